Background: an optimization exercise with open tools, aiming at small area and a short achievable clock period. Do not read the settings as production practice. The RTL was checked by simulation tests, not by an equivalence proof against the original design. Runs are listed by start time; runs that overlapped did not see each other's results, and the first one shown may already differ from the original design. Not every run is shown, and edits may drop behaviour that the tests do not exercise. No activity file was given, so power comes from the tool's default toggle rates.

## flow/config.mk

```make
export PLATFORM = sky130hd
export DESIGN_NAME = smc_top
export DESIGN_NICKNAME = smc_top
export VERILOG_FILES = /design/flow/design.v
export SDC_FILE = /design/flow/constraint.sdc
export NUM_CORES = 4
export LEC_CHECK = 0
export CAP_MARGIN = 20
export CORE_MARGIN = 2
export CORE_UTILIZATION = 40
export SLEW_MARGIN = 20
```

## flow/constraint.sdc

```tcl
create_clock -name core_clock -period 25.0 [get_ports {i_clk}]
set_input_delay 5.0000 -clock core_clock [delete_from_list [all_inputs] [get_ports {i_clk}]]
set_output_delay 5.0000 -clock core_clock [all_outputs]
set_load 0.01 [all_outputs]
```

## flow/design.v

```verilog
`timescale 1ns/1ps
`default_nettype none
module smc_top (
    input  wire         i_clk,
    input  wire         i_reset,
    input  wire         i_in_valid,
    input  wire  [1:0]  i_mode,
    input  wire  [17:0] i_w,
    input  wire  [17:0] i_vgs,
    input  wire  [17:0] i_vds,
    output logic        o_out_valid,
    output logic [7:0]  o_out_n
);
    function automatic [9:0] radd(input [9:0] a, input [9:0] b, input ci);
        logic c;
        c = ci;
        for (int i = 0; i < 10; i++) begin
            radd[i] = a[i] ^ b[i] ^ c;
            c       = (a[i] & b[i]) | (c & (a[i] ^ b[i]));
        end
    endfunction
    function automatic [19:0] csa(input [9:0] a, input [9:0] b, input [9:0] c);
        logic [9:0] s, k;
        s = a ^ b ^ c;
        k = (a & b) | (c & (a ^ b));
        csa = {k[8:0], 1'b0, s};
    endfunction
    function automatic ge(input [6:0] a, input [6:0] b);
        logic g;
        g = 1'b1;
        for (int i = 0; i < 7; i++) g = b[i] ? (a[i] & g) : (a[i] | g);
        ge = g;
    endfunction
    function automatic [7:0] div3(input [7:0] x);
        logic [1:0] r;
        r = 2'd0;
        for (int i = 7; i >= 0; i--) begin
            div3[i] = (r == 2'd2) | (r == 2'd1 & x[i]);
            r = (r == 2'd0) ? {1'b0, x[i]} : (r == 2'd1) ? (x[i] ? 2'd0 : 2'd2) : (x[i] ? 2'd2 : 2'd1);
        end
    endfunction
    logic [6:0] b [6];
    for (genvar d = 0; d < 6; d++) begin : g_dev
        wire [2:0] w   = i_w[3*d +: 3];
        wire [2:0] vgs = i_vgs[3*d +: 3];
        wire [2:0] vds = i_vds[3*d +: 3];
        logic [3:0] q;
        logic [1:0] s;
        logic [2:0] t;
        always_comb begin
            case ({i_mode[0], vgs, vds})
                7'd  0: begin q = 4'd0; s = 2'd0; end
                7'd  1: begin q = 4'd0; s = 2'd0; end
                7'd  2: begin q = 4'd0; s = 2'd0; end
                7'd  3: begin q = 4'd0; s = 2'd0; end
                7'd  4: begin q = 4'd0; s = 2'd0; end
                7'd  5: begin q = 4'd0; s = 2'd0; end
                7'd  6: begin q = 4'd0; s = 2'd0; end
                7'd  7: begin q = 4'd0; s = 2'd0; end
                7'd  8: begin q = 4'd0; s = 2'd0; end
                7'd  9: begin q = 4'd0; s = 2'd0; end
                7'd 10: begin q = 4'd0; s = 2'd0; end
                7'd 11: begin q = 4'd0; s = 2'd0; end
                7'd 12: begin q = 4'd0; s = 2'd0; end
                7'd 13: begin q = 4'd0; s = 2'd0; end
                7'd 14: begin q = 4'd0; s = 2'd0; end
                7'd 15: begin q = 4'd0; s = 2'd0; end
                7'd 16: begin q = 4'd0; s = 2'd0; end
                7'd 17: begin q = 4'd0; s = 2'd2; end
                7'd 18: begin q = 4'd0; s = 2'd2; end
                7'd 19: begin q = 4'd0; s = 2'd2; end
                7'd 20: begin q = 4'd0; s = 2'd2; end
                7'd 21: begin q = 4'd0; s = 2'd2; end
                7'd 22: begin q = 4'd0; s = 2'd2; end
                7'd 23: begin q = 4'd0; s = 2'd2; end
                7'd 24: begin q = 4'd0; s = 2'd0; end
                7'd 25: begin q = 4'd0; s = 2'd2; end
                7'd 26: begin q = 4'd1; s = 2'd1; end
                7'd 27: begin q = 4'd1; s = 2'd1; end
                7'd 28: begin q = 4'd1; s = 2'd1; end
                7'd 29: begin q = 4'd1; s = 2'd1; end
                7'd 30: begin q = 4'd1; s = 2'd1; end
                7'd 31: begin q = 4'd1; s = 2'd1; end
                7'd 32: begin q = 4'd0; s = 2'd0; end
                7'd 33: begin q = 4'd0; s = 2'd2; end
                7'd 34: begin q = 4'd1; s = 2'd1; end
                7'd 35: begin q = 4'd2; s = 2'd0; end
                7'd 36: begin q = 4'd2; s = 2'd0; end
                7'd 37: begin q = 4'd2; s = 2'd0; end
                7'd 38: begin q = 4'd2; s = 2'd0; end
                7'd 39: begin q = 4'd2; s = 2'd0; end
                7'd 40: begin q = 4'd0; s = 2'd0; end
                7'd 41: begin q = 4'd0; s = 2'd2; end
                7'd 42: begin q = 4'd1; s = 2'd1; end
                7'd 43: begin q = 4'd2; s = 2'd0; end
                7'd 44: begin q = 4'd2; s = 2'd2; end
                7'd 45: begin q = 4'd2; s = 2'd2; end
                7'd 46: begin q = 4'd2; s = 2'd2; end
                7'd 47: begin q = 4'd2; s = 2'd2; end
                7'd 48: begin q = 4'd0; s = 2'd0; end
                7'd 49: begin q = 4'd0; s = 2'd2; end
                7'd 50: begin q = 4'd1; s = 2'd1; end
                7'd 51: begin q = 4'd2; s = 2'd0; end
                7'd 52: begin q = 4'd2; s = 2'd2; end
                7'd 53: begin q = 4'd3; s = 2'd1; end
                7'd 54: begin q = 4'd3; s = 2'd1; end
                7'd 55: begin q = 4'd3; s = 2'd1; end
                7'd 56: begin q = 4'd0; s = 2'd0; end
                7'd 57: begin q = 4'd0; s = 2'd2; end
                7'd 58: begin q = 4'd1; s = 2'd1; end
                7'd 59: begin q = 4'd2; s = 2'd0; end
                7'd 60: begin q = 4'd2; s = 2'd2; end
                7'd 61: begin q = 4'd3; s = 2'd1; end
                7'd 62: begin q = 4'd4; s = 2'd0; end
                7'd 63: begin q = 4'd4; s = 2'd0; end
                7'd 64: begin q = 4'd0; s = 2'd0; end
                7'd 65: begin q = 4'd0; s = 2'd0; end
                7'd 66: begin q = 4'd0; s = 2'd0; end
                7'd 67: begin q = 4'd0; s = 2'd0; end
                7'd 68: begin q = 4'd0; s = 2'd0; end
                7'd 69: begin q = 4'd0; s = 2'd0; end
                7'd 70: begin q = 4'd0; s = 2'd0; end
                7'd 71: begin q = 4'd0; s = 2'd0; end
                7'd 72: begin q = 4'd0; s = 2'd0; end
                7'd 73: begin q = 4'd0; s = 2'd0; end
                7'd 74: begin q = 4'd0; s = 2'd0; end
                7'd 75: begin q = 4'd0; s = 2'd0; end
                7'd 76: begin q = 4'd0; s = 2'd0; end
                7'd 77: begin q = 4'd0; s = 2'd0; end
                7'd 78: begin q = 4'd0; s = 2'd0; end
                7'd 79: begin q = 4'd0; s = 2'd0; end
                7'd 80: begin q = 4'd0; s = 2'd0; end
                7'd 81: begin q = 4'd0; s = 2'd1; end
                7'd 82: begin q = 4'd0; s = 2'd1; end
                7'd 83: begin q = 4'd0; s = 2'd1; end
                7'd 84: begin q = 4'd0; s = 2'd1; end
                7'd 85: begin q = 4'd0; s = 2'd1; end
                7'd 86: begin q = 4'd0; s = 2'd1; end
                7'd 87: begin q = 4'd0; s = 2'd1; end
                7'd 88: begin q = 4'd0; s = 2'd0; end
                7'd 89: begin q = 4'd1; s = 2'd0; end
                7'd 90: begin q = 4'd1; s = 2'd1; end
                7'd 91: begin q = 4'd1; s = 2'd1; end
                7'd 92: begin q = 4'd1; s = 2'd1; end
                7'd 93: begin q = 4'd1; s = 2'd1; end
                7'd 94: begin q = 4'd1; s = 2'd1; end
                7'd 95: begin q = 4'd1; s = 2'd1; end
                7'd 96: begin q = 4'd0; s = 2'd0; end
                7'd 97: begin q = 4'd1; s = 2'd2; end
                7'd 98: begin q = 4'd2; s = 2'd2; end
                7'd 99: begin q = 4'd3; s = 2'd0; end
                7'd100: begin q = 4'd3; s = 2'd0; end
                7'd101: begin q = 4'd3; s = 2'd0; end
                7'd102: begin q = 4'd3; s = 2'd0; end
                7'd103: begin q = 4'd3; s = 2'd0; end
                7'd104: begin q = 4'd0; s = 2'd0; end
                7'd105: begin q = 4'd2; s = 2'd1; end
                7'd106: begin q = 4'd4; s = 2'd0; end
                7'd107: begin q = 4'd5; s = 2'd0; end
                7'd108: begin q = 4'd5; s = 2'd1; end
                7'd109: begin q = 4'd5; s = 2'd1; end
                7'd110: begin q = 4'd5; s = 2'd1; end
                7'd111: begin q = 4'd5; s = 2'd1; end
                7'd112: begin q = 4'd0; s = 2'd0; end
                7'd113: begin q = 4'd3; s = 2'd0; end
                7'd114: begin q = 4'd5; s = 2'd1; end
                7'd115: begin q = 4'd7; s = 2'd0; end
                7'd116: begin q = 4'd8; s = 2'd0; end
                7'd117: begin q = 4'd8; s = 2'd1; end
                7'd118: begin q = 4'd8; s = 2'd1; end
                7'd119: begin q = 4'd8; s = 2'd1; end
                7'd120: begin q = 4'd0; s = 2'd0; end
                7'd121: begin q = 4'd3; s = 2'd2; end
                7'd122: begin q = 4'd6; s = 2'd2; end
                7'd123: begin q = 4'd9; s = 2'd0; end
                7'd124: begin q = 4'd10; s = 2'd2; end
                7'd125: begin q = 4'd11; s = 2'd2; end
                7'd126: begin q = 4'd12; s = 2'd0; end
                7'd127: begin q = 4'd12; s = 2'd0; end
                default: begin q = 4'd0; s = 2'd0; end
            endcase
        end
        always_comb begin
            case ({s, w})
                5'd 0: t = 3'd0;
                5'd 1: t = 3'd0;
                5'd 2: t = 3'd0;
                5'd 3: t = 3'd0;
                5'd 4: t = 3'd0;
                5'd 5: t = 3'd0;
                5'd 6: t = 3'd0;
                5'd 7: t = 3'd0;
                5'd 8: t = 3'd0;
                5'd 9: t = 3'd0;
                5'd10: t = 3'd0;
                5'd11: t = 3'd1;
                5'd12: t = 3'd1;
                5'd13: t = 3'd1;
                5'd14: t = 3'd2;
                5'd15: t = 3'd2;
                5'd16: t = 3'd0;
                5'd17: t = 3'd0;
                5'd18: t = 3'd1;
                5'd19: t = 3'd2;
                5'd20: t = 3'd2;
                5'd21: t = 3'd3;
                5'd22: t = 3'd4;
                5'd23: t = 3'd4;
                default: t = 3'd0;
            endcase
        end
        wire [9:0] p0 = {6'b0, q & {4{w[0]}}};
        wire [9:0] p1 = {5'b0, q & {4{w[1]}}, 1'b0};
        wire [9:0] p2 = {4'b0, q & {4{w[2]}}, 2'b0};
        wire [9:0] p3 = {7'b0, t};
        wire [19:0] c1 = csa(p0, p1, p2);
        wire [19:0] c2 = csa(c1[9:0], c1[19:10], p3);
        wire [9:0]  bs = radd(c2[9:0], c2[19:10], 1'b0);
        assign b[d] = bs[6:0];
    end
    logic ahead [6][6];
    always_comb begin
        for (int i = 0; i < 6; i++) begin
            ahead[i][i] = 1'b0;
            for (int j = i + 1; j < 6; j++) begin
                ahead[i][j] = ge(b[i], b[j]) ^ ~i_mode[1];
                ahead[j][i] = ~ahead[i][j];
            end
        end
    end
    logic [5:0] sel, is0, is2;
    for (genvar d = 0; d < 6; d++) begin : g_rank
        logic any1, atl2, atl3;
        always_comb begin
            any1 = 1'b0; atl2 = 1'b0; atl3 = 1'b0;
            for (int j = 0; j < 6; j++) begin
                for (int k = j + 1; k < 6; k++) begin
                    atl2 = atl2 | (ahead[j][d] & ahead[k][d]);
                    for (int l = k + 1; l < 6; l++)
                        atl3 = atl3 | (ahead[j][d] & ahead[k][d] & ahead[l][d]);
                end
                any1 = any1 | ahead[j][d];
            end
        end
        assign sel[d] = ~atl3;
        assign is0[d] = ~any1;
        assign is2[d] = atl2 & ~atl3;
    end
    logic [9:0] kb [6];
    logic [6:0] p, q2;
    always_comb begin
        p = '0; q2 = '0;
        for (int d = 0; d < 6; d++) begin
            kb[d] = sel[d] ? {3'b0, b[d]} : 10'd0;
            p  = p  | (is0[d] ? b[d] : 7'd0);
            q2 = q2 | (is2[d] ? b[d] : 7'd0);
        end
    end
    wire [19:0] s1 = csa(kb[0], kb[1], kb[2]);
    wire [19:0] s2 = csa(kb[3], kb[4], kb[5]);
    wire [19:0] s3 = csa(s1[9:0], s1[19:10], s2[9:0]);
    wire [19:0] s4 = csa(s3[9:0], s3[19:10], s2[19:10]);
    wire [9:0]  sum = radd(s4[9:0], s4[19:10], 1'b0);
    wire [6:0]  hi = i_mode[1] ? p : q2;
    wire [6:0]  lo = i_mode[1] ? q2 : p;
    wire [19:0] s5 = csa({sum[7:0], 2'b00}, {3'b0, lo}, ~{3'b0, hi});
    wire [9:0]  t4 = radd(s5[9:0], s5[19:10], 1'b1);
    wire [7:0]  x  = i_mode[0] ? t4[9:2] : sum[7:0];
    always_ff @(posedge i_clk) begin
        o_out_valid <= i_in_valid & ~i_reset;
        o_out_n     <= div3(x);
    end
endmodule
`default_nettype wire
```

## flow/run.sh

```bash
#!/bin/bash
# synth_recipe.tcl (not shown) runs the flow's synth.tcl, then flattens the netlist and writes it again
# the make line also repeats each setting of config.mk as NAME=value (left out here)
make -C /OpenROAD-flow-scripts/flow DESIGN_CONFIG=/design/flow/config.mk WORK_HOME=/design/flow/orfs CLKGATE_MAP_FILE= SYNTH_SCRIPT=/design/flow/synth_recipe.tcl finish
```

==> qor_table.md, run 1 <==
| Quantity | Reported | Unit |
|---|---|---|
| Outcome | finished clean | - |
| Overall fraction of global-route tracks in use | 0.221 | - |
| Proportion of register bits with asynchronous set or reset after synthesis | 0 | - |
| Post-detailed-route count of antenna-violating nets | 0 | - |
| Yosys synthesis warning count | 4 | - |
| Total DRC errors in the routed layout | 0 | - |
| Class of the most critical setup path | in2reg | - |
| Die area | 0.0284 | mm² |
| Most common cell after layout, fill and taps aside | sky130_fd_sc_hd__nand2_1 | - |
| Peak clock frequency supported by timing | 47.0 | MHz |
| Most frequent cells in the layout | 234 x sky130_fd_sc_hd__nand2_1, 168 x sky130_fd_sc_hd__inv_1, 105 x sky130_fd_sc_hd__o21ai_0 | - |
| Most frequently used flop master after synthesis | sky130_fd_sc_hd__dfxtp_1 | - |
| Count of standard-cell rows | 60 | - |
| Total grt overflow | 0 | - |
| Setup violation total in the final timing report | 0 | - |
| Maximum number of pins on one net before global-route repair | 40 | - |
| Data required time of the critical path | 25.16 | ns |
| WL/cell | 17.3 | µm |
| Antenna cells | 0 | - |
| Final Hold Violating Endpoints | 0 | - |
| Period utilisation layout | 0.852 | - |
| Total number of vias | 11500 | - |
| Max-Cap Viols | 0 | - |
| Post-synthesis instance total | 1573 | - |
| Final max-slew violation count | 0 | - |
| Port Buffers | 66 | - |
| RSZ-0062 raised after global routing | false | - |
| Sequential fraction of the synthesis area | 0.0148 | - |
| Quantity of gates resized following cts | 0 | - |
| Count of flip-flops with a built-in enable after synthesis | 0 | - |
| Crit-path max cell delay | 0.98 | ns |
| Slowest CP cell | sky130_fd_sc_hd__fa_1 | - |
| Signal arrival time at the worst endpoint | 21.46 | ns |
| Synthesized area per cell | 6.89 | µm² |
| Die H | 169 | µm |
| Fraction of layout cells with a size suffix above 1 | 0.0431 | - |
| Level count of the clock H-tree | 1 | - |
| Maximum fanout along the worst path | 22 | - |
| Ranking of synthesized cells by area | sky130_fd_sc_hd__fa_1 16%, sky130_fd_sc_hd__ha_1 11%, sky130_fd_sc_hd__nand2_1 8.1% | - |
| Drt pass-1 iters | 8 | - |
| Worst hold path type | in2reg | - |
| Initial Utilization | 0.405 | - |
| Hold_buf cts | 0 | - |
| Vias per Instance | 6.04 | - |
| Total half-perimeter wirelength after legalization and detailed placement | 25500 | µm |
| Global placement routability congestion | 0.995 | - |
| Detailed-route wire length | 32800 | µm |
| Final critical path time including I/O delays and setup | 21.30 | ns |
| Worst-margin pin slew | 1.15 | ns |
| Number of antenna violations at the first check in global routing | 0 | - |
| Maximum number of buffers from clock root to sink | 2 | - |
| Number of clock buffers inserted by TritonCTS | 3 | - |
| Type of element capturing the critical path | flop | - |
| Min Hold Slack | 5.31 | ns |
| Total negative slack | 0 | ns |
| TritonCTS clock tree | built | - |
| Total nets after synthesis | 1808 | - |
| Number of global-route vias before repair | 10500 | - |
| Net count reported at finish | 1791 | - |
| Cell repeated most along the worst path | sky130_fd_sc_hd__fa_1 | - |
| Area growth syn-to-layout | 7.60 | % |
| Number of distinct standard cells referenced by the synthesized netlist | 94 | - |
| Post-CTS Repair Setup Buffers | 0 | - |
| Wire length of the first global-routing pass | 52600 | µm |
| Worst rel slew slack | 0.229 | - |
| Post-synthesis instance area | 0.0108 | mm² |
| Launching element type of the critical path | primary input | - |
| Initial DRC Count | 1003 | - |
| Num ports | 68 | - |
| Core area | 0.0268 | mm² |
| Final-layout fill cell count | 2763 | - |
| Cell taking the most area after synthesis | sky130_fd_sc_hd__fa_1 | - |
| Flop and latch count out of synthesis | 8 | - |
| Clk root buf | sky130_fd_sc_hd__clkbuf_16 | - |
| Num Clock Sinks | 8 | - |
| Share of the synthesized area in the top cell type | 0.157 | - |
| Die span in x | 169 | µm |
| Clock-pin transition on the worst setup and hold timing paths | 0.04 | ns |
[stage by stage]
step	worst slack, ns	util	cells	area (µm²)
after CTS	3.82	0.435	1895	11700
after floorplan	5.30	-	1573	10800
final	3.70	0.435	1895	11700
after global placement	3.82	0.432	1891	11600
after global routing	2.59	0.435	1895	11700
after detailed placement	3.61	0.433	1892	11600
[final timing paths]
| kind | start | to | slack, ns | cells after the start |
|---|---|---|---|---|
| max | i_vgs[12] | o_out_n[0] | 3.70 | 64 |
| min | i_reset | o_out_valid | 5.31 | 2 |
[logic make-up (layout without fill, tap and decap cells)]
logic type,Yosys count,count (layout),synth area share
simple gates,600,600,0.265
compound gates,438,438,0.285
buf+inv,269,250,0.0976
fa+ha+maj,197,197,0.282
mux,31,31,0.0294
xor+xnor,29,29,0.0258
flops,8,8,0.0148
other cells,1,1,0.000346
[routing by layer]
metal,wire [µm],GRT usage,vias up
met2,14700,0.368,510
met3,2530,0.0283,97
li1,-,-,5529
met1,14300,0.295,5318
met5,0,0,-
met4,1220,0.0806,0
[Yosys cell counts, drive strengths merged, types with 9 or more instances]
master	count
clkbuf	64
o22ai	19
buf	35
ha	91
mux2i	24
o211ai	23
o311ai	15
or3	9
nand2b	43
nor3	35
nand2	234
a211oi	15
nand4	15
o32ai	9
a21oi	60
a31oi	21
o21ai	113
a221o	10
nor2b	30
xor2	10
or2	19
xnor2	19
a21boi	10
and3	11
nand3	44
a22oi	14
a222oi	12
nor2	97
o31ai	20
fa	85
maj3	21
and2	37
inv	170
[critical path, delay by kind of cell]
| kind | cells | cell delay (ns) |
|---|---|---|
| AO/OA/AOI/OAI | 14 | 3.00 |
| multiplexers | 2 | 0.29 |
| adder cells (fa/ha/maj) | 23 | 8.69 |
| buffers and inverters | 6 | 1.17 |
| AND/OR/NAND/NOR | 16 | 2.80 |
| XOR/XNOR | 3 | 0.52 |
[registers in the layout, indices dropped and copies added, names as in the netlist]
signal       cells
o_out_valid      1
o_out_n          7
[cell type report]
cell class / count / area (µm²) / area share
Clock buffer: 3 / 75.1 / 0.00643
Inverter: 170 / 638 / 0.0547
Sequential cell: 8 / 160 / 0.0137
Multi-Input combinational cell: 1296 / 9630 / 0.826
Timing Repair Buffer: 77 / 736 / 0.0631
Tap cell: 341 / 427 / 0.0366
Power of run 1 is left out: the tool's default activity adds up to more than one toggle a clock period on the data nets, which glitch-free logic cannot reach.
==> run 2: changes to the inputs <==
==> flow/design.v (replaced) <==
`timescale 1ns/1ps
`default_nettype none
module smc_top (
    input  wire         i_clk,
    input  wire         i_reset,
    input  wire         i_in_valid,
    input  wire  [1:0]  i_mode,
    input  wire  [17:0] i_w,
    input  wire  [17:0] i_vgs,
    input  wire  [17:0] i_vds,
    output logic        o_out_valid,
    output logic [7:0]  o_out_n
);
    function automatic [9:0] radd(input [9:0] a, input [9:0] b, input ci);
        logic c;
        c = ci;
        for (int i = 0; i < 10; i++) begin
            radd[i] = a[i] ^ b[i] ^ c;
            c       = (a[i] & b[i]) | (c & (a[i] ^ b[i]));
        end
    endfunction
    function automatic [19:0] csa(input [9:0] a, input [9:0] b, input [9:0] c);
        logic [9:0] s, k;
        s = a ^ b ^ c;
        k = (a & b) | (c & (a ^ b));
        csa = {k[8:0], 1'b0, s};
    endfunction
    function automatic ge(input [7:0] a, input [7:0] b);
        logic g;
        g = 1'b1;
        for (int i = 0; i < 8; i++) g = b[i] ? (a[i] & g) : (a[i] | g);
        ge = g;
    endfunction
    function automatic [7:0] div3(input [7:0] x);
        logic r1, r0, n1, n0;
        r1 = 1'b0; r0 = 1'b0;
        for (int i = 7; i >= 0; i--) begin
            div3[i] = r1 | (r0 & x[i]);
            n1 = x[i] ? r1 : r0;
            n0 = x[i] ? ~(r1 | r0) : r1;
            r1 = n1; r0 = n0;
        end
    endfunction
    localparam logic [63:0] F0 = 64'h2aea0afa02fe0000;
    localparam logic [63:0] F1 = 64'h2a000a0002000000;
    localparam logic [63:0] F2 = 64'hc4080e02fc000000;
    localparam logic [63:0] F3 = 64'h0af20cfc00000000;
    localparam logic [63:0] F4 = 64'h0cfcf00000000000;
    localparam logic [63:0] F5 = 64'hf000000000000000;
    localparam logic [63:0] M0 = 64'h2aea0afa02fe0000;
    localparam logic [63:0] M1 = 64'hcc0c0cfcfc000000;
    localparam logic [63:0] M2 = 64'hf0f0f00000000000;
    logic [7:0] x [6];
    logic       v0, v1, v2;
    logic [1:0] md0, md1, md2;
    logic [17:0] w0, vgs0, vds0;
    always_ff @(posedge i_clk) begin
        v0   <= i_in_valid & ~i_reset;
        md0  <= i_mode;
        w0   <= i_w;
        vgs0 <= i_vgs;
        vds0 <= i_vds;
    end
    for (genvar d = 0; d < 6; d++) begin : g_dev
        wire [2:0] w   = w0[3*d +: 3];
        wire [2:0] vgs = vgs0[3*d +: 3];
        wire [2:0] vds = vds0[3*d +: 3];
        logic [5:0] f;
        logic [2:0] m;
        wire [5:0] idx = {vgs, vds};
        assign f = {F5[idx], F4[idx], F3[idx], F2[idx], F1[idx], F0[idx]};
        assign m = {M2[idx], M1[idx], M0[idx]};
        wire [5:0] g = md0[0] ? f : {2'b0, m, 1'b0};
        assign x[d] = w * g;
    end
    logic ahead [6][6];
    always_comb begin
        for (int i = 0; i < 6; i++) begin
            ahead[i][i] = 1'b0;
            for (int j = i + 1; j < 6; j++) begin
                ahead[i][j] = ge(x[i], x[j]) ^ ~md0[1];
                ahead[j][i] = ~ahead[i][j];
            end
        end
    end
    logic [5:0] pos [3];
    for (genvar d = 0; d < 6; d++) begin : g_rank
        logic any1, atl2, atl3;
        always_comb begin
            any1 = 1'b0; atl2 = 1'b0; atl3 = 1'b0;
            for (int j = 0; j < 6; j++) begin
                for (int k = j + 1; k < 6; k++) begin
                    atl2 = atl2 | (ahead[j][d] & ahead[k][d]);
                    for (int l = k + 1; l < 6; l++)
                        atl3 = atl3 | (ahead[j][d] & ahead[k][d] & ahead[l][d]);
                end
                any1 = any1 | ahead[j][d];
            end
        end
        assign pos[0][d] = ~any1;
        assign pos[1][d] = any1 & ~atl2;
        assign pos[2][d] = atl2 & ~atl3;
    end
    logic [7:0] rc [3];
    logic [7:0] r [3];
    logic [7:0] bq [3];
    always_comb begin
        for (int k = 0; k < 3; k++) begin
            rc[k] = '0;
            for (int d = 0; d < 6; d++) rc[k] = rc[k] | (pos[k][d] ? x[d] : 8'd0);
        end
    end
    always_ff @(posedge i_clk) begin
        v1  <= v0 & ~i_reset;
        md1 <= md0;
        for (int k = 0; k < 3; k++) r[k] <= rc[k];
    end
    always_comb begin
        for (int k = 0; k < 3; k++) bq[k] = div3(r[k]);
    end
    wire [19:0] s1  = csa({2'b0, bq[0]}, {2'b0, bq[1]}, {2'b0, bq[2]});
    wire [9:0]  sum = radd(s1[9:0], s1[19:10], 1'b0);
    wire [7:0]  hi = md1[1] ? bq[0] : bq[2];
    wire [7:0]  lo = md1[1] ? bq[2] : bq[0];
    wire [19:0] s2 = csa({sum[7:0], 2'b00}, {2'b0, lo}, ~{2'b0, hi});
    wire [9:0]  t4 = radd(s2[9:0], s2[19:10], 1'b1);
    wire [7:0]  y  = md1[0] ? t4[9:2] : sum[7:0];
    logic [7:0] y2;
    always_ff @(posedge i_clk) begin
        v2 <= v1 & ~i_reset;
        y2 <= y;
    end
    always_ff @(posedge i_clk) begin
        o_out_valid <= v2 & ~i_reset;
        o_out_n     <= div3(y2);
    end
endmodule
`default_nettype wire
--- a/flow/config.mk
+++ b/flow/config.mk
@@ -11 +11,2 @@
 export SLEW_MARGIN = 20
+export SYNTH_MEMORY_MAX_BITS = 100000
==> run 2 against run 1 <==
Area after synthesis grew 19%. Worst hold slack lost 4.9 ns. Final area increased by 20%. Core utilization rose by 0.58 points. First-iteration DRC count grew 23%. Critical endpoint is now r[2][6]. Highest routed layer is now met5.
==> qor_table.md, run 2 <==
| Quantity | Reported | Unit | Delta |
|---|---|---|---|
| Overall fraction of global-route tracks in use | 0.235 | - | was 0.221 |
| Leakage | 0.00561 | µW |  |
| Number of distinct standard cells referenced by the synthesized netlist | 104 | - | was 94 |
| Count of flip-flops with a built-in enable after synthesis | 0 | - | unchanged |
| Cell family with most CP delay | compound AO/OA/AOI/OAI gates | - | was adder cells |
| Sequential fraction of the synthesis area | 0.157 | - | was 0.0148 |
| Num Clock Sinks | 101 | - | was 8 |
| Share of the synthesized area in the top cell type | 0.157 | - | about the same |
| Worst-margin pin slew | 1.10 | ns | was 1.15 ns |
| Quantity of gates resized following cts | 0 | - | unchanged |
| Min Hold Slack | 0.442 | ns | was 5.31 ns |
| Fraction of layout cells with a size suffix above 1 | 0.0651 | - | was 0.0431 |
| Core area | 0.0316 | mm² | was 0.0268 mm² |
| Internal power component | 767 | µW |  |
| Maximum number of pins on one net before global-route repair | 62 | - | was 40 |
| RSZ-0062 raised after global routing | false | - | unchanged |
| Post-detailed-route count of antenna-violating nets | 0 | - | unchanged |
| Final standard cell count with taps included and fillers excluded | 2060 | - | was 1895 |
| Portion of total power attributed to the clock network | 0.098 | - |  |
| Clock-pin transition on the worst setup and hold timing paths | 0.08 | ns | was 0.04 ns |
| Die area | 0.0336 | mm² | was 0.0284 mm² |
| Final-layout fill cell count | 3196 | - | was 2763 |
| Crit-path max cell delay | 0.74 | ns | was 0.98 ns |
| Final max-slew violation count | 0 | - | unchanged |
| Period utilisation layout | 0.284 | - | was 0.852 |
| Number of global-route vias before repair | 11900 | - | was 10500 |
| Type of element capturing the critical path | flop | - | unchanged |
| Data required time of the critical path | 25.31 | ns | was 25.16 ns |
| Post-CTS Repair Setup Buffers | 0 | - | unchanged |
| Worst rel slew slack | 0.264 | - | was 0.229 |
| Num ports | 68 | - | unchanged |
| Placed Instances | 2044 | - | was 1892 |
| Clk root buf | sky130_fd_sc_hd__clkbuf_16 | - | unchanged |
| Count of standard-cell rows | 65 | - | was 60 |
| Count of buffering cells on the critical path with inverters included | 3 | - | was 6 |
| Most common cell after layout, fill and taps aside | sky130_fd_sc_hd__nand2_1 | - | unchanged |
| WL/cell | 19.2 | µm | was 17.3 µm |
| Total number of vias | 12800 | - | was 11500 |
| Die span in x | 183 | µm | was 169 µm |
| Final Hold Violating Endpoints | 0 | - | unchanged |
| Worst setup skew after layout | 0.0177 | ns |  |
| Total grt overflow | 0 | - | unchanged |
| Yosys synthesis warning count | 7 | - | was 4 |
| Post-Place Cell Area | 0.0137 | mm² | was 0.0116 mm² |
| Outcome | finished clean | - | unchanged |
| Post-synthesis instance area | 0.0129 | mm² | was 0.0108 mm² |
| Die H | 183 | µm | was 169 µm |
| Total DRC errors in the routed layout | 0 | - | unchanged |
| Most frequent cells in the layout | 173 x sky130_fd_sc_hd__nand2_1, 117 x sky130_fd_sc_hd__nor2_1, 115 x sky130_fd_sc_hd__inv_1 | - | was 234 x sky130_fd_sc_hd__nand2_1, 168 x sky130_fd_sc_hd__inv_1, 105 x sky130_fd_sc_hd__o21ai_0 |
| Top register by number of flip-flops | r | - | was o_out_n |
| Peak VDD IR | 0.0000859 | V |  |
| Max-Cap Viols | 0 | - | unchanged |
| Signal arrival time at the worst endpoint | 7.40 | ns | was 21.46 ns |
| Drt pass-1 iters | 8 | - | unchanged |
| Part of the total power dissipated in combinational logic | 0.738 | - |  |
| Total power density per cell area | 107 | mW/mm² |  |
| Maximum number of buffers from clock root to sink | 2 | - | unchanged |
| Proportion of register bits with asynchronous set or reset after synthesis | 0 | - | unchanged |
| Number of clock buffers inserted by TritonCTS | 9 | - | was 3 |
| Most frequently used flop master after synthesis | sky130_fd_sc_hd__dfxtp_1 | - | unchanged |
| Final critical path time including I/O delays and setup | 7.09 | ns | was 21.30 ns |
| Hold_buf cts | 0 | - | unchanged |
| Port Buffers | 66 | - | unchanged |
| Worst hold path type | reg2reg | - | was in2reg |
| Total half-perimeter wirelength after legalization and detailed placement | 30400 | µm | was 25500 µm |
| Wire length of the first global-routing pass | 62700 | µm | was 52600 µm |
| Power, Total | 1490 | µW |  |
| Class of the most critical setup path | reg2reg | - | was in2reg |
| Slowest CP cell | sky130_fd_sc_hd__fa_1 | - | unchanged |
| Area growth syn-to-layout | 8.39 | % | was 7.60% |
| Final Cell Area | 0.0140 | mm² | was 0.0117 mm² |
| Cell repeated most along the worst path | sky130_fd_sc_hd__a21oi_1 | - | was sky130_fd_sc_hd__fa_1 |
| Detailed-route wire length | 39600 | µm | was 32800 µm |
| Peak clock frequency supported by timing | 141 | MHz | was 47.0 MHz |
| Level count of the clock H-tree | 3 | - | was 1 |
| Top-count cell post-synth | sky130_fd_sc_hd__nand2_1 | - | unchanged |
| Antenna cells | 0 | - | unchanged |
| Maximum fanout along the worst path | 61 | - | was 22 |
| Vias per Instance | 6.22 | - | was 6.04 |
| Most frequent cells after synthesis | 173 x sky130_fd_sc_hd__nand2_1, 117 x sky130_fd_sc_hd__nor2_1, 115 x sky130_fd_sc_hd__inv_1 | - | was 234 x sky130_fd_sc_hd__nand2_1, 168 x sky130_fd_sc_hd__inv_1, 105 x sky130_fd_sc_hd__o21ai_0 |
| Cell taking the most area after synthesis | sky130_fd_sc_hd__dfxtp_1 | - | was sky130_fd_sc_hd__fa_1 |
| Clock network latency to the later pin of the worst-skew pair | 0.39 | ns |  |
| Flop and latch count out of synthesis | 101 | - | was 8 |
| Net switching power of the design | 728 | µW |  |
| Setup violation total in the final timing report | 0 | - | unchanged |
| Total nets after synthesis | 1836 | - | was 1808 |
| Ranking of synthesized cells by area | sky130_fd_sc_hd__dfxtp_1 16%, sky130_fd_sc_hd__fa_1 8.4%, sky130_fd_sc_hd__ha_1 5.6% | - | was sky130_fd_sc_hd__fa_1 16%, sky130_fd_sc_hd__ha_1 11%, sky130_fd_sc_hd__nand2_1 8.1% |
| Initial DRC Count | 1234 | - | was 1003 |
| Post-synthesis instance total | 1665 | - | was 1573 |
| Net count reported at finish | 1824 | - | was 1791 |
| Launching element type of the critical path | flop | - | was primary input |
| Initial Utilization | 0.407 | - | was 0.405 |
| Net switching share of the total power | 0.487 | - |  |
| Sequential fraction of design power | 0.164 | - |  |
| Global placement routability congestion | 1.04 | - | was 0.995 |
| Number of antenna violations at the first check in global routing | 0 | - | unchanged |
| Synthesized area per cell | 7.73 | µm² | was 6.89 µm² |
| Flip-flop count of the largest register after layout | 24 | - | was 7 |
| Total negative slack | 0 | ns | unchanged |
| TritonCTS clock tree | built | - | unchanged |
-- run 2: area by class of cell --
cell class	instances	area, µm²	area share
flip-flops and latches	101	2020	0.145
clock buffers	12	256	0.0184
repair buffers	77	743	0.0533
clock inverters	4	38.8	0.00278
well taps	402	503	0.0360
inverters	119	448	0.0321
multi-input cells	1345	9940	0.712
-- run 2: kinds of logic after synthesis --
group / after synthesis / synth area share
xor+xnor: 83 / 0.0588
compound gates: 468 / 0.272
mux: 34 / 0.0278
buf+inv: 219 / 0.0719
simple gates: 606 / 0.239
flops: 101 / 0.157
fa+ha+maj: 153 / 0.173
other cells: 1 / 0.000291
-- run 2: power groups by stage --
stage                     Clock, µW  Sequential (µW)  Combinational, µW
after floorplan                   0              225                873
after global placement            0              248               1060
after detailed placement          0              249               1100
after CTS                       150              245               1110
after global routing            156              252               1250
final                           146              246               1100
-- run 2: worst register-to-register path, delay by kind of cell, from the launching register on --
| family | cells | cell delay (ns) |
|---|---|---|
| fa+ha+maj | 3 | 1.36 |
| mux | 1 | 0.30 |
| simple gates | 6 | 1.43 |
| buf+inv | 3 | 0.58 |
| compound gates | 12 | 3.05 |
| flops | 1 | 0.31 |
-- run 2: per-layer routing --
metal	wire length (µm)	global-route usage
met2	17800	0.375
met1	16400	0.297
met4	1930	0.119
met3	3450	0.0517
met5	41	0
-- run 2: worst paths after layout --
| check | startpoint | to | slack [ns] | cells after the start |
|---|---|---|---|---|
| setup / recovery | md0[0] | r[2][6] | 17.91 | 25 |
| hold / removal | v0 | v1 | 0.44 | 1 |
| hold reg to reg | v0 | v1 | 0.44 | 1 |
| setup reg to reg | md0[0] | r[2][6] | 17.91 | 25 |
-- run 2: metrics by stage --
stage	setup slack (ns)	utilization
3_5_place_dp	18.13	0.432
2_1_floorplan	19.07	-
4_1_cts	18.09	0.441
6_report	17.91	0.441
5_1_grt	17.37	0.441
3_3_place_gp	18.10	0.431
==> run 3: changes to the inputs <==
--- a/flow/design.v
+++ b/flow/design.v
@@ -43,11 +43,8 @@
     endfunction
-    localparam logic [63:0] F0 = 64'h2aea0afa02fe0000;
-    localparam logic [63:0] F1 = 64'h2a000a0002000000;
-    localparam logic [63:0] F2 = 64'hc4080e02fc000000;
-    localparam logic [63:0] F3 = 64'h0af20cfc00000000;
-    localparam logic [63:0] F4 = 64'h0cfcf00000000000;
-    localparam logic [63:0] F5 = 64'hf000000000000000;
-    localparam logic [63:0] M0 = 64'h2aea0afa02fe0000;
-    localparam logic [63:0] M1 = 64'hcc0c0cfcfc000000;
-    localparam logic [63:0] M2 = 64'hf0f0f00000000000;
+    localparam logic [127:0] G0 = 128'h2aea0afa02fe00000000000000000000;
+    localparam logic [127:0] G1 = 128'h2a000a00020000002aea0afa02fe0000;
+    localparam logic [127:0] G2 = 128'hc4080e02fc000000cc0c0cfcfc000000;
+    localparam logic [127:0] G3 = 128'h0af20cfc00000000f0f0f00000000000;
+    localparam logic [127:0] G4 = 128'h0cfcf000000000000000000000000000;
+    localparam logic [127:0] G5 = 128'hf0000000000000000000000000000000;
     logic [7:0] x [6];
@@ -55,3 +52,4 @@
     logic [1:0] md0, md1, md2;
-    logic [17:0] w0, vgs0, vds0;
+    logic [17:0] w0;
+    logic [5:0]  g0 [6];
     always_ff @(posedge i_clk) begin
@@ -60,16 +58,8 @@
         w0   <= i_w;
-        vgs0 <= i_vgs;
-        vds0 <= i_vds;
     end
     for (genvar d = 0; d < 6; d++) begin : g_dev
-        wire [2:0] w   = w0[3*d +: 3];
-        wire [2:0] vgs = vgs0[3*d +: 3];
-        wire [2:0] vds = vds0[3*d +: 3];
-        logic [5:0] f;
-        logic [2:0] m;
-        wire [5:0] idx = {vgs, vds};
-        assign f = {F5[idx], F4[idx], F3[idx], F2[idx], F1[idx], F0[idx]};
-        assign m = {M2[idx], M1[idx], M0[idx]};
-        wire [5:0] g = md0[0] ? f : {2'b0, m, 1'b0};
-        assign x[d] = w * g;
+        wire [6:0] idx = {i_mode[0], i_vgs[3*d +: 3], i_vds[3*d +: 3]};
+        always_ff @(posedge i_clk)
+            g0[d] <= {G5[idx], G4[idx], G3[idx], G2[idx], G1[idx], G0[idx]};
+        assign x[d] = w0[3*d +: 3] * g0[d];
     end
==> run 3 against run 2 <==
Clock skew down 0.0059 ns. Largest power group unchanged. Sequential share of layout area is 0.60 points higher. Die area decreased by 4.5%. Clock power barely moved. Routed wire length fell by 9.4%. Still clean on timing, DRC and antenna. Highest routed layer is now met4. Cell count is 3.4% lower. First-iteration DRC count fell by 7.5%. Non-clock buffer count is 2 lower. Combinational power decreased by 5%.
==> qor_table.md, run 3 <==
| Quantity | Reported | Unit | Delta |
|---|---|---|---|
| Maximum number of pins on one net before global-route repair | 45 | - | was 62 |
| Final Cell Area | 0.0134 | mm² | was 0.0140 mm² |
| Most common cell after layout, fill and taps aside | sky130_fd_sc_hd__nand2_1 | - | unchanged |
| Type of element capturing the critical path | flop | - | unchanged |
| Worst Setup SP | r[0][6] | - | was md0[0] |
| Post-CTS Repair Setup Buffers | 0 | - | unchanged |
| Proportion of register bits with asynchronous set or reset after synthesis | 0 | - | unchanged |
| Die area | 0.0321 | mm² | was 0.0336 mm² |
| Drt pass-1 iters | 7 | - | was 8 |
| Overall fraction of global-route tracks in use | 0.223 | - | was 0.235 |
| Clk root buf | sky130_fd_sc_hd__clkbuf_16 | - | unchanged |
| Maximum fanout along the worst path | 7 | - | was 61 |
| Registers with the highest flip-flop counts | g0 x36, r x24, w0 x18 | - |  |
| Total power density per cell area | 107 | mW/mm² | about the same |
| Synthesized area per cell | 7.68 | µm² | was 7.73 µm² |
| Wire length of the first global-routing pass | 57100 | µm | was 62700 µm |
| Most frequent cells in the layout | 151 x sky130_fd_sc_hd__nand2_1, 107 x sky130_fd_sc_hd__inv_1, 104 x sky130_fd_sc_hd__nor2_1 | - | was 173 x sky130_fd_sc_hd__nand2_1, 117 x sky130_fd_sc_hd__nor2_1, 115 x sky130_fd_sc_hd__inv_1 |
| Global placement routability congestion | 1.04 | - | about the same |
| Worst hold path type | reg2reg | - | unchanged |
| Total DRC errors in the routed layout | 0 | - | unchanged |
| Number of clock buffers inserted by TritonCTS | 9 | - | unchanged |
| Level count of the clock H-tree | 3 | - | unchanged |
| Final standard cell count with taps included and fillers excluded | 1990 | - | was 2060 |
| Total nets after synthesis | 1770 | - | was 1836 |
| Share of the synthesized area in the top cell type | 0.165 | - | was 0.157 |
| Number of antenna violations at the first check in global routing | 0 | - | unchanged |
| Peak clock frequency supported by timing | 155 | MHz | was 141 MHz |
| Leakage | 0.00538 | µW | was 0.00561 µW |
| Die H | 179 | µm | was 183 µm |
| Top-count cell post-synth | sky130_fd_sc_hd__nand2_1 | - | unchanged |
| Die span in x | 179 | µm | was 183 µm |
| Worst Setup Slack post-DPL | 18.19 | ns | was 18.13 ns |
| Cell taking the most area after synthesis | sky130_fd_sc_hd__dfxtp_1 | - | unchanged |
| Post-synthesis instance total | 1600 | - | was 1665 |
| Post-synthesis instance area | 0.0123 | mm² | was 0.0129 mm² |
| Worst setup skew after layout | 0.0118 | ns | was 0.0177 ns |
| Max-Cap Viols | 0 | - | unchanged |
| Hold_buf cts | 0 | - | unchanged |
| Worst rel slew slack | 0.257 | - | was 0.264 |
| RSZ-0062 raised after global routing | false | - | unchanged |
| Antenna cells | 0 | - | unchanged |
| Flop and latch count out of synthesis | 101 | - | unchanged |
| WL/cell | 18.0 | µm | was 19.2 µm |
| Peak VDD IR | 0.0000907 | V | was 0.0000859 V |
| Count of flip-flops with a built-in enable after synthesis | 0 | - | unchanged |
| Final max-slew violation count | 0 | - | unchanged |
| Ranking of synthesized cells by area | sky130_fd_sc_hd__dfxtp_1 16%, sky130_fd_sc_hd__fa_1 8.6%, sky130_fd_sc_hd__ha_1 5.9% | - | was sky130_fd_sc_hd__dfxtp_1 16%, sky130_fd_sc_hd__fa_1 8.4%, sky130_fd_sc_hd__ha_1 5.6% |
| Class of the most critical setup path | reg2reg | - | unchanged |
| Net count reported at finish | 1760 | - | was 1824 |
| Num Clock Sinks | 101 | - | unchanged |
| Post-detailed-route count of antenna-violating nets | 0 | - | unchanged |
| Area growth syn-to-layout | 9.06 | % | was 8.39% |
| Count of standard-cell rows | 64 | - | was 65 |
| Clock network latency to the later pin of the worst-skew pair | 0.36 | ns | was 0.39 ns |
| Number of distinct standard cells referenced by the synthesized netlist | 94 | - | was 104 |
| Launching element type of the critical path | flop | - | unchanged |
| Sequential fraction of the synthesis area | 0.165 | - | was 0.157 |
| Yosys synthesis warning count | 8 | - | was 7 |
| Outcome | finished clean | - | unchanged |
| Top register by number of flip-flops | g0 | - | was r |
| Final critical path time including I/O delays and setup | 6.47 | ns | was 7.09 ns |
| Flip-flop count of the largest register after layout | 36 | - | was 24 |
| Total half-perimeter wirelength after legalization and detailed placement | 27400 | µm | was 30400 µm |
| Initial DRC Count | 1141 | - | was 1234 |
| Worst flop-to-flop path startpoint | r[0][6] | - | was md0[0] |
| Post-Place Cell Area | 0.0131 | mm² | was 0.0137 mm² |
| Clock-pin transition on the worst setup and hold timing paths | 0.07 | ns | was 0.08 ns |
| Fin util | 0.440 | - | was 0.441 |
| Worst-margin pin slew | 1.11 | ns | was 1.10 ns |
| Most frequent cells after synthesis | 151 x sky130_fd_sc_hd__nand2_1, 107 x sky130_fd_sc_hd__inv_1, 104 x sky130_fd_sc_hd__nor2_1 | - | was 173 x sky130_fd_sc_hd__nand2_1, 117 x sky130_fd_sc_hd__nor2_1, 115 x sky130_fd_sc_hd__inv_1 |
| Final Hold Violating Endpoints | 0 | - | unchanged |
| Period utilisation layout | 0.259 | - | was 0.284 |
| Quantity of gates resized following cts | 0 | - | unchanged |
| Total number of vias | 12100 | - | was 12800 |
| Num ports | 68 | - | unchanged |
| Port Buffers | 66 | - | unchanged |
| Fraction of layout cells with a size suffix above 1 | 0.0445 | - | was 0.0651 |
| Signal arrival time at the worst endpoint | 6.72 | ns | was 7.40 ns |
| Maximum number of buffers from clock root to sink | 2 | - | unchanged |
| Placed Instances | 1975 | - | was 2044 |
| Vias per Instance | 6.10 | - | was 6.22 |
| Initial Utilization | 0.404 | - | was 0.407 |
| Minimum setup slack in the final design | 18.53 | ns | was 17.91 ns |
| Data required time of the critical path | 25.25 | ns | was 25.31 ns |
| Number of global-route vias before repair | 11100 | - | was 11900 |
| Most frequently used flop master after synthesis | sky130_fd_sc_hd__dfxtp_1 | - | unchanged |
| Launch instance of the worst min-delay path | md0[0] | - | was v0 |
| TritonCTS clock tree | built | - | unchanged |
| Total negative slack | 0 | ns | unchanged |
| Setup violation total in the final timing report | 0 | - | unchanged |
| Total grt overflow | 0 | - | unchanged |
| Core area | 0.0304 | mm² | was 0.0316 mm² |
| Detailed-route wire length | 35900 | µm | was 39600 µm |
-- run 3: cell types whose count changed in the layout (fill, tap and decap cells not counted), sizes merged, moves of 10 or more --
| cell | before | now |
|---|---|---|
| nor2 | 119 | 104 |
| and2 | 37 | 73 |
| maj3 | 41 | 20 |
| nand2b | 53 | 25 |
| o221ai | 20 | 31 |
| and3 | 17 | 7 |
| nand2 | 174 | 151 |
| inv | 119 | 109 |
| o21ai | 63 | 99 |
| nor2b | 48 | 36 |
| xnor2 | 49 | 34 |
| a221o | 9 | 19 |
-- run 3: worst paths after layout --
path         endpoint  slack (ns)  cells after the start
max             y2[7]       18.53                     25
min            md1[0]        0.39                      0
max reg2reg     y2[7]       18.53                     25
min reg2reg    md1[0]        0.39                      0
-- run 3: critical path, stage by stage, from the launching register on --
cell                       delay, ns
sky130_fd_sc_hd__dfxtp_1        0.39
sky130_fd_sc_hd__inv_1          0.06
sky130_fd_sc_hd__ha_1           0.41
sky130_fd_sc_hd__nand2_1        0.07
sky130_fd_sc_hd__mux2_2         0.26
sky130_fd_sc_hd__a21oi_1        0.14
sky130_fd_sc_hd__mux2i_1        0.14
sky130_fd_sc_hd__a21o_1         0.21
sky130_fd_sc_hd__a221oi_1       0.42
sky130_fd_sc_hd__fa_1           0.49
sky130_fd_sc_hd__inv_1          0.06
sky130_fd_sc_hd__ha_1           0.13
sky130_fd_sc_hd__inv_1          0.05
sky130_fd_sc_hd__fa_1           0.45
sky130_fd_sc_hd__fa_1           0.47
sky130_fd_sc_hd__fa_1           0.58
sky130_fd_sc_hd__inv_1          0.06
sky130_fd_sc_hd__fa_1           0.42
sky130_fd_sc_hd__inv_1          0.07
sky130_fd_sc_hd__fa_1           0.15
sky130_fd_sc_hd__inv_1          0.06
sky130_fd_sc_hd__fa_1           0.45
sky130_fd_sc_hd__fa_1           0.44
sky130_fd_sc_hd__xnor2_1        0.14
sky130_fd_sc_hd__nand2_1        0.08
sky130_fd_sc_hd__xnor2_1        0.14
-- run 3: per-stage QoR --
step | power [µW] | hold slack, ns
floorplan | 1060 | 0.310
global placement | 1270 | 0.393
detailed placement | 1290 | 0.385
finish | 1440 | 0.386
global route | 1590 | 0.385
CTS | 1440 | 0.386
-- run 3: final cells by class --
| type | instances | area, µm² |
|---|---|---|
| clock inverter | 5 | 60.1 |
| fill | 3059 | 17000 |
| multi-input combinational | 1295 | 9460 |
| clock buffer | 10 | 229 |
| sequential | 101 | 2020 |
| tap | 396 | 495 |
| inverter | 108 | 405 |
| timing repair buffer | 75 | 728 |
-- run 3: layer usage --
layer | routed length, µm | GRT usage | vias to the layer above | share of wire
li1 | - | - | 5882 | -
met1 | 15100 | 0.278 | 5665 | 0.42
met2 | 16900 | 0.383 | 488 | 0.47
met3 | 2360 | 0.0310 | 97 | 0.066
met4 | 1540 | 0.0951 | 0 | 0.043
met5 | 0 | 0 | - | 0
-- run 3: where the power goes --
group	internal (µW)	leakage, µW	switching (µW)	total (µW)
logic	448	0.00440	601	1050
clock network	77.7	0.000139	66.3	144
registers	202	0.000838	40.8	243
-- run 3: cell families (layout without fill, tap and decap cells) --
group / Yosys count / after routing / synth area share
adders and majority gates: 131 / 131 / 0.162
other: 1 / 1 / 0.000305
AOI/OAI and AO/OA: 523 / 523 / 0.304
buffers and inverters: 204 / 198 / 0.0656
DFF: 101 / 101 / 0.165
muxes: 41 / 41 / 0.0346
xor gates and xnor gates: 63 / 63 / 0.0474
and+or+nand+nor: 536 / 536 / 0.221
==> run 4: changes to the inputs <==
--- a/flow/config.mk
+++ b/flow/config.mk
@@ -7,2 +7,3 @@
 export LEC_CHECK = 0
+export ABC_AREA = 1
 export CAP_MARGIN = 20
==> run 4 against run 3 <==
Maximum frequency is 7.0% lower. First-iteration DRC count fell by 11%. Still clean. Critical endpoint is now g0[2][2]. Sequential power shrank 9.1%. Clock skew shrank 0.0011 ns. Die area is 1.2% lower.
==> qor_table.md, run 4 <==
| Quantity | Reported | Unit | Delta |
|---|---|---|---|
| Maximum fanout along the worst path | 28 | - | was 7 |
| Proportion of register bits with asynchronous set or reset after synthesis | 0 | - | unchanged |
| Total number of vias | 12700 | - | was 12100 |
| Max-Cap Viols | 0 | - | unchanged |
| Quantity of gates resized following cts | 0 | - | unchanged |
| Most frequent cells in the layout | 669 x sky130_fd_sc_hd__nand2_1, 305 x sky130_fd_sc_hd__inv_1, 143 x sky130_fd_sc_hd__nor2_1 | - | was 151 x sky130_fd_sc_hd__nand2_1, 107 x sky130_fd_sc_hd__inv_1, 104 x sky130_fd_sc_hd__nor2_1 |
| Initial DRC Count | 1020 | - | was 1141 |
| Sequential cell area | 0.00202 | mm² | unchanged |
| Top-count cell post-synth | sky130_fd_sc_hd__nand2_1 | - | unchanged |
| Peak VDD IR | 0.000110 | V | was 0.0000907 V |
| Num ports | 68 | - | unchanged |
| Worst hold path type | reg2reg | - | unchanged |
| Final max-slew violation count | 0 | - | unchanged |
| Area growth syn-to-layout | 10.4 | % | was 9.06% |
| Share of the synthesized area in the top cell type | 0.207 | - | was 0.165 |
| Count of standard-cell rows | 63 | - | was 64 |
| Xor and xnor fraction of the mapped netlist area | 0.0190 | - | was 0.0474 |
| Synthesized-area fraction occupied by adder cells | 0.147 | - | was 0.162 |
| Total area of multi-input combinational cells | 0.00866 | mm² | was 0.00946 mm² |
| TritonCTS clock tree | built | - | unchanged |
| Signal arrival time at the worst endpoint | 7.20 | ns | was 6.72 ns |
| Number of distinct standard cells referenced by the synthesized netlist | 62 | - | was 94 |
| Fraction of layout cells with a size suffix above 1 | 0.0679 | - | was 0.0445 |
| Overall fraction of global-route tracks in use | 0.230 | - | was 0.223 |
| Total grt overflow | 0 | - | unchanged |
| Total DRC errors in the routed layout | 0 | - | unchanged |
| Type of element capturing the critical path | flop | - | unchanged |
| Clock network latency to the later pin of the worst-skew pair | 0.36 | ns | about the same |
| Proportion of synthesized area in mux cells | 0 | - | was 0.0346 |
| Die area | 0.0317 | mm² | was 0.0321 mm² |
| Final-layout fill cell count | 3111 | - | was 3059 |
| Fin util | 0.451 | - | was 0.440 |
| Flip-flop count of the largest register after layout | 36 | - | unchanged |
| Wire length of the first global-routing pass | 58300 | µm | was 57100 µm |
| Simple-gate share of the synthesized area | 0.405 | - | was 0.221 |
| Clock-pin transition on the worst setup and hold timing paths | 0.07 | ns | about the same |
| Port Buffers | 66 | - | unchanged |
| Num Clock Sinks | 101 | - | unchanged |
| Detailed-route wire length | 35800 | µm | was 35900 µm |
| Die H | 178 | µm | was 179 µm |
| Final Hold Violating Endpoints | 0 | - | unchanged |
| Total power density per cell area | 105 | mW/mm² | was 107 mW/mm² |
| Antenna cells | 0 | - | unchanged |
| Count of flip-flops with a built-in enable after synthesis | 0 | - | unchanged |
| Number of global-route vias before repair | 11700 | - | was 11100 |
| RSZ-0062 raised after global routing | false | - | unchanged |
| Class of the most critical setup path | in2reg | - | was reg2reg |
| Setup violation total in the final timing report | 0 | - | unchanged |
| Core area | 0.0297 | mm² | was 0.0304 mm² |
| WL/cell | 14.7 | µm | was 18.0 µm |
| Yosys synthesis warning count | 8 | - | unchanged |
| Ranking of synthesized cells by area | sky130_fd_sc_hd__nand2_1 21%, sky130_fd_sc_hd__dfxtp_1 17%, sky130_fd_sc_hd__inv_1 9.4% | - | was sky130_fd_sc_hd__dfxtp_1 16%, sky130_fd_sc_hd__fa_1 8.6%, sky130_fd_sc_hd__ha_1 5.9% |
| Initial Utilization | 0.408 | - | was 0.404 |
| Cell taking the most area after synthesis | sky130_fd_sc_hd__nand2_1 | - | was sky130_fd_sc_hd__dfxtp_1 |
| Number of clock buffers inserted by TritonCTS | 9 | - | unchanged |
| Maximum number of pins on one net before global-route repair | 29 | - | was 45 |
| Global placement routability congestion | 0.970 | - | was 1.04 |
| Post-synthesis instance area | 0.0121 | mm² | was 0.0123 mm² |
| Launching element type of the critical path | primary input | - | was flop |
| Level count of the clock H-tree | 3 | - | unchanged |
| Synthesized area per cell | 6.07 | µm² | was 7.68 µm² |
| Data required time of the critical path | 25.25 | ns | about the same |
| Period utilisation layout | 0.278 | - | was 0.259 |
| Most frequent cells after synthesis | 669 x sky130_fd_sc_hd__nand2_1, 305 x sky130_fd_sc_hd__inv_1, 143 x sky130_fd_sc_hd__nor2_1 | - | was 151 x sky130_fd_sc_hd__nand2_1, 107 x sky130_fd_sc_hd__inv_1, 104 x sky130_fd_sc_hd__nor2_1 |
| Drt pass-1 iters | 5 | - | was 7 |
| Complex-gate fraction of the synthesized area | 0.142 | - | was 0.304 |
| Die span in x | 178 | µm | was 179 µm |
| Final critical path time including I/O delays and setup | 6.96 | ns | was 6.47 ns |
| Total half-perimeter wirelength after legalization and detailed placement | 28700 | µm | was 27400 µm |
| Flop and latch count out of synthesis | 101 | - | unchanged |
| Top register by number of flip-flops | g0 | - | unchanged |
| Leakage | 0.00731 | µW | was 0.00538 µW |
| Peak clock frequency supported by timing | 144 | MHz | was 155 MHz |
| Worst-margin pin slew | 1.10 | ns | was 1.11 ns |
| Total negative slack | 0 | ns | unchanged |
| Worst setup skew after layout | 0.0107 | ns | was 0.0118 ns |
| Post-detailed-route count of antenna-violating nets | 0 | - | unchanged |
| Sequential fraction of the synthesis area | 0.167 | - | was 0.165 |
| Registers with the highest flip-flop counts | g0 x36, r x24, w0 x18 | - | unchanged |
| Total nets after synthesis | 2168 | - | was 1770 |
| Most common cell after layout, fill and taps aside | sky130_fd_sc_hd__nand2_1 | - | unchanged |
| Maximum number of buffers from clock root to sink | 2 | - | unchanged |
| Vias per Instance | 5.21 | - | was 6.10 |
| Hold_buf cts | 0 | - | unchanged |
| Net count reported at finish | 2211 | - | was 1760 |
| Post-CTS Repair Setup Buffers | 0 | - | unchanged |
| Outcome | finished clean | - | unchanged |
| Post-synthesis instance total | 1998 | - | was 1600 |
| Worst rel slew slack | 0.263 | - | was 0.257 |
| Largest family of logic cells by synthesized area | simple AND/OR/NAND/NOR gates | - | was compound AO/OA/AOI/OAI gates |
| Clk root buf | sky130_fd_sc_hd__clkbuf_16 | - | unchanged |
| Most frequently used flop master after synthesis | sky130_fd_sc_hd__dfxtp_1 | - | unchanged |
| Number of antenna violations at the first check in global routing | 0 | - | unchanged |
[run 4: path summary, 6_finish.rpt]
path              startpoint       end  slack [ns]  cells after the start
setup / recovery   i_mode[0]  g0[2][2]       18.04                      6
hold / removal        md0[0]    md1[0]        0.34                      0
setup reg to reg     r[0][6]     y2[7]       18.36                     29
hold reg to reg       md0[0]    md1[0]        0.34                      0
[run 4: cell families (layout without fill, tap and decap cells)]
group,after synthesis,after routing
AND/OR/NAND/NOR,1107,1107
buffers and inverters,367,415
AO/OA/AOI/OAI,292,292
adder cells (fa/ha/maj),111,111
flip-flops,101,101
XOR/XNOR,19,19
other,1,1
[run 4: critical path: stages]
cell and delay [ns]:
sky130_fd_sc_hd__clkdlybuf4s50_1 0.46, sky130_fd_sc_hd__buf_4 0.33, sky130_fd_sc_hd__clkinv_1 0.75, sky130_fd_sc_hd__a21oi_1 0.34
sky130_fd_sc_hd__nand2_1 0.09, sky130_fd_sc_hd__a32o_1 0.22
[run 4: routing by layer]
metal | up-vias | wire [µm] | global-route usage | share of wire
met1 | 5775 | 15400 | 0.285 | 0.43
met4 | 0 | 919 | 0.0714 | 0.026
met3 | 59 | 2000 | 0.0296 | 0.056
li1 | 6453 | - | - | -
met5 | - | 0 | 0 | 0
met2 | 394 | 17400 | 0.413 | 0.49
[run 4: layout make-up]
cell class | instances | area share
clock inverters | 7 | 0.00505
flip-flops and latches | 101 | 0.151
clock buffers | 9 | 0.0168
repair buffers | 68 | 0.0505
multi-input cells | 1530 | 0.647
well taps | 390 | 0.0364
inverters | 331 | 0.0930
[run 4: metrics by stage]
stage / setup WS, ns / instances / instance area, µm² / hold slack [ns] / power [µW]
6_report: 18.04 / 2436 / 13400 / 0.339 / 1410
5_1_grt: 17.83 / 2436 / 13400 / 0.347 / 1600
4_1_cts: 18.02 / 2436 / 13400 / 0.343 / 1440
3_5_place_dp: 17.65 / 2420 / 13100 / 0.324 / 1290
3_3_place_gp: 17.72 / 2420 / 13100 / 0.323 / 1260
2_1_floorplan: 18.98 / 1998 / 12100 / 0.310 / 1020
[run 4: report_power, final]
group	total, µW	switching [µW]	internal [µW]
Sequential	221	19.8	201
Clock	140	69.3	70.2
Combinational	1050	660	392
Total	1410	749	663
==> run 5: changes to the inputs <==
==> flow/flow/run.sh (new file) <==
#!/bin/bash
# Standard layout, with the port buffers made from the smallest buffer cell.
export BUFFER_PORTS_ARGS="-buffer_cell sky130_fd_sc_hd__buf_1"
bash standard.sh > standard.log 2>&1
==> flow/standard.sh (new file) <==
#!/bin/bash
# synth_recipe.tcl (not shown) runs the flow's synth.tcl, then flattens the netlist and writes it again
# the make line also repeats each setting of config.mk as NAME=value (left out here)
make -C /OpenROAD-flow-scripts/flow DESIGN_CONFIG=/design/flow/config.mk WORK_HOME=/design/flow/orfs CLKGATE_MAP_FILE= SYNTH_SCRIPT=/design/flow/synth_recipe.tcl "${@:-finish}"
--- a/flow/config.mk
+++ b/flow/config.mk
@@ -7,3 +7,2 @@
 export LEC_CHECK = 0
-export ABC_AREA = 1
 export CAP_MARGIN = 20
@@ -11,2 +10,3 @@
 export CORE_UTILIZATION = 40
+export CTS_BUF_LIST = sky130_fd_sc_hd__clkbuf_4 sky130_fd_sc_hd__clkbuf_8
 export SLEW_MARGIN = 20
removed: flow/run.sh
==> run 5 against run 4 <==
Clock power shrank 21%. Maximum frequency increased by 6.9%. Via count decreased by 4.0%. Flip-flop and latch count did not move. Critical endpoint is now y2[7].
==> qor_table.md, run 5 <==
| Quantity | Reported | Unit | Delta |
|---|---|---|---|
| Registers with the highest flip-flop counts | g0 x36, r x24, w0 x18 | - | unchanged |
| Launching element type of the critical path | flop | - | was primary input |
| Num Clock Sinks | 101 | - | unchanged |
| Flop and latch count out of synthesis | 101 | - | unchanged |
| Total negative slack | 0 | ns | unchanged |
| Data required time of the critical path | 25.32 | ns | was 25.25 ns |
| Count of standard-cell rows | 64 | - | was 63 |
| Setup violation total in the final timing report | 0 | - | unchanged |
| Fin util | 0.424 | - | was 0.451 |
| Final Cell Area | 0.0129 | mm² | was 0.0134 mm² |
| Worst setup skew after layout | 0.0153 | ns | was 0.0107 ns |
| Ranking of synthesized cells by area | sky130_fd_sc_hd__dfxtp_1 16%, sky130_fd_sc_hd__fa_1 8.6%, sky130_fd_sc_hd__ha_1 5.9% | - | was sky130_fd_sc_hd__nand2_1 21%, sky130_fd_sc_hd__dfxtp_1 17%, sky130_fd_sc_hd__inv_1 9.4% |
| Level count of the clock H-tree | 3 | - | unchanged |
| Total number of vias | 12200 | - | was 12700 |
| Num ports | 68 | - | unchanged |
| Post-synthesis instance total | 1600 | - | was 1998 |
| Worst hold path type | reg2reg | - | unchanged |
| Number of clock buffers inserted by TritonCTS | 9 | - | unchanged |
| Maximum number of buffers from clock root to sink | 2 | - | unchanged |
| Clock network latency to the later pin of the worst-skew pair | 0.42 | ns | was 0.36 ns |
| Most common cell after layout, fill and taps aside | sky130_fd_sc_hd__nand2_1 | - | unchanged |
| Peak VDD IR | 0.0000980 | V | was 0.000110 V |
| Die H | 179 | µm | was 178 µm |
| Vias per Instance | 6.12 | - | was 5.21 |
| TritonCTS clock tree | built | - | unchanged |
| Yosys synthesis warning count | 8 | - | unchanged |
| Post-detailed-route count of antenna-violating nets | 0 | - | unchanged |
| Cell taking the most area after synthesis | sky130_fd_sc_hd__dfxtp_1 | - | was sky130_fd_sc_hd__nand2_1 |
| Class of the most critical setup path | reg2reg | - | was in2reg |
| Area growth syn-to-layout | 5.03 | % | was 10.4% |
| Most frequent cells in the layout | 151 x sky130_fd_sc_hd__nand2_1, 107 x sky130_fd_sc_hd__inv_1, 104 x sky130_fd_sc_hd__nor2_1 | - | was 669 x sky130_fd_sc_hd__nand2_1, 305 x sky130_fd_sc_hd__inv_1, 143 x sky130_fd_sc_hd__nor2_1 |
| Fraction of layout cells with a size suffix above 1 | 0.0464 | - | was 0.0679 |
| Post-synthesis instance area | 0.0123 | mm² | was 0.0121 mm² |
| Initial Utilization | 0.404 | - | was 0.408 |
| Flip-flop count of the largest register after layout | 36 | - | unchanged |
| Core area | 0.0304 | mm² | was 0.0297 mm² |
| RSZ-0062 raised after global routing | false | - | unchanged |
| Type of element capturing the critical path | flop | - | unchanged |
| Outcome | finished clean | - | unchanged |
| Leakage | 0.00516 | µW | was 0.00731 µW |
| Maximum fanout along the worst path | 6 | - | was 28 |
| Max-Cap Viols | 0 | - | unchanged |
| Initial DRC Count | 1202 | - | was 1020 |
| Peak clock frequency supported by timing | 154 | MHz | was 144 MHz |
| Global placement routability congestion | 0.989 | - | was 0.970 |
| Power, Total | 1400 | µW | was 1410 µW |
| Drt pass-1 iters | 10 | - | was 5 |
| Port Buffers | 66 | - | unchanged |
| Clk root buf | sky130_fd_sc_hd__clkbuf_8 | - | was sky130_fd_sc_hd__clkbuf_16 |
| Worst-margin pin slew | 1.20 | ns | was 1.10 ns |
| Die area | 0.0321 | mm² | was 0.0317 mm² |
| Hold_buf cts | 0 | - | unchanged |
| Total grt overflow | 0 | - | unchanged |
| Most frequent cells after synthesis | 151 x sky130_fd_sc_hd__nand2_1, 107 x sky130_fd_sc_hd__inv_1, 104 x sky130_fd_sc_hd__nor2_1 | - | was 669 x sky130_fd_sc_hd__nand2_1, 305 x sky130_fd_sc_hd__inv_1, 143 x sky130_fd_sc_hd__nor2_1 |
| Final Hold Violating Endpoints | 0 | - | unchanged |
| Signal arrival time at the worst endpoint | 6.83 | ns | was 7.20 ns |
| Maximum number of pins on one net before global-route repair | 45 | - | was 29 |
| Share of the synthesized area in the top cell type | 0.165 | - | was 0.207 |
| Total nets after synthesis | 1770 | - | was 2168 |
| Number of global-route vias before repair | 11400 | - | was 11700 |
| Proportion of register bits with asynchronous set or reset after synthesis | 0 | - | unchanged |
| Overall fraction of global-route tracks in use | 0.225 | - | was 0.230 |
| Post-Place Cell Area | 0.0127 | mm² | was 0.0131 mm² |
| Clock-pin transition on the worst setup and hold timing paths | 0.11 | ns | was 0.07 ns |
| Period utilisation layout | 0.260 | - | was 0.278 |
| Total power density per cell area | 109 | mW/mm² | was 105 mW/mm² |
| Final max-slew violation count | 0 | - | unchanged |
| Worst rel slew slack | 0.196 | - | was 0.263 |
| Post-CTS Repair Setup Buffers | 0 | - | unchanged |
| Worst hold path stage count | 0 | - | unchanged |
| Total DRC errors in the routed layout | 0 | - | unchanged |
| Synthesized area per cell | 7.68 | µm² | was 6.07 µm² |
| Number of antenna violations at the first check in global routing | 0 | - | unchanged |
| Detailed-route wire length | 35300 | µm | was 35800 µm |
| Antenna cells | 0 | - | unchanged |
| Net count reported at finish | 1759 | - | was 2211 |
| Quantity of gates resized following cts | 0 | - | unchanged |
| Count of flip-flops with a built-in enable after synthesis | 0 | - | unchanged |
| Total half-perimeter wirelength after legalization and detailed placement | 27500 | µm | was 28700 µm |
| Sequential fraction of the synthesis area | 0.165 | - | was 0.167 |
| Number of distinct standard cells referenced by the synthesized netlist | 94 | - | was 62 |
| Final critical path time including I/O delays and setup | 6.51 | ns | was 6.96 ns |
| Top-count cell post-synth | sky130_fd_sc_hd__nand2_1 | - | unchanged |
| FF-to-FF path depth | 25 | - | was 29 |
| Placed Instances | 1974 | - | was 2420 |
| WL/cell | 17.7 | µm | was 14.7 µm |
| Most frequently used flop master after synthesis | sky130_fd_sc_hd__dfxtp_1 | - | unchanged |
| Die span in x | 179 | µm | was 178 µm |
| Final standard cell count with taps included and fillers excluded | 1990 | - | was 2436 |
| Wire length of the first global-routing pass | 58000 | µm | was 58300 µm |
| Top register by number of flip-flops | g0 | - | unchanged |
[run 5: cell count changes in the layout (fill, tap and decap cells not counted), sizes merged, moves of 21 or more]
cell,delta
xnor2,+29
clkdlybuf4s50,-66
nand4,-28
inv,-218
nand2b,+25
mux2i,+29
nand3,-120
a211oi,+21
buf,+72
nand2,-569
and2,+73
nor2,-55
nor2b,+36
o221ai,+29
[run 5: final timing paths]
path | startpoint | to | slack (ns)
min | md0[0] | md1[0] | 0.41
max | r[2][6] | y2[7] | 18.49
max reg2reg | r[2][6] | y2[7] | 18.49
min reg2reg | md0[0] | md1[0] | 0.41
[run 5: report_power, final]
part	switching [µW]	internal, µW	leakage (µW)	total [µW]
Sequential	40.8	202	0.000838	243
Combinational	606	443	0.00422	1050
Clock	62.8	47.5	0.000101	110
[run 5: logic make-up (layout without fill, tap and decap cells)]
family / Yosys count / after routing / share of synthesized area
AO/OA/AOI/OAI: 523 / 523 / 0.304
XOR/XNOR: 63 / 63 / 0.0474
adder cells (fa/ha/maj): 131 / 131 / 0.162
buffers and inverters: 204 / 198 / 0.0656
flip-flops: 101 / 101 / 0.165
multiplexers: 41 / 41 / 0.0346
other: 1 / 1 / 0.000305
AND/OR/NAND/NOR: 536 / 536 / 0.221
[run 5: layer usage]
| layer | vias up | GRT usage | wire length, µm |
|---|---|---|---|
| met5 | - | 0 | 0 |
| met4 | 0 | 0.0961 | 1530 |
| met3 | 110 | 0.0394 | 2430 |
| met2 | 480 | 0.385 | 16500 |
| met1 | 5713 | 0.277 | 14900 |
| li1 | 5875 | - | - |
[run 5: area by class of cell]
| class | count | area, µm² |
|---|---|---|
| timing repair buffer | 74 | 308 |
| sequential | 101 | 2020 |
| multi-input combinational | 1295 | 9470 |
| fill | 3140 | 17500 |
| tap | 396 | 495 |
| clock inverter | 7 | 81.3 |
| inverter | 108 | 405 |
| clock buffer | 9 | 124 |
[run 5: stage by stage]
stage | setup slack, ns | hold WS (ns)
after floorplan | 18.89 | 0.310
after global placement | 18.60 | 0.392
after detailed placement | 18.46 | 0.382
after CTS | 18.48 | 0.404
after global routing | 18.03 | 0.424
final | 18.49 | 0.405
[run 5: worst max-delay path, stage by stage, from the launching register on]
cell,delay (ns)
sky130_fd_sc_hd__dfxtp_1,0.38
sky130_fd_sc_hd__inv_1,0.06
sky130_fd_sc_hd__ha_1,0.38
sky130_fd_sc_hd__nand2_1,0.09
sky130_fd_sc_hd__mux2_2,0.27
sky130_fd_sc_hd__a21oi_1,0.17
sky130_fd_sc_hd__mux2i_1,0.16
sky130_fd_sc_hd__a21o_1,0.21
sky130_fd_sc_hd__a221oi_1,0.46
sky130_fd_sc_hd__fa_1,0.48
sky130_fd_sc_hd__inv_1,0.07
sky130_fd_sc_hd__ha_1,0.13
sky130_fd_sc_hd__inv_1,0.05
sky130_fd_sc_hd__fa_1,0.44
sky130_fd_sc_hd__fa_1,0.47
sky130_fd_sc_hd__fa_1,0.57
sky130_fd_sc_hd__inv_1,0.06
sky130_fd_sc_hd__fa_1,0.43
sky130_fd_sc_hd__inv_1,0.08
sky130_fd_sc_hd__fa_1,0.16
sky130_fd_sc_hd__inv_1,0.05
sky130_fd_sc_hd__fa_1,0.45
sky130_fd_sc_hd__fa_1,0.44
sky130_fd_sc_hd__xnor2_1,0.14
sky130_fd_sc_hd__nand2_1,0.08
sky130_fd_sc_hd__xnor2_1,0.14
==> run 6: changes to the inputs <==
==> flow/flow/run.sh (replaced) <==
#!/bin/bash
# Standard layout, with the port buffers made from a small buffer cell.
export BUFFER_PORTS_ARGS="-buffer_cell sky130_fd_sc_hd__buf_2"
bash standard.sh > standard.log 2>&1
--- a/flow/config.mk
+++ b/flow/config.mk
@@ -9,4 +9,4 @@
 export CORE_MARGIN = 2
-export CORE_UTILIZATION = 40
-export CTS_BUF_LIST = sky130_fd_sc_hd__clkbuf_4 sky130_fd_sc_hd__clkbuf_8
+export CORE_UTILIZATION = 60
+export PLACE_DENSITY = 0.75
 export SLEW_MARGIN = 20
==> run 6 against run 5 <==
Still clean on timing, DRC and antenna. Die area shrank 33%. Sequential power is essentially flat. Flip-flop and latch count is the same. Critical endpoint is now r[1][5].
==> qor_table.md, run 6 <==
| Quantity | Reported | Unit | Delta |
|---|---|---|---|
| Sequential fraction of the synthesis area | 0.165 | - | unchanged |
| Count of buffering cells on the critical path with inverters included | 1 | - | was 6 |
| Simple-gate share of the synthesized area | 0.221 | - | unchanged |
| Antenna cells | 0 | - | unchanged |
| RSZ-0062 raised after global routing | false | - | unchanged |
| Maximum number of pins on one net before global-route repair | 45 | - | unchanged |
| Total half-perimeter wirelength after legalization and detailed placement | 26200 | µm | was 27500 µm |
| Sequential cell area | 0.00202 | mm² | unchanged |
| Synthesized-area fraction occupied by adder cells | 0.162 | - | unchanged |
| Peak VDD IR | 0.000137 | V | was 0.0000980 V |
| Complex-gate fraction of the synthesized area | 0.304 | - | unchanged |
| Initial DRC Count | 1467 | - | was 1202 |
| Hold_buf cts | 0 | - | unchanged |
| Quantity of gates resized following cts | 0 | - | unchanged |
| Final Hold Violating Endpoints | 0 | - | unchanged |
| Num ports | 68 | - | unchanged |
| Flop and latch count out of synthesis | 101 | - | unchanged |
| Maximum fanout along the worst path | 13 | - | was 6 |
| Worst-margin pin slew | 1.20 | ns | about the same |
| Post-CTS Repair Setup Buffers | 0 | - | unchanged |
| Largest family of logic cells by synthesized area | compound AO/OA/AOI/OAI gates | - | unchanged |
| Proportion of register bits with asynchronous set or reset after synthesis | 0 | - | unchanged |
| TritonCTS clock tree | built | - | unchanged |
| Wire length of the first global-routing pass | 57400 | µm | was 58000 µm |
| Post-synthesis instance area | 0.0123 | mm² | unchanged |
| Maximum number of buffers from clock root to sink | 2 | - | unchanged |
| Detailed-route wire length | 34900 | µm | was 35300 µm |
| Count of flip-flops with a built-in enable after synthesis | 0 | - | unchanged |
| Final Cell Area | 0.0129 | mm² | about the same |
| Total nets after synthesis | 1770 | - | unchanged |
| Number of clock buffers inserted by TritonCTS | 9 | - | unchanged |
| Initial Utilization | 0.609 | - | was 0.404 |
| Setup violation total in the final timing report | 0 | - | unchanged |
| Most common cell after layout, fill and taps aside | sky130_fd_sc_hd__nand2_1 | - | unchanged |
| Fraction of layout cells with a size suffix above 1 | 0.0867 | - | was 0.0464 |
| Final max-slew violation count | 0 | - | unchanged |
| Max-Cap Viols | 0 | - | unchanged |
| Worst-path cell chain | and2_1 -> fa_1 -> ha_1 -> inv_1 -> fa_1 -> xnor2_1 -> o221ai_1 -> a41oi_1 -> o31ai_1 -> maj3_1 -> a21oi_1 -> nand3b_1 -> nor2_1 -> o21ai_0 -> o211ai_1 -> a222oi_1 -> o211ai_1 | - |  |
| Slowest CP cell | sky130_fd_sc_hd__xnor2_1 | - | was sky130_fd_sc_hd__fa_1 |
| WL/cell | 18.8 | µm | was 17.7 µm |
| Type of element capturing the critical path | flop | - | unchanged |
| Synthesized area per cell | 7.68 | µm² | unchanged |
| Clock network latency to the later pin of the worst-skew pair | 0.36 | ns | was 0.42 ns |
| Crit-path max cell delay | 0.88 | ns | was 0.57 ns |
| Outcome | finished clean | - | unchanged |
| Global placement routability congestion | 1.09 | - | was 0.989 |
| Die H | 147 | µm | was 179 µm |
| Top register by number of flip-flops | g0 | - | unchanged |
| Cell taking the most area after synthesis | sky130_fd_sc_hd__dfxtp_1 | - | unchanged |
| Worst Setup Slack post-DPL | 18.47 | ns | was 18.46 ns |
| Core area | 0.0202 | mm² | was 0.0304 mm² |
| Area growth syn-to-layout | 5.19 | % | was 5.03% |
| Cell family with most CP delay | compound AO/OA/AOI/OAI gates | - | was adder cells |
| Most frequent cells after synthesis | 151 x sky130_fd_sc_hd__nand2_1, 107 x sky130_fd_sc_hd__inv_1, 104 x sky130_fd_sc_hd__nor2_1 | - | unchanged |
| Post-detailed-route count of antenna-violating nets | 0 | - | unchanged |
| Xor and xnor fraction of the mapped netlist area | 0.0474 | - | unchanged |
| Total grt overflow | 0 | - | unchanged |
| Number of distinct standard cells referenced by the synthesized netlist | 94 | - | unchanged |
| Total power density per cell area | 115 | mW/mm² | was 109 mW/mm² |
| Port Buffers | 66 | - | unchanged |
| Minimum setup slack in the final design | 18.47 | ns | was 18.49 ns |
| Post-Place Cell Area | 0.0126 | mm² | was 0.0127 mm² |
| Ranking of synthesized cells by area | sky130_fd_sc_hd__dfxtp_1 16%, sky130_fd_sc_hd__fa_1 8.6%, sky130_fd_sc_hd__ha_1 5.9% | - | unchanged |
| Signal arrival time at the worst endpoint | 6.71 | ns | was 6.83 ns |
| Vias per Instance | 6.68 | - | was 6.12 |
| Net count reported at finish | 1757 | - | was 1759 |
| Share of the synthesized area in the top cell type | 0.165 | - | unchanged |
| Total DRC errors in the routed layout | 0 | - | unchanged |
| Total number of vias | 12400 | - | was 12200 |
| Post-synthesis instance total | 1600 | - | unchanged |
| Total negative slack | 0 | ns | unchanged |
| Worst setup skew after layout | 0.0105 | ns | was 0.0153 ns |
| Die span in x | 147 | µm | was 179 µm |
| Die area | 0.0216 | mm² | was 0.0321 mm² |
| Peak clock frequency supported by timing | 153 | MHz | was 154 MHz |
| Proportion of synthesized area in mux cells | 0.0346 | - | unchanged |
| Drt pass-1 iters | 8 | - | was 10 |
| Top-count cell post-synth | sky130_fd_sc_hd__nand2_1 | - | unchanged |
| Flip-flop count of the largest register after layout | 36 | - | unchanged |
| Number of antenna violations at the first check in global routing | 0 | - | unchanged |
| Num Clock Sinks | 101 | - | unchanged |
| Overall fraction of global-route tracks in use | 0.322 | - | was 0.225 |
| Yosys synthesis warning count | 8 | - | unchanged |
| Registers with the highest flip-flop counts | g0 x36, r x24, w0 x18 | - | unchanged |
| Data required time of the critical path | 25.18 | ns | was 25.32 ns |
| Clock-pin transition on the worst setup and hold timing paths | 0.08 | ns | was 0.11 ns |
| Total area of multi-input combinational cells | 0.00947 | mm² | unchanged |
| Final-layout fill cell count | 1817 | - | was 3140 |
| Count of standard-cell rows | 52 | - | was 64 |
| Clk root buf | sky130_fd_sc_hd__clkbuf_16 | - | was sky130_fd_sc_hd__clkbuf_8 |
| Number of global-route vias before repair | 11700 | - | was 11400 |
| Class of the most critical setup path | reg2reg | - | unchanged |
| Period utilisation layout | 0.261 | - | was 0.260 |
| Launching element type of the critical path | flop | - | unchanged |
| Worst hold path type | reg2reg | - | unchanged |
| Level count of the clock H-tree | 3 | - | unchanged |
| Fin util | 0.641 | - | was 0.424 |
| Worst rel slew slack | 0.200 | - | was 0.196 |
| Leakage | 0.00539 | µW | was 0.00516 µW |
| Most frequent cells in the layout | 151 x sky130_fd_sc_hd__nand2_1, 107 x sky130_fd_sc_hd__inv_1, 104 x sky130_fd_sc_hd__nor2_1 | - | unchanged |
| Most frequently used flop master after synthesis | sky130_fd_sc_hd__dfxtp_1 | - | unchanged |
| Final critical path time including I/O delays and setup | 6.53 | ns | was 6.51 ns |
run 6: cell counts after synthesis:
Identical to the previous run, type by type.
run 6: power by group:
part | switching [µW] | internal, µW | total (µW) | leakage [µW]
clock network | 66.9 | 82.2 | 149 | 0.000156
registers | 41.6 | 202 | 243 | 0.000838
logic | 643 | 448 | 1090 | 0.00440
total | 751 | 732 | 1480 | 0.00539
run 6: worst paths after layout:
path,endpoint,cells after the start,from,slack [ns]
worst max register to register,r[1][5],17,w0[0],18.47
worst max-delay path,r[1][5],17,w0[0],18.47
worst min-delay path,md1[0],0,md0[0],0.40
worst min register to register,md1[0],0,md0[0],0.40
run 6: cells by family after synthesis:
kind of cell | after synthesis
and+or+nand+nor | 536
AOI/OAI and AO/OA | 523
buffers and inverters | 204
adders and majority gates | 131
DFF | 101
xor gates and xnor gates | 63
muxes | 41
other | 1
run 6: through the flow:
stage	instances	total power, µW	hold WS (ns)
6_report	1862	1480	0.397
2_1_floorplan	1600	1060	0.310
3_3_place_gp	1846	1280	0.369
4_1_cts	1862	1470	0.393
5_1_grt	1862	1640	0.398
3_5_place_dp	1846	1310	0.382
run 6: area by class of cell:
type | count | share of cell area
Sequential cell | 101 | 0.156
Inverter | 108 | 0.0314
Clock inverter | 6 | 0.00591
Tap cell | 270 | 0.0261
Timing Repair Buffer | 72 | 0.0291
Multi-Input combinational cell | 1295 | 0.733
Clock buffer | 10 | 0.0185
run 6: layer usage:
metal  track usage  share of wire  up-vias
li1              -              -     5873
met3        0.0547          0.080      149
met4         0.146          0.047        0
met1         0.420           0.41     5807
met2         0.524           0.46      615
met5             0              0        -
==> run 7: changes to the inputs <==
--- a/flow/design.v
+++ b/flow/design.v
@@ -20,2 +20,9 @@
         end
+    endfunction
+    function automatic [9:0] cadd(input [9:0] a, input [9:0] b, input ci);
+        logic [9:0] lo, h0, h1;
+        lo = radd({5'b0, a[4:0]}, {5'b0, b[4:0]}, ci);
+        h0 = radd({5'b0, a[9:5]}, {5'b0, b[9:5]}, 1'b0);
+        h1 = radd({5'b0, a[9:5]}, {5'b0, b[9:5]}, 1'b1);
+        cadd = {lo[5] ? h1[4:0] : h0[4:0], lo[4:0]};
     endfunction
@@ -114,4 +121,5 @@
     wire [7:0]  lo = md1[1] ? bq[2] : bq[0];
-    wire [19:0] s2 = csa({sum[7:0], 2'b00}, {2'b0, lo}, ~{2'b0, hi});
-    wire [9:0]  t4 = radd(s2[9:0], s2[19:10], 1'b1);
+    wire [19:0] s2 = csa({s1[7:0], 2'b00}, {s1[17:10], 2'b00}, {2'b0, lo});
+    wire [19:0] s3 = csa(s2[9:0], s2[19:10], ~{2'b0, hi});
+    wire [9:0]  t4 = cadd(s3[9:0], s3[19:10], 1'b1);
     wire [7:0]  y  = md1[0] ? t4[9:2] : sum[7:0];
==> flow/flow/run.sh (replaced) <==
#!/bin/bash
# Standard layout, with the port buffers made from the smallest buffer cell.
export BUFFER_PORTS_ARGS="-buffer_cell sky130_fd_sc_hd__buf_1"
bash standard.sh > standard.log 2>&1
--- a/flow/config.mk
+++ b/flow/config.mk
@@ -9,4 +9,4 @@
 export CORE_MARGIN = 2
-export CORE_UTILIZATION = 60
-export PLACE_DENSITY = 0.75
+export CORE_UTILIZATION = 40
+export CTS_BUF_LIST = sky130_fd_sc_hd__clkbuf_4 sky130_fd_sc_hd__clkbuf_8
 export SLEW_MARGIN = 20
==> run 7 against run 6 <==
Core utilization shrank 21 points. Die area grew 54%. Worst setup slack gained 0.23 ns. Cell count grew 11%. Critical path depth grew 10. Global-route usage shrank 9.2 points. Register-to-register slack gained 0.23 ns. Final area grew 3.4%. Worst hold slack lost 0.0056 ns. Maximum frequency grew 3.7%.
==> qor_table.md, run 7 <==
| Quantity | Reported | Unit | Delta |
|---|---|---|---|
| Outcome | finished clean | - | unchanged |
| Die area | 0.0332 | mm² | was 0.0216 mm² |
| Part of the total power dissipated in combinational logic | 0.763 | - | was 0.735 |
| Registers with the highest flip-flop counts | g0 x36, r x24, w0 x18 | - | unchanged |
| Clock-pin transition on the worst setup and hold timing paths | 0.11 | ns | was 0.08 ns |
| Top-count cell post-synth | sky130_fd_sc_hd__nand2_1 | - | unchanged |
| Overall fraction of global-route tracks in use | 0.230 | - | was 0.322 |
| Synthesized-area fraction occupied by adder cells | 0.167 | - | was 0.162 |
| Final-layout fill cell count | 3230 | - | was 1817 |
| Total negative slack | 0 | ns | unchanged |
| Complex-gate fraction of the synthesized area | 0.304 | - | about the same |
| Maximum number of pins on one net before global-route repair | 53 | - | was 45 |
| Post-CTS Repair Setup Buffers | 0 | - | unchanged |
| Worst flop-to-flop path startpoint | r[2][7] | - | was w0[0] |
| Peak VDD IR | 0.0000869 | V | was 0.000137 V |
| Yosys synthesis warning count | 8 | - | unchanged |
| Signal arrival time at the worst endpoint | 6.62 | ns | was 6.71 ns |
| RSZ-0062 raised after global routing | false | - | unchanged |
| Port Buffers | 66 | - | unchanged |
| Worst rel slew slack | 0.257 | - | was 0.200 |
| Initial Utilization | 0.405 | - | was 0.609 |
| Period utilisation layout | 0.252 | - | was 0.261 |
| Net count reported at finish | 1833 | - | was 1757 |
| Reg-to-reg setup timing slack | 18.70 | ns | was 18.47 ns |
| Most frequent cells after synthesis | 182 x sky130_fd_sc_hd__nand2_1, 122 x sky130_fd_sc_hd__nor2_1, 104 x sky130_fd_sc_hd__inv_1 | - | was 151 x sky130_fd_sc_hd__nand2_1, 107 x sky130_fd_sc_hd__inv_1, 104 x sky130_fd_sc_hd__nor2_1 |
| Final max-slew violation count | 0 | - | unchanged |
| Total power density per cell area | 117 | mW/mm² | was 115 mW/mm² |
| Worst-margin pin slew | 1.11 | ns | was 1.20 ns |
| Quantity of gates resized following cts | 0 | - | unchanged |
| TritonCTS clock tree | built | - | unchanged |
| Maximum number of buffers from clock root to sink | 2 | - | unchanged |
| Worst Setup SP | r[2][7] | - | was w0[0] |
| Number of distinct standard cells referenced by the synthesized netlist | 109 | - | was 94 |
| Max-Cap Viols | 0 | - | unchanged |
| Proportion of synthesized area in mux cells | 0.0295 | - | was 0.0346 |
| Number of global-route vias before repair | 11800 | - | was 11700 |
| Final critical path time including I/O delays and setup | 6.30 | ns | was 6.53 ns |
| Count of buffering cells on the critical path with inverters included | 5 | - | was 1 |
| Number of clock buffers inserted by TritonCTS | 9 | - | unchanged |
| Proportion of register bits with asynchronous set or reset after synthesis | 0 | - | unchanged |
| Wire length of the first global-routing pass | 61600 | µm | was 57400 µm |
| Most frequent cells in the layout | 182 x sky130_fd_sc_hd__nand2_1, 122 x sky130_fd_sc_hd__nor2_1, 104 x sky130_fd_sc_hd__inv_1 | - | was 151 x sky130_fd_sc_hd__nand2_1, 107 x sky130_fd_sc_hd__inv_1, 104 x sky130_fd_sc_hd__nor2_1 |
| Hold_buf cts | 0 | - | unchanged |
| Drt pass-1 iters | 9 | - | was 8 |
| Initial DRC Count | 1393 | - | was 1467 |
| Top register by number of flip-flops | g0 | - | unchanged |
| Synthesized area per cell | 7.68 | µm² | about the same |
| Crit-path max cell delay | 0.51 | ns | was 0.88 ns |
| Placed Instances | 2043 | - | was 1846 |
| Simple-gate share of the synthesized area | 0.233 | - | was 0.221 |
| Path length in cells of the critical path | 27 | - | was 17 |
| FF-to-FF path depth | 27 | - | was 17 |
| Detailed-route wire length | 37900 | µm | was 34900 µm |
| Clock network latency to the later pin of the worst-skew pair | 0.44 | ns | was 0.36 ns |
| Launching element type of the critical path | flop | - | unchanged |
| Count of flip-flops with a built-in enable after synthesis | 0 | - | unchanged |
| Core area | 0.0314 | mm² | was 0.0202 mm² |
| Post-synthesis instance total | 1655 | - | was 1600 |
| Most frequently used flop master after synthesis | sky130_fd_sc_hd__dfxtp_1 | - | unchanged |
| Worst hold path type | reg2reg | - | unchanged |
| Post-detailed-route count of antenna-violating nets | 0 | - | unchanged |
| R2r endpoint | y2[7] | - | was r[1][5] |
| Leakage | 0.00541 | µW | was 0.00539 µW |
| Type of element capturing the critical path | flop | - | unchanged |
| Cell repeated most along the worst path | sky130_fd_sc_hd__fa_1 | - |  |
| Share of the synthesized area in the top cell type | 0.159 | - | was 0.165 |
| Peak clock frequency supported by timing | 159 | MHz | was 153 MHz |
| Clk root buf | sky130_fd_sc_hd__clkbuf_8 | - | was sky130_fd_sc_hd__clkbuf_16 |
| Area growth syn-to-layout | 5.11 | % | was 5.19% |
| Portion of total power attributed to the clock network | 0.078 | - | was 0.101 |
| Net switching share of the total power | 0.508 | - | was 0.506 |
| Flop and latch count out of synthesis | 101 | - | unchanged |
| Cell taking the most area after synthesis | sky130_fd_sc_hd__dfxtp_1 | - | unchanged |
| Internal power component | 767 | µW | was 732 µW |
| Num Clock Sinks | 101 | - | unchanged |
| Total number of vias | 12600 | - | was 12400 |
| Class of the most critical setup path | reg2reg | - | unchanged |
| Sequential fraction of design power | 0.158 | - | was 0.164 |
| Minimum setup slack in the final design | 18.70 | ns | was 18.47 ns |
| Total nets after synthesis | 1836 | - | was 1770 |
| Largest family of logic cells by synthesized area | compound AO/OA/AOI/OAI gates | - | unchanged |
| Final Hold Violating Endpoints | 0 | - | unchanged |
| Sequential fraction of the synthesis area | 0.159 | - | was 0.165 |
| Num ports | 68 | - | unchanged |
| Net switching power of the design | 792 | µW | was 751 µW |
| Ranking of synthesized cells by area | sky130_fd_sc_hd__dfxtp_1 16%, sky130_fd_sc_hd__fa_1 8.8%, sky130_fd_sc_hd__ha_1 6.5% | - | was sky130_fd_sc_hd__dfxtp_1 16%, sky130_fd_sc_hd__fa_1 8.6%, sky130_fd_sc_hd__ha_1 5.9% |
| Post-synthesis instance area | 0.0127 | mm² | was 0.0123 mm² |
| Slowest CP cell | sky130_fd_sc_hd__fa_1 | - | was sky130_fd_sc_hd__xnor2_1 |
| Worst setup skew after layout | 0.0202 | ns | was 0.0105 ns |
| Total half-perimeter wirelength after legalization and detailed placement | 29300 | µm | was 26200 µm |
| Maximum fanout along the worst path | 9 | - | was 13 |
| Global placement routability congestion | 0.974 | - | was 1.09 |
| Data required time of the critical path | 25.32 | ns | was 25.18 ns |
| Cell family with most CP delay | adder cells | - | was compound AO/OA/AOI/OAI gates |
| Sequential cell area | 0.00202 | mm² | unchanged |
| WL/cell | 18.4 | µm | was 18.8 µm |
| Worst Setup Slack post-DPL | 18.42 | ns | was 18.47 ns |
| Setup violation total in the final timing report | 0 | - | unchanged |
| Total grt overflow | 0 | - | unchanged |
| Antenna cells | 0 | - | unchanged |
| Most common cell after layout, fill and taps aside | sky130_fd_sc_hd__nand2_1 | - | unchanged |
| Count of standard-cell rows | 65 | - | was 52 |
| Total DRC errors in the routed layout | 0 | - | unchanged |
| Worst setup path end | y2[7] | - | was r[1][5] |
| Level count of the clock H-tree | 3 | - | unchanged |
| Final standard cell count with taps included and fillers excluded | 2058 | - | was 1862 |
| Vias per Instance | 6.15 | - | was 6.68 |
| Total area of multi-input combinational cells | 0.00996 | mm² | was 0.00947 mm² |
| Xor and xnor fraction of the mapped netlist area | 0.0481 | - | was 0.0474 |
| Flip-flop count of the largest register after layout | 36 | - | unchanged |
| Die span in x | 182 | µm | was 147 µm |
| Number of antenna violations at the first check in global routing | 0 | - | unchanged |
| Die H | 182 | µm | was 147 µm |
| Fraction of layout cells with a size suffix above 1 | 0.0616 | - | was 0.0867 |
[run 7: cell count changes in the layout (fill, tap and decap cells not counted), sizes merged, moves of 18 or more]
cell	before	now
a21oi	84	105
a222oi	13	34
nand2	151	183
nand3	34	55
nor2	104	125
nor3	27	45
o221ai	31	8
[run 7: final cells by class]
| class | instances | area share |
|---|---|---|
| multi-input cells | 1365 | 0.745 |
| clock inverters | 5 | 0.00637 |
| repair buffers | 67 | 0.0192 |
| flip-flops and latches | 101 | 0.151 |
| inverters | 108 | 0.0303 |
| well taps | 402 | 0.0376 |
| clock buffers | 10 | 0.00983 |
[run 7: cell families (layout without fill, tap and decap cells)]
| family | Yosys count | in the layout |
|---|---|---|
| fa+ha+maj | 139 | 139 |
| mux | 36 | 36 |
| compound gates | 527 | 527 |
| buf+inv | 189 | 190 |
| xor+xnor | 60 | 60 |
| other cells | 1 | 1 |
| flops | 101 | 101 |
| simple gates | 602 | 602 |
[run 7: worst min path at each step]
stage / endpoint / cells after the start / startpoint / slack (ns)
2_1_floorplan: md1[0] / 0 / md0[0] / 0.31
3_3_place_gp: md1[0] / 0 / md0[0] / 0.38
3_5_place_dp: md1[0] / 0 / md0[0] / 0.37
4_1_cts: md1[0] / 0 / md0[0] / 0.39
5_1_grt: md1[0] / 0 / md0[0] / 0.39
6_report: md1[0] / 0 / md0[0] / 0.39
[run 7: power groups by stage]
stage	Combinational, µW	Clock (µW)	Sequential, µW
final	1190	122	247
after floorplan	958	0	228
after CTS	1200	125	247
after global placement	1150	0	248
after detailed placement	1190	0	251
after global routing	1370	131	254
[run 7: through the flow]
step                      hold WS [ns]  instance area [µm²]  power [µW]   util
after global placement           0.379                13100        1400  0.418
after CTS                        0.389                13300        1570  0.425
after floorplan                  0.310                12700        1190      -
after global routing             0.394                13400        1750  0.426
final                            0.391                13400        1560  0.426
after detailed placement         0.374                13100        1440  0.418
[run 7: routing by layer]
metal / share of wire / wire length (µm) / vias to the layer above / GRT usage
li1: - / - / 6057 / -
met1: 0.42 / 16000 / 5973 / 0.291
met2: 0.47 / 17700 / 504 / 0.385
met3: 0.066 / 2500 / 115 / 0.0323
met4: 0.043 / 1610 / 0 / 0.112
met5: 0 / 0 / - / 0
==> run 8: changes to the inputs <==
--- a/flow/design.v
+++ b/flow/design.v
@@ -41,9 +41,11 @@
     function automatic [7:0] div3(input [7:0] x);
-        logic r1, r0, n1, n0;
-        r1 = 1'b0; r0 = 1'b0;
-        for (int i = 7; i >= 0; i--) begin
-            div3[i] = r1 | (r0 & x[i]);
-            n1 = x[i] ? r1 : r0;
-            n0 = x[i] ? ~(r1 | r0) : r1;
-            r1 = n1; r0 = n0;
+        localparam logic [15:0] Q0 = 16'h0e38, Q1 = 16'h0fc0;
+        localparam logic [15:0] R0 = 16'h0492, R1 = 16'h0924;
+        logic [1:0] r;
+        logic [3:0] i;
+        r = 2'd0;
+        for (int k = 3; k >= 0; k--) begin
+            i = {r, x[2*k +: 2]};
+            div3[2*k +: 2] = {Q1[i], Q0[i]};
+            r = {R1[i], R0[i]};
         end
==> run 8 against run 7 <==
Global-route usage down 0.95 points. Non-clock buffer count up 4. Critical path depth down 2. Worst setup slack worse by 0.34 ns. Via count down 4.7%. Area after synthesis down 1.1%. Clock skew up 0.0038 ns. Worst hold slack worse by 0.055 ns. Final area down 1.5%. Die area down 1.1%. Highest routed layer unchanged.
==> qor_table.md, run 8 <==
| Quantity | Reported | Unit | Delta |
|---|---|---|---|
| Maximum number of pins on one net before global-route repair | 46 | - | was 53 |
| Launching element type of the critical path | flop | - | unchanged |
| Yosys synthesis warning count | 8 | - | unchanged |
| Number of antenna violations at the first check in global routing | 0 | - | unchanged |
| Total grt overflow | 0 | - | unchanged |
| Die span in x | 181 | µm | was 182 µm |
| Period utilisation layout | 0.265 | - | was 0.252 |
| Post-synthesis instance area | 0.0126 | mm² | was 0.0127 mm² |
| Final Hold Violating Endpoints | 0 | - | unchanged |
| Worst rel slew slack | 0.241 | - | was 0.257 |
| Fraction of layout cells with a size suffix above 1 | 0.0616 | - | about the same |
| Flip-flop count of the largest register after layout | 36 | - | unchanged |
| Detailed-route wire length | 36000 | µm | was 37900 µm |
| Maximum number of buffers from clock root to sink | 2 | - | unchanged |
| Number of clock buffers inserted by TritonCTS | 9 | - | unchanged |
| Type of element capturing the critical path | flop | - | unchanged |
| Peak VDD IR | 0.0000956 | V | was 0.0000869 V |
| Num ports | 68 | - | unchanged |
| Proportion of register bits with asynchronous set or reset after synthesis | 0 | - | unchanged |
| Top register by number of flip-flops | g0 | - | unchanged |
| Detailed-route wire length on metal 1 | 15500 | µm | was 16000 µm |
| WL met2 | 16500 | µm | was 17700 µm |
| Post-synthesis instance total | 1623 | - | was 1655 |
| Drt pass-1 iters | 19 | - | was 9 |
| Max-Cap Viols | 0 | - | unchanged |
| Worst hold path type | reg2reg | - | unchanged |
| RSZ-0062 raised after global routing | false | - | unchanged |
| Share of the synthesized area in the top cell type | 0.161 | - | was 0.159 |
| Antenna cells | 0 | - | unchanged |
| Peak clock frequency supported by timing | 151 | MHz | was 159 MHz |
| Sequential fraction of the synthesis area | 0.161 | - | was 0.159 |
| Total DRC errors in the routed layout | 0 | - | unchanged |
| Reg-to-reg setup timing slack | 18.36 | ns | was 18.70 ns |
| Core area | 0.0307 | mm² | was 0.0314 mm² |
| Clock network latency to the later pin of the worst-skew pair | 0.44 | ns | about the same |
| Port Buffers | 66 | - | unchanged |
| Area growth syn-to-layout | 4.65 | % | was 5.11% |
| Registers with the highest flip-flop counts | g0 x36, r x24, w0 x18 | - | unchanged |
| Die area | 0.0329 | mm² | was 0.0332 mm² |
| Worst setup skew after layout | 0.0240 | ns | was 0.0202 ns |
| Number of global-route vias before repair | 11400 | - | was 11800 |
| Final max-slew violation count | 0 | - | unchanged |
| Overall fraction of global-route tracks in use | 0.220 | - | was 0.230 |
| Num Clock Sinks | 101 | - | unchanged |
| Total negative slack | 0 | ns | unchanged |
| Quantity of gates resized following cts | 0 | - | unchanged |
| Final critical path time including I/O delays and setup | 6.64 | ns | was 6.30 ns |
| Worst-margin pin slew | 1.14 | ns | was 1.11 ns |
| Class of the most critical setup path | reg2reg | - | unchanged |
| Total nets after synthesis | 1824 | - | was 1836 |
| Level count of the clock H-tree | 3 | - | unchanged |
| Initial DRC Count | 978 | - | was 1393 |
| Vias per Instance | 5.97 | - | was 6.15 |
| Total power density per cell area | 110 | mW/mm² | was 117 mW/mm² |
| Post-CTS Repair Setup Buffers | 0 | - | unchanged |
| Total half-perimeter wirelength after legalization and detailed placement | 27900 | µm | was 29300 µm |
| Ranking of synthesized cells by area | sky130_fd_sc_hd__dfxtp_1 16%, sky130_fd_sc_hd__fa_1 8.9%, sky130_fd_sc_hd__ha_1 8.6% | - | was sky130_fd_sc_hd__dfxtp_1 16%, sky130_fd_sc_hd__fa_1 8.8%, sky130_fd_sc_hd__ha_1 6.5% |
| Most frequently used flop master after synthesis | sky130_fd_sc_hd__dfxtp_1 | - | unchanged |
| Maximum fanout along the worst path | 7 | - | was 9 |
| Signal arrival time at the worst endpoint | 6.96 | ns | was 6.62 ns |
| Number of distinct standard cells referenced by the synthesized netlist | 109 | - | unchanged |
| Leakage | 0.00534 | µW | was 0.00541 µW |
| Die H | 181 | µm | was 182 µm |
| Synthesized area per cell | 7.75 | µm² | was 7.68 µm² |
| Most frequent cells in the layout | 175 x sky130_fd_sc_hd__nand2_1, 121 x sky130_fd_sc_hd__nor2_1, 117 x sky130_fd_sc_hd__inv_1 | - | was 182 x sky130_fd_sc_hd__nand2_1, 122 x sky130_fd_sc_hd__nor2_1, 104 x sky130_fd_sc_hd__inv_1 |
| Global placement routability congestion | 0.964 | - | was 0.974 |
| DR WL met3 | 2470 | µm | was 2500 µm |
| Wire length of the first global-routing pass | 58600 | µm | was 61600 µm |
| Cell taking the most area after synthesis | sky130_fd_sc_hd__dfxtp_1 | - | unchanged |
| Sequential cell area | 0.00202 | mm² | unchanged |
| Data required time of the critical path | 25.32 | ns | about the same |
| Total number of vias | 12100 | - | was 12600 |
| Final-layout fill cell count | 3210 | - | was 3230 |
| Outcome | finished clean | - | unchanged |
| Clk root buf | sky130_fd_sc_hd__clkbuf_8 | - | unchanged |
| Power, Total | 1440 | µW | was 1560 µW |
| Flop and latch count out of synthesis | 101 | - | unchanged |
| Most frequent cells after synthesis | 175 x sky130_fd_sc_hd__nand2_1, 121 x sky130_fd_sc_hd__nor2_1, 117 x sky130_fd_sc_hd__inv_1 | - | was 182 x sky130_fd_sc_hd__nand2_1, 122 x sky130_fd_sc_hd__nor2_1, 104 x sky130_fd_sc_hd__inv_1 |
| WL/cell | 17.8 | µm | was 18.4 µm |
| Top-count cell post-synth | sky130_fd_sc_hd__nand2_1 | - | unchanged |
| Hold_buf cts | 0 | - | unchanged |
| TritonCTS clock tree | built | - | unchanged |
| Min Hold Slack | 0.337 | ns | was 0.391 ns |
| Uppermost signal routing layer after detailed routing | met4 | - | unchanged |
| Clock-pin transition on the worst setup and hold timing paths | 0.10 | ns | was 0.11 ns |
| Count of flip-flops with a built-in enable after synthesis | 0 | - | unchanged |
| Most common cell after layout, fill and taps aside | sky130_fd_sc_hd__nand2_1 | - | unchanged |
| Initial Utilization | 0.409 | - | was 0.405 |
| Post-detailed-route count of antenna-violating nets | 0 | - | unchanged |
| Setup violation total in the final timing report | 0 | - | unchanged |
| Total area of multi-input combinational cells | 0.00974 | mm² | was 0.00996 mm² |
| Net count reported at finish | 1821 | - | was 1833 |
| Count of standard-cell rows | 64 | - | was 65 |
-- run 8: cell types whose count changed in the layout (fill, tap and decap cells not counted), sizes merged, moves of 8 or more --
| cell | before | now |
|---|---|---|
| inv | 105 | 119 |
| o31ai | 14 | 6 |
| a222oi | 34 | 13 |
| a31oi | 13 | 22 |
| a221oi | 11 | 19 |
| a2111oi | 17 | 8 |
| nor3 | 45 | 31 |
| o21ai | 100 | 91 |
| a22oi | 23 | 42 |
| nand2 | 183 | 175 |
| ha | 66 | 86 |
| o22ai | 28 | 37 |
| a21o | 22 | 11 |
-- run 8: logic make-up (layout without fill, tap and decap cells) --
family,after synthesis,in the layout,synth area share
buf+inv,202,203,0.0644
flops,101,101,0.161
fa+ha+maj,164,164,0.193
simple gates,572,572,0.223
mux,39,39,0.0327
other cells,1,1,0.000298
compound gates,490,490,0.280
xor+xnor,54,54,0.0454
-- run 8: final timing paths --
kind | from | endpoint | depth (start not counted)
setup / recovery | r[1][5] | y2[7] | 25
hold reg to reg | md0[0] | md1[0] | 0
hold / removal | md0[0] | md1[0] | 0
setup reg to reg | r[1][5] | y2[7] | 25
-- run 8: worst max-delay path, stage by stage (launching register included) --
cell	delay [ns]
sky130_fd_sc_hd__dfxtp_1	0.39
sky130_fd_sc_hd__inv_1	0.07
sky130_fd_sc_hd__ha_1	0.19
sky130_fd_sc_hd__mux2_2	0.27
sky130_fd_sc_hd__o21ai_1	0.39
sky130_fd_sc_hd__a21oi_1	0.14
sky130_fd_sc_hd__o21ai_0	0.39
sky130_fd_sc_hd__maj3_1	0.26
sky130_fd_sc_hd__nand2_1	0.05
sky130_fd_sc_hd__o31ai_1	0.14
sky130_fd_sc_hd__fa_1	0.52
sky130_fd_sc_hd__ha_1	0.31
sky130_fd_sc_hd__ha_1	0.28
sky130_fd_sc_hd__inv_1	0.05
sky130_fd_sc_hd__fa_1	0.38
sky130_fd_sc_hd__fa_1	0.46
sky130_fd_sc_hd__fa_1	0.48
sky130_fd_sc_hd__nand2_1	0.08
sky130_fd_sc_hd__o21ai_0	0.12
sky130_fd_sc_hd__fa_1	0.47
sky130_fd_sc_hd__fa_1	0.42
sky130_fd_sc_hd__inv_1	0.09
sky130_fd_sc_hd__fa_1	0.19
sky130_fd_sc_hd__xnor2_1	0.12
sky130_fd_sc_hd__a21oi_1	0.09
sky130_fd_sc_hd__xor2_1	0.16
-- run 8: per-layer routing --
metal / track usage / vias up
li1: - / 5832
met3: 0.0429 / 108
met4: 0.102 / 0
met1: 0.274 / 5671
met5: 0 / -
met2: 0.367 / 446
-- run 8: stage by stage --
step | cell area, µm² | utilization | setup WS (ns) | cells
final | 13200 | 0.428 | 18.36 | 2020
after global routing | 13200 | 0.428 | 17.82 | 2020
after CTS | 13200 | 0.428 | 18.32 | 2019
after detailed placement | 13000 | 0.422 | 18.34 | 2004
after global placement | 13000 | 0.422 | 18.51 | 2004
after floorplan | 12600 | - | 18.78 | 1623
-- run 8: power breakdown --
part	internal (µW)	switching, µW	total, µW
clock network	36.6	65.3	102
logic	468	643	1110
registers	203	29.4	232
total	707	738	1440
-- run 8: cell type report --
| class | count | area share |
|---|---|---|
| Clock buffer | 9 | 0.00941 |
| Sequential cell | 101 | 0.154 |
| Inverter | 117 | 0.0334 |
| Timing Repair Buffer | 71 | 0.0218 |
| Multi-Input combinational cell | 1320 | 0.740 |
| Tap cell | 396 | 0.0376 |
| Clock inverter | 6 | 0.00371 |
==> run 9: changes to the inputs <==
--- a/flow/design.v
+++ b/flow/design.v
@@ -41,12 +41,9 @@
     function automatic [7:0] div3(input [7:0] x);
-        localparam logic [15:0] Q0 = 16'h0e38, Q1 = 16'h0fc0;
-        localparam logic [15:0] R0 = 16'h0492, R1 = 16'h0924;
-        logic [1:0] r;
-        logic [3:0] i;
-        r = 2'd0;
-        for (int k = 3; k >= 0; k--) begin
-            i = {r, x[2*k +: 2]};
-            div3[2*k +: 2] = {Q1[i], Q0[i]};
-            r = {R1[i], R0[i]};
-        end
+        localparam logic [15:0] A0 = 16'h8e38, A1 = 16'h0fc0, A2 = 16'hf000;
+        localparam logic [15:0] C0 = 16'h2492, C1 = 16'h4924;
+        localparam logic [63:0] T0 = 64'h0000e38e38e38e38, T1 = 64'h0000fc0fc0fc0fc0;
+        localparam logic [63:0] T2 = 64'h0000fff000fff000, T3 = 64'h0000ffffff000000;
+        logic [5:0] i;
+        i = {C1[x[7:4]], C0[x[7:4]], x[3:0]};
+        div3 = {1'b0, A2[x[7:4]], A1[x[7:4]], A0[x[7:4]], T3[i], T2[i], T1[i], T0[i]};
     endfunction
==> run 9 against run 8 <==
Clock power grew 13%. Synthesized cell count increased by 1.7%. Die area grew 0.29%. Routed wire length rose by 2.3%. Critical path depth rose by 1. Highest routed layer unchanged. Non-clock buffer count is 2 higher. Combinational power is essentially flat. Via count grew 4.6%. Global-route usage grew 0.36 points. Critical endpoint unchanged.
==> qor_table.md, run 9 <==
| Quantity | Reported | Unit | Delta |
|---|---|---|---|
| Outcome | finished clean | - | unchanged |
| Post-synthesis instance area | 0.0126 | mm² | about the same |
| Hold_buf cts | 0 | - | unchanged |
| Most frequent cells in the layout | 171 x sky130_fd_sc_hd__nand2_1, 115 x sky130_fd_sc_hd__inv_1, 114 x sky130_fd_sc_hd__nor2_1 | - | was 175 x sky130_fd_sc_hd__nand2_1, 121 x sky130_fd_sc_hd__nor2_1, 117 x sky130_fd_sc_hd__inv_1 |
| Level count of the clock H-tree | 3 | - | unchanged |
| Final max-slew violation count | 0 | - | unchanged |
| Yosys synthesis warning count | 8 | - | unchanged |
| Cell family with most CP delay | adder cells | - | unchanged |
| Fraction of layout cells with a size suffix above 1 | 0.0563 | - | was 0.0616 |
| Count of standard-cell rows | 65 | - | was 64 |
| Sequential fraction of the synthesis area | 0.160 | - | was 0.161 |
| Peak clock frequency supported by timing | 153 | MHz | was 151 MHz |
| Worst rel slew slack | 0.279 | - | was 0.241 |
| Launching element type of the critical path | flop | - | unchanged |
| Total nets after synthesis | 1835 | - | was 1824 |
| RSZ-0062 raised after global routing | false | - | unchanged |
| Die area | 0.0330 | mm² | was 0.0329 mm² |
| Path length in cells of the critical path | 26 | - | was 25 |
| Final-layout fill cell count | 3196 | - | was 3210 |
| Minimum setup slack in the final design | 18.46 | ns | was 18.36 ns |
| Reg-to-reg setup timing slack | 18.46 | ns | was 18.36 ns |
| Post-detailed-route count of antenna-violating nets | 0 | - | unchanged |
| Worst Setup Slack post-DPL | 18.48 | ns | was 18.34 ns |
| Post-CTS Repair Setup Buffers | 0 | - | unchanged |
| Vias per Instance | 6.14 | - | was 5.97 |
| Most frequent cells after synthesis | 171 x sky130_fd_sc_hd__nand2_1, 115 x sky130_fd_sc_hd__inv_1, 114 x sky130_fd_sc_hd__nor2_1 | - | was 175 x sky130_fd_sc_hd__nand2_1, 121 x sky130_fd_sc_hd__nor2_1, 117 x sky130_fd_sc_hd__inv_1 |
| Portion of total power attributed to the clock network | 0.080 | - | was 0.071 |
| Most common cell after layout, fill and taps aside | sky130_fd_sc_hd__nand2_1 | - | unchanged |
| Antenna cells | 0 | - | unchanged |
| Number of global-route vias before repair | 11700 | - | was 11400 |
| Cell taking the most area after synthesis | sky130_fd_sc_hd__dfxtp_1 | - | unchanged |
| Period utilisation layout | 0.262 | - | was 0.265 |
| Clock network latency to the later pin of the worst-skew pair | 0.43 | ns | was 0.44 ns |
| Num ports | 68 | - | unchanged |
| Top-count cell post-synth | sky130_fd_sc_hd__nand2_1 | - | unchanged |
| Clock-pin transition on the worst setup and hold timing paths | 0.12 | ns | was 0.10 ns |
| Count of flip-flops with a built-in enable after synthesis | 0 | - | unchanged |
| Slowest CP cell | sky130_fd_sc_hd__a21oi_1 | - | was sky130_fd_sc_hd__fa_1 |
| Maximum number of buffers from clock root to sink | 2 | - | unchanged |
| Part of the total power dissipated in combinational logic | 0.751 | - | was 0.769 |
| Detailed-route wire length | 36900 | µm | was 36000 µm |
| Registers with the highest flip-flop counts | g0 x36, r x24, w0 x18 | - | unchanged |
| Global placement routability congestion | 1.03 | - | was 0.964 |
| Crit-path max cell delay | 0.63 | ns | was 0.52 ns |
| Net count reported at finish | 1833 | - | was 1821 |
| Max-Cap Viols | 0 | - | unchanged |
| Final Cell Area | 0.0133 | mm² | was 0.0132 mm² |
| Setup violation total in the final timing report | 0 | - | unchanged |
| Quantity of gates resized following cts | 0 | - | unchanged |
| Wire length of the first global-routing pass | 60000 | µm | was 58600 µm |
| Top register by number of flip-flops | g0 | - | unchanged |
| Port Buffers | 66 | - | unchanged |
| Ranking of synthesized cells by area | sky130_fd_sc_hd__dfxtp_1 16%, sky130_fd_sc_hd__fa_1 8.9%, sky130_fd_sc_hd__ha_1 6.9% | - | was sky130_fd_sc_hd__dfxtp_1 16%, sky130_fd_sc_hd__fa_1 8.9%, sky130_fd_sc_hd__ha_1 8.6% |
| Maximum number of pins on one net before global-route repair | 52 | - | was 46 |
| Proportion of register bits with asynchronous set or reset after synthesis | 0 | - | unchanged |
| Post-synthesis instance total | 1650 | - | was 1623 |
| Total power density per cell area | 108 | mW/mm² | was 110 mW/mm² |
| Final Hold Violating Endpoints | 0 | - | unchanged |
| Peak VDD IR | 0.0000941 | V | was 0.0000956 V |
| Overall fraction of global-route tracks in use | 0.224 | - | was 0.220 |
| Count of buffering cells on the critical path with inverters included | 6 | - | was 3 |
| Area growth syn-to-layout | 5.34 | % | was 4.65% |
| Worst-margin pin slew | 1.05 | ns | was 1.14 ns |
| Core area | 0.0313 | mm² | was 0.0307 mm² |
| Total grt overflow | 0 | - | unchanged |
| Total half-perimeter wirelength after legalization and detailed placement | 28900 | µm | was 27900 µm |
| Data required time of the critical path | 25.37 | ns | was 25.32 ns |
| Post-Place Cell Area | 0.0131 | mm² | was 0.0130 mm² |
| Initial Utilization | 0.403 | - | was 0.409 |
| Class of the most critical setup path | reg2reg | - | unchanged |
| Net switching power of the design | 739 | µW | was 738 µW |
| Signal arrival time at the worst endpoint | 6.91 | ns | was 6.96 ns |
| Worst setup skew after layout | 0.0205 | ns | was 0.0240 ns |
| Flip-flop count of the largest register after layout | 36 | - | unchanged |
| Internal power component | 702 | µW | was 707 µW |
| Sequential cell area | 0.00202 | mm² | unchanged |
| Synthesized area per cell | 7.64 | µm² | was 7.75 µm² |
| WL/cell | 17.9 | µm | was 17.8 µm |
| Share of the synthesized area in the top cell type | 0.160 | - | was 0.161 |
| FF-to-FF path depth | 26 | - | was 25 |
| Die span in x | 182 | µm | was 181 µm |
| TritonCTS clock tree | built | - | unchanged |
| Drt pass-1 iters | 6 | - | was 19 |
| Total negative slack | 0 | ns | unchanged |
| Net switching share of the total power | 0.513 | - | was 0.511 |
| Total DRC errors in the routed layout | 0 | - | unchanged |
| Maximum fanout along the worst path | 11 | - | was 7 |
| Worst hold path type | reg2reg | - | unchanged |
| Flop and latch count out of synthesis | 101 | - | unchanged |
| Leakage | 0.00529 | µW | was 0.00534 µW |
| Worst hold path stage count | 0 | - | unchanged |
| Total area of multi-input combinational cells | 0.00981 | mm² | was 0.00974 mm² |
| Die H | 182 | µm | was 181 µm |
| Total number of vias | 12600 | - | was 12100 |
| Type of element capturing the critical path | flop | - | unchanged |
| Initial DRC Count | 1100 | - | was 978 |
| Most frequently used flop master after synthesis | sky130_fd_sc_hd__dfxtp_1 | - | unchanged |
| Final critical path time including I/O delays and setup | 6.54 | ns | was 6.64 ns |
| Number of antenna violations at the first check in global routing | 0 | - | unchanged |
| Number of distinct standard cells referenced by the synthesized netlist | 104 | - | was 109 |
| Sequential fraction of design power | 0.169 | - | was 0.161 |
| Clk root buf | sky130_fd_sc_hd__clkbuf_8 | - | unchanged |
| Cell repeated most along the worst path | sky130_fd_sc_hd__fa_1 | - | unchanged |
| Num Clock Sinks | 101 | - | unchanged |
| Number of clock buffers inserted by TritonCTS | 9 | - | unchanged |
## run 9: changes by cell type in the layout (fill, tap and decap cells not counted), sizes merged, moves of 8 or more
cell    change
ha         -16
and3        +8
a222oi     -10
o221ai     +21
nor2b      +10
o22ai      +15
nand3      -14
nor3       +10
a22oi      -13
## run 9: cell families (layout without fill, tap and decap cells)
family	count (synthesis)	after routing	synth area share
AND/OR/NAND/NOR	576	576	0.227
multiplexers	33	33	0.0281
buffers and inverters	205	208	0.0627
XOR/XNOR	58	58	0.0462
AO/OA/AOI/OAI	533	533	0.303
other	1	1	0.000297
adder cells (fa/ha/maj)	143	143	0.172
flip-flops	101	101	0.160
## run 9: layout make-up
class / count / area share
Inverter: 119 / 0.0336
Timing Repair Buffer: 73 / 0.0227
Multi-Input combinational cell: 1344 / 0.738
Tap cell: 402 / 0.0379
Clock inverter: 7 / 0.00631
Clock buffer: 9 / 0.00932
Sequential cell: 101 / 0.152
## run 9: through the flow
stage	power, µW	utilization	std cells	hold WS (ns)
floorplan	1100	-	1650	0.310
global placement	1300	0.418	2039	0.348
detailed placement	1330	0.418	2039	0.336
CTS	1450	0.424	2055	0.343
global route	1640	0.424	2055	0.360
finish	1440	0.424	2055	0.351
## run 9: worst paths after layout
check                from     end
setup reg to reg  r[2][4]   y2[7]
hold reg to reg    md0[0]  md1[0]
hold / removal     md0[0]  md1[0]
setup / recovery  r[2][4]   y2[7]
## run 9: power by group through the flow
stage	Clock, µW	Combinational (µW)	Sequential (µW)
after floorplan	0	875	220
after global placement	0	1050	245
after detailed placement	0	1080	247
final	115	1080	243
after CTS	121	1090	243
after global routing	126	1270	249
## run 9: layer usage
layer / vias up / GRT usage / routed length (µm)
met2: 523 / 0.369 / 17000
met4: 0 / 0.114 / 1600
met1: 5958 / 0.286 / 15800
met5: - / 0 / 0
li1: 6035 / - / -
met3: 98 / 0.0333 / 2410
## run 9: worst register-to-register path, stage by stage (launching register included)
cell and delay, ns:
sky130_fd_sc_hd__dfxtp_1 0.39, sky130_fd_sc_hd__inv_1 0.08, sky130_fd_sc_hd__ha_1 0.22, sky130_fd_sc_hd__mux2_2 0.28, sky130_fd_sc_hd__a21oi_1 0.63, sky130_fd_sc_hd__nor2_1 0.08, sky130_fd_sc_hd__o32a_1 0.20, sky130_fd_sc_hd__o221ai_1 0.24
sky130_fd_sc_hd__inv_1 0.12, sky130_fd_sc_hd__fa_1 0.56, sky130_fd_sc_hd__inv_1 0.05, sky130_fd_sc_hd__ha_1 0.31, sky130_fd_sc_hd__ha_1 0.29, sky130_fd_sc_hd__inv_1 0.05, sky130_fd_sc_hd__fa_1 0.39, sky130_fd_sc_hd__fa_1 0.43
sky130_fd_sc_hd__inv_1 0.09, sky130_fd_sc_hd__fa_1 0.23, sky130_fd_sc_hd__nor2_1 0.06, sky130_fd_sc_hd__a21oi_1 0.18, sky130_fd_sc_hd__fa_1 0.20, sky130_fd_sc_hd__inv_1 0.05, sky130_fd_sc_hd__fa_1 0.44, sky130_fd_sc_hd__fa_1 0.44
sky130_fd_sc_hd__xnor2_1 0.13, sky130_fd_sc_hd__a21oi_1 0.17, sky130_fd_sc_hd__xor2_1 0.16
==> run 10: changes to the inputs <==
--- a/flow/design.v
+++ b/flow/design.v
@@ -34,6 +34,6 @@
     endfunction
-    function automatic ge(input [7:0] a, input [7:0] b);
+    function automatic ge(input [6:0] a, input [6:0] b);
         logic g;
         g = 1'b1;
-        for (int i = 0; i < 8; i++) g = b[i] ? (a[i] & g) : (a[i] | g);
+        for (int i = 0; i < 7; i++) g = b[i] ? (a[i] & g) : (a[i] | g);
         ge = g;
@@ -41,19 +41,23 @@
     function automatic [7:0] div3(input [7:0] x);
-        localparam logic [15:0] A0 = 16'h8e38, A1 = 16'h0fc0, A2 = 16'hf000;
-        localparam logic [15:0] C0 = 16'h2492, C1 = 16'h4924;
-        localparam logic [63:0] T0 = 64'h0000e38e38e38e38, T1 = 64'h0000fc0fc0fc0fc0;
-        localparam logic [63:0] T2 = 64'h0000fff000fff000, T3 = 64'h0000ffffff000000;
-        logic [5:0] i;
-        i = {C1[x[7:4]], C0[x[7:4]], x[3:0]};
-        div3 = {1'b0, A2[x[7:4]], A1[x[7:4]], A0[x[7:4]], T3[i], T2[i], T1[i], T0[i]};
+        logic r1, r0, n1, n0;
+        r1 = 1'b0; r0 = 1'b0;
+        for (int i = 7; i >= 0; i--) begin
+            div3[i] = r1 | (r0 & x[i]);
+            n1 = x[i] ? r1 : r0;
+            n0 = x[i] ? ~(r1 | r0) : r1;
+            r1 = n1; r0 = n0;
+        end
     endfunction
-    localparam logic [127:0] G0 = 128'h2aea0afa02fe00000000000000000000;
-    localparam logic [127:0] G1 = 128'h2a000a00020000002aea0afa02fe0000;
-    localparam logic [127:0] G2 = 128'hc4080e02fc000000cc0c0cfcfc000000;
-    localparam logic [127:0] G3 = 128'h0af20cfc00000000f0f0f00000000000;
-    localparam logic [127:0] G4 = 128'h0cfcf000000000000000000000000000;
-    localparam logic [127:0] G5 = 128'hf0000000000000000000000000000000;
-    logic [7:0] x [6];
-    logic       v0, v1, v2;
-    logic [1:0] md0, md1, md2;
+    localparam logic [127:0] G0 = 128'h2a0ef8fafe00000024e40404fc000000;
+    localparam logic [127:0] G1 = 128'h360a02fc0000000038f8f8f800000000;
+    localparam logic [127:0] G2 = 128'hc40cfc0000000000c000000000000000;
+    localparam logic [127:0] G3 = 128'hf8f00000000000000000000000000000;
+    localparam logic [127:0] G4 = 128'h00e4f200fcfe000024e40404fc000000;
+    localparam logic [127:0] G5 = 128'h36000006000000001212f20202fe0000;
+    localparam logic [31:0] T0 = 32'h00243800;
+    localparam logic [31:0] T1 = 32'h0038c000;
+    localparam logic [31:0] T2 = 32'h00c00000;
+    logic [6:0] x [6];
+    logic       v0, v1;
+    logic [1:0] md0, md1;
     logic [17:0] w0;
@@ -69,3 +73,6 @@
             g0[d] <= {G5[idx], G4[idx], G3[idx], G2[idx], G1[idx], G0[idx]};
-        assign x[d] = w0[3*d +: 3] * g0[d];
+        wire [2:0] w  = w0[3*d +: 3];
+        wire [4:0] ti = {g0[d][5:4], w};
+        wire [6:0] t  = {4'b0, T2[ti], T1[ti], T0[ti]};
+        assign x[d] = w * g0[d][3:0] + t;
     end
@@ -99,5 +106,5 @@
     end
-    logic [7:0] rc [3];
-    logic [7:0] r [3];
-    logic [7:0] bq [3];
+    logic [6:0] rc [3];
+    logic [6:0] r [3];
+    logic [6:0] bq [3];
     always_comb begin
@@ -105,3 +112,3 @@
             rc[k] = '0;
-            for (int d = 0; d < 6; d++) rc[k] = rc[k] | (pos[k][d] ? x[d] : 8'd0);
+            for (int d = 0; d < 6; d++) rc[k] = rc[k] | (pos[k][d] ? x[d] : 7'd0);
         end
@@ -114,20 +121,15 @@
     always_comb begin
-        for (int k = 0; k < 3; k++) bq[k] = div3(r[k]);
+        for (int k = 0; k < 3; k++) bq[k] = r[k];
     end
-    wire [19:0] s1  = csa({2'b0, bq[0]}, {2'b0, bq[1]}, {2'b0, bq[2]});
+    wire [19:0] s1  = csa({3'b0, bq[0]}, {3'b0, bq[1]}, {3'b0, bq[2]});
     wire [9:0]  sum = radd(s1[9:0], s1[19:10], 1'b0);
-    wire [7:0]  hi = md1[1] ? bq[0] : bq[2];
-    wire [7:0]  lo = md1[1] ? bq[2] : bq[0];
-    wire [19:0] s2 = csa({s1[7:0], 2'b00}, {s1[17:10], 2'b00}, {2'b0, lo});
-    wire [19:0] s3 = csa(s2[9:0], s2[19:10], ~{2'b0, hi});
+    wire [6:0]  hi = md1[1] ? bq[0] : bq[2];
+    wire [6:0]  lo = md1[1] ? bq[2] : bq[0];
+    wire [19:0] s2 = csa({s1[7:0], 2'b00}, {s1[17:10], 2'b00}, {3'b0, lo});
+    wire [19:0] s3 = csa(s2[9:0], s2[19:10], ~{3'b0, hi});
     wire [9:0]  t4 = cadd(s3[9:0], s3[19:10], 1'b1);
     wire [7:0]  y  = md1[0] ? t4[9:2] : sum[7:0];
-    logic [7:0] y2;
     always_ff @(posedge i_clk) begin
-        v2 <= v1 & ~i_reset;
-        y2 <= y;
-    end
-    always_ff @(posedge i_clk) begin
-        o_out_valid <= v2 & ~i_reset;
-        o_out_n     <= div3(y2);
+        o_out_valid <= v1 & ~i_reset;
+        o_out_n     <= div3(y);
     end
--- a/flow/config.mk
+++ b/flow/config.mk
@@ -10,3 +10,3 @@
 export CORE_UTILIZATION = 40
-export CTS_BUF_LIST = sky130_fd_sc_hd__clkbuf_4 sky130_fd_sc_hd__clkbuf_8
+export CTS_BUF_LIST = sky130_fd_sc_hd__clkbuf_8 sky130_fd_sc_hd__clkbuf_16
 export SLEW_MARGIN = 20
==> run 10 against run 9 <==
First-iteration DRC count rose by 11%. Sequential share of layout area decreased by 1.8 points. Clock skew shrank 0.0082 ns. Clock-buffer cell count is the same. Highest routed layer unchanged. Critical path depth grew 1. Still clean. Die area down 0.42%. Clock power up 18%.
==> qor_table.md, run 10 <==
| Quantity | Reported | Unit | Delta |
|---|---|---|---|
| Xor and xnor fraction of the mapped netlist area | 0.0368 | - | was 0.0462 |
| Synthesized-area fraction occupied by adder cells | 0.211 | - | was 0.172 |
| Cell repeated most along the worst path | sky130_fd_sc_hd__fa_1 | - | unchanged |
| Number of global-route vias before repair | 11200 | - | was 11700 |
| Total grt overflow | 0 | - | unchanged |
| Total number of vias | 12100 | - | was 12600 |
| Post-synthesis instance area | 0.0126 | mm² | about the same |
| Period utilisation layout | 0.254 | - | was 0.262 |
| Global placement routability congestion | 0.973 | - | was 1.03 |
| Slowest CP cell | sky130_fd_sc_hd__fa_1 | - | was sky130_fd_sc_hd__a21oi_1 |
| Data required time of the critical path | 25.25 | ns | was 25.37 ns |
| Port Buffers | 66 | - | unchanged |
| Peak clock frequency supported by timing | 157 | MHz | was 153 MHz |
| Number of clock buffers inserted by TritonCTS | 9 | - | unchanged |
| FF-to-FF path depth | 27 | - | was 26 |
| Maximum fanout along the worst path | 5 | - | was 11 |
| Worst setup skew after layout | 0.0123 | ns | was 0.0205 ns |
| Count of flip-flops with a built-in enable after synthesis | 0 | - | unchanged |
| Core area | 0.0307 | mm² | was 0.0313 mm² |
| Worst rel slew slack | 0.241 | - | was 0.279 |
| Peak VDD IR | 0.000153 | V | was 0.0000941 V |
| Most common cell after layout, fill and taps aside | sky130_fd_sc_hd__nand2_1 | - | unchanged |
| Worst-margin pin slew | 1.13 | ns | was 1.05 ns |
| WL/cell | 16.8 | µm | was 17.9 µm |
| Type of element capturing the critical path | flop | - | unchanged |
| Class of the most critical setup path | reg2reg | - | unchanged |
| Maximum number of buffers from clock root to sink | 2 | - | unchanged |
| Clk root buf | sky130_fd_sc_hd__clkbuf_16 | - | was sky130_fd_sc_hd__clkbuf_8 |
| Count of standard-cell rows | 64 | - | was 65 |
| Launch instance of the worst min-delay path | md0[0] | - | unchanged |
| Overall fraction of global-route tracks in use | 0.206 | - | was 0.224 |
| Reg-to-reg setup timing slack | 18.64 | ns | was 18.46 ns |
| Share of the synthesized area in the top cell type | 0.142 | - | was 0.160 |
| Fraction of layout cells with a size suffix above 1 | 0.0539 | - | was 0.0563 |
| Final max-slew violation count | 0 | - | unchanged |
| Clock network latency to the later pin of the worst-skew pair | 0.37 | ns | was 0.43 ns |
| Sequential fraction of the synthesis area | 0.142 | - | was 0.160 |
| Total nets after synthesis | 1844 | - | was 1835 |
| Maximum number of pins on one net before global-route repair | 63 | - | was 52 |
| Post-detailed-route count of antenna-violating nets | 0 | - | unchanged |
| Net count reported at finish | 1836 | - | was 1833 |
| Area growth syn-to-layout | 5.56 | % | was 5.34% |
| Max-Cap Viols | 0 | - | unchanged |
| Proportion of register bits with asynchronous set or reset after synthesis | 0 | - | unchanged |
| Total DRC errors in the routed layout | 0 | - | unchanged |
| Largest family of logic cells by synthesized area | compound AO/OA/AOI/OAI gates | - | unchanged |
| Top-count cell post-synth | sky130_fd_sc_hd__nand2_1 | - | unchanged |
| Synthesized area per cell | 7.76 | µm² | was 7.64 µm² |
| Num ports | 68 | - | unchanged |
| Initial DRC Count | 1224 | - | was 1100 |
| Clock-pin transition on the worst setup and hold timing paths | 0.08 | ns | was 0.12 ns |
| Power, Total | 1530 | µW | was 1440 µW |
| Crit-path max cell delay | 0.55 | ns | was 0.63 ns |
| Flip-flop count of the largest register after layout | 36 | - | unchanged |
| Wire length of the first global-routing pass | 56200 | µm | was 60000 µm |
| Post-CTS Repair Setup Buffers | 0 | - | unchanged |
| Signal arrival time at the worst endpoint | 6.61 | ns | was 6.91 ns |
| Total half-perimeter wirelength after legalization and detailed placement | 26100 | µm | was 28900 µm |
| Antenna cells | 0 | - | unchanged |
| Cell taking the most area after synthesis | sky130_fd_sc_hd__dfxtp_1 | - | unchanged |
| Leakage | 0.00541 | µW | was 0.00529 µW |
| Yosys synthesis warning count | 8 | - | unchanged |
| Complex-gate fraction of the synthesized area | 0.263 | - | was 0.303 |
| Post-synthesis instance total | 1618 | - | was 1650 |
| Vias per Instance | 6.00 | - | was 6.14 |
| Drt pass-1 iters | 7 | - | was 6 |
| Top register by number of flip-flops | g0 | - | unchanged |
| Worst hold path stage count | 0 | - | unchanged |
| Final-layout fill cell count | 3187 | - | was 3196 |
| End point of the worst hold path | md1[0] | - | unchanged |
| Number of antenna violations at the first check in global routing | 0 | - | unchanged |
| TritonCTS clock tree | built | - | unchanged |
| Quantity of gates resized following cts | 0 | - | unchanged |
| Die area | 0.0328 | mm² | was 0.0330 mm² |
| Die span in x | 181 | µm | was 182 µm |
| Final critical path time including I/O delays and setup | 6.36 | ns | was 6.54 ns |
| Launching element type of the critical path | flop | - | unchanged |
| Flop and latch count out of synthesis | 89 | - | was 101 |
| R2r endpoint | o_out_n[0] | - | was y2[7] |
| Setup violation total in the final timing report | 0 | - | unchanged |
| Initial Utilization | 0.408 | - | was 0.403 |
| Proportion of synthesized area in mux cells | 0.0354 | - | was 0.0281 |
| Most frequent cells after synthesis | 146 x sky130_fd_sc_hd__nand2_1, 117 x sky130_fd_sc_hd__ha_1, 111 x sky130_fd_sc_hd__nor2_1 | - | was 171 x sky130_fd_sc_hd__nand2_1, 115 x sky130_fd_sc_hd__inv_1, 114 x sky130_fd_sc_hd__nor2_1 |
| Total negative slack | 0 | ns | unchanged |
| Most frequent cells in the layout | 146 x sky130_fd_sc_hd__nand2_1, 117 x sky130_fd_sc_hd__ha_1, 111 x sky130_fd_sc_hd__nor2_1 | - | was 171 x sky130_fd_sc_hd__nand2_1, 115 x sky130_fd_sc_hd__inv_1, 114 x sky130_fd_sc_hd__nor2_1 |
| Sequential cell area | 0.00178 | mm² | was 0.00202 mm² |
| Worst flop-to-flop path startpoint | r[0][1] | - | was r[2][4] |
| Worst hold path type | reg2reg | - | unchanged |
| Total area of multi-input combinational cells | 0.0100 | mm² | was 0.00981 mm² |
| Most frequently used flop master after synthesis | sky130_fd_sc_hd__dfxtp_1 | - | unchanged |
| Level count of the clock H-tree | 3 | - | unchanged |
| Ranking of synthesized cells by area | sky130_fd_sc_hd__dfxtp_1 14%, sky130_fd_sc_hd__ha_1 12%, sky130_fd_sc_hd__fa_1 8.0% | - | was sky130_fd_sc_hd__dfxtp_1 16%, sky130_fd_sc_hd__fa_1 8.9%, sky130_fd_sc_hd__ha_1 6.9% |
| Registers with the highest flip-flop counts | g0 x36, r x21, w0 x18 | - | was g0 x36, r x24, w0 x18 |
| Detailed-route wire length | 33800 | µm | was 36900 µm |
| Final Hold Violating Endpoints | 0 | - | unchanged |
| Hold_buf cts | 0 | - | unchanged |
| Num Clock Sinks | 89 | - | was 101 |
| Number of distinct standard cells referenced by the synthesized netlist | 97 | - | was 104 |
| RSZ-0062 raised after global routing | false | - | unchanged |
| Total power density per cell area | 115 | mW/mm² | was 108 mW/mm² |
| Outcome | finished clean | - | unchanged |
| Die H | 181 | µm | was 182 µm |
| Simple-gate share of the synthesized area | 0.251 | - | was 0.227 |
run 10: cell types whose count changed in the layout (fill, tap and decap cells not counted), moves of 15 or more:
cell                       change
sky130_fd_sc_hd__a21oi_1      -25
sky130_fd_sc_hd__a222oi_1     +20
sky130_fd_sc_hd__ha_1         +47
sky130_fd_sc_hd__inv_1        -26
sky130_fd_sc_hd__nand2_1      -25
sky130_fd_sc_hd__nand2b_1     +23
sky130_fd_sc_hd__o221ai_1     -15
sky130_fd_sc_hd__o22ai_1      -27
run 10: worst max path at each step:
stage,cells past startpoint,endpoint,start
floorplan,8,g0[3][0],i_vds[10]
global placement,8,g0[3][0],i_vds[10]
detailed placement,8,g0[3][0],i_vds[10]
CTS,26,o_out_n[0],md1[1]
global route,26,o_out_n[0],md1[1]
finish,27,o_out_n[0],r[0][1]
run 10: cell type report:
type / count / area share
multi-input cells: 1343 / 0.756
clock inverters: 7 / 0.00510
flip-flops and latches: 89 / 0.134
clock buffers: 9 / 0.0170
well taps: 396 / 0.0374
inverters: 92 / 0.0260
repair buffers: 75 / 0.0239
run 10: through the flow:
stage,hold WS [ns],utilization,cell area (µm²),instances,worst slack (ns)
after floorplan,0.310,-,12600,1618,18.61
after global placement,0.316,0.422,13000,1995,18.37
after detailed placement,0.324,0.422,13000,1995,18.27
after CTS,0.340,0.431,13300,2011,18.58
after global routing,0.350,0.431,13300,2011,17.98
final,0.333,0.431,13300,2011,18.64
run 10: logic make-up after synthesis:
logic type,Yosys count
flops,89
mux,43
buf+inv,186
fa+ha+maj,185
compound gates,465
other cells,1
simple gates,598
xor+xnor,51
run 10: power breakdown:
group	total [µW]	switching, µW	internal [µW]
combinational	1200	733	466
sequential	192	16.2	175
clock	136	65.5	70.3
run 10: per-layer routing:
metal,track usage,up-vias,part of all wire
li1,-,5931,-
met1,0.273,5594,0.45
met2,0.334,465,0.44
met3,0.0290,84,0.070
met4,0.0898,0,0.037
met5,0,-,0
run 10: worst max-delay path, delay by kind of cell, from the launching register on:
family / cells / cell delay [ns]
AOI/OAI and AO/OA: 7 / 1.22
xor gates and xnor gates: 3 / 0.49
adders and majority gates: 9 / 3.35
buffers and inverters: 5 / 0.48
DFF: 1 / 0.40
and+or+nand+nor: 3 / 0.28
==> run 11: changes to the inputs <==
--- a/flow/design.v
+++ b/flow/design.v
@@ -34,6 +34,6 @@
     endfunction
-    function automatic ge(input [6:0] a, input [6:0] b);
+    function automatic ge(input [7:0] a, input [7:0] b);
         logic g;
         g = 1'b1;
-        for (int i = 0; i < 7; i++) g = b[i] ? (a[i] & g) : (a[i] | g);
+        for (int i = 0; i < 8; i++) g = b[i] ? (a[i] & g) : (a[i] | g);
         ge = g;
@@ -50,13 +50,10 @@
     endfunction
-    localparam logic [127:0] G0 = 128'h2a0ef8fafe00000024e40404fc000000;
-    localparam logic [127:0] G1 = 128'h360a02fc0000000038f8f8f800000000;
-    localparam logic [127:0] G2 = 128'hc40cfc0000000000c000000000000000;
-    localparam logic [127:0] G3 = 128'hf8f00000000000000000000000000000;
-    localparam logic [127:0] G4 = 128'h00e4f200fcfe000024e40404fc000000;
-    localparam logic [127:0] G5 = 128'h36000006000000001212f20202fe0000;
-    localparam logic [31:0] T0 = 32'h00243800;
-    localparam logic [31:0] T1 = 32'h0038c000;
-    localparam logic [31:0] T2 = 32'h00c00000;
-    logic [6:0] x [6];
-    logic       v0, v1;
+    localparam logic [127:0] G0 = 128'h2aea0afa02fe00000000000000000000;
+    localparam logic [127:0] G1 = 128'h2a000a00020000002aea0afa02fe0000;
+    localparam logic [127:0] G2 = 128'hc4080e02fc000000cc0c0cfcfc000000;
+    localparam logic [127:0] G3 = 128'h0af20cfc00000000f0f0f00000000000;
+    localparam logic [127:0] G4 = 128'h0cfcf000000000000000000000000000;
+    localparam logic [127:0] G5 = 128'hf0000000000000000000000000000000;
+    logic [7:0] x [6];
+    logic       v0, v1, v2;
     logic [1:0] md0, md1;
@@ -73,6 +70,3 @@
             g0[d] <= {G5[idx], G4[idx], G3[idx], G2[idx], G1[idx], G0[idx]};
-        wire [2:0] w  = w0[3*d +: 3];
-        wire [4:0] ti = {g0[d][5:4], w};
-        wire [6:0] t  = {4'b0, T2[ti], T1[ti], T0[ti]};
-        assign x[d] = w * g0[d][3:0] + t;
+        assign x[d] = w0[3*d +: 3] * g0[d];
     end
@@ -106,5 +100,5 @@
     end
-    logic [6:0] rc [3];
-    logic [6:0] r [3];
-    logic [6:0] bq [3];
+    logic [7:0] rc [3];
+    logic [7:0] r [3];
+    logic [7:0] bq [3];
     always_comb begin
@@ -112,3 +106,3 @@
             rc[k] = '0;
-            for (int d = 0; d < 6; d++) rc[k] = rc[k] | (pos[k][d] ? x[d] : 7'd0);
+            for (int d = 0; d < 6; d++) rc[k] = rc[k] | (pos[k][d] ? x[d] : 8'd0);
         end
@@ -121,14 +115,22 @@
     always_comb begin
-        for (int k = 0; k < 3; k++) bq[k] = r[k];
+        for (int k = 0; k < 3; k++) bq[k] = div3(r[k]);
     end
-    wire [19:0] s1  = csa({3'b0, bq[0]}, {3'b0, bq[1]}, {3'b0, bq[2]});
-    wire [9:0]  sum = radd(s1[9:0], s1[19:10], 1'b0);
-    wire [6:0]  hi = md1[1] ? bq[0] : bq[2];
-    wire [6:0]  lo = md1[1] ? bq[2] : bq[0];
-    wire [19:0] s2 = csa({s1[7:0], 2'b00}, {s1[17:10], 2'b00}, {3'b0, lo});
-    wire [19:0] s3 = csa(s2[9:0], s2[19:10], ~{3'b0, hi});
-    wire [9:0]  t4 = cadd(s3[9:0], s3[19:10], 1'b1);
-    wire [7:0]  y  = md1[0] ? t4[9:2] : sum[7:0];
+    wire [19:0] s1  = csa({2'b0, bq[0]}, {2'b0, bq[1]}, {2'b0, bq[2]});
+    wire [9:0]  sum = cadd(s1[9:0], s1[19:10], 1'b0);
+    wire [7:0]  hi = md1[1] ? bq[0] : bq[2];
+    wire [7:0]  lo = md1[1] ? bq[2] : bq[0];
+    wire [9:0]  dif = radd({2'b0, hi}, ~{2'b0, lo}, 1'b1);
+    logic [7:0] s2r;
+    logic [6:0] d2r;
+    logic       m2;
     always_ff @(posedge i_clk) begin
-        o_out_valid <= v1 & ~i_reset;
+        v2  <= v1 & ~i_reset;
+        m2  <= md1[0];
+        s2r <= sum[7:0];
+        d2r <= dif[6:0];
+    end
+    wire [9:0]  t4 = cadd({s2r, 2'b00}, ~{3'b0, d2r}, 1'b1);
+    wire [7:0]  y  = m2 ? t4[9:2] : s2r;
+    always_ff @(posedge i_clk) begin
+        o_out_valid <= v2 & ~i_reset;
         o_out_n     <= div3(y);
==> run 11 against run 10 <==
Still clean. Non-clock buffer count is 1 lower. Die area shrank 1.4%. Via count up 3.1%. Cell count is 1.1% higher. Register-to-register slack improved by 0.30 ns. Final area shrank 0.77%. Clock skew hardly changed. Flip-flop and latch count increased by 20. Clock-buffer cell count did not move. Sequential share of layout area rose by 3.1 points. Critical path type unchanged. Critical endpoint is now r[1][3].
==> qor_table.md, run 11 <==
| Quantity | Reported | Unit | Delta |
|---|---|---|---|
| Launching element type of the critical path | flop | - | unchanged |
| Slowest CP cell | sky130_fd_sc_hd__xnor2_1 | - | was sky130_fd_sc_hd__fa_1 |
| Most common cell after layout, fill and taps aside | sky130_fd_sc_hd__nand2_1 | - | unchanged |
| Count of flip-flops with a built-in enable after synthesis | 0 | - | unchanged |
| Peak clock frequency supported by timing | 165 | MHz | was 157 MHz |
| Die span in x | 180 | µm | was 181 µm |
| Die area | 0.0324 | mm² | was 0.0328 mm² |
| Signal arrival time at the worst endpoint | 6.29 | ns | was 6.61 ns |
| Most used routing layer in global routing | met2 | - | unchanged |
| Class of the most critical setup path | reg2reg | - | unchanged |
| Total grt overflow | 0 | - | unchanged |
| Post-synthesis instance total | 1631 | - | was 1618 |
| Fraction of layout cells with a size suffix above 1 | 0.0403 | - | was 0.0539 |
| Proportion of register bits with asynchronous set or reset after synthesis | 0 | - | unchanged |
| Worst-path cell chain | and2_1 -> fa_1 -> ha_1 -> inv_1 -> fa_1 -> xnor2_1 -> o21ai_0 -> o31ai_1 -> a2111oi_0 -> nor4_2 -> o21ai_1 -> xor2_1 -> a22o_1 -> mux2_2 -> a222oi_1 -> nand3_1 | - |  |
| Number of global-route vias before repair | 11700 | - | was 11200 |
| Cell taking the most area after synthesis | sky130_fd_sc_hd__dfxtp_1 | - | unchanged |
| Level count of the clock H-tree | 3 | - | unchanged |
| Placed Instances | 2017 | - | was 1995 |
| Yosys synthesis warning count | 8 | - | unchanged |
| Port Buffers | 66 | - | unchanged |
| Count of buffering cells on the critical path with inverters included | 1 | - | was 5 |
| Post-synthesis instance area | 0.0124 | mm² | was 0.0126 mm² |
| Outcome | finished clean | - | unchanged |
| Post-detailed-route count of antenna-violating nets | 0 | - | unchanged |
| Maximum fanout along the worst path | 12 | - | was 5 |
| Final max-slew violation count | 0 | - | unchanged |
| Wire length of the first global-routing pass | 58400 | µm | was 56200 µm |
| Top-count cell post-synth | sky130_fd_sc_hd__nand2_1 | - | unchanged |
| Num Clock Sinks | 109 | - | was 89 |
| Final-layout fill cell count | 3098 | - | was 3187 |
| Total power density per cell area | 89.9 | mW/mm² | was 115 mW/mm² |
| Number of clock buffers inserted by TritonCTS | 9 | - | unchanged |
| Number of distinct standard cells referenced by the synthesized netlist | 87 | - | was 97 |
| Minimum setup slack in the final design | 18.94 | ns | was 18.64 ns |
| Final standard cell count with taps included and fillers excluded | 2033 | - | was 2011 |
| Sequential cell area | 0.00218 | mm² | was 0.00178 mm² |
| Final Cell Area | 0.0132 | mm² | was 0.0133 mm² |
| Worst rel slew slack | 0.231 | - | was 0.241 |
| Quantity of gates resized following cts | 0 | - | unchanged |
| Vias per Instance | 6.13 | - | was 6.00 |
| Worst hold path type | reg2reg | - | unchanged |
| Data required time of the critical path | 25.23 | ns | was 25.25 ns |
| Cell repeated most along the worst path | sky130_fd_sc_hd__fa_1 | - | unchanged |
| Total DRC errors in the routed layout | 0 | - | unchanged |
| Count of standard-cell rows | 64 | - | unchanged |
| Clk root buf | sky130_fd_sc_hd__clkbuf_16 | - | unchanged |
| Share of the synthesized area in the top cell type | 0.176 | - | was 0.142 |
| Initial DRC Count | 1201 | - | was 1224 |
| Crit-path max cell delay | 0.89 | ns | was 0.55 ns |
| Post-CTS Repair Setup Buffers | 0 | - | unchanged |
| Met2 Usage GRT | 0.383 | - | was 0.334 |
| Max-Cap Viols | 0 | - | unchanged |
| Hold_buf cts | 0 | - | unchanged |
| Overall fraction of global-route tracks in use | 0.217 | - | was 0.206 |
| Top register by number of flip-flops | g0 | - | unchanged |
| Fin util | 0.431 | - | about the same |
| Clock-pin transition on the worst setup and hold timing paths | 0.08 | ns | about the same |
| Net count reported at finish | 1803 | - | was 1836 |
| Most frequent cells in the layout | 167 x sky130_fd_sc_hd__nand2_1, 113 x sky130_fd_sc_hd__inv_1, 109 x sky130_fd_sc_hd__dfxtp_1 | - | was 146 x sky130_fd_sc_hd__nand2_1, 117 x sky130_fd_sc_hd__ha_1, 111 x sky130_fd_sc_hd__nor2_1 |
| Clock network latency to the later pin of the worst-skew pair | 0.38 | ns | was 0.37 ns |
| Total number of vias | 12500 | - | was 12100 |
| Ranking of synthesized cells by area | sky130_fd_sc_hd__dfxtp_1 18%, sky130_fd_sc_hd__fa_1 8.1%, sky130_fd_sc_hd__ha_1 6.3% | - | was sky130_fd_sc_hd__dfxtp_1 14%, sky130_fd_sc_hd__ha_1 12%, sky130_fd_sc_hd__fa_1 8.0% |
| Drt pass-1 iters | 7 | - | unchanged |
| Final critical path time including I/O delays and setup | 6.06 | ns | was 6.36 ns |
| Flip-flop count of the largest register after layout | 36 | - | unchanged |
| TritonCTS clock tree | built | - | unchanged |
| Total negative slack | 0 | ns | unchanged |
| Period utilisation layout | 0.243 | - | was 0.254 |
| Die H | 180 | µm | was 181 µm |
| Flop and latch count out of synthesis | 109 | - | was 89 |
| Cell family with most CP delay | compound AO/OA/AOI/OAI gates | - | was adder cells |
| Type of element capturing the critical path | flop | - | unchanged |
| Total half-perimeter wirelength after legalization and detailed placement | 27500 | µm | was 26100 µm |
| Maximum number of buffers from clock root to sink | 2 | - | unchanged |
| Setup violation total in the final timing report | 0 | - | unchanged |
| Worst Setup Slack post-DPL | 18.59 | ns | was 18.27 ns |
| Sequential fraction of the synthesis area | 0.176 | - | was 0.142 |
| Final Hold Violating Endpoints | 0 | - | unchanged |
| Initial Utilization | 0.406 | - | was 0.408 |
| Antenna cells | 0 | - | unchanged |
| Area growth syn-to-layout | 6.30 | % | was 5.56% |
| WL/cell | 17.5 | µm | was 16.8 µm |
| Maximum number of pins on one net before global-route repair | 38 | - | was 63 |
| Core area | 0.0305 | mm² | was 0.0307 mm² |
| RSZ-0062 raised after global routing | false | - | unchanged |
| Detailed-route wire length | 35500 | µm | was 33800 µm |
| Global placement routability congestion | 0.953 | - | was 0.973 |
| Worst-margin pin slew | 1.15 | ns | was 1.13 ns |
| Worst setup skew after layout | 0.0121 | ns | was 0.0123 ns |
| GR met1 Demand/Resource | 0.262 | - | was 0.273 |
| Number of antenna violations at the first check in global routing | 0 | - | unchanged |
| Leakage | 0.00541 | µW | about the same |
| Total area of multi-input combinational cells | 0.00945 | mm² | was 0.0100 mm² |
| Most frequent cells after synthesis | 167 x sky130_fd_sc_hd__nand2_1, 112 x sky130_fd_sc_hd__inv_1, 109 x sky130_fd_sc_hd__dfxtp_1 | - | was 146 x sky130_fd_sc_hd__nand2_1, 117 x sky130_fd_sc_hd__ha_1, 111 x sky130_fd_sc_hd__nor2_1 |
| Num ports | 68 | - | unchanged |
| Synthesized area per cell | 7.59 | µm² | was 7.76 µm² |
| Most frequently used flop master after synthesis | sky130_fd_sc_hd__dfxtp_1 | - | unchanged |
| Post-Place Cell Area | 0.0129 | mm² | was 0.0130 mm² |
| Total nets after synthesis | 1802 | - | was 1844 |
| Global-route met3 utilization | 0.0346 | - | was 0.0290 |
| Peak VDD IR | 0.0000851 | V | was 0.000153 V |
| Registers with the highest flip-flop counts | g0 x36, r x24, w0 x18 | - | was g0 x36, r x21, w0 x18 |
-- run 11: cell types whose count changed in the layout (fill, tap and decap cells not counted), moves of 20 or more --
cell,before,now
sky130_fd_sc_hd__nand2_1,146,167
sky130_fd_sc_hd__inv_1,89,113
sky130_fd_sc_hd__ha_1,117,62
sky130_fd_sc_hd__dfxtp_1,89,109
sky130_fd_sc_hd__a21oi_1,70,99
sky130_fd_sc_hd__nand2b_1,46,23
-- run 11: metrics by stage --
stage	hold WS, ns	power [µW]
3_3_place_gp	0.335	1010
2_1_floorplan	0.310	842
3_5_place_dp	0.334	1030
4_1_cts	0.352	1180
6_report	0.355	1180
5_1_grt	0.363	1290
-- run 11: path summary, 6_finish.rpt --
path         depth (start not counted)   start  endpoint  slack, ns
min reg2reg                          0  md1[0]        m2       0.36
max                                 16   w0[0]   r[1][3]      18.94
min                                  0  md1[0]        m2       0.36
max reg2reg                         16   w0[0]   r[1][3]      18.94
-- run 11: power by group --
| group | switching (µW) | leakage, µW | internal (µW) |
|---|---|---|---|
| registers | 33.3 | 0.000906 | 218 |
| clock network | 70.1 | 0.000153 | 78.2 |
| logic | 479 | 0.00436 | 304 |
| total | 582 | 0.00541 | 600 |
-- run 11: logic make-up (layout without fill, tap and decap cells) --
group           count (synthesis)  in the layout  share of synthesized area
mux                            36             36                     0.0304
xor+xnor                       56             56                     0.0415
other cells                     1              1                   0.000303
compound gates                524            524                      0.297
flops                         109            109                      0.176
fa+ha+maj                     135            135                      0.163
buf+inv                       196            202                     0.0606
simple gates                  574            574                      0.232
-- run 11: final cells by class --
type	instances	area share
Timing Repair Buffer	74	0.0234
Clock buffer	9	0.0171
Multi-Input combinational cell	1326	0.718
Tap cell	396	0.0377
Clock inverter	7	0.00552
Sequential cell	109	0.166
Inverter	112	0.0320
-- run 11: layer usage --
metal | wire length [µm] | part of all wire
met1 | 14800 | 0.42
met2 | 17200 | 0.48
met3 | 2200 | 0.062
met4 | 1240 | 0.035
met5 | 0 | 0
==> run 12: changes to the inputs <==
--- a/flow/config.mk
+++ b/flow/config.mk
@@ -11,3 +11,3 @@
 export CTS_BUF_LIST = sky130_fd_sc_hd__clkbuf_8 sky130_fd_sc_hd__clkbuf_16
-export SLEW_MARGIN = 20
+export SLEW_MARGIN = 60
 export SYNTH_MEMORY_MAX_BITS = 100000
==> run 12 against run 11 <==
Clock power grew 11%. Worst setup slack gained 0.17 ns. Global-route usage is essentially flat. Critical path depth shrank 10. Via count grew 0.44%. Largest cell class unchanged. Largest power group unchanged.
==> qor_table.md, run 12 <==
| Quantity | Reported | Unit | Delta |
|---|---|---|---|
| Clk root buf | sky130_fd_sc_hd__clkbuf_16 | - | unchanged |
| Worst hold path stage count | 0 | - | unchanged |
| Drt pass-1 iters | 9 | - | was 7 |
| Most frequent cells in the layout | 167 x sky130_fd_sc_hd__nand2_1, 111 x sky130_fd_sc_hd__inv_1, 107 x sky130_fd_sc_hd__dfxtp_1 | - | was 167 x sky130_fd_sc_hd__nand2_1, 113 x sky130_fd_sc_hd__inv_1, 109 x sky130_fd_sc_hd__dfxtp_1 |
| Clock network latency to the later pin of the worst-skew pair | 0.38 | ns | about the same |
| Number of antenna violations at the first check in global routing | 0 | - | unchanged |
| Class of the most critical setup path | in2reg | - | was reg2reg |
| Area growth syn-to-layout | 10.1 | % | was 6.30% |
| Overall fraction of global-route tracks in use | 0.217 | - | about the same |
| Sequential fraction of the synthesis area | 0.176 | - | unchanged |
| Slowest CP cell | sky130_fd_sc_hd__mux2_2 | - | was sky130_fd_sc_hd__xnor2_1 |
| Final Hold Violating Endpoints | 0 | - | unchanged |
| Total number of vias | 12500 | - | about the same |
| Total nets after synthesis | 1802 | - | unchanged |
| Peak VDD IR | 0.0000565 | V | was 0.0000851 V |
| Fraction of layout cells with a size suffix above 1 | 0.0773 | - | was 0.0403 |
| Launch instance of the worst min-delay path | md1[0] | - | unchanged |
| Path length in cells of the critical path | 6 | - | was 16 |
| Worst-path cell chain | buf_1 -> mux2_2 -> a21oi_1 -> o22ai_1 -> nand3_1 -> o311ai_0 | - | was and2_1 -> fa_1 -> ha_1 -> inv_1 -> fa_1 -> xnor2_1 -> o21ai_0 -> o31ai_1 -> a2111oi_0 -> nor4_2 -> o21ai_1 -> xor2_1 -> a22o_1 -> mux2_2 -> a222oi_1 -> nand3_1 |
| Worst hold path type | reg2reg | - | unchanged |
| Port Buffers | 66 | - | unchanged |
| TritonCTS clock tree | built | - | unchanged |
| Vias per Instance | 6.13 | - | about the same |
| Detailed-route wire length | 35800 | µm | was 35500 µm |
| Worst flop-to-flop path startpoint | w0[3] | - | was w0[0] |
| Count of standard-cell rows | 64 | - | unchanged |
| Post-Place Cell Area | 0.0132 | mm² | was 0.0129 mm² |
| Initial DRC Count | 1212 | - | was 1201 |
| Leakage | 0.00555 | µW | was 0.00541 µW |
| Final Cell Area | 0.0136 | mm² | was 0.0132 mm² |
| Net count reported at finish | 1810 | - | was 1803 |
| Number of global-route vias before repair | 11800 | - | was 11700 |
| Synthesized area per cell | 7.59 | µm² | unchanged |
| FF-to-FF path depth | 18 | - | was 16 |
| Period utilisation layout | 0.236 | - | was 0.243 |
| Max-Cap Viols | 0 | - | unchanged |
| Ranking of synthesized cells by area | sky130_fd_sc_hd__dfxtp_1 18%, sky130_fd_sc_hd__fa_1 8.1%, sky130_fd_sc_hd__ha_1 6.3% | - | unchanged |
| Outcome | finished clean | - | unchanged |
| Setup violation total in the final timing report | 0 | - | unchanged |
| Total negative slack | 0 | ns | unchanged |
| Total DRC errors in the routed layout | 0 | - | unchanged |
| Post-CTS Repair Setup Buffers | 0 | - | unchanged |
| Most frequent cells after synthesis | 167 x sky130_fd_sc_hd__nand2_1, 112 x sky130_fd_sc_hd__inv_1, 109 x sky130_fd_sc_hd__dfxtp_1 | - | unchanged |
| RSZ-0062 raised after global routing | false | - | unchanged |
| Number of distinct standard cells referenced by the synthesized netlist | 87 | - | unchanged |
| Maximum fanout along the worst path | 10 | - | was 12 |
| Die span in x | 180 | µm | unchanged |
| Global placement routability congestion | 0.953 | - | unchanged |
| Data required time of the critical path | 25.24 | ns | was 25.23 ns |
| Wire length of the first global-routing pass | 58700 | µm | was 58400 µm |
| Total grt overflow | 0 | - | unchanged |
| Crit-path max cell delay | 0.38 | ns | was 0.89 ns |
| Clock-pin transition on the worst setup and hold timing paths | 0.08 | ns | about the same |
| Cell taking the most area after synthesis | sky130_fd_sc_hd__dfxtp_1 | - | unchanged |
| Peak clock frequency supported by timing | 170 | MHz | was 165 MHz |
| Signal arrival time at the worst endpoint | 6.14 | ns | was 6.29 ns |
| Cell family with most CP delay | multiplexers | - | was compound AO/OA/AOI/OAI gates |
| Post-synthesis instance total | 1631 | - | unchanged |
| Top register by number of flip-flops | g0 | - | unchanged |
| Die H | 180 | µm | unchanged |
| Count of buffering cells on the critical path with inverters included | 1 | - | unchanged |
| Share of the synthesized area in the top cell type | 0.176 | - | unchanged |
| Final max-slew violation count | 0 | - | unchanged |
| Worst Setup SP | i_vds[1] | - | was w0[0] |
| Post-synthesis instance area | 0.0124 | mm² | unchanged |
| Most common cell after layout, fill and taps aside | sky130_fd_sc_hd__nand2_1 | - | unchanged |
| Final critical path time including I/O delays and setup | 5.89 | ns | was 6.06 ns |
| WL/cell | 17.5 | µm | about the same |
| Quantity of gates resized following cts | 0 | - | unchanged |
| Maximum number of buffers from clock root to sink | 2 | - | unchanged |
| Type of element capturing the critical path | flop | - | unchanged |
| Flip-flop count of the largest register after layout | 36 | - | unchanged |
| Core area | 0.0305 | mm² | unchanged |
| Launching element type of the critical path | primary input | - | was flop |
| Num ports | 68 | - | unchanged |
| Worst-margin pin slew | 0.642 | ns | was 1.15 ns |
| Number of clock buffers inserted by TritonCTS | 9 | - | unchanged |
| Hold_buf cts | 0 | - | unchanged |
| Maximum number of pins on one net before global-route repair | 38 | - | unchanged |
| Num Clock Sinks | 109 | - | unchanged |
| Proportion of register bits with asynchronous set or reset after synthesis | 0 | - | unchanged |
| Antenna cells | 0 | - | unchanged |
| Worst rel slew slack | 0.570 | - | was 0.231 |
| Worst setup skew after layout | 0.0124 | ns | was 0.0121 ns |
| Registers with the highest flip-flop counts | g0 x36, r x24, w0 x18 | - | unchanged |
| Yosys synthesis warning count | 8 | - | unchanged |
| Most frequently used flop master after synthesis | sky130_fd_sc_hd__dfxtp_1 | - | unchanged |
| Post-detailed-route count of antenna-violating nets | 0 | - | unchanged |
| Die area | 0.0324 | mm² | unchanged |
| Total power density per cell area | 90.4 | mW/mm² | was 89.9 mW/mm² |
| Flop and latch count out of synthesis | 109 | - | unchanged |
| Top-count cell post-synth | sky130_fd_sc_hd__nand2_1 | - | unchanged |
| Initial Utilization | 0.406 | - | unchanged |
| Level count of the clock H-tree | 3 | - | unchanged |
| Count of flip-flops with a built-in enable after synthesis | 0 | - | unchanged |
| Total half-perimeter wirelength after legalization and detailed placement | 27700 | µm | was 27500 µm |
==> run 12: power by group <==
| group | internal, µW | total (µW) | switching [µW] |
|---|---|---|---|
| sequential | 218 | 251 | 33.1 |
| clock | 92.4 | 164 | 71.7 |
| combinational | 322 | 817 | 495 |
| total | 632 | 1230 | 600 |
==> run 12: path summary, 6_finish.rpt <==
kind              end  slack [ns]
min                m2        0.34
max reg2reg   r[2][0]       19.40
min reg2reg        m2        0.34
max          g0[0][2]       19.11
==> run 12: cell families (layout without fill, tap and decap cells) <==
group / count (synthesis) / in the layout / share of synthesized area
AND/OR/NAND/NOR: 574 / 574 / 0.232
AO/OA/AOI/OAI: 524 / 524 / 0.297
buffers and inverters: 196 / 209 / 0.0606
adder cells (fa/ha/maj): 135 / 135 / 0.163
flip-flops: 109 / 109 / 0.176
XOR/XNOR: 56 / 56 / 0.0415
multiplexers: 36 / 36 / 0.0304
other: 1 / 1 / 0.000303
==> run 12: area by class of cell <==
type / instances / area, µm²
multi-input combinational: 1326 / 9840
tap: 396 / 495
fill: 3048 / 16900
clock buffer: 10 / 239
sequential: 109 / 2180
inverter: 112 / 420
clock inverter: 6 / 104
timing repair buffer: 81 / 349
==> run 12: per-layer routing <==
metal,GRT usage,part of all wire
met4,0.0842,0.037
met3,0.0340,0.058
met5,0,0
met1,0.263,0.42
met2,0.383,0.49
==> run 12: through the flow <==
| stage | utilization | setup slack [ns] | hold WS, ns | total power, µW | cells |
|---|---|---|---|---|---|
| 5_1_grt | 0.447 | 18.97 | 0.356 | 1340 | 2040 |
| 2_1_floorplan | - | 18.87 | 0.310 | 842 | 1631 |
| 4_1_cts | 0.442 | 19.11 | 0.353 | 1220 | 2037 |
| 3_3_place_gp | 0.421 | 18.58 | 0.335 | 1010 | 2017 |
| 6_report | 0.447 | 19.11 | 0.343 | 1230 | 2040 |
| 3_5_place_dp | 0.431 | 18.70 | 0.334 | 1050 | 2021 |
==> run 12: worst register-to-register path, stage by stage (launching register included) <==
cell	delay [ns]
sky130_fd_sc_hd__dfxtp_1	0.49
sky130_fd_sc_hd__and2_1	0.25
sky130_fd_sc_hd__fa_1	0.56
sky130_fd_sc_hd__ha_1	0.19
sky130_fd_sc_hd__inv_1	0.07
sky130_fd_sc_hd__fa_1	0.53
sky130_fd_sc_hd__nand2b_1	0.19
sky130_fd_sc_hd__a21oi_1	0.36
sky130_fd_sc_hd__xnor2_2	0.22
sky130_fd_sc_hd__buf_2	0.23
sky130_fd_sc_hd__o31a_1	0.33
sky130_fd_sc_hd__a21oi_1	0.27
sky130_fd_sc_hd__nor3_1	0.12
sky130_fd_sc_hd__or3_1	0.51
sky130_fd_sc_hd__and3_1	0.24
sky130_fd_sc_hd__nor2_1	0.12
sky130_fd_sc_hd__o21ai_2	0.14
sky130_fd_sc_hd__a222oi_1	0.43
sky130_fd_sc_hd__o2111ai_1	0.20
==> run 13: changes to the inputs <==
--- a/flow/design.v
+++ b/flow/design.v
@@ -84,17 +84,13 @@
     for (genvar d = 0; d < 6; d++) begin : g_rank
-        logic any1, atl2, atl3;
-        always_comb begin
-            any1 = 1'b0; atl2 = 1'b0; atl3 = 1'b0;
-            for (int j = 0; j < 6; j++) begin
-                for (int k = j + 1; k < 6; k++) begin
-                    atl2 = atl2 | (ahead[j][d] & ahead[k][d]);
-                    for (int l = k + 1; l < 6; l++)
-                        atl3 = atl3 | (ahead[j][d] & ahead[k][d] & ahead[l][d]);
-                end
-                any1 = any1 | ahead[j][d];
-            end
+        wire [4:0] a;
+        for (genvar j = 0; j < 5; j++) begin : g_a
+            assign a[j] = ahead[j < d ? j : j + 1][d];
         end
-        assign pos[0][d] = ~any1;
-        assign pos[1][d] = any1 & ~atl2;
-        assign pos[2][d] = atl2 & ~atl3;
+        wire s1 = a[0] ^ a[1] ^ a[2];
+        wire c1 = (a[0] & a[1]) | (a[2] & (a[0] ^ a[1]));
+        wire s0 = a[3] ^ a[4] ^ s1;
+        wire c2 = (a[3] & a[4]) | (s1 & (a[3] ^ a[4]));
+        assign pos[0][d] = ~s0 & ~c1 & ~c2;
+        assign pos[1][d] =  s0 & ~c1 & ~c2;
+        assign pos[2][d] = ~s0 & (c1 ^ c2);
     end
--- a/flow/config.mk
+++ b/flow/config.mk
@@ -11,3 +11,3 @@
 export CTS_BUF_LIST = sky130_fd_sc_hd__clkbuf_8 sky130_fd_sc_hd__clkbuf_16
-export SLEW_MARGIN = 60
+export SLEW_MARGIN = 20
 export SYNTH_MEMORY_MAX_BITS = 100000
==> run 13 against run 12 <==
Still clean. Non-clock buffer count decreased by 5. Global-route usage down 0.47 points. Critical path depth up 15. Flip-flop and latch count unchanged. Clock skew shrank 0.0020 ns. Power increased by 13%. Routed wire length fell by 15%. Maximum frequency down 14%. Via count shrank 19%. First-iteration DRC count down 37%. Worst hold slack worse by 0.010 ns. Cell count down 11%. Largest cell class unchanged. Highest routed layer unchanged.
==> qor_table.md, run 13 <==
| Quantity | Reported | Unit | Delta |
|---|---|---|---|
| Launching element type of the critical path | flop | - | was primary input |
| Quantity of gates resized following cts | 0 | - | unchanged |
| Die H | 171 | µm | was 180 µm |
| Sequential fraction of the synthesis area | 0.195 | - | was 0.176 |
| Net switching share of the total power | 0.513 | - | was 0.487 |
| Clock network latency to the later pin of the worst-skew pair | 0.37 | ns | was 0.38 ns |
| Global placement routability congestion | 0.982 | - | was 0.953 |
| Number of clock buffers inserted by TritonCTS | 9 | - | unchanged |
| Count of flip-flops with a built-in enable after synthesis | 0 | - | unchanged |
| Cell taking the most area after synthesis | sky130_fd_sc_hd__dfxtp_1 | - | unchanged |
| Setup violation total in the final timing report | 0 | - | unchanged |
| Portion of total power attributed to the clock network | 0.108 | - | was 0.133 |
| Internal power component | 679 | µW | was 632 µW |
| Hold_buf cts | 0 | - | unchanged |
| Leakage | 0.00495 | µW | was 0.00555 µW |
| Total DRC errors in the routed layout | 0 | - | unchanged |
| Most common cell after layout, fill and taps aside | sky130_fd_sc_hd__nand2_1 | - | unchanged |
| Placed Instances | 1794 | - | was 2021 |
| Num ports | 68 | - | unchanged |
| Most frequent cells after synthesis | 145 x sky130_fd_sc_hd__nand2_1, 115 x sky130_fd_sc_hd__inv_1, 109 x sky130_fd_sc_hd__dfxtp_1 | - | was 167 x sky130_fd_sc_hd__nand2_1, 112 x sky130_fd_sc_hd__inv_1, 109 x sky130_fd_sc_hd__dfxtp_1 |
| Final critical path time including I/O delays and setup | 6.87 | ns | was 5.89 ns |
| Flip-flop count of the largest register after layout | 36 | - | unchanged |
| Total half-perimeter wirelength after legalization and detailed placement | 23900 | µm | was 27700 µm |
| Minimum setup slack in the final design | 18.13 | ns | was 19.11 ns |
| Slowest CP cell | sky130_fd_sc_hd__fa_1 | - | was sky130_fd_sc_hd__mux2_2 |
| Maximum fanout along the worst path | 10 | - | unchanged |
| Overall fraction of global-route tracks in use | 0.212 | - | was 0.217 |
| Outcome | finished clean | - | unchanged |
| Cell family with most CP delay | adder cells | - | was multiplexers |
| Synthesized area per cell | 7.94 | µm² | was 7.59 µm² |
| Num Clock Sinks | 109 | - | unchanged |
| Proportion of register bits with asynchronous set or reset after synthesis | 0 | - | unchanged |
| Maximum number of pins on one net before global-route repair | 47 | - | was 38 |
| Fraction of layout cells with a size suffix above 1 | 0.0461 | - | was 0.0773 |
| Post-Place Cell Area | 0.0117 | mm² | was 0.0132 mm² |
| WL/cell | 16.7 | µm | was 17.5 µm |
| Part of the total power dissipated in combinational logic | 0.709 | - | was 0.663 |
| Net count reported at finish | 1610 | - | was 1810 |
| Sequential fraction of design power | 0.183 | - | was 0.204 |
| Worst rel slew slack | 0.323 | - | was 0.570 |
| Crit-path max cell delay | 0.74 | ns | was 0.38 ns |
| Peak VDD IR | 0.0000511 | V | was 0.0000565 V |
| Net switching power of the design | 715 | µW | was 600 µW |
| Number of global-route vias before repair | 9463 | - | was 11800 |
| Worst Setup Slack post-DPL | 18.12 | ns | was 18.70 ns |
| Yosys synthesis warning count | 8 | - | unchanged |
| Flop and latch count out of synthesis | 109 | - | unchanged |
| Worst setup skew after layout | 0.0104 | ns | was 0.0124 ns |
| Count of standard-cell rows | 61 | - | was 64 |
| Final Hold Violating Endpoints | 0 | - | unchanged |
| Worst hold path type | reg2reg | - | unchanged |
| Port Buffers | 66 | - | unchanged |
| Clk root buf | sky130_fd_sc_hd__clkbuf_16 | - | unchanged |
| Most frequent cells in the layout | 145 x sky130_fd_sc_hd__nand2_1, 115 x sky130_fd_sc_hd__inv_1, 109 x sky130_fd_sc_hd__dfxtp_1 | - | was 167 x sky130_fd_sc_hd__nand2_1, 111 x sky130_fd_sc_hd__inv_1, 107 x sky130_fd_sc_hd__dfxtp_1 |
| Top-count cell post-synth | sky130_fd_sc_hd__nand2_1 | - | unchanged |
| Die span in x | 171 | µm | was 180 µm |
| Post-CTS Repair Setup Buffers | 0 | - | unchanged |
| Peak clock frequency supported by timing | 146 | MHz | was 170 MHz |
| Class of the most critical setup path | reg2reg | - | was in2reg |
| TritonCTS clock tree | built | - | unchanged |
| Most frequently used flop master after synthesis | sky130_fd_sc_hd__dfxtp_1 | - | unchanged |
| Total power density per cell area | 116 | mW/mm² | was 90.4 mW/mm² |
| Top register by number of flip-flops | g0 | - | unchanged |
| Power, Total | 1390 | µW | was 1230 µW |
| Post-synthesis instance total | 1406 | - | was 1631 |
| Clock-pin transition on the worst setup and hold timing paths | 0.08 | ns | about the same |
| Antenna cells | 0 | - | unchanged |
| Drt pass-1 iters | 5 | - | was 9 |
| Wire length of the first global-routing pass | 49500 | µm | was 58700 µm |
| Count of buffering cells on the critical path with inverters included | 3 | - | was 1 |
| Registers with the highest flip-flop counts | g0 x36, r x24, w0 x18 | - | unchanged |
| Maximum number of buffers from clock root to sink | 2 | - | unchanged |
| Initial Utilization | 0.404 | - | was 0.406 |
| Vias per Instance | 5.60 | - | was 6.13 |
| Initial DRC Count | 769 | - | was 1212 |
| RSZ-0062 raised after global routing | false | - | unchanged |
| Total grt overflow | 0 | - | unchanged |
| Signal arrival time at the worst endpoint | 7.08 | ns | was 6.14 ns |
| Core area | 0.0276 | mm² | was 0.0305 mm² |
| Level count of the clock H-tree | 3 | - | unchanged |
| Die area | 0.0293 | mm² | was 0.0324 mm² |
| Area growth syn-to-layout | 7.69 | % | was 10.1% |
| Ranking of synthesized cells by area | sky130_fd_sc_hd__dfxtp_1 20%, sky130_fd_sc_hd__fa_1 11%, sky130_fd_sc_hd__ha_1 7.2% | - | was sky130_fd_sc_hd__dfxtp_1 18%, sky130_fd_sc_hd__fa_1 8.1%, sky130_fd_sc_hd__ha_1 6.3% |
| Max-Cap Viols | 0 | - | unchanged |
| Post-synthesis instance area | 0.0112 | mm² | was 0.0124 mm² |
| Share of the synthesized area in the top cell type | 0.195 | - | was 0.176 |
| Number of distinct standard cells referenced by the synthesized netlist | 76 | - | was 87 |
| Final standard cell count with taps included and fillers excluded | 1810 | - | was 2040 |
| Number of antenna violations at the first check in global routing | 0 | - | unchanged |
| Total negative slack | 0 | ns | unchanged |
| Worst-margin pin slew | 1.01 | ns | was 0.642 ns |
| Detailed-route wire length | 30300 | µm | was 35800 µm |
| Data required time of the critical path | 25.21 | ns | was 25.24 ns |
| Worst-path cell chain | and2_1 -> fa_1 -> ha_1 -> inv_1 -> fa_1 -> inv_1 -> nor2_1 -> o22ai_1 -> and3_1 -> maj3_1 -> maj3_1 -> maj3_1 -> maj3_1 -> xnor2_1 -> fa_1 -> inv_1 -> fa_1 -> nand2_1 -> o22ai_1 -> a211oi_1 -> o211ai_1 | - | was buf_1 -> mux2_2 -> a21oi_1 -> o22ai_1 -> nand3_1 -> o311ai_0 |
| Period utilisation layout | 0.275 | - | was 0.236 |
| Total number of vias | 10100 | - | was 12500 |
| Final Cell Area | 0.0120 | mm² | was 0.0136 mm² |
| Total nets after synthesis | 1589 | - | was 1802 |
| Post-detailed-route count of antenna-violating nets | 0 | - | unchanged |
| Type of element capturing the critical path | flop | - | unchanged |
| Final max-slew violation count | 0 | - | unchanged |
-- run 13: changes by cell type after synthesis, moves of 17 or more --
| cell | before | now |
|---|---|---|
| sky130_fd_sc_hd__maj3_1 | 19 | 49 |
| sky130_fd_sc_hd__o21ai_0 | 97 | 77 |
| sky130_fd_sc_hd__nor2_1 | 108 | 91 |
| sky130_fd_sc_hd__a222oi_1 | 32 | 0 |
| sky130_fd_sc_hd__o22ai_1 | 19 | 41 |
| sky130_fd_sc_hd__nand2_1 | 167 | 145 |
-- run 13: metrics by stage --
| step | util | hold WS (ns) |
|---|---|---|
| after floorplan | - | 0.310 |
| after global placement | 0.424 | 0.321 |
| after detailed placement | 0.424 | 0.312 |
| after CTS | 0.435 | 0.333 |
| after global routing | 0.435 | 0.338 |
| final | 0.435 | 0.333 |
-- run 13: final timing paths --
| check | to | from | slack [ns] | cells after the start |
|---|---|---|---|---|
| max | r[2][4] | w0[3] | 18.13 | 21 |
| min | m2 | md1[0] | 0.33 | 0 |
| max reg2reg | r[2][4] | w0[3] | 18.13 | 21 |
| min reg2reg | m2 | md1[0] | 0.33 | 0 |
-- run 13: layer usage --
| layer | vias up | GRT usage | wire [µm] |
|---|---|---|---|
| met2 | 286 | 0.355 | 14300 |
| met5 | - | 0 | 0 |
| met4 | 0 | 0.0888 | 1050 |
| met3 | 68 | 0.0268 | 1510 |
| li1 | 5013 | - | - |
| met1 | 4777 | 0.275 | 13400 |
-- run 13: area by class of cell --
| class | instances | area [µm²] |
|---|---|---|
| clock buffer | 9 | 225 |
| clock inverter | 7 | 88.8 |
| fill | 2840 | 15600 |
| inverter | 115 | 432 |
| multi-input combinational | 1116 | 8300 |
| sequential | 109 | 2180 |
| tap | 378 | 473 |
| timing repair buffer | 76 | 324 |
-- run 13: power by group through the flow --
stage	registers [µW]	logic (µW)	clock network [µW]
finish	255	988	150
global route	261	1110	162
CTS	255	979	155
detailed placement	259	973	0
global placement	258	965	0
floorplan	245	747	0
-- run 13: cell families after synthesis --
kind of cell | share of synthesized area
AOI/OAI and AO/OA | 0.228
adders and majority gates | 0.232
xor gates and xnor gates | 0.0601
and+or+nand+nor | 0.196
other | 0.000336
DFF | 0.195
buffers and inverters | 0.0617
muxes | 0.0262
==> run 14: changes to the inputs <==
--- a/flow/design.v
+++ b/flow/design.v
@@ -72,9 +72,9 @@
     end
-    logic ahead [6][6];
+    logic above [6][6];
     always_comb begin
         for (int i = 0; i < 6; i++) begin
-            ahead[i][i] = 1'b0;
+            above[i][i] = 1'b0;
             for (int j = i + 1; j < 6; j++) begin
-                ahead[i][j] = ge(x[i], x[j]) ^ ~md0[1];
-                ahead[j][i] = ~ahead[i][j];
+                above[i][j] = ge(x[i], x[j]);
+                above[j][i] = ~above[i][j];
             end
@@ -86,3 +86,3 @@
         for (genvar j = 0; j < 5; j++) begin : g_a
-            assign a[j] = ahead[j < d ? j : j + 1][d];
+            assign a[j] = above[j < d ? j : j + 1][d];
         end
@@ -92,5 +92,11 @@
         wire c2 = (a[3] & a[4]) | (s1 & (a[3] ^ a[4]));
-        assign pos[0][d] = ~s0 & ~c1 & ~c2;
-        assign pos[1][d] =  s0 & ~c1 & ~c2;
-        assign pos[2][d] = ~s0 & (c1 ^ c2);
+        wire n0 = ~s0 & ~c1 & ~c2;           
+        wire n1 =  s0 & ~c1 & ~c2;           
+        wire n2 = ~s0 & (c1 ^ c2);           
+        wire n3 =  s0 & (c1 ^ c2);           
+        wire n4 = ~s0 & c1 & c2;             
+        wire n5 =  s0 & c1 & c2;             
+        assign pos[0][d] = md0[1] ? n0 : n5;
+        assign pos[1][d] = md0[1] ? n1 : n4;
+        assign pos[2][d] = md0[1] ? n2 : n3;
     end
--- a/flow/config.mk
+++ b/flow/config.mk
@@ -11,3 +11,3 @@
 export CTS_BUF_LIST = sky130_fd_sc_hd__clkbuf_8 sky130_fd_sc_hd__clkbuf_16
-export SLEW_MARGIN = 20
+export SLEW_MARGIN = 60
 export SYNTH_MEMORY_MAX_BITS = 100000
==> run 14 against run 13 <==
Worst hold slack lost 0.0014 ns. Worst setup slack better by 0.33 ns. Non-clock buffer count rose by 1. Sequential power about the same. Cell count is 2.4% lower. Critical path depth fell by 2. Combinational power is 3.3% lower. Sequential share of layout area decreased by 0.26 points. Clock power is essentially flat. Final area up 1.6%. Power down 2.3%. Synthesized cell count decreased by 0.50%. Largest cell class unchanged. Highest routed layer unchanged.
==> qor_table.md, run 14 <==
| Quantity | Reported | Unit | Delta |
|---|---|---|---|
| Total number of vias | 10200 | - | was 10100 |
| Max-Cap Viols | 0 | - | unchanged |
| Share of the synthesized area in the top cell type | 0.197 | - | was 0.195 |
| Final Cell Area | 0.0122 | mm² | was 0.0120 mm² |
| Slowest CP cell | sky130_fd_sc_hd__fa_1 | - | unchanged |
| Post-detailed-route count of antenna-violating nets | 0 | - | unchanged |
| Die area | 0.0290 | mm² | was 0.0293 mm² |
| Total nets after synthesis | 1582 | - | was 1589 |
| Worst flop-to-flop path startpoint | w0[4] | - | was w0[3] |
| Core area | 0.0270 | mm² | was 0.0276 mm² |
| Post-synthesis instance area | 0.0111 | mm² | was 0.0112 mm² |
| Class of the most critical setup path | reg2reg | - | unchanged |
| Most frequent cells after synthesis | 148 x sky130_fd_sc_hd__nand2_1, 121 x sky130_fd_sc_hd__inv_1, 109 x sky130_fd_sc_hd__dfxtp_1 | - | was 145 x sky130_fd_sc_hd__nand2_1, 115 x sky130_fd_sc_hd__inv_1, 109 x sky130_fd_sc_hd__dfxtp_1 |
| Leakage | 0.00513 | µW | was 0.00495 µW |
| Sequential fraction of the synthesis area | 0.197 | - | was 0.195 |
| Ranking of synthesized cells by area | sky130_fd_sc_hd__dfxtp_1 20%, sky130_fd_sc_hd__fa_1 11%, sky130_fd_sc_hd__ha_1 7.0% | - | was sky130_fd_sc_hd__dfxtp_1 20%, sky130_fd_sc_hd__fa_1 11%, sky130_fd_sc_hd__ha_1 7.2% |
| Initial DRC Count | 820 | - | was 769 |
| Top-count cell post-synth | sky130_fd_sc_hd__nand2_1 | - | unchanged |
| Total grt overflow | 0 | - | unchanged |
| Num Clock Sinks | 109 | - | unchanged |
| Hold_buf cts | 0 | - | unchanged |
| Worst hold path stage count | 0 | - | unchanged |
| Net switching power of the design | 695 | µW | was 715 µW |
| Antenna cells | 0 | - | unchanged |
| Maximum number of buffers from clock root to sink | 2 | - | unchanged |
| End point of the worst hold path | m2 | - | unchanged |
| Die H | 170 | µm | was 171 µm |
| Port Buffers | 66 | - | unchanged |
| Data required time of the critical path | 25.21 | ns | about the same |
| Peak VDD IR | 0.0000744 | V | was 0.0000511 V |
| Most common cell after layout, fill and taps aside | sky130_fd_sc_hd__nand2_1 | - | unchanged |
| Maximum fanout along the worst path | 14 | - | was 10 |
| Overall fraction of global-route tracks in use | 0.218 | - | was 0.212 |
| Post-CTS Repair Setup Buffers | 0 | - | unchanged |
| Maximum number of pins on one net before global-route repair | 43 | - | was 47 |
| Worst-margin pin slew | 0.586 | ns | was 1.01 ns |
| Vias per Instance | 5.75 | - | was 5.60 |
| Yosys synthesis warning count | 8 | - | unchanged |
| Final Hold Violating Endpoints | 0 | - | unchanged |
| Cell taking the most area after synthesis | sky130_fd_sc_hd__dfxtp_1 | - | unchanged |
| Net switching share of the total power | 0.510 | - | was 0.513 |
| Worst-path cell chain | and2_1 -> fa_1 -> ha_1 -> inv_1 -> fa_1 -> o21ai_0 -> a211oi_1 -> a222oi_1 -> maj3_1 -> maj3_1 -> maj3_1 -> o21ai_0 -> fa_1 -> fa_1 -> nand2_1 -> o21a_1 -> o32ai_1 -> a221oi_1 -> o221ai_1 | - | was and2_1 -> fa_1 -> ha_1 -> inv_1 -> fa_1 -> inv_1 -> nor2_1 -> o22ai_1 -> and3_1 -> maj3_1 -> maj3_1 -> maj3_1 -> maj3_1 -> xnor2_1 -> fa_1 -> inv_1 -> fa_1 -> nand2_1 -> o22ai_1 -> a211oi_1 -> o211ai_1 |
| TritonCTS clock tree | built | - | unchanged |
| Flop and latch count out of synthesis | 109 | - | unchanged |
| Min Hold Slack | 0.331 | ns | was 0.333 ns |
| Proportion of register bits with asynchronous set or reset after synthesis | 0 | - | unchanged |
| Type of element capturing the critical path | flop | - | unchanged |
| Internal power component | 667 | µW | was 679 µW |
| Area growth syn-to-layout | 10.4 | % | was 7.69% |
| Signal arrival time at the worst endpoint | 6.75 | ns | was 7.08 ns |
| Top register by number of flip-flops | g0 | - | unchanged |
| Num ports | 68 | - | unchanged |
| Cell repeated most along the worst path | sky130_fd_sc_hd__fa_1 | - |  |
| WL/cell | 17.7 | µm | was 16.7 µm |
| R2r endpoint | r[1][0] | - | was r[2][4] |
| Global placement routability congestion | 0.968 | - | was 0.982 |
| Post-Place Cell Area | 0.0118 | mm² | was 0.0117 mm² |
| Wire length of the first global-routing pass | 50000 | µm | was 49500 µm |
| Count of flip-flops with a built-in enable after synthesis | 0 | - | unchanged |
| Detailed-route wire length | 31200 | µm | was 30300 µm |
| Final critical path time including I/O delays and setup | 6.54 | ns | was 6.87 ns |
| Level count of the clock H-tree | 3 | - | unchanged |
| Fraction of layout cells with a size suffix above 1 | 0.0772 | - | was 0.0461 |
| Clock-pin transition on the worst setup and hold timing paths | 0.09 | ns | was 0.08 ns |
| Peak clock frequency supported by timing | 153 | MHz | was 146 MHz |
| Synthesized area per cell | 7.91 | µm² | was 7.94 µm² |
| Sequential fraction of design power | 0.190 | - | was 0.183 |
| Initial Utilization | 0.410 | - | was 0.404 |
| Launch instance of the worst min-delay path | md1[0] | - | unchanged |
| Clock network latency to the later pin of the worst-skew pair | 0.37 | ns | about the same |
| Total DRC errors in the routed layout | 0 | - | unchanged |
| Total power density per cell area | 111 | mW/mm² | was 116 mW/mm² |
| Most frequent cells in the layout | 148 x sky130_fd_sc_hd__nand2_1, 121 x sky130_fd_sc_hd__inv_1, 106 x sky130_fd_sc_hd__dfxtp_1 | - | was 145 x sky130_fd_sc_hd__nand2_1, 115 x sky130_fd_sc_hd__inv_1, 109 x sky130_fd_sc_hd__dfxtp_1 |
| Portion of total power attributed to the clock network | 0.109 | - | was 0.108 |
| Die span in x | 170 | µm | was 171 µm |
| Worst rel slew slack | 0.608 | - | was 0.323 |
| Drt pass-1 iters | 6 | - | was 5 |
| Setup violation total in the final timing report | 0 | - | unchanged |
| Period utilisation layout | 0.262 | - | was 0.275 |
| Part of the total power dissipated in combinational logic | 0.701 | - | was 0.709 |
| Count of standard-cell rows | 60 | - | was 61 |
| Most frequently used flop master after synthesis | sky130_fd_sc_hd__dfxtp_1 | - | unchanged |
| Number of antenna violations at the first check in global routing | 0 | - | unchanged |
| Number of global-route vias before repair | 9598 | - | was 9463 |
| Reg-to-reg setup timing slack | 18.46 | ns | was 18.13 ns |
| FF-to-FF path depth | 19 | - | was 21 |
| Final max-slew violation count | 0 | - | unchanged |
| Net count reported at finish | 1603 | - | was 1610 |
| Number of clock buffers inserted by TritonCTS | 9 | - | unchanged |
| Clk root buf | sky130_fd_sc_hd__clkbuf_16 | - | unchanged |
| Flip-flop count of the largest register after layout | 36 | - | unchanged |
| Outcome | finished clean | - | unchanged |
| RSZ-0062 raised after global routing | false | - | unchanged |
| Quantity of gates resized following cts | 0 | - | unchanged |
| Total half-perimeter wirelength after legalization and detailed placement | 24600 | µm | was 23900 µm |
| Number of distinct standard cells referenced by the synthesized netlist | 67 | - | was 76 |
| Worst Setup SP | w0[4] | - | was w0[3] |
| Post-synthesis instance total | 1399 | - | was 1406 |
| Worst hold path type | reg2reg | - | unchanged |
| Registers with the highest flip-flop counts | g0 x36, r x24, w0 x18 | - | unchanged |
| Launching element type of the critical path | flop | - | unchanged |
| Total negative slack | 0 | ns | unchanged |
| Power, Total | 1360 | µW | was 1390 µW |
| Crit-path max cell delay | 0.74 | ns | about the same |
| Worst setup skew after layout | 0.0162 | ns | was 0.0104 ns |
run 14: layout make-up:
type | count | area (µm²)
Clock buffer | 9 | 225
Clock inverter | 7 | 78.8
Sequential cell | 109 | 2190
Multi-Input combinational cell | 1102 | 8520
Tap cell | 341 | 427
Inverter | 121 | 454
Timing Repair Buffer | 77 | 327
Fill cell | 2694 | 14800
run 14: routing by layer:
metal | track usage | wire [µm]
met1 | 0.287 | 13700
met2 | 0.366 | 14700
met3 | 0.0323 | 1840
met4 | 0.0743 | 942
met5 | 0 | 0
run 14: worst max-delay path by stage:
stage / slack (ns) / endpoint / cells after the start
CTS: 18.47 / r[1][0] / 19
global placement: 18.11 / r[0][0] / 18
finish: 18.46 / r[1][0] / 19
floorplan: 18.83 / r[1][7] / 20
global route: 18.13 / r[1][0] / 19
detailed placement: 18.48 / r[1][7] / 17
run 14: logic make-up (layout without fill, tap and decap cells):
family,count (synthesis),after routing,share of synthesized area
buf+inv,188,214,0.0651
fa+ha+maj,174,174,0.228
compound gates,397,397,0.239
xor+xnor,72,72,0.0570
mux,35,35,0.0328
other cells,1,1,0.000339
simple gates,423,423,0.181
flops,109,109,0.197
run 14: power groups by stage:
| stage | Clock (µW) | Combinational, µW | Sequential, µW |
|---|---|---|---|
| after global routing | 159 | 1070 | 264 |
| final | 149 | 955 | 258 |
| after detailed placement | 0 | 942 | 262 |
| after floorplan | 0 | 685 | 245 |
| after CTS | 152 | 946 | 258 |
| after global placement | 0 | 878 | 260 |
run 14: stage by stage:
step,setup WS [ns],util,std cells
floorplan,18.83,-,1399
global placement,18.11,0.427,1746
detailed placement,18.48,0.438,1750
CTS,18.47,0.450,1766
global route,18.13,0.452,1766
finish,18.46,0.452,1766
run 14: critical path: cells and delay by family (launching register included):
family / cells / cell delay [ns]
adders and majority gates: 8 / 3.67
and+or+nand+nor: 2 / 0.37
buffers and inverters: 1 / 0.06
DFF: 1 / 0.46
AOI/OAI and AO/OA: 8 / 1.81
==> run 15: changes to the inputs <==
--- a/flow/design.v
+++ b/flow/design.v
@@ -120,3 +120,3 @@
     wire [19:0] s1  = csa({2'b0, bq[0]}, {2'b0, bq[1]}, {2'b0, bq[2]});
-    wire [9:0]  sum = cadd(s1[9:0], s1[19:10], 1'b0);
+    wire [9:0]  sum = radd(s1[9:0], s1[19:10], 1'b0);
     wire [7:0]  hi = md1[1] ? bq[0] : bq[2];
@@ -133,3 +133,3 @@
     end
-    wire [9:0]  t4 = cadd({s2r, 2'b00}, ~{3'b0, d2r}, 1'b1);
+    wire [9:0]  t4 = radd({s2r, 2'b00}, ~{3'b0, d2r}, 1'b1);
     wire [7:0]  y  = m2 ? t4[9:2] : s2r;
--- a/flow/config.mk
+++ b/flow/config.mk
@@ -11,3 +11,3 @@
 export CTS_BUF_LIST = sky130_fd_sc_hd__clkbuf_8 sky130_fd_sc_hd__clkbuf_16
-export SLEW_MARGIN = 60
+export SLEW_MARGIN = 20
 export SYNTH_MEMORY_MAX_BITS = 100000
==> run 15 against run 14 <==
Still clean on timing, DRC and antenna. Combinational power shrank 2%. Final area increased by 1.6%. Die area up 5.0%. Power is 1.6% lower. Global-route usage decreased by 0.82 points. Sequential share of layout area down 0.32 points. Flip-flop and latch count unchanged. Maximum frequency shrank 1.7%. Core utilization decreased by 1.9 points. Via count is 7.0% higher. Clock power about the same. Critical path depth decreased by 1. Critical path type unchanged. Largest cell class unchanged.
==> qor_table.md, run 15 <==
| Quantity | Reported | Unit | Delta |
|---|---|---|---|
| Outcome | finished clean | - | unchanged |
| Die span in x | 175 | µm | was 170 µm |
| Most frequent cells after synthesis | 160 x sky130_fd_sc_hd__nand2_1, 111 x sky130_fd_sc_hd__inv_1, 109 x sky130_fd_sc_hd__dfxtp_1 | - | was 148 x sky130_fd_sc_hd__nand2_1, 121 x sky130_fd_sc_hd__inv_1, 109 x sky130_fd_sc_hd__dfxtp_1 |
| Total negative slack | 0 | ns | unchanged |
| Peak clock frequency supported by timing | 150 | MHz | was 153 MHz |
| Most frequent cells in the layout | 160 x sky130_fd_sc_hd__nand2_1, 111 x sky130_fd_sc_hd__inv_1, 109 x sky130_fd_sc_hd__dfxtp_1 | - | was 148 x sky130_fd_sc_hd__nand2_1, 121 x sky130_fd_sc_hd__inv_1, 106 x sky130_fd_sc_hd__dfxtp_1 |
| Count of buffering cells on the critical path with inverters included | 2 | - | was 1 |
| Post-detailed-route count of antenna-violating nets | 0 | - | unchanged |
| Overall fraction of global-route tracks in use | 0.210 | - | was 0.218 |
| Final-layout fill cell count | 2951 | - | was 2694 |
| Drt pass-1 iters | 6 | - | unchanged |
| Type of element capturing the critical path | flop | - | unchanged |
| Max-Cap Viols | 0 | - | unchanged |
| Worst-path cell chain | nand2_1 -> fa_1 -> inv_1 -> ha_1 -> fa_1 -> inv_1 -> and3_1 -> nor3_1 -> a311oi_1 -> nor2_1 -> o221a_2 -> maj3_1 -> fa_1 -> fa_1 -> xnor2_1 -> nor3_1 -> a32oi_1 -> nand3_1 | - | was and2_1 -> fa_1 -> ha_1 -> inv_1 -> fa_1 -> o21ai_0 -> a211oi_1 -> a222oi_1 -> maj3_1 -> maj3_1 -> maj3_1 -> o21ai_0 -> fa_1 -> fa_1 -> nand2_1 -> o21a_1 -> o32ai_1 -> a221oi_1 -> o221ai_1 |
| Registers with the highest flip-flop counts | g0 x36, r x24, w0 x18 | - | unchanged |
| Number of clock buffers inserted by TritonCTS | 9 | - | unchanged |
| Maximum number of buffers from clock root to sink | 2 | - | unchanged |
| Top register by number of flip-flops | g0 | - | unchanged |
| Post-synthesis instance total | 1468 | - | was 1399 |
| Die H | 175 | µm | was 170 µm |
| Flip-flop count of the largest register after layout | 36 | - | unchanged |
| Level count of the clock H-tree | 3 | - | unchanged |
| Core area | 0.0287 | mm² | was 0.0270 mm² |
| Detailed-route wire length | 31900 | µm | was 31200 µm |
| Initial DRC Count | 940 | - | was 820 |
| Share of the synthesized area in the top cell type | 0.187 | - | was 0.197 |
| Launching element type of the critical path | flop | - | unchanged |
| Hold_buf cts | 0 | - | unchanged |
| Slowest CP cell | sky130_fd_sc_hd__nor3_1 | - | was sky130_fd_sc_hd__fa_1 |
| Ranking of synthesized cells by area | sky130_fd_sc_hd__dfxtp_1 19%, sky130_fd_sc_hd__fa_1 11%, sky130_fd_sc_hd__ha_1 6.5% | - | was sky130_fd_sc_hd__dfxtp_1 20%, sky130_fd_sc_hd__fa_1 11%, sky130_fd_sc_hd__ha_1 7.0% |
| Global placement routability congestion | 0.971 | - | was 0.968 |
| Count of flip-flops with a built-in enable after synthesis | 0 | - | unchanged |
| Final max-slew violation count | 0 | - | unchanged |
| Net count reported at finish | 1665 | - | was 1603 |
| Cell taking the most area after synthesis | sky130_fd_sc_hd__dfxtp_1 | - | unchanged |
| RSZ-0062 raised after global routing | false | - | unchanged |
| Flop and latch count out of synthesis | 109 | - | unchanged |
| Clk root buf | sky130_fd_sc_hd__clkbuf_16 | - | unchanged |
| Final Cell Area | 0.0124 | mm² | was 0.0122 mm² |
| Number of global-route vias before repair | 10300 | - | was 9598 |
| Number of antenna violations at the first check in global routing | 0 | - | unchanged |
| Final critical path time including I/O delays and setup | 6.65 | ns | was 6.54 ns |
| Minimum setup slack in the final design | 18.35 | ns | was 18.46 ns |
| Yosys synthesis warning count | 8 | - | unchanged |
| Synthesized area per cell | 7.93 | µm² | was 7.91 µm² |
| Vias per Instance | 5.81 | - | was 5.75 |
| Sequential fraction of the synthesis area | 0.187 | - | was 0.197 |
| Quantity of gates resized following cts | 0 | - | unchanged |
| Worst rel slew slack | 0.190 | - | was 0.608 |
| Num Clock Sinks | 109 | - | unchanged |
| Period utilisation layout | 0.266 | - | was 0.262 |
| Cell family with most CP delay | adder cells | - | unchanged |
| Leakage | 0.00521 | µW | was 0.00513 µW |
| Fraction of layout cells with a size suffix above 1 | 0.0518 | - | was 0.0772 |
| Power, Total | 1340 | µW | was 1360 µW |
| WL/cell | 17.1 | µm | was 17.7 µm |
| Post-synthesis instance area | 0.0116 | mm² | was 0.0111 mm² |
| Class of the most critical setup path | reg2reg | - | unchanged |
| Post-CTS Repair Setup Buffers | 0 | - | unchanged |
| Total DRC errors in the routed layout | 0 | - | unchanged |
| Initial Utilization | 0.405 | - | was 0.410 |
| Crit-path max cell delay | 0.92 | ns | was 0.74 ns |
| Maximum fanout along the worst path | 9 | - | was 14 |
| Met2 Usage GRT | 0.339 | - | was 0.366 |
| Total nets after synthesis | 1651 | - | was 1582 |
| Cell repeated most along the worst path | sky130_fd_sc_hd__fa_1 | - | unchanged |
| Count of standard-cell rows | 62 | - | was 60 |
| Setup violation total in the final timing report | 0 | - | unchanged |
| Antenna cells | 0 | - | unchanged |
| Total grt overflow | 0 | - | unchanged |
| Number of distinct standard cells referenced by the synthesized netlist | 83 | - | was 67 |
| Data required time of the critical path | 25.31 | ns | was 25.21 ns |
| Worst setup skew after layout | 0.0142 | ns | was 0.0162 ns |
| Signal arrival time at the worst endpoint | 6.96 | ns | was 6.75 ns |
| Wire length of the first global-routing pass | 51900 | µm | was 50000 µm |
| Worst-margin pin slew | 1.21 | ns | was 0.586 ns |
| Total half-perimeter wirelength after legalization and detailed placement | 24700 | µm | was 24600 µm |
| Proportion of register bits with asynchronous set or reset after synthesis | 0 | - | unchanged |
| Most common cell after layout, fill and taps aside | sky130_fd_sc_hd__nand2_1 | - | unchanged |
| GR met1 Demand/Resource | 0.267 | - | was 0.287 |
| Total power density per cell area | 108 | mW/mm² | was 111 mW/mm² |
| Peak VDD IR | 0.0000628 | V | was 0.0000744 V |
| Num ports | 68 | - | unchanged |
| TritonCTS clock tree | built | - | unchanged |
| Clock network latency to the later pin of the worst-skew pair | 0.38 | ns | was 0.37 ns |
| Most frequently used flop master after synthesis | sky130_fd_sc_hd__dfxtp_1 | - | unchanged |
| Maximum number of pins on one net before global-route repair | 50 | - | was 43 |
| Top-count cell post-synth | sky130_fd_sc_hd__nand2_1 | - | unchanged |
| Worst hold path type | reg2reg | - | unchanged |
| Total number of vias | 10900 | - | was 10200 |
| Worst Setup Slack post-DPL | 18.48 | ns | about the same |
| Final Hold Violating Endpoints | 0 | - | unchanged |
| Port Buffers | 66 | - | unchanged |
| Global-route met3 utilization | 0.0457 | - | was 0.0323 |
| Die area | 0.0305 | mm² | was 0.0290 mm² |
| Post-Place Cell Area | 0.0121 | mm² | was 0.0118 mm² |
| Clock-pin transition on the worst setup and hold timing paths | 0.09 | ns | about the same |
| Most used routing layer in global routing | met2 | - | unchanged |
| Area growth syn-to-layout | 6.71 | % | was 10.4% |
run 15: through the flow:
stage,utilization,instances,hold slack (ns)
4_1_cts,0.433,1871,0.351
3_3_place_gp,0.422,1855,0.317
5_1_grt,0.433,1871,0.360
6_report,0.433,1871,0.347
3_5_place_dp,0.422,1855,0.330
2_1_floorplan,-,1468,0.310
run 15: power breakdown:
part | internal (µW) | switching [µW]
Combinational | 366 | 573
Sequential | 221 | 33.1
Clock | 70.6 | 76.1
run 15: logic make-up (layout without fill, tap and decap cells):
group,count (synthesis),count (layout),share of synthesized area
mux,41,41,0.0397
compound gates,423,423,0.255
flops,109,109,0.187
xor+xnor,60,60,0.0452
other cells,1,1,0.000322
simple gates,498,498,0.209
buf+inv,183,202,0.0629
fa+ha+maj,153,153,0.200
run 15: final timing paths:
kind	slack (ns)	from	endpoint	cells after the start
worst min register to register	0.35	md0[0]	md1[0]	0
worst min-delay path	0.35	md0[0]	md1[0]	0
worst max-delay path	18.35	w0[6]	r[2][0]	18
worst max register to register	18.35	w0[6]	r[2][0]	18
run 15: final cells by class:
type	count	area [µm²]	share of cell area
clock buffers	9	225	0.0181
multi-input cells	1176	8720	0.702
inverters	111	417	0.0335
repair buffers	75	317	0.0255
flip-flops and latches	109	2180	0.176
clock inverters	7	73.8	0.00594
well taps	384	480	0.0387
run 15: layer usage:
metal,vias to the layer above,wire [µm]
met1,5037,13600
li1,5294,-
met5,-,0
met4,0,1490
met3,105,2500
met2,429,14400
==> run 16: changes to the inputs <==
--- a/flow/config.mk
+++ b/flow/config.mk
@@ -11,3 +11,3 @@
 export CTS_BUF_LIST = sky130_fd_sc_hd__clkbuf_8 sky130_fd_sc_hd__clkbuf_16
-export SLEW_MARGIN = 20
+export SLEW_MARGIN = 60
 export SYNTH_MEMORY_MAX_BITS = 100000
==> run 16 against run 15 <==
Clock-buffer cell count unchanged. Largest cell class unchanged. Highest routed layer unchanged. Clock power about the same. Cell count up 0.43%. Largest power group unchanged.
==> qor_table.md, run 16 <==
| Quantity | Reported | Unit | Delta |
|---|---|---|---|
| Core area | 0.0287 | mm² | unchanged |
| Clock network latency to the later pin of the worst-skew pair | 0.38 | ns | about the same |
| Total power density per cell area | 109 | mW/mm² | was 108 mW/mm² |
| Final Hold Violating Endpoints | 0 | - | unchanged |
| Most frequently used flop master after synthesis | sky130_fd_sc_hd__dfxtp_1 | - | unchanged |
| Flip-flop count of the largest register after layout | 36 | - | unchanged |
| Fraction of layout cells with a size suffix above 1 | 0.0856 | - | was 0.0518 |
| Part of the total power dissipated in combinational logic | 0.711 | - | was 0.701 |
| WL/cell | 17.1 | µm | about the same |
| Worst-path cell chain | nand2_1 -> fa_1 -> inv_1 -> ha_1 -> fa_1 -> inv_1 -> and3_1 -> nor4_1 -> a311oi_1 -> o311ai_2 -> o221ai_1 -> maj3_1 -> fa_1 -> fa_1 -> nand3_1 -> o31a_1 -> o22ai_1 -> a221oi_1 -> o221ai_1 | - | was nand2_1 -> fa_1 -> inv_1 -> ha_1 -> fa_1 -> inv_1 -> and3_1 -> nor3_1 -> a311oi_1 -> nor2_1 -> o221a_2 -> maj3_1 -> fa_1 -> fa_1 -> xnor2_1 -> nor3_1 -> a32oi_1 -> nand3_1 |
| Detailed-route wire length | 32200 | µm | was 31900 µm |
| Ranking of synthesized cells by area | sky130_fd_sc_hd__dfxtp_1 19%, sky130_fd_sc_hd__fa_1 11%, sky130_fd_sc_hd__ha_1 6.5% | - | unchanged |
| Internal power component | 679 | µW | was 658 µW |
| Wire length of the first global-routing pass | 52100 | µm | was 51900 µm |
| Flop and latch count out of synthesis | 109 | - | unchanged |
| Quantity of gates resized following cts | 0 | - | unchanged |
| Die H | 175 | µm | unchanged |
| Total negative slack | 0 | ns | unchanged |
| Complex-gate fraction of the synthesized area | 0.255 | - | unchanged |
| Total DRC errors in the routed layout | 0 | - | unchanged |
| Total nets after synthesis | 1651 | - | unchanged |
| Max-Cap Viols | 0 | - | unchanged |
| Number of clock buffers inserted by TritonCTS | 9 | - | unchanged |
| Global placement routability congestion | 0.971 | - | unchanged |
| Clock-pin transition on the worst setup and hold timing paths | 0.08 | ns | was 0.09 ns |
| Launching element type of the critical path | flop | - | unchanged |
| Worst Setup SP | w0[6] | - | unchanged |
| Maximum number of buffers from clock root to sink | 2 | - | unchanged |
| Data required time of the critical path | 25.23 | ns | was 25.31 ns |
| Proportion of register bits with asynchronous set or reset after synthesis | 0 | - | unchanged |
| Simple-gate share of the synthesized area | 0.209 | - | unchanged |
| Cell taking the most area after synthesis | sky130_fd_sc_hd__dfxtp_1 | - | unchanged |
| Worst setup skew after layout | 0.0169 | ns | was 0.0142 ns |
| Worst hold path type | reg2reg | - | unchanged |
| Class of the most critical setup path | reg2reg | - | unchanged |
| Proportion of synthesized area in mux cells | 0.0397 | - | unchanged |
| Synthesized-area fraction occupied by adder cells | 0.200 | - | unchanged |
| Setup violation total in the final timing report | 0 | - | unchanged |
| Portion of total power attributed to the clock network | 0.106 | - | was 0.110 |
| Clk root buf | sky130_fd_sc_hd__clkbuf_16 | - | unchanged |
| Total grt overflow | 0 | - | unchanged |
| Signal arrival time at the worst endpoint | 6.78 | ns | was 6.96 ns |
| Net switching share of the total power | 0.512 | - | was 0.509 |
| Top register by number of flip-flops | g0 | - | unchanged |
| TritonCTS clock tree | built | - | unchanged |
| Total number of vias | 11000 | - | was 10900 |
| Slowest CP cell | sky130_fd_sc_hd__fa_1 | - | was sky130_fd_sc_hd__nor3_1 |
| Peak VDD IR | 0.0000702 | V | was 0.0000628 V |
| Most frequent cells after synthesis | 160 x sky130_fd_sc_hd__nand2_1, 111 x sky130_fd_sc_hd__inv_1, 109 x sky130_fd_sc_hd__dfxtp_1 | - | unchanged |
| Antenna cells | 0 | - | unchanged |
| RSZ-0062 raised after global routing | false | - | unchanged |
| Hold_buf cts | 0 | - | unchanged |
| Num Clock Sinks | 109 | - | unchanged |
| Vias per Instance | 5.85 | - | was 5.81 |
| Synthesized area per cell | 7.93 | µm² | unchanged |
| Share of the synthesized area in the top cell type | 0.187 | - | unchanged |
| Final critical path time including I/O delays and setup | 6.55 | ns | was 6.65 ns |
| Post-Place Cell Area | 0.0124 | mm² | was 0.0121 mm² |
| Most frequent cells in the layout | 160 x sky130_fd_sc_hd__nand2_1, 111 x sky130_fd_sc_hd__inv_1, 108 x sky130_fd_sc_hd__dfxtp_1 | - | was 160 x sky130_fd_sc_hd__nand2_1, 111 x sky130_fd_sc_hd__inv_1, 109 x sky130_fd_sc_hd__dfxtp_1 |
| Level count of the clock H-tree | 3 | - | unchanged |
| Worst rel slew slack | 0.594 | - | was 0.190 |
| Number of antenna violations at the first check in global routing | 0 | - | unchanged |
| Yosys synthesis warning count | 8 | - | unchanged |
| Initial Utilization | 0.405 | - | unchanged |
| Xor and xnor fraction of the mapped netlist area | 0.0452 | - | unchanged |
| Most common cell after layout, fill and taps aside | sky130_fd_sc_hd__nand2_1 | - | unchanged |
| Post-CTS Repair Setup Buffers | 0 | - | unchanged |
| Post-detailed-route count of antenna-violating nets | 0 | - | unchanged |
| Total half-perimeter wirelength after legalization and detailed placement | 24800 | µm | was 24700 µm |
| Post-synthesis instance total | 1468 | - | unchanged |
| Cell repeated most along the worst path | sky130_fd_sc_hd__fa_1 | - | unchanged |
| Largest family of logic cells by synthesized area | compound AO/OA/AOI/OAI gates | - | unchanged |
| Overall fraction of global-route tracks in use | 0.210 | - | about the same |
| Type of element capturing the critical path | flop | - | unchanged |
| Net switching power of the design | 712 | µW | was 682 µW |
| Crit-path max cell delay | 0.85 | ns | was 0.92 ns |
| Period utilisation layout | 0.262 | - | was 0.266 |
| Top-count cell post-synth | sky130_fd_sc_hd__nand2_1 | - | unchanged |
| Worst-margin pin slew | 0.606 | ns | was 1.21 ns |
| Die span in x | 175 | µm | unchanged |
| Final max-slew violation count | 0 | - | unchanged |
| Final Cell Area | 0.0128 | mm² | was 0.0124 mm² |
| Fin util | 0.445 | - | was 0.433 |
| Maximum number of pins on one net before global-route repair | 50 | - | unchanged |
| Count of flip-flops with a built-in enable after synthesis | 0 | - | unchanged |
| Outcome | finished clean | - | unchanged |
| Net count reported at finish | 1673 | - | was 1665 |
| Post-synthesis instance area | 0.0116 | mm² | unchanged |
| Num ports | 68 | - | unchanged |
| Leakage | 0.00536 | µW | was 0.00521 µW |
| Maximum fanout along the worst path | 9 | - | unchanged |
| Port Buffers | 66 | - | unchanged |
| Sequential fraction of design power | 0.183 | - | was 0.190 |
| Area growth syn-to-layout | 9.66 | % | was 6.71% |
| Number of distinct standard cells referenced by the synthesized netlist | 83 | - | unchanged |
| Registers with the highest flip-flop counts | g0 x36, r x24, w0 x18 | - | unchanged |
| Die area | 0.0305 | mm² | unchanged |
| Sequential fraction of the synthesis area | 0.187 | - | unchanged |
| Worst flop-to-flop path startpoint | w0[6] | - | unchanged |
| Number of global-route vias before repair | 10500 | - | was 10300 |
| Initial DRC Count | 1217 | - | was 940 |
| Launch instance of the worst min-delay path | md1[0] | - | was md0[0] |
| Count of standard-cell rows | 62 | - | unchanged |
| Drt pass-1 iters | 7 | - | was 6 |
| Peak clock frequency supported by timing | 153 | MHz | was 150 MHz |
-- run 16: cell types whose count changed in the layout (fill, tap and decap cells not counted), moves of 7 or more --
cell                      previous run  this run
sky130_fd_sc_hd__xor2_2              0         8
sky130_fd_sc_hd__xnor2_1            36        21
sky130_fd_sc_hd__xnor2_2             0        14
sky130_fd_sc_hd__xor2_1             24        16
sky130_fd_sc_hd__o21ai_2             0         7
sky130_fd_sc_hd__o21ai_1             9         2
sky130_fd_sc_hd__buf_2               0         7
-- run 16: final timing paths --
kind             end  slack, ns  cells past startpoint
min reg2reg       m2       0.33                      0
max          r[1][5]      18.45                     19
min               m2       0.33                      0
max reg2reg  r[1][5]      18.45                     19
-- run 16: metal layers --
| layer | track usage | wire [µm] | vias up |
|---|---|---|---|
| met2 | 0.340 | 14300 | 446 |
| met1 | 0.270 | 13700 | 5122 |
| li1 | - | - | 5308 |
| met3 | 0.0381 | 2560 | 109 |
| met5 | 0 | 0 | - |
| met4 | 0.107 | 1600 | 0 |
-- run 16: power groups by stage --
stage	Sequential (µW)	Clock, µW	Combinational [µW]
after global placement	258	0	911
final	255	147	988
after CTS	255	153	966
after detailed placement	259	0	961
after global routing	262	159	1090
after floorplan	246	0	710
-- run 16: worst max-delay path: cells and delay by family (launching register included) --
kind / cells / cell delay, ns
compound gates: 7 / 1.66
flops: 1 / 0.42
fa+ha+maj: 6 / 3.14
simple gates: 4 / 0.85
buf+inv: 2 / 0.32
-- run 16: metrics by stage --
| step | hold WS [ns] | worst slack [ns] | std cells | total power (µW) |
|---|---|---|---|---|
| global placement | 0.317 | 18.51 | 1855 | 1170 |
| CTS | 0.337 | 18.69 | 1879 | 1370 |
| finish | 0.333 | 18.45 | 1879 | 1390 |
| global route | 0.348 | 18.25 | 1879 | 1510 |
| floorplan | 0.310 | 18.92 | 1468 | 956 |
| detailed placement | 0.317 | 18.64 | 1863 | 1220 |
-- run 16: kinds of logic after synthesis --
kind of cell	count (synthesis)
AO/OA/AOI/OAI	423
multiplexers	41
AND/OR/NAND/NOR	498
other	1
XOR/XNOR	60
adder cells (fa/ha/maj)	153
flip-flops	109
buffers and inverters	183
-- run 16: layout make-up --
cell class | instances | area, µm²
fill | 2888 | 15900
multi-input combinational | 1176 | 9030
sequential | 109 | 2180
tap | 384 | 480
inverter | 111 | 417
timing repair buffer | 83 | 357
clock buffer | 9 | 225
clock inverter | 7 | 73.8
==> run 17: changes to the inputs <==
--- a/flow/design.v
+++ b/flow/design.v
@@ -120,3 +120,3 @@
     wire [19:0] s1  = csa({2'b0, bq[0]}, {2'b0, bq[1]}, {2'b0, bq[2]});
-    wire [9:0]  sum = radd(s1[9:0], s1[19:10], 1'b0);
+    wire [9:0]  sum = cadd(s1[9:0], s1[19:10], 1'b0);
     wire [7:0]  hi = md1[1] ? bq[0] : bq[2];
@@ -133,3 +133,3 @@
     end
-    wire [9:0]  t4 = radd({s2r, 2'b00}, ~{3'b0, d2r}, 1'b1);
+    wire [9:0]  t4 = cadd({s2r, 2'b00}, ~{3'b0, d2r}, 1'b1);
     wire [7:0]  y  = m2 ? t4[9:2] : s2r;
--- a/flow/config.mk
+++ b/flow/config.mk
@@ -7,2 +7,3 @@
 export LEC_CHECK = 0
+export ABC_AREA = 1
 export CAP_MARGIN = 20
@@ -11,3 +12,3 @@
 export CTS_BUF_LIST = sky130_fd_sc_hd__clkbuf_8 sky130_fd_sc_hd__clkbuf_16
-export SLEW_MARGIN = 60
+export SLEW_MARGIN = 20
 export SYNTH_MEMORY_MAX_BITS = 100000
==> run 17 against run 16 <==
Critical path type unchanged. Non-clock buffer count down 14. Die area shrank 5.5%. Largest power group unchanged. Maximum frequency increased by 5.2%. Critical path depth rose by 5. Still clean. Cell count rose by 12%. Largest cell class unchanged. Highest routed layer unchanged. First-iteration DRC count decreased by 34%.
==> qor_table.md, run 17 <==
| Quantity | Reported | Unit | Delta |
|---|---|---|---|
| Outcome | finished clean | - | unchanged |
| Total nets after synthesis | 1901 | - | was 1651 |
| Peak VDD IR | 0.0000532 | V | was 0.0000702 V |
| Internal power component | 627 | µW | was 679 µW |
| Top register by number of flip-flops | g0 | - | unchanged |
| Level count of the clock H-tree | 3 | - | unchanged |
| Class of the most critical setup path | reg2reg | - | unchanged |
| Part of the total power dissipated in combinational logic | 0.704 | - | was 0.711 |
| Port Buffers | 66 | - | unchanged |
| End point of the worst hold path | m2 | - | unchanged |
| Signal arrival time at the worst endpoint | 6.53 | ns | was 6.78 ns |
| Num ports | 68 | - | unchanged |
| TritonCTS clock tree | built | - | unchanged |
| Initial Utilization | 0.408 | - | was 0.405 |
| Flop and latch count out of synthesis | 109 | - | unchanged |
| Ranking of synthesized cells by area | sky130_fd_sc_hd__dfxtp_1 20%, sky130_fd_sc_hd__nand2_1 18%, sky130_fd_sc_hd__fa_1 11% | - | was sky130_fd_sc_hd__dfxtp_1 19%, sky130_fd_sc_hd__fa_1 11%, sky130_fd_sc_hd__ha_1 6.5% |
| Final max-slew violation count | 0 | - | unchanged |
| Hold_buf cts | 0 | - | unchanged |
| Worst rel slew slack | 0.349 | - | was 0.594 |
| Post-synthesis instance area | 0.0110 | mm² | was 0.0116 mm² |
| Yosys synthesis warning count | 8 | - | unchanged |
| Number of distinct standard cells referenced by the synthesized netlist | 47 | - | was 83 |
| Most frequently used flop master after synthesis | sky130_fd_sc_hd__dfxtp_1 | - | unchanged |
| Total grt overflow | 0 | - | unchanged |
| Worst flop-to-flop path startpoint | w0[0] | - | was w0[6] |
| Maximum number of pins on one net before global-route repair | 25 | - | was 50 |
| Initial DRC Count | 808 | - | was 1217 |
| Fraction of layout cells with a size suffix above 1 | 0.0271 | - | was 0.0856 |
| Detailed-route wire length | 30700 | µm | was 32200 µm |
| Clk root buf | sky130_fd_sc_hd__clkbuf_16 | - | unchanged |
| Post-CTS Repair Setup Buffers | 0 | - | unchanged |
| Count of flip-flops with a built-in enable after synthesis | 0 | - | unchanged |
| Sequential fraction of the synthesis area | 0.199 | - | was 0.187 |
| Flip-flop count of the largest register after layout | 36 | - | unchanged |
| Worst-margin pin slew | 0.973 | ns | was 0.606 ns |
| Most frequent cells in the layout | 534 x sky130_fd_sc_hd__nand2_1, 295 x sky130_fd_sc_hd__inv_1, 118 x sky130_fd_sc_hd__nor2_1 | - | was 160 x sky130_fd_sc_hd__nand2_1, 111 x sky130_fd_sc_hd__inv_1, 108 x sky130_fd_sc_hd__dfxtp_1 |
| Launch instance of the worst min-delay path | md1[0] | - | unchanged |
| Peak clock frequency supported by timing | 161 | MHz | was 153 MHz |
| Total number of vias | 11200 | - | was 11000 |
| Die area | 0.0288 | mm² | was 0.0305 mm² |
| Reg-to-reg setup timing slack | 18.78 | ns | was 18.45 ns |
| Setup violation total in the final timing report | 0 | - | unchanged |
| Post-detailed-route count of antenna-violating nets | 0 | - | unchanged |
| Max-Cap Viols | 0 | - | unchanged |
| Number of global-route vias before repair | 10500 | - | about the same |
| Period utilisation layout | 0.249 | - | was 0.262 |
| Worst hold path type | reg2reg | - | unchanged |
| Net count reported at finish | 1950 | - | was 1673 |
| Worst setup skew after layout | 0.0214 | ns | was 0.0169 ns |
| Total DRC errors in the routed layout | 0 | - | unchanged |
| Proportion of register bits with asynchronous set or reset after synthesis | 0 | - | unchanged |
| R2r endpoint | r[2][3] | - | was r[1][5] |
| Data required time of the critical path | 25.31 | ns | was 25.23 ns |
| Worst hold path stage count | 0 | - | unchanged |
| Final Cell Area | 0.0119 | mm² | was 0.0128 mm² |
| Total half-perimeter wirelength after legalization and detailed placement | 24400 | µm | was 24800 µm |
| Number of antenna violations at the first check in global routing | 0 | - | unchanged |
| Maximum fanout along the worst path | 10 | - | was 9 |
| Total power density per cell area | 115 | mW/mm² | was 109 mW/mm² |
| Global placement routability congestion | 1.01 | - | was 0.971 |
| Post-Place Cell Area | 0.0115 | mm² | was 0.0124 mm² |
| Launching element type of the critical path | flop | - | unchanged |
| Post-synthesis instance total | 1718 | - | was 1468 |
| Drt pass-1 iters | 7 | - | unchanged |
| Final Hold Violating Endpoints | 0 | - | unchanged |
| WL/cell | 14.5 | µm | was 17.1 µm |
| Area growth syn-to-layout | 8.13 | % | was 9.66% |
| RSZ-0062 raised after global routing | false | - | unchanged |
| Die H | 170 | µm | was 175 µm |
| Total negative slack | 0 | ns | unchanged |
| Registers with the highest flip-flop counts | g0 x36, r x24, w0 x18 | - | unchanged |
| Most common cell after layout, fill and taps aside | sky130_fd_sc_hd__nand2_1 | - | unchanged |
| Num Clock Sinks | 109 | - | unchanged |
| Antenna cells | 0 | - | unchanged |
| Share of the synthesized area in the top cell type | 0.199 | - | was 0.187 |
| Clock-pin transition on the worst setup and hold timing paths | 0.10 | ns | was 0.08 ns |
| Number of clock buffers inserted by TritonCTS | 9 | - | unchanged |
| Sequential fraction of design power | 0.182 | - | was 0.183 |
| Final critical path time including I/O delays and setup | 6.22 | ns | was 6.55 ns |
| Top-count cell post-synth | sky130_fd_sc_hd__nand2_1 | - | unchanged |
| Leakage | 0.00639 | µW | was 0.00536 µW |
| Cell taking the most area after synthesis | sky130_fd_sc_hd__dfxtp_1 | - | unchanged |
| Type of element capturing the critical path | flop | - | unchanged |
| Portion of total power attributed to the clock network | 0.114 | - | was 0.106 |
| Die span in x | 170 | µm | was 175 µm |
| Quantity of gates resized following cts | 0 | - | unchanged |
| Net switching share of the total power | 0.543 | - | was 0.512 |
| Vias per Instance | 5.28 | - | was 5.85 |
| Maximum number of buffers from clock root to sink | 2 | - | unchanged |
| Most frequent cells after synthesis | 534 x sky130_fd_sc_hd__nand2_1, 295 x sky130_fd_sc_hd__inv_1, 118 x sky130_fd_sc_hd__nor2_1 | - | was 160 x sky130_fd_sc_hd__nand2_1, 111 x sky130_fd_sc_hd__inv_1, 109 x sky130_fd_sc_hd__dfxtp_1 |
| Wire length of the first global-routing pass | 50500 | µm | was 52100 µm |
| Overall fraction of global-route tracks in use | 0.216 | - | was 0.210 |
| Net switching power of the design | 744 | µW | was 712 µW |
| Count of standard-cell rows | 60 | - | was 62 |
| FF-to-FF path depth | 24 | - | was 19 |
| Core area | 0.0270 | mm² | was 0.0287 mm² |
| Clock network latency to the later pin of the worst-skew pair | 0.38 | ns | about the same |
| Synthesized area per cell | 6.40 | µm² | was 7.93 µm² |
[run 17: changes by cell type in the layout (fill, tap and decap cells not counted), moves of 19 or more]
| cell | delta |
|---|---|
| sky130_fd_sc_hd__nand2_1 | +374 |
| sky130_fd_sc_hd__nand2b_1 | -24 |
| sky130_fd_sc_hd__inv_1 | +184 |
| sky130_fd_sc_hd__nor2b_1 | -40 |
| sky130_fd_sc_hd__a22oi_1 | -25 |
| sky130_fd_sc_hd__mux2i_1 | -19 |
| sky130_fd_sc_hd__maj3_1 | -21 |
| sky130_fd_sc_hd__nor2_1 | +24 |
| sky130_fd_sc_hd__and2_1 | -72 |
| sky130_fd_sc_hd__nand3_1 | +34 |
| sky130_fd_sc_hd__o21ai_0 | +56 |
[run 17: layer usage]
metal	part of all wire	track usage
met5	0	0
met4	0.028	0.0747
met3	0.055	0.0317
met2	0.49	0.389
met1	0.43	0.262
[run 17: critical path: stages (launching register included)]
cell                       delay (ns)
sky130_fd_sc_hd__dfxtp_1         0.38
sky130_fd_sc_hd__nand2_1         0.08
sky130_fd_sc_hd__inv_1           0.05
sky130_fd_sc_hd__fa_1            0.53
sky130_fd_sc_hd__ha_1            0.16
sky130_fd_sc_hd__inv_1           0.06
sky130_fd_sc_hd__fa_1            0.44
sky130_fd_sc_hd__xnor2_1         0.61
sky130_fd_sc_hd__clkinv_1        0.55
sky130_fd_sc_hd__o21ai_0         0.56
sky130_fd_sc_hd__o21ai_0         0.19
sky130_fd_sc_hd__nand2_1         0.09
sky130_fd_sc_hd__nand2_1         0.06
sky130_fd_sc_hd__nand2_1         0.06
sky130_fd_sc_hd__nand2_1         0.10
sky130_fd_sc_hd__fa_1            0.50
sky130_fd_sc_hd__inv_1           0.06
sky130_fd_sc_hd__fa_1            0.52
sky130_fd_sc_hd__nand2_1         0.14
sky130_fd_sc_hd__inv_1           0.06
sky130_fd_sc_hd__nor4_2          0.41
sky130_fd_sc_hd__inv_1           0.21
sky130_fd_sc_hd__o22ai_1         0.16
sky130_fd_sc_hd__a21oi_1         0.07
sky130_fd_sc_hd__nand2_1         0.09
[run 17: final cells by class]
type | count | area [µm²]
clock buffer | 9 | 225
clock inverter | 7 | 96.3
fill | 2817 | 15100
inverter | 306 | 1150
multi-input combinational | 1272 | 7530
sequential | 109 | 2180
tap | 341 | 427
timing repair buffer | 69 | 278
[run 17: worst max-delay path by stage]
stage / start / end / slack [ns]
CTS: i_mode[0] / g0[1][2] / 18.21
global placement: i_mode[0] / g0[1][2] / 17.84
detailed placement: i_mode[0] / g0[1][2] / 17.82
floorplan: i_vds[16] / g0[5][1] / 18.99
global route: w0[0] / r[2][4] / 18.55
finish: w0[0] / r[2][3] / 18.78
[run 17: kinds of logic (layout without fill, tap and decap cells)]
| group | after synthesis | in the layout | share of synthesized area |
|---|---|---|---|
| AOI/OAI and AO/OA | 345 | 345 | 0.190 |
| xor gates and xnor gates | 30 | 30 | 0.0297 |
| adders and majority gates | 124 | 124 | 0.184 |
| buffers and inverters | 337 | 391 | 0.117 |
| DFF | 109 | 109 | 0.199 |
| other | 1 | 1 | 0.000341 |
| and+or+nand+nor | 772 | 772 | 0.282 |
[run 17: per-stage QoR]
step | setup WS [ns] | power [µW] | hold WS (ns) | utilization | instances
after CTS | 18.21 | 1370 | 0.325 | 0.440 | 2112
after detailed placement | 17.82 | 1210 | 0.314 | 0.428 | 2096
after global routing | 18.55 | 1530 | 0.326 | 0.441 | 2113
final | 18.78 | 1370 | 0.328 | 0.441 | 2113
after global placement | 17.84 | 1190 | 0.311 | 0.428 | 2096
after floorplan | 18.99 | 963 | 0.310 | - | 1718
[run 17: power by group through the flow]
| stage | logic [µW] | clock network (µW) | registers (µW) |
|---|---|---|---|
| floorplan | 713 | 0 | 250 |
| global placement | 941 | 0 | 253 |
| detailed placement | 956 | 0 | 254 |
| CTS | 961 | 161 | 250 |
| global route | 1110 | 167 | 254 |
| finish | 966 | 156 | 249 |
==> run 18: changes to the inputs <==
--- a/flow/config.mk
+++ b/flow/config.mk
@@ -12,3 +12,3 @@
 export CTS_BUF_LIST = sky130_fd_sc_hd__clkbuf_8 sky130_fd_sc_hd__clkbuf_16
-export SLEW_MARGIN = 20
+export SLEW_MARGIN = 40
 export SYNTH_MEMORY_MAX_BITS = 100000
==> run 18 against run 17 <==
Clock power barely moved. Routed wire length shrank 0.54%. Still clean. Non-clock buffer count decreased by 1. Die area unchanged. Critical path type unchanged.
==> qor_table.md, run 18 <==
| Quantity | Reported | Unit | Delta |
|---|---|---|---|
| RSZ-0062 raised after global routing | false | - | unchanged |
| Global placement routability congestion | 1.01 | - | unchanged |
| TritonCTS clock tree | built | - | unchanged |
| Launch instance of the worst min-delay path | md1[0] | - | unchanged |
| Ranking of synthesized cells by area | sky130_fd_sc_hd__dfxtp_1 20%, sky130_fd_sc_hd__nand2_1 18%, sky130_fd_sc_hd__fa_1 11% | - | unchanged |
| Cell family with most CP delay | adder cells | - | unchanged |
| Setup violation total in the final timing report | 0 | - | unchanged |
| Count of standard-cell rows | 60 | - | unchanged |
| Sequential fraction of the synthesis area | 0.199 | - | unchanged |
| Total grt overflow | 0 | - | unchanged |
| Num ports | 68 | - | unchanged |
| Detailed-route wire length | 30500 | µm | was 30700 µm |
| Most frequently used flop master after synthesis | sky130_fd_sc_hd__dfxtp_1 | - | unchanged |
| Total number of vias | 11200 | - | about the same |
| Clock network latency to the later pin of the worst-skew pair | 0.38 | ns | about the same |
| Port Buffers | 66 | - | unchanged |
| Top register by number of flip-flops | g0 | - | unchanged |
| Maximum fanout along the worst path | 10 | - | unchanged |
| WL/cell | 14.5 | µm | about the same |
| Worst hold path type | reg2reg | - | unchanged |
| Total nets after synthesis | 1901 | - | unchanged |
| Count of buffering cells on the critical path with inverters included | 6 | - | unchanged |
| Core area | 0.0270 | mm² | unchanged |
| Leakage | 0.00639 | µW | about the same |
| Registers with the highest flip-flop counts | g0 x36, r x24, w0 x18 | - | unchanged |
| Clk root buf | sky130_fd_sc_hd__clkbuf_16 | - | unchanged |
| Drt pass-1 iters | 5 | - | was 7 |
| Maximum number of buffers from clock root to sink | 2 | - | unchanged |
| Post-Place Cell Area | 0.0116 | mm² | was 0.0115 mm² |
| Synthesized area per cell | 6.40 | µm² | unchanged |
| Worst-path cell chain | nand2_1 -> inv_1 -> fa_1 -> ha_1 -> inv_1 -> fa_1 -> xnor2_1 -> clkinv_1 -> o21ai_0 -> o21ai_0 -> nand2_1 -> nand2_1 -> nand2_1 -> nand2_1 -> fa_1 -> inv_1 -> fa_1 -> nand2_1 -> inv_1 -> nor4_2 -> inv_1 -> o22ai_1 -> a21oi_1 -> nand2_1 | - | unchanged |
| Vias per Instance | 5.28 | - | about the same |
| Most common cell after layout, fill and taps aside | sky130_fd_sc_hd__nand2_1 | - | unchanged |
| Crit-path max cell delay | 0.63 | ns | was 0.61 ns |
| Fraction of layout cells with a size suffix above 1 | 0.0288 | - | was 0.0271 |
| Number of antenna violations at the first check in global routing | 0 | - | unchanged |
| Cell taking the most area after synthesis | sky130_fd_sc_hd__dfxtp_1 | - | unchanged |
| Hold_buf cts | 0 | - | unchanged |
| Die span in x | 170 | µm | unchanged |
| Worst rel slew slack | 0.488 | - | was 0.349 |
| Post-synthesis instance total | 1718 | - | unchanged |
| Total DRC errors in the routed layout | 0 | - | unchanged |
| Class of the most critical setup path | reg2reg | - | unchanged |
| Final-layout fill cell count | 2789 | - | was 2817 |
| Launching element type of the critical path | flop | - | unchanged |
| Antenna cells | 0 | - | unchanged |
| Clock-pin transition on the worst setup and hold timing paths | 0.09 | ns | was 0.10 ns |
| Count of flip-flops with a built-in enable after synthesis | 0 | - | unchanged |
| Yosys synthesis warning count | 8 | - | unchanged |
| Peak clock frequency supported by timing | 161 | MHz | about the same |
| Level count of the clock H-tree | 3 | - | unchanged |
| Proportion of register bits with asynchronous set or reset after synthesis | 0 | - | unchanged |
| Type of element capturing the critical path | flop | - | unchanged |
| Wire length of the first global-routing pass | 50300 | µm | was 50500 µm |
| Final max-slew violation count | 0 | - | unchanged |
| Number of global-route vias before repair | 10500 | - | about the same |
| Post-detailed-route count of antenna-violating nets | 0 | - | unchanged |
| Slowest CP cell | sky130_fd_sc_hd__xnor2_1 | - | unchanged |
| Fin util | 0.441 | - | about the same |
| Most frequent cells in the layout | 534 x sky130_fd_sc_hd__nand2_1, 295 x sky130_fd_sc_hd__inv_1, 118 x sky130_fd_sc_hd__nor2_1 | - | unchanged |
| Top-count cell post-synth | sky130_fd_sc_hd__nand2_1 | - | unchanged |
| Cell repeated most along the worst path | sky130_fd_sc_hd__nand2_1 | - | unchanged |
| Number of clock buffers inserted by TritonCTS | 9 | - | unchanged |
| Max-Cap Viols | 0 | - | unchanged |
| Initial Utilization | 0.408 | - | unchanged |
| Overall fraction of global-route tracks in use | 0.216 | - | about the same |
| Outcome | finished clean | - | unchanged |
| Total power density per cell area | 115 | mW/mm² | about the same |
| Num Clock Sinks | 109 | - | unchanged |
| Period utilisation layout | 0.248 | - | was 0.249 |
| Signal arrival time at the worst endpoint | 6.51 | ns | was 6.53 ns |
| Post-CTS Repair Setup Buffers | 0 | - | unchanged |
| Most frequent cells after synthesis | 534 x sky130_fd_sc_hd__nand2_1, 295 x sky130_fd_sc_hd__inv_1, 118 x sky130_fd_sc_hd__nor2_1 | - | unchanged |
| Total negative slack | 0 | ns | unchanged |
| Worst flop-to-flop path startpoint | w0[0] | - | unchanged |
| Data required time of the critical path | 25.31 | ns | about the same |
| Worst-margin pin slew | 0.762 | ns | was 0.973 ns |
| Initial DRC Count | 753 | - | was 808 |
| Final critical path time including I/O delays and setup | 6.20 | ns | was 6.22 ns |
| Worst setup skew after layout | 0.0189 | ns | was 0.0214 ns |
| Worst Setup SP | w0[0] | - | unchanged |
| Flop and latch count out of synthesis | 109 | - | unchanged |
| Maximum number of pins on one net before global-route repair | 25 | - | unchanged |
| Share of the synthesized area in the top cell type | 0.199 | - | unchanged |
| Net count reported at finish | 1949 | - | was 1950 |
| Number of distinct standard cells referenced by the synthesized netlist | 47 | - | unchanged |
| Post-synthesis instance area | 0.0110 | mm² | unchanged |
| Total half-perimeter wirelength after legalization and detailed placement | 24400 | µm | about the same |
| Die area | 0.0288 | mm² | unchanged |
| Final Hold Violating Endpoints | 0 | - | unchanged |
| Final Cell Area | 0.0119 | mm² | about the same |
| Die H | 170 | µm | unchanged |
| Peak VDD IR | 0.0000509 | V | was 0.0000532 V |
| Area growth syn-to-layout | 8.21 | % | was 8.13% |
| Flip-flop count of the largest register after layout | 36 | - | unchanged |
| Quantity of gates resized following cts | 0 | - | unchanged |
[run 18: routing by layer]
metal  vias to the layer above  global-route usage  share of wire  routed length, µm
met5                         -                   0              0                  0
met4                         0               0.102          0.039               1200
met3                        83              0.0271          0.055               1670
met2                       401               0.379           0.48              14600
met1                      5041               0.261           0.43              13100
li1                       5631                   -              -                  -
[run 18: cells by family (layout without fill, tap and decap cells)]
logic type | Yosys count | in the layout | share of synthesized area
and+or+nand+nor | 772 | 772 | 0.282
buffers and inverters | 337 | 390 | 0.117
adders and majority gates | 124 | 124 | 0.184
AOI/OAI and AO/OA | 345 | 345 | 0.190
DFF | 109 | 109 | 0.199
other | 1 | 1 | 0.000341
xor gates and xnor gates | 30 | 30 | 0.0297
[run 18: metrics by stage]
stage                     total power [µW]  hold slack (ns)  setup slack (ns)  std cells
after floorplan                        963            0.310             18.99       1718
after global placement                1190            0.311             17.84       2096
after detailed placement              1210            0.314             18.52       2096
after CTS                             1370            0.327             18.91       2112
after global routing                  1530            0.324             18.52       2112
final                                 1370            0.328             18.80       2112
[run 18: cell type report]
cell class,instances,area (µm²),area share
Clock buffer,9,225,0.0189
Tap cell,341,427,0.0359
Inverter,306,1150,0.0966
Multi-Input combinational cell,1272,7550,0.635
Timing Repair Buffer,68,264,0.0222
Sequential cell,109,2180,0.184
Clock inverter,7,96.3,0.00810
[run 18: final timing paths]
kind         endpoint  slack [ns]  cells after the start
max           r[2][3]       18.80                     24
min                m2        0.33                      0
max reg2reg   r[2][3]       18.80                     24
min reg2reg        m2        0.33                      0
[run 18: power breakdown]
group	leakage (µW)	internal, µW	switching, µW
clock	0.000156	74.4	81.6
sequential	0.000908	226	22.7
combinational	0.00533	326	639
total	0.00639	627	743
==> run 19: changes to the inputs <==
--- a/flow/config.mk
+++ b/flow/config.mk
@@ -10,3 +10,3 @@
 export CORE_MARGIN = 2
-export CORE_UTILIZATION = 40
+export CORE_UTILIZATION = 55
 export CTS_BUF_LIST = sky130_fd_sc_hd__clkbuf_8 sky130_fd_sc_hd__clkbuf_16
==> run 19 against run 18 <==
Still clean on timing, DRC and antenna. Clock skew decreased by 0.0025 ns. Clock power hardly changed. Via count rose by 1.1%. Flip-flop and latch count did not move. Maximum frequency is 1.6% higher. Non-clock buffer count rose by 2. Area after synthesis did not move. Final area down 0.80%. Critical path type unchanged. Largest cell class unchanged. Highest routed layer unchanged.
==> qor_table.md, run 19 <==
| Quantity | Reported | Unit | Delta |
|---|---|---|---|
| Die H | 145 | µm | was 170 µm |
| Total half-perimeter wirelength after legalization and detailed placement | 23700 | µm | was 24400 µm |
| Sequential fraction of the synthesis area | 0.199 | - | unchanged |
| Worst Setup SP | w0[0] | - | unchanged |
| Clock network latency to the later pin of the worst-skew pair | 0.37 | ns | was 0.38 ns |
| Worst flop-to-flop path startpoint | w0[0] | - | unchanged |
| Placed Instances | 2022 | - | was 2096 |
| Worst setup skew after layout | 0.0164 | ns | was 0.0189 ns |
| Most frequent cells in the layout | 534 x sky130_fd_sc_hd__nand2_1, 295 x sky130_fd_sc_hd__inv_1, 118 x sky130_fd_sc_hd__nor2_1 | - | unchanged |
| Antenna cells | 0 | - | unchanged |
| Level count of the clock H-tree | 3 | - | unchanged |
| Count of flip-flops with a built-in enable after synthesis | 0 | - | unchanged |
| Post-synthesis instance area | 0.0110 | mm² | unchanged |
| Worst hold path type | reg2reg | - | unchanged |
| Global placement routability congestion | 1.01 | - | about the same |
| Total power density per cell area | 118 | mW/mm² | was 115 mW/mm² |
| Proportion of register bits with asynchronous set or reset after synthesis | 0 | - | unchanged |
| Worst hold path stage count | 0 | - | unchanged |
| Maximum number of buffers from clock root to sink | 2 | - | unchanged |
| Cell taking the most area after synthesis | sky130_fd_sc_hd__dfxtp_1 | - | unchanged |
| Vias per Instance | 5.53 | - | was 5.28 |
| Fraction of layout cells with a size suffix above 1 | 0.0288 | - | about the same |
| Peak VDD IR | 0.0000615 | V | was 0.0000509 V |
| Period utilisation layout | 0.244 | - | was 0.248 |
| Peak clock frequency supported by timing | 164 | MHz | was 161 MHz |
| Sequential cell area | 0.00218 | mm² | unchanged |
| Yosys synthesis warning count | 8 | - | unchanged |
| Reg-to-reg setup timing slack | 18.90 | ns | was 18.80 ns |
| Max-Cap Viols | 0 | - | unchanged |
| Number of global-route vias before repair | 10400 | - | was 10500 |
| Core area | 0.0195 | mm² | was 0.0270 mm² |
| Total number of vias | 11300 | - | was 11200 |
| Flip-flop count of the largest register after layout | 36 | - | unchanged |
| Die area | 0.0211 | mm² | was 0.0288 mm² |
| End point of the worst hold path | m2 | - | unchanged |
| Hold_buf cts | 0 | - | unchanged |
| FF-to-FF path depth | 24 | - | unchanged |
| Post-synthesis instance total | 1718 | - | unchanged |
| Final standard cell count with taps included and fillers excluded | 2038 | - | was 2112 |
| Worst-margin pin slew | 0.756 | ns | was 0.762 ns |
| Maximum fanout along the worst path | 10 | - | unchanged |
| Fin util | 0.604 | - | was 0.441 |
| Number of distinct standard cells referenced by the synthesized netlist | 47 | - | unchanged |
| Net count reported at finish | 1951 | - | was 1949 |
| TritonCTS clock tree | built | - | unchanged |
| Final max-slew violation count | 0 | - | unchanged |
| Top register by number of flip-flops | g0 | - | unchanged |
| Total nets after synthesis | 1901 | - | unchanged |
| Top-count cell post-synth | sky130_fd_sc_hd__nand2_1 | - | unchanged |
| Share of the synthesized area in the top cell type | 0.199 | - | unchanged |
| Sequential fraction of design power | 0.179 | - | was 0.182 |
| Initial Utilization | 0.563 | - | was 0.408 |
| Total area of multi-input combinational cells | 0.00753 | mm² | was 0.00755 mm² |
| Total negative slack | 0 | ns | unchanged |
| Wire length of the first global-routing pass | 49600 | µm | was 50300 µm |
| Num ports | 68 | - | unchanged |
| Overall fraction of global-route tracks in use | 0.284 | - | was 0.216 |
| Synthesized area per cell | 6.40 | µm² | unchanged |
| WL/cell | 14.7 | µm | was 14.5 µm |
| Final Hold Violating Endpoints | 0 | - | unchanged |
| Data required time of the critical path | 25.30 | ns | was 25.31 ns |
| Number of clock buffers inserted by TritonCTS | 9 | - | unchanged |
| Num Clock Sinks | 109 | - | unchanged |
| Most common cell after layout, fill and taps aside | sky130_fd_sc_hd__nand2_1 | - | unchanged |
| Class of the most critical setup path | reg2reg | - | unchanged |
| Count of standard-cell rows | 51 | - | was 60 |
| Ranking of synthesized cells by area | sky130_fd_sc_hd__dfxtp_1 20%, sky130_fd_sc_hd__nand2_1 18%, sky130_fd_sc_hd__fa_1 11% | - | unchanged |
| Part of the total power dissipated in combinational logic | 0.710 | - | was 0.704 |
| Setup violation total in the final timing report | 0 | - | unchanged |
| Maximum number of pins on one net before global-route repair | 25 | - | unchanged |
| Die span in x | 145 | µm | was 170 µm |
| Clock-pin transition on the worst setup and hold timing paths | 0.09 | ns | about the same |
| Most frequent cells after synthesis | 534 x sky130_fd_sc_hd__nand2_1, 295 x sky130_fd_sc_hd__inv_1, 118 x sky130_fd_sc_hd__nor2_1 | - | unchanged |
| Flop and latch count out of synthesis | 109 | - | unchanged |
| Post-detailed-route count of antenna-violating nets | 0 | - | unchanged |
| RSZ-0062 raised after global routing | false | - | unchanged |
| Launch instance of the worst min-delay path | md1[0] | - | unchanged |
| Net switching share of the total power | 0.546 | - | was 0.542 |
| Final Cell Area | 0.0118 | mm² | was 0.0119 mm² |
| Area growth syn-to-layout | 7.34 | % | was 8.21% |
| Initial DRC Count | 958 | - | was 753 |
| Type of element capturing the critical path | flop | - | unchanged |
| Portion of total power attributed to the clock network | 0.110 | - | was 0.114 |
| Drt pass-1 iters | 8 | - | was 5 |
| Outcome | finished clean | - | unchanged |
| Detailed-route wire length | 29900 | µm | was 30500 µm |
| Most frequently used flop master after synthesis | sky130_fd_sc_hd__dfxtp_1 | - | unchanged |
| Post-CTS Repair Setup Buffers | 0 | - | unchanged |
| Net switching power of the design | 756 | µW | was 743 µW |
| Internal power component | 630 | µW | was 627 µW |
| Final-layout fill cell count | 1923 | - | was 2789 |
| Launching element type of the critical path | flop | - | unchanged |
| Total grt overflow | 0 | - | unchanged |
| Signal arrival time at the worst endpoint | 6.40 | ns | was 6.51 ns |
| Total DRC errors in the routed layout | 0 | - | unchanged |
| Number of antenna violations at the first check in global routing | 0 | - | unchanged |
| Registers with the highest flip-flop counts | g0 x36, r x24, w0 x18 | - | unchanged |
| Clk root buf | sky130_fd_sc_hd__clkbuf_16 | - | unchanged |
| R2r endpoint | r[2][4] | - | was r[2][3] |
| Quantity of gates resized following cts | 0 | - | unchanged |
| Post-Place Cell Area | 0.0115 | mm² | was 0.0116 mm² |
| Final critical path time including I/O delays and setup | 6.10 | ns | was 6.20 ns |
| Worst rel slew slack | 0.496 | - | was 0.488 |
| Leakage | 0.00640 | µW | was 0.00639 µW |
| Port Buffers | 66 | - | unchanged |
-- run 19: cell counts after synthesis --
Identical to the previous run, type by type.
-- run 19: cell families after synthesis --
kind of cell,Yosys count,share of synthesized area
other cells,1,0.000341
compound gates,345,0.190
fa+ha+maj,124,0.184
flops,109,0.199
buf+inv,337,0.117
simple gates,772,0.282
xor+xnor,30,0.0297
-- run 19: worst max path at each step --
stage                to  slack [ns]
2_1_floorplan  g0[5][1]       18.99
3_3_place_gp   g0[1][2]       17.94
3_5_place_dp   g0[1][2]       18.55
4_1_cts        g0[1][2]       18.93
5_1_grt         r[2][0]       18.72
6_report        r[2][4]       18.90
-- run 19: power by group through the flow --
stage                     clock (µW)  sequential (µW)  combinational, µW
after floorplan                    0              250                713
after global placement             0              252                951
after detailed placement           0              253                964
after CTS                        156              249                970
after global routing             163              254               1120
final                            153              249                984
-- run 19: metrics by stage --
stage | setup slack [ns] | hold WS (ns) | total power, µW
2_1_floorplan | 18.99 | 0.310 | 963
3_3_place_gp | 17.94 | 0.311 | 1200
3_5_place_dp | 18.55 | 0.321 | 1220
4_1_cts | 18.93 | 0.343 | 1370
5_1_grt | 18.72 | 0.359 | 1530
6_report | 18.90 | 0.342 | 1390
-- run 19: routing by layer --
metal,up-vias,GRT usage,share of wire
met5,-,0,0
met4,0,0.115,0.039
met3,82,0.0458,0.076
met2,471,0.469,0.45
met1,5084,0.371,0.43
li1,5642,-,-
-- run 19: worst max-delay path, stage by stage (launching register included) --
cell,delay [ns]
sky130_fd_sc_hd__dfxtp_1,0.37
sky130_fd_sc_hd__nand2_1,0.08
sky130_fd_sc_hd__inv_1,0.05
sky130_fd_sc_hd__fa_1,0.53
sky130_fd_sc_hd__ha_1,0.17
sky130_fd_sc_hd__inv_1,0.07
sky130_fd_sc_hd__fa_1,0.46
sky130_fd_sc_hd__xnor2_1,0.47
sky130_fd_sc_hd__clkinv_1,0.47
sky130_fd_sc_hd__o21ai_0,0.57
sky130_fd_sc_hd__o21ai_0,0.18
sky130_fd_sc_hd__nand2_1,0.09
sky130_fd_sc_hd__nand2_1,0.08
sky130_fd_sc_hd__nand2_1,0.07
sky130_fd_sc_hd__nand2_1,0.10
sky130_fd_sc_hd__fa_1,0.49
sky130_fd_sc_hd__inv_1,0.05
sky130_fd_sc_hd__fa_1,0.52
sky130_fd_sc_hd__nand2_1,0.16
sky130_fd_sc_hd__inv_1,0.07
sky130_fd_sc_hd__nor4_2,0.42
sky130_fd_sc_hd__inv_1,0.23
sky130_fd_sc_hd__o22ai_1,0.16
sky130_fd_sc_hd__a21oi_1,0.06
sky130_fd_sc_hd__nand2_1,0.11
-- run 19: layout make-up --
type / instances / share of cell area
flip-flops and latches: 109 / 0.185
multi-input cells: 1272 / 0.639
clock buffers: 9 / 0.0191
inverters: 306 / 0.0974
repair buffers: 70 / 0.0237
well taps: 265 / 0.0281
clock inverters: 7 / 0.00817
==> run 20: changes to the inputs <==
--- a/flow/config.mk
+++ b/flow/config.mk
@@ -10,3 +10,3 @@
 export CORE_MARGIN = 2
-export CORE_UTILIZATION = 55
+export CORE_UTILIZATION = 30
 export CTS_BUF_LIST = sky130_fd_sc_hd__clkbuf_8 sky130_fd_sc_hd__clkbuf_16
==> run 20 against run 19 <==
Still clean. Maximum frequency is 1.4% higher. Synthesized cell count stayed put. Non-clock buffer count is 2 lower. Area after synthesis stayed put. Routed wire length is 1.9% higher. Register-to-register slack better by 0.10 ns. First-iteration DRC count is 6.2% lower. Critical path type is now in2reg. Largest cell class unchanged. Largest power group unchanged.
==> qor_table.md, run 20 <==
| Quantity | Reported | Unit | Delta |
|---|---|---|---|
| Num ports | 68 | - | unchanged |
| Top-count cell post-synth | sky130_fd_sc_hd__nand2_1 | - | unchanged |
| Data required time of the critical path | 25.29 | ns | was 25.30 ns |
| Synthesized area per cell | 6.40 | µm² | unchanged |
| Top register by number of flip-flops | g0 | - | unchanged |
| Ranking of synthesized cells by area | sky130_fd_sc_hd__dfxtp_1 20%, sky130_fd_sc_hd__nand2_1 18%, sky130_fd_sc_hd__fa_1 11% | - | unchanged |
| Maximum number of buffers from clock root to sink | 2 | - | unchanged |
| Peak VDD IR | 0.0000547 | V | was 0.0000615 V |
| WL/cell | 13.6 | µm | was 14.7 µm |
| Post-synthesis instance area | 0.0110 | mm² | unchanged |
| Die H | 195 | µm | was 145 µm |
| Xor and xnor fraction of the mapped netlist area | 0.0297 | - | unchanged |
| Final-layout fill cell count | 3934 | - | was 1923 |
| Final max-slew violation count | 0 | - | unchanged |
| Total DRC errors in the routed layout | 0 | - | unchanged |
| Share of the synthesized area in the top cell type | 0.199 | - | unchanged |
| Proportion of synthesized area in mux cells | 0 | - | unchanged |
| Hold_buf cts | 0 | - | unchanged |
| Most frequent cells in the layout | 534 x sky130_fd_sc_hd__nand2_1, 295 x sky130_fd_sc_hd__inv_1, 118 x sky130_fd_sc_hd__nor2_1 | - | unchanged |
| Cell family with most CP delay | buffers and inverters | - | was adder cells |
| Class of the most critical setup path | in2reg | - | was reg2reg |
| Peak clock frequency supported by timing | 166 | MHz | was 164 MHz |
| Post-detailed-route count of antenna-violating nets | 0 | - | unchanged |
| Total half-perimeter wirelength after legalization and detailed placement | 24700 | µm | was 23700 µm |
| Number of distinct standard cells referenced by the synthesized netlist | 47 | - | unchanged |
| Type of element capturing the critical path | flop | - | unchanged |
| Global placement routability congestion | 0.965 | - | was 1.01 |
| Complex-gate fraction of the synthesized area | 0.190 | - | unchanged |
| Die span in x | 195 | µm | was 145 µm |
| Flop and latch count out of synthesis | 109 | - | unchanged |
| Worst setup skew after layout | 0.0115 | ns | was 0.0164 ns |
| WL met2 | 14600 | µm | was 13500 µm |
| Port Buffers | 66 | - | unchanged |
| Die area | 0.0382 | mm² | was 0.0211 mm² |
| Largest family of logic cells by synthesized area | simple AND/OR/NAND/NOR gates | - | unchanged |
| Simple-gate share of the synthesized area | 0.282 | - | unchanged |
| Final critical path time including I/O delays and setup | 6.02 | ns | was 6.10 ns |
| Period utilisation layout | 0.241 | - | was 0.244 |
| Detailed-route wire length on metal 1 | 12700 | µm | was 13000 µm |
| Area growth syn-to-layout | 9.62 | % | was 7.34% |
| Wire length of the first global-routing pass | 50000 | µm | was 49600 µm |
| Launching element type of the critical path | primary input | - | was flop |
| Final Hold Violating Endpoints | 0 | - | unchanged |
| Clock-pin transition on the worst setup and hold timing paths | 0.08 | ns | was 0.09 ns |
| Sequential cell area | 0.00218 | mm² | unchanged |
| Core area | 0.0363 | mm² | was 0.0195 mm² |
| Worst rel slew slack | 0.442 | - | was 0.496 |
| Post-CTS Repair Setup Buffers | 0 | - | unchanged |
| Overall fraction of global-route tracks in use | 0.161 | - | was 0.284 |
| Total nets after synthesis | 1901 | - | unchanged |
| Count of standard-cell rows | 70 | - | was 51 |
| Most common cell after layout, fill and taps aside | sky130_fd_sc_hd__nand2_1 | - | unchanged |
| Drt pass-1 iters | 6 | - | was 8 |
| Max-Cap Viols | 0 | - | unchanged |
| Registers with the highest flip-flop counts | g0 x36, r x24, w0 x18 | - | unchanged |
| Clock network latency to the later pin of the worst-skew pair | 0.38 | ns | was 0.37 ns |
| Number of antenna violations at the first check in global routing | 0 | - | unchanged |
| TritonCTS clock tree | built | - | unchanged |
| Num Clock Sinks | 109 | - | unchanged |
| Uppermost signal routing layer after detailed routing | met4 | - | unchanged |
| Post-synthesis instance total | 1718 | - | unchanged |
| Cell taking the most area after synthesis | sky130_fd_sc_hd__dfxtp_1 | - | unchanged |
| Worst hold path type | reg2reg | - | unchanged |
| Initial Utilization | 0.302 | - | was 0.563 |
| Worst-path cell chain | buf_1 -> buf_4 -> inv_1 -> nor2_1 -> a221oi_1 | - | was nand2_1 -> inv_1 -> fa_1 -> ha_1 -> inv_1 -> fa_1 -> xnor2_1 -> clkinv_1 -> o21ai_0 -> o21ai_0 -> nand2_1 -> nand2_1 -> nand2_1 -> nand2_1 -> fa_1 -> inv_1 -> fa_1 -> nand2_1 -> inv_1 -> nor4_2 -> inv_1 -> o22ai_1 -> a21oi_1 -> nand2_1 |
| Maximum number of pins on one net before global-route repair | 24 | - | was 25 |
| Fraction of layout cells with a size suffix above 1 | 0.0288 | - | about the same |
| Number of global-route vias before repair | 10400 | - | about the same |
| Flip-flop count of the largest register after layout | 36 | - | unchanged |
| RSZ-0062 raised after global routing | false | - | unchanged |
| Quantity of gates resized following cts | 0 | - | unchanged |
| Synthesized-area fraction occupied by adder cells | 0.184 | - | unchanged |
| Signal arrival time at the worst endpoint | 6.30 | ns | was 6.40 ns |
| Most frequently used flop master after synthesis | sky130_fd_sc_hd__dfxtp_1 | - | unchanged |
| Number of clock buffers inserted by TritonCTS | 9 | - | unchanged |
| Slowest CP cell | sky130_fd_sc_hd__inv_1 | - | was sky130_fd_sc_hd__o21ai_0 |
| Antenna cells | 0 | - | unchanged |
| Outcome | finished clean | - | unchanged |
| Most frequent cells after synthesis | 534 x sky130_fd_sc_hd__nand2_1, 295 x sky130_fd_sc_hd__inv_1, 118 x sky130_fd_sc_hd__nor2_1 | - | unchanged |
| Total area of multi-input combinational cells | 0.00756 | mm² | was 0.00753 mm² |
| Placed Instances | 2223 | - | was 2022 |
| Maximum fanout along the worst path | 23 | - | was 10 |
| Final standard cell count with taps included and fillers excluded | 2239 | - | was 2038 |
| Initial DRC Count | 899 | - | was 958 |
| Power, Total | 1360 | µW | was 1390 µW |
| Total negative slack | 0 | ns | unchanged |
| Level count of the clock H-tree | 3 | - | unchanged |
| Crit-path max cell delay | 0.59 | ns | was 0.57 ns |
| Leakage | 0.00639 | µW | was 0.00640 µW |
| Count of flip-flops with a built-in enable after synthesis | 0 | - | unchanged |
| Total number of vias | 11100 | - | was 11300 |
| Clk root buf | sky130_fd_sc_hd__clkbuf_16 | - | unchanged |
| Setup violation total in the final timing report | 0 | - | unchanged |
| Total grt overflow | 0 | - | unchanged |
| Total power density per cell area | 113 | mW/mm² | was 118 mW/mm² |
| Yosys synthesis warning count | 8 | - | unchanged |
| DR WL met3 | 1930 | µm | was 2260 µm |
| Count of buffering cells on the critical path with inverters included | 3 | - | was 6 |
| Vias per Instance | 4.96 | - | was 5.53 |
| Sequential fraction of the synthesis area | 0.199 | - | unchanged |
| Detailed-route wire length | 30500 | µm | was 29900 µm |
| Worst-margin pin slew | 0.834 | ns | was 0.756 ns |
| Net count reported at finish | 1949 | - | was 1951 |
| Proportion of register bits with asynchronous set or reset after synthesis | 0 | - | unchanged |
-- run 20: power breakdown --
group	internal (µW)	switching [µW]
Clock	71.7	74.5
Combinational	324	636
Sequential	226	22.4
-- run 20: path summary, 6_finish.rpt --
path,slack [ns],cells past startpoint,startpoint,end
max,18.98,5,i_mode[0],g0[4][3]
min reg2reg,0.33,0,md0[0],md1[0]
min,0.33,0,md0[0],md1[0]
max reg2reg,19.00,22,w0[0],r[2][2]
-- run 20: cell type report --
cell class | count | area share
flip-flops and latches | 109 | 0.181
clock inverters | 7 | 0.00717
well taps | 468 | 0.0486
clock buffers | 9 | 0.0187
multi-input cells | 1272 | 0.627
inverters | 306 | 0.0953
repair buffers | 68 | 0.0218
-- run 20: layer usage --
metal / vias to the layer above / track usage
met1: 5001 / 0.189
met2: 386 / 0.288
li1: 5641 / -
met3: 80 / 0.0240
met4: 0 / 0.0755
met5: - / 0
-- run 20: logic make-up after synthesis --
logic type                 Yosys count
and+or+nand+nor                    772
AOI/OAI and AO/OA                  345
DFF                                109
xor gates and xnor gates            30
other                                1
buffers and inverters              337
adders and majority gates          124
-- run 20: metrics by stage --
step           area [µm²]  setup slack, ns  utilization  hold WS [ns]
6_report            12000            18.98        0.331         0.329
2_1_floorplan       11000            18.99            -         0.310
3_3_place_gp        11700            18.62        0.322         0.310
5_1_grt             12000            18.79        0.331         0.344
3_5_place_dp        11700            18.56        0.323         0.312
4_1_cts             12000            18.96        0.331         0.330
-- run 20: worst reg2reg max path, stage by stage, from the launching register on --
cell and delay [ns]:
sky130_fd_sc_hd__dfxtp_1 0.37, sky130_fd_sc_hd__nand2_1 0.08, sky130_fd_sc_hd__inv_1 0.05, sky130_fd_sc_hd__fa_1 0.54, sky130_fd_sc_hd__ha_1 0.17, sky130_fd_sc_hd__inv_1 0.06
sky130_fd_sc_hd__fa_1 0.45, sky130_fd_sc_hd__xnor2_1 0.51, sky130_fd_sc_hd__clkinv_1 0.51, sky130_fd_sc_hd__o21ai_0 0.48, sky130_fd_sc_hd__o21ai_0 0.16, sky130_fd_sc_hd__nand2_1 0.09
sky130_fd_sc_hd__nand2_1 0.06, sky130_fd_sc_hd__nand2_1 0.05, sky130_fd_sc_hd__nand2_1 0.09, sky130_fd_sc_hd__fa_1 0.49, sky130_fd_sc_hd__inv_1 0.05, sky130_fd_sc_hd__fa_1 0.51
sky130_fd_sc_hd__nand2_1 0.15, sky130_fd_sc_hd__inv_1 0.07, sky130_fd_sc_hd__nor4_2 0.41, sky130_fd_sc_hd__inv_1 0.22, sky130_fd_sc_hd__o221ai_1 0.31
==> run 21: changes to the inputs <==
--- a/flow/config.mk
+++ b/flow/config.mk
@@ -12,2 +12,4 @@
 export CTS_BUF_LIST = sky130_fd_sc_hd__clkbuf_8 sky130_fd_sc_hd__clkbuf_16
+export CTS_CLUSTER_DIAMETER = 120
+export CTS_CLUSTER_SIZE = 40
 export SLEW_MARGIN = 40
==> run 21 against run 20 <==
Clock power about the same. Clock-buffer cell count unchanged. Still clean on timing, DRC and antenna. Non-clock buffer count unchanged. Worst setup slack unchanged. Core utilization unchanged. Routed wire length unchanged. Sequential share of layout area unchanged. Highest routed layer unchanged.
==> qor_table.md, run 21 <==
| Quantity | Reported | Unit | Delta |
|---|---|---|---|
| Outcome | finished clean | - | unchanged |
| Setup violation total in the final timing report | 0 | - | unchanged |
| Most frequent cells after synthesis | 534 x sky130_fd_sc_hd__nand2_1, 295 x sky130_fd_sc_hd__inv_1, 118 x sky130_fd_sc_hd__nor2_1 | - | unchanged |
| Post-detailed-route count of antenna-violating nets | 0 | - | unchanged |
| Top-count cell post-synth | sky130_fd_sc_hd__nand2_1 | - | unchanged |
| Total negative slack | 0 | ns | unchanged |
| Total grt overflow | 0 | - | unchanged |
| Count of flip-flops with a built-in enable after synthesis | 0 | - | unchanged |
| Total half-perimeter wirelength after legalization and detailed placement | 24700 | µm | unchanged |
| TritonCTS clock tree | built | - | unchanged |
| Registers with the highest flip-flop counts | g0 x36, r x24, w0 x18 | - | unchanged |
| Final max-slew violation count | 0 | - | unchanged |
| Sequential fraction of design power | 0.184 | - | about the same |
| Net switching share of the total power | 0.541 | - | unchanged |
| Global placement routability congestion | 0.965 | - | unchanged |
| Launching element type of the critical path | primary input | - | unchanged |
| Peak clock frequency supported by timing | 166 | MHz | unchanged |
| Synthesized area per cell | 6.40 | µm² | unchanged |
| Final critical path time including I/O delays and setup | 6.02 | ns | unchanged |
| Die span in x | 195 | µm | unchanged |
| Die area | 0.0382 | mm² | unchanged |
| Overall fraction of global-route tracks in use | 0.161 | - | unchanged |
| Maximum number of pins on one net before global-route repair | 24 | - | unchanged |
| Class of the most critical setup path | in2reg | - | unchanged |
| Quantity of gates resized following cts | 0 | - | unchanged |
| Worst Setup SP | i_mode[0] | - | unchanged |
| Internal power component | 623 | µW | unchanged |
| Launch instance of the worst min-delay path | md0[0] | - | unchanged |
| Power, Total | 1360 | µW | unchanged |
| Net switching power of the design | 733 | µW | unchanged |
| Worst-margin pin slew | 0.834 | ns | unchanged |
| Total power density per cell area | 113 | mW/mm² | unchanged |
| Final Hold Violating Endpoints | 0 | - | unchanged |
| Vias per Instance | 4.96 | - | unchanged |
| Crit-path max cell delay | 0.59 | ns | about the same |
| Data required time of the critical path | 25.29 | ns | about the same |
| Initial DRC Count | 899 | - | unchanged |
| Hold_buf cts | 0 | - | unchanged |
| Ranking of synthesized cells by area | sky130_fd_sc_hd__dfxtp_1 20%, sky130_fd_sc_hd__nand2_1 18%, sky130_fd_sc_hd__fa_1 11% | - | unchanged |
| Top register by number of flip-flops | g0 | - | unchanged |
| Period utilisation layout | 0.241 | - | unchanged |
| Most common cell after layout, fill and taps aside | sky130_fd_sc_hd__nand2_1 | - | unchanged |
| Max-Cap Viols | 0 | - | unchanged |
| Total number of vias | 11100 | - | unchanged |
| Worst rel slew slack | 0.442 | - | unchanged |
| Num ports | 68 | - | unchanged |
| Drt pass-1 iters | 6 | - | unchanged |
| Signal arrival time at the worst endpoint | 6.30 | ns | about the same |
| Maximum number of buffers from clock root to sink | 2 | - | unchanged |
| Number of clock buffers inserted by TritonCTS | 9 | - | unchanged |
| Fraction of layout cells with a size suffix above 1 | 0.0288 | - | unchanged |
| Wire length of the first global-routing pass | 50000 | µm | unchanged |
| Number of distinct standard cells referenced by the synthesized netlist | 47 | - | unchanged |
| Count of standard-cell rows | 70 | - | unchanged |
| Most frequent cells in the layout | 534 x sky130_fd_sc_hd__nand2_1, 295 x sky130_fd_sc_hd__inv_1, 118 x sky130_fd_sc_hd__nor2_1 | - | unchanged |
| WL/cell | 13.6 | µm | unchanged |
| Clock-pin transition on the worst setup and hold timing paths | 0.08 | ns | about the same |
| Initial Utilization | 0.302 | - | unchanged |
| Part of the total power dissipated in combinational logic | 0.709 | - | about the same |
| Total nets after synthesis | 1901 | - | unchanged |
| Antenna cells | 0 | - | unchanged |
| Clk root buf | sky130_fd_sc_hd__clkbuf_16 | - | unchanged |
| Cell taking the most area after synthesis | sky130_fd_sc_hd__dfxtp_1 | - | unchanged |
| Sequential fraction of the synthesis area | 0.199 | - | unchanged |
| Clock network latency to the later pin of the worst-skew pair | 0.38 | ns | about the same |
| Share of the synthesized area in the top cell type | 0.199 | - | unchanged |
| Flip-flop count of the largest register after layout | 36 | - | unchanged |
| Slowest CP cell | sky130_fd_sc_hd__inv_1 | - | unchanged |
| Num Clock Sinks | 109 | - | unchanged |
| Flop and latch count out of synthesis | 109 | - | unchanged |
| Core area | 0.0363 | mm² | unchanged |
| Number of antenna violations at the first check in global routing | 0 | - | unchanged |
| Post-synthesis instance area | 0.0110 | mm² | unchanged |
| Area growth syn-to-layout | 9.62 | % | unchanged |
| Maximum fanout along the worst path | 23 | - | unchanged |
| Proportion of register bits with asynchronous set or reset after synthesis | 0 | - | unchanged |
| Leakage | 0.00639 | µW | unchanged |
| Portion of total power attributed to the clock network | 0.108 | - | about the same |
| Worst hold path type | reg2reg | - | unchanged |
| Yosys synthesis warning count | 8 | - | unchanged |
| Post-synthesis instance total | 1718 | - | unchanged |
| Total DRC errors in the routed layout | 0 | - | unchanged |
| Number of global-route vias before repair | 10400 | - | unchanged |
| Worst flop-to-flop path startpoint | w0[0] | - | unchanged |
| Minimum setup slack in the final design | 18.98 | ns | unchanged |
| Net count reported at finish | 1949 | - | unchanged |
| Die H | 195 | µm | unchanged |
| Post-CTS Repair Setup Buffers | 0 | - | unchanged |
| Worst-path cell chain | buf_1 -> buf_4 -> inv_1 -> nor2_1 -> a221oi_1 | - | unchanged |
| Level count of the clock H-tree | 3 | - | unchanged |
| Most frequently used flop master after synthesis | sky130_fd_sc_hd__dfxtp_1 | - | unchanged |
| Detailed-route wire length | 30500 | µm | unchanged |
| RSZ-0062 raised after global routing | false | - | unchanged |
| Peak VDD IR | 0.0000547 | V | unchanged |
| Worst Setup Slack post-DPL | 18.56 | ns | unchanged |
| Type of element capturing the critical path | flop | - | unchanged |
| Worst setup skew after layout | 0.0115 | ns | unchanged |
| Port Buffers | 66 | - | unchanged |
-- run 21: metrics by stage --
stage	util	instances	hold WS, ns	instance area (µm²)
2_1_floorplan	-	1718	0.310	11000
3_3_place_gp	0.322	2223	0.310	11700
3_5_place_dp	0.323	2223	0.312	11700
4_1_cts	0.331	2239	0.330	12000
5_1_grt	0.331	2239	0.344	12000
6_report	0.331	2239	0.329	12000
-- run 21: cells by family after synthesis --
kind of cell	after synthesis	synth area share
simple gates	772	0.282
other cells	1	0.000341
compound gates	345	0.190
flops	109	0.199
fa+ha+maj	124	0.184
buf+inv	337	0.117
xor+xnor	30	0.0297
-- run 21: power by group through the flow --
stage               sequential [µW]  combinational, µW  clock [µW]
floorplan                       250                713           0
global placement                252                940           0
detailed placement              254                952           0
CTS                             250                957         154
global route                    254               1110         159
finish                          249                961         146
-- run 21: worst max-delay path, delay by kind of cell --
kind	cells	cell delay, ns
buffers and inverters	3	0.87
AOI/OAI and AO/OA	1	0.29
and+or+nand+nor	1	0.11
-- run 21: final timing paths --
| check | to | slack (ns) | cells past startpoint |
|---|---|---|---|
| setup / recovery | g0[4][3] | 18.98 | 5 |
| hold / removal | md1[0] | 0.33 | 0 |
| setup reg to reg | r[2][2] | 19.00 | 22 |
| hold reg to reg | md1[0] | 0.33 | 0 |
-- run 21: area by class of cell --
cell class                      instances  area (µm²)
Fill cell                            3934       24300
Multi-Input combinational cell       1272        7560
Sequential cell                       109        2180
Inverter                              306        1150
Tap cell                              468         586
Timing Repair Buffer                   68         263
Clock buffer                            9         225
Clock inverter                          7        86.3
-- run 21: routing by layer --
layer	share of wire	track usage	vias up
met5	0	0	-
met2	0.48	0.288	386
li1	-	-	5641
met4	0.038	0.0755	0
met1	0.42	0.189	5001
met3	0.063	0.0240	80
==> run 22: changes to the inputs <==
--- a/flow/design.v
+++ b/flow/design.v
@@ -70,3 +70,7 @@
             g0[d] <= {G5[idx], G4[idx], G3[idx], G2[idx], G1[idx], G0[idx]};
-        assign x[d] = w0[3*d +: 3] * g0[d];
+        wire [2:0]  w  = w0[3*d +: 3];
+        wire [19:0] pp = csa({4'b0, g0[d] & {6{w[0]}}}, {3'b0, g0[d] & {6{w[1]}}, 1'b0},
+                             {2'b0, g0[d] & {6{w[2]}}, 2'b00});
+        wire [9:0]  xs = cadd(pp[9:0], pp[19:10], 1'b0);
+        assign x[d] = xs[7:0];
     end
--- a/flow/config.mk
+++ b/flow/config.mk
@@ -12,4 +12,2 @@
 export CTS_BUF_LIST = sky130_fd_sc_hd__clkbuf_8 sky130_fd_sc_hd__clkbuf_16
-export CTS_CLUSTER_DIAMETER = 120
-export CTS_CLUSTER_SIZE = 40
 export SLEW_MARGIN = 40
==> run 22 against run 21 <==
Critical path depth is 18 higher. Clock skew is 0.0030 ns higher. Sequential power is essentially flat. Register-to-register slack lost 0.59 ns. Die area decreased by 2.9%. Cell count fell by 6.7%. Maximum frequency down 8.7%. Clock-buffer cell count is 1 higher. Final area shrank 2.7%. Core utilization is 0.059 points higher. Largest cell class unchanged.
==> qor_table.md, run 22 <==
| Quantity | Reported | Unit | Delta |
|---|---|---|---|
| Period utilisation layout | 0.263 | - | was 0.241 |
| Die span in x | 193 | µm | was 195 µm |
| Total DRC errors in the routed layout | 0 | - | unchanged |
| Vias per Instance | 5.03 | - | was 4.96 |
| Wire length of the first global-routing pass | 50400 | µm | was 50000 µm |
| Data required time of the critical path | 25.26 | ns | was 25.29 ns |
| Global placement routability congestion | 0.951 | - | was 0.965 |
| Post-synthesis instance total | 1577 | - | was 1718 |
| Slowest CP cell | sky130_fd_sc_hd__o21ai_0 | - | was sky130_fd_sc_hd__inv_1 |
| Cell repeated most along the worst path | sky130_fd_sc_hd__fa_1 | - |  |
| Number of distinct standard cells referenced by the synthesized netlist | 53 | - | was 47 |
| Antenna cells | 0 | - | unchanged |
| Most frequent cells in the layout | 395 x sky130_fd_sc_hd__nand2_1, 309 x sky130_fd_sc_hd__inv_1, 109 x sky130_fd_sc_hd__dfxtp_1 | - | was 534 x sky130_fd_sc_hd__nand2_1, 295 x sky130_fd_sc_hd__inv_1, 118 x sky130_fd_sc_hd__nor2_1 |
| WL/cell | 14.7 | µm | was 13.6 µm |
| Quantity of gates resized following cts | 0 | - | unchanged |
| Total number of vias | 10500 | - | was 11100 |
| Sequential fraction of the synthesis area | 0.205 | - | was 0.199 |
| Type of element capturing the critical path | flop | - | unchanged |
| Post-synthesis instance area | 0.0107 | mm² | was 0.0110 mm² |
| Initial DRC Count | 782 | - | was 899 |
| Most frequently used flop master after synthesis | sky130_fd_sc_hd__dfxtp_1 | - | unchanged |
| Fraction of layout cells with a size suffix above 1 | 0.0344 | - | was 0.0288 |
| Die area | 0.0371 | mm² | was 0.0382 mm² |
| Maximum fanout along the worst path | 14 | - | was 23 |
| Post-detailed-route count of antenna-violating nets | 0 | - | unchanged |
| TritonCTS clock tree | built | - | unchanged |
| Min Hold Slack | 0.321 | ns | was 0.329 ns |
| Synthesized area per cell | 6.76 | µm² | was 6.40 µm² |
| Number of global-route vias before repair | 10100 | - | was 10400 |
| Flop and latch count out of synthesis | 109 | - | unchanged |
| Total half-perimeter wirelength after legalization and detailed placement | 24600 | µm | was 24700 µm |
| Worst-path cell chain | nand2_1 -> fa_1 -> inv_1 -> ha_1 -> inv_1 -> fa_1 -> fa_1 -> nor2_1 -> a21oi_1 -> fa_1 -> inv_1 -> xor2_1 -> inv_1 -> o21ai_0 -> fa_1 -> fa_1 -> nor2_1 -> a31oi_2 -> inv_1 -> nand2_1 -> o221ai_1 -> a21oi_1 -> o221ai_1 | - | was buf_1 -> buf_4 -> inv_1 -> nor2_1 -> a221oi_1 |
| Max-Cap Viols | 0 | - | unchanged |
| Maximum number of buffers from clock root to sink | 2 | - | unchanged |
| Most frequent cells after synthesis | 395 x sky130_fd_sc_hd__nand2_1, 309 x sky130_fd_sc_hd__inv_1, 109 x sky130_fd_sc_hd__dfxtp_1 | - | was 534 x sky130_fd_sc_hd__nand2_1, 295 x sky130_fd_sc_hd__inv_1, 118 x sky130_fd_sc_hd__nor2_1 |
| Die H | 193 | µm | was 195 µm |
| Leakage | 0.00587 | µW | was 0.00639 µW |
| Core area | 0.0353 | mm² | was 0.0363 mm² |
| Registers with the highest flip-flop counts | g0 x36, r x24, w0 x18 | - | unchanged |
| Total power density per cell area | 115 | mW/mm² | was 113 mW/mm² |
| Share of the synthesized area in the top cell type | 0.205 | - | was 0.199 |
| Post-CTS Repair Setup Buffers | 0 | - | unchanged |
| Class of the most critical setup path | reg2reg | - | was in2reg |
| Ranking of synthesized cells by area | sky130_fd_sc_hd__dfxtp_1 20%, sky130_fd_sc_hd__nand2_1 14%, sky130_fd_sc_hd__fa_1 14% | - | was sky130_fd_sc_hd__dfxtp_1 20%, sky130_fd_sc_hd__nand2_1 18%, sky130_fd_sc_hd__fa_1 11% |
| Port Buffers | 66 | - | unchanged |
| Proportion of register bits with asynchronous set or reset after synthesis | 0 | - | unchanged |
| Flip-flop count of the largest register after layout | 36 | - | unchanged |
| Peak clock frequency supported by timing | 152 | MHz | was 166 MHz |
| Crit-path max cell delay | 0.58 | ns | was 0.59 ns |
| Yosys synthesis warning count | 8 | - | unchanged |
| RSZ-0062 raised after global routing | false | - | unchanged |
| Worst hold path type | reg2reg | - | unchanged |
| Drt pass-1 iters | 6 | - | unchanged |
| Num Clock Sinks | 109 | - | unchanged |
| Initial Utilization | 0.302 | - | about the same |
| Total negative slack | 0 | ns | unchanged |
| Worst setup skew after layout | 0.0144 | ns | was 0.0115 ns |
| Signal arrival time at the worst endpoint | 6.84 | ns | was 6.30 ns |
| Peak VDD IR | 0.0000539 | V | was 0.0000547 V |
| Clock-pin transition on the worst setup and hold timing paths | 0.08 | ns | about the same |
| Level count of the clock H-tree | 3 | - | unchanged |
| Hold_buf cts | 0 | - | unchanged |
| Overall fraction of global-route tracks in use | 0.172 | - | was 0.161 |
| Cell taking the most area after synthesis | sky130_fd_sc_hd__dfxtp_1 | - | unchanged |
| Top register by number of flip-flops | g0 | - | unchanged |
| Setup violation total in the final timing report | 0 | - | unchanged |
| Clk root buf | sky130_fd_sc_hd__clkbuf_16 | - | unchanged |
| Top-count cell post-synth | sky130_fd_sc_hd__nand2_1 | - | unchanged |
| Worst-margin pin slew | 0.926 | ns | was 0.834 ns |
| Area growth syn-to-layout | 9.92 | % | was 9.62% |
| Most common cell after layout, fill and taps aside | sky130_fd_sc_hd__nand2_1 | - | unchanged |
| Final max-slew violation count | 0 | - | unchanged |
| Launching element type of the critical path | flop | - | was primary input |
| Count of flip-flops with a built-in enable after synthesis | 0 | - | unchanged |
| Number of clock buffers inserted by TritonCTS | 9 | - | unchanged |
| Final critical path time including I/O delays and setup | 6.59 | ns | was 6.02 ns |
| Number of antenna violations at the first check in global routing | 0 | - | unchanged |
| Num ports | 68 | - | unchanged |
| Outcome | finished clean | - | unchanged |
| Maximum number of pins on one net before global-route repair | 25 | - | was 24 |
| Total nets after synthesis | 1759 | - | was 1901 |
| Clock network latency to the later pin of the worst-skew pair | 0.38 | ns | about the same |
| Final Hold Violating Endpoints | 0 | - | unchanged |
| Power, Total | 1350 | µW | was 1360 µW |
| Total grt overflow | 0 | - | unchanged |
| Count of standard-cell rows | 69 | - | was 70 |
| Worst rel slew slack | 0.380 | - | was 0.442 |
| Placed Instances | 2075 | - | was 2223 |
| Final standard cell count with taps included and fillers excluded | 2090 | - | was 2239 |
| Detailed-route wire length | 30800 | µm | was 30500 µm |
| Net count reported at finish | 1807 | - | was 1949 |
## run 22: cell types whose count changed after synthesis, moves of 8 or more
cell / delta
sky130_fd_sc_hd__a21oi_1: -8
sky130_fd_sc_hd__a22oi_1: +22
sky130_fd_sc_hd__fa_1: +12
sky130_fd_sc_hd__ha_1: -13
sky130_fd_sc_hd__inv_1: +14
sky130_fd_sc_hd__nand2_1: -139
sky130_fd_sc_hd__nor2_1: -22
sky130_fd_sc_hd__o21ai_0: -13
## run 22: path summary, 6_finish.rpt
kind / depth (start not counted) / endpoint / start / slack [ns]
setup / recovery: 23 / r[1][2] / w0[3] / 18.41
hold / removal: 0 / m2 / md1[0] / 0.32
setup reg to reg: 23 / r[1][2] / w0[3] / 18.41
hold reg to reg: 0 / m2 / md1[0] / 0.32
## run 22: cell families (layout without fill, tap and decap cells)
group / Yosys count / count (layout) / synth area share
adders and majority gates: 123 / 123 / 0.196
DFF: 109 / 109 / 0.205
muxes: 1 / 1 / 0.000939
buffers and inverters: 353 / 405 / 0.126
xor gates and xnor gates: 26 / 26 / 0.0256
other: 1 / 1 / 0.000352
AOI/OAI and AO/OA: 354 / 354 / 0.207
and+or+nand+nor: 610 / 610 / 0.239
## run 22: layer usage
| metal | vias up | global-route usage | share of wire |
|---|---|---|---|
| met1 | 4864 | 0.202 | 0.42 |
| met4 | 0 | 0.0699 | 0.034 |
| li1 | 5215 | - | - |
| met3 | 63 | 0.0300 | 0.065 |
| met5 | - | 0 | 0 |
| met2 | 374 | 0.307 | 0.48 |
## run 22: worst max-delay path: cells and delay by family, from the launching register on
family	cells	cell delay (ns)
compound gates	6	1.44
fa+ha+maj	7	2.96
xor+xnor	1	0.42
buf+inv	5	0.76
flops	1	0.45
simple gates	4	0.43
## run 22: metrics by stage
step	util	cell area, µm²	worst slack (ns)
after detailed placement	0.323	11400	18.38
final	0.332	11700	18.41
after global routing	0.332	11700	17.92
after global placement	0.322	11400	18.44
after floorplan	-	10700	18.99
after CTS	0.332	11700	18.48
## run 22: cell type report
class	count	area, µm²
clock inverters	5	93.8
inverters	321	1210
repair buffers	69	270
multi-input cells	1115	7150
well taps	461	577
flip-flops and latches	109	2180
fillers	3759	23600
clock buffers	10	239
## run 22: where the power goes
part / internal (µW) / total (µW) / switching, µW
clock: 91.4 / 163 / 71.6
sequential: 225 / 247 / 22.2
combinational: 320 / 944 / 623
==> run 23: changes to the inputs <==
--- a/flow/design.v
+++ b/flow/design.v
@@ -70,7 +70,3 @@
             g0[d] <= {G5[idx], G4[idx], G3[idx], G2[idx], G1[idx], G0[idx]};
-        wire [2:0]  w  = w0[3*d +: 3];
-        wire [19:0] pp = csa({4'b0, g0[d] & {6{w[0]}}}, {3'b0, g0[d] & {6{w[1]}}, 1'b0},
-                             {2'b0, g0[d] & {6{w[2]}}, 2'b00});
-        wire [9:0]  xs = cadd(pp[9:0], pp[19:10], 1'b0);
-        assign x[d] = xs[7:0];
+        assign x[d] = w0[3*d +: 3] * g0[d];
     end
--- a/flow/config.mk
+++ b/flow/config.mk
@@ -12,3 +12,3 @@
 export CTS_BUF_LIST = sky130_fd_sc_hd__clkbuf_8 sky130_fd_sc_hd__clkbuf_16
-export SLEW_MARGIN = 40
+export SLEW_MARGIN = 60
 export SYNTH_MEMORY_MAX_BITS = 100000
==> run 23 against run 22 <==
Still clean on timing, DRC and antenna. Final area is 3.7% higher. Clock power shrank about 10%. Worst hold slack better by 0.010 ns. Worst setup slack better by 0.72 ns. Power is 0.86% higher. Sequential share of layout area shrank 0.66 points. First-iteration DRC count grew 1.2%. Critical path depth down 16. Clock-buffer cell count down 1. Routed wire length down 0.23%. Critical endpoint is now g0[5][1]. Highest routed layer unchanged.
==> qor_table.md, run 23 <==
| Quantity | Reported | Unit | Delta |
|---|---|---|---|
| Number of antenna violations at the first check in global routing | 0 | - | unchanged |
| Complex-gate fraction of the synthesized area | 0.190 | - | was 0.207 |
| Vias per Instance | 4.98 | - | was 5.03 |
| Wire length of the first global-routing pass | 50100 | µm | was 50400 µm |
| Min Hold Slack | 0.331 | ns | was 0.321 ns |
| Maximum fanout along the worst path | 8 | - | was 14 |
| Most used routing layer in global routing | met2 | - | unchanged |
| Worst flop-to-flop path startpoint | w0[6] | - | was w0[3] |
| Top register by number of flip-flops | g0 | - | unchanged |
| Fin util | 0.335 | - | was 0.332 |
| Share of the synthesized area in the top cell type | 0.199 | - | was 0.205 |
| Total half-perimeter wirelength after legalization and detailed placement | 24700 | µm | was 24600 µm |
| RSZ-0062 raised after global routing | false | - | unchanged |
| Global-route met3 utilization | 0.0288 | - | was 0.0300 |
| Most common cell after layout, fill and taps aside | sky130_fd_sc_hd__nand2_1 | - | unchanged |
| Most frequent cells after synthesis | 534 x sky130_fd_sc_hd__nand2_1, 295 x sky130_fd_sc_hd__inv_1, 118 x sky130_fd_sc_hd__nor2_1 | - | was 395 x sky130_fd_sc_hd__nand2_1, 309 x sky130_fd_sc_hd__inv_1, 109 x sky130_fd_sc_hd__dfxtp_1 |
| Die H | 195 | µm | was 193 µm |
| Internal power component | 626 | µW | was 636 µW |
| Worst-path cell chain | buf_1 -> nor2_1 -> nor2_1 -> a21boi_0 -> o221ai_1 -> o21ai_0 -> o21ai_0 | - | was nand2_1 -> fa_1 -> inv_1 -> ha_1 -> inv_1 -> fa_1 -> fa_1 -> nor2_1 -> a21oi_1 -> fa_1 -> inv_1 -> xor2_1 -> inv_1 -> o21ai_0 -> fa_1 -> fa_1 -> nor2_1 -> a31oi_2 -> inv_1 -> nand2_1 -> o221ai_1 -> a21oi_1 -> o221ai_1 |
| Xor and xnor fraction of the mapped netlist area | 0.0297 | - | was 0.0256 |
| Proportion of synthesized area in mux cells | 0 | - | was 0.000939 |
| Net switching share of the total power | 0.542 | - | was 0.530 |
| Outcome | finished clean | - | unchanged |
| Port Buffers | 66 | - | unchanged |
| Met2 Usage GRT | 0.286 | - | was 0.307 |
| Part of the total power dissipated in combinational logic | 0.711 | - | was 0.697 |
| Data required time of the critical path | 25.25 | ns | was 25.26 ns |
| Synthesized area per cell | 6.40 | µm² | was 6.76 µm² |
| Total area of multi-input combinational cells | 0.00766 | mm² | was 0.00715 mm² |
| Final max-slew violation count | 0 | - | unchanged |
| Sequential fraction of the synthesis area | 0.199 | - | was 0.205 |
| Power, Total | 1370 | µW | was 1350 µW |
| Final Hold Violating Endpoints | 0 | - | unchanged |
| Post-Place Cell Area | 0.0118 | mm² | was 0.0114 mm² |
| Clk root buf | sky130_fd_sc_hd__clkbuf_16 | - | unchanged |
| Total DRC errors in the routed layout | 0 | - | unchanged |
| Slowest CP cell | sky130_fd_sc_hd__buf_1 | - | was sky130_fd_sc_hd__o21ai_0 |
| Flip-flop count of the largest register after layout | 36 | - | unchanged |
| Net switching power of the design | 740 | µW | was 717 µW |
| Total negative slack | 0 | ns | unchanged |
| Final Cell Area | 0.0122 | mm² | was 0.0117 mm² |
| WL/cell | 13.7 | µm | was 14.7 µm |
| Most frequently used flop master after synthesis | sky130_fd_sc_hd__dfxtp_1 | - | unchanged |
| Type of element capturing the critical path | flop | - | unchanged |
| Post-synthesis instance total | 1718 | - | was 1577 |
| Area growth syn-to-layout | 10.7 | % | was 9.92% |
| Peak clock frequency supported by timing | 170 | MHz | was 152 MHz |
| Signal arrival time at the worst endpoint | 6.12 | ns | was 6.84 ns |
| Overall fraction of global-route tracks in use | 0.162 | - | was 0.172 |
| Total nets after synthesis | 1901 | - | was 1759 |
| Quantity of gates resized following cts | 0 | - | unchanged |
| Top-count cell post-synth | sky130_fd_sc_hd__nand2_1 | - | unchanged |
| Registers with the highest flip-flop counts | g0 x36, r x24, w0 x18 | - | unchanged |
| Crit-path max cell delay | 0.26 | ns | was 0.58 ns |
| Drt pass-1 iters | 6 | - | unchanged |
| Number of global-route vias before repair | 10400 | - | was 10100 |
| Largest family of logic cells by synthesized area | simple AND/OR/NAND/NOR gates | - | unchanged |
| Number of clock buffers inserted by TritonCTS | 9 | - | unchanged |
| Worst hold path type | reg2reg | - | unchanged |
| Max-Cap Viols | 0 | - | unchanged |
| Post-synthesis instance area | 0.0110 | mm² | was 0.0107 mm² |
| Setup violation total in the final timing report | 0 | - | unchanged |
| Die span in x | 195 | µm | was 193 µm |
| Launching element type of the critical path | primary input | - | was flop |
| Simple-gate share of the synthesized area | 0.282 | - | was 0.239 |
| Final-layout fill cell count | 3871 | - | was 3759 |
| Worst rel slew slack | 0.618 | - | was 0.380 |
| Maximum number of pins on one net before global-route repair | 24 | - | was 25 |
| Sequential cell area | 0.00218 | mm² | about the same |
| Detailed-route wire length | 30700 | µm | was 30800 µm |
| Flop and latch count out of synthesis | 109 | - | unchanged |
| TritonCTS clock tree | built | - | unchanged |
| Synthesized-area fraction occupied by adder cells | 0.184 | - | was 0.196 |
| Net count reported at finish | 1950 | - | was 1807 |
| Launch instance of the worst min-delay path | md0[0] | - | was md1[0] |
| Total number of vias | 11200 | - | was 10500 |
| Ranking of synthesized cells by area | sky130_fd_sc_hd__dfxtp_1 20%, sky130_fd_sc_hd__nand2_1 18%, sky130_fd_sc_hd__fa_1 11% | - | was sky130_fd_sc_hd__dfxtp_1 20%, sky130_fd_sc_hd__nand2_1 14%, sky130_fd_sc_hd__fa_1 14% |
| Maximum number of buffers from clock root to sink | 2 | - | unchanged |
| Post-CTS Repair Setup Buffers | 0 | - | unchanged |
| Period utilisation layout | 0.235 | - | was 0.263 |
| Hold_buf cts | 0 | - | unchanged |
| Count of standard-cell rows | 70 | - | was 69 |
| Worst-margin pin slew | 0.572 | ns | was 0.926 ns |
| Portion of total power attributed to the clock network | 0.107 | - | was 0.120 |
| Peak VDD IR | 0.0000535 | V | was 0.0000539 V |
| Fraction of layout cells with a size suffix above 1 | 0.0350 | - | was 0.0344 |
| Worst setup skew after layout | 0.0135 | ns | was 0.0144 ns |
| Cell taking the most area after synthesis | sky130_fd_sc_hd__dfxtp_1 | - | unchanged |
| Sequential fraction of design power | 0.182 | - | about the same |
| Final critical path time including I/O delays and setup | 5.87 | ns | was 6.59 ns |
| Most frequent cells in the layout | 534 x sky130_fd_sc_hd__nand2_1, 294 x sky130_fd_sc_hd__inv_1, 116 x sky130_fd_sc_hd__nor2_1 | - | was 395 x sky130_fd_sc_hd__nand2_1, 309 x sky130_fd_sc_hd__inv_1, 109 x sky130_fd_sc_hd__dfxtp_1 |
| Leakage | 0.00641 | µW | was 0.00587 µW |
| Proportion of register bits with asynchronous set or reset after synthesis | 0 | - | unchanged |
| Post-detailed-route count of antenna-violating nets | 0 | - | unchanged |
| GR met1 Demand/Resource | 0.188 | - | was 0.202 |
| Num Clock Sinks | 109 | - | unchanged |
| Clock-pin transition on the worst setup and hold timing paths | 0.07 | ns | was 0.08 ns |
| Initial Utilization | 0.302 | - | about the same |
| Die area | 0.0382 | mm² | was 0.0371 mm² |
| Clock network latency to the later pin of the worst-skew pair | 0.38 | ns | about the same |
| Count of flip-flops with a built-in enable after synthesis | 0 | - | unchanged |
| Total power density per cell area | 112 | mW/mm² | was 115 mW/mm² |
| Global placement routability congestion | 0.965 | - | was 0.951 |
| Level count of the clock H-tree | 3 | - | unchanged |
| Antenna cells | 0 | - | unchanged |
| Yosys synthesis warning count | 8 | - | unchanged |
| Worst Setup SP | i_vds[16] | - | was w0[3] |
| Total grt overflow | 0 | - | unchanged |
| Core area | 0.0363 | mm² | was 0.0353 mm² |
| Initial DRC Count | 791 | - | was 782 |
| Class of the most critical setup path | in2reg | - | was reg2reg |
| Number of distinct standard cells referenced by the synthesized netlist | 47 | - | was 53 |
| Num ports | 68 | - | unchanged |
==> run 23: cell types whose count changed after synthesis, sizes merged, moves of 12 or more <==
cell and delta:
a22oi -22, fa -12, ha +13, inv -13
nand2 +136, nor2 +21
==> run 23: worst paths after layout <==
path | endpoint | slack [ns] | cells past startpoint
worst max-delay path | g0[5][1] | 19.13 | 7
worst min-delay path | md1[0] | 0.33 | 0
worst max register to register | r[2][2] | 19.26 | 23
worst min register to register | md1[0] | 0.33 | 0
==> run 23: area by class of cell <==
cell class / instances / share of cell area
tap: 468 / 0.0481
timing repair buffer: 69 / 0.0222
inverter: 306 / 0.0944
clock buffer: 9 / 0.0185
multi-input combinational: 1272 / 0.630
clock inverter: 7 / 0.00710
sequential: 109 / 0.180
==> run 23: critical path, delay by kind of cell <==
kind / cells / cell delay (ns)
compound gates: 4 / 0.58
simple gates: 2 / 0.29
buf+inv: 1 / 0.26
==> run 23: power groups by stage <==
| stage | logic (µW) | registers [µW] | clock network [µW] |
|---|---|---|---|
| final | 970 | 249 | 146 |
| after global routing | 1120 | 255 | 159 |
| after CTS | 962 | 250 | 154 |
| after detailed placement | 958 | 254 | 0 |
| after global placement | 940 | 252 | 0 |
| after floorplan | 713 | 250 | 0 |
==> run 23: cells by family after synthesis <==
| logic type | count (synthesis) |
|---|---|
| other | 1 |
| AND/OR/NAND/NOR | 772 |
| adder cells (fa/ha/maj) | 124 |
| XOR/XNOR | 30 |
| flip-flops | 109 |
| buffers and inverters | 337 |
| AO/OA/AOI/OAI | 345 |
==> run 23: per-stage QoR <==
stage	setup slack, ns	instances
3_5_place_dp	18.76	2224
6_report	19.13	2240
3_3_place_gp	18.62	2223
4_1_cts	19.09	2240
2_1_floorplan	18.99	1718
5_1_grt	18.99	2240
==> run 23: routing by layer <==
metal	wire length, µm	up-vias
li1	-	5628
met1	12800	5022
met2	14500	418
met3	1970	98
met4	1360	0
met5	0	-
==> run 24: changes to the inputs <==
--- a/flow/config.mk
+++ b/flow/config.mk
@@ -12,3 +12,3 @@
 export CTS_BUF_LIST = sky130_fd_sc_hd__clkbuf_8 sky130_fd_sc_hd__clkbuf_16
-export SLEW_MARGIN = 60
+export SLEW_MARGIN = 70
 export SYNTH_MEMORY_MAX_BITS = 100000
==> run 24 against run 23 <==
Still clean on timing, DRC and antenna. Area after synthesis unchanged. Die area stayed put. Synthesized cell count unchanged. Clock power hardly changed. Global-route usage rose by 0.13 points. Flip-flop and latch count unchanged.
==> qor_table.md, run 24 <==
| Quantity | Reported | Unit | Delta |
|---|---|---|---|
| Outcome | finished clean | - | unchanged |
| Quantity of gates resized following cts | 0 | - | unchanged |
| Share of the synthesized area in the top cell type | 0.199 | - | unchanged |
| Cell family with most CP delay | buffers and inverters | - | was compound AO/OA/AOI/OAI gates |
| Maximum number of pins on one net before global-route repair | 24 | - | unchanged |
| Launch instance of the worst min-delay path | md0[0] | - | unchanged |
| Top-count cell post-synth | sky130_fd_sc_hd__nand2_1 | - | unchanged |
| Final Hold Violating Endpoints | 0 | - | unchanged |
| Power, Total | 1370 | µW | about the same |
| Signal arrival time at the worst endpoint | 6.19 | ns | was 6.12 ns |
| Worst hold path stage count | 0 | - | unchanged |
| Num ports | 68 | - | unchanged |
| Num Clock Sinks | 109 | - | unchanged |
| Vias per Instance | 4.96 | - | was 4.98 |
| Peak VDD IR | 0.0000524 | V | was 0.0000535 V |
| Fraction of layout cells with a size suffix above 1 | 0.0417 | - | was 0.0350 |
| Most common cell after layout, fill and taps aside | sky130_fd_sc_hd__nand2_1 | - | unchanged |
| Port Buffers | 66 | - | unchanged |
| Detailed-route wire length | 30800 | µm | was 30700 µm |
| Leakage | 0.00642 | µW | was 0.00641 µW |
| Sequential fraction of design power | 0.182 | - | about the same |
| Total power density per cell area | 112 | mW/mm² | about the same |
| Die H | 195 | µm | unchanged |
| Worst flop-to-flop path startpoint | w0[0] | - | was w0[6] |
| Class of the most critical setup path | in2reg | - | unchanged |
| End point of the worst hold path | md1[0] | - | unchanged |
| Top register by number of flip-flops | g0 | - | unchanged |
| Proportion of register bits with asynchronous set or reset after synthesis | 0 | - | unchanged |
| GR met1 Demand/Resource | 0.191 | - | was 0.188 |
| R2r endpoint | r[2][2] | - | unchanged |
| TritonCTS clock tree | built | - | unchanged |
| Final max-slew violation count | 0 | - | unchanged |
| Type of element capturing the critical path | flop | - | unchanged |
| Crit-path max cell delay | 0.36 | ns | was 0.26 ns |
| Wire length of the first global-routing pass | 50500 | µm | was 50100 µm |
| Area growth syn-to-layout | 11.4 | % | was 10.7% |
| Total negative slack | 0 | ns | unchanged |
| Level count of the clock H-tree | 3 | - | unchanged |
| Internal power component | 626 | µW | about the same |
| Clock network latency to the later pin of the worst-skew pair | 0.38 | ns | about the same |
| Min Hold Slack | 0.335 | ns | was 0.331 ns |
| Number of clock buffers inserted by TritonCTS | 9 | - | unchanged |
| Most used routing layer in global routing | met2 | - | unchanged |
| Launching element type of the critical path | primary input | - | unchanged |
| Maximum number of buffers from clock root to sink | 2 | - | unchanged |
| Core area | 0.0363 | mm² | unchanged |
| Antenna cells | 0 | - | unchanged |
| Most frequently used flop master after synthesis | sky130_fd_sc_hd__dfxtp_1 | - | unchanged |
| Max-Cap Viols | 0 | - | unchanged |
| Global placement routability congestion | 0.965 | - | unchanged |
| Overall fraction of global-route tracks in use | 0.163 | - | was 0.162 |
| Post-synthesis instance area | 0.0110 | mm² | unchanged |
| Maximum fanout along the worst path | 23 | - | was 8 |
| Met2 Usage GRT | 0.289 | - | was 0.286 |
| Data required time of the critical path | 25.26 | ns | was 25.25 ns |
| Setup violation total in the final timing report | 0 | - | unchanged |
| Peak clock frequency supported by timing | 169 | MHz | was 170 MHz |
| Hold_buf cts | 0 | - | unchanged |
| Drt pass-1 iters | 6 | - | unchanged |
| Slowest CP cell | sky130_fd_sc_hd__clkinv_2 | - | was sky130_fd_sc_hd__buf_1 |
| RSZ-0062 raised after global routing | false | - | unchanged |
| Cell taking the most area after synthesis | sky130_fd_sc_hd__dfxtp_1 | - | unchanged |
| Number of global-route vias before repair | 10600 | - | was 10400 |
| Yosys synthesis warning count | 8 | - | unchanged |
| Sequential fraction of the synthesis area | 0.199 | - | unchanged |
| Worst hold path type | reg2reg | - | unchanged |
| Global-route met3 utilization | 0.0264 | - | was 0.0288 |
| Net switching power of the design | 740 | µW | about the same |
| Net count reported at finish | 1953 | - | was 1950 |
| Ranking of synthesized cells by area | sky130_fd_sc_hd__dfxtp_1 20%, sky130_fd_sc_hd__nand2_1 18%, sky130_fd_sc_hd__fa_1 11% | - | unchanged |
| Minimum setup slack in the final design | 19.07 | ns | was 19.13 ns |
| Initial DRC Count | 802 | - | was 791 |
| Final critical path time including I/O delays and setup | 5.93 | ns | was 5.87 ns |
| Net switching share of the total power | 0.542 | - | about the same |
| Total DRC errors in the routed layout | 0 | - | unchanged |
| Post-CTS Repair Setup Buffers | 0 | - | unchanged |
| Clk root buf | sky130_fd_sc_hd__clkbuf_16 | - | unchanged |
| Flop and latch count out of synthesis | 109 | - | unchanged |
| Total half-perimeter wirelength after legalization and detailed placement | 24900 | µm | was 24700 µm |
| Count of buffering cells on the critical path with inverters included | 3 | - | was 1 |
| WL/cell | 13.7 | µm | about the same |
| Flip-flop count of the largest register after layout | 36 | - | unchanged |
| Most frequent cells after synthesis | 534 x sky130_fd_sc_hd__nand2_1, 295 x sky130_fd_sc_hd__inv_1, 118 x sky130_fd_sc_hd__nor2_1 | - | unchanged |
| Count of flip-flops with a built-in enable after synthesis | 0 | - | unchanged |
| Worst setup skew after layout | 0.0117 | ns | was 0.0135 ns |
| Count of standard-cell rows | 70 | - | unchanged |
| Initial Utilization | 0.302 | - | unchanged |
| Number of distinct standard cells referenced by the synthesized netlist | 47 | - | unchanged |
| Number of antenna violations at the first check in global routing | 0 | - | unchanged |
| Cell repeated most along the worst path | sky130_fd_sc_hd__nand2_1 | - |  |
| Final-layout fill cell count | 3937 | - | was 3871 |
| Most frequent cells in the layout | 530 x sky130_fd_sc_hd__nand2_1, 293 x sky130_fd_sc_hd__inv_1, 116 x sky130_fd_sc_hd__nor2_1 | - | was 534 x sky130_fd_sc_hd__nand2_1, 294 x sky130_fd_sc_hd__inv_1, 116 x sky130_fd_sc_hd__nor2_1 |
| Die span in x | 195 | µm | unchanged |
| Clock-pin transition on the worst setup and hold timing paths | 0.07 | ns | about the same |
| Total number of vias | 11100 | - | was 11200 |
| Reg-to-reg setup timing slack | 19.25 | ns | was 19.26 ns |
| Total grt overflow | 0 | - | unchanged |
| Registers with the highest flip-flop counts | g0 x36, r x24, w0 x18 | - | unchanged |
| Part of the total power dissipated in combinational logic | 0.712 | - | was 0.711 |
| Portion of total power attributed to the clock network | 0.106 | - | was 0.107 |
| Die area | 0.0382 | mm² | unchanged |
| Total nets after synthesis | 1901 | - | unchanged |
| Synthesized area per cell | 6.40 | µm² | unchanged |
| Post-synthesis instance total | 1718 | - | unchanged |
| Period utilisation layout | 0.237 | - | was 0.235 |
| Post-detailed-route count of antenna-violating nets | 0 | - | unchanged |
| Worst Setup Slack post-DPL | 18.74 | ns | was 18.76 ns |
| Worst-path cell chain | buf_1 -> buf_4 -> clkinv_2 -> a21oi_1 -> nand2_1 -> o211ai_1 -> nand2_1 | - | was buf_1 -> nor2_1 -> nor2_1 -> a21boi_0 -> o221ai_1 -> o21ai_0 -> o21ai_0 |
| FF-to-FF path depth | 22 | - | was 23 |
[run 24: worst reg2reg max path: stages (launching register included)]
cell                       delay (ns)
sky130_fd_sc_hd__dfxtp_1         0.37
sky130_fd_sc_hd__nand2_1         0.08
sky130_fd_sc_hd__inv_1           0.05
sky130_fd_sc_hd__fa_1            0.54
sky130_fd_sc_hd__ha_2            0.18
sky130_fd_sc_hd__inv_1           0.05
sky130_fd_sc_hd__fa_1            0.48
sky130_fd_sc_hd__xnor2_2         0.34
sky130_fd_sc_hd__clkinv_1        0.42
sky130_fd_sc_hd__o21ai_0         0.49
sky130_fd_sc_hd__o21ai_0         0.16
sky130_fd_sc_hd__nand2_1         0.08
sky130_fd_sc_hd__nand2_1         0.06
sky130_fd_sc_hd__nand2_1         0.06
sky130_fd_sc_hd__nand2_1         0.09
sky130_fd_sc_hd__fa_1            0.49
sky130_fd_sc_hd__inv_1           0.05
sky130_fd_sc_hd__fa_1            0.52
sky130_fd_sc_hd__nand2_1         0.15
sky130_fd_sc_hd__inv_1           0.07
sky130_fd_sc_hd__nor4_2          0.41
sky130_fd_sc_hd__inv_1           0.21
sky130_fd_sc_hd__o221ai_1        0.30
[run 24: final cells by class]
| class | instances | area (µm²) | area share |
|---|---|---|---|
| Multi-Input combinational cell | 1272 | 7740 | 0.632 |
| Clock inverter | 7 | 78.8 | 0.00644 |
| Sequential cell | 109 | 2180 | 0.178 |
| Inverter | 306 | 1150 | 0.0939 |
| Timing Repair Buffer | 72 | 285 | 0.0233 |
| Tap cell | 468 | 586 | 0.0478 |
| Clock buffer | 9 | 225 | 0.0184 |
[run 24: worst max path at each step]
stage               startpoint         end  slack [ns]  cells after the start
finish               i_mode[0]    g0[1][2]       19.07                      7
global route         i_mode[0]    g0[1][2]       18.95                      7
CTS                 o_out_n[3]  o_out_n[3]       19.09                      1
detailed placement   i_vds[16]    g0[5][1]       18.74                      7
global placement     i_mode[0]    g0[1][2]       18.62                      7
floorplan            i_vds[16]    g0[5][1]       18.99                      7
[run 24: logic make-up after synthesis]
| family | synth area share |
|---|---|
| xor gates and xnor gates | 0.0297 |
| adders and majority gates | 0.184 |
| and+or+nand+nor | 0.282 |
| AOI/OAI and AO/OA | 0.190 |
| buffers and inverters | 0.117 |
| other | 0.000341 |
| DFF | 0.199 |
[run 24: power groups by stage]
stage	registers [µW]	clock network [µW]	logic (µW)
global route	255	157	1120
detailed placement	253	0	962
CTS	249	151	968
floorplan	250	0	713
finish	249	145	973
global placement	252	0	940
[run 24: layer usage]
metal  wire, µm  vias up  share of wire
li1           -     5631              -
met1      12900     4994           0.42
met2      14700      389           0.48
met3       1810      108          0.059
met4       1440        0          0.047
met5          0        -              0
[run 24: through the flow]
stage	cell area, µm²	instances	util
floorplan	11000	1718	-
global placement	11700	2223	0.322
detailed placement	11900	2226	0.328
CTS	12200	2242	0.336
global route	12200	2243	0.337
finish	12200	2243	0.337
==> run 25: changes to the inputs <==
==> flow/flow/run.sh (replaced) <==
#!/bin/bash
# Standard layout, with the port buffers made from the smallest buffer cell
# and repair_design's early gate sizing keeping each driver's load within
# a fixed multiple of its input capacitance.
export BUFFER_PORTS_ARGS="-buffer_cell sky130_fd_sc_hd__buf_1"
export EARLY_SIZING_CAP_RATIO=4
bash standard.sh > standard.log 2>&1
--- a/flow/config.mk
+++ b/flow/config.mk
@@ -12,3 +12,3 @@
 export CTS_BUF_LIST = sky130_fd_sc_hd__clkbuf_8 sky130_fd_sc_hd__clkbuf_16
-export SLEW_MARGIN = 70
+export SLEW_MARGIN = 40
 export SYNTH_MEMORY_MAX_BITS = 100000
==> run 25 against run 24 <==
Still clean. Register-to-register slack worse by 0.25 ns. Global-route usage down 0.23 points. Routed wire length down 1.1%. Critical path type unchanged. Largest power group unchanged.
==> qor_table.md, run 25 <==
| Quantity | Reported | Unit | Delta |
|---|---|---|---|
| Sequential fraction of design power | 0.184 | - | was 0.182 |
| Slowest CP cell | sky130_fd_sc_hd__inv_1 | - | was sky130_fd_sc_hd__clkinv_2 |
| Initial Utilization | 0.302 | - | unchanged |
| Most used routing layer in global routing | met2 | - | unchanged |
| Hold_buf cts | 0 | - | unchanged |
| Data required time of the critical path | 25.29 | ns | was 25.26 ns |
| Worst setup skew after layout | 0.0115 | ns | was 0.0117 ns |
| Core area | 0.0363 | mm² | unchanged |
| Internal power component | 623 | µW | was 626 µW |
| Level count of the clock H-tree | 3 | - | unchanged |
| Class of the most critical setup path | in2reg | - | unchanged |
| Count of standard-cell rows | 70 | - | unchanged |
| Placed Instances | 2223 | - | was 2226 |
| Total DRC errors in the routed layout | 0 | - | unchanged |
| Sequential cell area | 0.00218 | mm² | about the same |
| Maximum number of pins on one net before global-route repair | 24 | - | unchanged |
| GR met1 Demand/Resource | 0.189 | - | was 0.191 |
| Total negative slack | 0 | ns | unchanged |
| Die H | 195 | µm | unchanged |
| Part of the total power dissipated in combinational logic | 0.709 | - | was 0.712 |
| Post-CTS Repair Setup Buffers | 0 | - | unchanged |
| Final max-slew violation count | 0 | - | unchanged |
| Most frequent cells after synthesis | 534 x sky130_fd_sc_hd__nand2_1, 295 x sky130_fd_sc_hd__inv_1, 118 x sky130_fd_sc_hd__nor2_1 | - | unchanged |
| Total grt overflow | 0 | - | unchanged |
| Net switching power of the design | 733 | µW | was 740 µW |
| RSZ-0062 raised after global routing | false | - | unchanged |
| Drt pass-1 iters | 6 | - | unchanged |
| Top-count cell post-synth | sky130_fd_sc_hd__nand2_1 | - | unchanged |
| Total number of vias | 11100 | - | about the same |
| Num ports | 68 | - | unchanged |
| Die span in x | 195 | µm | unchanged |
| Total power density per cell area | 113 | mW/mm² | was 112 mW/mm² |
| Met2 Usage GRT | 0.288 | - | was 0.289 |
| Share of the synthesized area in the top cell type | 0.199 | - | unchanged |
| Signal arrival time at the worst endpoint | 6.30 | ns | was 6.19 ns |
| Post-synthesis instance area | 0.0110 | mm² | unchanged |
| Proportion of register bits with asynchronous set or reset after synthesis | 0 | - | unchanged |
| Final standard cell count with taps included and fillers excluded | 2239 | - | was 2243 |
| Yosys synthesis warning count | 8 | - | unchanged |
| Fraction of layout cells with a size suffix above 1 | 0.0288 | - | was 0.0417 |
| Area growth syn-to-layout | 9.62 | % | was 11.4% |
| Final-layout fill cell count | 3934 | - | was 3937 |
| Total half-perimeter wirelength after legalization and detailed placement | 24700 | µm | was 24900 µm |
| Ranking of synthesized cells by area | sky130_fd_sc_hd__dfxtp_1 20%, sky130_fd_sc_hd__nand2_1 18%, sky130_fd_sc_hd__fa_1 11% | - | unchanged |
| Maximum number of buffers from clock root to sink | 2 | - | unchanged |
| Registers with the highest flip-flop counts | g0 x36, r x24, w0 x18 | - | unchanged |
| Worst-margin pin slew | 0.834 | ns |  |
| Worst flop-to-flop path startpoint | w0[0] | - | unchanged |
| Flop and latch count out of synthesis | 109 | - | unchanged |
| Num Clock Sinks | 109 | - | unchanged |
| Portion of total power attributed to the clock network | 0.108 | - | was 0.106 |
| Clock network latency to the later pin of the worst-skew pair | 0.38 | ns | about the same |
| Total area of multi-input combinational cells | 0.00756 | mm² | was 0.00774 mm² |
| TritonCTS clock tree | built | - | unchanged |
| Worst hold path type | reg2reg | - | unchanged |
| Count of flip-flops with a built-in enable after synthesis | 0 | - | unchanged |
| Worst Setup SP | i_mode[0] | - | unchanged |
| Launching element type of the critical path | primary input | - | unchanged |
| Die area | 0.0382 | mm² | unchanged |
| Peak VDD IR | 0.0000547 | V | was 0.0000524 V |
| Worst rel slew slack | 0.442 | - |  |
| Power, Total | 1360 | µW | was 1370 µW |
| Net count reported at finish | 1949 | - | was 1953 |
| Quantity of gates resized following cts | 0 | - | unchanged |
| Vias per Instance | 4.96 | - | about the same |
| Synthesized area per cell | 6.40 | µm² | unchanged |
| Most frequent cells in the layout | 534 x sky130_fd_sc_hd__nand2_1, 295 x sky130_fd_sc_hd__inv_1, 118 x sky130_fd_sc_hd__nor2_1 | - | was 530 x sky130_fd_sc_hd__nand2_1, 293 x sky130_fd_sc_hd__inv_1, 116 x sky130_fd_sc_hd__nor2_1 |
| Wire length of the first global-routing pass | 50000 | µm | was 50500 µm |
| Outcome | finished clean | - | unchanged |
| Post-Place Cell Area | 0.0117 | mm² | was 0.0119 mm² |
| Most common cell after layout, fill and taps aside | sky130_fd_sc_hd__nand2_1 | - | unchanged |
| Clock-pin transition on the worst setup and hold timing paths | 0.08 | ns | was 0.07 ns |
| Launch instance of the worst min-delay path | md0[0] | - | unchanged |
| Number of clock buffers inserted by TritonCTS | 9 | - | unchanged |
| Number of global-route vias before repair | 10400 | - | was 10600 |
| Number of antenna violations at the first check in global routing | 0 | - | unchanged |
| Global placement routability congestion | 0.965 | - | unchanged |
| Final Hold Violating Endpoints | 0 | - | unchanged |
| Final critical path time including I/O delays and setup | 6.02 | ns | was 5.93 ns |
| Number of distinct standard cells referenced by the synthesized netlist | 47 | - | unchanged |
| Flip-flop count of the largest register after layout | 36 | - | unchanged |
| Worst-path cell chain | buf_1 -> buf_4 -> inv_1 -> nor2_1 -> a221oi_1 | - | was buf_1 -> buf_4 -> clkinv_2 -> a21oi_1 -> nand2_1 -> o211ai_1 -> nand2_1 |
| Maximum fanout along the worst path | 23 | - | unchanged |
| Post-synthesis instance total | 1718 | - | unchanged |
| Cell taking the most area after synthesis | sky130_fd_sc_hd__dfxtp_1 | - | unchanged |
| Max-Cap Viols | 0 | - | unchanged |
| Overall fraction of global-route tracks in use | 0.161 | - | was 0.163 |
| Peak clock frequency supported by timing | 166 | MHz | was 169 MHz |
| Setup violation total in the final timing report | 0 | - | unchanged |
| Clk root buf | sky130_fd_sc_hd__clkbuf_16 | - | unchanged |
| Detailed-route wire length | 30500 | µm | was 30800 µm |
| Final Cell Area | 0.0120 | mm² | was 0.0122 mm² |
| Crit-path max cell delay | 0.59 | ns | was 0.36 ns |
| Post-detailed-route count of antenna-violating nets | 0 | - | unchanged |
| Most frequently used flop master after synthesis | sky130_fd_sc_hd__dfxtp_1 | - | unchanged |
| Net switching share of the total power | 0.541 | - | was 0.542 |
| Top register by number of flip-flops | g0 | - | unchanged |
| Global-route met3 utilization | 0.0240 | - | was 0.0264 |
| Sequential fraction of the synthesis area | 0.199 | - | unchanged |
| Period utilisation layout | 0.241 | - | was 0.237 |
| Port Buffers | 66 | - | unchanged |
| Type of element capturing the critical path | flop | - | unchanged |
| Leakage | 0.00639 | µW | was 0.00642 µW |
| Fin util | 0.331 | - | was 0.337 |
| Total nets after synthesis | 1901 | - | unchanged |
| Antenna cells | 0 | - | unchanged |
| WL/cell | 13.6 | µm | was 13.7 µm |
| Initial DRC Count | 899 | - | was 802 |
==> run 25: area by class of cell <==
cell class / instances / share of cell area
repair buffers: 68 / 0.0218
inverters: 306 / 0.0953
flip-flops and latches: 109 / 0.181
well taps: 468 / 0.0486
multi-input cells: 1272 / 0.627
clock inverters: 7 / 0.00717
clock buffers: 9 / 0.0187
==> run 25: cell families after synthesis <==
group	after synthesis	synth area share
simple gates	772	0.282
compound gates	345	0.190
buf+inv	337	0.117
fa+ha+maj	124	0.184
flops	109	0.199
xor+xnor	30	0.0297
other cells	1	0.000341
==> run 25: power by group through the flow <==
stage	sequential, µW	clock [µW]	combinational, µW
finish	249	146	961
global placement	252	0	940
detailed placement	254	0	952
global route	254	159	1110
CTS	250	154	957
floorplan	250	0	713
==> run 25: path summary, 6_finish.rpt <==
| path | slack [ns] | depth (start not counted) | to |
|---|---|---|---|
| worst min-delay path | 0.33 | 0 | md1[0] |
| worst max register to register | 19.00 | 22 | r[2][2] |
| worst max-delay path | 18.98 | 5 | g0[4][3] |
| worst min register to register | 0.33 | 0 | md1[0] |
==> run 25: stage by stage <==
step	setup slack (ns)	hold slack, ns
floorplan	18.99	0.310
global placement	18.62	0.310
detailed placement	18.56	0.312
CTS	18.96	0.330
global route	18.79	0.344
finish	18.98	0.329
==> run 25: per-layer routing <==
layer,vias to the layer above,share of wire
met1,5001,0.42
met3,80,0.063
li1,5641,-
met4,0,0.038
met5,-,0
met2,386,0.48
==> run 25: worst max-delay path, delay by kind of cell <==
kind                   cells  cell delay (ns)
AO/OA/AOI/OAI              1             0.29
buffers and inverters      3             0.87
AND/OR/NAND/NOR            1             0.11

re-timing with driven ports:
The flow's constraints put no driver on any port. The routed layouts listed below were extracted and timed again, unchanged, in two steps. Step 1 sets driving cells, clkbuf_16 on the clock port and buf_2 on the other inputs (assumed; they add their load-dependent delay and slew). Step 2 moves the port delays by t, midway between the first and last clock arrival at a register: inputs arrive t later, outputs are due t later. That takes back most of the time a late clock gives input paths. Slacks: no drivers / after step 1 / after step 2; pairs: no drivers / after step 1.
| run | t, ns | setup slack, ns | worst setup path after step 2 | slew at the worst register clock pin (ns) | worst slew at a driven data input, ns |
|---|---|---|---|---|---|
| run 1 | 0.261 | 3.704 / 3.709 / 3.449 | input to register | 0.04 / 0.04 | 0.04 |
| run 2 | 0.431 | 17.906 / 17.906 / 17.906 | register to register | 0.08 / 0.08 | 0.04 |
| run 3 | 0.411 | 18.531 / 18.531 / 18.176 | input to register | 0.07 / 0.07 | 0.04 |
| run 4 | 0.403 | 18.043 / 18.068 / 17.665 | input to register | 0.08 / 0.08 | 0.03 |
| run 5 | 0.463 | 18.493 / 18.493 / 18.493 | register to register | 0.11 / 0.11 | 0.04 |
| run 6 | 0.405 | 18.466 / 18.466 / 18.466 | register to register | 0.08 / 0.08 | 0.03 |
| run 7 | 0.473 | 18.701 / 18.701 / 18.414 | input to register | 0.11 / 0.11 | 0.03 |
| run 8 | 0.472 | 18.364 / 18.364 / 18.364 | register to register | 0.12 / 0.12 | 0.04 |
| run 9 | 0.469 | 18.457 / 18.457 / 18.457 | register to register | 0.12 / 0.12 | 0.03 |
| run 10 | 0.419 | 18.638 / 18.638 / 18.272 | input to register | 0.08 / 0.08 | 0.04 |
| run 11 | 0.427 | 18.937 / 18.937 / 18.621 | input to register | 0.08 / 0.08 | 0.04 |
| run 12 | 0.420 | 19.106 / 19.126 / 18.711 | input to register | 0.08 / 0.08 | 0.04 |
| run 13 | 0.419 | 18.129 / 18.129 / 18.129 | register to register | 0.09 / 0.09 | 0.04 |
| run 14 | 0.413 | 18.460 / 18.460 / 18.460 | register to register | 0.09 / 0.09 | 0.04 |
| run 15 | 0.424 | 18.350 / 18.350 / 18.350 | register to register | 0.09 / 0.09 | 0.04 |
| run 16 | 0.425 | 18.450 / 18.450 / 18.450 | register to register | 0.09 / 0.09 | 0.04 |
| run 17 | 0.419 | 18.775 / 18.775 / 18.653 | input to register | 0.10 / 0.10 | 0.03 |
| run 18 | 0.421 | 18.804 / 18.804 / 18.537 | input to register | 0.09 / 0.09 | 0.03 |
| run 19 | 0.413 | 18.900 / 18.900 / 18.532 | input to register | 0.09 / 0.09 | 0.03 |
| run 20 | 0.420 | 18.984 / 18.995 / 18.593 | input to register | 0.09 / 0.09 | 0.04 |
| run 21 | 0.420 | 18.984 / 18.995 / 18.593 | input to register | 0.09 / 0.09 | 0.04 |
| run 22 | 0.431 | 18.413 / 18.413 / 18.400 | input to register | 0.08 / 0.08 | 0.05 |
| run 23 | 0.421 | 19.128 / 19.087 / 18.729 | input to register | 0.09 / 0.09 | 0.04 |
| run 24 | 0.422 | 19.070 / 19.092 / 18.673 | input to register | 0.08 / 0.08 | 0.04 |
| run 25 | 0.420 | 18.984 / 18.995 / 18.593 | input to register | 0.09 / 0.09 | 0.04 |
After both steps every run listed still meets setup and hold. The setup slack of run 23, which loses most, moves by -0.041 ns with the drivers and by -0.399 ns with both steps.
